What follows belongs to an exercise in optimizing a design on an open flow for small area, a short achievable clock period and few clock cycles per item; a production flow would make more cautious choices.
Where RTL was checked, it was by simulation tests only, not by an equivalence proof against the original.
Order is by start time. A run may have started before the one above it ended, and the first run may already hold edits.
Not every run is shown, and edits may drop behaviour that the tests do not exercise.
The RTL of runs 5, 22, 23 and 36 was laid out without a check of its function.
The clock port is modelled as an ideal driver; clocking choices that lean on that would not hold on a real chip.

## design/flow/config.mk

```make
export PLATFORM = sky130hd
export DESIGN_NAME = anubis_round_engine
export DESIGN_NICKNAME = anubis_round_engine
export VERILOG_FILES = /design/flow/design.v
export SDC_FILE = /design/flow/constraint.sdc
export NUM_CORES = 4
export LEC_CHECK = 0
export ABC_CLOCK_PERIOD_IN_PS = 2400
export CAP_MARGIN = 20
export CORE_MARGIN = 2
export CORE_UTILIZATION = 40
export PLACE_DENSITY = 0.55
export SETUP_SLACK_MARGIN = 4.6
export SLEW_MARGIN = 20
```

## design/flow/constraint.sdc

```tcl
create_clock -name core_clock -period 7.0 [get_ports {clk}]
set_input_delay 1.4000 -clock core_clock [delete_from_list [all_inputs] [get_ports {clk}]]
set_output_delay 1.4000 -clock core_clock [all_outputs]
set_load 0.01 [all_outputs]
```

## design/flow/design.v

```verilog
module anubis_round_engine #(
    parameter int ROUNDS = 12,
    parameter int IDXW   = 5
) (
    input  logic            clk,
    input  logic            reset,
    input  logic            in_valid,
    output logic            in_ready,
    input  logic [127:0]    in_dat,
    output logic [IDXW-1:0] rk_idx,
    input  logic [127:0]    rk_dat,
    output logic            out_valid,
    input  logic            out_ready,
    output logic [127:0]    out_dat
);
    localparam logic [63:0] PTAB = 64'h128769adcb450ef3;
    localparam logic [63:0] QTAB = 64'h81b7d40fc32a65e9;
    function automatic logic [3:0] pbox(input logic [3:0] x);
        pbox = PTAB[4*x +: 4];
    endfunction
    function automatic logic [3:0] qbox(input logic [3:0] x);
        qbox = QTAB[4*x +: 4];
    endfunction
    function automatic logic [7:0] sbox(input logic [7:0] x);
        logic [7:0] a, b;
        a    = {pbox(x[7:4]), qbox(x[3:0])};
        a    = {a[7:6], a[3:2], a[5:4], a[1:0]};
        b    = {qbox(a[7:4]), pbox(a[3:0])};
        b    = {b[7:6], b[3:2], b[5:4], b[1:0]};
        sbox = {pbox(b[7:4]), qbox(b[3:0])};
    endfunction
    function automatic logic [7:0] x2(input logic [7:0] x);
        x2 = {x[6:0], 1'b0} ^ (x[7] ? 8'h1d : 8'h00);
    endfunction
    function automatic logic [7:0] x4(input logic [7:0] x);
        x4 = x2(x2(x));
    endfunction
    function automatic logic [7:0] byte_of(input logic [127:0] v, input int unsigned n);
        byte_of = v[8*(15-n) +: 8];
    endfunction
    function automatic logic [31:0] theta_row(input logic [31:0] g);
        logic [7:0] g0, g1, g2, g3, d01, d02, d13, d23;
        g0  = g[31:24];
        g1  = g[23:16];
        g2  = g[15:8];
        g3  = g[7:0];
        d01 = g0 ^ g1;
        d02 = g0 ^ g2;
        d13 = g1 ^ g3;
        d23 = g2 ^ g3;
        theta_row = {g0 ^ x2(d13) ^ x4(d23),
                     g1 ^ x2(d02) ^ x4(d23),
                     g2 ^ x2(d13) ^ x4(d01),
                     g3 ^ x2(d02) ^ x4(d01)};
    endfunction
    logic [127:0] ra, rb;              
    logic         ph;                  
    logic [1:0]   busy;                
    logic [3:0]   rc0, rc1;            
    logic         ld;                  
    logic         last;                
    logic         stall;
    logic [127:0] gt_vec, th_vec, b_vec, ra_nxt;
    assign stall   = out_valid & ~out_ready;
    assign in_ready = ld;
    assign out_dat = ra;
    always_comb begin
        for (int unsigned i = 0; i < 4; i++)
            for (int unsigned j = 0; j < 4; j++)
                gt_vec[8*(15-(4*i+j)) +: 8] = sbox(byte_of(ra, 4*j+i));
        for (int unsigned i = 0; i < 4; i++)
            th_vec[32*(3-i) +: 32] = theta_row(rb[32*(3-i) +: 32]);
        b_vec  = ld ? in_dat : (last ? rb : th_vec);
        ra_nxt = b_vec ^ rk_dat;
    end
    always_ff @(posedge clk) begin
        if (!stall) begin
            ra <= ra_nxt;
            rb <= gt_vec;
        end
    end
    logic       nph;
    logic [1:0] busy_n;
    logic [3:0] rc_cur, rc_oth, rc_cur_n;
    logic       fin;
    assign rc_cur = ph ? rc1 : rc0;
    assign rc_oth = ph ? rc0 : rc1;
    always_comb begin
        nph      = ~ph;
        busy_n   = busy;
        rc_cur_n = rc_cur;
        fin      = 1'b0;
        if (busy[ph]) begin
            if (rc_cur == 4'(ROUNDS)) begin
                busy_n[ph] = 1'b0;
                fin        = 1'b1;
            end
            rc_cur_n = rc_cur + 4'd1;
        end else if (ld && in_valid) begin
            busy_n[ph] = 1'b1;
            rc_cur_n   = 4'd1;
        end
    end
    always_ff @(posedge clk) begin
        if (reset) begin
            ph        <= 1'b0;
            busy      <= 2'b00;
            rc0       <= 4'd0;
            rc1       <= 4'd0;
            ld        <= 1'b1;
            last      <= 1'b0;
            out_valid <= 1'b0;
            rk_idx    <= '0;
        end else if (!stall) begin
            ph        <= nph;
            busy      <= busy_n;
            if (ph) rc1 <= rc_cur_n;
            else    rc0 <= rc_cur_n;
            out_valid <= fin;
            ld        <= ~busy[nph] & ~fin & ~(ld & in_valid);
            last      <= busy[nph] & (rc_oth == 4'(ROUNDS));
            rk_idx    <= busy[nph] ? IDXW'(rc_oth) : '0;
        end
    end
endmodule
```

## design/flow/run.sh

```bash
#!/bin/bash
# synth_recipe.tcl (not shown) runs the flow's synth.tcl, then flattens the netlist and writes it again
# the make line also repeats each setting of config.mk as NAME=value (left out here)
make -C /OpenROAD-flow-scripts/flow DESIGN_CONFIG=/design/flow/config.mk WORK_HOME=/design/flow/orfs CLKGATE_MAP_FILE= SYNTH_SCRIPT=/design/flow/synth_recipe.tcl finish
```

==> run summary, run 1 <==
final core utilization=between 60% and 70%; clock latency on the worst-skew pair=around 0.57 ns; Max FO, Critical Path=4; top cells by area, synth=edfxtp_1 24%, ha_1 13%, xnor2_1 12%; Min Clock Period, post-route=between 3 and 4 ns; final wirelength=109000 um; status=no timing/DRC/antenna violations; syn_area_per_cell=about 9.2 um2; Tot GR Track Use=between 20 and 25%; Yosys top cell area share=approximately a quarter; Port Buffers=slightly below 400; Post-synth top flop=edfxtp_1; drt pass-1 iters=5; Worst R2R Path Depth=16; Worst Tran Pin Value=0.796 ns; Area growth syn-to-layout=65.0%; critical path's largest stage delay=about 0.53 ns; FP Rows=around 100; Final setup viols=0; cell taking the most area after synthesis=edfxtp_1; Reg2Reg Launch Point=ra[105]; drt drc=0; Slew Limit Headroom=a little under half; boundary pin count=roughly 400; dpl cells=4790; via count=approximately 30000; Initial Utilization=about two fifths; commonest non-fill, non-tap cell in the layout=buf_4; synthesized cell area=0.0320 mm2; post-synthesis sequential area ratio=between 20% and 30%; CTS Buf Count=40; Post-synth EDFFs=~260; vias in the first global route=~29000; final RePlAce weighted congestion=between 0.8 and 0.9; Tcrit/Tclk final=between 40 and 50%; worst path cell trace=buf_6, ha_2, inv_1, mux4_2, buf_6, inv_2, ha_4, inv_1, nor2_1, o21ai_1, o31a_1, ha_1, inv_2, a21oi_4, a31o_2, mux2i_2; Die Y-Extent=287 um; crit path capture type=register; Worst EP required=between 7 and 8 ns; Final Max Slew Viols=0; syn nets=around 4100; Max Freq=325 MHz; RSZ-0062 raised after global routing=true; routed vias/inst=5.15; max cap viols=0; Chip Width=287 um; CP startpoint=ra[105]; worst reg-to-reg setup slack=approximately 3.9 ns; FF-to-FF End=rb[62]; critical path type=reg2reg; worst setup path end=rb[62]; largest net degree at the start of global routing=100; final hold vios=0; Final Skew=slightly below 0.02 ns; routed len/inst=approximately 19 um; Finished Layout Cells=about 5700; Sum Neg Setup Slack=0 ns; hold_buf cts=0; share of cells above drive strength 1=around 47%; yosys warns=1; Gate Count Post-Synth=3464; clk buf depth=3; clk root buf=clkbuf_16; first-pass GRT wire length=158000 um; fin nets=~5200; CTS clock-pin slew for the worst setup and hold paths=approximately 0.060 ns; startpoint types=register; Hold WC Path Type=reg2reg; Placeable Area=between 0.07 and 0.08 mm2; fillers=6201; slowest CP cell=mux4_2; flops & latches, synth=approximately 270; die footprint=0.0823 mm2; gr ovfl total=0; DR iter-0 viols=between 1000 and 1500; Routed Antenna Nets=0; dpl hpwl=just under 70000 um; Async SR Flop Fraction=0%; commonest cells after routing, fill and taps aside=615 x buf_4, 364 x xnor2_1, 301 x buf_6; # clock sinks=roughly 270; H-tree levels=2; CP arrival=3.48 ns; post-synth cell types=90; initial antenna violation count=6; CTS tree=done
-- layer usage --
metal	vias up	wire (um)	track usage [%]	share of wire (%)
met5	-	48	0	0.044
met4	8	2640	5.74	2.4
met3	133	4150	3.30	3.8
met2	492	54200	42.6	50
met1	14400	47500	31.4	44
li1	14500	-	-	-
-- how the worst min path moves through the flow --
stage / start / end / slack (ns) / depth (start not counted)
after floorplan: rc0[0] / rc0[0] / 0.47 / 1
after global placement: rk_idx[2] / rk_idx[2] / 0.44 / 2
after detailed placement: rk_idx[2] / rk_idx[2] / 0.45 / 2
after CTS: rk_idx[2] / rk_idx[2] / 0.47 / 2
after global routing: rk_idx[2] / rk_idx[2] / 0.48 / 2
final: rk_idx[2] / rk_idx[2] / 0.47 / 2
-- cell usage after synthesis (all sizes together), types with 14 or more instances --
cell    instances
nor2b          37
xnor2         425
a211o          17
o31ai          14
nand2b         54
buf            58
and3           16
a21o           14
nor3           65
and2           19
nand3          36
a31oi          22
inv           257
dfxtp          18
or3            14
o22ai          23
xor2          217
nor2          314
o211ai         42
edfxtp        256
clkbuf         68
a211oi         53
mux2i         325
o21a           16
o21ai         132
mux4           31
a21oi         163
mux2           55
nand2         175
ha            334
or2            29
nor3b          22
-- repair_timing --
item	CTS	global route
gates resized for setup	1437	549
gates cloned	11	2
setup endpoints to repair	589	319
pin swaps	256	250
setup buffers	657	199
-- layout make-up --
cell class | count | area, um2 | share of cell area (%)
clock buffers | 55 | 1120 | 2.12
flip-flops and latches | 274 | 8060 | 15.3
clock inverters | 18 | 178 | 0.336
diodes | 2 | 5.00 | 0.00947
repair buffers | 1260 | 11400 | 21.5
well taps | 1050 | 1310 | 2.49
repair inverters | 3 | 76.3 | 0.144
multi-input cells | 2814 | 29600 | 56.0
inverters | 258 | 1130 | 2.15
-- critical path: cells and delay by family, from the launching register on --
kind                     cells  cell delay (ns)
buffers and inverters        6             0.55
AO/OA/AOI/OAI                4             0.51
adder cells (fa/ha/maj)      3             0.54
AND/OR/NAND/NOR              1             0.12
multiplexers                 2             0.70
flip-flops                   1             0.48
-- metrics by stage --
step | instance area [um2] | hold slack (ns) | worst slack [ns]
global placement | 38500 | 0.443 | 3.00
global route | 52800 | 0.477 | 3.80
detailed placement | 38500 | 0.454 | 2.96
floorplan | 33800 | 0.470 | 3.93
finish | 52800 | 0.468 | 3.92
CTS | 48800 | 0.467 | 4.01
-- flip-flops by register name (all words and copies together) (netlist names), named ones only --
signal,count
rb,128
last,1
out_valid,1
ld,1
ph,1
rc0,4
rc1,4
ra,128
rk_idx,4
-- kinds of logic (layout without fill, tap and decap cells) --
| kind of cell | after synthesis | after routing | synth area share [%] |
|---|---|---|---|
| AND/OR/NAND/NOR | 798 | 798 | 11.6 |
| AO/OA/AOI/OAI | 620 | 623 | 13.4 |
| buffers and inverters | 384 | 1594 | 4.78 |
| flip-flops | 274 | 274 | 25.1 |
| adder cells (fa/ha/maj) | 334 | 334 | 13.1 |
| other | 1 | 3 | 0.0117 |
| XOR/XNOR | 642 | 642 | 17.6 |
| multiplexers | 411 | 416 | 14.4 |
Testbench counts, summed over its fixed seeds: cycles 6,680, items 512.
Power of run 1 is left out: the tool's default activity adds up to more than one toggle a clock period on the data nets, which glitch-free logic cannot reach.
==> run 2, diff against run 1 <==
==> design/flow/config.mk (replaced) <==
export PLATFORM = sky130hd
export DESIGN_NAME = anubis_round_engine
export DESIGN_NICKNAME = anubis_round_engine
export VERILOG_FILES = /design/flow/design.v
export SDC_FILE = /design/flow/constraint.sdc
export NUM_CORES = 4
export LEC_CHECK = 0
export ABC_CLOCK_PERIOD_IN_PS = 3000
export CAP_MARGIN = 20
export CORE_MARGIN = 2
export CORE_UTILIZATION = 50
export PLACE_DENSITY = 0.6
export SETUP_SLACK_MARGIN = 3.0
export SLEW_MARGIN = 20
==> run 2 against run 1 <==
  * Fmax is 19% lower
  * Critical endpoint is now ra[62]
  * Highest routed layer is now met4
  * Cell count is 19% lower
  * Register-to-register slack got worse by 0.64 ns
  * Still clean
  * Final area decreased by 28%
  * Worst setup slack worse by 0.72 ns
  * Hold slack worse by 0.0088 ns
  * Critical path depth shrank 12
  * Synthesized cell count stayed put
  * Count of clock-buffer cells in the layout shrank 16
  * Non-clock buffer count is 861 lower
==> run summary, run 2 <==
critical path's largest stage delay=0.78 ns (was 0.53 ns); Final Skew=0.0233 ns (was 0.0193 ns); postcts setup bufs=0 (was 657); Post-synth top flop=edfxtp_1 (unchanged); Reg2Reg Launch Point=ra[9] (was ra[105]); Port Buffers=393 (unchanged); clk root buf=clkbuf_16 (unchanged); status=no timing/DRC/antenna violations (unchanged); synthesized cell area=0.0320 mm2 (unchanged); first-pass GRT wire length=131000 um (was 158000 um); Area growth syn-to-layout=18.1% (was 65.0%); # clock sinks=274 (unchanged); Sum Neg Setup Slack=0 ns (unchanged); syn nets=4058 (unchanged); routed len/inst=18.1 um (was 18.9 um); Gate Count Post-Synth=3464 (unchanged); Min-Delay Path Depth=2 (unchanged); Worst R2R Path Depth=14 (was 16); Slew Limit Headroom=29.9% (was 46.8%); clk buf depth=3 (unchanged); CTS clock-pin slew for the worst setup and hold paths=0.06 ns (about the same); worst reg-to-reg setup slack=3.28 ns (was 3.92 ns); Reg area=0.00806 mm2 (about the same); max cap viols=0 (unchanged); Post-synth EDFFs=256 (unchanged); final wirelength=83900 um (was 109000 um); DR iter-0 viols=1571 (was 1243); Async SR Flop Fraction=0% (unchanged); Hold WC Path Type=reg2reg (unchanged); dpl hpwl=65300 um (was 67800 um); yosys warns=1 (unchanged); fillers=5339 (was 6201); final RePlAce weighted congestion=0.843 (was 0.842); H-tree levels=2 (unchanged); hold_buf cts=0 (unchanged); critical path type=in2reg (was reg2reg); share of cells above drive strength 1=6.58% (was 47.4%); Final Max Slew Viols=0 (unchanged); worst path cell trace=clkdlybuf4s50_1, nor2b_1, clkinv_8, buf_12 (was buf_6, ha_2, inv_1, mux4_2, buf_6, inv_2, ha_4, inv_1, nor2_1, o21ai_1, o31a_1, ha_1, inv_2, a21oi_4, a31o_2, mux2i_2); Tcrit/Tclk final=54.2% (was 44.0%); Chip Width=257 um (was 287 um); Initial Utilization=50.7% (was 40.5%); CTS Buf Count=36 (was 40); Worst EP required=7.12 ns (was 7.40 ns); routed vias/inst=5.47 (was 5.15); fin nets=4369 (was 5245); drt drc=0 (unchanged); crit path capture type=register (unchanged); Yosys top cell area share=24.0% (unchanged); Max FO, Critical Path=174 (was 4); via count=25400 (was 29500); slowest CP cell=nor2b_1 (was mux4_2); initial antenna violation count=2 (was 6); largest registers=ra x128, rb x128 (unchanged); boundary pin count=395 (unchanged); Die Y-Extent=257 um (was 287 um); min-delay src=rk_idx[2] (unchanged); largest net degree at the start of global routing=175 (was 100); Hold Path Sink=rk_idx[2] (unchanged); Worst Tran Pin Value=1.05 ns (was 0.796 ns); FP Rows=92 (was 103); drt pass-1 iters=5 (unchanged); startpoint types=input pin (was register); Final setup viols=0 (unchanged); RSZ-0062 raised after global routing=false (was true); synth cell count leaders=425 x xnor2_1, 334 x ha_1, 319 x mux2i_1 (unchanged); flops & latches, synth=274 (unchanged); Max Freq=264 MHz (was 325 MHz); Min Clock Period, post-route=3.79 ns (was 3.08 ns); clock latency on the worst-skew pair=0.57 ns (about the same); CP arrival=3.91 ns (was 3.48 ns); final hold vios=0 (unchanged); multi-input logic area=0.0225 mm2 (was 0.0296 mm2); commonest non-fill, non-tap cell in the layout=xnor2_1 (was buf_4); syn_area_per_cell=9.24 um2 (unchanged); CTS tree=done (unchanged); count leader, synth=xnor2_1 (unchanged); FF-to-FF End=rb[34] (was rb[62]); gr ovfl total=0 (unchanged); PostCTS Resize Cnt=0 (was 1437); die footprint=0.0661 mm2 (was 0.0823 mm2); vias in the first global route=24800 (was 28600); Placeable Area=0.0632 mm2 (was 0.0791 mm2); commonest cells after routing, fill and taps aside=425 x xnor2_1, 393 x clkdlybuf4s50_1, 334 x ha_1 (was 615 x buf_4, 364 x xnor2_1, 301 x buf_6); Tot GR Track Use=24.4% (was 24.3%); cell taking the most area after synthesis=edfxtp_1 (unchanged); post-synthesis sequential area ratio=25.1% (unchanged); post-synth cell types=90 (unchanged); Routed Antenna Nets=0 (unchanged); top cells by area, synth=edfxtp_1 24%, ha_1 13%, xnor2_1 12% (unchanged)
run 2: cell counts after synthesis:
Identical to the previous run, type by type.
run 2: worst max-delay path, delay by kind of cell:
family / cells / cell delay [ns]
simple gates: 1 / 0.78
buf+inv: 3 / 1.49
run 2: routing by layer:
metal	routed length (um)	vias to the layer above	global-route usage [%]	share of wire [%]
met5	0	-	0	0
met4	1500	0	5.25	1.8
met3	3350	87	3.14	4.0
met2	40800	529	42.2	49
met1	38300	12100	32.6	46
li1	-	12700	-	-
run 2: per-stage QoR:
step | cells | hold WS, ns | cell area (um2) | util, % | setup WS, ns
6_report | 4649 | 0.459 | 37800 | 59.8 | 3.21
3_5_place_dp | 4583 | 0.455 | 36500 | 57.8 | 2.71
3_3_place_gp | 4583 | 0.447 | 36500 | 57.8 | 2.77
4_1_cts | 4647 | 0.463 | 37800 | 59.7 | 3.13
5_1_grt | 4649 | 0.486 | 37800 | 59.8 | 3.00
2_1_floorplan | 3464 | 0.470 | 32000 | - | 3.29
run 2: kinds of logic (layout without fill, tap and decap cells):
kind of cell             count (synthesis)  after routing  share of synthesized area, %
multiplexers                           411            411                          14.4
adder cells (fa/ha/maj)                334            334                          13.1
flip-flops                             274            274                          25.1
buffers and inverters                  384            721                          4.78
AND/OR/NAND/NOR                        798            798                          11.6
other                                    1              3                        0.0117
AO/OA/AOI/OAI                          620            620                          13.4
XOR/XNOR                               642            642                          17.6
run 2: area by class of cell:
cell class / instances / area share (%)
multi-input cells: 2806 / 59.5
clock inverters: 25 / 0.831
diodes: 2 / 0.0132
repair buffers: 399 / 10.6
flip-flops and latches: 274 / 21.3
clock buffers: 39 / 2.41
well taps: 846 / 2.80
inverters: 258 / 2.60
run 2: worst max path at each step:
| stage | startpoint | endpoint | slack (ns) | depth (start not counted) |
|---|---|---|---|---|
| 2_1_floorplan | out_ready | rc1[0] | 3.29 | 6 |
| 6_report | out_ready | ra[62] | 3.21 | 4 |
| 3_5_place_dp | out_ready | ra[46] | 2.71 | 4 |
| 5_1_grt | ra[89] | rb[118] | 3.00 | 13 |
| 3_3_place_gp | out_ready | ra[46] | 2.77 | 4 |
| 4_1_cts | ra[88] | rb[118] | 3.13 | 13 |
Power of run 2 is left out for the same reason.
==> run 3, diff against run 2 <==
--- a/design/flow/config.mk
+++ b/design/flow/config.mk
@@ -6,9 +6,7 @@
 export NUM_CORES = 4
 export LEC_CHECK = 0
-export ABC_CLOCK_PERIOD_IN_PS = 3000
 export CAP_MARGIN = 20
 export CORE_MARGIN = 2
 export CORE_UTILIZATION = 50
 export PLACE_DENSITY = 0.6
-export SETUP_SLACK_MARGIN = 3.0
 export SLEW_MARGIN = 20
==> run 3 against run 2 <==
  * Still clean on timing, DRC and antenna
  * First-iteration DRC count is 3.6% lower
  * Area after synthesis stayed put
  * Fmax is 0.97% lower
  * Global-route usage is 0.24 points higher
  * Clock skew is 0.00092 ns lower
  * Count of clock-buffer cells in the layout is 6 higher
  * Worst setup slack worse by 0.037 ns
  * Synthesized cell count stayed put
  * Hold slack better by 0.0090 ns
  * Die area stayed put
  * Sequential share of layout area hardly changed
  * Highest routed layer unchanged
==> run summary, run 3 <==
startpoint types=register (was input pin); count leader, synth=xnor2_1 (unchanged); initial antenna violation count=1 (was 2); met1 usage=32.1% (was 32.6%); Placeable Area=0.0632 mm2 (unchanged); Port Buffers=393 (unchanged); Post-synth EDFFs=256 (unchanged); cell taking the most area after synthesis=edfxtp_1 (unchanged); largest registers=ra x128, rb x128 (unchanged); yosys warns=1 (unchanged); GR peak layer=met2 (unchanged); CP arrival=4.12 ns (was 3.91 ns); Tcrit/Tclk final=54.7% (was 54.2%); via count=25400 (about the same); Initial Utilization=50.7% (unchanged); synthesized cell area=0.0320 mm2 (unchanged); dpl hpwl=66300 um (was 65300 um); Slew Limit Headroom=31.5% (was 29.9%); Yosys top cell area share=24.0% (unchanged); final hold vios=0 (unchanged); Max Freq=261 MHz (was 264 MHz); Hold WC Path Type=reg2reg (unchanged); Routed Antenna Nets=0 (unchanged); post-synthesis sequential area ratio=25.1% (unchanged); commonest cells after routing, fill and taps aside=425 x xnor2_1, 393 x clkdlybuf4s50_1, 334 x ha_1 (unchanged); CTS Buf Count=37 (was 36); Worst Tran Pin Value=1.01 ns (was 1.05 ns); gr ovfl total=0 (unchanged); Final Max Slew Viols=0 (unchanged); top cells by area, synth=edfxtp_1 24%, ha_1 13%, xnor2_1 12% (unchanged); post-synth cell types=90 (unchanged); drt drc=0 (unchanged); boundary pin count=395 (unchanged); crit path capture type=register (unchanged); critical path type=reg2reg (was in2reg); max cap viols=0 (unchanged); Final Skew=0.0224 ns (was 0.0233 ns); CTS clock-pin slew for the worst setup and hold paths=0.06 ns (about the same); clock latency on the worst-skew pair=0.56 ns (was 0.57 ns); share of cells above drive strength 1=6.36% (was 6.58%); postcts setup bufs=0 (unchanged); Worst R2R Path Depth=13 (was 14); syn nets=4058 (unchanged); Min Clock Period, post-route=3.83 ns (was 3.79 ns); Async SR Flop Fraction=0% (unchanged); syn_area_per_cell=9.24 um2 (unchanged); Area growth syn-to-layout=18.0% (was 18.1%); routed len/inst=18.1 um (about the same); GR Util met2=42.9% (was 42.2%); fin nets=4371 (was 4369); H-tree levels=2 (unchanged); Final setup viols=0 (unchanged); hold_buf cts=0 (unchanged); drt pass-1 iters=6 (was 5); final wirelength=84300 um (was 83900 um); # clock sinks=274 (unchanged); routed vias/inst=5.47 (about the same); largest net degree at the start of global routing=139 (was 175); first-pass GRT wire length=132000 um (was 131000 um); PostCTS Resize Cnt=0 (unchanged); synth cell count leaders=425 x xnor2_1, 334 x ha_1, 319 x mux2i_1 (unchanged); CTS tree=done (unchanged); Tot GR Track Use=24.7% (was 24.4%); status=no timing/DRC/antenna violations (unchanged); Min-Delay Path Depth=2 (unchanged); Chip Width=257 um (unchanged); clk buf depth=3 (unchanged); Die Y-Extent=257 um (unchanged); RSZ-0062 raised after global routing=false (unchanged); flops & latches, synth=274 (unchanged); DR iter-0 viols=1514 (was 1571); Post-synth top flop=edfxtp_1 (unchanged); clk root buf=clkbuf_16 (unchanged); die footprint=0.0661 mm2 (unchanged); Max FO, Critical Path=7 (was 174); Worst EP required=7.30 ns (was 7.12 ns); M3 GR Usage=4.07% (was 3.14%); Sum Neg Setup Slack=0 ns (unchanged); vias in the first global route=24900 (was 24800); FP Rows=92 (unchanged); Gate Count Post-Synth=3464 (unchanged); commonest non-fill, non-tap cell in the layout=xnor2_1 (unchanged); final RePlAce weighted congestion=0.872 (was 0.843)
-- run 3: cell counts after synthesis --
No cell type changed its count.
-- run 3: layer usage --
metal  up-vias  wire length [um]
met5         -                 0
met3        83              3760
met4         0              1500
met2       449             41200
met1     12200             37900
li1      12700                 -
-- run 3: logic make-up (layout without fill, tap and decap cells) --
group / count (synthesis) / in the layout / share of synthesized area (%)
adder cells (fa/ha/maj): 334 / 334 / 13.1
AO/OA/AOI/OAI: 620 / 620 / 13.4
multiplexers: 411 / 411 / 14.4
other: 1 / 2 / 0.0117
buffers and inverters: 384 / 725 / 4.78
AND/OR/NAND/NOR: 798 / 798 / 11.6
flip-flops: 274 / 274 / 25.1
XOR/XNOR: 642 / 642 / 17.6
-- run 3: final timing paths --
path	start	to	slack, ns
max	ra[88]	rb[118]	3.17
min	rk_idx[0]	rk_idx[0]	0.47
max reg2reg	ra[88]	rb[118]	3.17
min reg2reg	rk_idx[0]	rk_idx[0]	0.47
-- run 3: per-stage QoR --
stage	std cells	util (%)	instance area, um2	hold WS (ns)	setup WS, ns
after floorplan	3464	-	32000	0.470	1.23
after global placement	4583	57.8	36500	0.447	2.91
after detailed placement	4583	57.8	36500	0.465	2.89
after CTS	4650	59.7	37800	0.473	3.19
after global routing	4652	59.8	37800	0.489	2.84
final	4652	59.8	37800	0.468	3.17
-- run 3: cell type report --
cell class	count	area, um2
Sequential cell	274	8060
Tap cell	846	1060
Clock buffer	45	998
Multi-Input combinational cell	2806	22400
Fill cell	5377	25400
Timing Repair Buffer	400	4000
Clock inverter	22	235
Inverter	258	981
Antenna cell	1	2.50
-- run 3: critical path, cell delays in order, from the launching register on --
cell	delay, ns
edfxtp_1	0.46
inv_1	0.12
ha_1	0.33
mux2_2	0.27
a2bb2oi_1	0.38
inv_1	0.15
ha_1	0.35
mux2i_1	0.16
nor2_1	0.06
a21oi_1	0.45
ha_1	0.37
or2_2	0.30
a21oi_1	0.14
a21oi_1	0.05
Power of run 3 is left out for the same reason.
==> run 4, diff against run 3 <==
==> design/flow/flow/run.sh (new file) <==
#!/bin/bash
# Standard synthesis, then the combinational logic re-mapped by ABC for area
# (flip-flops untouched), then the standard layout from floorplan on.
set -euo pipefail
WORK=$(pwd)
R=$WORK/orfs/results/$FLOW_PLATFORM/anubis_round_engine/base
YOSYS=$(command -v yosys || echo "$FLOW_HOME/../tools/install/yosys/bin/yosys")
bash standard.sh synth > synth_std.log 2>&1
cp "$R/1_2_yosys.v" "$WORK/std_synth.v"
PLATFORM_LIB=$FLOW_HOME/platforms/sky130hd/lib/sky130_fd_sc_hd__tt_025C_1v80.lib \
NET_IN=$WORK/std_synth.v NET_OUT=$WORK/remap.v ABC_ARGS="-D 2000" \
    "$YOSYS" -c flow/remap.tcl > remap.log 2>&1
cp "$WORK/remap.v" "$R/1_2_yosys.v"
rm -f "$R/1_synth.odb" "$R/1_synth.sdc"
bash standard.sh BUFFER_PORTS_ARGS="-buffer_cell sky130_fd_sc_hd__buf_1" finish > layout.log 2>&1
==> design/flow/flow/remap.tcl (new file) <==
# Re-map the combinational logic of the standard synthesis netlist for area.
# Flip-flops stay the instances (names and cell types) the standard synthesis made.
yosys -import
set LIB $::env(PLATFORM_LIB)
read_liberty -ignore_miss_func -ignore_miss_dir $LIB
read_verilog $::env(NET_IN)
hierarchy -top $::env(FLOW_TOP)
blackbox sky130_fd_sc_hd__df* sky130_fd_sc_hd__edf* sky130_fd_sc_hd__sdf* sky130_fd_sc_hd__dl* sky130_fd_sc_hd__sedf* sky130_fd_sc_hd__conb_1
flatten
opt -purge
abc {*}$::env(ABC_ARGS) -liberty $LIB -dont_use sky130_fd_sc_hd__probe_p_8 -dont_use sky130_fd_sc_hd__probec_p_8 -dont_use sky130_fd_sc_hd__lpflow_*
opt_clean -purge
hilomap -singleton -hicell sky130_fd_sc_hd__conb_1 HI -locell sky130_fd_sc_hd__conb_1 LO
splitnets
opt_clean -purge
stat -liberty $LIB

write_verilog -noattr -nohex -nodec $::env(NET_OUT)
==> design/flow/standard.sh (new file) <==
#!/bin/bash
# synth_recipe.tcl (not shown) runs the flow's synth.tcl, then flattens the netlist and writes it again
# the make line also repeats each setting of config.mk as NAME=value (left out here)
make -C /OpenROAD-flow-scripts/flow DESIGN_CONFIG=/design/flow/config.mk WORK_HOME=/design/flow/orfs CLKGATE_MAP_FILE= SYNTH_SCRIPT=/design/flow/synth_recipe.tcl "${@:-finish}"
--- a/design/flow/config.mk
+++ b/design/flow/config.mk
@@ -9,4 +9,5 @@
 export CORE_MARGIN = 2
 export CORE_UTILIZATION = 50
+export CTS_BUF_LIST = sky130_fd_sc_hd__clkbuf_8 sky130_fd_sc_hd__clkbuf_4
 export PLACE_DENSITY = 0.6
 export SLEW_MARGIN = 20
removed: design/flow/run.sh
==> run 4 against run 3 <==
  * Routed wire length shrank 17%
  * Sequential share of layout area rose by 7.0 points
  * Flip-flop and latch count stayed put
  * Critical endpoint is now rb[90]
  * Die area down 22%
  * Hold slack lost 0.011 ns
  * First-iteration DRC count is 9.3% lower
  * Critical path depth decreased by 4
  * Area after synthesis is 22% lower
  * Global-route usage rose by 1.6 points
  * Cell count shrank 12%
==> run summary, run 4 <==
status=no timing/DRC/antenna violations (unchanged); syn_area_per_cell=8.44 um2 (was 9.24 um2); drt drc=0 (unchanged); share of cells above drive strength 1=2.64% (was 6.36%); Hold WC Path Type=reg2reg (unchanged); boundary pin count=395 (unchanged); clk buf depth=3 (unchanged); crit path capture type=register (unchanged); FF-to-FF End=rb[90] (was rb[118]); routed len/inst=17.0 um (was 18.1 um); dpl cells=4015 (was 4583); CTS tree=done (unchanged); fillers=4573 (was 5377); syn nets=3213 (was 4058); Port Buffers=393 (unchanged); final wirelength=69700 um (was 84300 um); Slew Limit Headroom=29.5% (was 31.5%); RSZ-0062 raised after global routing=false (unchanged); synthesized cell area=0.0249 mm2 (was 0.0320 mm2); fin nets=3665 (was 4371); postcts setup bufs=0 (unchanged); Area growth syn-to-layout=14.0% (was 18.0%); startpoint types=register (unchanged); Worst R2R Path Depth=9 (was 13); CTS clock-pin slew for the worst setup and hold paths=0.06 ns (about the same); dpl hpwl=53400 um (was 66300 um); clock latency on the worst-skew pair=0.66 ns (was 0.56 ns); Reg area=0.00806 mm2 (unchanged); largest registers=ra x128, rb x128 (unchanged); # clock sinks=274 (unchanged); first-pass GRT wire length=107000 um (was 132000 um); Final Max Slew Viols=0 (unchanged); Initial Utilization=50.8% (was 50.7%); Die Y-Extent=227 um (was 257 um); die footprint=0.0516 mm2 (was 0.0661 mm2); initial antenna violation count=3 (was 1); n_diodes=0 (was 1); final RePlAce weighted congestion=0.906 (was 0.872); slowest CP cell=a311oi_1 (was edfxtp_1); DR iter-0 viols=1373 (was 1514); CP arrival=3.82 ns (was 4.12 ns); Hold Path Sink=rk_idx[0] (unchanged); Routed Antenna Nets=0 (unchanged); hold_buf cts=0 (unchanged); commonest non-fill, non-tap cell in the layout=xnor2_1 (unchanged); Finished Layout Cells=4110 (was 4652); critical path's largest stage delay=0.83 ns (was 0.46 ns); worst path cell trace=o21ai_0, o21ai_0, nand3_1, a21oi_1, a21boi_0, a311oi_1, a21boi_0, or2_0, o2bb2ai_1 (was inv_1, ha_1, mux2_2, a2bb2oi_1, inv_1, ha_1, mux2i_1, nor2_1, a21oi_1, ha_1, or2_2, a21oi_1, a21oi_1); Sum Neg Setup Slack=0 ns (unchanged); PostCTS Resize Cnt=0 (unchanged); max cap viols=0 (unchanged); CTS Buf Count=52 (was 37); Min-Delay Path Depth=2 (unchanged); critical path type=reg2reg (unchanged); largest net degree at the start of global routing=137 (was 139); commonest cells after routing, fill and taps aside=445 x xnor2_1, 393 x buf_1, 346 x o21ai_0 (was 425 x xnor2_1, 393 x clkdlybuf4s50_1, 334 x ha_1); worst reg-to-reg setup slack=3.58 ns (was 3.17 ns); min-delay src=rk_idx[0] (unchanged); Gate Count Post-Synth=2953 (was 3464); via count=22500 (was 25400); Placeable Area=0.0491 mm2 (was 0.0632 mm2); routed vias/inst=5.48 (was 5.47); vias in the first global route=21100 (was 24900); hold slack final=0.457 ns (was 0.468 ns); Tot GR Track Use=26.2% (was 24.7%); Chip Width=227 um (was 257 um); FP Rows=81 (was 92); Reg2Reg Launch Point=ra[115] (was ra[88]); Final setup viols=0 (unchanged); drt pass-1 iters=5 (was 6); final hold vios=0 (unchanged); Final Skew=0.0363 ns (was 0.0224 ns); Min Clock Period, post-route=3.42 ns (was 3.83 ns); yosys warns=1 (unchanged); Max Freq=292 MHz (was 261 MHz); clk root buf=clkbuf_8 (was clkbuf_16); Max FO, Critical Path=7 (unchanged); Worst Tran Pin Value=1.05 ns (was 1.01 ns); multi-input logic area=0.0166 mm2 (was 0.0224 mm2); gr ovfl total=0 (unchanged); Tcrit/Tclk final=48.9% (was 54.7%); H-tree levels=2 (unchanged); Worst EP required=7.40 ns (was 7.30 ns)
==> run 4: area by class of cell <==
cell class	instances	area share (%)
Clock buffer	67	3.05
Timing Repair Buffer	398	5.37
Multi-Input combinational cell	2608	58.4
Tap cell	664	2.92
Clock inverter	28	0.894
Sequential cell	274	28.4
Inverter	71	0.982
==> run 4: worst max path at each step <==
| stage | start | slack [ns] | endpoint |
|---|---|---|---|
| detailed placement | out_ready | 2.79 | ra[32] |
| finish | ra[115] | 3.58 | rb[90] |
| CTS | out_ready | 3.48 | register |
| floorplan | out_ready | 1.02 | register |
| global route | ra[113] | 3.26 | rb[90] |
| global placement | out_ready | 2.82 | ra[33] |
==> run 4: critical path: cells and delay by family, from the launching register on <==
family / cells / cell delay [ns]
flip-flops: 1 / 0.48
AO/OA/AOI/OAI: 7 / 2.17
AND/OR/NAND/NOR: 2 / 0.52
==> run 4: metal layers <==
layer	track usage (%)	vias to the layer above	share of wire [%]
met5	0	-	0.042
met4	9.36	4	3.1
met3	3.91	116	5.0
met2	44.6	525	47
met1	33.9	10600	44
li1	-	11300	-
==> run 4: metrics by stage <==
step | setup WS [ns] | util (%) | cell area, um2
6_report | 3.58 | 57.9 | 28400
2_1_floorplan | 1.02 | - | 24900
5_1_grt | 3.26 | 57.9 | 28400
4_1_cts | 3.48 | 57.9 | 28400
3_3_place_gp | 2.82 | 55.6 | 27300
3_5_place_dp | 2.79 | 55.6 | 27300
Power of run 4 is left out for the same reason.
==> run 5, diff against run 4 <==
--- a/design/flow/design.v
+++ b/design/flow/design.v
@@ -22,11 +22,13 @@
         qbox = QTAB[4*x +: 4];
     endfunction
-    function automatic logic [7:0] sbox(input logic [7:0] x);
+    function automatic logic [7:0] sbox_front(input logic [7:0] x);
         logic [7:0] a, b;
-        a    = {pbox(x[7:4]), qbox(x[3:0])};
-        a    = {a[7:6], a[3:2], a[5:4], a[1:0]};
-        b    = {qbox(a[7:4]), pbox(a[3:0])};
-        b    = {b[7:6], b[3:2], b[5:4], b[1:0]};
-        sbox = {pbox(b[7:4]), qbox(b[3:0])};
+        a          = {pbox(x[7:4]), qbox(x[3:0])};
+        a          = {a[7:6], a[3:2], a[5:4], a[1:0]};
+        b          = {qbox(a[7:4]), pbox(a[3:0])};
+        sbox_front = {b[7:6], b[3:2], b[5:4], b[1:0]};
+    endfunction
+    function automatic logic [7:0] sbox_back(input logic [7:0] b);
+        sbox_back = {pbox(b[7:4]), qbox(b[3:0])};
     endfunction
     function automatic logic [7:0] x2(input logic [7:0] x);
@@ -39,5 +41,5 @@
         byte_of = v[8*(15-n) +: 8];
     endfunction
-    function automatic logic [31:0] theta_row(input logic [31:0] g);
+    function automatic logic [31:0] theta_row(input logic [31:0] g, input logic en);
         logic [7:0] g0, g1, g2, g3, d01, d02, d13, d23;
         g0  = g[31:24];
@@ -49,8 +51,8 @@
         d13 = g1 ^ g3;
         d23 = g2 ^ g3;
-        theta_row = {g0 ^ x2(d13) ^ x4(d23),
-                     g1 ^ x2(d02) ^ x4(d23),
-                     g2 ^ x2(d13) ^ x4(d01),
-                     g3 ^ x2(d02) ^ x4(d01)};
+        theta_row = g ^ ({x2(d13) ^ x4(d23),
+                          x2(d02) ^ x4(d23),
+                          x2(d13) ^ x4(d01),
+                          x2(d02) ^ x4(d01)} & {32{en}});
     endfunction
     logic [127:0] ra, rb;              
@@ -61,5 +63,5 @@
     logic         last;                
     logic         stall;
-    logic [127:0] gt_vec, th_vec, b_vec, ra_nxt;
+    logic [127:0] f_vec, g_vec, th_vec, b_vec, ra_nxt;
     assign stall   = out_valid & ~out_ready;
     assign in_ready = ld;
@@ -68,8 +70,10 @@
         for (int unsigned i = 0; i < 4; i++)
             for (int unsigned j = 0; j < 4; j++)
-                gt_vec[8*(15-(4*i+j)) +: 8] = sbox(byte_of(ra, 4*j+i));
+                f_vec[8*(15-(4*i+j)) +: 8] = sbox_front(byte_of(ra, 4*j+i));
+        for (int unsigned n = 0; n < 16; n++)
+            g_vec[8*(15-n) +: 8] = sbox_back(byte_of(rb, n));
         for (int unsigned i = 0; i < 4; i++)
-            th_vec[32*(3-i) +: 32] = theta_row(rb[32*(3-i) +: 32]);
-        b_vec  = ld ? in_dat : (last ? rb : th_vec);
+            th_vec[32*(3-i) +: 32] = theta_row(g_vec[32*(3-i) +: 32], ~last);
+        b_vec  = ld ? in_dat : th_vec;
         ra_nxt = b_vec ^ rk_dat;
     end
@@ -77,5 +81,5 @@
         if (!stall) begin
             ra <= ra_nxt;
-            rb <= gt_vec;
+            rb <= f_vec;
         end
     end
==> run 5 against run 4 <==
  * Still clean on timing, DRC and antenna
  * Hold slack better by 0.036 ns
  * Synthesized cell count unchanged
  * First-iteration DRC count up 11%
  * Flip-flop and latch count unchanged
  * Count of clock-buffer cells in the layout up 2
  * Global-route usage up 0.80 points
  * Die area up 0.72%
  * Via count up 1.9%
  * Area after synthesis up 0.74%
  * Fmax down 5.8%
  * Critical path type is now in2reg
==> run summary, run 5 <==
status=no timing/DRC/antenna violations (unchanged); Max FO, Critical Path=125 (was 7); Max Freq=276 MHz (was 292 MHz); Initial Utilization=50.3% (was 50.8%); Routed Antenna Nets=0 (unchanged); largest net degree at the start of global routing=126 (was 137); startpoint types=input pin (was register); final wirelength=73200 um (was 69700 um); PostCTS Resize Cnt=0 (unchanged); routed vias/inst=5.57 (was 5.48); DR iter-0 viols=1520 (was 1373); Sum Neg Setup Slack=0 ns (unchanged); H-tree levels=2 (unchanged); Hold WC Path Type=reg2reg (unchanged); Tot GR Track Use=27.0% (was 26.2%); final RePlAce weighted congestion=0.889 (was 0.906); initial antenna violation count=1 (was 3); die footprint=0.0520 mm2 (was 0.0516 mm2); # clock sinks=274 (unchanged); first-pass GRT wire length=113000 um (was 107000 um); RSZ-0062 raised after global routing=false (unchanged); final core utilization=57.2% (was 57.9%); dpl hpwl=55800 um (was 53400 um); multi-input logic area=0.0167 mm2 (was 0.0166 mm2); fin nets=3670 (was 3665); postcts setup bufs=0 (unchanged); syn_area_per_cell=8.50 um2 (was 8.44 um2); hold_buf cts=0 (unchanged); fillers=4697 (was 4573); commonest non-fill, non-tap cell in the layout=buf_1 (was xnor2_1); Worst Tran Pin Value=1.08 ns (was 1.05 ns); max cap viols=0 (unchanged); vias in the first global route=21400 (was 21100); Placeable Area=0.0499 mm2 (was 0.0491 mm2); Reg area=0.00806 mm2 (unchanged); share of cells above drive strength 1=2.84% (was 2.64%); Gate Count Post-Synth=2953 (unchanged); CTS clock-pin slew for the worst setup and hold paths=0.06 ns (about the same); critical path type=in2reg (was reg2reg); drt drc=0 (unchanged); CP arrival=3.88 ns (was 3.82 ns); synthesized cell area=0.0251 mm2 (was 0.0249 mm2); drt pass-1 iters=6 (was 5); yosys warns=1 (unchanged); Min Clock Period, post-route=3.63 ns (was 3.42 ns); clock latency on the worst-skew pair=0.66 ns (about the same); commonest cells after routing, fill and taps aside=393 x buf_1, 379 x xnor2_1, 361 x xor2_1 (was 445 x xnor2_1, 393 x buf_1, 346 x o21ai_0); Final setup viols=0 (unchanged); hold slack final=0.493 ns (was 0.457 ns); routed len/inst=17.8 um (was 17.0 um); clk root buf=clkbuf_8 (unchanged); crit path capture type=register (unchanged); Tcrit/Tclk final=51.9% (was 48.9%); via count=22900 (was 22500); Chip Width=228 um (was 227 um); clk buf depth=3 (unchanged); gr ovfl total=0 (unchanged); CTS Buf Count=50 (was 52); Slew Limit Headroom=27.6% (was 29.5%); final hold vios=0 (unchanged); Final Skew=0.0195 ns (was 0.0363 ns); Final Max Slew Viols=0 (unchanged); FP Rows=82 (was 81); Port Buffers=393 (unchanged); Worst EP required=7.25 ns (was 7.40 ns); syn nets=3213 (unchanged); Area growth syn-to-layout=13.8% (was 14.0%); largest registers=ra x128, rb x128 (unchanged); boundary pin count=395 (unchanged); Die Y-Extent=228 um (was 227 um); CTS tree=done (unchanged)
[run 5: metrics by stage]
stage	std cells	setup WS, ns	cell area, um2
2_1_floorplan	2953	1.07	25100
3_3_place_gp	4030	2.77	27500
3_5_place_dp	4030	2.75	27500
4_1_cts	4120	3.38	28500
5_1_grt	4120	3.22	28500
6_report	4121	3.37	28500
[run 5: area by class of cell]
| cell class | instances | share of cell area [%] |
|---|---|---|
| Sequential cell | 274 | 28.2 |
| Multi-Input combinational cell | 2590 | 58.6 |
| Antenna cell | 1 | 0.00877 |
| Tap cell | 672 | 2.95 |
| Timing Repair Buffer | 405 | 5.48 |
| Inverter | 89 | 1.21 |
| Clock buffer | 69 | 3.04 |
| Clock inverter | 21 | 0.513 |
[run 5: worst max-delay path, cell delays in order]
cell	delay, ns
buf_1	0.07
nor2b_1	0.80
clkinv_8	0.77
buf_4	0.65
[run 5: worst paths after layout]
path / from / end / slack (ns) / depth (start not counted)
max: out_ready / rb[54] / 3.37 / 4
min: rk_idx[2] / rk_idx[2] / 0.49 / 2
max reg2reg: rb[94] / ra[66] / 3.42 / 9
min reg2reg: rk_idx[2] / rk_idx[2] / 0.49 / 2
[run 5: per-layer routing]
| layer | global-route usage, % | vias up | part of all wire (%) |
|---|---|---|---|
| met5 | 0 | - | 0 |
| met4 | 7.70 | 0 | 2.5 |
| met3 | 4.21 | 109 | 5.7 |
| met2 | 46.3 | 663 | 47 |
| met1 | 35.4 | 10900 | 44 |
| li1 | - | 11300 | - |
Power of run 5 is left out for the same reason.
==> run 6, diff against run 5 <==
==> design/flow/design.v: back to that of run 1 <==
--- a/design/flow/config.mk
+++ b/design/flow/config.mk
@@ -11,3 +11,4 @@
 export CTS_BUF_LIST = sky130_fd_sc_hd__clkbuf_8 sky130_fd_sc_hd__clkbuf_4
 export PLACE_DENSITY = 0.6
+export SETUP_SLACK_MARGIN = 4.0
 export SLEW_MARGIN = 20
==> run 6 against run 5 <==
  * Cell count increased by 0.22%
  * Fmax rose by 23%
  * Die area is 0.72% lower
  * Routed wire length fell by 2.3%
  * Register-to-register slack better by 0.63 ns
  * Final area up 1.4%
  * Clock skew up 0.0038 ns
  * Sequential share of layout area decreased by 0.39 points
  * Largest cell class unchanged
  * Flip-flop and latch count did not move
  * Via count shrank 1.1%
  * Highest routed layer is now met5
==> run summary, run 6 <==
status=no timing/DRC/antenna violations (unchanged); via count=22700 (was 22900); CP arrival=3.33 ns (was 3.88 ns); vias in the first global route=20800 (was 21400); share of cells above drive strength 1=4.94% (was 2.84%); final hold vios=0 (unchanged); Min Clock Period, post-route=2.95 ns (was 3.63 ns); final wirelength=71500 um (was 73200 um); Sum Neg Setup Slack=0 ns (unchanged); Worst R2R Path Depth=9 (unchanged); CTS Buf Count=53 (was 50); worst reg-to-reg setup slack=4.05 ns (was 3.42 ns); Placeable Area=0.0491 mm2 (was 0.0499 mm2); clk buf depth=3 (unchanged); Die Y-Extent=227 um (was 228 um); CTS clock-pin slew for the worst setup and hold paths=0.05 ns (was 0.06 ns); Routed Antenna Nets=0 (unchanged); Slew Limit Headroom=33.3% (was 27.6%); Final Max Slew Viols=0 (unchanged); crit path capture type=register (unchanged); DR iter-0 viols=1355 (was 1520); final RePlAce weighted congestion=0.914 (was 0.889); FP Rows=81 (was 82); syn_area_per_cell=8.44 um2 (was 8.50 um2); Reg2Reg Launch Point=ra[37] (was rb[94]); worst path cell trace=xnor3_1, nor2_1, a31oi_1, and2_0, o21ai_0, xnor2_2, a21bo_1, mux2_1, a2bb2oi_1 (was buf_1, nor2b_1, clkinv_8, buf_4); routed len/inst=17.3 um (was 17.8 um); drt drc=0 (unchanged); critical path type=reg2reg (was in2reg); slowest CP cell=edfxtp_1 (was nor2b_1); startpoint types=register (was input pin); hold_buf cts=0 (unchanged); initial antenna violation count=4 (was 1); Area growth syn-to-layout=16.2% (was 13.8%); commonest cells after routing, fill and taps aside=433 x xnor2_1, 393 x buf_1, 334 x o21ai_0 (was 393 x buf_1, 379 x xnor2_1, 361 x xor2_1); H-tree levels=2 (unchanged); synthesized cell area=0.0249 mm2 (was 0.0251 mm2); gr ovfl total=0 (unchanged); Worst EP required=7.37 ns (was 7.25 ns); Tot GR Track Use=26.3% (was 27.0%); final core utilization=59.0% (was 57.2%); CTS tree=done (unchanged); first-pass GRT wire length=107000 um (was 113000 um); syn nets=3213 (unchanged); Tcrit/Tclk final=42.2% (was 51.9%); critical path's largest stage delay=0.51 ns (was 0.80 ns); RSZ-0062 raised after global routing=true (was false); fin nets=3679 (was 3670); Port Buffers=393 (unchanged); Hold WC Path Type=reg2reg (unchanged); yosys warns=1 (unchanged); die footprint=0.0516 mm2 (was 0.0520 mm2); Worst Tran Pin Value=1.00 ns (was 1.08 ns); boundary pin count=395 (unchanged); Final setup viols=0 (unchanged); drt pass-1 iters=6 (unchanged); # clock sinks=274 (unchanged); largest registers=ra x128, rb x128 (unchanged); Chip Width=227 um (was 228 um); routed vias/inst=5.49 (was 5.57); Max Freq=339 MHz (was 276 MHz); Final Skew=0.0234 ns (was 0.0195 ns); CP startpoint=ra[37] (was out_ready); clk root buf=clkbuf_8 (unchanged); max cap viols=0 (unchanged); Initial Utilization=50.8% (was 50.3%); worst setup path end=rb[8] (was rb[54]); clock latency on the worst-skew pair=0.65 ns (was 0.66 ns); Max FO, Critical Path=8 (was 125); commonest non-fill, non-tap cell in the layout=xnor2_1 (was buf_1); FF-to-FF End=rb[8] (was ra[66]); Gate Count Post-Synth=2953 (unchanged); dpl hpwl=54100 um (was 55800 um); largest net degree at the start of global routing=192 (was 126)
==> run 6: layer usage <==
metal / wire length [um] / part of all wire, % / vias to the layer above / track usage, %
met5: 11 / 0.015 / - / 0
met4: 2370 / 3.3 / 2 / 10.1
met3: 3590 / 5.0 / 124 / 3.54
met2: 33800 / 47 / 586 / 44.3
met1: 31700 / 44 / 10600 / 34.2
li1: - / - / 11300 / -
==> run 6: cell type report <==
cell class	instances	area, um2
Timing Repair Buffer	410	1630
Sequential cell	274	8060
Tap cell	664	831
Clock buffer	74	906
Antenna cell	3	7.51
Multi-Input combinational cell	2608	16900
Fill cell	4541	20100
Clock inverter	25	280
Inverter	71	297
Timing Repair inverter	1	11.3
==> run 6: worst min-delay path by stage <==
stage | to | depth (start not counted) | startpoint | slack [ns]
floorplan | rc1[3] | 2 | rc1[3] | 0.44
global placement | rk_idx[0] | 2 | rk_idx[0] | 0.45
detailed placement | rk_idx[0] | 2 | rk_idx[0] | 0.45
CTS | rk_idx[0] | 2 | rk_idx[0] | 0.46
global route | rk_idx[0] | 2 | rk_idx[0] | 0.48
finish | rk_idx[0] | 2 | rk_idx[0] | 0.46
==> run 6: critical path: cells and delay by family (launching register included) <==
family / cells / cell delay, ns
compound gates: 4 / 0.83
xor+xnor: 2 / 0.75
flops: 1 / 0.51
mux: 1 / 0.29
simple gates: 2 / 0.30
==> run 6: what timing repair did <==
item | CTS | global route
pin swaps | 0 | 7
resized for setup | 10 | 57
gates cloned | 0 | 1
endpoints found under the setup margin | 12 | 153
hold endpoints to repair | 0 | 0
setup buffers | 0 | 11
==> run 6: metrics by stage <==
stage	setup slack [ns]	area [um2]	std cells	hold slack, ns
3_3_place_gp	3.40	27300	4016	0.445
5_1_grt	3.89	28900	4130	0.483
6_report	4.05	28900	4130	0.458
3_5_place_dp	3.34	27300	4016	0.451
4_1_cts	4.01	28500	4115	0.459
2_1_floorplan	3.90	25000	2953	0.439
Testbench counts for the RTL of run 6, summed over its fixed seeds: cycles 6,680, items 512.
Power of run 6 is left out for the same reason.
==> run 7, diff against run 6 <==
--- a/design/flow/config.mk
+++ b/design/flow/config.mk
@@ -11,4 +11,4 @@
 export CTS_BUF_LIST = sky130_fd_sc_hd__clkbuf_8 sky130_fd_sc_hd__clkbuf_4
 export PLACE_DENSITY = 0.6
-export SETUP_SLACK_MARGIN = 4.0
+export SETUP_SLACK_MARGIN = 4.4
 export SLEW_MARGIN = 20
==> run 7 against run 6 <==
  * Clock skew grew 0.0060 ns
  * Critical endpoint is now out_dat[68]
  * Area after synthesis is the same
  * Critical path type is now reg2out
  * Global-route usage rose by 1.9 points
==> run summary, run 7 <==
status=no timing/DRC/antenna violations (unchanged); syn nets=3213 (unchanged); fin nets=4028 (was 3679); Initial Utilization=50.8% (unchanged); Slew Limit Headroom=32.4% (was 33.3%); worst reg-to-reg setup slack=4.32 ns (was 4.05 ns); largest registers=ra x128, rb x128 (unchanged); Die Y-Extent=227 um (unchanged); commonest non-fill, non-tap cell in the layout=xnor2_1 (unchanged); die footprint=0.0516 mm2 (unchanged); Reg2Reg Launch Point=ra[121] (was ra[37]); crit path capture type=output pin (was register); slowest CP cell=edfxtp_1 (unchanged); Worst Tran Pin Value=1.01 ns (was 1.00 ns); # clock sinks=274 (unchanged); CP arrival=1.35 ns (was 3.33 ns); critical path type=reg2out (was reg2reg); final hold vios=0 (unchanged); Max FO, Critical Path=2 (was 8); Routed Antenna Nets=0 (unchanged); drt drc=0 (unchanged); fillers=3900 (was 4541); yosys warns=1 (unchanged); H-tree levels=2 (unchanged); RSZ-0062 raised after global routing=true (unchanged); worst path cell trace=buf_6, buf_6 (was xnor3_1, nor2_1, a31oi_1, and2_0, o21ai_0, xnor2_2, a21bo_1, mux2_1, a2bb2oi_1); worst setup path end=out_dat[68] (was rb[8]); clock latency on the worst-skew pair=0.67 ns (was 0.65 ns); Area growth syn-to-layout=39.5% (was 16.2%); Tcrit/Tclk final=39.3% (was 42.2%); share of cells above drive strength 1=27.6% (was 4.94%); boundary pin count=395 (unchanged); largest net degree at the start of global routing=101 (was 192); Final setup viols=0 (unchanged); routed vias/inst=5.49 (about the same); hold_buf cts=0 (unchanged); critical path's largest stage delay=0.43 ns (was 0.51 ns); Gate Count Post-Synth=2953 (unchanged); clk buf depth=3 (unchanged); Min Clock Period, post-route=2.75 ns (was 2.95 ns); startpoint types=register (unchanged); drt pass-1 iters=7 (was 6); FF-to-FF End=rb[121] (was rb[8]); Tot GR Track Use=28.2% (was 26.3%); final wirelength=80200 um (was 71500 um); clk root buf=clkbuf_8 (unchanged); vias in the first global route=22500 (was 20800); hold slack final=0.461 ns (was 0.458 ns); final core utilization=70.8% (was 59.0%); commonest cells after routing, fill and taps aside=373 x xnor2_1, 338 x buf_4, 306 x nand2_1 (was 433 x xnor2_1, 393 x buf_1, 334 x o21ai_0); Hold WC Path Type=reg2reg (unchanged); Port Buffers=393 (unchanged); CTS clock-pin slew for the worst setup and hold paths=0.06 ns (was 0.05 ns); dpl hpwl=53600 um (was 54100 um); syn_area_per_cell=8.44 um2 (unchanged); min-delay src=rk_idx[0] (unchanged); Placeable Area=0.0491 mm2 (unchanged); CTS tree=done (unchanged); Chip Width=227 um (unchanged); initial antenna violation count=7 (was 4); CP startpoint=ra[68] (was ra[37]); CTS Buf Count=52 (was 53); routed len/inst=17.9 um (was 17.3 um); Final Skew=0.0294 ns (was 0.0234 ns); Sum Neg Setup Slack=0 ns (unchanged); gr ovfl total=0 (unchanged); Max Freq=363 MHz (was 339 MHz); Worst EP required=5.60 ns (was 7.37 ns); FP Rows=81 (unchanged); Setup WS pre-CTS=3.32 ns (was 3.34 ns); first-pass GRT wire length=115000 um (was 107000 um); synthesized cell area=0.0249 mm2 (unchanged); Worst R2R Path Depth=12 (was 9); DR iter-0 viols=1422 (was 1355); Setup WS post-layout=4.25 ns (was 4.05 ns); most used cell, CP=buf_6; max cap viols=0 (unchanged); final RePlAce weighted congestion=0.888 (was 0.914); via count=24600 (was 22700); Final Max Slew Viols=0 (unchanged)
## run 7: cell types whose count changed in the layout (fill, tap and decap cells not counted), moves of 43 or more
| cell | change |
|---|---|
| a21oi_2 | +43 |
| xnor2_1 | -60 |
| xor2_1 | -56 |
| o21ai_0 | -79 |
| a21oi_1 | -56 |
| buf_6 | +53 |
| buf_4 | +323 |
| xnor2_2 | +51 |
| clkbuf_2 | +95 |
| buf_1 | -124 |
## run 7: worst min-delay path by stage
stage                end  depth (start not counted)
3_5_place_dp   rk_idx[0]                          2
6_report       rk_idx[0]                          2
5_1_grt        rk_idx[0]                          2
2_1_floorplan     rc1[3]                          2
4_1_cts        rk_idx[0]                          2
3_3_place_gp   rk_idx[0]                          2
## run 7: area by class of cell
class                           count  area (um2)  share of cell area, %
Multi-Input combinational cell   2608       19800                   56.9
Sequential cell                   274        8060                   23.2
Timing Repair Buffer              760        4670                   13.4
Clock buffer                       68         873                   2.51
Tap cell                          664         831                   2.39
Inverter                           71         298                  0.857
Clock inverter                     26         216                  0.623
Timing Repair inverter              1        16.3                 0.0468
Antenna cell                        3        7.51                 0.0216
## run 7: worst max-delay path: cells and delay by family (launching register included)
kind / cells / cell delay, ns
flip-flops: 1 / 0.43
buffers and inverters: 2 / 0.26
## run 7: repair_timing
item,4_1_cts,5_1_grt
pin swaps,41,148
gates resized for setup,244,646
setup endpoints to repair,355,287
cloned,1,0
setup buffers,224,138
## run 7: per-layer routing
metal	vias to the layer above	routed length [um]	track usage [%]
li1	12000	-	-
met1	11700	32700	35.4
met2	674	40200	49.1
met3	162	4730	4.52
met4	8	2540	9.78
met5	-	58	0
## run 7: through the flow
step | cells | cell area, um2
floorplan | 2953 | 25000
global placement | 4015 | 27400
detailed placement | 4015 | 27400
CTS | 4334 | 31200
global route | 4474 | 34700
finish | 4475 | 34800
Power of run 7 is left out for the same reason.
==> run 8, diff against run 7 <==
--- a/design/flow/flow/run.sh
+++ b/design/flow/flow/run.sh
@@ -1,5 +1,6 @@
 #!/bin/bash
 # Standard synthesis, then the combinational logic re-mapped by ABC for area
-# (flip-flops untouched), then the standard layout from floorplan on.
+# (flip-flops untouched), then the standard layout from floorplan on, with
+# small input-port buffers and stronger output-port buffers.
 set -euo pipefail
 WORK=$(pwd)
@@ -13,3 +14,4 @@
 cp "$WORK/remap.v" "$R/1_2_yosys.v"
 rm -f "$R/1_synth.odb" "$R/1_synth.sdc"
-bash standard.sh BUFFER_PORTS_ARGS="-buffer_cell sky130_fd_sc_hd__buf_1" finish > layout.log 2>&1
+export PRE_GLOBAL_PLACE_TCL=$WORK/flow/outbuf.tcl
+bash standard.sh BUFFER_PORTS_ARGS="-inputs -buffer_cell sky130_fd_sc_hd__buf_1" finish > layout.log 2>&1
==> design/flow/flow/outbuf.tcl (new file) <==
# Buffer the output ports with a stronger buffer than the input ports get.
buffer_ports -outputs -buffer_cell sky130_fd_sc_hd__buf_4
--- a/design/flow/config.mk
+++ b/design/flow/config.mk
@@ -9,6 +9,8 @@
 export CORE_MARGIN = 2
 export CORE_UTILIZATION = 50
-export CTS_BUF_LIST = sky130_fd_sc_hd__clkbuf_8 sky130_fd_sc_hd__clkbuf_4
+export CTS_BUF_LIST = sky130_fd_sc_hd__clkbuf_16 sky130_fd_sc_hd__clkbuf_8
+export CTS_CLUSTER_DIAMETER = 80
+export CTS_CLUSTER_SIZE = 30
 export PLACE_DENSITY = 0.6
-export SETUP_SLACK_MARGIN = 4.4
+export SETUP_SLACK_MARGIN = 4.25
 export SLEW_MARGIN = 20
==> run 8 against run 7 <==
  * Flip-flop and latch count is the same
  * Register-to-register slack worse by 0.096 ns
  * Clock skew decreased by 0.0092 ns
  * Count of clock-buffer cells in the layout fell by 41
  * Highest routed layer unchanged
  * Critical path type is now reg2reg
  * Still clean
  * Critical endpoint is now rb[8]
  * Fmax shrank 0.84%
  * Area after synthesis is the same
==> run summary, run 8 <==
status=no timing/DRC/antenna violations (unchanged); Min Clock Period, post-route=2.78 ns (was 2.75 ns); Worst Tran Pin Value=0.877 ns (was 1.01 ns); Tot GR Track Use=27.2% (was 28.2%); clock latency on the worst-skew pair=0.58 ns (was 0.67 ns); commonest cells after routing, fill and taps aside=394 x xnor2_1, 309 x nand2_1, 283 x xor2_1 (was 373 x xnor2_1, 338 x buf_4, 306 x nand2_1); drt drc=0 (unchanged); final RePlAce weighted congestion=0.893 (was 0.888); final hold vios=0 (unchanged); Sum Neg Setup Slack=0 ns (unchanged); critical path's largest stage delay=0.55 ns (was 0.43 ns); Die Y-Extent=227 um (unchanged); Placeable Area=0.0491 mm2 (unchanged); crit path capture type=register (was output pin); dpl hpwl=53700 um (was 53600 um); synthesized cell area=0.0249 mm2 (unchanged); max cap viols=0 (unchanged); routed vias/inst=5.62 (was 5.49); Port Buffers=393 (unchanged); H-tree levels=1 (was 2); Area growth syn-to-layout=23.2% (was 39.5%); Chip Width=227 um (unchanged); drt pass-1 iters=5 (was 7); Hold WC Path Type=reg2reg (unchanged); syn_area_per_cell=8.44 um2 (unchanged); slowest CP cell=edfxtp_1 (unchanged); routed len/inst=18.5 um (was 17.9 um); commonest non-fill, non-tap cell in the layout=xnor2_1 (unchanged); die footprint=0.0516 mm2 (unchanged); FP Rows=81 (unchanged); DR iter-0 viols=1427 (was 1422); RSZ-0062 raised after global routing=true (unchanged); CTS clock-pin slew for the worst setup and hold paths=0.08 ns (was 0.06 ns); Gate Count Post-Synth=2953 (unchanged); via count=22800 (was 24600); fin nets=3627 (was 4028); Initial Utilization=50.8% (unchanged); gr ovfl total=0 (unchanged); Max Freq=360 MHz (was 363 MHz); CTS Buf Count=26 (was 52); Slew Limit Headroom=41.6% (was 32.4%); Final Skew=0.0203 ns (was 0.0294 ns); clk buf depth=3 (unchanged); clk root buf=clkbuf_16 (was clkbuf_8); boundary pin count=395 (unchanged); Routed Antenna Nets=0 (unchanged); share of cells above drive strength 1=14.6% (was 27.6%); yosys warns=1 (unchanged); vias in the first global route=20900 (was 22500); # clock sinks=274 (unchanged); startpoint types=register (unchanged); Max FO, Critical Path=6 (was 2); final wirelength=75200 um (was 80200 um); worst path cell trace=nor2b_4, o21ai_2, xor2_2, buf_4, a21oi_1, o31a_1, or2_1, mux2_1, a2bb2oi_1 (was buf_6, buf_6); CTS tree=done (unchanged); Final Max Slew Viols=0 (unchanged); initial antenna violation count=9 (was 7); CP arrival=3.09 ns (was 1.35 ns); largest net degree at the start of global routing=98 (was 101); largest registers=ra x128, rb x128 (unchanged); syn nets=3213 (unchanged); Worst EP required=7.32 ns (was 5.60 ns); Tcrit/Tclk final=39.7% (was 39.3%); critical path type=reg2reg (was reg2out); Final setup viols=0 (unchanged); first-pass GRT wire length=111000 um (was 115000 um)
[run 8: path summary, 6_finish.rpt]
kind	startpoint	endpoint	slack [ns]	cells after the start
max reg2reg	ra[33]	rb[8]	4.22	9
max	ra[33]	rb[8]	4.22	9
min	rc1[1]	rc1[1]	0.49	2
min reg2reg	rc1[1]	rc1[1]	0.49	2
[run 8: worst max-delay path: cells and delay by family (launching register included)]
family                 cells  cell delay, ns
buffers and inverters      1            0.17
AND/OR/NAND/NOR            2            0.47
XOR/XNOR                   1            0.27
multiplexers               1            0.32
AO/OA/AOI/OAI              4            0.73
flip-flops                 1            0.55
[run 8: layout make-up]
class | instances | area (um2)
multi-input cells | 2610 | 18600
fillers | 4276 | 18400
flip-flops and latches | 274 | 8060
repair buffers | 383 | 1930
well taps | 664 | 831
clock buffers | 27 | 676
inverters | 71 | 299
clock inverters | 21 | 229
repair inverters | 1 | 16.3
diodes | 3 | 7.51
[run 8: stage by stage]
step | instance area [um2] | setup WS (ns) | utilization (%) | std cells | hold WS (ns)
finish | 30700 | 4.22 | 62.6 | 4054 | 0.494
global placement | 26800 | 3.35 | 54.6 | 3879 | 0.470
global route | 30700 | 4.10 | 62.6 | 4054 | 0.512
detailed placement | 26800 | 3.29 | 54.6 | 3879 | 0.475
CTS | 28600 | 4.23 | 58.3 | 3963 | 0.493
floorplan | 25000 | 3.97 | - | 2953 | 0.439
[run 8: what timing repair did]
item / CTS / global route
hold endpoints to repair: 0 / 0
gates resized for setup: 126 / 352
hold buffers: 0 / 0
endpoints found under the setup margin: 233 / 149
pin swaps: 25 / 92
gates cloned: 3 / 0
setup buffers: 33 / 88
[run 8: routing by layer]
metal,wire length [um],GRT usage [%],vias to the layer above,part of all wire (%)
met5,78,0,-,0.10
met4,2500,9.11,12,3.3
met3,5080,5.59,131,6.8
met2,35900,46.2,628,48
met1,31600,34.5,10800,42
li1,-,-,11200,-
Power of run 8 is left out for the same reason.
==> run 9, diff against run 8 <==
--- a/design/flow/config.mk
+++ b/design/flow/config.mk
@@ -13,4 +13,4 @@
 export CTS_CLUSTER_SIZE = 30
 export PLACE_DENSITY = 0.6
-export SETUP_SLACK_MARGIN = 4.25
+export SETUP_SLACK_MARGIN = 4.0
 export SLEW_MARGIN = 20
==> run 9 against run 8 <==
  * Critical path depth unchanged
  * Non-clock buffer count fell by 101
  * Routed wire length decreased by 6.5%
  * Register-to-register slack got worse by 0.099 ns
  * Hold slack improved by 0.0041 ns
  * Fmax decreased by 3.4%
  * Final area down 7.1%
  * Still clean on timing, DRC and antenna
  * Cell count decreased by 2.5%
  * Largest cell class unchanged
==> run summary, run 9 <==
status=no timing/DRC/antenna violations (unchanged); Final setup viols=0 (unchanged); Area growth syn-to-layout=14.4% (was 23.2%); Port Buffers=393 (unchanged); hold_buf cts=0 (unchanged); Min Clock Period, post-route=2.87 ns (was 2.78 ns); final hold vios=0 (unchanged); synthesized cell area=0.0249 mm2 (unchanged); Setup WS pre-CTS=3.53 ns (was 3.29 ns); initial antenna violation count=3 (was 9); drt drc=0 (unchanged); DR iter-0 viols=1389 (was 1427); largest registers=ra x128, rb x128 (unchanged); share of cells above drive strength 1=4.86% (was 14.6%); critical path type=reg2reg (unchanged); DR top layer=met5 (unchanged); Tot GR Track Use=26.1% (was 27.2%); drt pass-1 iters=5 (unchanged); clk buf depth=3 (unchanged); Final Skew=0.0157 ns (was 0.0203 ns); Gate Count Post-Synth=2953 (unchanged); CTS clock-pin slew for the worst setup and hold paths=0.07 ns (was 0.08 ns); dpl hpwl=54000 um (was 53700 um); Routed Antenna Nets=0 (unchanged); Chip Width=227 um (unchanged); boundary pin count=395 (unchanged); final core utilization=58.1% (was 62.6%); Final Max Slew Viols=0 (unchanged); vias in the first global route=20500 (was 20900); routed wl met2=34500 um (was 35900 um); Worst Tran Pin Value=1.03 ns (was 0.877 ns); RSZ-0062 raised after global routing=true (unchanged); first-pass GRT wire length=107000 um (was 111000 um); via count=22100 (was 22800); # clock sinks=274 (unchanged); met1 wire length=29800 um (was 31600 um); startpoint types=register (unchanged); Slew Limit Headroom=31.4% (was 41.6%); WL met3=4080 um (was 5080 um); Placeable Area=0.0491 mm2 (unchanged); Max FO, Critical Path=7 (was 6); final wirelength=70300 um (was 75200 um); die footprint=0.0516 mm2 (unchanged); routed vias/inst=5.58 (was 5.62); routed len/inst=17.8 um (was 18.5 um); Hold WC Path Type=reg2reg (unchanged); crit path capture type=register (unchanged); Setup WS post-layout=4.13 ns (was 4.22 ns); CTS tree=done (unchanged); clk root buf=clkbuf_16 (unchanged); CTS Buf Count=28 (was 26); syn nets=3213 (unchanged); Worst EP required=7.33 ns (was 7.32 ns); commonest cells after routing, fill and taps aside=426 x xnor2_1, 328 x o21ai_0, 321 x xor2_1 (was 394 x xnor2_1, 309 x nand2_1, 283 x xor2_1); Max Freq=348 MHz (was 360 MHz); syn_area_per_cell=8.44 um2 (unchanged); FP Rows=81 (unchanged); yosys warns=1 (unchanged); fin nets=3527 (was 3627); Tcrit/Tclk final=41.1% (was 39.7%); Initial Utilization=50.8% (unchanged); commonest non-fill, non-tap cell in the layout=xnor2_1 (unchanged); max cap viols=0 (unchanged); n_diodes=0 (was 3); CP arrival=3.21 ns (was 3.09 ns); Die Y-Extent=227 um (unchanged); gr ovfl total=0 (unchanged); Sum Neg Setup Slack=0 ns (unchanged); final RePlAce weighted congestion=0.902 (was 0.893); H-tree levels=1 (unchanged); clock latency on the worst-skew pair=0.59 ns (was 0.58 ns); largest net degree at the start of global routing=141 (was 98)
[run 9: stage by stage]
step	instance area [um2]	hold slack, ns	instances
floorplan	25000	0.439	2953
global placement	26800	0.478	3883
detailed placement	26800	0.491	3883
CTS	27900	0.496	3937
global route	28500	0.539	3953
finish	28500	0.498	3953
[run 9: per-layer routing]
layer  track usage, %  vias up
li1                 -    11000
met2             45.7      524
met5                0        -
met1             33.1    10500
met3             4.67      105
met4             6.51        6
[run 9: what timing repair did]
| action | CTS | global route |
|---|---|---|
| gates cloned | 0 | 2 |
| setup endpoints to repair | 27 | 135 |
| gates resized for setup | 18 | 92 |
| pin swaps | 1 | 16 |
| setup buffers | 2 | 14 |
[run 9: final timing paths]
kind                            startpoint     end  slack (ns)  cells past startpoint
worst max register to register      ra[37]   rb[8]        4.13                      9
worst min register to register      rc1[1]  rc1[1]        0.50                      2
worst max-delay path                ra[37]   rb[8]        4.13                      9
worst min-delay path                rc1[1]  rc1[1]        0.50                      2
[run 9: cell type report]
type,count,area (um2)
multi-input combinational,2610,17200
sequential,274,8060
tap,664,831
fill,4534,20500
inverter,71,293
clock buffer,29,726
timing repair buffer,282,1150
clock inverter,23,290
[run 9: worst max-delay path, cell delays in order, from the launching register on]
cell and delay (ns):
edfxtp_1 0.56, xnor3_1 0.46, nor2_1 0.15, a31oi_1 0.10, and2_0 0.24, o21ai_0 0.30, xnor2_2 0.17, a21bo_1 0.23
mux2_1 0.29, a2bb2oi_1 0.13
Power of run 9 is left out for the same reason.
==> run 10, diff against run 9 <==
--- a/design/flow/flow/run.sh
+++ b/design/flow/flow/run.sh
@@ -14,4 +14,4 @@
 cp "$WORK/remap.v" "$R/1_2_yosys.v"
 rm -f "$R/1_synth.odb" "$R/1_synth.sdc"
-export PRE_GLOBAL_PLACE_TCL=$WORK/flow/outbuf.tcl
+export PRE_RESIZE_TCL=$WORK/flow/outbuf.tcl
 bash standard.sh BUFFER_PORTS_ARGS="-inputs -buffer_cell sky130_fd_sc_hd__buf_1" finish > layout.log 2>&1
--- a/design/flow/config.mk
+++ b/design/flow/config.mk
@@ -8,9 +8,9 @@
 export CAP_MARGIN = 20
 export CORE_MARGIN = 2
-export CORE_UTILIZATION = 50
+export CORE_UTILIZATION = 65
 export CTS_BUF_LIST = sky130_fd_sc_hd__clkbuf_16 sky130_fd_sc_hd__clkbuf_8
 export CTS_CLUSTER_DIAMETER = 80
 export CTS_CLUSTER_SIZE = 30
-export PLACE_DENSITY = 0.6
+export PLACE_DENSITY = 0.75
 export SETUP_SLACK_MARGIN = 4.0
 export SLEW_MARGIN = 20
==> run 10 against run 9 <==
  * Cell count decreased by 0.56%
  * Fmax fell by 1.9%
  * Utilization is 19 points higher
  * Via count up 6.7%
  * Highest routed layer unchanged
==> run summary, run 10 <==
Gate Count Post-Synth=2953 (unchanged); Chip Width=200 um (was 227 um); clk root buf=clkbuf_16 (unchanged); drt pass-1 iters=6 (was 5); dpl cells=3861 (was 3883); Reg area=0.00806 mm2 (unchanged); Finished Cell Area=0.0291 mm2 (was 0.0285 mm2); multi-input logic area=0.0170 mm2 (was 0.0172 mm2); largest net degree at the start of global routing=133 (was 141); status=no timing/DRC/antenna violations (unchanged); synthesized cell area=0.0249 mm2 (unchanged); Worst EP required=7.32 ns (was 7.33 ns); commonest non-fill, non-tap cell in the layout=xnor2_1 (unchanged); largest registers=ra x128, rb x128 (unchanged); Area growth syn-to-layout=16.7% (was 14.4%); Port Buffers=259 (was 393); fillers=2670 (was 4534); Die Y-Extent=200 um (was 227 um); Max Freq=341 MHz (was 348 MHz); vias in the first global route=21700 (was 20500); via count=23600 (was 22100); worst reg-to-reg setup slack=4.07 ns (was 4.13 ns); CTS Buf Count=20 (was 28); Max FO, Critical Path=7 (unchanged); Tot GR Track Use=33.7% (was 26.1%); yosys warns=1 (unchanged); critical path type=reg2reg (unchanged); clock latency on the worst-skew pair=0.58 ns (was 0.59 ns); Tcrit/Tclk final=41.9% (was 41.1%); Min Clock Period, post-route=2.93 ns (was 2.87 ns); slowest CP cell=edfxtp_1 (unchanged); worst setup path end=rb[8] (unchanged); CTS clock-pin slew for the worst setup and hold paths=0.11 ns (was 0.07 ns); FP Rows=71 (was 81); FF-to-FF End=rb[8] (unchanged); routed vias/inst=5.99 (was 5.58); dpl hpwl=53000 um (was 54000 um); Final Skew=0.0506 ns (was 0.0157 ns); DR iter-0 viols=1775 (was 1389); Worst R2R Path Depth=9 (unchanged); syn nets=3213 (unchanged); first-pass GRT wire length=107000 um (about the same); area post-placement=0.0276 mm2 (was 0.0268 mm2); Final Max Slew Viols=0 (unchanged); critical path's largest stage delay=0.54 ns (was 0.56 ns); syn_area_per_cell=8.44 um2 (unchanged); CTS tree=done (unchanged); max cap viols=0 (unchanged); CP arrival=3.25 ns (was 3.21 ns); H-tree levels=1 (unchanged); startpoint types=register (unchanged); share of cells above drive strength 1=8.07% (was 4.86%); die footprint=0.0399 mm2 (was 0.0516 mm2); final wirelength=70800 um (was 70300 um); crit path capture type=register (unchanged); routed len/inst=18.0 um (was 17.8 um); clk buf depth=3 (unchanged); Sum Neg Setup Slack=0 ns (unchanged); initial antenna violation count=4 (was 3); final core utilization=77.2% (was 58.1%); boundary pin count=395 (unchanged); Final setup viols=0 (unchanged); fin nets=3664 (was 3527); Initial Utilization=66.1% (was 50.8%); worst path cell trace=xnor3_1, nor2_1, a31oi_1, and2_0, o21ai_0, xnor2_2, a21bo_1, mux2_1, a2bb2oi_1 (unchanged); Placeable Area=0.0377 mm2 (was 0.0491 mm2); drt drc=0 (unchanged); commonest cells after routing, fill and taps aside=428 x xnor2_1, 335 x o21ai_0, 323 x xor2_1 (was 426 x xnor2_1, 328 x o21ai_0, 321 x xor2_1); Hold WC Path Type=reg2reg (unchanged); Slew Limit Headroom=26.7% (was 31.4%); Finished Layout Cells=3931 (was 3953); hold_buf cts=0 (unchanged); RSZ-0062 raised after global routing=true (unchanged); Worst Tran Pin Value=1.10 ns (was 1.03 ns); CP startpoint=ra[37] (unchanged); gr ovfl total=0 (unchanged); # clock sinks=274 (unchanged); final hold vios=0 (unchanged); Reg2Reg Launch Point=ra[37] (unchanged); final RePlAce weighted congestion=0.935 (was 0.902); Routed Antenna Nets=0 (unchanged)
[run 10: how the worst min path moves through the flow]
stage                   start   endpoint  slack (ns)  cells after the start
floorplan              rc1[3]     rc1[3]        0.44                      2
global placement       rc1[3]     rc1[3]        0.49                      2
detailed placement  rk_idx[0]  rk_idx[0]        0.47                      2
CTS                 rk_idx[0]  rk_idx[0]        0.49                      2
global route        rk_idx[0]  rk_idx[0]        0.50                      2
finish              rk_idx[0]  rk_idx[0]        0.49                      2
[run 10: worst max-delay path: cells and delay by family (launching register included)]
family           cells  cell delay, ns
AO/OA/AOI/OAI        4            0.85
XOR/XNOR             2            0.72
flip-flops           1            0.54
multiplexers         1            0.30
AND/OR/NAND/NOR      2            0.28
[run 10: area by class of cell]
type / count / share of cell area [%]
timing repair buffer: 428 / 7.75
antenna: 2 / 0.0172
sequential: 274 / 27.7
inverter: 71 / 1.01
multi-input combinational: 2608 / 58.6
tap: 511 / 2.20
clock inverter: 15 / 0.839
timing repair inverter: 1 / 0.0560
clock buffer: 21 / 1.81
[run 10: layer usage]
metal  track usage (%)  routed length (um)
met1              42.6               28400
met2              58.7               34400
met3              4.57                5250
met4              13.2                2800
met5                 0                  27
[run 10: repair_timing]
action                                 CTS  global route
gates resized for setup                 13            70
setup buffers                            2            29
gates cloned                             1             0
pin swaps                                1            13
setup endpoints to repair               21            84
endpoints found under the hold margin    0             0
[run 10: through the flow]
step	hold WS [ns]	setup WS, ns
3_5_place_dp	0.471	3.31
2_1_floorplan	0.439	3.90
4_1_cts	0.488	3.96
5_1_grt	0.499	3.90
3_3_place_gp	0.485	3.50
6_report	0.489	4.07
Power of run 10 is left out for the same reason.
==> run 11, diff against run 10 <==
--- a/design/flow/config.mk
+++ b/design/flow/config.mk
@@ -8,9 +8,9 @@
 export CAP_MARGIN = 20
 export CORE_MARGIN = 2
-export CORE_UTILIZATION = 65
+export CORE_UTILIZATION = 50
 export CTS_BUF_LIST = sky130_fd_sc_hd__clkbuf_16 sky130_fd_sc_hd__clkbuf_8
 export CTS_CLUSTER_DIAMETER = 80
 export CTS_CLUSTER_SIZE = 30
-export PLACE_DENSITY = 0.75
+export PLACE_DENSITY = 0.6
 export SETUP_SLACK_MARGIN = 4.0
 export SLEW_MARGIN = 20
==> run 11 against run 10 <==
  * Still clean on timing, DRC and antenna
  * Via count decreased by 3.7%
  * Non-clock buffer count decreased by 9
  * Global-route usage decreased by 7.6 points
  * Final area increased by 0.84%
  * Routed wire length decreased by 0.19%
  * Highest routed layer unchanged
==> run summary, run 11 <==
Final setup viols=0 (unchanged); routed len/inst=17.3 um (was 18.0 um); Min Clock Period, post-route=2.92 ns (was 2.93 ns); synthesized cell area=0.0249 mm2 (unchanged); Gate Count Post-Synth=2953 (unchanged); critical path's largest stage delay=0.52 ns (was 0.54 ns); Chip Width=227 um (was 200 um); largest registers=ra x128, rb x128 (unchanged); first-pass GRT wire length=107000 um (about the same); Hold Path Sink=rk_idx[0] (unchanged); gr ovfl total=0 (unchanged); Finished Cell Area=0.0293 mm2 (was 0.0291 mm2); hold_buf cts=0 (unchanged); dpl cells=4017 (was 3861); boundary pin count=395 (unchanged); Tcrit/Tclk final=41.7% (was 41.9%); Sum Neg Setup Slack=0 ns (unchanged); die footprint=0.0516 mm2 (was 0.0399 mm2); Area growth syn-to-layout=17.7% (was 16.7%); vias in the first global route=20900 (was 21700); fillers=4454 (was 2670); Reg2Reg Launch Point=ra[70] (was ra[37]); Min-Delay Path Depth=2 (unchanged); CTS Buf Count=26 (was 20); FP Rows=81 (was 71); final RePlAce weighted congestion=0.899 (was 0.935); slowest CP cell=edfxtp_1 (unchanged); CP Buf/Inv Count=1 (was 0); Hold WC Path Type=reg2reg (unchanged); area post-placement=0.0278 mm2 (was 0.0276 mm2); worst reg-to-reg setup slack=4.08 ns (was 4.07 ns); Slew Limit Headroom=41.5% (was 26.7%); critical path type=reg2reg (unchanged); share of cells above drive strength 1=8.01% (was 8.07%); Port Buffers=259 (unchanged); final wirelength=70700 um (was 70800 um); dpl hpwl=54400 um (was 53000 um); largest net degree at the start of global routing=142 (was 133); syn nets=3213 (unchanged); drt drc=0 (unchanged); CTS clock-pin slew for the worst setup and hold paths=0.08 ns (was 0.11 ns); startpoint types=register (unchanged); CP arrival=3.25 ns (about the same); min-delay src=rk_idx[0] (unchanged); Initial Utilization=50.8% (was 66.1%); drt pass-1 iters=5 (was 6); max cap viols=0 (unchanged); Die Y-Extent=227 um (was 200 um); clk buf depth=3 (unchanged); final hold vios=0 (unchanged); Max FO, Critical Path=7 (unchanged); H-tree levels=1 (unchanged); commonest cells after routing, fill and taps aside=431 x xnor2_1, 333 x o21ai_0, 322 x xor2_1 (was 428 x xnor2_1, 335 x o21ai_0, 323 x xor2_1); Final Max Slew Viols=0 (unchanged); clk root buf=clkbuf_16 (unchanged); DR iter-0 viols=1453 (was 1775); Placeable Area=0.0491 mm2 (was 0.0377 mm2); commonest non-fill, non-tap cell in the layout=xnor2_1 (unchanged); Finished Layout Cells=4085 (was 3931); RSZ-0062 raised after global routing=true (unchanged); worst path cell trace=a21boi_0, xor2_2, buf_4, maj3_1, nor2_1, o22ai_2, nor2b_1, nor3_1, or3_1 (was xnor3_1, nor2_1, a31oi_1, and2_0, o21ai_0, xnor2_2, a21bo_1, mux2_1, a2bb2oi_1); status=no timing/DRC/antenna violations (unchanged); routed vias/inst=5.55 (was 5.99); clock latency on the worst-skew pair=0.58 ns (about the same); initial antenna violation count=5 (was 4); Max Freq=343 MHz (was 341 MHz); fin nets=3661 (was 3664); Routed Antenna Nets=0 (unchanged); FF-to-FF End=rb[18] (was rb[8]); Worst EP required=7.33 ns (was 7.32 ns); Tot GR Track Use=26.1% (was 33.7%); n_diodes=0 (was 2); Final Skew=0.0276 ns (was 0.0506 ns); syn_area_per_cell=8.44 um2 (unchanged); via count=22700 (was 23600); Reg area=0.00806 mm2 (unchanged); CTS tree=done (unchanged); # clock sinks=274 (unchanged); crit path capture type=register (unchanged); multi-input logic area=0.0170 mm2 (about the same); yosys warns=1 (unchanged); Worst Tran Pin Value=0.877 ns (was 1.10 ns); CP top delay family=simple AND/OR/NAND/NOR gates (was compound AO/OA/AOI/OAI gates); Worst R2R Path Depth=9 (unchanged)
## run 11: how the worst max path moves through the flow
stage | cells after the start | start | to | slack, ns
2_1_floorplan | 4 | out_ready | register | 3.90
3_3_place_gp | 4 | out_ready | rb[12] | 3.53
3_5_place_dp | 4 | out_ready | rb[12] | 3.50
4_1_cts | 8 | ra[2] | rb[1] | 4.01
5_1_grt | 9 | ra[65] | rb[18] | 3.88
6_report | 9 | ra[70] | rb[18] | 4.08
## run 11: final cells by class
| type | count | area share, % |
|---|---|---|
| Clock buffer | 27 | 2.31 |
| Sequential cell | 274 | 27.5 |
| Timing Repair Buffer | 419 | 7.47 |
| Clock inverter | 21 | 0.845 |
| Tap cell | 664 | 2.83 |
| Multi-Input combinational cell | 2609 | 58.0 |
| Inverter | 71 | 1.01 |
## run 11: repair_timing
| action | 4_1_cts | 5_1_grt |
|---|---|---|
| resized for setup | 12 | 67 |
| setup buffers | 2 | 17 |
| cloned | 0 | 1 |
| pin swaps | 1 | 12 |
| endpoints found under the setup margin | 21 | 154 |
## run 11: per-stage QoR
step | worst slack, ns | hold slack (ns) | util (%)
after detailed placement | 3.50 | 0.459 | 56.7
after global placement | 3.53 | 0.483 | 54.7
after floorplan | 3.90 | 0.439 | -
final | 4.08 | 0.469 | 59.8
after global routing | 3.88 | 0.483 | 59.8
after CTS | 4.01 | 0.470 | 58.7
## run 11: worst register-to-register path, cell delays in order, from the launching register on
cell,delay [ns]
edfxtp_1,0.52
a21boi_0,0.36
xor2_2,0.34
buf_4,0.18
maj3_1,0.19
nor2_1,0.08
o22ai_2,0.24
nor2b_1,0.31
nor3_1,0.09
or3_1,0.37
## run 11: metal layers
layer	GRT usage, %	wire length [um]	part of all wire [%]	vias up
met5	0	62	0.088	-
met4	9.23	2630	3.7	8
met3	3.63	3700	5.2	116
li1	-	-	-	11300
met1	33.6	30300	43	10700
met2	44.7	34000	48	559
Power of run 11 is left out for the same reason.
==> run 12, diff against run 11 <==
==> design/flow/flow/outbuf.tcl (replaced) <==
# Buffer the output ports with a stronger buffer than the input ports get.
buffer_ports -outputs -buffer_cell sky130_fd_sc_hd__buf_2
--- a/design/flow/config.mk
+++ b/design/flow/config.mk
@@ -13,4 +13,4 @@
 export CTS_CLUSTER_SIZE = 30
 export PLACE_DENSITY = 0.6
-export SETUP_SLACK_MARGIN = 4.0
+export SETUP_SLACK_MARGIN = 4.15
 export SLEW_MARGIN = 20
==> run 12 against run 11 <==
  * Utilization rose by 1.1 points
  * Routed wire length rose by 1.4%
  * Area after synthesis unchanged
  * Via count up 0.82%
  * Critical endpoint is now out_dat[108]
  * Clock skew rose by 0.011 ns
  * Still clean on timing, DRC and antenna
  * Synthesized cell count unchanged
  * Flip-flop and latch count unchanged
  * Die area stayed put
  * Final area increased by 1.8%
==> run summary, run 12 <==
drt drc=0 (unchanged); status=no timing/DRC/antenna violations (unchanged); initial antenna violation count=3 (was 5); final RePlAce weighted congestion=0.866 (was 0.899); DR iter-0 viols=1331 (was 1453); Gate Count Post-Synth=2953 (unchanged); slowest CP cell=edfxtp_1 (unchanged); largest registers=ra x128, rb x128 (unchanged); clk root buf=clkbuf_16 (unchanged); Final Skew=0.0386 ns (was 0.0276 ns); CP arrival=1.46 ns (was 3.25 ns); Worst EP required=5.60 ns (was 7.33 ns); FP Rows=81 (unchanged); Slew Limit Headroom=31.5% (was 41.5%); fin nets=3710 (was 3661); critical path's largest stage delay=0.55 ns (was 0.52 ns); RSZ-0062 raised after global routing=true (unchanged); syn_area_per_cell=8.44 um2 (unchanged); # clock sinks=274 (unchanged); Final Max Slew Viols=0 (unchanged); startpoint types=register (unchanged); Worst Tran Pin Value=1.03 ns (was 0.877 ns); Max FO, Critical Path=8 (was 7); routed len/inst=17.3 um (about the same); share of cells above drive strength 1=11.3% (was 8.01%); yosys warns=1 (unchanged); commonest non-fill, non-tap cell in the layout=xnor2_1 (unchanged); worst path cell trace=buf_12, buf_2 (was a21boi_0, xor2_2, buf_4, maj3_1, nor2_1, o22ai_2, nor2b_1, nor3_1, or3_1); dpl hpwl=54200 um (was 54400 um); WL met3=3650 um (was 3700 um); CP top delay family=flip-flops (was simple AND/OR/NAND/NOR gates); Area growth syn-to-layout=19.8% (was 17.7%); via count=22900 (was 22700); Tcrit/Tclk final=40.9% (was 41.7%); boundary pin count=395 (unchanged); DR top layer=met5 (unchanged); Hold WC Path Type=reg2reg (unchanged); Initial Utilization=50.8% (unchanged); first-pass GRT wire length=108000 um (was 107000 um); syn nets=3213 (unchanged); crit path capture type=output pin (was register); Sum Neg Setup Slack=0 ns (unchanged); Routed Antenna Nets=0 (unchanged); Min Clock Period, post-route=2.86 ns (was 2.92 ns); Max Freq=349 MHz (was 343 MHz); final hold vios=0 (unchanged); met1 wire length=30800 um (was 30300 um); Port Buffers=259 (unchanged); CP Buf/Inv Count=2 (was 1); Tot GR Track Use=26.2% (was 26.1%); synthesized cell area=0.0249 mm2 (unchanged); hold_buf cts=0 (unchanged); clock latency on the worst-skew pair=0.58 ns (about the same); max cap viols=0 (unchanged); CTS clock-pin slew for the worst setup and hold paths=0.08 ns (about the same); gr ovfl total=0 (unchanged); routed wl met2=34900 um (was 34000 um); CTS Buf Count=26 (unchanged); drt pass-1 iters=10 (was 5); Placeable Area=0.0491 mm2 (unchanged); CTS tree=done (unchanged); largest net degree at the start of global routing=151 (was 142); Die Y-Extent=227 um (unchanged); routed vias/inst=5.53 (was 5.55); final wirelength=71700 um (was 70700 um); H-tree levels=1 (unchanged); commonest cells after routing, fill and taps aside=421 x xnor2_1, 318 x o21ai_0, 314 x nand2_1 (was 431 x xnor2_1, 333 x o21ai_0, 322 x xor2_1); Final setup viols=0 (unchanged); die footprint=0.0516 mm2 (unchanged); critical path type=reg2out (was reg2reg); vias in the first global route=20900 (about the same); clk buf depth=3 (unchanged); Chip Width=227 um (unchanged)
-- run 12: what timing repair did --
item | 4_1_cts | 5_1_grt
gates resized for setup | 36 | 141
gates cloned | 1 | 2
endpoints found under the setup margin | 118 | 237
pin swaps | 5 | 28
setup buffers | 5 | 62
-- run 12: final cells by class --
class / count / area [um2]
clock inverter: 20 / 246
fill: 4436 / 19200
tap: 664 / 831
timing repair buffer: 466 / 2240
timing repair inverter: 1 / 11.3
clock buffer: 28 / 689
sequential: 274 / 8060
inverter: 71 / 294
multi-input combinational: 2610 / 17500
antenna: 2 / 5.00
-- run 12: final timing paths --
| kind | depth (start not counted) | startpoint | to | slack [ns] |
|---|---|---|---|---|
| min reg2reg | 2 | rk_idx[0] | rk_idx[0] | 0.46 |
| max | 2 | ra[108] | out_dat[108] | 4.14 |
| max reg2reg | 8 | ra[96] | rb[24] | 4.21 |
| min | 2 | rk_idx[0] | rk_idx[0] | 0.46 |
-- run 12: worst reg2reg max path, delay by kind of cell (launching register included) --
family,cells,cell delay (ns)
compound gates,4,1.03
xor+xnor,3,0.72
flops,1,0.53
simple gates,1,0.22
-- run 12: metrics by stage --
step	instances	utilization [%]	area (um2)	hold slack, ns	setup slack [ns]
CTS	4070	58.4	28600	0.468	4.13
detailed placement	4016	56.0	27500	0.457	3.48
floorplan	2953	-	25000	0.439	3.90
global route	4135	60.8	29800	0.492	4.06
finish	4136	60.8	29800	0.461	4.14
global placement	3882	54.6	26800	0.475	3.52
-- run 12: routing by layer --
| metal | track usage (%) | up-vias |
|---|---|---|
| met2 | 45.6 | 560 |
| met1 | 34.3 | 10800 |
| met5 | 0 | - |
| met3 | 2.71 | 102 |
| met4 | 8.01 | 2 |
| li1 | - | 11400 |
Power of run 12 is left out for the same reason.
==> run 13, diff against run 12 <==
--- a/design/flow/config.mk
+++ b/design/flow/config.mk
@@ -13,4 +13,4 @@
 export CTS_CLUSTER_SIZE = 30
 export PLACE_DENSITY = 0.6
-export SETUP_SLACK_MARGIN = 4.15
+export SETUP_SLACK_MARGIN = 4.3
 export SLEW_MARGIN = 20
==> run 13 against run 12 <==
  * Cell count increased by 4.4%
  * Area after synthesis unchanged
  * Die area unchanged
  * Critical endpoint is now out_dat[116]
  * Highest routed layer unchanged
==> run summary, run 13 <==
CP top delay family=flip-flops (unchanged); # clock sinks=274 (unchanged); final hold vios=0 (unchanged); commonest non-fill, non-tap cell in the layout=xnor2_1 (unchanged); commonest cells after routing, fill and taps aside=400 x xnor2_1, 311 x nand2_1, 293 x o21ai_0 (was 421 x xnor2_1, 318 x o21ai_0, 314 x nand2_1); routed vias/inst=5.54 (was 5.53); critical path type=reg2out (unchanged); CP Buf/Inv Count=2 (unchanged); critical path's largest stage delay=0.52 ns (was 0.55 ns); initial antenna violation count=9 (was 3); first-pass GRT wire length=111000 um (was 108000 um); Chip Width=227 um (unchanged); Reg area=0.00806 mm2 (unchanged); slowest CP cell=edfxtp_1 (unchanged); H-tree levels=1 (unchanged); Placeable Area=0.0491 mm2 (unchanged); vias in the first global route=21400 (was 20900); dpl hpwl=53900 um (was 54200 um); Gate Count Post-Synth=2953 (unchanged); synthesized cell area=0.0249 mm2 (unchanged); Tcrit/Tclk final=39.6% (was 40.9%); Setup WS post-layout=4.23 ns (was 4.14 ns); most used cell, CP=buf_6; largest registers=ra x128, rb x128 (unchanged); Die Y-Extent=227 um (unchanged); clk root buf=clkbuf_16 (unchanged); drt drc=0 (unchanged); Min Clock Period, post-route=2.77 ns (was 2.86 ns); worst path cell trace=buf_6, buf_6 (was buf_12, buf_2); Max Freq=360 MHz (was 349 MHz); startpoint types=register (unchanged); die footprint=0.0516 mm2 (unchanged); syn nets=3213 (unchanged); CTS clock-pin slew for the worst setup and hold paths=0.08 ns (about the same); final wirelength=76700 um (was 71700 um); CTS Buf Count=27 (was 26); Port Buffers=259 (unchanged); DR iter-0 viols=1422 (was 1331); final RePlAce weighted congestion=0.910 (was 0.866); met1 usage=34.9% (was 34.3%); Final setup viols=0 (unchanged); Tot GR Track Use=27.1% (was 26.2%); CP arrival=1.37 ns (was 1.46 ns); drt pass-1 iters=6 (was 10); Max FO, Critical Path=5 (was 8); max cap viols=0 (unchanged); clock latency on the worst-skew pair=0.59 ns (was 0.58 ns); RSZ-0062 raised after global routing=true (unchanged); Hold WC Path Type=reg2reg (unchanged); yosys warns=1 (unchanged); boundary pin count=395 (unchanged); GR peak layer=met2 (unchanged); largest net degree at the start of global routing=133 (was 151); gr ovfl total=0 (unchanged); GR Util met2=48.7% (was 45.6%); clk buf depth=3 (unchanged); multi-input logic area=0.0184 mm2 (was 0.0175 mm2); Final Max Slew Viols=0 (unchanged); status=no timing/DRC/antenna violations (unchanged); Initial Utilization=50.8% (unchanged); via count=23900 (was 22900); M3 GR Usage=3.12% (was 2.71%); Area growth syn-to-layout=29.4% (was 19.8%); CTS tree=done (unchanged); hold slack final=0.464 ns (was 0.461 ns); Setup WS pre-CTS=3.43 ns (was 3.48 ns); Sum Neg Setup Slack=0 ns (unchanged); Routed Antenna Nets=0 (unchanged); fillers=4125 (was 4436); Worst Tran Pin Value=1.07 ns (was 1.03 ns); Slew Limit Headroom=28.8% (was 31.5%); FP Rows=81 (unchanged); routed len/inst=17.8 um (was 17.3 um); crit path capture type=output pin (unchanged); Worst EP required=5.60 ns (about the same); hold_buf cts=0 (unchanged); Final Skew=0.0247 ns (was 0.0386 ns); fin nets=3889 (was 3710); share of cells above drive strength 1=19.6% (was 11.3%); syn_area_per_cell=8.44 um2 (unchanged)
run 13: routing by layer:
| metal | routed length [um] | vias to the layer above |
|---|---|---|
| met5 | 86 | - |
| met4 | 1830 | 12 |
| met3 | 3430 | 116 |
| met2 | 38600 | 601 |
| met1 | 32700 | 11500 |
| li1 | - | 11700 |
run 13: worst register-to-register path: cells and delay by family, from the launching register on:
family | cells | cell delay [ns]
mux | 1 | 0.33
buf+inv | 2 | 0.40
flops | 1 | 0.52
compound gates | 5 | 1.02
simple gates | 1 | 0.21
run 13: path summary, 6_finish.rpt:
kind	from	slack, ns	end	depth (start not counted)
max	ra[116]	4.23	out_dat[116]	2
min	rk_idx[0]	0.46	rk_idx[0]	2
max reg2reg	ra[116]	4.27	rb[95]	9
min reg2reg	rk_idx[0]	0.46	rk_idx[0]	2
run 13: timing repair:
action / in CTS / in global routing
cloned: 1 / 2
gates resized for setup: 103 / 300
pin swaps: 20 / 79
setup endpoints to repair: 264 / 207
setup buffers: 104 / 145
run 13: per-stage QoR:
| step | std cells | util, % | cell area (um2) |
|---|---|---|---|
| 2_1_floorplan | 2953 | - | 25000 |
| 3_3_place_gp | 3878 | 54.6 | 26800 |
| 3_5_place_dp | 4012 | 56.0 | 27500 |
| 4_1_cts | 4166 | 60.6 | 29700 |
| 5_1_grt | 4314 | 65.7 | 32200 |
| 6_report | 4316 | 65.7 | 32200 |
run 13: final cells by class:
| type | instances | area share [%] |
|---|---|---|
| Clock inverter | 22 | 0.733 |
| Inverter | 71 | 0.924 |
| Tap cell | 664 | 2.58 |
| Timing Repair Buffer | 644 | 11.4 |
| Sequential cell | 274 | 25.0 |
| Multi-Input combinational cell | 2610 | 57.2 |
| Timing Repair inverter | 1 | 0.0504 |
| Clock buffer | 27 | 2.10 |
| Antenna cell | 3 | 0.0233 |
Power of run 13 is left out for the same reason.
==> run 14, diff against run 13 <==
--- a/design/flow/flow/run.sh
+++ b/design/flow/flow/run.sh
@@ -15,3 +15,4 @@
 rm -f "$R/1_synth.odb" "$R/1_synth.sdc"
 export PRE_RESIZE_TCL=$WORK/flow/outbuf.tcl
+export CTS_ARGS="-buf_list sky130_fd_sc_hd__clkbuf_16 -root_buf sky130_fd_sc_hd__clkbuf_16 -repair_clock_nets"
 bash standard.sh BUFFER_PORTS_ARGS="-inputs -buffer_cell sky130_fd_sc_hd__buf_1" finish > layout.log 2>&1
--- a/design/flow/config.mk
+++ b/design/flow/config.mk
@@ -9,8 +9,5 @@
 export CORE_MARGIN = 2
 export CORE_UTILIZATION = 50
-export CTS_BUF_LIST = sky130_fd_sc_hd__clkbuf_16 sky130_fd_sc_hd__clkbuf_8
-export CTS_CLUSTER_DIAMETER = 80
-export CTS_CLUSTER_SIZE = 30
 export PLACE_DENSITY = 0.6
-export SETUP_SLACK_MARGIN = 4.3
+export SETUP_SLACK_MARGIN = 4.15
 export SLEW_MARGIN = 20
==> run 14 against run 13 <==
  * Area after synthesis unchanged
  * Die area unchanged
  * Utilization decreased by 4.1 points
  * Final area decreased by 6.2%
  * Non-clock buffer count decreased by 177
  * Routed wire length decreased by 5.3%
  * First-iteration DRC count decreased by 7.7%
  * Largest cell class unchanged
  * Via count decreased by 3.7%
==> run summary, run 14 <==
status=no timing/DRC/antenna violations (unchanged); CP top delay family=flip-flops (unchanged); gr ovfl total=0 (unchanged); Chip Width=227 um (unchanged); FP Rows=81 (unchanged); largest registers=ra x128, rb x128 (unchanged); area post-placement=0.0275 mm2 (about the same); Die Y-Extent=227 um (unchanged); drt pass-1 iters=6 (unchanged); yosys warns=1 (unchanged); Hold Path Sink=rk_idx[0] (unchanged); crit path capture type=output pin (unchanged); Setup WS post-layout=4.14 ns (was 4.23 ns); fin nets=3734 (was 3889); FF-to-FF End=rb[94] (was rb[95]); Placeable Area=0.0491 mm2 (unchanged); drt drc=0 (unchanged); Min Clock Period, post-route=2.86 ns (was 2.77 ns); Hold WC Path Type=reg2reg (unchanged); clk root buf=clkbuf_16 (unchanged); Reg2Reg Launch Point=ra[118] (was ra[116]); critical path's largest stage delay=0.60 ns (was 0.52 ns); commonest cells after routing, fill and taps aside=421 x xnor2_1, 317 x o21ai_0, 314 x nand2_1 (was 400 x xnor2_1, 311 x nand2_1, 293 x o21ai_0); Max FO, Critical Path=8 (was 5); Gate Count Post-Synth=2953 (unchanged); Final setup viols=0 (unchanged); CTS Buf Count=49 (was 27); worst reg-to-reg setup slack=4.25 ns (was 4.27 ns); clock latency on the worst-skew pair=0.64 ns (was 0.59 ns); Min-Delay Path Depth=2 (unchanged); Max Freq=350 MHz (was 360 MHz); startpoint types=register (unchanged); worst path cell trace=buf_2 (was buf_6, buf_6); final core utilization=61.6% (was 65.7%); critical path type=reg2out (unchanged); slowest CP cell=edfxtp_1 (unchanged); DR iter-0 viols=1313 (was 1422); Sum Neg Setup Slack=0 ns (unchanged); H-tree levels=5 (was 1); Slew Limit Headroom=31.1% (was 28.8%); Port Buffers=259 (unchanged); CTS clock-pin slew for the worst setup and hold paths=0.07 ns (was 0.08 ns); Initial Utilization=50.8% (unchanged); dpl hpwl=54200 um (was 53900 um); Worst Tran Pin Value=1.03 ns (was 1.07 ns); synthesized cell area=0.0249 mm2 (unchanged); Tot GR Track Use=27.0% (was 27.1%); routed vias/inst=5.54 (about the same); vias in the first global route=21200 (was 21400); max cap viols=0 (unchanged); Worst EP required=5.60 ns (about the same); syn nets=3213 (unchanged); min-delay src=rk_idx[0] (unchanged); syn_area_per_cell=8.44 um2 (unchanged); clk buf depth=3 (unchanged); Finished Cell Area=0.0302 mm2 (was 0.0322 mm2); final wirelength=72600 um (was 76700 um); routed len/inst=17.5 um (was 17.8 um); Area growth syn-to-layout=21.4% (was 29.4%); share of cells above drive strength 1=11.5% (was 19.6%); boundary pin count=395 (unchanged); via count=23000 (was 23900); final RePlAce weighted congestion=0.866 (was 0.910); Setup WS pre-CTS=3.48 ns (was 3.43 ns); commonest non-fill, non-tap cell in the layout=xnor2_1 (unchanged); Routed Antenna Nets=0 (unchanged); hold_buf cts=0 (unchanged); CP Buf/Inv Count=1 (was 2); initial antenna violation count=2 (was 9); die footprint=0.0516 mm2 (unchanged); Tcrit/Tclk final=40.8% (was 39.6%); CTS tree=done (unchanged); largest net degree at the start of global routing=151 (was 133); # clock sinks=274 (unchanged); final hold vios=0 (unchanged); Final Max Slew Viols=0 (unchanged); Final Skew=0.0208 ns (was 0.0247 ns); Worst R2R Path Depth=9 (unchanged); CP arrival=1.46 ns (was 1.37 ns); first-pass GRT wire length=109000 um (was 111000 um); RSZ-0062 raised after global routing=true (unchanged)
-- run 14: cell types whose count changed in the layout (fill, tap and decap cells not counted), moves of 9 or more --
cell,previous run,this run
buf_4,233,71
nor2b_1,58,70
inv_6,9,0
xor2_2,46,30
xnor2_1,400,421
clkbuf_16,27,49
a21oi_1,214,224
xor2_1,284,307
nor2_2,13,3
xnor2_2,45,24
o21ai_0,293,317
buf_6,21,1
nor2_1,287,300
o21ai_1,38,22
-- run 14: final cells by class --
| type | count | area [um2] |
|---|---|---|
| repair buffers | 467 | 2220 |
| multi-input cells | 2610 | 17500 |
| inverters | 71 | 294 |
| clock buffers | 49 | 1230 |
| clock inverters | 16 | 90.1 |
| diodes | 2 | 5.00 |
| well taps | 664 | 831 |
| fillers | 4395 | 18800 |
| repair inverters | 1 | 11.3 |
| flip-flops and latches | 274 | 8060 |
-- run 14: timing repair --
item / in CTS / in global routing
cloned: 1 / 2
setup buffers: 9 / 59
resized for setup: 35 / 150
setup endpoints to repair: 58 / 237
pin swaps: 5 / 26
-- run 14: per-stage QoR --
stage,std cells,hold slack [ns]
final,4154,0.462
after global routing,4153,0.475
after CTS,4091,0.464
after detailed placement,4016,0.457
after global placement,3882,0.475
after floorplan,2953,0.439
-- run 14: worst max-delay path by stage --
stage,from,end,slack [ns],cells past startpoint
detailed placement,out_ready,rb[121],3.48,4
global route,ra[70],rb[22],4.05,10
global placement,out_ready,rb[121],3.52,4
floorplan,out_ready,register,3.90,4
CTS,ra[20],rb[65],4.14,8
finish,ra[38],out_dat[38],4.14,1
-- run 14: per-layer routing --
metal	track usage, %	vias up	wire [um]
met1	34.5	10900	31400
met2	45.6	617	35300
met4	10.8	2	2390
li1	-	11400	-
met5	0	-	13
met3	4.32	124	3550
Power of run 14 is left out for the same reason.
==> run 15, diff against run 14 <==
--- a/design/flow/design.v
+++ b/design/flow/design.v
@@ -22,11 +22,13 @@
         qbox = QTAB[4*x +: 4];
     endfunction
-    function automatic logic [7:0] sbox(input logic [7:0] x);
+    function automatic logic [7:0] sbox_front(input logic [7:0] x);
         logic [7:0] a, b;
-        a    = {pbox(x[7:4]), qbox(x[3:0])};
-        a    = {a[7:6], a[3:2], a[5:4], a[1:0]};
-        b    = {qbox(a[7:4]), pbox(a[3:0])};
-        b    = {b[7:6], b[3:2], b[5:4], b[1:0]};
-        sbox = {pbox(b[7:4]), qbox(b[3:0])};
+        a          = {pbox(x[7:4]), qbox(x[3:0])};
+        a          = {a[7:6], a[3:2], a[5:4], a[1:0]};
+        b          = {qbox(a[7:4]), pbox(a[3:0])};
+        sbox_front = {b[7:6], b[3:2], b[5:4], b[1:0]};
+    endfunction
+    function automatic logic [7:0] sbox_back(input logic [7:0] b);
+        sbox_back = {pbox(b[7:4]), qbox(b[3:0])};
     endfunction
     function automatic logic [7:0] x2(input logic [7:0] x);
@@ -39,5 +41,5 @@
         byte_of = v[8*(15-n) +: 8];
     endfunction
-    function automatic logic [31:0] theta_row(input logic [31:0] g);
+    function automatic logic [31:0] theta_mix(input logic [31:0] g);
         logic [7:0] g0, g1, g2, g3, d01, d02, d13, d23;
         g0  = g[31:24];
@@ -49,8 +51,8 @@
         d13 = g1 ^ g3;
         d23 = g2 ^ g3;
-        theta_row = {g0 ^ x2(d13) ^ x4(d23),
-                     g1 ^ x2(d02) ^ x4(d23),
-                     g2 ^ x2(d13) ^ x4(d01),
-                     g3 ^ x2(d02) ^ x4(d01)};
+        theta_mix = {x2(d13) ^ x4(d23),
+                     x2(d02) ^ x4(d23),
+                     x2(d13) ^ x4(d01),
+                     x2(d02) ^ x4(d01)};
     endfunction
     logic [127:0] ra, rb;              
@@ -59,7 +61,7 @@
     logic [3:0]   rc0, rc1;            
     logic         ld;                  
-    logic         last;                
+    logic         mix_en;              
     logic         stall;
-    logic [127:0] gt_vec, th_vec, b_vec, ra_nxt;
+    logic [127:0] f_vec, g_vec, mix_vec, ra_nxt;
     assign stall   = out_valid & ~out_ready;
     assign in_ready = ld;
@@ -68,14 +70,15 @@
         for (int unsigned i = 0; i < 4; i++)
             for (int unsigned j = 0; j < 4; j++)
-                gt_vec[8*(15-(4*i+j)) +: 8] = sbox(byte_of(ra, 4*j+i));
+                f_vec[8*(15-(4*i+j)) +: 8] = sbox_front(byte_of(ra, 4*j+i));
+        for (int unsigned n = 0; n < 16; n++)
+            g_vec[8*(15-n) +: 8] = sbox_back(byte_of(rb, n));
         for (int unsigned i = 0; i < 4; i++)
-            th_vec[32*(3-i) +: 32] = theta_row(rb[32*(3-i) +: 32]);
-        b_vec  = ld ? in_dat : (last ? rb : th_vec);
-        ra_nxt = b_vec ^ rk_dat;
+            mix_vec[32*(3-i) +: 32] = theta_mix(g_vec[32*(3-i) +: 32]);
+        ra_nxt = (ld ? in_dat : g_vec) ^ rk_dat ^ (mix_vec & {128{mix_en}});
     end
     always_ff @(posedge clk) begin
         if (!stall) begin
             ra <= ra_nxt;
-            rb <= gt_vec;
+            rb <= f_vec;
         end
     end
@@ -109,5 +112,5 @@
             rc1       <= 4'd0;
             ld        <= 1'b1;
-            last      <= 1'b0;
+            mix_en    <= 1'b0;
             out_valid <= 1'b0;
             rk_idx    <= '0;
@@ -119,5 +122,5 @@
             out_valid <= fin;
             ld        <= ~busy[nph] & ~fin & ~(ld & in_valid);
-            last      <= busy[nph] & (rc_oth == 4'(ROUNDS));
+            mix_en    <= busy[nph] & (rc_oth != 4'(ROUNDS));
             rk_idx    <= busy[nph] ? IDXW'(rc_oth) : '0;
         end
--- a/design/flow/flow/run.sh
+++ b/design/flow/flow/run.sh
@@ -15,4 +15,3 @@
 rm -f "$R/1_synth.odb" "$R/1_synth.sdc"
 export PRE_RESIZE_TCL=$WORK/flow/outbuf.tcl
-export CTS_ARGS="-buf_list sky130_fd_sc_hd__clkbuf_16 -root_buf sky130_fd_sc_hd__clkbuf_16 -repair_clock_nets"
 bash standard.sh BUFFER_PORTS_ARGS="-inputs -buffer_cell sky130_fd_sc_hd__buf_1" finish > layout.log 2>&1
--- a/design/flow/config.mk
+++ b/design/flow/config.mk
@@ -9,5 +9,8 @@
 export CORE_MARGIN = 2
 export CORE_UTILIZATION = 50
+export CTS_BUF_LIST = sky130_fd_sc_hd__clkbuf_16 sky130_fd_sc_hd__clkbuf_8
+export CTS_CLUSTER_DIAMETER = 80
+export CTS_CLUSTER_SIZE = 30
 export PLACE_DENSITY = 0.6
-export SETUP_SLACK_MARGIN = 4.15
+export SETUP_SLACK_MARGIN = 4.0
 export SLEW_MARGIN = 20
==> run 15 against run 14 <==
  * Largest cell class unchanged
  * Utilization is 3.5 points lower
  * Still clean
  * Fmax decreased by 1.3%
  * Register-to-register slack got worse by 0.14 ns
  * Area after synthesis is 0.47% lower
  * Cell count shrank 3.5%
  * Worst setup slack lost 0.038 ns
  * Via count shrank 3.3%
  * Sequential share of layout area rose by 1.7 points
  * Count of clock-buffer cells in the layout is 24 lower
  * Critical path depth rose by 1
==> run summary, run 15 <==
worst reg-to-reg setup slack=4.11 ns (was 4.25 ns); final RePlAce weighted congestion=0.893 (was 0.866); Min-Delay Path Depth=2 (unchanged); drt pass-1 iters=7 (was 6); clock latency on the worst-skew pair=0.58 ns (was 0.64 ns); routed vias/inst=5.55 (was 5.54); via count=22300 (was 23000); Final Skew=0.0246 ns (was 0.0208 ns); routed len/inst=18.2 um (was 17.5 um); Tot GR Track Use=27.2% (was 27.0%); initial antenna violation count=0 (was 2); Max FO, Critical Path=74 (was 8); final hold vios=0 (unchanged); n_diodes=0 (was 2); gr ovfl total=0 (unchanged); Port Buffers=259 (unchanged); drt drc=0 (unchanged); Hold WC Path Type=reg2reg (unchanged); Min Clock Period, post-route=2.89 ns (was 2.86 ns); FF-to-FF End=ra[91] (was rb[94]); crit path capture type=output pin (unchanged); yosys warns=1 (unchanged); boundary pin count=395 (unchanged); Slew Limit Headroom=34.7% (was 31.1%); commonest cells after routing, fill and taps aside=491 x xnor2_1, 358 x nand2_1, 306 x o21ai_0 (was 421 x xnor2_1, 317 x o21ai_0, 314 x nand2_1); Tcrit/Tclk final=41.3% (was 40.8%); syn nets=3158 (was 3213); CTS tree=done (unchanged); clk root buf=clkbuf_16 (unchanged); Setup WS pre-CTS=3.30 ns (was 3.48 ns); Worst R2R Path Depth=8 (was 9); final wirelength=72800 um (was 72600 um); syn_area_per_cell=8.56 um2 (was 8.44 um2); CTS Buf Count=24 (was 49); commonest non-fill, non-tap cell in the layout=xnor2_1 (unchanged); max cap viols=0 (unchanged); area post-placement=0.0274 mm2 (was 0.0275 mm2); # clock sinks=274 (unchanged); Area growth syn-to-layout=14.8% (was 21.4%); share of cells above drive strength 1=6.82% (was 11.5%); Finished Layout Cells=4009 (was 4154); Initial Utilization=50.6% (was 50.8%); hold_buf cts=0 (unchanged); critical path's largest stage delay=0.38 ns (was 0.60 ns); Worst Tran Pin Value=0.972 ns (was 1.03 ns); largest registers=ra x128, rb x128 (unchanged); slowest CP cell=dfxtp_4 (was edfxtp_1); status=no timing/DRC/antenna violations (unchanged); critical path type=reg2out (unchanged); first-pass GRT wire length=110000 um (was 109000 um); H-tree levels=1 (was 5); die footprint=0.0514 mm2 (was 0.0516 mm2); Final setup viols=0 (unchanged); worst path cell trace=buf_12, buf_2 (was buf_2); fin nets=3589 (was 3734); Max Freq=346 MHz (was 350 MHz); Gate Count Post-Synth=2898 (was 2953); Routed Antenna Nets=0 (unchanged); min-delay src=rk_idx[0] (unchanged); CP arrival=1.49 ns (was 1.46 ns); vias in the first global route=20600 (was 21200); Sum Neg Setup Slack=0 ns (unchanged); clk buf depth=3 (unchanged); Setup WS post-layout=4.11 ns (was 4.14 ns); FP Rows=81 (unchanged); Finished Cell Area=0.0285 mm2 (was 0.0302 mm2); Final Max Slew Viols=0 (unchanged); DR iter-0 viols=1619 (was 1313); dpl hpwl=56100 um (was 54200 um); RSZ-0062 raised after global routing=true (unchanged); synthesized cell area=0.0248 mm2 (was 0.0249 mm2); startpoint types=register (unchanged); Die Y-Extent=227 um (about the same); Reg2Reg Launch Point=rb[78] (was ra[118]); Hold Path Sink=rk_idx[0] (unchanged); largest net degree at the start of global routing=173 (was 151); Chip Width=227 um (about the same); CTS clock-pin slew for the worst setup and hold paths=0.08 ns (was 0.07 ns); Worst EP required=5.60 ns (about the same); Placeable Area=0.0490 mm2 (was 0.0491 mm2); dpl cells=3961 (was 4016)
-- run 15: cell type report --
| cell class | instances | area, um2 |
|---|---|---|
| Timing Repair inverter | 1 | 11.3 |
| Tap cell | 664 | 831 |
| Timing Repair Buffer | 404 | 1750 |
| Sequential cell | 274 | 8060 |
| Multi-Input combinational cell | 2536 | 16600 |
| Clock inverter | 17 | 189 |
| Clock buffer | 25 | 626 |
| Inverter | 88 | 357 |
| Fill cell | 4443 | 20500 |
-- run 15: worst max path at each step --
stage	to	startpoint	cells past startpoint	slack (ns)
after floorplan	register	out_ready	5	3.94
after global placement	ra[69]	out_ready	4	3.36
after detailed placement	ra[72]	out_ready	4	3.30
after CTS	in_ready	ld	2	3.97
after global routing	ra[67]	rb[94]	8	3.93
final	in_ready	ld	2	4.11
-- run 15: through the flow --
| step | util (%) | hold slack, ns |
|---|---|---|
| 4_1_cts | 57.7 | 0.459 |
| 3_5_place_dp | 55.9 | 0.448 |
| 6_report | 58.1 | 0.455 |
| 3_3_place_gp | 54.6 | 0.475 |
| 2_1_floorplan | - | 0.456 |
| 5_1_grt | 58.1 | 0.486 |
-- run 15: critical path, delay by kind of cell, from the launching register on --
kind / cells / cell delay, ns
buffers and inverters: 2 / 0.49
flip-flops: 1 / 0.38
-- run 15: what timing repair did --
item                                   4_1_cts  5_1_grt
setup buffers                                0        5
resized for setup                           11       30
gates cloned                                 0        1
endpoints found under the hold margin        0        0
pin swaps                                    0        3
setup endpoints to repair                  101      121
-- run 15: metal layers --
layer	GRT usage, %	vias to the layer above	wire length [um]
li1	-	11000	-
met1	36.7	10500	32300
met2	46.2	667	34500
met3	2.81	103	4040
met4	8.11	0	2000
met5	0	-	0
Testbench counts for the RTL of run 15, summed over its fixed seeds: cycles 6,680, items 512.
Power of run 15 is left out for the same reason.
==> run 16, diff against run 15 <==
--- a/design/flow/flow/run.sh
+++ b/design/flow/flow/run.sh
@@ -10,5 +10,5 @@
 cp "$R/1_2_yosys.v" "$WORK/std_synth.v"
 PLATFORM_LIB=$FLOW_HOME/platforms/sky130hd/lib/sky130_fd_sc_hd__tt_025C_1v80.lib \
-NET_IN=$WORK/std_synth.v NET_OUT=$WORK/remap.v ABC_ARGS="-D 2000" \
+NET_IN=$WORK/std_synth.v NET_OUT=$WORK/remap.v A_SCRIPT=$WORK/flow/stage.abc B_SCRIPT=$WORK/flow/stage.abc \
     "$YOSYS" -c flow/remap.tcl > remap.log 2>&1
 cp "$WORK/remap.v" "$R/1_2_yosys.v"
==> design/flow/flow/remap.tcl (replaced) <==
# Re-map the combinational logic of the standard synthesis netlist.
# Flip-flops stay the instances (names and cell types) the standard synthesis made.
# The logic in front of ra (stage B) and rb (stage A) is mapped with its own
# ABC script, the rest (control) with yosys's default script.
yosys -import
set LIB $::env(PLATFORM_LIB)
read_liberty -ignore_miss_func -ignore_miss_dir $LIB
read_verilog $::env(NET_IN)
hierarchy -top $::env(FLOW_TOP)
blackbox sky130_fd_sc_hd__df* sky130_fd_sc_hd__edf* sky130_fd_sc_hd__sdf* sky130_fd_sc_hd__dl* sky130_fd_sc_hd__sedf* sky130_fd_sc_hd__conb_1
flatten
opt -purge
set DU "-dont_use sky130_fd_sc_hd__probe_p_8 -dont_use sky130_fd_sc_hd__probec_p_8 -dont_use sky130_fd_sc_hd__lpflow_*"
set FF "sky130_fd_sc_hd__edfxtp_1,sky130_fd_sc_hd__dfxtp_1"
select -set bd {c:ra*} {%ci:+[D]}
select -set bcone @bd %ci*:-$FF
abc -script $::env(B_SCRIPT) -liberty $LIB {*}$DU @bcone {t:$_*} %i
select -clear
select -set ad {c:rb*} {%ci:+[D]}
select -set acone @ad %ci*:-$FF
abc -script $::env(A_SCRIPT) -liberty $LIB {*}$DU @acone {t:$_*} %i
select -clear
abc -liberty $LIB {*}$DU
opt_clean -purge
hilomap -singleton -hicell sky130_fd_sc_hd__conb_1 HI -locell sky130_fd_sc_hd__conb_1 LO
splitnets
opt_clean -purge
stat -liberty $LIB
write_verilog -noattr -nohex -nodec $::env(NET_OUT)
==> design/flow/flow/stage.abc (new file) <==
strash; &get -n; &fraig -x; &put; scorr; dc2; strash; &get -n; &dch -f; &nf; &put; topo; stime
--- a/design/flow/config.mk
+++ b/design/flow/config.mk
@@ -13,4 +13,4 @@
 export CTS_CLUSTER_SIZE = 30
 export PLACE_DENSITY = 0.6
-export SETUP_SLACK_MARGIN = 4.0
+export SETUP_SLACK_MARGIN = 4.3
 export SLEW_MARGIN = 20
==> run 16 against run 15 <==
  * Sequential share of layout area is 2.3 points lower
  * Register-to-register slack better by 0.12 ns
  * Count of clock-buffer cells in the layout is 2 higher
  * Routed wire length is 10% higher
  * Global-route usage is 1.7 points higher
  * Non-clock buffer count is 172 higher
  * Critical endpoint is now ra[47]
==> run summary, run 16 <==
Routed Antenna Nets=0 (unchanged); Placeable Area=0.0498 mm2 (was 0.0490 mm2); Worst R2R Path Depth=6 (was 8); Gate Count Post-Synth=2870 (was 2898); crit path capture type=register (was output pin); CTS clock-pin slew for the worst setup and hold paths=0.07 ns (was 0.08 ns); largest registers=ra x128, rb x128 (unchanged); final wirelength=80100 um (was 72800 um); Max Freq=361 MHz (was 346 MHz); syn nets=3130 (was 3158); H-tree levels=1 (unchanged); via count=23300 (was 22300); Hold WC Path Type=reg2reg (unchanged); Final Max Slew Viols=0 (unchanged); min-delay src=rk_idx[0] (unchanged); Slew Limit Headroom=24.0% (was 34.7%); vias in the first global route=21800 (was 20600); Min Clock Period, post-route=2.77 ns (was 2.89 ns); Initial Utilization=50.3% (was 50.6%); # clock sinks=274 (unchanged); RSZ-0062 raised after global routing=true (unchanged); fin nets=3735 (was 3589); Area growth syn-to-layout=23.5% (was 14.8%); Chip Width=228 um (was 227 um); Worst EP required=7.31 ns (was 5.60 ns); n_diodes=0 (unchanged); fillers=4330 (was 4443); final hold vios=0 (unchanged); FF-to-FF End=ra[47] (was ra[91]); CP arrival=3.08 ns (was 1.49 ns); CP startpoint=rb[63] (was ld); routed len/inst=19.2 um (was 18.2 um); CTS tree=done (unchanged); drt drc=0 (unchanged); gr ovfl total=0 (unchanged); commonest non-fill, non-tap cell in the layout=xnor2_1 (unchanged); synthesized cell area=0.0250 mm2 (was 0.0248 mm2); Final setup viols=0 (unchanged); DR iter-0 viols=1635 (was 1619); status=no timing/DRC/antenna violations (unchanged); clk root buf=clkbuf_16 (unchanged); slowest CP cell=o32ai_1 (was dfxtp_4); Finished Cell Area=0.0309 mm2 (was 0.0285 mm2); CTS Buf Count=26 (was 24); drt pass-1 iters=5 (was 7); syn_area_per_cell=8.72 um2 (was 8.56 um2); boundary pin count=395 (unchanged); clock latency on the worst-skew pair=0.57 ns (was 0.58 ns); largest net degree at the start of global routing=100 (was 173); Max FO, Critical Path=8 (was 74); die footprint=0.0519 mm2 (was 0.0514 mm2); FP Rows=82 (was 81); Min-Delay Path Depth=2 (unchanged); worst path cell trace=nor2b_1, o32ai_1, xor2_1, xnor2_1, nand2_1, xnor2_1 (was buf_12, buf_2); hold_buf cts=0 (unchanged); Port Buffers=259 (unchanged); Worst Tran Pin Value=1.14 ns (was 0.972 ns); clk buf depth=3 (unchanged); critical path's largest stage delay=0.97 ns (was 0.38 ns); Tot GR Track Use=29.0% (was 27.2%); dpl hpwl=57000 um (was 56100 um); most used cell, CP=xnor2_1; Die Y-Extent=228 um (was 227 um); final RePlAce weighted congestion=0.902 (was 0.893); first-pass GRT wire length=119000 um (was 110000 um); share of cells above drive strength 1=13.5% (was 6.82%); Final Skew=0.0187 ns (was 0.0246 ns); max cap viols=0 (unchanged); Reg2Reg Launch Point=rb[63] (was rb[78]); worst reg-to-reg setup slack=4.23 ns (was 4.11 ns); startpoint types=register (unchanged); routed vias/inst=5.60 (was 5.55); Tcrit/Tclk final=39.6% (was 41.3%); Hold Path Sink=rk_idx[0] (unchanged); Sum Neg Setup Slack=0 ns (unchanged); area post-placement=0.0276 mm2 (was 0.0274 mm2); critical path type=reg2reg (was reg2out); initial antenna violation count=1 (was 0); yosys warns=1 (unchanged); commonest cells after routing, fill and taps aside=473 x xnor2_1, 313 x nand2_1, 288 x o21ai_0 (was 491 x xnor2_1, 358 x nand2_1, 306 x o21ai_0)
[run 16: cell types whose count changed in the layout (fill, tap and decap cells not counted), sizes merged, moves of 9 or more]
cell	change
o21ai	-14
nand2	-44
a21oi	-13
nand3	-12
nor2	-20
a21boi	+10
a31oi	-10
nor3b	+9
clkinv	-9
o31ai	+11
nor2b	+14
o22ai	+13
mux2i	+14
buf	+168
[run 16: metrics by stage]
| stage | utilization, % | worst slack, ns | hold slack (ns) | cells |
|---|---|---|---|---|
| global route | 62.1 | 4.19 | 0.484 | 4167 |
| global placement | 54.2 | 3.50 | 0.450 | 3806 |
| floorplan | - | 4.12 | 0.434 | 2870 |
| CTS | 59.7 | 4.16 | 0.470 | 4073 |
| detailed placement | 55.5 | 3.43 | 0.458 | 3940 |
| finish | 62.1 | 4.23 | 0.471 | 4167 |
[run 16: repair_timing]
item / in CTS / in global routing
hold endpoints to repair: 0 / 0
cloned: 5 / 0
setup buffers: 80 / 93
pin swaps: 7 / 17
gates resized for setup: 74 / 73
setup endpoints to repair: 195 / 83
[run 16: per-layer routing]
metal,share of wire [%],vias to the layer above,GRT usage (%),routed length (um)
met5,0,-,0,0
met4,3.2,0,9.07,2570
met3,5.4,132,3.54,4310
met2,49,702,50.8,39300
met1,42,11200,37.1,34000
li1,-,11300,-,-
[run 16: worst max-delay path by stage]
stage          endpoint
3_3_place_gp    ra[104]
2_1_floorplan    rc0[0]
4_1_cts        in_ready
6_report         ra[47]
3_5_place_dp    ra[105]
5_1_grt         ra[107]
[run 16: cell type report]
| cell class | instances | area, um2 | share of cell area (%) |
|---|---|---|---|
| flip-flops and latches | 274 | 8060 | 26.0 |
| repair inverters | 1 | 16.3 | 0.0526 |
| clock inverters | 21 | 205 | 0.664 |
| well taps | 672 | 841 | 2.72 |
| clock buffers | 27 | 676 | 2.18 |
| inverters | 77 | 333 | 1.08 |
| repair buffers | 576 | 3140 | 10.2 |
| multi-input cells | 2519 | 17700 | 57.1 |
[run 16: worst max-delay path: cells and delay by family, from the launching register on]
| family | cells | cell delay [ns] |
|---|---|---|
| and+or+nand+nor | 2 | 0.31 |
| xor gates and xnor gates | 3 | 0.72 |
| DFF | 1 | 0.51 |
| AOI/OAI and AO/OA | 1 | 0.97 |
Power of run 16 is left out for the same reason.
==> run 17, diff against run 16 <==
--- a/design/flow/config.mk
+++ b/design/flow/config.mk
@@ -13,4 +13,4 @@
 export CTS_CLUSTER_SIZE = 30
 export PLACE_DENSITY = 0.6
-export SETUP_SLACK_MARGIN = 4.3
+export SETUP_SLACK_MARGIN = 4.15
 export SLEW_MARGIN = 20
==> run 17 against run 16 <==
  * Largest cell class unchanged
  * Flip-flop and latch count is the same
  * Routed wire length shrank 6.1%
  * Critical path type is now reg2out
  * Worst setup slack got worse by 0.038 ns
  * First-iteration DRC count down 10%
  * Global-route usage shrank 1.8 points
  * Utilization decreased by 3.9 points
  * Synthesized cell count unchanged
  * Sequential share of layout area grew 1.7 points
  * Fmax down 1.3%
  * Clock skew up 0.0036 ns
  * Via count fell by 3.8%
  * Final area shrank 6.3%
==> run summary, run 17 <==
yosys warns=1 (unchanged); CP Buf/Inv Count=2 (was 0); Max FO, Critical Path=21 (was 8); # clock sinks=274 (unchanged); max cap viols=0 (unchanged); drt pass-1 iters=5 (unchanged); RSZ-0062 raised after global routing=true (unchanged); boundary pin count=395 (unchanged); drt drc=0 (unchanged); Routed Antenna Nets=0 (unchanged); synthesized cell area=0.0250 mm2 (unchanged); clk buf depth=3 (unchanged); Gate Count Post-Synth=2870 (unchanged); share of cells above drive strength 1=7.80% (was 13.5%); Final Skew=0.0223 ns (was 0.0187 ns); clk root buf=clkbuf_16 (unchanged); CP arrival=1.41 ns (was 3.08 ns); Tcrit/Tclk final=40.1% (was 39.6%); Worst Tran Pin Value=1.10 ns (was 1.14 ns); final hold vios=0 (unchanged); Setup WS post-layout=4.19 ns (was 4.23 ns); status=no timing/DRC/antenna violations (unchanged); Sum Neg Setup Slack=0 ns (unchanged); multi-input logic area=0.0172 mm2 (was 0.0177 mm2); via count=22400 (was 23300); Setup WS pre-CTS=3.51 ns (was 3.43 ns); Area growth syn-to-layout=15.8% (was 23.5%); final wirelength=75200 um (was 80100 um); Slew Limit Headroom=26.5% (was 24.0%); worst path cell trace=buf_16, buf_2 (was nor2b_1, o32ai_1, xor2_1, xnor2_1, nand2_1, xnor2_1); Tot GR Track Use=27.2% (was 29.0%); final RePlAce weighted congestion=0.928 (was 0.902); worst reg-to-reg setup slack=4.21 ns (was 4.23 ns); fillers=4490 (was 4330); routed vias/inst=5.62 (was 5.60); clock latency on the worst-skew pair=0.56 ns (was 0.57 ns); vias in the first global route=20800 (was 21800); crit path capture type=output pin (was register); Final Max Slew Viols=0 (unchanged); FP Rows=82 (unchanged); gr ovfl total=0 (unchanged); Chip Width=228 um (unchanged); hold_buf cts=0 (unchanged); initial antenna violation count=0 (was 1); critical path type=reg2out (was reg2reg); die footprint=0.0519 mm2 (unchanged); Initial Utilization=50.3% (unchanged); slowest CP cell=dfxtp_4 (was o32ai_1); first-pass GRT wire length=112000 um (was 119000 um); CP top delay family=flip-flops (was compound AO/OA/AOI/OAI gates); routed len/inst=18.8 um (was 19.2 um); CTS tree=done (unchanged); critical path's largest stage delay=0.48 ns (was 0.97 ns); Worst EP required=5.60 ns (was 7.31 ns); Reg area=0.00806 mm2 (unchanged); commonest cells after routing, fill and taps aside=487 x xnor2_1, 313 x nand2_1, 290 x o21ai_0 (was 473 x xnor2_1, 313 x nand2_1, 288 x o21ai_0); startpoint types=register (unchanged); CTS clock-pin slew for the worst setup and hold paths=0.08 ns (was 0.07 ns); Die Y-Extent=228 um (unchanged); Placeable Area=0.0498 mm2 (unchanged); dpl hpwl=57200 um (was 57000 um); Hold WC Path Type=reg2reg (unchanged); fin nets=3566 (was 3735); Port Buffers=259 (unchanged); Final setup viols=0 (unchanged); largest net degree at the start of global routing=112 (was 100); CTS Buf Count=22 (was 26); largest registers=ra x128, rb x128 (unchanged); H-tree levels=1 (unchanged); syn nets=3130 (unchanged); syn_area_per_cell=8.72 um2 (unchanged); Min Clock Period, post-route=2.81 ns (was 2.77 ns); n_diodes=0 (unchanged); DR iter-0 viols=1465 (was 1635); commonest non-fill, non-tap cell in the layout=xnor2_1 (unchanged); Max Freq=356 MHz (was 361 MHz); final core utilization=58.2% (was 62.1%)
## run 17: changes by cell type in the layout (fill, tap and decap cells not counted), moves of 7 or more
cell	previous run	this run
mux2i_1	114	125
xor2_4	10	3
xnor2_1	473	487
mux2i_2	15	4
xnor2_2	27	17
buf_4	177	14
## run 17: per-stage QoR
stage	area (um2)	std cells	hold slack (ns)
floorplan	25100	2870	0.436
global placement	27000	3808	0.474
detailed placement	27600	3942	0.450
CTS	28500	3985	0.462
global route	29000	3993	0.482
finish	29000	3993	0.464
## run 17: worst paths after layout
check | startpoint | to | cells after the start
hold / removal | rk_idx[0] | rk_idx[0] | 2
setup reg to reg | rb[63] | ra[47] | 6
hold reg to reg | rk_idx[0] | rk_idx[0] | 2
setup / recovery | ld | in_ready | 2
## run 17: cell type report
type,count,share of cell area [%]
flip-flops and latches,274,27.8
clock inverters,16,0.501
repair buffers,412,6.38
multi-input cells,2519,59.3
clock buffers,23,1.99
inverters,77,1.11
well taps,672,2.90
## run 17: layer usage
metal	track usage, %	up-vias	share of wire, %
met1	35.1	10700	43
met2	47.4	619	49
met5	0	-	0
met3	2.74	153	5.0
met4	9.17	0	3.6
li1	-	11000	-
## run 17: repair_timing
action | CTS | global route
endpoints found under the setup margin | 38 | 127
setup buffers | 4 | 6
gates resized for setup | 32 | 51
gates cloned | 0 | 2
pin swaps | 1 | 3
## run 17: worst register-to-register path: stages, from the launching register on
cell and delay, ns:
edfxtp_1 0.53, nor2b_1 0.21, o32ai_1 0.94, xor2_1 0.26, xnor2_1 0.32, nand2_1 0.13, xnor2_1 0.17
Power of run 17 is left out for the same reason.
==> run 18, diff against run 17 <==
==> design/flow/flow/outbuf.tcl (replaced) <==
# Buffer the output ports with a stronger buffer than the input ports get.
buffer_ports -outputs -buffer_cell sky130_fd_sc_hd__buf_2
# Let repair_design split the high-fanout control nets into buffer trees.
set_max_fanout 20 [current_design]
==> run 18 against run 17 <==
  * Utilization is 0.96 points higher
  * Still clean on timing, DRC and antenna
  * Routed wire length is 1.9% higher
  * Count of clock-buffer cells in the layout is the same
==> run summary, run 18 <==
fin nets=3609 (was 3566); Routed Antenna Nets=0 (unchanged); Tot GR Track Use=28.2% (was 27.2%); dpl cells=3976 (was 3942); DR iter-0 viols=1573 (was 1465); FP Rows=82 (unchanged); commonest cells after routing, fill and taps aside=482 x xnor2_1, 313 x nand2_1, 290 x o21ai_0 (was 487 x xnor2_1, 313 x nand2_1, 290 x o21ai_0); boundary pin count=395 (unchanged); dpl hpwl=60100 um (was 57200 um); hold_buf cts=0 (unchanged); die footprint=0.0519 mm2 (unchanged); n_diodes=0 (unchanged); Finished Cell Area=0.0295 mm2 (was 0.0290 mm2); Area growth syn-to-layout=17.7% (was 15.8%); largest net degree at the start of global routing=25 (was 112); critical path type=reg2out (unchanged); final wirelength=76600 um (was 75200 um); yosys warns=1 (unchanged); DR top layer=met4 (unchanged); Slew Limit Headroom=28.2% (was 26.5%); Worst EP required=5.60 ns (about the same); met1 wire length=33500 um (was 32200 um); Sum Neg Setup Slack=0 ns (unchanged); drt drc=0 (unchanged); WL met3=3230 um (was 3790 um); startpoint types=register (unchanged); Worst R2R Path Depth=9 (was 6); worst reg-to-reg setup slack=4.24 ns (was 4.21 ns); clock latency on the worst-skew pair=0.58 ns (was 0.56 ns); crit path capture type=output pin (unchanged); syn_area_per_cell=8.72 um2 (unchanged); Chip Width=228 um (unchanged); area post-placement=0.0280 mm2 (was 0.0276 mm2); worst setup path end=in_ready (unchanged); CTS tree=done (unchanged); Die Y-Extent=228 um (unchanged); final hold vios=0 (unchanged); gr ovfl total=0 (unchanged); Gate Count Post-Synth=2870 (unchanged); Final Max Slew Viols=0 (unchanged); initial antenna violation count=2 (was 0); hold slack final=0.465 ns (was 0.464 ns); Max FO, Critical Path=4 (was 21); syn nets=3130 (unchanged); max cap viols=0 (unchanged); Finished Layout Cells=4038 (was 3993); CTS clock-pin slew for the worst setup and hold paths=0.09 ns (was 0.08 ns); Hold WC Path Type=reg2reg (unchanged); RSZ-0062 raised after global routing=true (unchanged); routed len/inst=19.0 um (was 18.8 um); via count=22600 (was 22400); Final setup viols=0 (unchanged); Worst Tran Pin Value=1.07 ns (was 1.10 ns); FF-to-FF End=ra[36] (was ra[47]); first-pass GRT wire length=116000 um (was 112000 um); largest registers=ra x128, rb x128 (unchanged); Reg2Reg Launch Point=rb[55] (was rb[63]); Min Clock Period, post-route=2.83 ns (was 2.81 ns); share of cells above drive strength 1=8.94% (was 7.80%); CP startpoint=ld (unchanged); clk buf depth=3 (unchanged); H-tree levels=1 (unchanged); vias in the first global route=21400 (was 20800); CTS Buf Count=23 (was 22); Port Buffers=259 (unchanged); status=no timing/DRC/antenna violations (unchanged); synthesized cell area=0.0250 mm2 (unchanged); drt pass-1 iters=5 (unchanged); Final Skew=0.0176 ns (was 0.0223 ns); Initial Utilization=50.3% (unchanged); Max Freq=354 MHz (was 356 MHz); # clock sinks=274 (unchanged); clk root buf=clkbuf_16 (unchanged); routed vias/inst=5.59 (was 5.62); commonest non-fill, non-tap cell in the layout=xnor2_1 (unchanged); routed wl met2=37700 um (was 36500 um); CP arrival=1.43 ns (was 1.41 ns); Tcrit/Tclk final=40.4% (was 40.1%); final RePlAce weighted congestion=0.928 (unchanged); Placeable Area=0.0498 mm2 (unchanged)
-- run 18: worst min-delay path by stage --
| stage | from | endpoint | slack (ns) | depth (start not counted) |
|---|---|---|---|---|
| after CTS | rk_idx[0] | rk_idx[0] | 0.46 | 2 |
| after detailed placement | rk_idx[0] | rk_idx[0] | 0.45 | 2 |
| after global routing | rk_idx[0] | rk_idx[0] | 0.49 | 2 |
| final | rk_idx[0] | rk_idx[0] | 0.46 | 2 |
| after global placement | rc1[0] | rc1[0] | 0.47 | 1 |
| after floorplan | rc1[2] | rc1[2] | 0.44 | 2 |
-- run 18: metal layers --
layer | vias to the layer above | global-route usage [%]
li1 | 11100 | -
met3 | 122 | 2.26
met4 | 0 | 8.37
met5 | - | 0
met1 | 10800 | 36.6
met2 | 576 | 50.0
-- run 18: layout make-up --
class / count / area [um2]
fillers: 4456 / 20300
multi-input cells: 2519 / 17300
flip-flops and latches: 274 / 8060
repair buffers: 454 / 2200
well taps: 672 / 841
clock buffers: 23 / 576
inverters: 77 / 320
clock inverters: 19 / 210
-- run 18: stage by stage --
stage / setup slack, ns / util (%)
floorplan: 4.12 / -
global placement: 3.57 / 54.2
detailed placement: 0.371 / 56.2
CTS: 4.14 / 58.1
global route: 4.08 / 59.2
finish: 4.17 / 59.2
-- run 18: repair_timing --
| item | 4_1_cts | 5_1_grt |
|---|---|---|
| resized for setup | 145 | 69 |
| endpoints found under the setup margin | 377 | 133 |
| cloned | 0 | 0 |
| pin swaps | 1 | 7 |
| setup buffers | 6 | 14 |
-- run 18: worst max-delay path, stage by stage (launching register included) --
cell	delay, ns
dfxtp_4	0.37
buf_8	0.13
buf_12	0.12
buf_8	0.11
buf_6	0.11
Power of run 18 is left out for the same reason.
==> run 19, diff against run 18 <==
--- a/design/flow/config.mk
+++ b/design/flow/config.mk
@@ -9,7 +9,7 @@
 export CORE_MARGIN = 2
 export CORE_UTILIZATION = 50
-export CTS_BUF_LIST = sky130_fd_sc_hd__clkbuf_16 sky130_fd_sc_hd__clkbuf_8
-export CTS_CLUSTER_DIAMETER = 80
-export CTS_CLUSTER_SIZE = 30
+export CTS_BUF_LIST = sky130_fd_sc_hd__clkbuf_16
+export CTS_CLUSTER_DIAMETER = 120
+export CTS_CLUSTER_SIZE = 24
 export PLACE_DENSITY = 0.6
 export SETUP_SLACK_MARGIN = 4.15
==> run 19 against run 18 <==
  * Still clean on timing, DRC and antenna
  * Critical path depth is the same
  * Utilization shrank 0.84 points
  * Routed wire length shrank 0.94%
  * Non-clock buffer count shrank 3
  * Register-to-register slack lost 0.02 ns
  * Highest routed layer unchanged
==> run summary, run 19 <==
status=no timing/DRC/antenna violations (unchanged); startpoint types=register (unchanged); Worst EP required=5.60 ns (about the same); FP Rows=82 (unchanged); Worst Tran Pin Value=1.02 ns (was 1.07 ns); critical path type=reg2out (unchanged); RSZ-0062 raised after global routing=true (unchanged); synthesized cell area=0.0250 mm2 (unchanged); CP top delay family=buffers and inverters (unchanged); syn nets=3130 (unchanged); fin nets=3598 (was 3609); H-tree levels=1 (unchanged); Initial Utilization=50.3% (unchanged); fillers=4475 (was 4456); drt drc=0 (unchanged); Min-Delay Path Depth=2 (unchanged); Final setup viols=0 (unchanged); CP arrival=1.41 ns (was 1.43 ns); final RePlAce weighted congestion=0.928 (unchanged); DR iter-0 viols=1605 (was 1573); Chip Width=228 um (unchanged); Hold WC Path Type=reg2reg (unchanged); clock latency on the worst-skew pair=0.52 ns (was 0.58 ns); crit path capture type=output pin (unchanged); Area growth syn-to-layout=16.0% (was 17.7%); commonest cells after routing, fill and taps aside=485 x xnor2_1, 313 x nand2_1, 290 x o21ai_0 (was 482 x xnor2_1, 313 x nand2_1, 290 x o21ai_0); Routed Antenna Nets=0 (unchanged); Die Y-Extent=228 um (unchanged); Gate Count Post-Synth=2870 (unchanged); Worst R2R Path Depth=8 (was 9); Max Freq=356 MHz (was 354 MHz); boundary pin count=395 (unchanged); critical path's largest stage delay=0.38 ns (was 0.37 ns); Final Skew=0.0125 ns (was 0.0176 ns); Max FO, Critical Path=10 (was 4); largest net degree at the start of global routing=26 (was 25); initial antenna violation count=1 (was 2); slowest CP cell=dfxtp_4 (unchanged); syn_area_per_cell=8.72 um2 (unchanged); dpl hpwl=60100 um (unchanged); most used cell, CP=buf_8 (unchanged); min-delay src=rk_idx[0] (unchanged); max cap viols=0 (unchanged); Tot GR Track Use=28.1% (was 28.2%); share of cells above drive strength 1=8.17% (was 8.94%); first-pass GRT wire length=116000 um (about the same); via count=22500 (was 22600); CTS clock-pin slew for the worst setup and hold paths=0.10 ns (was 0.09 ns); routed len/inst=18.9 um (was 19.0 um); final hold vios=0 (unchanged); CTS Buf Count=15 (was 23); clk buf depth=3 (unchanged); clk root buf=clkbuf_16 (unchanged); drt pass-1 iters=5 (unchanged); Slew Limit Headroom=31.7% (was 28.2%); gr ovfl total=0 (unchanged); Hold Path Sink=rk_idx[0] (unchanged); Sum Neg Setup Slack=0 ns (unchanged); final wirelength=75900 um (was 76600 um); Reg2Reg Launch Point=rb[54] (was rb[55]); die footprint=0.0519 mm2 (unchanged); CP Buf/Inv Count=4 (unchanged); Port Buffers=259 (unchanged); Min Clock Period, post-route=2.81 ns (was 2.83 ns); worst reg-to-reg setup slack=4.22 ns (was 4.24 ns); FF-to-FF End=ra[43] (was ra[36]); Placeable Area=0.0498 mm2 (unchanged); largest registers=ra x128, rb x128 (unchanged); Final Max Slew Viols=0 (unchanged); yosys warns=1 (unchanged); vias in the first global route=21300 (was 21400); commonest non-fill, non-tap cell in the layout=xnor2_1 (unchanged); CTS tree=done (unchanged); routed vias/inst=5.60 (was 5.59); hold_buf cts=0 (unchanged); # clock sinks=274 (unchanged); Tcrit/Tclk final=40.1% (was 40.4%); worst path cell trace=buf_8, buf_12, buf_8, buf_6 (unchanged)
-- run 19: cell count changes in the layout (fill, tap and decap cells not counted), sizes merged --
| cell | previous run | this run |
|---|---|---|
| diode | 0 | 1 |
| bufinv | 1 | 0 |
| clkbuf | 27 | 18 |
| clkinv | 84 | 77 |
| buf | 437 | 436 |
| inv | 11 | 5 |
-- run 19: worst max-delay path by stage --
stage | start | endpoint | slack, ns | depth (start not counted)
floorplan | out_ready | rc0[0] | 4.12 | 4
global placement | out_ready | mix_en | 3.57 | 6
detailed placement | out_ready | ra[0] | 0.37 | 8
CTS | ld | in_ready | 4.15 | 4
global route | rb[54] | ra[43] | 4.05 | 8
finish | ld | in_ready | 4.19 | 4
-- run 19: final cells by class --
type	count	area, um2	area share (%)
antenna	1	2.50	0.00862
clock buffer	16	400	1.38
clock inverter	5	26.3	0.0905
inverter	77	320	1.10
multi-input combinational	2519	17200	59.2
sequential	274	8060	27.7
tap	672	841	2.89
timing repair buffer	451	2200	7.57
-- run 19: worst min-delay path, delay by kind of cell (launching register included) --
kind             cells  cell delay (ns)
AND/OR/NAND/NOR      1             0.05
flip-flops           1             0.32
AO/OA/AOI/OAI        1             0.05
-- run 19: stage by stage --
step | hold slack, ns | utilization [%] | worst slack [ns] | instance area [um2] | instances
after CTS | 0.464 | 57.4 | 4.15 | 28600 | 4002
after global routing | 0.488 | 58.4 | 4.05 | 29000 | 4014
after detailed placement | 0.450 | 56.2 | 0.371 | 28000 | 3976
final | 0.465 | 58.4 | 4.19 | 29000 | 4015
after floorplan | 0.436 | - | 4.12 | 25100 | 2870
after global placement | 0.474 | 54.2 | 3.57 | 27000 | 3808
-- run 19: timing repair --
action	CTS	global route
endpoints found under the setup margin	377	86
pin swaps	1	6
gates resized for setup	150	60
setup buffers	5	12
-- run 19: routing by layer --
layer / track usage (%) / vias to the layer above / wire, um
met4: 8.29 / 0 / 2110
li1: - / 11000 / -
met1: 36.5 / 10700 / 33100
met3: 2.24 / 111 / 3340
met5: 0 / - / 0
met2: 49.8 / 591 / 37400
Power of run 19 is left out for the same reason.
==> run 20, diff against run 19 <==
--- a/design/flow/flow/run.sh
+++ b/design/flow/flow/run.sh
@@ -10,5 +10,5 @@
 cp "$R/1_2_yosys.v" "$WORK/std_synth.v"
 PLATFORM_LIB=$FLOW_HOME/platforms/sky130hd/lib/sky130_fd_sc_hd__tt_025C_1v80.lib \
-NET_IN=$WORK/std_synth.v NET_OUT=$WORK/remap.v A_SCRIPT=$WORK/flow/stage.abc B_SCRIPT=$WORK/flow/stage.abc \
+NET_IN=$WORK/std_synth.v NET_OUT=$WORK/remap.v ABC_ARGS="-D 2000" \
     "$YOSYS" -c flow/remap.tcl > remap.log 2>&1
 cp "$WORK/remap.v" "$R/1_2_yosys.v"
==> design/flow/flow/outbuf.tcl (replaced) <==
# Buffer the output ports with a stronger buffer than the input ports get.
buffer_ports -outputs -buffer_cell sky130_fd_sc_hd__buf_2
==> design/flow/flow/remap.tcl (replaced) <==
# Re-map the combinational logic of the standard synthesis netlist for area.
# Flip-flops stay the instances (names and cell types) the standard synthesis made.
yosys -import
set LIB $::env(PLATFORM_LIB)
read_liberty -ignore_miss_func -ignore_miss_dir $LIB
read_verilog $::env(NET_IN)
hierarchy -top $::env(FLOW_TOP)
blackbox sky130_fd_sc_hd__df* sky130_fd_sc_hd__edf* sky130_fd_sc_hd__sdf* sky130_fd_sc_hd__dl* sky130_fd_sc_hd__sedf* sky130_fd_sc_hd__conb_1
flatten
opt -purge
abc {*}$::env(ABC_ARGS) -liberty $LIB -dont_use sky130_fd_sc_hd__probe_p_8 -dont_use sky130_fd_sc_hd__probec_p_8 -dont_use sky130_fd_sc_hd__lpflow_*
opt_clean -purge
hilomap -singleton -hicell sky130_fd_sc_hd__conb_1 HI -locell sky130_fd_sc_hd__conb_1 LO
splitnets
opt_clean -purge
stat -liberty $LIB

write_verilog -noattr -nohex -nodec $::env(NET_OUT)
--- a/design/flow/config.mk
+++ b/design/flow/config.mk
@@ -9,7 +9,8 @@
 export CORE_MARGIN = 2
 export CORE_UTILIZATION = 50
-export CTS_BUF_LIST = sky130_fd_sc_hd__clkbuf_16
-export CTS_CLUSTER_DIAMETER = 120
-export CTS_CLUSTER_SIZE = 24
+export CTS_BUF_LIST = sky130_fd_sc_hd__clkbuf_16 sky130_fd_sc_hd__clkbuf_8
+export CTS_CLUSTER_DIAMETER = 80
+export CTS_CLUSTER_SIZE = 30
+export GPL_TIMING_DRIVEN = 1
 export PLACE_DENSITY = 0.6
 export SETUP_SLACK_MARGIN = 4.15
removed: design/flow/flow/stage.abc
==> run 20 against run 19 <==
  * Routed wire length is 3.2% lower
  * Critical path depth is 3 lower
  * Via count is 0.22% lower
==> run summary, run 20 <==
CTS Buf Count=23 (was 15); RSZ-0062 raised after global routing=false (was true); slowest CP cell=edfxtp_1 (was dfxtp_4); dpl hpwl=56000 um (was 60100 um); final RePlAce weighted congestion=0.908 (was 0.928); Worst Tran Pin Value=1.04 ns (was 1.02 ns); Gate Count Post-Synth=2898 (was 2870); final hold vios=0 (unchanged); largest registers=ra x128, rb x128 (unchanged); Reg2Reg Launch Point=rb[84] (was rb[54]); Slew Limit Headroom=31.0% (was 31.7%); CP Depth=1 (was 4); hold_buf cts=0 (unchanged); via count=22400 (was 22500); Min Clock Period, post-route=2.79 ns (was 2.81 ns); routed len/inst=18.2 um (was 18.9 um); Hold WC Path Type=reg2reg (unchanged); FP Rows=81 (was 82); Initial Utilization=50.6% (was 50.3%); die footprint=0.0514 mm2 (was 0.0519 mm2); max cap viols=0 (unchanged); clk root buf=clkbuf_16 (unchanged); FF-to-FF End=ra[67] (was ra[43]); Final setup viols=0 (unchanged); commonest non-fill, non-tap cell in the layout=xnor2_1 (unchanged); CP Buf/Inv Count=1 (was 4); Routed Antenna Nets=0 (unchanged); Max Freq=359 MHz (was 356 MHz); Tcrit/Tclk final=39.8% (was 40.1%); CTS clock-pin slew for the worst setup and hold paths=0.10 ns (about the same); # clock sinks=274 (unchanged); critical path's largest stage delay=0.58 ns (was 0.38 ns); startpoint types=register (unchanged); synthesized cell area=0.0248 mm2 (was 0.0250 mm2); drt drc=0 (unchanged); CP arrival=1.39 ns (was 1.41 ns); hold slack final=0.470 ns (was 0.465 ns); share of cells above drive strength 1=8.53% (was 8.17%); Die Y-Extent=227 um (was 228 um); CTS tree=done (unchanged); Final Skew=0.0424 ns (was 0.0125 ns); area post-placement=0.0274 mm2 (was 0.0280 mm2); Chip Width=227 um (was 228 um); gr ovfl total=0 (unchanged); Finished Layout Cells=4031 (was 4015); Worst EP required=5.60 ns (about the same); Worst R2R Path Depth=8 (unchanged); Port Buffers=259 (unchanged); status=no timing/DRC/antenna violations (unchanged); Area growth syn-to-layout=16.6% (was 16.0%); yosys warns=1 (unchanged); critical path type=reg2out (unchanged); clk buf depth=3 (unchanged); first-pass GRT wire length=110000 um (was 116000 um); H-tree levels=1 (unchanged); syn nets=3158 (was 3130); worst reg-to-reg setup slack=4.25 ns (was 4.22 ns); Placeable Area=0.0490 mm2 (was 0.0498 mm2); final wirelength=73400 um (was 75900 um); fin nets=3609 (was 3598); initial antenna violation count=0 (was 1); clock latency on the worst-skew pair=0.59 ns (was 0.52 ns); worst path cell trace=buf_2 (was buf_8, buf_12, buf_8, buf_6); routed vias/inst=5.56 (was 5.60); Sum Neg Setup Slack=0 ns (unchanged); crit path capture type=output pin (unchanged); syn_area_per_cell=8.56 um2 (was 8.72 um2); DR iter-0 viols=1521 (was 1605); worst setup path end=out_dat[108] (was in_ready); Tot GR Track Use=27.4% (was 28.1%); drt pass-1 iters=5 (unchanged); CP top delay family=flip-flops (was buffers and inverters); dpl cells=3962 (was 3976); Final Max Slew Viols=0 (unchanged); boundary pin count=395 (unchanged); CP startpoint=ra[108] (was ld); vias in the first global route=20700 (was 21300); largest net degree at the start of global routing=95 (was 26); Finished Cell Area=0.0289 mm2 (was 0.0290 mm2); commonest cells after routing, fill and taps aside=477 x xnor2_1, 358 x nand2_1, 306 x o21ai_0 (was 485 x xnor2_1, 313 x nand2_1, 290 x o21ai_0); Max FO, Critical Path=8 (was 10)
run 20: repair_timing:
action,4_1_cts,5_1_grt
gates resized for setup,29,51
setup buffers,8,17
endpoints found under the setup margin,104,44
gates cloned,1,0
pin swaps,1,8
run 20: worst min-delay path by stage:
stage / from / to / slack [ns] / cells after the start
after floorplan: rc1[1] / rc1[1] / 0.46 / 1
after global placement: rc1[1] / rc1[1] / 0.48 / 1
after detailed placement: rk_idx[2] / rk_idx[2] / 0.46 / 2
after CTS: rk_idx[2] / rk_idx[2] / 0.47 / 2
after global routing: rk_idx[0] / rk_idx[0] / 0.50 / 2
final: rk_idx[2] / rk_idx[2] / 0.47 / 2
run 20: worst reg2reg max path, cell delays in order, from the launching register on:
cell and delay [ns]:
edfxtp_1 0.50, xnor2_1 0.28, nand2b_1 0.10, a32oi_2 0.43, xnor3_2 0.50, xnor2_2 0.26, o21ai_0 0.15, a21oi_2 0.21
xnor2_1 0.08
run 20: metal layers:
layer,GRT usage (%),wire length (um)
met1,36.8,32900
met2,46.6,34900
met3,2.31,3220
met4,9.02,2430
met5,0,0
run 20: cell type report:
cell class,instances,area (um2)
Tap cell,664,831
Timing Repair Buffer,425,1920
Clock buffer,23,576
Inverter,88,357
Fill cell,4458,20000
Sequential cell,274,8060
Antenna cell,1,2.50
Multi-Input combinational cell,2536,16900
Clock inverter,19,243
Timing Repair inverter,1,16.3
run 20: through the flow:
stage / utilization, % / setup slack [ns]
after floorplan: - / 3.94
after CTS: 58.2 / 4.05
after global routing: 59.1 / 4.12
final: 59.1 / 4.21
after detailed placement: 55.9 / 3.37
after global placement: 54.6 / 3.40
Power of run 20 is left out for the same reason.
==> run 21, diff against run 20 <==
--- a/design/flow/config.mk
+++ b/design/flow/config.mk
@@ -12,5 +12,4 @@
 export CTS_CLUSTER_DIAMETER = 80
 export CTS_CLUSTER_SIZE = 30
-export GPL_TIMING_DRIVEN = 1
 export PLACE_DENSITY = 0.6
 export SETUP_SLACK_MARGIN = 4.15
==> run 21 against run 20 <==
  * Still clean
  * Critical path depth stayed put
  * Fmax stayed put
  * Area after synthesis stayed put
  * Synthesized cell count stayed put
  * Utilization stayed put
  * Routed wire length stayed put
  * Clock skew stayed put
  * First-iteration DRC count stayed put
  * Die area stayed put
  * Highest routed layer unchanged
==> run summary, run 21 <==
status=no timing/DRC/antenna violations (unchanged); RSZ-0062 raised after global routing=false (unchanged); die footprint=0.0514 mm2 (unchanged); dpl hpwl=56000 um (unchanged); Min Clock Period, post-route=2.79 ns (unchanged); worst path cell trace=buf_2 (unchanged); hold_buf cts=0 (unchanged); critical path type=reg2out (unchanged); DR iter-0 viols=1521 (unchanged); Max FO, Critical Path=8 (unchanged); H-tree levels=1 (unchanged); via count=22400 (unchanged); fillers=4458 (unchanged); Placeable Area=0.0490 mm2 (unchanged); crit path capture type=output pin (unchanged); CTS tree=done (unchanged); CTS Buf Count=23 (unchanged); largest registers=ra x128, rb x128 (unchanged); Chip Width=227 um (unchanged); Worst EP required=5.60 ns (about the same); final hold vios=0 (unchanged); Slew Limit Headroom=31.0% (unchanged); commonest cells after routing, fill and taps aside=477 x xnor2_1, 358 x nand2_1, 306 x o21ai_0 (unchanged); routed vias/inst=5.56 (unchanged); max cap viols=0 (unchanged); final wirelength=73400 um (unchanged); largest net degree at the start of global routing=95 (unchanged); Final Max Slew Viols=0 (unchanged); CP top delay family=flip-flops (unchanged); FP Rows=81 (unchanged); Final Skew=0.0424 ns (unchanged); share of cells above drive strength 1=8.53% (unchanged); Max Freq=359 MHz (unchanged); drt drc=0 (unchanged); gr ovfl total=0 (unchanged); Finished Cell Area=0.0289 mm2 (unchanged); vias in the first global route=20700 (unchanged); Hold WC Path Type=reg2reg (unchanged); Tcrit/Tclk final=39.8% (unchanged); CP Buf/Inv Count=1 (unchanged); startpoint types=register (unchanged); fin nets=3609 (unchanged); initial antenna violation count=0 (unchanged); CP arrival=1.39 ns (about the same); Port Buffers=259 (unchanged); first-pass GRT wire length=110000 um (unchanged); syn nets=3158 (unchanged); Routed Antenna Nets=0 (unchanged); drt pass-1 iters=5 (unchanged); routed len/inst=18.2 um (unchanged); Tot GR Track Use=27.4% (unchanged); Die Y-Extent=227 um (unchanged); area post-placement=0.0274 mm2 (unchanged); CTS clock-pin slew for the worst setup and hold paths=0.10 ns (about the same); syn_area_per_cell=8.56 um2 (unchanged); hold slack final=0.470 ns (unchanged); final RePlAce weighted congestion=0.908 (unchanged); clk root buf=clkbuf_16 (unchanged); Gate Count Post-Synth=2898 (unchanged); Worst Tran Pin Value=1.04 ns (unchanged); clk buf depth=3 (unchanged); commonest non-fill, non-tap cell in the layout=xnor2_1 (unchanged); slowest CP cell=edfxtp_1 (unchanged); Sum Neg Setup Slack=0 ns (unchanged); # clock sinks=274 (unchanged); synthesized cell area=0.0248 mm2 (unchanged); Final setup viols=0 (unchanged); boundary pin count=395 (unchanged); Area growth syn-to-layout=16.6% (unchanged); critical path's largest stage delay=0.58 ns (about the same); yosys warns=1 (unchanged); Initial Utilization=50.6% (unchanged); clock latency on the worst-skew pair=0.59 ns (about the same)
-- run 21: cell counts in the layout (fill, tap and decap cells not counted) --
No cell type changed its count.
-- run 21: area by class of cell --
type	instances	area (um2)	share of cell area (%)
multi-input cells	2536	16900	58.5
flip-flops and latches	274	8060	27.9
repair buffers	425	1920	6.64
well taps	664	831	2.87
clock buffers	23	576	1.99
inverters	88	357	1.23
clock inverters	19	243	0.839
repair inverters	1	16.3	0.0563
diodes	1	2.50	0.00865
-- run 21: metal layers --
layer | vias to the layer above | part of all wire [%] | track usage, %
li1 | 11100 | - | -
met1 | 10600 | 45 | 36.8
met2 | 610 | 47 | 46.6
met3 | 120 | 4.4 | 2.31
met4 | 0 | 3.3 | 9.02
met5 | - | 0 | 0
-- run 21: final timing paths --
check | cells past startpoint | slack [ns] | to | start
worst max-delay path | 1 | 4.21 | out_dat[108] | ra[108]
worst min-delay path | 2 | 0.47 | rk_idx[2] | rk_idx[2]
worst max register to register | 8 | 4.25 | ra[67] | rb[84]
worst min register to register | 2 | 0.47 | rk_idx[2] | rk_idx[2]
-- run 21: what timing repair did --
item / CTS / global route
gates cloned: 1 / 0
pin swaps: 1 / 8
setup buffers: 8 / 17
setup endpoints to repair: 104 / 44
gates resized for setup: 29 / 51
-- run 21: through the flow --
step / std cells / setup WS, ns / utilization, %
after CTS: 4013 / 4.05 / 58.2
after detailed placement: 3962 / 3.37 / 55.9
final: 4031 / 4.21 / 59.1
after global routing: 4030 / 4.12 / 59.1
after global placement: 3828 / 3.40 / 54.6
after floorplan: 2898 / 3.94 / -
Power of run 21 is left out for the same reason.
==> run 22, diff against run 21 <==
--- a/design/flow/design.v
+++ b/design/flow/design.v
@@ -62,4 +62,5 @@
     logic         ld;                  
     logic         mix_en;              
+    logic         free;                
     logic         stall;
     logic [127:0] f_vec, g_vec, mix_vec, ra_nxt;
@@ -75,5 +76,5 @@
         for (int unsigned i = 0; i < 4; i++)
             mix_vec[32*(3-i) +: 32] = theta_mix(g_vec[32*(3-i) +: 32]);
-        ra_nxt = (ld ? in_dat : g_vec) ^ rk_dat ^ (mix_vec & {128{mix_en}});
+        ra_nxt = (free ? in_dat : g_vec) ^ rk_dat ^ (mix_vec & {128{mix_en}});
     end
     always_ff @(posedge clk) begin
@@ -113,4 +114,5 @@
             ld        <= 1'b1;
             mix_en    <= 1'b0;
+            free      <= 1'b1;
             out_valid <= 1'b0;
             rk_idx    <= '0;
@@ -123,4 +125,5 @@
             ld        <= ~busy[nph] & ~fin & ~(ld & in_valid);
             mix_en    <= busy[nph] & (rc_oth != 4'(ROUNDS));
+            free      <= ~busy[nph];
             rk_idx    <= busy[nph] ? IDXW'(rc_oth) : '0;
         end
==> run 22 against run 21 <==
  * Flip-flop and latch count up 1
  * Worst setup slack better by 0.0095 ns
  * Fmax up 0.34%
  * Sequential share of layout area up 0.12 points
  * Clock skew down 0.022 ns
  * Global-route usage down 0.33 points
  * Still clean on timing, DRC and antenna
  * Critical path type is now reg2reg
  * Synthesized cell count up 0.93%
  * Critical path depth up 7
  * Largest cell class unchanged
  * Die area up 0.30%
  * Cell count up 0.22%
  * First-iteration DRC count up 12%
==> run summary, run 22 <==
Final Max Slew Viols=0 (unchanged); Routed Antenna Nets=0 (unchanged); Hold Path Sink=rk_idx[0] (was rk_idx[2]); largest registers=ra x128, rb x128 (unchanged); # clock sinks=275 (was 274); Slew Limit Headroom=35.9% (was 31.0%); Sum Neg Setup Slack=0 ns (unchanged); FF-to-FF End=ra[43] (was ra[67]); clock latency on the worst-skew pair=0.56 ns (was 0.59 ns); fin nets=3620 (was 3609); met1 usage=35.2% (was 36.8%); syn nets=3185 (was 3158); via count=22600 (was 22400); DR iter-0 viols=1704 (was 1521); H-tree levels=1 (unchanged); drt drc=0 (unchanged); Max Freq=360 MHz (was 359 MHz); Min Clock Period, post-route=2.78 ns (was 2.79 ns); Max FO, Critical Path=5 (was 8); gr ovfl total=0 (unchanged); final wirelength=73600 um (was 73400 um); Hold WC Path Type=reg2reg (unchanged); crit path capture type=register (was output pin); min-delay src=rk_idx[0] (was rk_idx[2]); Chip Width=227 um (about the same); clk buf depth=3 (unchanged); routed len/inst=18.2 um (about the same); dpl hpwl=56400 um (was 56000 um); FP Rows=81 (unchanged); Gate Count Post-Synth=2925 (was 2898); CP arrival=3.07 ns (was 1.39 ns); Finished Cell Area=0.0289 mm2 (about the same); Final setup viols=0 (unchanged); startpoint types=register (unchanged); synthesized cell area=0.0249 mm2 (was 0.0248 mm2); critical path type=reg2reg (was reg2out); Tcrit/Tclk final=39.7% (was 39.8%); Port Buffers=259 (unchanged); M3 GR Usage=2.54% (was 2.31%); Final Skew=0.0201 ns (was 0.0424 ns); CTS Buf Count=22 (was 23); Worst R2R Path Depth=8 (unchanged); Die Y-Extent=227 um (about the same); worst reg-to-reg setup slack=4.22 ns (was 4.25 ns); status=no timing/DRC/antenna violations (unchanged); hold_buf cts=0 (unchanged); boundary pin count=395 (unchanged); commonest non-fill, non-tap cell in the layout=xnor2_1 (unchanged); drt pass-1 iters=5 (unchanged); yosys warns=1 (unchanged); Reg2Reg Launch Point=rb[62] (was rb[84]); max cap viols=0 (unchanged); CTS tree=done (unchanged); clk root buf=clkbuf_16 (unchanged); commonest cells after routing, fill and taps aside=462 x xnor2_1, 363 x nand2_1, 335 x o21ai_0 (was 477 x xnor2_1, 358 x nand2_1, 306 x o21ai_0); final hold vios=0 (unchanged); Area growth syn-to-layout=16.1% (was 16.6%); Tot GR Track Use=27.1% (was 27.4%); Placeable Area=0.0491 mm2 (was 0.0490 mm2); vias in the first global route=20700 (about the same); routed vias/inst=5.59 (was 5.56); Initial Utilization=50.7% (was 50.6%); CTS clock-pin slew for the worst setup and hold paths=0.09 ns (was 0.10 ns); n_diodes=0 (was 1); share of cells above drive strength 1=7.91% (was 8.53%); Worst EP required=7.30 ns (was 5.60 ns); GR peak layer=met2 (unchanged); GR Util met2=48.0% (was 46.6%); area post-placement=0.0274 mm2 (about the same); Min-Delay Path Depth=2 (unchanged); first-pass GRT wire length=109000 um (was 110000 um); final RePlAce weighted congestion=0.925 (was 0.908); largest net degree at the start of global routing=183 (was 95); dpl cells=3988 (was 3962); die footprint=0.0515 mm2 (was 0.0514 mm2); RSZ-0062 raised after global routing=false (unchanged); initial antenna violation count=1 (was 0); syn_area_per_cell=8.50 um2 (was 8.56 um2); Worst Tran Pin Value=0.954 ns (was 1.04 ns); Finished Layout Cells=4040 (was 4031)
## run 22: worst max-delay path by stage
stage	from	end	slack (ns)	cells after the start
after global placement	out_ready	ra[69]	3.42	4
after global routing	rb[62]	ra[43]	4.03	8
final	rb[62]	ra[43]	4.22	8
after floorplan	out_ready	free	4.01	4
after detailed placement	out_ready	ra[69]	3.38	4
after CTS	rb[94]	ra[76]	4.13	8
## run 22: metrics by stage
| step | hold slack [ns] | worst slack, ns | util [%] |
|---|---|---|---|
| 6_report | 0.497 | 4.22 | 58.8 |
| 3_5_place_dp | 0.484 | 3.38 | 55.9 |
| 3_3_place_gp | 0.485 | 3.42 | 54.6 |
| 4_1_cts | 0.508 | 4.13 | 57.9 |
| 2_1_floorplan | 0.461 | 4.01 | - |
| 5_1_grt | 0.527 | 4.03 | 58.8 |
## run 22: area by class of cell
type	count	area [um2]
repair inverters	1	11.3
repair buffers	410	1800
flip-flops and latches	275	8080
clock buffers	23	576
clock inverters	17	230
multi-input cells	2564	17000
well taps	664	831
inverters	86	353
fillers	4418	20200
## run 22: metal layers
metal	wire length, um	up-vias	part of all wire, %
li1	-	11100	-
met1	31800	10700	43
met2	36200	619	49
met3	3470	110	4.7
met4	2130	0	2.9
met5	0	-	0
## run 22: critical path, stage by stage (launching register included)
cell,delay (ns)
edfxtp_1,0.49
mux2i_1,0.32
o21ai_0,0.20
o21ai_2,0.20
xor2_2,0.33
xnor2_1,0.19
xnor2_1,0.30
mux2i_1,0.36
xnor2_1,0.12
## run 22: timing repair
action | 4_1_cts | 5_1_grt
resized for setup | 32 | 52
setup buffers | 0 | 11
cloned | 0 | 1
pin swaps | 1 | 9
setup endpoints to repair | 116 | 127
Power of run 22 is left out for the same reason.
==> run 23, diff against run 22 <==
--- a/design/flow/flow/run.sh
+++ b/design/flow/flow/run.sh
@@ -10,5 +10,5 @@
 cp "$R/1_2_yosys.v" "$WORK/std_synth.v"
 PLATFORM_LIB=$FLOW_HOME/platforms/sky130hd/lib/sky130_fd_sc_hd__tt_025C_1v80.lib \
-NET_IN=$WORK/std_synth.v NET_OUT=$WORK/remap.v ABC_ARGS="-D 2000" \
+NET_IN=$WORK/std_synth.v NET_OUT=$WORK/remap.v A_SCRIPT=$WORK/flow/stage.abc B_SCRIPT=$WORK/flow/stage.abc \
     "$YOSYS" -c flow/remap.tcl > remap.log 2>&1
 cp "$WORK/remap.v" "$R/1_2_yosys.v"
==> design/flow/flow/outbuf.tcl (replaced) <==
# Buffer the output ports with a stronger buffer than the input ports get.
buffer_ports -outputs -buffer_cell sky130_fd_sc_hd__buf_2
# Let repair_design split the high-fanout control nets into buffer trees.
set_max_fanout 20 [current_design]
==> design/flow/flow/remap.tcl (replaced) <==
# Re-map the combinational logic of the standard synthesis netlist.
# Flip-flops stay the instances (names and cell types) the standard synthesis made.
# The logic in front of ra (stage B) and rb (stage A) is mapped with its own
# ABC script, the rest (control) with yosys's default script.
yosys -import
set LIB $::env(PLATFORM_LIB)
read_liberty -ignore_miss_func -ignore_miss_dir $LIB
read_verilog $::env(NET_IN)
hierarchy -top $::env(FLOW_TOP)
blackbox sky130_fd_sc_hd__df* sky130_fd_sc_hd__edf* sky130_fd_sc_hd__sdf* sky130_fd_sc_hd__dl* sky130_fd_sc_hd__sedf* sky130_fd_sc_hd__conb_1
flatten
opt -purge
set DU "-dont_use sky130_fd_sc_hd__probe_p_8 -dont_use sky130_fd_sc_hd__probec_p_8 -dont_use sky130_fd_sc_hd__lpflow_*"
set FF "sky130_fd_sc_hd__edfxtp_1,sky130_fd_sc_hd__dfxtp_1"
select -set bd {c:ra*} {%ci:+[D]}
select -set bcone @bd %ci*:-$FF
abc -script $::env(B_SCRIPT) -liberty $LIB {*}$DU @bcone {t:$_*} %i
select -clear
select -set ad {c:rb*} {%ci:+[D]}
select -set acone @ad %ci*:-$FF
abc -script $::env(A_SCRIPT) -liberty $LIB {*}$DU @acone {t:$_*} %i
select -clear
abc -liberty $LIB {*}$DU
opt_clean -purge
hilomap -singleton -hicell sky130_fd_sc_hd__conb_1 HI -locell sky130_fd_sc_hd__conb_1 LO
splitnets
opt_clean -purge
stat -liberty $LIB
write_verilog -noattr -nohex -nodec $::env(NET_OUT)
==> design/flow/flow/stage.abc (new file) <==
strash; &get -n; &fraig -x; &put; scorr; dc2; strash; &get -n; &dch -f; &nf; &put; topo; stime
==> run 23 against run 22 <==
  * First-iteration DRC count shrank 8.7%
  * Non-clock buffer count grew 41
  * Register-to-register slack lost 0.04 ns
  * Critical path depth shrank 1
  * Fmax shrank 1.4%
  * Flip-flop and latch count is the same
  * Final area grew 1.7%
  * Synthesized cell count shrank 1.5%
  * Die area grew 0.79%
  * Highest routed layer unchanged
==> run summary, run 23 <==
status=no timing/DRC/antenna violations (unchanged); CP startpoint=rb[38] (was rb[62]); syn_area_per_cell=8.70 um2 (was 8.50 um2); slowest CP cell=edfxtp_1 (unchanged); RSZ-0062 raised after global routing=true (was false); Reg2Reg Launch Point=rb[38] (was rb[62]); drt drc=0 (unchanged); syn nets=3142 (was 3185); Placeable Area=0.0499 mm2 (was 0.0491 mm2); FP Rows=82 (was 81); commonest non-fill, non-tap cell in the layout=xnor2_1 (unchanged); largest registers=ra x128, rb x128 (unchanged); initial antenna violation count=0 (was 1); yosys warns=1 (unchanged); Finished Layout Cells=4045 (was 4040); final hold vios=0 (unchanged); Die Y-Extent=228 um (was 227 um); largest net degree at the start of global routing=21 (was 183); clk root buf=clkbuf_16 (unchanged); final RePlAce weighted congestion=0.888 (was 0.925); most used cell, CP=xnor2_1 (unchanged); Routed Antenna Nets=0 (unchanged); Sum Neg Setup Slack=0 ns (unchanged); hold slack final=0.472 ns (was 0.497 ns); fin nets=3617 (was 3620); critical path's largest stage delay=0.46 ns (was 0.49 ns); first-pass GRT wire length=115000 um (was 109000 um); drt pass-1 iters=6 (was 5); via count=22500 (was 22600); min-delay src=rk_idx[0] (unchanged); CP Buf/Inv Count=0 (unchanged); fillers=4550 (was 4418); Worst EP required=7.31 ns (was 7.30 ns); Max Freq=355 MHz (was 360 MHz); hold_buf cts=0 (unchanged); Tcrit/Tclk final=40.2% (was 39.7%); Chip Width=228 um (was 227 um); share of cells above drive strength 1=8.66% (was 7.91%); dpl hpwl=59500 um (was 56400 um); Slew Limit Headroom=32.5% (was 35.9%); commonest cells after routing, fill and taps aside=496 x xnor2_1, 335 x nand2_1, 305 x o21ai_0 (was 462 x xnor2_1, 363 x nand2_1, 335 x o21ai_0); synthesized cell area=0.0251 mm2 (was 0.0249 mm2); Final setup viols=0 (unchanged); Max FO, Critical Path=7 (was 5); CP arrival=3.12 ns (was 3.07 ns); Gate Count Post-Synth=2882 (was 2925); CTS clock-pin slew for the worst setup and hold paths=0.08 ns (was 0.09 ns); worst path cell trace=nand2b_1, a21boi_0, mux2i_2, xnor2_1, xnor2_1, o21ai_0, xnor2_1 (was mux2i_1, o21ai_0, o21ai_2, xor2_2, xnor2_1, xnor2_1, mux2i_1, xnor2_1); boundary pin count=395 (unchanged); Worst Tran Pin Value=1.01 ns (was 0.954 ns); CP top delay family=compound AO/OA/AOI/OAI gates (was XOR/XNOR gates); # clock sinks=275 (unchanged); n_diodes=0 (unchanged); vias in the first global route=21200 (was 20700); critical path type=reg2reg (unchanged); Initial Utilization=50.3% (was 50.7%); clock latency on the worst-skew pair=0.57 ns (was 0.56 ns); Area growth syn-to-layout=17.1% (was 16.1%); routed vias/inst=5.56 (was 5.59); max cap viols=0 (unchanged); Hold WC Path Type=reg2reg (unchanged); Port Buffers=259 (unchanged); Final Skew=0.0241 ns (was 0.0201 ns); CTS Buf Count=22 (unchanged); Final Max Slew Viols=0 (unchanged); dpl cells=3986 (was 3988); H-tree levels=1 (unchanged); Min Clock Period, post-route=2.82 ns (was 2.78 ns); clk buf depth=3 (unchanged); crit path capture type=register (unchanged); die footprint=0.0519 mm2 (was 0.0515 mm2); DR iter-0 viols=1556 (was 1704); startpoint types=register (unchanged); routed len/inst=18.7 um (was 18.2 um); Tot GR Track Use=27.9% (was 27.1%); gr ovfl total=0 (unchanged); CTS tree=done (unchanged); final wirelength=75600 um (was 73600 um)
run 23: metal layers:
layer	up-vias	GRT usage, %	routed length (um)
met4	0	7.35	2040
met3	128	3.66	4310
li1	11100	-	-
met1	10600	37.1	33100
met5	-	0	0
met2	682	48.0	36100
run 23: repair_timing:
action / 4_1_cts / 5_1_grt
pin swaps: 2 / 10
resized for setup: 155 / 62
setup buffers: 4 / 15
setup endpoints to repair: 362 / 155
run 23: path summary, 6_finish.rpt:
kind | end | slack, ns | cells past startpoint
max | ra[58] | 4.18 | 7
min | rk_idx[0] | 0.47 | 2
max reg2reg | ra[58] | 4.18 | 7
min reg2reg | rk_idx[0] | 0.47 | 2
run 23: final cells by class:
| type | count | area (um2) | area share [%] |
|---|---|---|---|
| repair buffers | 451 | 2110 | 7.20 |
| multi-input cells | 2521 | 17200 | 58.7 |
| flip-flops and latches | 275 | 8080 | 27.5 |
| inverters | 86 | 350 | 1.19 |
| clock inverters | 16 | 156 | 0.533 |
| clock buffers | 24 | 589 | 2.01 |
| well taps | 672 | 841 | 2.86 |
run 23: stage by stage:
| stage | util, % | instance area [um2] | setup WS (ns) |
|---|---|---|---|
| after global placement | 54.1 | 27000 | 3.41 |
| after global routing | 58.9 | 29300 | 4.04 |
| after CTS | 58.0 | 28900 | 4.12 |
| final | 58.9 | 29300 | 4.18 |
| after detailed placement | 56.1 | 28000 | 0.848 |
| after floorplan | - | 25100 | 4.09 |
run 23: tightest hold or removal path: stages, from the launching register on:
cell and delay [ns]:
dfxtp_1 0.32, nand2_1 0.06, a21oi_1 0.05
Power of run 23 is left out for the same reason.
==> run 24, diff against run 23 <==
--- a/design/flow/design.v
+++ b/design/flow/design.v
@@ -62,5 +62,4 @@
     logic         ld;                  
     logic         mix_en;              
-    logic         free;                
     logic         stall;
     logic [127:0] f_vec, g_vec, mix_vec, ra_nxt;
@@ -76,5 +75,5 @@
         for (int unsigned i = 0; i < 4; i++)
             mix_vec[32*(3-i) +: 32] = theta_mix(g_vec[32*(3-i) +: 32]);
-        ra_nxt = (free ? in_dat : g_vec) ^ rk_dat ^ (mix_vec & {128{mix_en}});
+        ra_nxt = (ld ? in_dat : g_vec) ^ rk_dat ^ (mix_vec & {128{mix_en}});
     end
     always_ff @(posedge clk) begin
@@ -114,5 +113,4 @@
             ld        <= 1'b1;
             mix_en    <= 1'b0;
-            free      <= 1'b1;
             out_valid <= 1'b0;
             rk_idx    <= '0;
@@ -125,5 +123,4 @@
             ld        <= ~busy[nph] & ~fin & ~(ld & in_valid);
             mix_en    <= busy[nph] & (rc_oth != 4'(ROUNDS));
-            free      <= ~busy[nph];
             rk_idx    <= busy[nph] ? IDXW'(rc_oth) : '0;
         end
--- a/design/flow/flow/run.sh
+++ b/design/flow/flow/run.sh
@@ -10,8 +10,9 @@
 cp "$R/1_2_yosys.v" "$WORK/std_synth.v"
 PLATFORM_LIB=$FLOW_HOME/platforms/sky130hd/lib/sky130_fd_sc_hd__tt_025C_1v80.lib \
-NET_IN=$WORK/std_synth.v NET_OUT=$WORK/remap.v A_SCRIPT=$WORK/flow/stage.abc B_SCRIPT=$WORK/flow/stage.abc \
+NET_IN=$WORK/std_synth.v NET_OUT=$WORK/remap.v ABC_ARGS="-D 2000" \
     "$YOSYS" -c flow/remap.tcl > remap.log 2>&1
 cp "$WORK/remap.v" "$R/1_2_yosys.v"
 rm -f "$R/1_synth.odb" "$R/1_synth.sdc"
 export PRE_RESIZE_TCL=$WORK/flow/outbuf.tcl
+export POST_CTS_TCL=$WORK/flow/post_cts.tcl
 bash standard.sh BUFFER_PORTS_ARGS="-inputs -buffer_cell sky130_fd_sc_hd__buf_1" finish > layout.log 2>&1
==> design/flow/flow/outbuf.tcl (replaced) <==
# Buffer the output ports with a stronger buffer than the input ports get.
buffer_ports -outputs -buffer_cell sky130_fd_sc_hd__buf_2
==> design/flow/flow/post_cts.tcl (new file) <==
# Area recovery: downsize gates off the critical paths while keeping the
# setup slack the repair aimed for.
repair_timing -recover_power 100 -setup_margin $::env(SETUP_SLACK_MARGIN) -verbose
detailed_placement
==> design/flow/flow/remap.tcl (replaced) <==
# Re-map the combinational logic of the standard synthesis netlist for area.
# Flip-flops stay the instances (names and cell types) the standard synthesis made.
yosys -import
set LIB $::env(PLATFORM_LIB)
read_liberty -ignore_miss_func -ignore_miss_dir $LIB
read_verilog $::env(NET_IN)
hierarchy -top $::env(FLOW_TOP)
blackbox sky130_fd_sc_hd__df* sky130_fd_sc_hd__edf* sky130_fd_sc_hd__sdf* sky130_fd_sc_hd__dl* sky130_fd_sc_hd__sedf* sky130_fd_sc_hd__conb_1
flatten
opt -purge
abc {*}$::env(ABC_ARGS) -liberty $LIB -dont_use sky130_fd_sc_hd__probe_p_8 -dont_use sky130_fd_sc_hd__probec_p_8 -dont_use sky130_fd_sc_hd__lpflow_*
opt_clean -purge
hilomap -singleton -hicell sky130_fd_sc_hd__conb_1 HI -locell sky130_fd_sc_hd__conb_1 LO
splitnets
opt_clean -purge
stat -liberty $LIB

write_verilog -noattr -nohex -nodec $::env(NET_OUT)
removed: design/flow/flow/stage.abc
==> run 24 against run 23 <==
  * Register-to-register slack improved by 0.03 ns
  * Count of clock-buffer cells in the layout is 1 lower
  * Sequential share of layout area up 0.51 points
  * Synthesized cell count grew 0.56%
  * Critical endpoint is now in_ready
  * Largest cell class unchanged
==> run summary, run 24 <==
RSZ-0062 raised after global routing=true (unchanged); Die Y-Extent=227 um (was 228 um); routed wl met2=34900 um (was 36100 um); final wirelength=73400 um (was 75600 um); Max FO, Critical Path=15 (was 7); CTS tree=done (unchanged); Sum Neg Setup Slack=0 ns (unchanged); gr ovfl total=0 (unchanged); syn nets=3158 (was 3142); Final Skew=0.0409 ns (was 0.0241 ns); syn_area_per_cell=8.56 um2 (was 8.70 um2); Max Freq=351 MHz (was 355 MHz); CP arrival=1.45 ns (was 3.12 ns); largest registers=ra x128, rb x128 (unchanged); commonest cells after routing, fill and taps aside=479 x xnor2_1, 358 x nand2_1, 306 x o21ai_0 (was 496 x xnor2_1, 335 x nand2_1, 305 x o21ai_0); # clock sinks=274 (was 275); CP startpoint=ld (was rb[38]); drt drc=0 (unchanged); met1 wire length=32300 um (was 33100 um); Hold WC Path Type=reg2reg (unchanged); CTS clock-pin slew for the worst setup and hold paths=0.08 ns (about the same); CP Buf/Inv Count=1 (was 0); routed len/inst=18.2 um (was 18.7 um); die footprint=0.0514 mm2 (was 0.0519 mm2); Placeable Area=0.0490 mm2 (was 0.0499 mm2); dpl hpwl=56000 um (was 59500 um); Tcrit/Tclk final=40.7% (was 40.2%); Slew Limit Headroom=30.5% (was 32.5%); Tot GR Track Use=27.4% (was 27.9%); Area growth syn-to-layout=15.9% (was 17.1%); final hold vios=0 (unchanged); drt pass-1 iters=5 (was 6); min-delay src=rk_idx[2] (was rk_idx[0]); Worst EP required=5.60 ns (was 7.31 ns); worst path cell trace=clkbuf_1 (was nand2b_1, a21boi_0, mux2i_2, xnor2_1, xnor2_1, o21ai_0, xnor2_1); slowest CP cell=dfxtp_2 (was edfxtp_1); synthesized cell area=0.0248 mm2 (was 0.0251 mm2); Chip Width=227 um (was 228 um); boundary pin count=395 (unchanged); DR iter-0 viols=1534 (was 1556); Worst Tran Pin Value=1.04 ns (was 1.01 ns); FP Rows=81 (was 82); Gate Count Post-Synth=2898 (was 2882); Port Buffers=259 (unchanged); via count=22400 (was 22500); critical path's largest stage delay=0.67 ns (was 0.46 ns); WL met3=3560 um (was 4310 um); initial antenna violation count=0 (unchanged); CP top delay family=flip-flops (was compound AO/OA/AOI/OAI gates); startpoint types=register (unchanged); Final Max Slew Viols=0 (unchanged); final RePlAce weighted congestion=0.908 (was 0.888); max cap viols=0 (unchanged); fin nets=3613 (was 3617); yosys warns=1 (unchanged); Routed Antenna Nets=0 (unchanged); first-pass GRT wire length=110000 um (was 115000 um); DR top layer=met4 (unchanged); Final setup viols=0 (unchanged); Min Clock Period, post-route=2.85 ns (was 2.82 ns); clock latency on the worst-skew pair=0.58 ns (was 0.57 ns); Reg2Reg Launch Point=rb[119] (was rb[38]); Initial Utilization=50.6% (was 50.3%); crit path capture type=output pin (was register); status=no timing/DRC/antenna violations (unchanged); critical path type=reg2out (was reg2reg); n_diodes=0 (unchanged); routed vias/inst=5.56 (about the same); commonest non-fill, non-tap cell in the layout=xnor2_1 (unchanged); share of cells above drive strength 1=4.36% (was 8.66%); vias in the first global route=20700 (was 21200); largest net degree at the start of global routing=95 (was 21)
[run 24: final cells by class]
cell class | instances | area (um2)
Fill cell | 4530 | 20200
Multi-Input combinational cell | 2536 | 16900
Sequential cell | 274 | 8050
Timing Repair Buffer | 429 | 1800
Tap cell | 664 | 831
Clock buffer | 23 | 576
Inverter | 88 | 357
Clock inverter | 19 | 243
Timing Repair inverter | 1 | 8.76
[run 24: worst reg2reg max path, cell delays in order, from the launching register on]
cell	delay, ns
edfxtp_1	0.51
mux2_1	0.35
o21ai_1	0.38
xnor2_2	0.23
xor2_1	0.30
xnor2_1	0.22
mux2i_1	0.43
xnor2_1	0.11
[run 24: final timing paths]
path                                  end  slack, ns  cells after the start
worst max-delay path             in_ready       4.15                      1
worst min-delay path            rk_idx[2]       0.47                      2
worst max register to register    ra[107]       4.21                      7
worst min register to register  rk_idx[2]       0.47                      2
[run 24: stage by stage]
step	worst slack, ns	cell area, um2	hold slack, ns	instances	utilization, %
global route	4.03	28700	0.508	4034	58.7
global placement	3.40	26700	0.476	3828	54.6
finish	4.15	28700	0.473	4034	58.7
detailed placement	3.37	27400	0.456	3962	55.9
floorplan	3.94	24800	0.456	2898	-
[run 24: routing by layer]
metal | GRT usage (%) | vias to the layer above
met4 | 9.47 | 0
met2 | 46.4 | 627
met5 | 0 | -
li1 | - | 11100
met1 | 36.7 | 10600
met3 | 2.37 | 142
Testbench counts for the RTL of run 24, summed over its fixed seeds: cycles 6,680, items 512.
Power of run 24 is left out for the same reason.
==> run 25, diff against run 24 <==
==> design/flow/design.v (replaced) <==
module anubis_round_engine #(
    parameter int ROUNDS = 12,
    parameter int IDXW   = 5
) (
    input  logic            clk,
    input  logic            reset,
    input  logic            in_valid,
    output logic            in_ready,
    input  logic [127:0]    in_dat,
    output logic [IDXW-1:0] rk_idx,
    input  logic [127:0]    rk_dat,
    output logic            out_valid,
    input  logic            out_ready,
    output logic [127:0]    out_dat
);
    function automatic logic [7:0] x2(input logic [7:0] x);
        x2 = {x[6:0], 1'b0} ^ (x[7] ? 8'h1d : 8'h00);
    endfunction
    function automatic logic [7:0] x4(input logic [7:0] x);
        x4 = x2(x2(x));
    endfunction
    function automatic logic [7:0] byte_of(input logic [127:0] v, input int unsigned n);
        byte_of = v[8*(15-n) +: 8];
    endfunction
    function automatic logic [31:0] theta_mix(input logic [31:0] g);
        logic [7:0] g0, g1, g2, g3, d01, d02, d13, d23;
        g0  = g[31:24];
        g1  = g[23:16];
        g2  = g[15:8];
        g3  = g[7:0];
        d01 = g0 ^ g1;
        d02 = g0 ^ g2;
        d13 = g1 ^ g3;
        d23 = g2 ^ g3;
        theta_mix = {x2(d13) ^ x4(d23),
                     x2(d02) ^ x4(d23),
                     x2(d13) ^ x4(d01),
                     x2(d02) ^ x4(d01)};
    endfunction
    logic [127:0] ra, rb;              
    logic         ph;                  
    logic         busy0, busy1;        
    logic [3:0]   rc0, rc1;            
    logic         ld;                  
    logic         mix_en;              
    logic         free;                
    logic         stall;
    logic [127:0] f_vec, g_vec, mix_vec, ra_nxt;
    assign stall   = out_valid & ~out_ready;
    assign in_ready = ld;
    assign out_dat = ra;
    for (genvar n = 0; n < 16; n++) begin : g_sbox
        localparam int unsigned SRC = 4 * (n % 4) + n / 4;
        logic [7:0] x, a, b, c, y;
        assign x = ra[8*(15-SRC) +: 8];
        anubis_pbox u_p1 (.x(x[7:4]), .y(a[7:4]));
        anubis_qbox u_q1 (.x(x[3:0]), .y(a[3:0]));
        anubis_qbox u_q2 (.x({a[7:6], a[3:2]}), .y(b[7:4]));
        anubis_pbox u_p2 (.x({a[5:4], a[1:0]}), .y(b[3:0]));
        assign f_vec[8*(15-n) +: 8] = {b[7:6], b[3:2], b[5:4], b[1:0]};
        assign c = rb[8*(15-n) +: 8];
        anubis_pbox u_p3 (.x(c[7:4]), .y(y[7:4]));
        anubis_qbox u_q3 (.x(c[3:0]), .y(y[3:0]));
        assign g_vec[8*(15-n) +: 8] = y;
    end
    always_comb begin
        for (int unsigned i = 0; i < 4; i++)
            mix_vec[32*(3-i) +: 32] = theta_mix(g_vec[32*(3-i) +: 32]);
        ra_nxt = (free ? in_dat : g_vec) ^ rk_dat ^ (mix_vec & {128{mix_en}});
    end
    always_ff @(posedge clk) begin
        if (!stall) begin
            ra <= ra_nxt;
            rb <= f_vec;
        end
    end
    logic       nph;
    logic       busy_cur, busy_oth, busy_cur_n;
    logic [3:0] rc_cur, rc_oth, rc_cur_n;
    logic       fin;
    assign rc_cur = ph ? rc1 : rc0;
    assign rc_oth = ph ? rc0 : rc1;
    assign busy_cur = ph ? busy1 : busy0;
    assign busy_oth = ph ? busy0 : busy1;
    always_comb begin
        nph      = ~ph;
        busy_cur_n = busy_cur;
        rc_cur_n = rc_cur;
        fin      = 1'b0;
        if (busy_cur) begin
            if (rc_cur == 4'(ROUNDS)) begin
                busy_cur_n = 1'b0;
                fin        = 1'b1;
            end
            rc_cur_n = rc_cur + 4'd1;
        end else if (ld && in_valid) begin
            busy_cur_n = 1'b1;
            rc_cur_n   = 4'd1;
        end
    end
    always_ff @(posedge clk) begin
        if (reset) begin
            ph        <= 1'b0;
            busy0     <= 1'b0;
            busy1     <= 1'b0;
            rc0       <= 4'd0;
            rc1       <= 4'd0;
            ld        <= 1'b1;
            mix_en    <= 1'b0;
            free      <= 1'b1;
            out_valid <= 1'b0;
            rk_idx    <= '0;
        end else if (!stall) begin
            ph        <= nph;
            if (ph) begin
                rc1   <= rc_cur_n;
                busy1 <= busy_cur_n;
            end else begin
                rc0   <= rc_cur_n;
                busy0 <= busy_cur_n;
            end
            out_valid <= fin;
            ld        <= ~busy_oth & ~fin & ~(ld & in_valid);
            mix_en    <= busy_oth & (rc_oth != 4'(ROUNDS));
            free      <= ~busy_oth;
            rk_idx    <= busy_oth ? IDXW'(rc_oth) : '0;
        end
    end
endmodule
module anubis_pbox (
    input  logic [3:0] x,
    output logic [3:0] y
);
    localparam logic [63:0] T = 64'h128769adcb450ef3;
    assign y = T[4*x +: 4];
endmodule
module anubis_qbox (
    input  logic [3:0] x,
    output logic [3:0] y
);
    localparam logic [63:0] T = 64'h81b7d40fc32a65e9;
    assign y = T[4*x +: 4];
endmodule
==> design/flow/flow/run.sh (replaced) <==
#!/bin/bash
# Layout flow:
#  2. the same ORFS synthesis script again, with each module synthesized on its
#     own (the S-box mini-boxes P and Q are small modules) and ABC run with the
#     script in flow/own.abc instead of ORFS's speed script, and no full-adder
#     extraction; its registers must come out identical (names and cell types)
#     to the standard synthesis, else the standard netlist is used;
#  3. the standard layout from floorplan on, with small input-port buffers
#     and buf_2 output-port buffers.
# Each tool's output goes to a log file of its own in this folder.
set -euo pipefail
WORK=$(pwd)
R=$WORK/orfs/results/$FLOW_PLATFORM/anubis_round_engine/base
bash standard.sh synth > synth_std.log 2>&1
cp "$R/1_2_yosys.v" "$WORK/std_synth.v"

# own synthesis
rm -rf "$WORK/own_scripts" "$WORK/own"
cp -r "$FLOW_HOME/scripts" "$WORK/own_scripts"
cp "$WORK/flow/own.abc" "$WORK/own_scripts/abc_speed.script"
make -C "$FLOW_HOME" DESIGN_CONFIG="$WORK/config.mk" WORK_HOME="$WORK/own" \
    CLKGATE_MAP_FILE= SYNTH_SCRIPT="$WORK/synth_recipe.tcl" SCRIPTS_DIR="$WORK/own_scripts" \
    SYNTH_HIERARCHICAL=1 SYNTH_MINIMUM_KEEP_SIZE=0 ADDER_MAP_FILE= synth > synth_own.log 2>&1 || true
OWN=$WORK/own/results/$FLOW_PLATFORM/anubis_round_engine/base/1_2_yosys.v

flops() {
    grep -E '^ *sky130_fd_sc_hd__[a-z0-9_]*(df|dl)[a-z0-9_]* ' "$1" | awk '{print $1, $2}' | sort
}
if [[ -s "$OWN" ]] && flops "$WORK/std_synth.v" > flops_std.txt && flops "$OWN" > flops_own.txt \
    && [[ -s flops_std.txt ]] && cmp -s flops_std.txt flops_own.txt; then
    echo "using own synthesis" > synth_choice.log
    cp "$OWN" "$R/1_2_yosys.v"
    rm -f "$R/1_synth.odb" "$R/1_synth.sdc"
else
    echo "registers differ or own synthesis failed: using the standard synthesis" > synth_choice.log
fi

export PRE_RESIZE_TCL=$WORK/flow/outbuf.tcl
bash standard.sh BUFFER_PORTS_ARGS="-inputs -buffer_cell sky130_fd_sc_hd__buf_1" finish > layout.log 2>&1
==> design/flow/flow/own.abc (new file) <==
strash; &get -n; &deepsyn -T 10; &put; strash; &get -n; &dch -f; &nf; &put; topo; stime
removed: design/flow/flow/post_cts.tcl
removed: design/flow/flow/remap.tcl
==> run 25 against run 24 <==
  * Still clean
  * Non-clock buffer count shrank 18
  * Worst setup slack gained 0.053 ns
  * Sequential share of layout area grew 0.39 points
  * Fmax grew 1.9%
  * Final area shrank 1.1%
  * Routed wire length shrank 2.1%
  * Flip-flop and latch count grew 1
  * Critical endpoint is now ra[10]
==> run summary, run 25 <==
final wirelength=71800 um (was 73400 um); CP arrival=3.12 ns (was 1.45 ns); Chip Width=225 um (was 227 um); CTS Buf Count=24; Tot GR Track Use=27.5% (was 27.4%); Max FO, Critical Path=7 (was 15); Max Freq=358 MHz (was 351 MHz); clk buf depth=3; multi-input logic area=0.0166 mm2 (was 0.0169 mm2); Port Buffers=259 (unchanged); largest registers=ra x128, rb x128 (unchanged); H-tree levels=1; clk root buf=clkbuf_16; synthesized cell area=0.0245 mm2 (was 0.0248 mm2); Gate Count Post-Synth=2682 (was 2898); Final Max Slew Viols=0 (unchanged); RSZ-0062 raised after global routing=true (unchanged); Placeable Area=0.0486 mm2 (was 0.0490 mm2); Min Clock Period, post-route=2.79 ns (was 2.85 ns); vias in the first global route=20200 (was 20700); Hold WC Path Type=reg2reg (unchanged); Worst Tran Pin Value=0.800 ns (was 1.04 ns); syn nets=2942 (was 3158); critical path type=reg2reg (was reg2out); die footprint=0.0508 mm2 (was 0.0514 mm2); area post-placement=0.0270 mm2 (was 0.0274 mm2); first-pass GRT wire length=110000 um (about the same); startpoint types=register (unchanged); fillers=4352 (was 4530); final RePlAce weighted congestion=0.894 (was 0.908); FP Rows=81 (unchanged); routed len/inst=19.1 um (was 18.2 um); Tcrit/Tclk final=39.9% (was 40.7%); Final Skew=0.0336 ns (was 0.0409 ns); CTS tree=done (unchanged); Reg area=0.00808 mm2 (was 0.00805 mm2); drt drc=0 (unchanged); commonest non-fill, non-tap cell in the layout=xnor2_1 (unchanged); Finished Cell Area=0.0284 mm2 (was 0.0287 mm2); final hold vios=0 (unchanged); via count=21500 (was 22400); crit path capture type=register (was output pin); largest net degree at the start of global routing=185 (was 95); Area growth syn-to-layout=15.9% (about the same); status=no timing/DRC/antenna violations (unchanged); Sum Neg Setup Slack=0 ns (unchanged); DR iter-0 viols=1580 (was 1534); max cap viols=0 (unchanged); gr ovfl total=0 (unchanged); Die Y-Extent=225 um (was 227 um); commonest cells after routing, fill and taps aside=475 x xnor2_1, 259 x buf_1, 258 x nand2b_1 (was 479 x xnor2_1, 358 x nand2_1, 306 x o21ai_0); Routed Antenna Nets=0 (unchanged); Final setup viols=0 (unchanged); Worst EP required=7.33 ns (was 5.60 ns); Initial Utilization=50.4% (was 50.6%); Finished Layout Cells=3759 (was 4034); Slew Limit Headroom=46.4% (was 30.5%); hold_buf cts=0; yosys warns=1 (unchanged); dpl cells=3701 (was 3962); routed vias/inst=5.72 (was 5.56); fin nets=3378 (was 3613); share of cells above drive strength 1=8.48% (was 4.36%); drt pass-1 iters=6 (was 5); # clock sinks=275 (was 274); syn_area_per_cell=9.14 um2 (was 8.56 um2); dpl hpwl=56100 um (was 56000 um); CTS clock-pin slew for the worst setup and hold paths=0.09 ns (was 0.08 ns); boundary pin count=395 (unchanged); clock latency on the worst-skew pair=0.57 ns (was 0.58 ns); initial antenna violation count=0 (unchanged)
## run 25: critical path: stages (launching register included)
cell and delay [ns]:
edfxtp_1 0.51, o21ai_0 0.31, o21ai_0 0.22, o21ai_1 0.45, xor2_1 0.21, xnor2_1 0.11, or2_0 0.25, o21ai_0 0.38
xnor2_1 0.10
## run 25: per-layer routing
layer  part of all wire [%]  global-route usage (%)  vias to the layer above
met5                      0                       0                        -
met4                    2.5                    7.75                        0
met3                    5.1                    2.61                      100
met2                     48                    47.4                      587
met1                     44                    36.8                    10300
li1                       -                       -                    10500
## run 25: worst paths after layout
kind | depth (start not counted) | slack (ns) | end | from
max reg2reg | 8 | 4.21 | ra[10] | rb[18]
min | 2 | 0.47 | rk_idx[2] | rk_idx[2]
max | 8 | 4.21 | ra[10] | rb[18]
min reg2reg | 2 | 0.47 | rk_idx[2] | rk_idx[2]
## run 25: repair_timing
action,4_1_cts,5_1_grt
endpoints found under the hold margin,0,0
pin swaps,0,12
endpoints found under the setup margin,108,75
gates resized for setup,40,53
setup buffers,0,13
## run 25: stage by stage
step	hold slack [ns]	utilization [%]	setup slack (ns)
2_1_floorplan	0.446	-	4.09
5_1_grt	0.503	58.4	4.02
6_report	0.469	58.4	4.21
3_3_place_gp	0.463	54.2	3.54
4_1_cts	0.472	57.6	4.07
3_5_place_dp	0.451	55.6	3.54
## run 25: final cells by class
class	count	area share, %
Multi-Input combinational cell	2306	58.3
Sequential cell	275	28.4
Timing Repair Buffer	411	6.31
Tap cell	622	2.74
Clock buffer	25	2.20
Inverter	100	1.42
Clock inverter	18	0.586
Antenna cell	2	0.0176
Testbench counts for the RTL of run 25, summed over its fixed seeds: cycles 6,680, items 512.
Power of run 25 is left out for the same reason.
==> run 26, diff against run 25 <==
--- a/design/flow/config.mk
+++ b/design/flow/config.mk
@@ -13,4 +13,4 @@
 export CTS_CLUSTER_SIZE = 30
 export PLACE_DENSITY = 0.6
-export SETUP_SLACK_MARGIN = 4.15
+export SETUP_SLACK_MARGIN = 4.1
 export SLEW_MARGIN = 20
==> run 26 against run 25 <==
  * Fmax decreased by 0.70%
  * Utilization about the same
  * Die area unchanged
  * Critical path type unchanged
==> run summary, run 26 <==
status=no timing/DRC/antenna violations (unchanged); Sum Neg Setup Slack=0 ns (unchanged); routed vias/inst=5.70 (was 5.72); Area growth syn-to-layout=15.9% (about the same); Worst R2R Path Depth=8 (unchanged); CP arrival=3.14 ns (was 3.12 ns); Hold Path Sink=rk_idx[2] (unchanged); commonest cells after routing, fill and taps aside=480 x xnor2_1, 259 x buf_1, 258 x nand2b_1 (was 475 x xnor2_1, 259 x buf_1, 258 x nand2b_1); boundary pin count=395 (unchanged); DR iter-0 viols=1443 (was 1580); FP Rows=81 (unchanged); final RePlAce weighted congestion=0.906 (was 0.894); Worst Tran Pin Value=1.03 ns (was 0.800 ns); Max FO, Critical Path=5 (was 7); routed len/inst=19.3 um (was 19.1 um); Routed Antenna Nets=0 (unchanged); H-tree levels=1 (unchanged); crit path capture type=register (unchanged); Tcrit/Tclk final=40.2% (was 39.9%); yosys warns=1 (unchanged); RSZ-0062 raised after global routing=true (unchanged); Final Max Slew Viols=0 (unchanged); Min-Delay Path Depth=2 (unchanged); Placeable Area=0.0486 mm2 (unchanged); Hold WC Path Type=reg2reg (unchanged); # clock sinks=275 (unchanged); Final Skew=0.0178 ns (was 0.0336 ns); Reg2Reg Launch Point=rb[76] (was rb[18]); critical path type=reg2reg (unchanged); n_diodes=0 (was 2); Final setup viols=0 (unchanged); final core utilization=58.4% (about the same); drt pass-1 iters=5 (was 6); CTS Buf Count=26 (was 24); Die Y-Extent=225 um (unchanged); max cap viols=0 (unchanged); largest registers=ra x128, rb x128 (unchanged); clk root buf=clkbuf_16 (unchanged); fin nets=3380 (was 3378); CTS clock-pin slew for the worst setup and hold paths=0.08 ns (was 0.09 ns); Worst EP required=7.33 ns (about the same); initial antenna violation count=0 (unchanged); via count=21500 (about the same); Chip Width=225 um (unchanged); gr ovfl total=0 (unchanged); final hold vios=0 (unchanged); clk buf depth=3 (unchanged); Tot GR Track Use=27.3% (was 27.5%); syn nets=2942 (unchanged); drt drc=0 (unchanged); commonest non-fill, non-tap cell in the layout=xnor2_1 (unchanged); fillers=4293 (was 4352); Initial Utilization=50.4% (unchanged); Gate Count Post-Synth=2682 (unchanged); clock latency on the worst-skew pair=0.57 ns (about the same); CTS tree=done (unchanged); die footprint=0.0508 mm2 (unchanged); Port Buffers=259 (unchanged); Max Freq=355 MHz (was 358 MHz); startpoint types=register (unchanged); share of cells above drive strength 1=8.15% (was 8.48%); FF-to-FF End=ra[92] (was ra[10]); worst reg-to-reg setup slack=4.19 ns (was 4.21 ns); first-pass GRT wire length=108000 um (was 110000 um); Min Clock Period, post-route=2.81 ns (was 2.79 ns); min-delay src=rk_idx[2] (unchanged); largest net degree at the start of global routing=224 (was 185); hold slack final=0.464 ns (was 0.469 ns); final wirelength=72500 um (was 71800 um); dpl hpwl=56500 um (was 56100 um); vias in the first global route=20000 (was 20200); synthesized cell area=0.0245 mm2 (unchanged); Slew Limit Headroom=31.0% (was 46.4%); syn_area_per_cell=9.14 um2 (unchanged)
-- run 26: worst max-delay path by stage --
stage                    from       to
global placement    out_ready  ra[117]
detailed placement  out_ready  ra[117]
CTS                    rb[70]   ra[92]
finish                 rb[76]   ra[92]
floorplan           out_ready   mix_en
global route           rb[50]   ra[42]
-- run 26: layout make-up --
type / instances / area (um2) / area share (%)
inverter: 100 / 405 / 1.43
tap: 622 / 778 / 2.74
clock buffer: 27 / 676 / 2.38
sequential: 275 / 8080 / 28.4
timing repair buffer: 411 / 1780 / 6.26
multi-input combinational: 2306 / 16500 / 58.0
clock inverter: 21 / 221 / 0.780
-- run 26: worst max-delay path: stages (launching register included) --
cell and delay [ns]:
edfxtp_1 0.46, and3b_1 0.23, or2_0 0.27, xnor2_2 0.34
xor2_2 0.34, xor2_2 0.29, xnor2_2 0.20, mux2i_1 0.34
xnor2_1 0.10
-- run 26: per-stage QoR --
| step | cell area (um2) | instances | setup WS, ns |
|---|---|---|---|
| 2_1_floorplan | 24600 | 2682 | 4.08 |
| 3_3_place_gp | 26400 | 3568 | 3.71 |
| 6_report | 28400 | 3762 | 4.19 |
| 4_1_cts | 28100 | 3750 | 4.06 |
| 3_5_place_dp | 27000 | 3702 | 3.68 |
| 5_1_grt | 28400 | 3762 | 4.03 |
-- run 26: timing repair --
item                                    4_1_cts  5_1_grt
setup buffers                                 0       12
pin swaps                                     0        8
hold buffers                                  0        0
endpoints found under the setup margin       29       46
resized for setup                            23       43
-- run 26: routing by layer --
layer  up-vias  share of wire (%)  GRT usage (%)
li1      10500                  -              -
met1     10300                 44           36.4
met2       595                 49           47.6
met3        96                4.8           2.32
met4         0                2.5           7.05
met5         -                  0              0
Power of run 26 is left out for the same reason.
==> run 27, diff against run 26 <==
--- a/design/flow/config.mk
+++ b/design/flow/config.mk
@@ -13,4 +13,4 @@
 export CTS_CLUSTER_SIZE = 30
 export PLACE_DENSITY = 0.6
-export SETUP_SLACK_MARGIN = 4.1
+export SETUP_SLACK_MARGIN = 4.0
 export SLEW_MARGIN = 20
==> run 27 against run 26 <==
  * Non-clock buffer count down 12
  * Clock skew up 0.019 ns
  * Register-to-register slack worse by 0.08 ns
  * Critical endpoint is now ra[123]
  * Critical path type unchanged
==> run summary, run 27 <==
Worst EP required=7.34 ns (was 7.33 ns); CP top delay family=XOR/XNOR gates (unchanged); Finished Cell Area=0.0283 mm2 (was 0.0284 mm2); Routed Antenna Nets=0 (unchanged); Port Buffers=259 (unchanged); largest net degree at the start of global routing=192 (was 224); Finished Layout Cells=3749 (was 3762); Worst Tran Pin Value=0.903 ns (was 1.03 ns); CP Buf/Inv Count=0 (unchanged); drt pass-1 iters=5 (unchanged); commonest cells after routing, fill and taps aside=489 x xnor2_1, 259 x buf_1, 258 x nand2b_1 (was 480 x xnor2_1, 259 x buf_1, 258 x nand2b_1); critical path's largest stage delay=0.45 ns (was 0.46 ns); yosys warns=1 (unchanged); commonest non-fill, non-tap cell in the layout=xnor2_1 (unchanged); routed len/inst=18.8 um (was 19.3 um); Slew Limit Headroom=39.8% (was 31.0%); vias in the first global route=20000 (about the same); syn nets=2942 (unchanged); DR iter-0 viols=1296 (was 1443); clk buf depth=3 (unchanged); multi-input logic area=0.0163 mm2 (was 0.0165 mm2); CP arrival=3.23 ns (was 3.14 ns); RSZ-0062 raised after global routing=false (was true); Initial Utilization=50.4% (unchanged); # clock sinks=275 (unchanged); crit path capture type=register (unchanged); Final Skew=0.0366 ns (was 0.0178 ns); Sum Neg Setup Slack=0 ns (unchanged); slowest CP cell=edfxtp_1 (unchanged); Hold WC Path Type=reg2reg (unchanged); final wirelength=70300 um (was 72500 um); final hold vios=0 (unchanged); clock latency on the worst-skew pair=0.59 ns (was 0.57 ns); startpoint types=register (unchanged); die footprint=0.0508 mm2 (unchanged); Gate Count Post-Synth=2682 (unchanged); critical path type=reg2reg (unchanged); CP Depth=8 (unchanged); via count=21300 (was 21500); Min-Delay Path Depth=2 (unchanged); gr ovfl total=0 (unchanged); share of cells above drive strength 1=7.20% (was 8.15%); CTS tree=done (unchanged); largest registers=ra x128, rb x128 (unchanged); syn_area_per_cell=9.14 um2 (unchanged); Max Freq=345 MHz (was 355 MHz); initial antenna violation count=0 (unchanged); final RePlAce weighted congestion=0.921 (was 0.906); Final setup viols=0 (unchanged); first-pass GRT wire length=107000 um (was 108000 um); Worst R2R Path Depth=8 (unchanged); CTS Buf Count=25 (was 26); Tcrit/Tclk final=41.4% (was 40.2%); routed vias/inst=5.68 (was 5.70); dpl hpwl=55200 um (was 56500 um); FP Rows=81 (unchanged); fin nets=3367 (was 3380); Max FO, Critical Path=5 (unchanged); most used cell, CP=xnor2_1; H-tree levels=1 (unchanged); final core utilization=58.2% (was 58.4%); fillers=4291 (was 4293); Die Y-Extent=225 um (unchanged); clk root buf=clkbuf_16 (unchanged); Placeable Area=0.0486 mm2 (unchanged); Reg area=0.00808 mm2 (unchanged); CTS clock-pin slew for the worst setup and hold paths=0.11 ns (was 0.08 ns); Tot GR Track Use=26.9% (was 27.3%); area post-placement=0.0270 mm2 (about the same); dpl cells=3700 (was 3702); Chip Width=225 um (unchanged); drt drc=0 (unchanged); Area growth syn-to-layout=15.5% (was 15.9%); Final Max Slew Viols=0 (unchanged); Min Clock Period, post-route=2.89 ns (was 2.81 ns); status=no timing/DRC/antenna violations (unchanged); max cap viols=0 (unchanged); boundary pin count=395 (unchanged); worst path cell trace=and3b_1, or2_0, xnor2_2, xor2_4, xor2_1, xnor2_1, mux2i_1, xnor2_1 (was and3b_1, or2_0, xnor2_2, xor2_2, xor2_2, xnor2_2, mux2i_1, xnor2_1); synthesized cell area=0.0245 mm2 (unchanged)
[run 27: worst paths after layout]
path,start,end,slack (ns)
worst max register to register,rb[108],ra[123],4.11
worst min-delay path,rk_idx[0],rk_idx[0],0.47
worst max-delay path,rb[108],ra[123],4.11
worst min register to register,rk_idx[0],rk_idx[0],0.47
[run 27: worst reg2reg max path: cells and delay by family, from the launching register on]
kind / cells / cell delay [ns]
AND/OR/NAND/NOR: 2 / 0.49
flip-flops: 1 / 0.45
multiplexers: 1 / 0.35
XOR/XNOR: 5 / 1.37
[run 27: area by class of cell]
class | instances | area share (%)
inverter | 100 | 1.42
antenna | 1 | 0.00884
sequential | 275 | 28.5
tap | 622 | 2.75
clock inverter | 21 | 1.39
clock buffer | 25 | 2.21
multi-input combinational | 2306 | 57.7
timing repair buffer | 399 | 6.02
[run 27: per-stage QoR]
step           setup WS [ns]  hold WS (ns)
4_1_cts                 4.01         0.472
6_report                4.11         0.472
2_1_floorplan           4.00         0.443
5_1_grt                 4.00         0.520
3_5_place_dp            3.54         0.446
3_3_place_gp            3.59         0.463
[run 27: metal layers]
layer	GRT usage [%]	share of wire [%]	vias up	routed length, um
met5	0	0	-	0
met4	5.98	2.3	0	1630
met3	2.24	3.9	84	2750
met2	48.2	50	517	35100
met1	35.3	44	10200	30900
li1	-	-	10500	-
[run 27: repair_timing]
item | in CTS | in global routing
resized for setup | 9 | 36
setup buffers | 0 | 2
pin swaps | 0 | 2
hold buffers | 0 | 0
endpoints found under the setup margin | 13 | 110
Power of run 27 is left out for the same reason.
==> run 28, diff against run 27 <==
--- a/design/flow/flow/run.sh
+++ b/design/flow/flow/run.sh
@@ -37,3 +37,4 @@
 
 export PRE_RESIZE_TCL=$WORK/flow/outbuf.tcl
+export CTS_ARGS="-sink_clustering_enable -repair_clock_nets -sink_clustering_size 30 -sink_clustering_max_diameter 80 -buf_list {sky130_fd_sc_hd__clkbuf_16 sky130_fd_sc_hd__clkbuf_8} -dont_use_dummy_load"
 bash standard.sh BUFFER_PORTS_ARGS="-inputs -buffer_cell sky130_fd_sc_hd__buf_1" finish > layout.log 2>&1
--- a/design/flow/config.mk
+++ b/design/flow/config.mk
@@ -13,4 +13,4 @@
 export CTS_CLUSTER_SIZE = 30
 export PLACE_DENSITY = 0.6
-export SETUP_SLACK_MARGIN = 4.0
+export SETUP_SLACK_MARGIN = 4.1
 export SLEW_MARGIN = 20
==> run 28 against run 27 <==
  * Clock skew shrank 0.0039 ns
  * Fmax grew 2.6%
  * First-iteration DRC count up 12%
  * Sequential share of layout area is 0.15 points higher
  * Still clean on timing, DRC and antenna
  * Routed wire length rose by 3.2%
  * Global-route usage is 0.36 points higher
  * Count of clock-buffer cells in the layout grew 1
  * Cell count down 0.24%
  * Critical path type unchanged
  * Hold slack got worse by 0.011 ns
  * Final area down 0.52%
==> run summary, run 28 <==
fin nets=3380 (was 3367); Sum Neg Setup Slack=0 ns (unchanged); drt pass-1 iters=5 (unchanged); Max FO, Critical Path=5 (unchanged); Final Max Slew Viols=0 (unchanged); commonest cells after routing, fill and taps aside=480 x xnor2_1, 259 x buf_1, 258 x nand2b_1 (was 489 x xnor2_1, 259 x buf_1, 258 x nand2b_1); slowest CP cell=edfxtp_1 (unchanged); WL met3=3490 um (was 2750 um); final core utilization=57.9% (was 58.2%); Gate Count Post-Synth=2682 (unchanged); Max Freq=355 MHz (was 345 MHz); Area growth syn-to-layout=14.9% (was 15.5%); Die Y-Extent=225 um (unchanged); FP Rows=81 (unchanged); clock latency on the worst-skew pair=0.56 ns (was 0.59 ns); final wirelength=72600 um (was 70300 um); dpl cells=3702 (was 3700); H-tree levels=1 (unchanged); Finished Layout Cells=3740 (was 3749); area post-placement=0.0270 mm2 (about the same); startpoint types=register (unchanged); Worst Tran Pin Value=1.03 ns (was 0.903 ns); Slew Limit Headroom=31.0% (was 39.8%); # clock sinks=275 (unchanged); fillers=4325 (was 4291); DR top layer=met4 (unchanged); yosys warns=1 (unchanged); final RePlAce weighted congestion=0.906 (was 0.921); RSZ-0062 raised after global routing=true (was false); critical path's largest stage delay=0.46 ns (was 0.45 ns); Tot GR Track Use=27.3% (was 26.9%); Final Skew=0.0327 ns (was 0.0366 ns); Placeable Area=0.0486 mm2 (unchanged); routed len/inst=19.4 um (was 18.8 um); CP top delay family=XOR/XNOR gates (unchanged); clk root buf=clkbuf_16 (unchanged); syn nets=2942 (unchanged); largest registers=ra x128, rb x128 (unchanged); syn_area_per_cell=9.14 um2 (unchanged); crit path capture type=register (unchanged); Min Clock Period, post-route=2.82 ns (was 2.89 ns); via count=21400 (was 21300); multi-input logic area=0.0165 mm2 (was 0.0163 mm2); clk buf depth=3 (unchanged); routed vias/inst=5.73 (was 5.68); CTS clock-pin slew for the worst setup and hold paths=0.08 ns (was 0.11 ns); commonest non-fill, non-tap cell in the layout=xnor2_1 (unchanged); drt drc=0 (unchanged); first-pass GRT wire length=108000 um (was 107000 um); status=no timing/DRC/antenna violations (unchanged); met1 wire length=31900 um (was 30900 um); Initial Utilization=50.4% (unchanged); Routed Antenna Nets=0 (unchanged); Port Buffers=259 (unchanged); vias in the first global route=20000 (about the same); CTS tree=done (unchanged); synthesized cell area=0.0245 mm2 (unchanged); critical path type=reg2reg (unchanged); initial antenna violation count=0 (unchanged); final hold vios=0 (unchanged); worst path cell trace=and3b_1, or2_0, xnor2_2, xor2_2, xor2_2, xnor2_2, mux2i_1, xnor2_1 (was and3b_1, or2_0, xnor2_2, xor2_4, xor2_1, xnor2_1, mux2i_1, xnor2_1); Hold WC Path Type=reg2reg (unchanged); routed wl met2=35300 um (was 35100 um); largest net degree at the start of global routing=224 (was 192); Reg area=0.00808 mm2 (unchanged); share of cells above drive strength 1=7.54% (was 7.20%); die footprint=0.0508 mm2 (unchanged); max cap viols=0 (unchanged); CP arrival=3.13 ns (was 3.23 ns); Final setup viols=0 (unchanged); CP Buf/Inv Count=0 (unchanged); boundary pin count=395 (unchanged); Finished Cell Area=0.0282 mm2 (was 0.0283 mm2); CTS Buf Count=26 (was 25); gr ovfl total=0 (unchanged); DR iter-0 viols=1451 (was 1296); Chip Width=225 um (unchanged); n_diodes=0 (was 1); dpl hpwl=56500 um (was 55200 um); hold_buf cts=0 (unchanged); Worst EP required=7.31 ns (was 7.34 ns); Tcrit/Tclk final=40.3% (was 41.4%)
run 28: final cells by class:
| class | count | share of cell area [%] |
|---|---|---|
| clock buffers | 26 | 2.31 |
| well taps | 622 | 2.76 |
| flip-flops and latches | 275 | 28.7 |
| multi-input cells | 2306 | 58.5 |
| inverters | 100 | 1.44 |
| repair buffers | 411 | 6.31 |
run 28: timing repair:
action,in CTS,in global routing
setup buffers,0,12
pin swaps,0,9
setup endpoints to repair,29,46
gates resized for setup,26,40
run 28: worst paths after layout:
check,from,to,slack [ns],depth (start not counted)
max,rb[76],ra[92],4.18,8
min,rk_idx[2],rk_idx[2],0.46,2
max reg2reg,rb[76],ra[92],4.18,8
min reg2reg,rk_idx[2],rk_idx[2],0.46,2
run 28: per-stage QoR:
stage	hold WS (ns)	setup slack, ns
after global placement	0.472	3.71
final	0.461	4.18
after floorplan	0.446	4.08
after detailed placement	0.449	3.68
after global routing	0.489	4.03
after CTS	0.465	4.10
run 28: metal layers:
layer  track usage [%]  up-vias
li1                  -    10500
met1              36.2    10300
met2              47.6      610
met3              2.39       95
met4              7.22        0
met5                 0        -
run 28: worst min-delay path, stage by stage (launching register included):
cell and delay (ns):
dfxtp_1 0.33, nand2_1 0.04, o21ai_0 0.06
Power of run 28 is left out for the same reason.
==> run 29, diff against run 28 <==
==> design/flow/design.v: back to that of run 15 <==
==> design/flow/flow/run.sh (replaced) <==
#!/bin/bash
# Standard synthesis, then the combinational logic re-mapped by ABC for area
# (flip-flops untouched), then the standard layout from floorplan on, with
# small input-port buffers and stronger output-port buffers.
set -euo pipefail
WORK=$(pwd)
R=$WORK/orfs/results/$FLOW_PLATFORM/anubis_round_engine/base
YOSYS=$(command -v yosys || echo "$FLOW_HOME/../tools/install/yosys/bin/yosys")
bash standard.sh synth > synth_std.log 2>&1
cp "$R/1_2_yosys.v" "$WORK/std_synth.v"
PLATFORM_LIB=$FLOW_HOME/platforms/sky130hd/lib/sky130_fd_sc_hd__tt_025C_1v80.lib \
NET_IN=$WORK/std_synth.v NET_OUT=$WORK/remap.v ABC_ARGS="-D 2000" \
    "$YOSYS" -c flow/remap.tcl > remap.log 2>&1
cp "$WORK/remap.v" "$R/1_2_yosys.v"
rm -f "$R/1_synth.odb" "$R/1_synth.sdc"
export PRE_RESIZE_TCL=$WORK/flow/outbuf.tcl
export CTS_ARGS="-sink_clustering_enable -repair_clock_nets -sink_clustering_size 30 -sink_clustering_max_diameter 80 -buf_list {sky130_fd_sc_hd__clkbuf_16 sky130_fd_sc_hd__clkbuf_8} -dont_use_dummy_load"
bash standard.sh BUFFER_PORTS_ARGS="-inputs -buffer_cell sky130_fd_sc_hd__buf_1" finish > layout.log 2>&1
==> design/flow/flow/remap.tcl (new file) <==
# Re-map the combinational logic of the standard synthesis netlist for area.
# Flip-flops stay the instances (names and cell types) the standard synthesis made.
yosys -import
set LIB $::env(PLATFORM_LIB)
read_liberty -ignore_miss_func -ignore_miss_dir $LIB
read_verilog $::env(NET_IN)
hierarchy -top $::env(FLOW_TOP)
blackbox sky130_fd_sc_hd__df* sky130_fd_sc_hd__edf* sky130_fd_sc_hd__sdf* sky130_fd_sc_hd__dl* sky130_fd_sc_hd__sedf* sky130_fd_sc_hd__conb_1
flatten
opt -purge
abc {*}$::env(ABC_ARGS) -liberty $LIB -dont_use sky130_fd_sc_hd__probe_p_8 -dont_use sky130_fd_sc_hd__probec_p_8 -dont_use sky130_fd_sc_hd__lpflow_*
opt_clean -purge
hilomap -singleton -hicell sky130_fd_sc_hd__conb_1 HI -locell sky130_fd_sc_hd__conb_1 LO
splitnets
opt_clean -purge
stat -liberty $LIB

write_verilog -noattr -nohex -nodec $::env(NET_OUT)
removed: design/flow/flow/own.abc
==> run 29 against run 28 <==
  * Global-route usage is 0.25 points higher
  * Synthesized cell count is 8.1% higher
  * Via count grew 3.6%
  * Clock skew is essentially flat
  * Die area increased by 1.2%
  * Fmax fell by 0.42%
  * Final area increased by 1.2%
  * Routed wire length grew 1.3%
  * First-iteration DRC count fell by 7.1%
==> run summary, run 29 <==
Chip Width=227 um (was 225 um); CTS Buf Count=22 (was 26); largest registers=ra x128, rb x128 (unchanged); Die Y-Extent=227 um (was 225 um); Slew Limit Headroom=32.8% (was 31.0%); max cap viols=0 (unchanged); Worst Tran Pin Value=1.00 ns (was 1.03 ns); initial antenna violation count=1 (was 0); boundary pin count=395 (unchanged); Sum Neg Setup Slack=0 ns (unchanged); Final Skew=0.0330 ns (was 0.0327 ns); Min Clock Period, post-route=2.83 ns (was 2.82 ns); largest net degree at the start of global routing=131 (was 224); final hold vios=0 (unchanged); CTS clock-pin slew for the worst setup and hold paths=0.08 ns (about the same); Gate Count Post-Synth=2898 (was 2682); H-tree levels=1 (unchanged); dpl hpwl=56300 um (was 56500 um); Max Freq=353 MHz (was 355 MHz); crit path capture type=output pin (was register); drt pass-1 iters=5 (unchanged); hold_buf cts=0 (unchanged); CP arrival=1.43 ns (was 3.13 ns); clk buf depth=3 (unchanged); final RePlAce weighted congestion=0.926 (was 0.906); slowest CP cell=dfxtp_4 (was edfxtp_1); status=no timing/DRC/antenna violations (unchanged); vias in the first global route=20400 (was 20000); Port Buffers=259 (unchanged); fillers=4521 (was 4325); syn_area_per_cell=8.56 um2 (was 9.14 um2); Worst EP required=5.60 ns (was 7.31 ns); die footprint=0.0514 mm2 (was 0.0508 mm2); critical path type=reg2out (was reg2reg); final wirelength=73500 um (was 72600 um); RSZ-0062 raised after global routing=false (was true); # clock sinks=274 (was 275); clk root buf=clkbuf_16 (unchanged); routed len/inst=18.4 um (was 19.4 um); via count=22200 (was 21400); Final Max Slew Viols=0 (unchanged); routed vias/inst=5.55 (was 5.73); Final setup viols=0 (unchanged); Area growth syn-to-layout=15.0% (was 14.9%); CTS tree=done (unchanged); DR iter-0 viols=1348 (was 1451); worst reg-to-reg setup slack=4.18 ns (about the same); clock latency on the worst-skew pair=0.56 ns (about the same); Initial Utilization=50.6% (was 50.4%); Placeable Area=0.0490 mm2 (was 0.0486 mm2); n_diodes=0 (unchanged); yosys warns=1 (unchanged); CP Buf/Inv Count=1 (was 0); Tot GR Track Use=27.5% (was 27.3%); Hold WC Path Type=reg2reg (unchanged); Tcrit/Tclk final=40.5% (was 40.3%); critical path's largest stage delay=0.63 ns (was 0.46 ns); Routed Antenna Nets=0 (unchanged); worst path cell trace=buf_2 (was and3b_1, or2_0, xnor2_2, xor2_2, xor2_2, xnor2_2, mux2i_1, xnor2_1); multi-input logic area=0.0169 mm2 (was 0.0165 mm2); share of cells above drive strength 1=7.46% (was 7.54%); CP top delay family=flip-flops (was XOR/XNOR gates); drt drc=0 (unchanged); commonest non-fill, non-tap cell in the layout=xnor2_1 (unchanged); gr ovfl total=0 (unchanged); Reg area=0.00806 mm2 (was 0.00808 mm2); FP Rows=81 (unchanged); syn nets=3158 (was 2942); fin nets=3601 (was 3380); first-pass GRT wire length=110000 um (was 108000 um); startpoint types=register (unchanged); commonest cells after routing, fill and taps aside=480 x xnor2_1, 358 x nand2_1, 306 x o21ai_0 (was 480 x xnor2_1, 259 x buf_1, 258 x nand2b_1); synthesized cell area=0.0248 mm2 (was 0.0245 mm2); Max FO, Critical Path=18 (was 5)
-- run 29: final cells by class --
type | count | area share, %
multi-input combinational | 2536 | 59.1
sequential | 274 | 28.3
timing repair buffer | 418 | 6.44
tap | 664 | 2.91
clock buffer | 22 | 1.93
inverter | 88 | 1.26
timing repair inverter | 1 | 0.0571
-- run 29: metal layers --
| layer | up-vias | track usage (%) | wire length (um) |
|---|---|---|---|
| met4 | 2 | 8.87 | 2270 |
| met3 | 117 | 2.79 | 3450 |
| met5 | - | 0 | 13 |
| met1 | 10500 | 37.2 | 33200 |
| li1 | 11000 | - | - |
| met2 | 589 | 46.1 | 34600 |
-- run 29: what timing repair did --
item                                    in CTS  in global routing
gates cloned                                 1                  0
pin swaps                                    0                  7
setup buffers                                1                 18
resized for setup                           24                 43
endpoints found under the setup margin      34                 43
-- run 29: per-stage QoR --
stage | setup WS, ns | std cells | cell area, um2 | util (%) | hold WS (ns)
final | 4.17 | 4003 | 28500 | 58.2 | 0.456
after global routing | 4.05 | 4003 | 28500 | 58.2 | 0.490
after floorplan | 3.94 | 2898 | 24800 | - | 0.456
after CTS | 4.07 | 3985 | 28100 | 57.4 | 0.457
after detailed placement | 3.45 | 3961 | 27400 | 55.9 | 0.446
after global placement | 3.48 | 3827 | 26700 | 54.5 | 0.485
-- run 29: final timing paths --
kind                   from   endpoint  cells past startpoint
setup reg to reg     rb[78]     ra[84]                      7
hold / removal    rk_idx[2]  rk_idx[2]                      2
hold reg to reg   rk_idx[2]  rk_idx[2]                      2
setup / recovery         ld   in_ready                      1
Testbench counts for the RTL of run 29, summed over its fixed seeds: cycles 6,680, items 512.
Power of run 29 is left out for the same reason.
==> run 30, diff against run 29 <==
==> design/flow/design.v: back to that of run 25 <==
==> design/flow/flow/run.sh (replaced) <==
#!/bin/bash
# Layout flow:
#  2. the same ORFS synthesis script again, with each module synthesized on its
#     own (the S-box mini-boxes P and Q are small modules) and ABC run with the
#     script in flow/own.abc instead of ORFS's speed script, and no full-adder
#     extraction; its registers must come out identical (names and cell types)
#     to the standard synthesis, else the standard netlist is used;
#  3. the standard layout from floorplan on, with small input-port buffers
#     and buf_2 output-port buffers.
# Each tool's output goes to a log file of its own in this folder.
set -euo pipefail
WORK=$(pwd)
R=$WORK/orfs/results/$FLOW_PLATFORM/anubis_round_engine/base
bash standard.sh synth > synth_std.log 2>&1
cp "$R/1_2_yosys.v" "$WORK/std_synth.v"

# own synthesis
rm -rf "$WORK/own_scripts" "$WORK/own"
cp -r "$FLOW_HOME/scripts" "$WORK/own_scripts"
cp "$WORK/flow/own.abc" "$WORK/own_scripts/abc_speed.script"
make -C "$FLOW_HOME" DESIGN_CONFIG="$WORK/config.mk" WORK_HOME="$WORK/own" \
    CLKGATE_MAP_FILE= SYNTH_SCRIPT="$WORK/synth_recipe.tcl" SCRIPTS_DIR="$WORK/own_scripts" \
    SYNTH_HIERARCHICAL=1 SYNTH_MINIMUM_KEEP_SIZE=0 ADDER_MAP_FILE= synth > synth_own.log 2>&1 || true
OWN=$WORK/own/results/$FLOW_PLATFORM/anubis_round_engine/base/1_2_yosys.v

flops() {
    grep -E '^ *sky130_fd_sc_hd__[a-z0-9_]*(df|dl)[a-z0-9_]* ' "$1" | awk '{print $1, $2}' | sort
}
if [[ -s "$OWN" ]] && flops "$WORK/std_synth.v" > flops_std.txt && flops "$OWN" > flops_own.txt \
    && [[ -s flops_std.txt ]] && cmp -s flops_std.txt flops_own.txt; then
    echo "using own synthesis" > synth_choice.log
    cp "$OWN" "$R/1_2_yosys.v"
    rm -f "$R/1_synth.odb" "$R/1_synth.sdc"
else
    echo "registers differ or own synthesis failed: using the standard synthesis" > synth_choice.log
fi

export PRE_RESIZE_TCL=$WORK/flow/outbuf.tcl
export CTS_ARGS="-sink_clustering_enable -repair_clock_nets -sink_clustering_size 40 -sink_clustering_max_diameter 100 -buf_list {sky130_fd_sc_hd__clkbuf_16} -dont_use_dummy_load"
bash standard.sh BUFFER_PORTS_ARGS="-inputs -buffer_cell sky130_fd_sc_hd__buf_1" finish > layout.log 2>&1
==> design/flow/flow/own.abc (new file) <==
strash; &get -n; &deepsyn -T 10; &put; strash; &get -n; &dch -f; &nf; &put; topo; stime
removed: design/flow/flow/remap.tcl
==> run 30 against run 29 <==
  * Utilization is 0.81 points lower
  * Critical endpoint is now ra[83]
  * Final area is 2.0% lower
  * Cell count is 6.8% lower
  * Via count is 3.8% lower
  * Critical path depth is 7 higher
  * Flip-flop and latch count is 1 higher
  * Clock skew is 0.0095 ns higher
  * Global-route usage is 0.41 points lower
  * Non-clock buffer count is 7 lower
  * Largest cell class unchanged
  * Die area is 1.1% lower
==> run summary, run 30 <==
Setup WS pre-CTS=3.68 ns (was 3.45 ns); via count=21400 (was 22200); Placeable Area=0.0486 mm2 (was 0.0490 mm2); Min-Delay Path Depth=2 (unchanged); gr ovfl total=0 (unchanged); hold_buf cts=0 (unchanged); Port Buffers=259 (unchanged); worst reg-to-reg setup slack=4.23 ns (was 4.18 ns); Final setup viols=0 (unchanged); Tcrit/Tclk final=39.6% (was 40.5%); Slew Limit Headroom=31.7% (was 32.8%); Hold WC Path Type=reg2reg (unchanged); fillers=4351 (was 4521); CTS Buf Count=17 (was 22); initial antenna violation count=0 (was 1); Area growth syn-to-layout=14.0% (was 15.0%); drt pass-1 iters=6 (was 5); commonest cells after routing, fill and taps aside=481 x xnor2_1, 259 x buf_1, 258 x nand2b_1 (was 480 x xnor2_1, 358 x nand2_1, 306 x o21ai_0); Min Clock Period, post-route=2.77 ns (was 2.83 ns); largest net degree at the start of global routing=224 (was 131); # clock sinks=275 (was 274); critical path type=reg2reg (was reg2out); first-pass GRT wire length=107000 um (was 110000 um); RSZ-0062 raised after global routing=true (was false); FF-to-FF End=ra[83] (was ra[84]); boundary pin count=395 (unchanged); clk root buf=clkbuf_16 (unchanged); CTS clock-pin slew for the worst setup and hold paths=0.10 ns (was 0.08 ns); Initial Utilization=50.4% (was 50.6%); DR iter-0 viols=1659 (was 1348); Final Skew=0.0425 ns (was 0.0330 ns); Max FO, Critical Path=5 (was 18); FP Rows=81 (unchanged); Hold Path Sink=rk_idx[2] (unchanged); H-tree levels=1 (unchanged); final wirelength=72000 um (was 73500 um); share of cells above drive strength 1=7.37% (was 7.46%); routed vias/inst=5.73 (was 5.55); Routed Antenna Nets=0 (unchanged); Sum Neg Setup Slack=0 ns (unchanged); yosys warns=1 (unchanged); synthesized cell area=0.0245 mm2 (was 0.0248 mm2); Reg2Reg Launch Point=rb[76] (was rb[78]); clock latency on the worst-skew pair=0.54 ns (was 0.56 ns); Die Y-Extent=225 um (was 227 um); die footprint=0.0508 mm2 (was 0.0514 mm2); syn nets=2942 (was 3158); vias in the first global route=19900 (was 20400); final RePlAce weighted congestion=0.906 (was 0.926); Setup WS post-layout=4.23 ns (was 4.17 ns); n_diodes=0 (unchanged); CTS tree=done (unchanged); Worst EP required=7.28 ns (was 5.60 ns); min-delay src=rk_idx[2] (unchanged); fin nets=3371 (was 3601); final hold vios=0 (unchanged); routed len/inst=19.3 um (was 18.4 um); Gate Count Post-Synth=2682 (was 2898); Final Max Slew Viols=0 (unchanged); status=no timing/DRC/antenna violations (unchanged); Worst R2R Path Depth=8 (was 7); largest registers=ra x128, rb x128 (unchanged); drt drc=0 (unchanged); dpl hpwl=56500 um (was 56300 um); startpoint types=register (unchanged); syn_area_per_cell=9.14 um2 (was 8.56 um2); clk buf depth=3 (unchanged); Max Freq=361 MHz (was 353 MHz); CP arrival=3.05 ns (was 1.43 ns); max cap viols=0 (unchanged); Worst Tran Pin Value=1.03 ns (was 1.00 ns); Chip Width=225 um (was 227 um); commonest non-fill, non-tap cell in the layout=xnor2_1 (unchanged); crit path capture type=register (was output pin); Tot GR Track Use=27.1% (was 27.5%)
## run 30: area by class of cell
cell class | instances | area (um2) | area share, %
repair buffers | 411 | 1780 | 6.37
multi-input cells | 2306 | 16500 | 59.0
inverters | 100 | 405 | 1.45
clock buffers | 17 | 425 | 1.52
flip-flops and latches | 275 | 8080 | 28.9
well taps | 622 | 778 | 2.79
## run 30: routing by layer
layer	vias up	track usage [%]	part of all wire [%]
li1	10500	-	-
met1	10200	36.0	44
met2	598	47.4	49
met4	0	6.86	2.5
met3	102	2.48	4.5
met5	-	0	0
## run 30: what timing repair did
item,in CTS,in global routing
setup endpoints to repair,29,47
cloned,0,0
resized for setup,23,47
setup buffers,0,12
pin swaps,0,9
## run 30: worst max path at each step
| stage | startpoint | to | slack, ns | cells past startpoint |
|---|---|---|---|---|
| 2_1_floorplan | out_ready | mix_en | 4.08 | 6 |
| 3_3_place_gp | out_ready | ra[117] | 3.71 | 4 |
| 3_5_place_dp | out_ready | ra[117] | 3.68 | 4 |
| 4_1_cts | rb[101] | ra[123] | 4.11 | 8 |
| 5_1_grt | rb[44] | ra[59] | 4.10 | 9 |
| 6_report | rb[76] | ra[83] | 4.23 | 8 |
## run 30: critical path, cell delays in order (launching register included)
cell and delay [ns]:
edfxtp_1 0.45, and3b_1 0.24, or2_0 0.27, xnor2_2 0.33, xor2_2 0.34, xor2_2 0.16
xnor2_1 0.31, mux2i_1 0.33, xnor2_1 0.10
## run 30: stage by stage
stage | util (%) | std cells | hold WS (ns) | area, um2
finish | 57.4 | 3731 | 0.471 | 27900
global route | 57.4 | 3731 | 0.498 | 27900
CTS | 56.7 | 3719 | 0.473 | 27600
detailed placement | 55.6 | 3702 | 0.449 | 27000
global placement | 54.2 | 3568 | 0.472 | 26400
floorplan | - | 2682 | 0.446 | 24600
Testbench counts for the RTL of run 30, summed over its fixed seeds: cycles 6,680, items 512.
Power of run 30 is left out for the same reason.
==> run 31, diff against run 30 <==
--- a/design/flow/config.mk
+++ b/design/flow/config.mk
@@ -13,4 +13,4 @@
 export CTS_CLUSTER_SIZE = 30
 export PLACE_DENSITY = 0.6
-export SETUP_SLACK_MARGIN = 4.1
+export SETUP_SLACK_MARGIN = 4.3
 export SLEW_MARGIN = 20
==> run 31 against run 30 <==
  * Highest routed layer unchanged
  * Routed wire length is 2.0% higher
  * Global-route usage is 0.43 points higher
  * Clock skew is 0.0043 ns higher
  * Fmax is 4.0% higher
  * Via count is 1.7% higher
  * Utilization is 1.8 points higher
  * Register-to-register slack better by 0.11 ns
  * Critical path depth is 7 lower
  * Worst setup slack better by 0.11 ns
  * Synthesized cell count stayed put
  * Die area stayed put
  * Flip-flop and latch count stayed put
==> run summary, run 31 <==
FP Rows=81 (unchanged); area post-placement=0.0270 mm2 (about the same); clk root buf=clkbuf_16 (unchanged); Final setup viols=0 (unchanged); DR iter-0 viols=1513 (was 1659); largest net degree at the start of global routing=132 (was 224); final wirelength=73500 um (was 72000 um); Worst EP required=5.60 ns (was 7.28 ns); multi-input logic area=0.0168 mm2 (was 0.0165 mm2); share of cells above drive strength 1=10.9% (was 7.37%); Max FO, Critical Path=7 (was 5); CTS tree=done (unchanged); final core utilization=59.2% (was 57.4%); Gate Count Post-Synth=2682 (unchanged); boundary pin count=395 (unchanged); final hold vios=0 (unchanged); routed len/inst=19.3 um (about the same); crit path capture type=output pin (was register); drt drc=0 (unchanged); Finished Cell Area=0.0288 mm2 (was 0.0279 mm2); synthesized cell area=0.0245 mm2 (unchanged); Port Buffers=259 (unchanged); CTS clock-pin slew for the worst setup and hold paths=0.10 ns (about the same); largest registers=ra x128, rb x128 (unchanged); Tcrit/Tclk final=38.1% (was 39.6%); Reg area=0.00808 mm2 (unchanged); syn nets=2942 (unchanged); vias in the first global route=20100 (was 19900); RSZ-0062 raised after global routing=true (unchanged); final RePlAce weighted congestion=0.888 (was 0.906); slowest CP cell=edfxtp_1 (unchanged); Chip Width=225 um (unchanged); Worst Tran Pin Value=0.877 ns (was 1.03 ns); status=no timing/DRC/antenna violations (unchanged); CP arrival=1.27 ns (was 3.05 ns); Min Clock Period, post-route=2.67 ns (was 2.77 ns); commonest cells after routing, fill and taps aside=466 x xnor2_1, 259 x buf_1, 258 x nand2b_1 (was 481 x xnor2_1, 259 x buf_1, 258 x nand2b_1); Setup WS post-layout=4.33 ns (was 4.23 ns); drt pass-1 iters=5 (was 6); die footprint=0.0508 mm2 (unchanged); fillers=4242 (was 4351); hold_buf cts=0 (unchanged); critical path's largest stage delay=0.53 ns (was 0.45 ns); clock latency on the worst-skew pair=0.55 ns (was 0.54 ns); Setup WS pre-CTS=3.59 ns (was 3.68 ns); Placeable Area=0.0486 mm2 (unchanged); via count=21700 (was 21400); Hold WC Path Type=reg2reg (unchanged); CTS Buf Count=16 (was 17); Area growth syn-to-layout=17.5% (was 14.0%); initial antenna violation count=1 (was 0); Slew Limit Headroom=41.5% (was 31.7%); dpl hpwl=56200 um (was 56500 um); commonest non-fill, non-tap cell in the layout=xnor2_1 (unchanged); Sum Neg Setup Slack=0 ns (unchanged); fin nets=3434 (was 3371); gr ovfl total=0 (unchanged); H-tree levels=1 (unchanged); critical path type=reg2out (was reg2reg); Tot GR Track Use=27.5% (was 27.1%); Final Skew=0.0467 ns (was 0.0425 ns); Initial Utilization=50.4% (unchanged); startpoint types=register (unchanged); CP Buf/Inv Count=1 (was 0); max cap viols=0 (unchanged); clk buf depth=3 (unchanged); first-pass GRT wire length=108000 um (was 107000 um); # clock sinks=275 (unchanged); Die Y-Extent=225 um (unchanged); Final Max Slew Viols=0 (unchanged); Routed Antenna Nets=0 (unchanged); yosys warns=1 (unchanged); syn_area_per_cell=9.14 um2 (unchanged); CP top delay family=flip-flops (was XOR/XNOR gates); worst path cell trace=buf_2 (was and3b_1, or2_0, xnor2_2, xor2_2, xor2_2, xnor2_1, mux2i_1, xnor2_1); Max Freq=375 MHz (was 361 MHz); routed vias/inst=5.73 (about the same)
[run 31: timing repair]
item / in CTS / in global routing
endpoints found under the setup margin: 71 / 64
gates resized for setup: 69 / 80
pin swaps: 10 / 30
gates cloned: 2 / 0
setup buffers: 27 / 48
[run 31: path summary, 6_finish.rpt]
check / startpoint / end / cells after the start / slack (ns)
min: rk_idx[3] / rk_idx[3] / 2 / 0.47
max reg2reg: rb[76] / ra[91] / 8 / 4.34
max: ra[119] / out_dat[119] / 1 / 4.33
min reg2reg: rk_idx[3] / rk_idx[3] / 2 / 0.47
[run 31: cell type report]
type,count,share of cell area [%]
Antenna cell,2,0.0174
Tap cell,622,2.70
Sequential cell,275,28.0
Timing Repair Buffer,473,7.90
Clock buffer,16,1.39
Inverter,100,1.40
Timing Repair inverter,2,0.113
Multi-Input combinational cell,2306,58.4
[run 31: routing by layer]
metal,GRT usage (%),wire [um],vias to the layer above
li1,-,-,10600
met1,36.6,31700,10300
met2,47.2,35300,695
met3,2.93,4210,116
met4,8.25,2230,0
met5,0,0,-
[run 31: through the flow]
step,hold WS (ns),std cells
2_1_floorplan,0.446,2682
4_1_cts,0.471,3746
5_1_grt,0.494,3795
3_3_place_gp,0.478,3567
3_5_place_dp,0.451,3701
6_report,0.468,3796
Power of run 31 is left out for the same reason.
==> run 32, diff against run 31 <==
--- a/design/flow/config.mk
+++ b/design/flow/config.mk
@@ -8,9 +8,9 @@
 export CAP_MARGIN = 20
 export CORE_MARGIN = 2
-export CORE_UTILIZATION = 50
+export CORE_UTILIZATION = 55
 export CTS_BUF_LIST = sky130_fd_sc_hd__clkbuf_16 sky130_fd_sc_hd__clkbuf_8
 export CTS_CLUSTER_DIAMETER = 80
 export CTS_CLUSTER_SIZE = 30
-export PLACE_DENSITY = 0.6
-export SETUP_SLACK_MARGIN = 4.3
+export PLACE_DENSITY = 0.65
+export SETUP_SLACK_MARGIN = 4.2
 export SLEW_MARGIN = 20
==> run 32 against run 31 <==
  * Still clean
  * Global-route usage grew 1.8 points
  * Utilization grew 4.2 points
  * Synthesized cell count is the same
  * Final area shrank 2.8%
  * Area after synthesis is the same
  * Sequential share of layout area grew 0.80 points
  * Hold slack gained 0.0031 ns
==> run summary, run 32 <==
largest registers=ra x128, rb x128 (unchanged); clk buf depth=3 (unchanged); H-tree levels=1 (unchanged); Slew Limit Headroom=33.7% (was 41.5%); commonest non-fill, non-tap cell in the layout=xnor2_1 (unchanged); gr ovfl total=0 (unchanged); CP startpoint=rb[114] (was ra[119]); final hold vios=0 (unchanged); crit path capture type=register (was output pin); Final Skew=0.0342 ns (was 0.0467 ns); Finished Cell Area=0.0280 mm2 (was 0.0288 mm2); worst reg-to-reg setup slack=4.23 ns (was 4.34 ns); Reg area=0.00808 mm2 (unchanged); dpl cells=3669 (was 3701); Routed Antenna Nets=0 (unchanged); Worst R2R Path Depth=8 (unchanged); most used cell, CP=o21ai_0; worst setup path end=ra[106] (was out_dat[119]); CTS clock-pin slew for the worst setup and hold paths=0.11 ns (was 0.10 ns); CP Buf/Inv Count=0 (was 1); RSZ-0062 raised after global routing=true (unchanged); multi-input logic area=0.0166 mm2 (was 0.0168 mm2); final core utilization=63.5% (was 59.2%); Final setup viols=0 (unchanged); Area growth syn-to-layout=14.3% (was 17.5%); critical path type=reg2reg (was reg2out); Chip Width=215 um (was 225 um); Tcrit/Tclk final=39.5% (was 38.1%); status=no timing/DRC/antenna violations (unchanged); dpl hpwl=55600 um (was 56200 um); Max FO, Critical Path=7 (unchanged); CTS tree=done (unchanged); first-pass GRT wire length=108000 um (about the same); fin nets=3368 (was 3434); die footprint=0.0463 mm2 (was 0.0508 mm2); largest net degree at the start of global routing=263 (was 132); Tot GR Track Use=29.3% (was 27.5%); commonest cells after routing, fill and taps aside=474 x xnor2_1, 259 x buf_1, 258 x nand2b_1 (was 466 x xnor2_1, 259 x buf_1, 258 x nand2b_1); vias in the first global route=20400 (was 20100); Worst Tran Pin Value=0.995 ns (was 0.877 ns); fillers=3869 (was 4242); yosys warns=1 (unchanged); Initial Utilization=55.5% (was 50.4%); Final Max Slew Viols=0 (unchanged); routed vias/inst=5.83 (was 5.73); final RePlAce weighted congestion=0.904 (was 0.888); initial antenna violation count=0 (was 1); slowest CP cell=edfxtp_1 (unchanged); Hold WC Path Type=reg2reg (unchanged); synthesized cell area=0.0245 mm2 (unchanged); CTS Buf Count=15 (was 16); via count=21600 (was 21700); Sum Neg Setup Slack=0 ns (unchanged); clock latency on the worst-skew pair=0.52 ns (was 0.55 ns); Min Clock Period, post-route=2.77 ns (was 2.67 ns); routed len/inst=19.3 um (about the same); Worst EP required=7.26 ns (was 5.60 ns); clk root buf=clkbuf_16 (unchanged); drt drc=0 (unchanged); DR iter-0 viols=1561 (was 1513); Gate Count Post-Synth=2682 (unchanged); max cap viols=0 (unchanged); Die Y-Extent=215 um (was 225 um); CP arrival=3.03 ns (was 1.27 ns); boundary pin count=395 (unchanged); CP Depth=8 (was 1); Finished Layout Cells=3699 (was 3796); # clock sinks=275 (unchanged); startpoint types=register (unchanged); FF-to-FF End=ra[106] (was ra[91]); Port Buffers=259 (unchanged); hold_buf cts=0 (unchanged); share of cells above drive strength 1=8.11% (was 10.9%); Max Freq=362 MHz (was 375 MHz); CP top delay family=compound AO/OA/AOI/OAI gates (was flip-flops); critical path's largest stage delay=0.50 ns (was 0.53 ns); area post-placement=0.0270 mm2 (about the same); Reg2Reg Launch Point=rb[114] (was rb[76]); syn_area_per_cell=9.14 um2 (unchanged); Placeable Area=0.0441 mm2 (was 0.0486 mm2); drt pass-1 iters=5 (unchanged); worst path cell trace=o21ai_0, o21ai_0, o21ai_1, xor2_1, xnor2_1, or2_0, o21ai_0, xnor2_1 (was buf_2); syn nets=2942 (unchanged); FP Rows=77 (was 81); final wirelength=71300 um (was 73500 um)
## run 32: worst min-delay path by stage
stage          cells after the start       from  slack [ns]        end
6_report                           1  rk_idx[1]        0.47  rk_idx[1]
5_1_grt                            1  rk_idx[1]        0.51  rk_idx[1]
4_1_cts                            1  rk_idx[1]        0.48  rk_idx[1]
3_5_place_dp                       1  rk_idx[1]        0.45  rk_idx[1]
3_3_place_gp                       2     rc0[3]        0.47     rc0[3]
2_1_floorplan                      2     rc0[3]        0.45     rc0[3]
## run 32: final cells by class
type | count | share of cell area [%]
Timing Repair Buffer | 409 | 6.31
Sequential cell | 275 | 28.8
Timing Repair inverter | 1 | 0.0402
Multi-Input combinational cell | 2306 | 59.4
Tap cell | 592 | 2.65
Inverter | 100 | 1.43
Antenna cell | 1 | 0.00894
Clock buffer | 15 | 1.34
## run 32: per-stage QoR
step                hold WS (ns)  setup slack [ns]
floorplan                  0.446              4.09
global placement           0.466              3.70
detailed placement         0.448              3.64
CTS                        0.479              4.20
global route               0.506              4.11
finish                     0.471              4.23
## run 32: routing by layer
layer  GRT usage (%)  routed length (um)  vias up
li1                -                   -    10400
met1            39.1               30400    10400
met2            52.4               35000      709
met3            2.43                4470       74
met4            5.38                1420        0
met5               0                   0        -
## run 32: what timing repair did
action,in CTS,in global routing
resized for setup,52,49
endpoints found under the hold margin,0,0
setup endpoints to repair,44,47
cloned,0,1
setup buffers,4,9
pin swaps,4,11
Power of run 32 is left out for the same reason.
==> run 33, diff against run 32 <==
--- a/design/flow/config.mk
+++ b/design/flow/config.mk
@@ -8,9 +8,9 @@
 export CAP_MARGIN = 20
 export CORE_MARGIN = 2
-export CORE_UTILIZATION = 55
+export CORE_UTILIZATION = 45
 export CTS_BUF_LIST = sky130_fd_sc_hd__clkbuf_16 sky130_fd_sc_hd__clkbuf_8
 export CTS_CLUSTER_DIAMETER = 80
 export CTS_CLUSTER_SIZE = 30
-export PLACE_DENSITY = 0.65
+export PLACE_DENSITY = 0.55
 export SETUP_SLACK_MARGIN = 4.2
 export SLEW_MARGIN = 20
==> run 33 against run 32 <==
  * Still clean
  * Area after synthesis unchanged
  * Die area grew 22%
  * Count of clock-buffer cells in the layout is 3 higher
  * Hold slack worse by 0.0059 ns
  * Flip-flop and latch count unchanged
  * Final area increased by 0.92%
  * Routed wire length grew 2.8%
  * First-iteration DRC count is 15% lower
  * Fmax up 1.6%
==> run summary, run 33 <==
final wirelength=73300 um (was 71300 um); Gate Count Post-Synth=2682 (unchanged); Tot GR Track Use=25.1% (was 29.3%); syn nets=2942 (unchanged); initial antenna violation count=0 (unchanged); critical path type=reg2reg (unchanged); Port Buffers=259 (unchanged); Tcrit/Tclk final=38.9% (was 39.5%); max cap viols=0 (unchanged); hold_buf cts=0 (unchanged); Routed Antenna Nets=0 (unchanged); fin nets=3378 (was 3368); largest registers=ra x128, rb x128 (unchanged); vias in the first global route=19900 (was 20400); Min Clock Period, post-route=2.72 ns (was 2.77 ns); H-tree levels=1 (unchanged); CTS clock-pin slew for the worst setup and hold paths=0.10 ns (was 0.11 ns); RSZ-0062 raised after global routing=true (unchanged); DR iter-0 viols=1328 (was 1561); Placeable Area=0.0538 mm2 (was 0.0441 mm2); die footprint=0.0563 mm2 (was 0.0463 mm2); Worst EP required=7.27 ns (was 7.26 ns); via count=21200 (was 21600); synthesized cell area=0.0245 mm2 (unchanged); n_diodes=0 (was 1); commonest non-fill, non-tap cell in the layout=xnor2_1 (unchanged); CTS Buf Count=18 (was 15); FF-to-FF End=ra[122] (was ra[106]); Worst R2R Path Depth=8 (unchanged); Sum Neg Setup Slack=0 ns (unchanged); FP Rows=85 (was 77); crit path capture type=register (unchanged); worst reg-to-reg setup slack=4.28 ns (was 4.23 ns); Slew Limit Headroom=32.0% (was 33.7%); final core utilization=52.5% (was 63.5%); yosys warns=1 (unchanged); dpl hpwl=56900 um (was 55600 um); routed len/inst=19.2 um (was 19.3 um); area post-placement=0.0271 mm2 (was 0.0270 mm2); Worst Tran Pin Value=1.02 ns (was 0.995 ns); Finished Cell Area=0.0283 mm2 (was 0.0280 mm2); # clock sinks=275 (unchanged); first-pass GRT wire length=110000 um (was 108000 um); Max Freq=367 MHz (was 362 MHz); final hold vios=0 (unchanged); clk root buf=clkbuf_16 (unchanged); routed vias/inst=5.56 (was 5.83); Initial Utilization=45.5% (was 55.5%); Max FO, Critical Path=7 (unchanged); clk buf depth=3 (unchanged); CP startpoint=rb[98] (was rb[114]); Chip Width=237 um (was 215 um); drt drc=0 (unchanged); final RePlAce weighted congestion=0.878 (was 0.904); share of cells above drive strength 1=8.54% (was 8.11%); boundary pin count=395 (unchanged); largest net degree at the start of global routing=132 (was 263); Final setup viols=0 (unchanged); Reg2Reg Launch Point=rb[98] (was rb[114]); clock latency on the worst-skew pair=0.53 ns (was 0.52 ns); startpoint types=register (unchanged); Area growth syn-to-layout=15.3% (was 14.3%); CTS tree=done (unchanged); Final Max Slew Viols=0 (unchanged); gr ovfl total=0 (unchanged); Final Skew=0.0377 ns (was 0.0342 ns); commonest cells after routing, fill and taps aside=476 x xnor2_1, 259 x buf_1, 258 x nand2b_1 (was 474 x xnor2_1, 259 x buf_1, 258 x nand2b_1); Hold WC Path Type=reg2reg (unchanged); Die Y-Extent=237 um (was 215 um); drt pass-1 iters=6 (was 5); worst setup path end=ra[122] (was ra[106]); CP arrival=2.99 ns (was 3.03 ns); status=no timing/DRC/antenna violations (unchanged); syn_area_per_cell=9.14 um2 (unchanged)
## run 33: critical path, stage by stage (launching register included)
cell and delay (ns):
edfxtp_1 0.51, o21ai_0 0.30, o21ai_0 0.22, o21ai_2 0.31
xor2_1 0.22, xnor2_1 0.12, or2_0 0.24, o21ai_0 0.39
xnor2_1 0.14
## run 33: worst min-delay path by stage
| stage | slack [ns] | startpoint | cells past startpoint | end |
|---|---|---|---|---|
| 6_report | 0.46 | rk_idx[1] | 1 | rk_idx[1] |
| 5_1_grt | 0.50 | rk_idx[1] | 1 | rk_idx[1] |
| 4_1_cts | 0.47 | rk_idx[1] | 1 | rk_idx[1] |
| 3_5_place_dp | 0.44 | rk_idx[1] | 1 | rk_idx[1] |
| 3_3_place_gp | 0.47 | rc0[1] | 2 | rc0[1] |
| 2_1_floorplan | 0.45 | rc0[3] | 2 | rc0[3] |
## run 33: cell type report
type                    instances  area [um2]
clock buffers                  18         450
fillers                      4986       25600
inverters                     100         403
multi-input cells            2306       16600
flip-flops and latches        275        8080
well taps                     696         871
repair buffers                416        1820
repair inverters                1        16.3
## run 33: repair_timing
item / 4_1_cts / 5_1_grt
gates resized for setup: 50 / 57
hold endpoints to repair: 0 / 0
setup buffers: 5 / 14
setup endpoints to repair: 45 / 42
pin swaps: 1 / 12
cloned: 1 / 0
## run 33: stage by stage
stage               worst slack [ns]  std cells  hold WS (ns)
finish                          4.28       3812         0.465
global route                    4.10       3812         0.501
CTS                             4.20       3798         0.467
detailed placement              3.62       3774         0.439
global placement                3.61       3640         0.472
floorplan                       4.09       2682         0.446
## run 33: layer usage
| layer | GRT usage, % | part of all wire [%] | wire length, um | vias up |
|---|---|---|---|---|
| met5 | 0 | 0 | 0 | - |
| met4 | 4.63 | 1.7 | 1250 | 0 |
| met3 | 2.21 | 4.4 | 3240 | 66 |
| met2 | 44.8 | 50 | 36600 | 507 |
| met1 | 33.2 | 44 | 32200 | 10200 |
| li1 | - | - | - | 10500 |
Power of run 33 is left out for the same reason.
==> run 34, diff against run 33 <==
--- a/design/flow/config.mk
+++ b/design/flow/config.mk
@@ -8,9 +8,9 @@
 export CAP_MARGIN = 20
 export CORE_MARGIN = 2
-export CORE_UTILIZATION = 45
+export CORE_UTILIZATION = 50
 export CTS_BUF_LIST = sky130_fd_sc_hd__clkbuf_16 sky130_fd_sc_hd__clkbuf_8
 export CTS_CLUSTER_DIAMETER = 80
 export CTS_CLUSTER_SIZE = 30
-export PLACE_DENSITY = 0.55
+export PLACE_DENSITY = 0.6
 export SETUP_SLACK_MARGIN = 4.2
 export SLEW_MARGIN = 20
==> run 34 against run 33 <==
  * Global-route usage increased by 1.8 points
  * Register-to-register slack about the same
  * Critical endpoint is now out_dat[50]
  * Final area decreased by 0.21%
  * Worst setup slack got worse by 0.0088 ns
  * Hold slack improved by 0.0056 ns
  * Utilization increased by 5.5 points
  * Routed wire length decreased by 2.8%
  * Highest routed layer unchanged
  * Sequential share of layout area increased by 0.061 points
==> run summary, run 34 <==
commonest cells after routing, fill and taps aside=470 x xnor2_1, 259 x buf_1, 258 x nand2b_1 (was 476 x xnor2_1, 259 x buf_1, 258 x nand2b_1); first-pass GRT wire length=106000 um (was 110000 um); Gate Count Post-Synth=2682 (unchanged); Initial Utilization=50.4% (was 45.5%); Tot GR Track Use=26.9% (was 25.1%); dpl hpwl=55800 um (was 56900 um); Min Clock Period, post-route=2.73 ns (was 2.72 ns); largest registers=ra x128, rb x128 (unchanged); CP arrival=1.33 ns (was 2.99 ns); CTS Buf Count=16 (was 18); largest net degree at the start of global routing=189 (was 132); critical path type=reg2out (was reg2reg); syn_area_per_cell=9.14 um2 (unchanged); synthesized cell area=0.0245 mm2 (unchanged); via count=21300 (was 21200); CP top delay family=flip-flops (was compound AO/OA/AOI/OAI gates); crit path capture type=output pin (was register); boundary pin count=395 (unchanged); Port Buffers=259 (unchanged); drt drc=0 (unchanged); status=no timing/DRC/antenna violations (unchanged); clk buf depth=3 (unchanged); share of cells above drive strength 1=8.48% (was 8.54%); vias in the first global route=20100 (was 19900); Max FO, Critical Path=8 (was 7); CTS clock-pin slew for the worst setup and hold paths=0.10 ns (about the same); Final setup viols=0 (unchanged); Worst EP required=5.60 ns (was 7.27 ns); final wirelength=71300 um (was 73300 um); worst path cell trace=buf_2 (was o21ai_0, o21ai_0, o21ai_2, xor2_1, xnor2_1, or2_0, o21ai_0, xnor2_1); Hold WC Path Type=reg2reg (unchanged); yosys warns=1 (unchanged); FP Rows=81 (was 85); n_diodes=0 (unchanged); gr ovfl total=0 (unchanged); CP Buf/Inv Count=1 (was 0); max cap viols=0 (unchanged); drt pass-1 iters=5 (was 6); DR iter-0 viols=1499 (was 1328); final hold vios=0 (unchanged); RSZ-0062 raised after global routing=true (unchanged); Routed Antenna Nets=0 (unchanged); Final Skew=0.0644 ns (was 0.0377 ns); CTS tree=done (unchanged); fin nets=3375 (was 3378); Sum Neg Setup Slack=0 ns (unchanged); Final Max Slew Viols=0 (unchanged); critical path's largest stage delay=0.59 ns (was 0.51 ns); slowest CP cell=edfxtp_1 (unchanged); die footprint=0.0508 mm2 (was 0.0563 mm2); final RePlAce weighted congestion=0.886 (was 0.878); commonest non-fill, non-tap cell in the layout=xnor2_1 (unchanged); routed len/inst=19.1 um (was 19.2 um); Chip Width=225 um (was 237 um); clock latency on the worst-skew pair=0.55 ns (was 0.53 ns); Worst Tran Pin Value=0.917 ns (was 1.02 ns); H-tree levels=1 (unchanged); initial antenna violation count=0 (unchanged); Tcrit/Tclk final=39.0% (was 38.9%); Die Y-Extent=225 um (was 237 um); clk root buf=clkbuf_16 (unchanged); routed vias/inst=5.70 (was 5.56); Max Freq=366 MHz (was 367 MHz); startpoint types=register (unchanged); Slew Limit Headroom=38.9% (was 32.0%); # clock sinks=275 (unchanged); fillers=4294 (was 4986); Placeable Area=0.0486 mm2 (was 0.0538 mm2); syn nets=2942 (unchanged); Area growth syn-to-layout=15.1% (was 15.3%)
[run 34: cell count changes in the layout (fill, tap and decap cells not counted), sizes merged]
cell | previous run | this run
clkinv | 101 | 99
clkinvlp | 0 | 1
clkbuf | 18 | 16
inv | 0 | 1
buf | 416 | 415
[run 34: metrics by stage]
| step | instances | cell area [um2] | worst slack (ns) | hold slack (ns) | utilization (%) |
|---|---|---|---|---|---|
| finish | 3735 | 28200 | 4.27 | 0.471 | 58.0 |
| floorplan | 2682 | 24600 | 4.09 | 0.446 | - |
| global route | 3735 | 28200 | 4.18 | 0.515 | 58.0 |
| CTS | 3722 | 27700 | 4.09 | 0.484 | 57.0 |
| global placement | 3567 | 26400 | 3.55 | 0.461 | 54.2 |
| detailed placement | 3701 | 27000 | 3.54 | 0.460 | 55.6 |
[run 34: worst paths after layout]
kind	startpoint	endpoint	slack [ns]	depth (start not counted)
setup / recovery	ra[50]	out_dat[50]	4.27	1
hold / removal	rk_idx[0]	rk_idx[0]	0.47	2
setup reg to reg	rb[36]	ra[59]	4.29	8
hold reg to reg	rk_idx[0]	rk_idx[0]	0.47	2
[run 34: layer usage]
layer  part of all wire [%]  GRT usage (%)
met2                     48           46.9
met1                     43           34.5
met4                    3.3           9.49
met3                    5.1           3.05
met5                      0              0
[run 34: final cells by class]
type | instances | area [um2] | share of cell area [%]
multi-input cells | 2306 | 16700 | 59.3
flip-flops and latches | 275 | 8080 | 28.6
repair buffers | 415 | 1820 | 6.44
well taps | 622 | 778 | 2.76
inverters | 100 | 405 | 1.44
clock buffers | 16 | 400 | 1.42
repair inverters | 1 | 11.3 | 0.0399
[run 34: repair_timing]
item | 4_1_cts | 5_1_grt
gates cloned | 0 | 1
setup buffers | 5 | 12
setup endpoints to repair | 116 | 124
pin swaps | 7 | 10
hold buffers | 0 | 0
resized for setup | 46 | 70
Power of run 34 is left out for the same reason.
==> run 35, diff against run 34 <==
--- a/design/flow/flow/run.sh
+++ b/design/flow/flow/run.sh
@@ -37,4 +37,4 @@
 
 export PRE_RESIZE_TCL=$WORK/flow/outbuf.tcl
-export CTS_ARGS="-sink_clustering_enable -repair_clock_nets -sink_clustering_size 40 -sink_clustering_max_diameter 100 -buf_list {sky130_fd_sc_hd__clkbuf_16} -dont_use_dummy_load"
+export CTS_ARGS="-sink_clustering_enable -repair_clock_nets -sink_clustering_size 30 -sink_clustering_max_diameter 80 -buf_list {sky130_fd_sc_hd__clkbuf_16 sky130_fd_sc_hd__clkbuf_8} -dont_use_dummy_load"
 bash standard.sh BUFFER_PORTS_ARGS="-inputs -buffer_cell sky130_fd_sc_hd__buf_1" finish > layout.log 2>&1
==> run 35 against run 34 <==
  * Critical path depth increased by 7
  * Final area increased by 0.12%
  * Hold slack got worse by 0.0032 ns
  * Area after synthesis unchanged
  * Fmax decreased by 2.4%
  * First-iteration DRC count increased by 1.5%
  * Still clean
  * Worst setup slack got worse by 0.067 ns
==> run summary, run 35 <==
Worst EP required=7.30 ns (was 5.60 ns); Tcrit/Tclk final=40.0% (was 39.0%); initial antenna violation count=0 (unchanged); Gate Count Post-Synth=2682 (unchanged); fin nets=3378 (was 3375); Final Max Slew Viols=0 (unchanged); routed vias/inst=5.73 (was 5.70); Placeable Area=0.0486 mm2 (unchanged); first-pass GRT wire length=107000 um (was 106000 um); Finished Layout Cells=3738 (was 3735); Worst Tran Pin Value=0.930 ns (was 0.917 ns); Final setup viols=0 (unchanged); FP Rows=81 (unchanged); Routed Antenna Nets=0 (unchanged); drt pass-1 iters=6 (was 5); CTS Buf Count=23 (was 16); max cap viols=0 (unchanged); Max Freq=357 MHz (was 366 MHz); startpoint types=register (unchanged); H-tree levels=1 (unchanged); Sum Neg Setup Slack=0 ns (unchanged); CP Buf/Inv Count=0 (was 1); most used cell, CP=o21ai_0; largest net degree at the start of global routing=189 (unchanged); Min Clock Period, post-route=2.80 ns (was 2.73 ns); final wirelength=71800 um (was 71300 um); Initial Utilization=50.4% (unchanged); final hold vios=0 (unchanged); DR iter-0 viols=1521 (was 1499); share of cells above drive strength 1=8.38% (was 8.48%); dpl cells=3701 (unchanged); n_diodes=0 (unchanged); gr ovfl total=0 (unchanged); synthesized cell area=0.0245 mm2 (unchanged); die footprint=0.0508 mm2 (unchanged); largest registers=ra x128, rb x128 (unchanged); routed len/inst=19.2 um (was 19.1 um); syn_area_per_cell=9.14 um2 (unchanged); Die Y-Extent=225 um (unchanged); Tot GR Track Use=27.0% (was 26.9%); Slew Limit Headroom=38.0% (was 38.9%); worst path cell trace=o21ai_0, o21ai_0, o21ai_1, xor2_1, xnor2_1, or2_0, o21ai_0, xnor2_1 (was buf_2); yosys warns=1 (unchanged); Max FO, Critical Path=7 (was 8); vias in the first global route=20200 (was 20100); Area growth syn-to-layout=15.2% (was 15.1%); final RePlAce weighted congestion=0.886 (unchanged); clock latency on the worst-skew pair=0.56 ns (was 0.55 ns); Final Skew=0.0463 ns (was 0.0644 ns); crit path capture type=register (was output pin); via count=21400 (was 21300); CP arrival=3.10 ns (was 1.33 ns); slowest CP cell=edfxtp_1 (unchanged); critical path's largest stage delay=0.48 ns (was 0.59 ns); # clock sinks=275 (unchanged); hold_buf cts=0 (unchanged); Hold WC Path Type=reg2reg (unchanged); syn nets=2942 (unchanged); critical path type=reg2reg (was reg2out); fillers=4289 (was 4294); Chip Width=225 um (unchanged); CP top delay family=compound AO/OA/AOI/OAI gates (was flip-flops); boundary pin count=395 (unchanged); clk buf depth=3 (unchanged); Port Buffers=259 (unchanged); CTS tree=done (unchanged); CTS clock-pin slew for the worst setup and hold paths=0.08 ns (was 0.10 ns); commonest cells after routing, fill and taps aside=472 x xnor2_1, 259 x buf_1, 258 x nand2b_1 (was 470 x xnor2_1, 259 x buf_1, 258 x nand2b_1); dpl hpwl=55800 um (unchanged); clk root buf=clkbuf_16 (unchanged); status=no timing/DRC/antenna violations (unchanged); drt drc=0 (unchanged); commonest non-fill, non-tap cell in the layout=xnor2_1 (unchanged); RSZ-0062 raised after global routing=true (unchanged)
## run 35: area by class of cell
class	count	area (um2)	share of cell area, %
clock buffers	23	576	2.04
inverters	100	403	1.43
multi-input cells	2306	16600	58.8
flip-flops and latches	275	8080	28.6
well taps	622	778	2.76
repair buffers	411	1790	6.32
repair inverters	1	11.3	0.0399
## run 35: repair_timing
item	4_1_cts	5_1_grt
resized for setup	46	55
setup endpoints to repair	114	120
pin swaps	7	7
gates cloned	0	1
setup buffers	4	9
## run 35: layer usage
metal  routed length [um]  GRT usage (%)
met1                30800           34.4
met2                34400           46.7
met3                 3760           3.27
met4                 2780           10.2
met5                    0              0
## run 35: metrics by stage
step	hold slack [ns]	worst slack, ns	util (%)	cell area (um2)
after global routing	0.510	4.11	58.0	28200
after detailed placement	0.460	3.54	55.6	27000
final	0.467	4.20	58.0	28200
after global placement	0.461	3.55	54.2	26400
after floorplan	0.446	4.09	-	24600
after CTS	0.479	4.16	57.3	27900
## run 35: worst paths after layout
kind,start,end,slack [ns],depth (start not counted)
max,rb[10],ra[18],4.20,8
min,rk_idx[0],rk_idx[0],0.47,2
max reg2reg,rb[10],ra[18],4.20,8
min reg2reg,rk_idx[0],rk_idx[0],0.47,2
## run 35: worst reg2reg max path: cells and delay by family, from the launching register on
| kind | cells | cell delay, ns |
|---|---|---|
| flip-flops | 1 | 0.48 |
| AO/OA/AOI/OAI | 4 | 1.37 |
| XOR/XNOR | 3 | 0.48 |
| AND/OR/NAND/NOR | 1 | 0.23 |
Power of run 35 is left out for the same reason.
==> run 36, diff against run 35 <==
--- a/design/flow/design.v
+++ b/design/flow/design.v
@@ -60,6 +60,6 @@
         assign f_vec[8*(15-n) +: 8] = {b[7:6], b[3:2], b[5:4], b[1:0]};
         assign c = rb[8*(15-n) +: 8];
-        anubis_pbox u_p3 (.x(c[7:4]), .y(y[7:4]));
-        anubis_qbox u_q3 (.x(c[3:0]), .y(y[3:0]));
+        anubis_pbox_b u_p3 (.x(c[7:4]), .y(y[7:4]));
+        anubis_qbox_b u_q3 (.x(c[3:0]), .y(y[3:0]));
         assign g_vec[8*(15-n) +: 8] = y;
     end
@@ -142,2 +142,16 @@
     assign y = T[4*x +: 4];
 endmodule
+module anubis_pbox_b (
+    input  logic [3:0] x,
+    output logic [3:0] y
+);
+    localparam logic [63:0] T = 64'h128769adcb450ef3;
+    assign y = T[4*x +: 4];
+endmodule
+module anubis_qbox_b (
+    input  logic [3:0] x,
+    output logic [3:0] y
+);
+    localparam logic [63:0] T = 64'h81b7d40fc32a65e9;
+    assign y = T[4*x +: 4];
+endmodule
--- a/design/flow/flow/run.sh
+++ b/design/flow/flow/run.sh
@@ -3,7 +3,8 @@
 #  2. the same ORFS synthesis script again, with each module synthesized on its
 #     own (the S-box mini-boxes P and Q are small modules) and ABC run with the
-#     script in flow/own.abc instead of ORFS's speed script, and no full-adder
-#     extraction; its registers must come out identical (names and cell types)
-#     to the standard synthesis, else the standard netlist is used;
+#     script in flow/own.abc instead of ORFS's speed script (flow/box.abc, for
+#     area, on the stage-A mini-boxes), and no full-adder extraction; its
+#     registers must come out identical (names and cell types) to the standard
+#     synthesis, else the standard netlist is used;
 #  3. the standard layout from floorplan on, with small input-port buffers
 #     and buf_2 output-port buffers.
@@ -19,4 +20,7 @@
 cp -r "$FLOW_HOME/scripts" "$WORK/own_scripts"
 cp "$WORK/flow/own.abc" "$WORK/own_scripts/abc_speed.script"
+python3 "$WORK/flow/patch_synth.py" "$WORK/own_scripts/synth.tcl"
+OWN_ABC_BOX_SCRIPT="$WORK/flow/box.abc" OWN_ABC_BOX_MODULES="anubis_pbox anubis_qbox" \
+OWN_ABC_REST_MODULES="anubis_pbox_b anubis_qbox_b anubis_round_engine" \
 make -C "$FLOW_HOME" DESIGN_CONFIG="$WORK/config.mk" WORK_HOME="$WORK/own" \
     CLKGATE_MAP_FILE= SYNTH_SCRIPT="$WORK/synth_recipe.tcl" SCRIPTS_DIR="$WORK/own_scripts" \
==> design/flow/flow/box.abc (new file) <==
strash; &get -n; &deepsyn -T 60; &put; dch -f; amap; topo; stime
==> design/flow/flow/patch_synth.py (new file) <==
#!/usr/bin/env python3
"""Patch a copy of ORFS's synth.tcl so that its ABC step maps the modules named in
OWN_ABC_BOX_MODULES with the script OWN_ABC_BOX_SCRIPT and the modules named in
OWN_ABC_REST_MODULES with the usual ABC script. Without OWN_ABC_BOX_SCRIPT set the
script behaves as before."""
import sys
path = sys.argv[1]
s = open(path).read()
old = "  log_cmd abc {*}$abc_args\n"
assert s.count(old) == 1, "unexpected synth.tcl"
new = """  if { [env_var_exists_and_non_empty OWN_ABC_BOX_SCRIPT] } {
    set box_args [lreplace $abc_args 1 1 $::env(OWN_ABC_BOX_SCRIPT)]
    log_cmd abc {*}$box_args {*}$::env(OWN_ABC_BOX_MODULES)
    log_cmd abc {*}$abc_args {*}$::env(OWN_ABC_REST_MODULES)
  } else {
    log_cmd abc {*}$abc_args
  }
"""
open(path, "w").write(s.replace(old, new))
==> run 36 against run 35 <==
  * Via count increased by 6.4%
  * Register-to-register slack got worse by 0.03 ns
  * Sequential share of layout area about the same
  * Still clean on timing, DRC and antenna
  * Flip-flop and latch count unchanged
  * Highest routed layer is now met5
  * Critical path depth decreased by 1
  * Largest cell class unchanged
==> run summary, run 36 <==
H-tree levels=1 (unchanged); share of cells above drive strength 1=8.36% (was 8.38%); worst setup path end=ra[60] (was ra[18]); commonest cells after routing, fill and taps aside=538 x nor2_1, 342 x xnor2_1, 290 x clkinv_1 (was 472 x xnor2_1, 259 x buf_1, 258 x nand2b_1); commonest non-fill, non-tap cell in the layout=nor2_1 (was xnor2_1); Max FO, Critical Path=7 (unchanged); syn_area_per_cell=8.07 um2 (was 9.14 um2); Area growth syn-to-layout=16.7% (was 15.2%); Slew Limit Headroom=40.9% (was 38.0%); boundary pin count=395 (unchanged); via count=22800 (was 21400); clk root buf=clkbuf_16 (unchanged); Die Y-Extent=224 um (was 225 um); final hold vios=0 (unchanged); first-pass GRT wire length=112000 um (was 107000 um); fin nets=3709 (was 3378); fillers=4346 (was 4289); CP startpoint=rb[42] (was rb[10]); Port Buffers=259 (unchanged); CP arrival=3.11 ns (was 3.10 ns); Tot GR Track Use=28.5% (was 27.0%); largest registers=ra x128, rb x128 (unchanged); Min Clock Period, post-route=2.82 ns (was 2.80 ns); die footprint=0.0502 mm2 (was 0.0508 mm2); worst reg-to-reg setup slack=4.18 ns (was 4.20 ns); Final Skew=0.0445 ns (was 0.0463 ns); RSZ-0062 raised after global routing=true (unchanged); syn nets=3262 (was 2942); Sum Neg Setup Slack=0 ns (unchanged); Reg2Reg Launch Point=rb[42] (was rb[10]); Final setup viols=0 (unchanged); slowest CP cell=o221ai_1 (was edfxtp_1); drt drc=0 (unchanged); FF-to-FF End=ra[60] (was ra[18]); clk buf depth=3 (unchanged); DR iter-0 viols=1658 (was 1521); crit path capture type=register (unchanged); clock latency on the worst-skew pair=0.56 ns (about the same); Routed Antenna Nets=0 (unchanged); Worst EP required=7.29 ns (was 7.30 ns); CP top delay family=compound AO/OA/AOI/OAI gates (unchanged); hold_buf cts=0 (unchanged); Initial Utilization=50.7% (was 50.4%); FP Rows=80 (was 81); CTS clock-pin slew for the worst setup and hold paths=0.09 ns (was 0.08 ns); final RePlAce weighted congestion=0.925 (was 0.886); worst path cell trace=o21ai_0, o21ai_0, o221ai_1, xor2_1, xnor2_1, mux2i_1, xnor2_1 (was o21ai_0, o21ai_0, o21ai_1, xor2_1, xnor2_1, or2_0, o21ai_0, xnor2_1); startpoint types=register (unchanged); status=no timing/DRC/antenna violations (unchanged); Placeable Area=0.0477 mm2 (was 0.0486 mm2); max cap viols=0 (unchanged); # clock sinks=275 (unchanged); Final Max Slew Viols=0 (unchanged); Worst R2R Path Depth=7 (was 8); Tcrit/Tclk final=40.3% (was 40.0%); Hold WC Path Type=reg2reg (unchanged); critical path type=reg2reg (unchanged); drt pass-1 iters=5 (was 6); largest net degree at the start of global routing=120 (was 189); initial antenna violation count=14 (was 0); vias in the first global route=20800 (was 20200); critical path's largest stage delay=0.61 ns (was 0.48 ns); dpl hpwl=59600 um (was 55800 um); yosys warns=1 (unchanged); CP Buf/Inv Count=0 (unchanged); CTS tree=done (unchanged); final wirelength=75200 um (was 71800 um); Max Freq=354 MHz (was 357 MHz); routed vias/inst=5.59 (was 5.73); CTS Buf Count=23 (unchanged); CP Depth=7 (was 8); Worst Tran Pin Value=0.883 ns (was 0.930 ns); routed len/inst=18.5 um (was 19.2 um); Chip Width=224 um (was 225 um); gr ovfl total=0 (unchanged); synthesized cell area=0.0242 mm2 (was 0.0245 mm2); Gate Count Post-Synth=3002 (was 2682)
==> run 36: tightest hold or removal path, stage by stage, from the launching register on <==
cell	delay (ns)
dfxtp_1	0.33
nand2_1	0.04
o21ai_0	0.06
==> run 36: worst min-delay path by stage <==
stage | from | endpoint | slack (ns) | cells past startpoint
after floorplan | rc0[3] | rc0[3] | 0.45 | 2
after global placement | rc0[3] | rc0[3] | 0.47 | 2
after detailed placement | rk_idx[0] | rk_idx[0] | 0.45 | 2
after CTS | rk_idx[0] | rk_idx[0] | 0.46 | 2
after global routing | rk_idx[1] | rk_idx[1] | 0.48 | 1
final | rk_idx[0] | rk_idx[0] | 0.46 | 2
==> run 36: routing by layer <==
layer	vias up	GRT usage, %	routed length [um]
met5	-	0	44
met4	8	7.40	1610
met3	96	3.49	5070
met2	749	48.2	35700
met1	10600	38.5	32800
li1	11300	-	-
==> run 36: through the flow <==
step | util (%) | setup slack (ns) | hold WS [ns] | cell area, um2 | instances
floorplan | - | 4.09 | 0.446 | 24300 | 3002
global placement | 54.6 | 2.89 | 0.472 | 26100 | 3883
detailed placement | 56.0 | 2.85 | 0.448 | 26800 | 4017
CTS | 58.2 | 4.13 | 0.463 | 27800 | 4046
global route | 59.2 | 4.08 | 0.478 | 28300 | 4069
finish | 59.2 | 4.18 | 0.459 | 28300 | 4073
==> run 36: timing repair <==
action,in CTS,in global routing
pin swaps,5,10
cloned,0,2
setup endpoints to repair,128,116
gates resized for setup,71,60
setup buffers,6,14
==> run 36: area by class of cell <==
cell class | instances | area [um2] | area share (%)
multi-input cells | 2434 | 15800 | 55.8
flip-flops and latches | 275 | 8080 | 28.6
repair buffers | 422 | 1920 | 6.80
inverters | 292 | 1120 | 3.98
well taps | 615 | 769 | 2.72
clock buffers | 23 | 576 | 2.04
diodes | 11 | 27.5 | 0.0974
repair inverters | 1 | 11.3 | 0.0398
Power of run 36 is left out for the same reason.
==> run 37, diff against run 36 <==
--- a/design/flow/design.v
+++ b/design/flow/design.v
@@ -60,6 +60,6 @@
         assign f_vec[8*(15-n) +: 8] = {b[7:6], b[3:2], b[5:4], b[1:0]};
         assign c = rb[8*(15-n) +: 8];
-        anubis_pbox_b u_p3 (.x(c[7:4]), .y(y[7:4]));
-        anubis_qbox_b u_q3 (.x(c[3:0]), .y(y[3:0]));
+        anubis_pbox u_p3 (.x(c[7:4]), .y(y[7:4]));
+        anubis_qbox u_q3 (.x(c[3:0]), .y(y[3:0]));
         assign g_vec[8*(15-n) +: 8] = y;
     end
@@ -142,16 +142,2 @@
     assign y = T[4*x +: 4];
 endmodule
-module anubis_pbox_b (
-    input  logic [3:0] x,
-    output logic [3:0] y
-);
-    localparam logic [63:0] T = 64'h128769adcb450ef3;
-    assign y = T[4*x +: 4];
-endmodule
-module anubis_qbox_b (
-    input  logic [3:0] x,
-    output logic [3:0] y
-);
-    localparam logic [63:0] T = 64'h81b7d40fc32a65e9;
-    assign y = T[4*x +: 4];
-endmodule
--- a/design/flow/flow/run.sh
+++ b/design/flow/flow/run.sh
@@ -3,8 +3,7 @@
 #  2. the same ORFS synthesis script again, with each module synthesized on its
 #     own (the S-box mini-boxes P and Q are small modules) and ABC run with the
-#     script in flow/own.abc instead of ORFS's speed script (flow/box.abc, for
-#     area, on the stage-A mini-boxes), and no full-adder extraction; its
-#     registers must come out identical (names and cell types) to the standard
-#     synthesis, else the standard netlist is used;
+#     script in flow/own.abc instead of ORFS's speed script, and no full-adder
+#     extraction; its registers must come out identical (names and cell types)
+#     to the standard synthesis, else the standard netlist is used;
 #  3. the standard layout from floorplan on, with small input-port buffers
 #     and buf_2 output-port buffers.
@@ -20,7 +19,4 @@
 cp -r "$FLOW_HOME/scripts" "$WORK/own_scripts"
 cp "$WORK/flow/own.abc" "$WORK/own_scripts/abc_speed.script"
-python3 "$WORK/flow/patch_synth.py" "$WORK/own_scripts/synth.tcl"
-OWN_ABC_BOX_SCRIPT="$WORK/flow/box.abc" OWN_ABC_BOX_MODULES="anubis_pbox anubis_qbox" \
-OWN_ABC_REST_MODULES="anubis_pbox_b anubis_qbox_b anubis_round_engine" \
 make -C "$FLOW_HOME" DESIGN_CONFIG="$WORK/config.mk" WORK_HOME="$WORK/own" \
     CLKGATE_MAP_FILE= SYNTH_SCRIPT="$WORK/synth_recipe.tcl" SCRIPTS_DIR="$WORK/own_scripts" \
@@ -41,4 +37,4 @@
 
 export PRE_RESIZE_TCL=$WORK/flow/outbuf.tcl
-export CTS_ARGS="-sink_clustering_enable -repair_clock_nets -sink_clustering_size 30 -sink_clustering_max_diameter 80 -buf_list {sky130_fd_sc_hd__clkbuf_16 sky130_fd_sc_hd__clkbuf_8} -dont_use_dummy_load"
+export CTS_ARGS="-sink_clustering_enable -repair_clock_nets -sink_clustering_size 40 -sink_clustering_max_diameter 70 -buf_list {sky130_fd_sc_hd__clkbuf_16} -dont_use_dummy_load"
 bash standard.sh BUFFER_PORTS_ARGS="-inputs -buffer_cell sky130_fd_sc_hd__buf_1" finish > layout.log 2>&1
removed: design/flow/flow/box.abc
removed: design/flow/flow/patch_synth.py
==> run 37 against run 36 <==
  * Largest cell class unchanged
  * Cell count fell by 8.1%
  * First-iteration DRC count fell by 6.2%
  * Critical path depth fell by 6
  * Non-clock buffer count fell by 11
  * Fmax rose by 2.8%
  * Final area rose by 0.31%
  * Hold slack improved by 0.0056 ns
  * Routed wire length fell by 4.8%
  * Area after synthesis rose by 1.2%
  * Die area rose by 1.1%
  * Count of clock-buffer cells in the layout rose by 6
==> run summary, run 37 <==
status=no timing/DRC/antenna violations (unchanged); clock latency on the worst-skew pair=0.59 ns (was 0.56 ns); gr ovfl total=0 (unchanged); Gate Count Post-Synth=2682 (was 3002); via count=21400 (was 22800); Final Max Slew Viols=0 (unchanged); Worst EP required=5.60 ns (was 7.29 ns); min-delay src=rk_idx[0] (unchanged); share of cells above drive strength 1=8.26% (was 8.36%); commonest non-fill, non-tap cell in the layout=xnor2_1 (was nor2_1); FF-to-FF End=ra[43] (was ra[60]); largest registers=ra x128, rb x128 (unchanged); largest net degree at the start of global routing=189 (was 120); worst path cell trace=buf_2 (was o21ai_0, o21ai_0, o221ai_1, xor2_1, xnor2_1, mux2i_1, xnor2_1); Final Skew=0.0545 ns (was 0.0445 ns); fillers=4293 (was 4346); Chip Width=225 um (was 224 um); Min Clock Period, post-route=2.75 ns (was 2.82 ns); crit path capture type=output pin (was register); slowest CP cell=edfxtp_1 (was o221ai_1); syn_area_per_cell=9.14 um2 (was 8.07 um2); commonest cells after routing, fill and taps aside=476 x xnor2_1, 259 x buf_1, 258 x nand2b_1 (was 538 x nor2_1, 342 x xnor2_1, 290 x clkinv_1); synthesized cell area=0.0245 mm2 (was 0.0242 mm2); multi-input logic area=0.0166 mm2 (was 0.0158 mm2); # clock sinks=275 (unchanged); Hold WC Path Type=reg2reg (unchanged); Worst Tran Pin Value=0.916 ns (was 0.883 ns); worst reg-to-reg setup slack=4.26 ns (was 4.18 ns); hold_buf cts=0 (unchanged); initial antenna violation count=0 (was 14); routed vias/inst=5.72 (was 5.59); Placeable Area=0.0486 mm2 (was 0.0477 mm2); dpl hpwl=55800 um (was 59600 um); Hold Path Sink=rk_idx[0] (unchanged); Die Y-Extent=225 um (was 224 um); Finished Cell Area=0.0283 mm2 (about the same); CP Buf/Inv Count=1 (was 0); RSZ-0062 raised after global routing=true (unchanged); Reg2Reg Launch Point=rb[53] (was rb[42]); drt drc=0 (unchanged); drt pass-1 iters=5 (unchanged); Routed Antenna Nets=0 (unchanged); n_diodes=0 (was 11); critical path's largest stage delay=0.58 ns (was 0.61 ns); final wirelength=71600 um (was 75200 um); syn nets=2942 (was 3262); Port Buffers=259 (unchanged); CP top delay family=flip-flops (was compound AO/OA/AOI/OAI gates); die footprint=0.0508 mm2 (was 0.0502 mm2); final hold vios=0 (unchanged); max cap viols=0 (unchanged); Sum Neg Setup Slack=0 ns (unchanged); H-tree levels=1 (unchanged); Finished Layout Cells=3744 (was 4073); Max FO, Critical Path=8 (was 7); final core utilization=58.3% (was 59.2%); Min-Delay Path Depth=2 (unchanged); critical path type=reg2out (was reg2reg); Slew Limit Headroom=39.0% (was 40.9%); DR iter-0 viols=1555 (was 1658); clk root buf=clkbuf_16 (unchanged); fin nets=3384 (was 3709); Initial Utilization=50.4% (was 50.7%); Max Freq=364 MHz (was 354 MHz); clk buf depth=3 (unchanged); final RePlAce weighted congestion=0.886 (was 0.925); yosys warns=1 (unchanged); CTS Buf Count=29 (was 23); Tot GR Track Use=27.0% (was 28.5%); boundary pin count=395 (unchanged); startpoint types=register (unchanged); Worst R2R Path Depth=8 (was 7); CTS tree=done (unchanged); CTS clock-pin slew for the worst setup and hold paths=0.07 ns (was 0.09 ns); Reg area=0.00808 mm2 (unchanged); FP Rows=81 (was 80); area post-placement=0.0270 mm2 (was 0.0268 mm2); Tcrit/Tclk final=39.3% (was 40.3%); routed len/inst=19.1 um (was 18.5 um); CP arrival=1.35 ns (was 3.11 ns); first-pass GRT wire length=107000 um (was 112000 um); Final setup viols=0 (unchanged); vias in the first global route=20200 (was 20800); Area growth syn-to-layout=15.7% (was 16.7%); dpl cells=3701 (was 4017)
==> run 37: changes by cell type in the layout (fill, tap and decap cells not counted), sizes merged, moves of 64 or more <==
cell and change:
nor2 -480, clkinv -193, nand2b +160, xnor2 +128, o22ai -96, nor3 +64
==> run 37: timing repair <==
item | 4_1_cts | 5_1_grt
cloned | 0 | 1
resized for setup | 45 | 46
pin swaps | 7 | 8
setup buffers | 6 | 7
setup endpoints to repair | 117 | 122
==> run 37: per-stage QoR <==
stage	hold WS (ns)	setup slack [ns]
2_1_floorplan	0.446	4.09
3_3_place_gp	0.461	3.55
3_5_place_dp	0.460	3.54
4_1_cts	0.475	4.15
5_1_grt	0.505	4.10
6_report	0.465	4.25
==> run 37: worst max-delay path by stage <==
stage / startpoint / to / cells past startpoint
after global routing: rb[52] / ra[43] / 8
final: ra[50] / out_dat[50] / 1
after detailed placement: out_ready / rb[72] / 4
after floorplan: out_ready / mix_en / 6
after CTS: rb[38] / ra[59] / 8
after global placement: out_ready / rb[72] / 4
==> run 37: cell type report <==
type                            instances  area share (%)
Sequential cell                       275            28.5
Timing Repair inverter                  1          0.0397
Tap cell                              622            2.75
Clock buffer                           29            2.56
Timing Repair Buffer                  411            6.28
Inverter                              100            1.43
Multi-Input combinational cell       2306            58.5
==> run 37: worst reg2reg max path, stage by stage (launching register included) <==
cell	delay (ns)
edfxtp_1	0.41
and3b_1	0.23
nor3_1	0.20
a32o_1	0.43
xnor2_2	0.20
xnor2_1	0.33
xnor2_1	0.23
mux2i_1	0.36
xnor2_1	0.10
==> run 37: routing by layer <==
| metal | track usage (%) | vias up | routed length, um |
|---|---|---|---|
| li1 | - | 10500 | - |
| met1 | 34.4 | 10200 | 31000 |
| met2 | 46.6 | 600 | 34100 |
| met3 | 3.52 | 163 | 3550 |
| met4 | 10.5 | 0 | 2940 |
| met5 | 0 | - | 0 |
Testbench counts for the RTL of run 37, summed over its fixed seeds: cycles 6,680, items 512.
Power of run 37 is left out for the same reason.
==> run 38, diff against run 37 <==
--- a/design/flow/flow/run.sh
+++ b/design/flow/flow/run.sh
@@ -37,4 +37,4 @@
 
 export PRE_RESIZE_TCL=$WORK/flow/outbuf.tcl
-export CTS_ARGS="-sink_clustering_enable -repair_clock_nets -sink_clustering_size 40 -sink_clustering_max_diameter 70 -buf_list {sky130_fd_sc_hd__clkbuf_16} -dont_use_dummy_load"
+export CTS_ARGS="-sink_clustering_enable -repair_clock_nets -sink_clustering_size 35 -sink_clustering_max_diameter 90 -buf_list {sky130_fd_sc_hd__clkbuf_16} -dont_use_dummy_load"
 bash standard.sh BUFFER_PORTS_ARGS="-inputs -buffer_cell sky130_fd_sc_hd__buf_1" finish > layout.log 2>&1
==> run 38 against run 37 <==
  * Highest routed layer unchanged
  * Critical endpoint is now ra[18]
  * Area after synthesis is the same
  * Count of clock-buffer cells in the layout shrank 8
  * Global-route usage shrank 0.061 points
  * Fmax shrank 1.9%
  * Still clean on timing, DRC and antenna
  * Register-to-register slack lost 0.06 ns
  * Critical path type is now reg2reg
  * Largest cell class unchanged
  * Routed wire length shrank 0.17%
  * Flip-flop and latch count is the same
==> run summary, run 38 <==
CP arrival=3.08 ns (was 1.35 ns); Area growth syn-to-layout=14.9% (was 15.7%); most used cell, CP=o21ai_0; commonest non-fill, non-tap cell in the layout=xnor2_1 (unchanged); fin nets=3376 (was 3384); Gate Count Post-Synth=2682 (unchanged); startpoint types=register (unchanged); boundary pin count=395 (unchanged); final hold vios=0 (unchanged); worst reg-to-reg setup slack=4.20 ns (was 4.26 ns); hold_buf cts=0 (unchanged); CP top delay family=compound AO/OA/AOI/OAI gates (was flip-flops); Reg2Reg Launch Point=rb[10] (was rb[53]); Final Skew=0.0578 ns (was 0.0545 ns); FP Rows=81 (unchanged); share of cells above drive strength 1=8.09% (was 8.26%); clock latency on the worst-skew pair=0.56 ns (was 0.59 ns); clk buf depth=3 (unchanged); Routed Antenna Nets=0 (unchanged); CP Depth=8 (was 1); clk root buf=clkbuf_16 (unchanged); Final setup viols=0 (unchanged); Worst R2R Path Depth=8 (unchanged); Chip Width=225 um (unchanged); routed len/inst=19.1 um (about the same); Final Max Slew Viols=0 (unchanged); Initial Utilization=50.4% (unchanged); CTS Buf Count=21 (was 29); drt pass-1 iters=5 (unchanged); crit path capture type=register (was output pin); FF-to-FF End=ra[18] (was ra[43]); # clock sinks=275 (unchanged); drt drc=0 (unchanged); syn nets=2942 (unchanged); commonest cells after routing, fill and taps aside=474 x xnor2_1, 259 x buf_1, 258 x nand2b_1 (was 476 x xnor2_1, 259 x buf_1, 258 x nand2b_1); largest net degree at the start of global routing=189 (unchanged); dpl hpwl=55800 um (unchanged); Tcrit/Tclk final=40.0% (was 39.3%); critical path's largest stage delay=0.49 ns (was 0.58 ns); initial antenna violation count=0 (unchanged); vias in the first global route=20100 (was 20200); synthesized cell area=0.0245 mm2 (unchanged); max cap viols=0 (unchanged); final RePlAce weighted congestion=0.886 (unchanged); Worst EP required=7.28 ns (was 5.60 ns); yosys warns=1 (unchanged); Min Clock Period, post-route=2.80 ns (was 2.75 ns); final wirelength=71500 um (was 71600 um); H-tree levels=1 (unchanged); Worst Tran Pin Value=0.938 ns (was 0.916 ns); Slew Limit Headroom=37.5% (was 39.0%); status=no timing/DRC/antenna violations (unchanged); first-pass GRT wire length=107000 um (about the same); Tot GR Track Use=27.0% (about the same); DR iter-0 viols=1494 (was 1555); CTS tree=done (unchanged); Max FO, Critical Path=7 (was 8); Port Buffers=259 (unchanged); via count=21400 (about the same); final core utilization=57.9% (was 58.3%); CP startpoint=rb[10] (was ra[50]); fillers=4295 (was 4293); Sum Neg Setup Slack=0 ns (unchanged); RSZ-0062 raised after global routing=true (unchanged); critical path type=reg2reg (was reg2out); worst setup path end=ra[18] (was out_dat[50]); syn_area_per_cell=9.14 um2 (unchanged); gr ovfl total=0 (unchanged); Hold WC Path Type=reg2reg (unchanged); worst path cell trace=o21ai_0, o21ai_0, o21ai_1, xor2_1, xnor2_1, or2_0, o21ai_0, xnor2_1 (was buf_2); slowest CP cell=edfxtp_1 (unchanged); n_diodes=0 (unchanged); CP Buf/Inv Count=0 (was 1); Die Y-Extent=225 um (unchanged); CTS clock-pin slew for the worst setup and hold paths=0.12 ns (was 0.07 ns); die footprint=0.0508 mm2 (unchanged); Placeable Area=0.0486 mm2 (unchanged); Max Freq=357 MHz (was 364 MHz); routed vias/inst=5.72 (about the same); largest registers=ra x128, rb x128 (unchanged)
[run 38: worst register-to-register path, cell delays in order, from the launching register on]
cell      delay [ns]
edfxtp_1        0.49
o21ai_0         0.30
o21ai_0         0.17
o21ai_1         0.46
xor2_1          0.24
xnor2_1         0.13
or2_0           0.24
o21ai_0         0.42
xnor2_1         0.11
[run 38: per-layer routing]
metal | track usage [%] | wire (um) | share of wire [%] | vias up
met3 | 3.27 | 3740 | 5.2 | 143
met2 | 46.8 | 34100 | 48 | 597
met4 | 9.68 | 2830 | 4.0 | 0
met5 | 0 | 0 | 0 | -
met1 | 34.6 | 30800 | 43 | 10200
li1 | - | - | - | 10500
[run 38: cell type report]
class / instances / area (um2) / area share (%)
repair buffers: 411 / 1790 / 6.34
repair inverters: 1 / 11.3 / 0.0400
multi-input cells: 2306 / 16600 / 58.9
inverters: 100 / 403 / 1.43
clock buffers: 21 / 526 / 1.87
well taps: 622 / 778 / 2.77
flip-flops and latches: 275 / 8080 / 28.7
[run 38: what timing repair did]
| item | in CTS | in global routing |
|---|---|---|
| pin swaps | 6 | 8 |
| resized for setup | 45 | 50 |
| cloned | 0 | 1 |
| endpoints found under the setup margin | 117 | 122 |
| setup buffers | 4 | 9 |
[run 38: worst min path at each step]
stage               from   endpoint  slack (ns)  cells after the start
2_1_floorplan     rc0[3]     rc0[3]        0.45                      2
6_report       rk_idx[0]  rk_idx[0]        0.48                      2
3_5_place_dp   rk_idx[2]  rk_idx[2]        0.46                      2
3_3_place_gp      rc1[3]     rc1[3]        0.46                      2
5_1_grt        rk_idx[1]  rk_idx[1]        0.51                      1
4_1_cts        rk_idx[2]  rk_idx[2]        0.49                      2
[run 38: metrics by stage]
step | hold WS, ns | cell area [um2] | worst slack, ns | cells
floorplan | 0.446 | 24600 | 4.09 | 2682
global route | 0.512 | 28100 | 4.10 | 3736
finish | 0.477 | 28100 | 4.20 | 3736
detailed placement | 0.460 | 27000 | 3.54 | 3701
global placement | 0.461 | 26400 | 3.55 | 3567
CTS | 0.489 | 27800 | 4.16 | 3726
Power of run 38 is left out for the same reason.
==> run 39, diff against run 38 <==
--- a/design/flow/flow/run.sh
+++ b/design/flow/flow/run.sh
@@ -37,4 +37,4 @@
 
 export PRE_RESIZE_TCL=$WORK/flow/outbuf.tcl
-export CTS_ARGS="-sink_clustering_enable -repair_clock_nets -sink_clustering_size 35 -sink_clustering_max_diameter 90 -buf_list {sky130_fd_sc_hd__clkbuf_16} -dont_use_dummy_load"
+export CTS_ARGS="-sink_clustering_enable -repair_clock_nets -sink_clustering_size 40 -sink_clustering_max_diameter 100 -buf_list {sky130_fd_sc_hd__clkbuf_16} -dont_use_dummy_load"
 bash standard.sh BUFFER_PORTS_ARGS="-inputs -buffer_cell sky130_fd_sc_hd__buf_1" finish > layout.log 2>&1
--- a/design/flow/config.mk
+++ b/design/flow/config.mk
@@ -13,4 +13,4 @@
 export CTS_CLUSTER_SIZE = 30
 export PLACE_DENSITY = 0.6
-export SETUP_SLACK_MARGIN = 4.2
+export SETUP_SLACK_MARGIN = 4.25
 export SLEW_MARGIN = 20
==> run 39 against run 38 <==
  * Still clean
  * Global-route usage grew 0.12 points
  * Count of clock-buffer cells in the layout shrank 2
  * Area after synthesis did not move
  * Register-to-register slack improved by 0.08 ns
  * Final area grew 1.5%
  * Worst setup slack improved by 0.082 ns
  * Critical path depth down 7
  * Routed wire length rose by 1.6%
  * Synthesized cell count did not move
==> run summary, run 39 <==
status=no timing/DRC/antenna violations (unchanged); Placeable Area=0.0486 mm2 (unchanged); drt pass-1 iters=5 (unchanged); syn nets=2942 (unchanged); CTS Buf Count=19 (was 21); Final Skew=0.0340 ns (was 0.0578 ns); n_diodes=0 (unchanged); CP arrival=1.32 ns (was 3.08 ns); clock latency on the worst-skew pair=0.55 ns (was 0.56 ns); Tcrit/Tclk final=38.8% (was 40.0%); routed len/inst=19.3 um (was 19.1 um); Slew Limit Headroom=37.3% (was 37.5%); final RePlAce weighted congestion=0.883 (was 0.886); RSZ-0062 raised after global routing=true (unchanged); CP Buf/Inv Count=1 (was 0); boundary pin count=395 (unchanged); Worst EP required=5.60 ns (was 7.28 ns); Final setup viols=0 (unchanged); fin nets=3406 (was 3376); Routed Antenna Nets=0 (unchanged); synthesized cell area=0.0245 mm2 (unchanged); commonest non-fill, non-tap cell in the layout=xnor2_1 (unchanged); clk buf depth=3 (unchanged); via count=21600 (was 21400); fillers=4272 (was 4295); max cap viols=0 (unchanged); H-tree levels=1 (unchanged); Initial Utilization=50.4% (unchanged); CP top delay family=flip-flops (was compound AO/OA/AOI/OAI gates); hold_buf cts=0 (unchanged); dpl cells=3701 (unchanged); Gate Count Post-Synth=2682 (unchanged); commonest cells after routing, fill and taps aside=470 x xnor2_1, 259 x buf_1, 258 x nand2b_1 (was 474 x xnor2_1, 259 x buf_1, 258 x nand2b_1); Final Max Slew Viols=0 (unchanged); crit path capture type=output pin (was register); Sum Neg Setup Slack=0 ns (unchanged); final hold vios=0 (unchanged); drt drc=0 (unchanged); slowest CP cell=edfxtp_1 (unchanged); Die Y-Extent=225 um (unchanged); Min-Delay Path Depth=1 (was 2); CTS clock-pin slew for the worst setup and hold paths=0.10 ns (was 0.12 ns); Max FO, Critical Path=6 (was 7); Max Freq=368 MHz (was 357 MHz); largest net degree at the start of global routing=193 (was 189); min-delay src=rk_idx[1] (was rk_idx[0]); CP Depth=1 (was 8); Area growth syn-to-layout=16.6% (was 14.9%); clk root buf=clkbuf_16 (unchanged); Hold WC Path Type=reg2reg (unchanged); Worst R2R Path Depth=8 (unchanged); critical path type=reg2out (was reg2reg); share of cells above drive strength 1=9.89% (was 8.09%); CTS tree=done (unchanged); final wirelength=72600 um (was 71500 um); die footprint=0.0508 mm2 (unchanged); dpl hpwl=55700 um (was 55800 um); startpoint types=register (unchanged); Tot GR Track Use=27.1% (was 27.0%); # clock sinks=275 (unchanged); gr ovfl total=0 (unchanged); worst path cell trace=buf_2 (was o21ai_0, o21ai_0, o21ai_1, xor2_1, xnor2_1, or2_0, o21ai_0, xnor2_1); initial antenna violation count=2 (was 0); largest registers=ra x128, rb x128 (unchanged); routed vias/inst=5.74 (was 5.72); first-pass GRT wire length=107000 um (about the same); Worst Tran Pin Value=0.940 ns (was 0.938 ns); yosys warns=1 (unchanged); Port Buffers=259 (unchanged); Chip Width=225 um (unchanged); Min Clock Period, post-route=2.72 ns (was 2.80 ns); Finished Layout Cells=3766 (was 3736); FP Rows=81 (unchanged); vias in the first global route=19900 (was 20100); CP startpoint=ra[75] (was rb[10]); syn_area_per_cell=9.14 um2 (unchanged); critical path's largest stage delay=0.58 ns (was 0.49 ns); Reg2Reg Launch Point=rb[37] (was rb[10]); DR iter-0 viols=1424 (was 1494)
==> run 39: repair_timing <==
| action | 4_1_cts | 5_1_grt |
|---|---|---|
| pin swaps | 11 | 23 |
| gates cloned | 0 | 1 |
| setup endpoints to repair | 122 | 126 |
| resized for setup | 63 | 72 |
| setup buffers | 9 | 36 |
==> run 39: metal layers <==
layer,vias to the layer above,routed length [um],GRT usage [%],part of all wire (%)
met1,10400,31900,35.8,44
met3,115,3620,3.09,5.0
met2,620,35000,46.5,48
met5,-,13,0,0.018
li1,10500,-,-,-
met4,2,2150,8.25,3.0
==> run 39: layout make-up <==
type                            count  area, um2  share of cell area, %
Sequential cell                   275       8080                   28.3
Timing Repair Buffer              443       2040                   7.14
Tap cell                          622        778                   2.72
Timing Repair inverter              1       11.3                 0.0394
Inverter                          100        403                   1.41
Multi-Input combinational cell   2306      16800                   58.8
Clock buffer                       19        475                   1.66
==> run 39: worst paths after layout <==
| check | slack, ns | to |
|---|---|---|
| worst max register to register | 4.28 | ra[51] |
| worst max-delay path | 4.28 | out_dat[75] |
| worst min-delay path | 0.47 | rk_idx[1] |
| worst min register to register | 0.47 | rk_idx[1] |
==> run 39: metrics by stage <==
stage                     util (%)  instance area (um2)  hold WS, ns  setup slack (ns)
after CTS                     57.4                27900        0.478              4.19
after global placement        54.2                26400        0.463              3.57
after detailed placement      55.6                27000        0.453              3.54
after global routing          58.7                28600        0.490              4.17
after floorplan                  -                24600        0.446              4.09
final                         58.7                28600        0.472              4.28
Power of run 39 is left out for the same reason.
==> run 40, diff against run 39 <==
==> design/flow/flow/outbuf.tcl (replaced) <==
# Buffer the output ports with a stronger buffer than the input ports get.
buffer_ports -outputs -buffer_cell sky130_fd_sc_hd__buf_4
--- a/design/flow/config.mk
+++ b/design/flow/config.mk
@@ -13,4 +13,4 @@
 export CTS_CLUSTER_SIZE = 30
 export PLACE_DENSITY = 0.6
-export SETUP_SLACK_MARGIN = 4.25
+export SETUP_SLACK_MARGIN = 4.2
 export SLEW_MARGIN = 20
==> run 40 against run 39 <==
  * Still clean on timing, DRC and antenna
  * Fmax shrank 3.4%
  * Global-route usage decreased by 0.26 points
  * Routed wire length is 1.9% lower
  * Sequential share of layout area grew 0.12 points
  * Highest routed layer is now met4
  * Critical path type is now reg2reg
==> run summary, run 40 <==
status=no timing/DRC/antenna violations (unchanged); clock latency on the worst-skew pair=0.54 ns (was 0.55 ns); synthesized cell area=0.0245 mm2 (unchanged); CTS clock-pin slew for the worst setup and hold paths=0.09 ns (was 0.10 ns); Hold WC Path Type=reg2reg (unchanged); DR iter-0 viols=1456 (was 1424); CTS tree=done (unchanged); Slew Limit Headroom=36.6% (was 37.3%); gr ovfl total=0 (unchanged); Worst EP required=7.28 ns (was 5.60 ns); clk buf depth=3 (unchanged); Gate Count Post-Synth=2682 (unchanged); Final Skew=0.0304 ns (was 0.0340 ns); fin nets=3376 (was 3406); critical path type=reg2reg (was reg2out); slowest CP cell=edfxtp_1 (unchanged); critical path's largest stage delay=0.50 ns (was 0.58 ns); clk root buf=clkbuf_16 (unchanged); worst path cell trace=o21ai_0, o21ai_0, o21ai_1, xor2_1, xnor2_1, or2_0, o21ai_0, xnor2_1 (was buf_2); Max Freq=355 MHz (was 368 MHz); final wirelength=71200 um (was 72600 um); startpoint types=register (unchanged); Placeable Area=0.0486 mm2 (unchanged); routed vias/inst=5.70 (was 5.74); crit path capture type=register (was output pin); Die Y-Extent=225 um (unchanged); syn_area_per_cell=9.14 um2 (unchanged); Tot GR Track Use=26.8% (was 27.1%); boundary pin count=395 (unchanged); Reg area=0.00808 mm2 (unchanged); Finished Layout Cells=3736 (was 3766); Final setup viols=0 (unchanged); CP top delay family=compound AO/OA/AOI/OAI gates (was flip-flops); Worst Tran Pin Value=0.950 ns (was 0.940 ns); CTS Buf Count=16 (was 19); CP arrival=3.09 ns (was 1.32 ns); final hold vios=0 (unchanged); dpl hpwl=55600 um (was 55700 um); final core utilization=58.5% (was 58.7%); yosys warns=1 (unchanged); Max FO, Critical Path=7 (was 6); n_diodes=0 (unchanged); largest net degree at the start of global routing=189 (was 193); fillers=4257 (was 4272); largest registers=ra x128, rb x128 (unchanged); dpl cells=3701 (unchanged); syn nets=2942 (unchanged); Min Clock Period, post-route=2.81 ns (was 2.72 ns); vias in the first global route=20000 (was 19900); first-pass GRT wire length=107000 um (about the same); Final Max Slew Viols=0 (unchanged); Tcrit/Tclk final=40.2% (was 38.8%); initial antenna violation count=0 (was 2); max cap viols=0 (unchanged); drt pass-1 iters=5 (unchanged); Routed Antenna Nets=0 (unchanged); commonest cells after routing, fill and taps aside=473 x xnor2_1, 259 x buf_1, 258 x nand2b_1 (was 470 x xnor2_1, 259 x buf_1, 258 x nand2b_1); Port Buffers=259 (unchanged); hold_buf cts=0 (unchanged); via count=21300 (was 21600); Sum Neg Setup Slack=0 ns (unchanged); FP Rows=81 (unchanged); share of cells above drive strength 1=8.19% (was 9.89%); RSZ-0062 raised after global routing=true (unchanged); Initial Utilization=50.4% (unchanged); Area growth syn-to-layout=16.1% (was 16.6%); drt drc=0 (unchanged); H-tree levels=1 (unchanged); commonest non-fill, non-tap cell in the layout=xnor2_1 (unchanged); die footprint=0.0508 mm2 (unchanged); # clock sinks=275 (unchanged); CP Buf/Inv Count=0 (was 1); most used cell, CP=o21ai_0; multi-input logic area=0.0166 mm2 (was 0.0168 mm2); routed len/inst=19.1 um (was 19.3 um); final RePlAce weighted congestion=0.886 (was 0.883); Chip Width=225 um (unchanged)
==> run 40: cell count changes in the layout (fill, tap and decap cells not counted), sizes merged <==
cell,change
clkbuf,-3
clkinv,-1
buf,-27
clkinvlp,+1
==> run 40: cell type report <==
| cell class | instances | share of cell area (%) |
|---|---|---|
| Clock buffer | 16 | 1.41 |
| Sequential cell | 275 | 28.4 |
| Timing Repair Buffer | 416 | 7.59 |
| Tap cell | 622 | 2.74 |
| Multi-Input combinational cell | 2306 | 58.4 |
| Timing Repair inverter | 1 | 0.0396 |
| Inverter | 100 | 1.43 |
==> run 40: final timing paths <==
check | to | cells after the start | from | slack (ns)
worst min-delay path | rk_idx[0] | 2 | rk_idx[0] | 0.47
worst min register to register | rk_idx[0] | 2 | rk_idx[0] | 0.47
worst max register to register | ra[18] | 8 | rb[10] | 4.19
worst max-delay path | ra[18] | 8 | rb[10] | 4.19
==> run 40: per-stage QoR <==
stage / worst slack, ns / hold slack (ns) / area [um2]
3_5_place_dp: 3.51 / 0.455 / 27400
4_1_cts: 4.16 / 0.473 / 28100
3_3_place_gp: 3.55 / 0.461 / 26400
2_1_floorplan: 4.09 / 0.446 / 24600
6_report: 4.19 / 0.471 / 28400
5_1_grt: 4.09 / 0.516 / 28400
==> run 40: routing by layer <==
metal	share of wire, %	global-route usage, %	vias up	wire length, um
li1	-	-	10500	-
met1	44	34.7	10200	31300
met2	49	47.8	542	35000
met3	4.6	2.92	94	3300
met4	2.3	6.64	0	1640
met5	0	0	-	0
==> run 40: worst reg2reg max path, stage by stage, from the launching register on <==
cell      delay [ns]
edfxtp_1        0.50
o21ai_0         0.30
o21ai_0         0.18
o21ai_1         0.46
xor2_1          0.24
xnor2_1         0.13
or2_0           0.23
o21ai_0         0.41
xnor2_1         0.11
==> run 40: what timing repair did <==
item,in CTS,in global routing
setup endpoints to repair,112,120
gates cloned,0,1
endpoints found under the hold margin,0,0
setup buffers,5,13
gates resized for setup,45,55
pin swaps,8,8
Power of run 40 is left out for the same reason.
==> run 41, diff against run 40 <==
==> design/flow/design.v: back to that of run 15 <==
==> design/flow/flow/run.sh (replaced) <==
#!/bin/bash
# Standard synthesis, then the combinational logic re-mapped by ABC for area
# (flip-flops untouched), then the standard layout from floorplan on, with
# small input-port buffers and stronger output-port buffers.
set -euo pipefail
WORK=$(pwd)
R=$WORK/orfs/results/$FLOW_PLATFORM/anubis_round_engine/base
YOSYS=$(command -v yosys || echo "$FLOW_HOME/../tools/install/yosys/bin/yosys")
bash standard.sh synth > synth_std.log 2>&1
cp "$R/1_2_yosys.v" "$WORK/std_synth.v"
PLATFORM_LIB=$FLOW_HOME/platforms/sky130hd/lib/sky130_fd_sc_hd__tt_025C_1v80.lib \
NET_IN=$WORK/std_synth.v NET_OUT=$WORK/remap.v ABC_ARGS="-D 2000" \
    "$YOSYS" -c flow/remap.tcl > remap.log 2>&1
cp "$WORK/remap.v" "$R/1_2_yosys.v"
rm -f "$R/1_synth.odb" "$R/1_synth.sdc"
export PRE_RESIZE_TCL=$WORK/flow/outbuf.tcl
export CTS_ARGS="-sink_clustering_enable -repair_clock_nets -sink_clustering_size 40 -sink_clustering_max_diameter 100 -buf_list {sky130_fd_sc_hd__clkbuf_16} -dont_use_dummy_load"
bash standard.sh BUFFER_PORTS_ARGS="-inputs -buffer_cell sky130_fd_sc_hd__buf_1" finish > layout.log 2>&1
==> design/flow/flow/outbuf.tcl (replaced) <==
# Buffer the output ports with a stronger buffer than the input ports get.
buffer_ports -outputs -buffer_cell sky130_fd_sc_hd__buf_2
==> design/flow/flow/remap.tcl (new file) <==
# Re-map the combinational logic of the standard synthesis netlist for area.
# Flip-flops stay the instances (names and cell types) the standard synthesis made.
yosys -import
set LIB $::env(PLATFORM_LIB)
read_liberty -ignore_miss_func -ignore_miss_dir $LIB
read_verilog $::env(NET_IN)
hierarchy -top $::env(FLOW_TOP)
blackbox sky130_fd_sc_hd__df* sky130_fd_sc_hd__edf* sky130_fd_sc_hd__sdf* sky130_fd_sc_hd__dl* sky130_fd_sc_hd__sedf* sky130_fd_sc_hd__conb_1
flatten
opt -purge
abc {*}$::env(ABC_ARGS) -liberty $LIB -dont_use sky130_fd_sc_hd__probe_p_8 -dont_use sky130_fd_sc_hd__probec_p_8 -dont_use sky130_fd_sc_hd__lpflow_*
opt_clean -purge
hilomap -singleton -hicell sky130_fd_sc_hd__conb_1 HI -locell sky130_fd_sc_hd__conb_1 LO
splitnets
opt_clean -purge
stat -liberty $LIB

write_verilog -noattr -nohex -nodec $::env(NET_OUT)
removed: design/flow/flow/own.abc
==> run 41 against run 40 <==
  * Clock skew is 0.0012 ns lower
  * Die area is 1.2% higher
  * Worst setup slack better by 0.027 ns
  * Critical path depth stayed put
  * Critical endpoint is now ra[11]
  * Highest routed layer is now met5
==> run summary, run 41 <==
status=no timing/DRC/antenna violations (unchanged); Gate Count Post-Synth=2898 (was 2682); clk buf depth=3 (unchanged); yosys warns=1 (unchanged); dpl cells=3962 (was 3701); final hold vios=0 (unchanged); Tot GR Track Use=27.2% (was 26.8%); Hold WC Path Type=reg2reg (unchanged); commonest cells after routing, fill and taps aside=473 x xnor2_1, 358 x nand2_1, 306 x o21ai_0 (was 473 x xnor2_1, 259 x buf_1, 258 x nand2b_1); Sum Neg Setup Slack=0 ns (unchanged); Slew Limit Headroom=31.8% (was 36.6%); clk root buf=clkbuf_16 (unchanged); initial antenna violation count=1 (was 0); gr ovfl total=0 (unchanged); Worst EP required=7.26 ns (was 7.28 ns); drt pass-1 iters=6 (was 5); routed vias/inst=5.56 (was 5.70); via count=22300 (was 21300); routed len/inst=18.2 um (was 19.1 um); critical path's largest stage delay=0.50 ns (about the same); critical path type=reg2reg (unchanged); commonest non-fill, non-tap cell in the layout=xnor2_1 (unchanged); Reg2Reg Launch Point=rb[31] (was rb[10]); Initial Utilization=50.6% (was 50.4%); dpl hpwl=56000 um (was 55600 um); slowest CP cell=edfxtp_1 (unchanged); drt drc=0 (unchanged); FF-to-FF End=ra[11] (was ra[18]); Routed Antenna Nets=0 (unchanged); fin nets=3601 (was 3376); Max Freq=359 MHz (was 355 MHz); Final setup viols=0 (unchanged); min-delay src=rk_idx[2] (was rk_idx[0]); largest registers=ra x128, rb x128 (unchanged); syn_area_per_cell=8.56 um2 (was 9.14 um2); Tcrit/Tclk final=39.8% (was 40.2%); final wirelength=73000 um (was 71200 um); FP Rows=81 (unchanged); clock latency on the worst-skew pair=0.54 ns (about the same); syn nets=3158 (was 2942); Final Max Slew Viols=0 (unchanged); CP startpoint=rb[31] (was rb[10]); crit path capture type=register (unchanged); Finished Layout Cells=4004 (was 3736); worst reg-to-reg setup slack=4.21 ns (was 4.19 ns); Die Y-Extent=227 um (was 225 um); max cap viols=0 (unchanged); Port Buffers=259 (unchanged); CP arrival=3.04 ns (was 3.09 ns); worst path cell trace=nor3_1, a21oi_1, xor2_1, xor2_2, xor2_1, xnor2_1, mux2i_1, xnor2_1 (was o21ai_0, o21ai_0, o21ai_1, xor2_1, xnor2_1, or2_0, o21ai_0, xnor2_1); H-tree levels=1 (unchanged); Placeable Area=0.0490 mm2 (was 0.0486 mm2); Min Clock Period, post-route=2.79 ns (was 2.81 ns); CTS Buf Count=16 (unchanged); # clock sinks=274 (was 275); RSZ-0062 raised after global routing=true (unchanged); Setup WS pre-CTS=3.37 ns (was 3.51 ns); share of cells above drive strength 1=7.94% (was 8.19%); hold_buf cts=0 (unchanged); worst setup path end=ra[11] (was ra[18]); Chip Width=227 um (was 225 um); Area growth syn-to-layout=15.2% (was 16.1%); Worst Tran Pin Value=1.02 ns (was 0.950 ns); die footprint=0.0514 mm2 (was 0.0508 mm2); Setup WS post-layout=4.21 ns (was 4.19 ns); vias in the first global route=20600 (was 20000); final RePlAce weighted congestion=0.908 (was 0.886); largest net degree at the start of global routing=95 (was 189); Final Skew=0.0292 ns (was 0.0304 ns); DR iter-0 viols=1610 (was 1456); boundary pin count=395 (unchanged); hold slack final=0.470 ns (was 0.471 ns); CTS tree=done (unchanged); first-pass GRT wire length=109000 um (was 107000 um); startpoint types=register (unchanged); Max FO, Critical Path=7 (unchanged); CTS clock-pin slew for the worst setup and hold paths=0.08 ns (was 0.09 ns); synthesized cell area=0.0248 mm2 (was 0.0245 mm2); Worst R2R Path Depth=8 (unchanged)
[run 41: timing repair]
item / CTS / global route
gates resized for setup: 40 / 50
setup buffers: 9 / 15
cloned: 1 / 0
endpoints found under the setup margin: 110 / 50
pin swaps: 2 / 7
[run 41: worst min path at each step]
| stage | to | slack (ns) | depth (start not counted) |
|---|---|---|---|
| after floorplan | rc1[1] | 0.46 | 1 |
| after global placement | rc1[1] | 0.48 | 1 |
| after detailed placement | rk_idx[2] | 0.46 | 2 |
| after CTS | rk_idx[2] | 0.47 | 2 |
| after global routing | rk_idx[0] | 0.50 | 2 |
| final | rk_idx[2] | 0.47 | 2 |
[run 41: layer usage]
metal | part of all wire, % | GRT usage [%] | vias up
met3 | 4.6 | 2.00 | 104
li1 | - | - | 11000
met4 | 2.8 | 8.60 | 2
met2 | 48 | 46.6 | 596
met1 | 44 | 36.7 | 10500
met5 | 0.027 | 0 | -
[run 41: area by class of cell]
type	count	area [um2]
clock buffers	16	400
inverters	88	357
multi-input cells	2536	17000
fillers	4522	20400
flip-flops and latches	274	8060
well taps	664	831
repair inverters	1	16.3
diodes	1	2.50
repair buffers	424	1920
[run 41: through the flow]
stage / util [%] / cell area [um2]
after detailed placement: 55.9 / 27400
final: 58.3 / 28600
after CTS: 57.4 / 28100
after global placement: 54.6 / 26700
after global routing: 58.3 / 28600
after floorplan: - / 24800
[run 41: worst max-delay path: cells and delay by family, from the launching register on]
family,cells,cell delay [ns]
flip-flops,1,0.50
XOR/XNOR,5,1.37
AND/OR/NAND/NOR,1,0.21
multiplexers,1,0.39
AO/OA/AOI/OAI,1,0.07
Testbench counts for the RTL of run 41, summed over its fixed seeds: cycles 6,680, items 512.
Power of run 41 is left out for the same reason.
==> run 42, diff against run 41 <==
==> design/flow/design.v: back to that of run 25 <==
==> design/flow/flow/run.sh (replaced) <==
#!/bin/bash
# Layout flow:
#  2. the same ORFS synthesis script again, with each module synthesized on its
#     own (the S-box mini-boxes P and Q are small modules) and ABC run with the
#     script in flow/own.abc instead of ORFS's speed script, and no full-adder
#     extraction; its registers must come out identical (names and cell types)
#     to the standard synthesis, else the standard netlist is used;
#  3. the standard layout from floorplan on, with small input-port buffers
#     and buf_2 output-port buffers.
# Each tool's output goes to a log file of its own in this folder.
set -euo pipefail
WORK=$(pwd)
R=$WORK/orfs/results/$FLOW_PLATFORM/anubis_round_engine/base
bash standard.sh synth > synth_std.log 2>&1
cp "$R/1_2_yosys.v" "$WORK/std_synth.v"

# own synthesis
rm -rf "$WORK/own_scripts" "$WORK/own"
cp -r "$FLOW_HOME/scripts" "$WORK/own_scripts"
cp "$WORK/flow/own.abc" "$WORK/own_scripts/abc_speed.script"
make -C "$FLOW_HOME" DESIGN_CONFIG="$WORK/config.mk" WORK_HOME="$WORK/own" \
    CLKGATE_MAP_FILE= SYNTH_SCRIPT="$WORK/synth_recipe.tcl" SCRIPTS_DIR="$WORK/own_scripts" \
    SYNTH_HIERARCHICAL=1 SYNTH_MINIMUM_KEEP_SIZE=0 ADDER_MAP_FILE= synth > synth_own.log 2>&1 || true
OWN=$WORK/own/results/$FLOW_PLATFORM/anubis_round_engine/base/1_2_yosys.v

flops() {
    grep -E '^ *sky130_fd_sc_hd__[a-z0-9_]*(df|dl)[a-z0-9_]* ' "$1" | awk '{print $1, $2}' | sort
}
if [[ -s "$OWN" ]] && flops "$WORK/std_synth.v" > flops_std.txt && flops "$OWN" > flops_own.txt \
    && [[ -s flops_std.txt ]] && cmp -s flops_std.txt flops_own.txt; then
    echo "using own synthesis" > synth_choice.log
    cp "$OWN" "$R/1_2_yosys.v"
    rm -f "$R/1_synth.odb" "$R/1_synth.sdc"
else
    echo "registers differ or own synthesis failed: using the standard synthesis" > synth_choice.log
fi

export PRE_RESIZE_TCL=$WORK/flow/outbuf.tcl
export CTS_ARGS="-sink_clustering_enable -repair_clock_nets -sink_clustering_size 40 -sink_clustering_max_diameter 100 -buf_list {sky130_fd_sc_hd__clkbuf_16} -dont_use_dummy_load"
bash standard.sh BUFFER_PORTS_ARGS="-inputs -buffer_cell sky130_fd_sc_hd__buf_1" finish > layout.log 2>&1
==> design/flow/flow/own.abc (new file) <==
strash; &get -n; &deepsyn -T 10; &put; strash; &get -n; &dch -f; &nf; &put; topo; stime
--- a/design/flow/config.mk
+++ b/design/flow/config.mk
@@ -12,4 +12,5 @@
 export CTS_CLUSTER_DIAMETER = 80
 export CTS_CLUSTER_SIZE = 30
+export GPL_ROUTABILITY_DRIVEN = 0
 export PLACE_DENSITY = 0.6
 export SETUP_SLACK_MARGIN = 4.2
removed: design/flow/flow/remap.tcl
==> run 42 against run 41 <==
  * Fmax increased by 1.1%
  * Highest routed layer is now met4
  * Routed wire length fell by 2.4%
  * Global-route usage decreased by 0.31 points
  * Count of clock-buffer cells in the layout decreased by 1
  * Synthesized cell count decreased by 7.5%
  * Critical path depth stayed put
  * Via count down 3.4%
  * Final area is 1.5% lower
  * Flip-flop and latch count rose by 1
  * Area after synthesis fell by 1.2%
  * Utilization is 0.53 points lower
  * Worst setup slack improved by 0.030 ns
==> run summary, run 42 <==
RSZ-0062 raised after global routing=true (unchanged); multi-input logic area=0.0167 mm2 (was 0.0170 mm2); final wirelength=71300 um (was 73000 um); synthesized cell area=0.0245 mm2 (was 0.0248 mm2); drt drc=0 (unchanged); fillers=4287 (was 4522); die footprint=0.0508 mm2 (was 0.0514 mm2); Tot GR Track Use=26.9% (was 27.2%); Die Y-Extent=225 um (was 227 um); Placeable Area=0.0486 mm2 (was 0.0490 mm2); final hold vios=0 (unchanged); Reg area=0.00808 mm2 (was 0.00806 mm2); share of cells above drive strength 1=8.40% (was 7.94%); critical path type=reg2reg (unchanged); Max FO, Critical Path=7 (unchanged); CTS tree=done (unchanged); Min Clock Period, post-route=2.76 ns (was 2.79 ns); max cap viols=0 (unchanged); status=no timing/DRC/antenna violations (unchanged); Final Skew=0.0419 ns (was 0.0292 ns); routed vias/inst=5.76 (was 5.56); initial antenna violation count=0 (was 1); Worst EP required=7.26 ns (about the same); largest net degree at the start of global routing=190 (was 95); largest registers=ra x128, rb x128 (unchanged); Max Freq=363 MHz (was 359 MHz); Worst Tran Pin Value=0.870 ns (was 1.02 ns); worst reg-to-reg setup slack=4.24 ns (was 4.21 ns); H-tree levels=1 (unchanged); clock latency on the worst-skew pair=0.53 ns (was 0.54 ns); boundary pin count=395 (unchanged); Sum Neg Setup Slack=0 ns (unchanged); Hold WC Path Type=reg2reg (unchanged); dpl hpwl=55900 um (was 56000 um); # clock sinks=275 (was 274); Area growth syn-to-layout=14.8% (was 15.2%); syn nets=2942 (was 3158); FP Rows=81 (unchanged); drt pass-1 iters=6 (unchanged); yosys warns=1 (unchanged); CP arrival=3.01 ns (was 3.04 ns); Chip Width=225 um (was 227 um); first-pass GRT wire length=107000 um (was 109000 um); clk buf depth=3 (unchanged); Final Max Slew Viols=0 (unchanged); CTS Buf Count=15 (was 16); vias in the first global route=19900 (was 20600); Slew Limit Headroom=41.7% (was 31.8%); via count=21500 (was 22300); Initial Utilization=50.4% (was 50.6%); fin nets=3370 (was 3601); clk root buf=clkbuf_16 (unchanged); n_diodes=0 (was 1); Routed Antenna Nets=0 (unchanged); Gate Count Post-Synth=2682 (was 2898); DR iter-0 viols=1572 (was 1610); commonest non-fill, non-tap cell in the layout=xnor2_1 (unchanged); Port Buffers=259 (unchanged); gr ovfl total=0 (unchanged); CTS clock-pin slew for the worst setup and hold paths=0.10 ns (was 0.08 ns); hold_buf cts=0 (unchanged); routed len/inst=19.1 um (was 18.2 um); Tcrit/Tclk final=39.4% (was 39.8%); Final setup viols=0 (unchanged); syn_area_per_cell=9.14 um2 (was 8.56 um2); crit path capture type=register (unchanged); commonest cells after routing, fill and taps aside=471 x xnor2_1, 259 x buf_1, 258 x nand2b_1 (was 473 x xnor2_1, 358 x nand2_1, 306 x o21ai_0); startpoint types=register (unchanged)
-- run 42: metrics by stage --
step           area (um2)  std cells  utilization [%]  hold WS, ns  setup slack, ns
2_1_floorplan       24600       2682                -        0.446             4.09
3_3_place_gp        26400       3567             54.2        0.466             3.60
3_5_place_dp        27000       3701             55.6        0.436             3.55
4_1_cts             27700       3719             56.9        0.460             4.18
5_1_grt             28100       3730             57.8        0.501             4.11
6_report            28100       3730             57.8        0.456             4.24
-- run 42: final cells by class --
type	instances	area share (%)
timing repair buffer	412	6.39
inverter	100	1.44
sequential	275	28.7
tap	622	2.77
clock buffer	15	1.33
multi-input combinational	2306	59.4
-- run 42: metal layers --
| layer | track usage, % | vias to the layer above | part of all wire, % |
|---|---|---|---|
| met5 | 0 | - | 0 |
| li1 | - | 10400 | - |
| met2 | 47.6 | 650 | 49 |
| met4 | 7.05 | 0 | 2.6 |
| met1 | 35.3 | 10300 | 43 |
| met3 | 2.54 | 103 | 5.4 |
-- run 42: timing repair --
| item | 4_1_cts | 5_1_grt |
|---|---|---|
| pin swaps | 3 | 12 |
| setup endpoints to repair | 119 | 100 |
| gates resized for setup | 47 | 73 |
| cloned | 0 | 0 |
| setup buffers | 3 | 11 |
-- run 42: path summary, 6_finish.rpt --
path | from | end | cells past startpoint
max | rb[34] | ra[43] | 8
min | rk_idx[0] | rk_idx[0] | 2
max reg2reg | rb[34] | ra[43] | 8
min reg2reg | rk_idx[0] | rk_idx[0] | 2
-- run 42: worst max-delay path, cell delays in order, from the launching register on --
cell and delay, ns:
edfxtp_1 0.50, o21ai_0 0.30, o21ai_0 0.16, o221ai_1 0.55
xor2_1 0.17, xnor2_1 0.16, or2_0 0.24, mux2i_1 0.30
xnor2_1 0.11
Testbench counts for the RTL of run 42, summed over its fixed seeds: cycles 6,680, items 512.
Power of run 42 is left out for the same reason.
==> run 43, diff against run 42 <==
--- a/design/flow/flow/run.sh
+++ b/design/flow/flow/run.sh
@@ -37,4 +37,5 @@
 
 export PRE_RESIZE_TCL=$WORK/flow/outbuf.tcl
+export SKIP_CTS_REPAIR_TIMING=1
 export CTS_ARGS="-sink_clustering_enable -repair_clock_nets -sink_clustering_size 40 -sink_clustering_max_diameter 100 -buf_list {sky130_fd_sc_hd__clkbuf_16} -dont_use_dummy_load"
 bash standard.sh BUFFER_PORTS_ARGS="-inputs -buffer_cell sky130_fd_sc_hd__buf_1" finish > layout.log 2>&1
--- a/design/flow/config.mk
+++ b/design/flow/config.mk
@@ -12,5 +12,4 @@
 export CTS_CLUSTER_DIAMETER = 80
 export CTS_CLUSTER_SIZE = 30
-export GPL_ROUTABILITY_DRIVEN = 0
 export PLACE_DENSITY = 0.6
 export SETUP_SLACK_MARGIN = 4.2
==> run 43 against run 42 <==
  * Non-clock buffer count increased by 9
  * Via count decreased by 0.53%
  * Still clean
  * First-iteration DRC count decreased by 0.64%
  * Critical path depth decreased by 7
  * Largest cell class unchanged
  * Flip-flop and latch count unchanged
  * Cell count increased by 0.29%
  * Routed wire length increased by 0.15%
  * Die area unchanged
  * Highest routed layer unchanged
  * Utilization increased by 0.15 points
==> run summary, run 43 <==
status=no timing/DRC/antenna violations (unchanged); Finished Layout Cells=3741 (was 3730); boundary pin count=395 (unchanged); Tot GR Track Use=26.7% (was 26.9%); clk buf depth=3 (unchanged); Sum Neg Setup Slack=0 ns (unchanged); FP Rows=81 (unchanged); crit path capture type=output pin (was register); Min Clock Period, post-route=2.74 ns (was 2.76 ns); die footprint=0.0508 mm2 (unchanged); commonest non-fill, non-tap cell in the layout=xnor2_1 (unchanged); max cap viols=0 (unchanged); Area growth syn-to-layout=15.1% (was 14.8%); critical path type=reg2out (was reg2reg); Final Skew=0.0616 ns (was 0.0419 ns); CP Buf/Inv Count=1 (was 0); routed vias/inst=5.72 (was 5.76); Final Max Slew Viols=0 (unchanged); Port Buffers=259 (unchanged); startpoint types=register (unchanged); Worst EP required=5.60 ns (was 7.26 ns); vias in the first global route=20000 (was 19900); clk root buf=clkbuf_16 (unchanged); Chip Width=225 um (unchanged); drt pass-1 iters=5 (was 6); final RePlAce weighted congestion=about 0.89; final hold vios=0 (unchanged); slowest CP cell=edfxtp_1 (was o221ai_1); CTS tree=done (unchanged); Max FO, Critical Path=6 (was 7); drt drc=0 (unchanged); DR iter-0 viols=1562 (was 1572); Placeable Area=0.0486 mm2 (unchanged); fin nets=3381 (was 3370); hold slack final=0.472 ns (was 0.456 ns); Die Y-Extent=225 um (unchanged); commonest cells after routing, fill and taps aside=471 x xnor2_1, 259 x buf_1, 258 x nand2b_1 (unchanged); Finished Cell Area=0.0282 mm2 (was 0.0281 mm2); syn_area_per_cell=9.14 um2 (unchanged); final wirelength=71400 um (was 71300 um); gr ovfl total=0 (unchanged); first-pass GRT wire length=106000 um (was 107000 um); critical path's largest stage delay=0.60 ns (was 0.55 ns); largest net degree at the start of global routing=189 (was 190); clock latency on the worst-skew pair=0.55 ns (was 0.53 ns); via count=21400 (was 21500); dpl cells=3701 (unchanged); routed len/inst=19.1 um (about the same); Hold WC Path Type=reg2reg (unchanged); syn nets=2942 (unchanged); Final setup viols=0 (unchanged); Tcrit/Tclk final=39.2% (was 39.4%); Slew Limit Headroom=38.8% (was 41.7%); Initial Utilization=50.4% (unchanged); CTS clock-pin slew for the worst setup and hold paths=0.10 ns (about the same); Gate Count Post-Synth=2682 (unchanged); largest registers=ra x128, rb x128 (unchanged); initial antenna violation count=0 (unchanged); CTS Buf Count=16 (was 15); n_diodes=0 (unchanged); CP arrival=1.34 ns (was 3.01 ns); Routed Antenna Nets=0 (unchanged); area post-placement=0.0270 mm2 (unchanged); H-tree levels=1 (unchanged); RSZ-0062 raised after global routing=true (unchanged); # clock sinks=275 (unchanged); synthesized cell area=0.0245 mm2 (unchanged); dpl hpwl=55800 um (was 55900 um); share of cells above drive strength 1=8.46% (was 8.40%); CP top delay family=flip-flops (was compound AO/OA/AOI/OAI gates); Worst Tran Pin Value=0.918 ns (was 0.870 ns); yosys warns=1 (unchanged); worst path cell trace=buf_2 (was o21ai_0, o21ai_0, o221ai_1, xor2_1, xnor2_1, or2_0, mux2i_1, xnor2_1); Max Freq=364 MHz (was 363 MHz)
[run 43: path summary, 6_finish.rpt]
path | startpoint | to | slack (ns) | cells past startpoint
worst max-delay path | ra[75] | out_dat[75] | 4.26 | 1
worst max register to register | rb[98] | ra[124] | 4.28 | 7
worst min register to register | rk_idx[0] | rk_idx[0] | 0.47 | 2
worst min-delay path | rk_idx[0] | rk_idx[0] | 0.47 | 2
[run 43: stage by stage]
step | utilization, % | setup slack (ns)
5_1_grt | 58.0 | 4.11
3_3_place_gp | 54.2 | 3.55
3_5_place_dp | 55.6 | 3.54
2_1_floorplan | - | 4.09
6_report | 58.0 | 4.26
4_1_cts | 56.4 | 3.78
[run 43: cell type report]
cell class | instances | area [um2]
Timing Repair inverter | 1 | 11.3
Tap cell | 622 | 778
Sequential cell | 275 | 8080
Multi-Input combinational cell | 2306 | 16700
Timing Repair Buffer | 421 | 1860
Fill cell | 4302 | 20400
Clock buffer | 16 | 400
Inverter | 100 | 405
[run 43: routing by layer]
layer	vias up	wire length [um]	global-route usage, %
li1	10500	-	-
met2	632	34400	46.5
met3	127	3870	3.13
met1	10100	30700	34.3
met4	0	2460	9.40
met5	-	0	0
Power of run 43 is left out for the same reason.

==> port drivers added, routing unchanged <==
In the flow no input, the clock included, has a driving cell. The finished layouts below were timed again as built, in two steps.
Step 1 assumes that a clkbuf_16 drives the clock port and a buf_2 every other input.
Step 2 also shifts input and output timing later by t, the mid clock arrival at the registers, as if the neighbouring blocks saw the same clock.
a / b / c = ideal ports / drivers / drivers and shift; a / b = the first two.
run	t, ns	slack for setup (ns)	worst hold slack (ns)	slew at the worst register clock pin (ns)
run 1	0.623	3.923 / 3.923 / 3.923	0.468 / 0.468 / 0.468	0.06 / 0.06
run 2	0.617	3.208 / 3.230 / 2.614	0.459 / 0.459 / 0.459	0.07 / 0.07
run 3	0.607	3.171 / 3.171 / 2.871	0.468 / 0.468 / 0.468	0.06 / 0.06
run 4	0.700	3.580 / 3.580 / 3.123	0.457 / 0.457 / 0.457	0.07 / 0.07
run 5	0.698	3.370 / 3.402 / 2.704	0.493 / 0.493 / 0.493	0.07 / 0.07
run 6	0.693	4.048 / 4.048 / 3.420	0.458 / 0.458 / 0.458	0.07 / 0.07
run 7	0.710	4.248 / 4.191 / 3.927	0.461 / 0.461 / 0.461	0.07 / 0.07
run 8	0.627	4.224 / 4.224 / 3.900	0.494 / 0.494 / 0.494	0.08 / 0.08
run 9	0.640	4.125 / 4.125 / 3.556	0.498 / 0.498 / 0.498	0.08 / 0.08
run 10	0.613	4.069 / 4.069 / 4.044	0.489 / 0.489 / 0.489	0.12 / 0.12
run 11	0.626	4.084 / 4.084 / 3.588	0.469 / 0.469 / 0.469	0.09 / 0.09
run 12	0.626	4.137 / 4.081 / 4.019	0.461 / 0.461 / 0.461	0.08 / 0.08
run 13	0.635	4.225 / 4.167 / 4.057	0.464 / 0.464 / 0.464	0.09 / 0.09
run 14	0.687	4.145 / 4.083 / 3.792	0.462 / 0.462 / 0.462	0.07 / 0.07
run 15	0.622	4.106 / 4.049 / 3.549	0.455 / 0.455 / 0.455	0.09 / 0.09
run 16	0.630	4.229 / 4.210 / 3.761	0.471 / 0.471 / 0.471	0.08 / 0.08
run 17	0.615	4.191 / 4.130 / 3.697	0.464 / 0.464 / 0.464	0.09 / 0.09
run 18	0.632	4.173 / 4.113 / 3.636	0.465 / 0.465 / 0.465	0.10 / 0.10
run 19	0.573	4.194 / 4.131 / 3.694	0.465 / 0.465 / 0.465	0.11 / 0.11
run 20	0.627	4.212 / 4.149 / 3.676	0.470 / 0.470 / 0.470	0.10 / 0.10
run 21	0.627	4.212 / 4.149 / 3.676	0.470 / 0.470 / 0.470	0.10 / 0.10
run 22	0.609	4.222 / 4.168 / 3.905	0.497 / 0.497 / 0.497	0.09 / 0.09
run 23	0.615	4.183 / 4.124 / 3.664	0.472 / 0.472 / 0.472	0.09 / 0.09
run 24	0.626	4.153 / 4.091 / 3.623	0.473 / 0.473 / 0.473	0.10 / 0.10
run 25	0.619	4.206 / 4.183 / 3.684	0.469 / 0.469 / 0.469	0.09 / 0.09
run 26	0.633	4.186 / 4.145 / 3.727	0.464 / 0.464 / 0.464	0.09 / 0.09
run 27	0.637	4.105 / 4.105 / 3.603	0.472 / 0.472 / 0.472	0.11 / 0.11
run 28	0.614	4.180 / 4.126 / 3.715	0.461 / 0.461 / 0.461	0.08 / 0.08
run 29	0.603	4.168 / 4.108 / 3.668	0.456 / 0.456 / 0.456	0.09 / 0.09
run 30	0.577	4.229 / 4.188 / 3.764	0.471 / 0.471 / 0.471	0.10 / 0.10
run 31	0.583	4.334 / 4.276 / 4.082	0.468 / 0.468 / 0.468	0.12 / 0.12
run 32	0.566	4.234 / 4.219 / 3.862	0.471 / 0.471 / 0.471	0.11 / 0.11
run 33	0.574	4.278 / 4.218 / 3.790	0.465 / 0.465 / 0.465	0.10 / 0.10
run 34	0.577	4.269 / 4.206 / 3.760	0.471 / 0.471 / 0.471	0.12 / 0.12
run 35	0.592	4.202 / 4.178 / 3.981	0.467 / 0.467 / 0.467	0.10 / 0.10
run 36	0.599	4.176 / 4.176 / 3.980	0.459 / 0.459 / 0.459	0.09 / 0.09
run 37	0.627	4.252 / 4.192 / 3.697	0.465 / 0.465 / 0.465	0.07 / 0.07
run 38	0.591	4.199 / 4.199 / 4.000	0.477 / 0.477 / 0.477	0.12 / 0.12
run 39	0.589	4.281 / 4.221 / 3.954	0.472 / 0.472 / 0.472	0.10 / 0.10
run 40	0.587	4.185 / 4.185 / 3.718	0.471 / 0.471 / 0.471	0.11 / 0.11
run 41	0.581	4.212 / 4.182 / 3.897	0.470 / 0.470 / 0.470	0.11 / 0.11
run 42	0.572	4.243 / 4.209 / 3.763	0.456 / 0.456 / 0.456	0.12 / 0.12
run 43	0.577	4.255 / 4.194 / 3.757	0.472 / 0.472 / 0.472	0.12 / 0.12
After both steps every run listed still meets setup and hold. The setup slack of run 5, which loses most, moves by +0.032 ns with the drivers and by -0.666 ns with both steps.
